Source: an optimization exercise on an open RTL-to-GDS flow (aim: small area, a short achievable clock period and few clock cycles). Production flows keep margins and buffers that such runs may drop.
RTL that was checked went through simulation tests only; none was proved equivalent to the original.
The runs stand in the order in which they began. Some may have run side by side, so a run need not build on the results above it, and the first need not be the original design.
Some runs may be left out. An edit can pass the tests and still lose a function that they never use.
Function not checked in runs 6 to 9, 15, 16, 23 to 30, 34 and 37: the RTL went through the layout flow alone.
Power and IR drop assume default switching activity.

--- design.v ---
`default_nettype none
package scaler_pkg;
    localparam int SRC_WIDTH  = 160;
    localparam int SRC_HEIGHT = 120;
    localparam int SCALE = 2;
    localparam int READ_LATENCY = 2;
    typedef logic [18:0] addr_t;
    typedef logic [7:0]  pixel_t;
    typedef enum logic [3:0] {
        MODE_REPLICATE = 4'd0,
        MODE_DECIMATE  = 4'd1,
        MODE_AVERAGE   = 4'd3,
        MODE_COPY      = 4'd4
    } mode_t;
endpackage
`default_nettype wire
`timescale 1ns/1ps
`default_nettype none
module stride_engine #(
    parameter int STRIDE = 1
) (
    input  logic   clk,
    input  logic   reset,
    input  logic   run,
    output scaler_pkg::addr_t       rom_addr,
    input  scaler_pkg::pixel_t rom_data,
    output scaler_pkg::addr_t       ram_wraddr,
    output scaler_pkg::pixel_t      ram_data,
    output logic        ram_wren,
    output logic        done
);
    localparam scaler_pkg::addr_t LAST_COL = scaler_pkg::addr_t'(scaler_pkg::SRC_WIDTH - STRIDE);
    localparam scaler_pkg::addr_t COL_STEP = scaler_pkg::addr_t'(STRIDE);
    localparam scaler_pkg::addr_t ROW_STEP = scaler_pkg::addr_t'(STRIDE * scaler_pkg::SRC_WIDTH);
    localparam scaler_pkg::addr_t LAST_ROW = scaler_pkg::addr_t'((scaler_pkg::SRC_HEIGHT - STRIDE) * scaler_pkg::SRC_WIDTH);
    scaler_pkg::addr_t                   col;
    scaler_pkg::addr_t                   row_base;
    scaler_pkg::addr_t                   out_addr;
    logic                    finished;
    logic [scaler_pkg::READ_LATENCY-1:0] valid_pipe;
    scaler_pkg::addr_t                   addr_pipe [scaler_pkg::READ_LATENCY];
    always_ff @(posedge clk) begin
        addr_pipe[0] <= out_addr;
        for (int i = 1; i < scaler_pkg::READ_LATENCY; i++) begin
            addr_pipe[i] <= addr_pipe[i-1];
        end
    end
    always_ff @(posedge clk or negedge reset) begin
        if (!reset) begin
            col        <= '0;
            row_base   <= '0;
            out_addr   <= '0;
            finished   <= 1'b0;
            valid_pipe <= '0;
            rom_addr   <= '0;
            ram_wraddr <= '0;
            ram_data   <= '0;
            ram_wren   <= 1'b0;
            done       <= 1'b0;
        end else if (!run) begin
            col        <= '0;
            row_base   <= '0;
            out_addr   <= '0;
            finished   <= 1'b0;
            valid_pipe <= '0;
            rom_addr   <= '0;
            ram_wraddr <= '0;
            ram_data   <= '0;
            ram_wren   <= 1'b0;
            done       <= 1'b0;
        end else begin
            valid_pipe <= {valid_pipe[scaler_pkg::READ_LATENCY-2:0], !finished};
            if (!finished) begin
                rom_addr <= row_base + col;
                out_addr <= out_addr + 1'b1;
                if (col == LAST_COL) begin
                    col <= '0;
                    if (row_base == LAST_ROW) begin
                        finished <= 1'b1;
                    end else begin
                        row_base <= row_base + ROW_STEP;
                    end
                end else begin
                    col <= col + COL_STEP;
                end
            end
            ram_wren <= valid_pipe[scaler_pkg::READ_LATENCY-1];
            if (valid_pipe[scaler_pkg::READ_LATENCY-1]) begin
                ram_wraddr <= addr_pipe[scaler_pkg::READ_LATENCY-1];
                ram_data   <= rom_data;
            end
            done <= finished && !(|valid_pipe);
        end
    end
endmodule
`default_nettype wire
`timescale 1ns/1ps
`default_nettype none
module replicate_engine (
    input  logic   clk,
    input  logic   reset,
    input  logic   run,
    output scaler_pkg::addr_t       rom_addr,
    input  scaler_pkg::pixel_t rom_data,
    output scaler_pkg::addr_t       ram_wraddr,
    output scaler_pkg::pixel_t      ram_data,
    output logic        ram_wren,
    output logic        done
);
    localparam int    OUT_W    = scaler_pkg::SRC_WIDTH * scaler_pkg::SCALE;
    localparam int    OUT_H    = scaler_pkg::SRC_HEIGHT * scaler_pkg::SCALE;
    localparam scaler_pkg::addr_t LAST_X   = scaler_pkg::addr_t'(OUT_W - 1);
    localparam scaler_pkg::addr_t SRC_LINE = scaler_pkg::addr_t'(scaler_pkg::SRC_WIDTH);
    scaler_pkg::addr_t                   out_x;
    logic [8:0]              out_y;
    scaler_pkg::addr_t                   src_row_base;
    scaler_pkg::addr_t                   out_addr;
    logic                    finished;
    logic [scaler_pkg::READ_LATENCY-1:0] valid_pipe;
    scaler_pkg::addr_t                   addr_pipe [scaler_pkg::READ_LATENCY];
    always_ff @(posedge clk) begin
        addr_pipe[0] <= out_addr;
        for (int i = 1; i < scaler_pkg::READ_LATENCY; i++) begin
            addr_pipe[i] <= addr_pipe[i-1];
        end
    end
    always_ff @(posedge clk or negedge reset) begin
        if (!reset) begin
            out_x        <= '0;
            out_y        <= '0;
            src_row_base <= '0;
            out_addr     <= '0;
            finished     <= 1'b0;
            valid_pipe   <= '0;
            rom_addr     <= '0;
            ram_wraddr   <= '0;
            ram_data     <= '0;
            ram_wren     <= 1'b0;
            done         <= 1'b0;
        end else if (!run) begin
            out_x        <= '0;
            out_y        <= '0;
            src_row_base <= '0;
            out_addr     <= '0;
            finished     <= 1'b0;
            valid_pipe   <= '0;
            rom_addr     <= '0;
            ram_wraddr   <= '0;
            ram_data     <= '0;
            ram_wren     <= 1'b0;
            done         <= 1'b0;
        end else begin
            valid_pipe <= {valid_pipe[scaler_pkg::READ_LATENCY-2:0], !finished};
            if (!finished) begin
                rom_addr <= src_row_base + (out_x >> 1);
                out_addr <= out_addr + 1'b1;
                if (out_x == LAST_X) begin
                    out_x <= '0;
                    if (out_y == 9'(OUT_H - 1)) begin
                        finished <= 1'b1;
                    end else begin
                        out_y <= out_y + 1'b1;
                        if (out_y[0]) begin
                            src_row_base <= src_row_base + SRC_LINE;
                        end
                    end
                end else begin
                    out_x <= out_x + 1'b1;
                end
            end
            ram_wren <= valid_pipe[scaler_pkg::READ_LATENCY-1];
            if (valid_pipe[scaler_pkg::READ_LATENCY-1]) begin
                ram_wraddr <= addr_pipe[scaler_pkg::READ_LATENCY-1];
                ram_data   <= rom_data;
            end
            done <= finished && !(|valid_pipe);
        end
    end
endmodule
`default_nettype wire
`timescale 1ns/1ps
`default_nettype none
module average_engine (
    input  logic   clk,
    input  logic   reset,
    input  logic   run,
    output scaler_pkg::addr_t       rom_addr,
    input  scaler_pkg::pixel_t rom_data,
    output scaler_pkg::addr_t       ram_wraddr,
    output scaler_pkg::pixel_t      ram_data,
    output logic        ram_wren,
    output logic        done
);
    localparam scaler_pkg::addr_t LAST_COL = scaler_pkg::addr_t'(scaler_pkg::SRC_WIDTH - scaler_pkg::SCALE);
    localparam scaler_pkg::addr_t COL_STEP = scaler_pkg::addr_t'(scaler_pkg::SCALE);
    localparam scaler_pkg::addr_t ROW_STEP = scaler_pkg::addr_t'(scaler_pkg::SCALE * scaler_pkg::SRC_WIDTH);
    localparam scaler_pkg::addr_t LAST_ROW = scaler_pkg::addr_t'((scaler_pkg::SRC_HEIGHT - scaler_pkg::SCALE) * scaler_pkg::SRC_WIDTH);
    localparam scaler_pkg::addr_t SRC_LINE = scaler_pkg::addr_t'(scaler_pkg::SRC_WIDTH);
    scaler_pkg::addr_t                   blk_col;
    scaler_pkg::addr_t                   row_base;
    logic [1:0]              sub;
    scaler_pkg::addr_t                   sub_offset;
    scaler_pkg::addr_t                   out_addr;
    logic                    finished;
    logic [scaler_pkg::READ_LATENCY-1:0] valid_pipe;
    scaler_pkg::addr_t                   addr_pipe [scaler_pkg::READ_LATENCY];
    logic [1:0]              sub_pipe [scaler_pkg::READ_LATENCY];
    logic [9:0]              acc;
    logic [9:0]              block_sum;
    assign sub_offset = (sub[1] ? SRC_LINE : '0) + scaler_pkg::addr_t'(sub[0]);
    assign block_sum  = acc + {2'b00, rom_data};
    always_ff @(posedge clk) begin
        addr_pipe[0] <= out_addr;
        sub_pipe[0]  <= sub;
        for (int i = 1; i < scaler_pkg::READ_LATENCY; i++) begin
            addr_pipe[i] <= addr_pipe[i-1];
            sub_pipe[i]  <= sub_pipe[i-1];
        end
    end
    always_ff @(posedge clk or negedge reset) begin
        if (!reset) begin
            blk_col    <= '0;
            row_base   <= '0;
            sub        <= '0;
            out_addr   <= '0;
            finished   <= 1'b0;
            valid_pipe <= '0;
            acc        <= '0;
            rom_addr   <= '0;
            ram_wraddr <= '0;
            ram_data   <= '0;
            ram_wren   <= 1'b0;
            done       <= 1'b0;
        end else if (!run) begin
            blk_col    <= '0;
            row_base   <= '0;
            sub        <= '0;
            out_addr   <= '0;
            finished   <= 1'b0;
            valid_pipe <= '0;
            acc        <= '0;
            rom_addr   <= '0;
            ram_wraddr <= '0;
            ram_data   <= '0;
            ram_wren   <= 1'b0;
            done       <= 1'b0;
        end else begin
            valid_pipe <= {valid_pipe[scaler_pkg::READ_LATENCY-2:0], !finished};
            if (!finished) begin
                rom_addr <= row_base + blk_col + sub_offset;
                sub      <= sub + 1'b1;
                if (sub == 2'd3) begin
                    out_addr <= out_addr + 1'b1;
                    if (blk_col == LAST_COL) begin
                        blk_col <= '0;
                        if (row_base == LAST_ROW) begin
                            finished <= 1'b1;
                        end else begin
                            row_base <= row_base + ROW_STEP;
                        end
                    end else begin
                        blk_col <= blk_col + COL_STEP;
                    end
                end
            end
            if (valid_pipe[scaler_pkg::READ_LATENCY-1]) begin
                if (sub_pipe[scaler_pkg::READ_LATENCY-1] == 2'd0) begin
                    acc <= {2'b00, rom_data};
                end else begin
                    acc <= block_sum;
                end
            end
            ram_wren <= valid_pipe[scaler_pkg::READ_LATENCY-1] && (sub_pipe[scaler_pkg::READ_LATENCY-1] == 2'd3);
            if (valid_pipe[scaler_pkg::READ_LATENCY-1] && (sub_pipe[scaler_pkg::READ_LATENCY-1] == 2'd3)) begin
                ram_wraddr <= addr_pipe[scaler_pkg::READ_LATENCY-1];
                ram_data   <= block_sum[9:2];
            end
            done <= finished && !(|valid_pipe);
        end
    end
endmodule
`default_nettype wire
`timescale 1ns/1ps
`default_nettype none
module mode_arbiter (
    input  logic   clk,
    input  logic   reset,
    input  scaler_pkg::mode_t  mode,
    output logic        copy_run,
    input  scaler_pkg::addr_t  copy_rom_addr,
    input  scaler_pkg::addr_t  copy_ram_wraddr,
    input  scaler_pkg::pixel_t copy_ram_data,
    input  logic   copy_ram_wren,
    input  logic   copy_done,
    output logic        dec_run,
    input  scaler_pkg::addr_t  dec_rom_addr,
    input  scaler_pkg::addr_t  dec_ram_wraddr,
    input  scaler_pkg::pixel_t dec_ram_data,
    input  logic   dec_ram_wren,
    input  logic   dec_done,
    output logic        rep_run,
    input  scaler_pkg::addr_t  rep_rom_addr,
    input  scaler_pkg::addr_t  rep_ram_wraddr,
    input  scaler_pkg::pixel_t rep_ram_data,
    input  logic   rep_ram_wren,
    input  logic   rep_done,
    output logic        avg_run,
    input  scaler_pkg::addr_t  avg_rom_addr,
    input  scaler_pkg::addr_t  avg_ram_wraddr,
    input  scaler_pkg::pixel_t avg_ram_data,
    input  logic   avg_ram_wren,
    input  logic   avg_done,
    output scaler_pkg::addr_t       rom_addr,
    output scaler_pkg::addr_t       ram_wraddr,
    output scaler_pkg::pixel_t      ram_data,
    output logic        ram_wren,
    output logic        done
);
    typedef enum logic [2:0] {
        GRANT_IDLE,
        GRANT_COPY,
        GRANT_DEC,
        GRANT_REP,
        GRANT_AVG
    } grant_t;
    grant_t grant;
    grant_t requested;
    scaler_pkg::addr_t  sel_wraddr;
    scaler_pkg::pixel_t sel_data;
    logic   sel_wren;
    logic   sel_done;
    always_comb begin
        case (mode)
            scaler_pkg::MODE_COPY:      requested = GRANT_COPY;
            scaler_pkg::MODE_DECIMATE:  requested = GRANT_DEC;
            scaler_pkg::MODE_REPLICATE: requested = GRANT_REP;
            scaler_pkg::MODE_AVERAGE:   requested = GRANT_AVG;
            default:        requested = GRANT_IDLE;
        endcase
    end
    assign copy_run = (grant == GRANT_COPY);
    assign dec_run  = (grant == GRANT_DEC);
    assign rep_run  = (grant == GRANT_REP);
    assign avg_run  = (grant == GRANT_AVG);
    always_comb begin
        rom_addr   = '0;
        sel_wraddr = '0;
        sel_data   = '0;
        sel_wren   = 1'b0;
        sel_done   = 1'b0;
        case (grant)
            GRANT_COPY: begin
                rom_addr   = copy_rom_addr;
                sel_wraddr = copy_ram_wraddr;
                sel_data   = copy_ram_data;
                sel_wren   = copy_ram_wren;
                sel_done   = copy_done;
            end
            GRANT_DEC: begin
                rom_addr   = dec_rom_addr;
                sel_wraddr = dec_ram_wraddr;
                sel_data   = dec_ram_data;
                sel_wren   = dec_ram_wren;
                sel_done   = dec_done;
            end
            GRANT_REP: begin
                rom_addr   = rep_rom_addr;
                sel_wraddr = rep_ram_wraddr;
                sel_data   = rep_ram_data;
                sel_wren   = rep_ram_wren;
                sel_done   = rep_done;
            end
            GRANT_AVG: begin
                rom_addr   = avg_rom_addr;
                sel_wraddr = avg_ram_wraddr;
                sel_data   = avg_ram_data;
                sel_wren   = avg_ram_wren;
                sel_done   = avg_done;
            end
            default: begin
                rom_addr = '0;
            end
        endcase
    end
    always_ff @(posedge clk) begin
        ram_wraddr <= sel_wraddr;
        ram_data   <= sel_data;
    end
    always_ff @(posedge clk or negedge reset) begin
        if (!reset) begin
            grant    <= GRANT_IDLE;
            ram_wren <= 1'b0;
            done     <= 1'b0;
        end else if (grant == GRANT_IDLE) begin
            grant    <= requested;
            ram_wren <= 1'b0;
            done     <= 1'b0;
        end else if (requested != grant) begin
            grant    <= GRANT_IDLE;
            ram_wren <= 1'b0;
            done     <= 1'b0;
        end else begin
            ram_wren <= sel_wren;
            done     <= sel_done;
        end
    end
endmodule
`default_nettype wire
`timescale 1ns/1ps
`default_nettype none
module image_scaler (
    input  logic   clk,
    input  logic   reset,
    input  scaler_pkg::mode_t  mode,
    output scaler_pkg::addr_t       rom_addr,
    input  scaler_pkg::pixel_t rom_data,
    output scaler_pkg::addr_t       ram_wraddr,
    output scaler_pkg::pixel_t      ram_data,
    output logic        ram_wren,
    output logic        done
);
    logic   copy_run;
    scaler_pkg::addr_t  copy_rom_addr;
    scaler_pkg::addr_t  copy_ram_wraddr;
    scaler_pkg::pixel_t copy_ram_data;
    logic   copy_ram_wren;
    logic   copy_done;
    logic   dec_run;
    scaler_pkg::addr_t  dec_rom_addr;
    scaler_pkg::addr_t  dec_ram_wraddr;
    scaler_pkg::pixel_t dec_ram_data;
    logic   dec_ram_wren;
    logic   dec_done;
    logic   rep_run;
    scaler_pkg::addr_t  rep_rom_addr;
    scaler_pkg::addr_t  rep_ram_wraddr;
    scaler_pkg::pixel_t rep_ram_data;
    logic   rep_ram_wren;
    logic   rep_done;
    logic   avg_run;
    scaler_pkg::addr_t  avg_rom_addr;
    scaler_pkg::addr_t  avg_ram_wraddr;
    scaler_pkg::pixel_t avg_ram_data;
    logic   avg_ram_wren;
    logic   avg_done;
    stride_engine #(.STRIDE(1)) copy_i (
        .clk        (clk),
        .reset      (reset),
        .run        (copy_run),
        .rom_addr   (copy_rom_addr),
        .rom_data   (rom_data),
        .ram_wraddr (copy_ram_wraddr),
        .ram_data   (copy_ram_data),
        .ram_wren   (copy_ram_wren),
        .done       (copy_done)
    );
    stride_engine #(.STRIDE(scaler_pkg::SCALE)) dec_i (
        .clk        (clk),
        .reset      (reset),
        .run        (dec_run),
        .rom_addr   (dec_rom_addr),
        .rom_data   (rom_data),
        .ram_wraddr (dec_ram_wraddr),
        .ram_data   (dec_ram_data),
        .ram_wren   (dec_ram_wren),
        .done       (dec_done)
    );
    replicate_engine rep_i (
        .clk        (clk),
        .reset      (reset),
        .run        (rep_run),
        .rom_addr   (rep_rom_addr),
        .rom_data   (rom_data),
        .ram_wraddr (rep_ram_wraddr),
        .ram_data   (rep_ram_data),
        .ram_wren   (rep_ram_wren),
        .done       (rep_done)
    );
    average_engine avg_i (
        .clk        (clk),
        .reset      (reset),
        .run        (avg_run),
        .rom_addr   (avg_rom_addr),
        .rom_data   (rom_data),
        .ram_wraddr (avg_ram_wraddr),
        .ram_data   (avg_ram_data),
        .ram_wren   (avg_ram_wren),
        .done       (avg_done)
    );
    mode_arbiter arb_i (
        .clk             (clk),
        .reset           (reset),
        .mode            (mode),
        .copy_run        (copy_run),
        .copy_rom_addr   (copy_rom_addr),
        .copy_ram_wraddr (copy_ram_wraddr),
        .copy_ram_data   (copy_ram_data),
        .copy_ram_wren   (copy_ram_wren),
        .copy_done       (copy_done),
        .dec_run         (dec_run),
        .dec_rom_addr    (dec_rom_addr),
        .dec_ram_wraddr  (dec_ram_wraddr),
        .dec_ram_data    (dec_ram_data),
        .dec_ram_wren    (dec_ram_wren),
        .dec_done        (dec_done),
        .rep_run         (rep_run),
        .rep_rom_addr    (rep_rom_addr),
        .rep_ram_wraddr  (rep_ram_wraddr),
        .rep_ram_data    (rep_ram_data),
        .rep_ram_wren    (rep_ram_wren),
        .rep_done        (rep_done),
        .avg_run         (avg_run),
        .avg_rom_addr    (avg_rom_addr),
        .avg_ram_wraddr  (avg_ram_wraddr),
        .avg_ram_data    (avg_ram_data),
        .avg_ram_wren    (avg_ram_wren),
        .avg_done        (avg_done),
        .rom_addr        (rom_addr),
        .ram_wraddr      (ram_wraddr),
        .ram_data        (ram_data),
        .ram_wren        (ram_wren),
        .done            (done)
    );
endmodule
`default_nettype wire
--- run.sh ---
#!/bin/bash
# synth_recipe.tcl (not shown) runs the flow's synth.tcl, then flattens the netlist and writes it again
# the make line also repeats each setting of config.mk as NAME=value (left out here)
make -C /OpenROAD-flow-scripts/flow DESIGN_CONFIG=/design/flow/config.mk WORK_HOME=/design/flow/orfs CLKGATE_MAP_FILE= SYNTH_SCRIPT=/design/flow/synth_recipe.tcl finish
--- config.mk ---
export PLATFORM = sky130hd
export DESIGN_NAME = image_scaler
export DESIGN_NICKNAME = image_scaler
export VERILOG_FILES = /design/flow/design.v
export SDC_FILE = /design/flow/constraint.sdc
export NUM_CORES = 4
export LEC_CHECK = 0
export CAP_MARGIN = 20
export CORE_MARGIN = 2
export CORE_UTILIZATION = 40
export SLEW_MARGIN = 20
--- constraint.sdc ---
create_clock -name core_clock -period 5.0 [get_ports {clk}]
set_input_delay 1.0000 -clock core_clock [delete_from_list [all_inputs] [get_ports {clk}]]
set_output_delay 1.0000 -clock core_clock [all_outputs]
set_load 0.01 [all_outputs]
==> results.sh, run 1 <==
export IMPL_cts_root_buffer="clkbuf_16"
export IMPL_max_freq_mhz=245
export IMPL_clock_path_buffers=3
export IMPL_worstReg2RegEnd="avg_i.rom_addr[14]"
export IMPL_setup_viol=0
export IMPL_drive_above_1_share_pct=6.13
export IMPL_viasPerCell=5.46
export IMPL_finalMaxSlewViolations=0
export IMPL_drc=0
export IMPL_core_um2=66900
export IMPL_clkLatencyLatePin_ns=0.62
export IMPL_r2r_slack_ns=1.75
export IMPL_postCtsSetupRepairBufs=0
export IMPL_cts_resized=0
export IMPL_clk_pin_slew_ns=0.06
export IMPL_post_place_ws_ns=1.26
export IMPL_avgRoutedWirePerCell_um=19.0
export IMPL_hold_depth=0
export IMPL_nets=2824
export IMPL_whs_ns=0.316
export IMPL_max_cap_violations=0
export IMPL_design_area_um2=30900
export IMPL_rsz0062_at_grt="false"
export IMPL_antenna_found_initial=0
export IMPL_cp_max_fo=28
export IMPL_async_reset_ff_share_pct=70.3
export IMPL_power_total_mw=11.3
export IMPL_placedCellCount=3519
export IMPL_syn2layout_area_growth_pct=14.7
export IMPL_top_level_ports=62
export IMPL_dieArea_um2=69500
export IMPL_finalHoldViolCount=0
export IMPL_ys_types=75
export IMPL_tightest_slew_ns=1.14
export IMPL_dr_pass1_iters=5
export IMPL_holdPathEnd="rep_i.addr_pipe[1][16]"
export IMPL_synth_top_flop_cell="dfrtp_1"
export IMPL_synth_edf_count=0
export IMPL_hold_path_class="register to register"
export IMPL_yosysSeqAreaShare_pct=53.9
export IMPL_cp_data_arrival_time_ns=3.09
export IMPL_yosysWarnings=10
export IMPL_max_slew_margin_pct=24.2
export IMPL_synth_seq_cells=617
export IMPL_critPathLaunchType="register"
export IMPL_period_needed_ns=4.09
export IMPL_vdd_drop_max_mv=0.225
export IMPL_fin_setup_tns_ns=0
export IMPL_cts_tree="built"
export IMPL_grt_total_usage_pct=20.0
export IMPL_grt_remaining_overflow=0
export IMPL_grt_pass1_wl_um=111000
export IMPL_place_area_um2=28600
export IMPL_hpwl_um=47100
export IMPL_period_share_pct=81.8
export IMPL_fin_ws_ns=0.911
export IMPL_final_cells=3646
export IMPL_final_antenna_net_count=0
export IMPL_synth_cells=2659
export IMPL_cts_max_level=3
export IMPL_cp_data_required_time_ns=4.00
export IMPL_fp_dieW_um=264
export IMPL_netlist_area_um2=27000
export IMPL_routed_wl_um=69400
export IMPL_io_buffers=61
export IMPL_grt_pass1_vias=19900
export IMPL_num_vias=19900
export IMPL_reg2reg_depth=11
export IMPL_antenna_cells=0
export IMPL_r2r_start="avg_i.sub[1]"
export IMPL_gp_congestion=0.885
export IMPL_cts_hold_buffers_added=0
export IMPL_outcome="complete, no violations"
export IMPL_grt_max_degree=115
export IMPL_start_util_pct=40.3
export IMPL_fin_util_pct=46.2
export IMPL_fin_skew_ns=0.0451
export IMPL_rows=95
export IMPL_min_from="rep_i.addr_pipe[0][16]"
export IMPL_end_kind="primary output"
export IMPL_leakagePower_nw=13.2
export IMPL_drt_iter0_markers=1650
export IMPL_setup_worst_path_class="register to primary output"
export IMPL_syn_area_per_cell_um2=10.1
export IMPL_clock_sinks=617
export IMPL_die_h_um=264
export IMPL_pwr_density_cell_nw_per_um2=367
export IMPL_cts_made_buffers=69
-- logic make-up after synthesis --
group           share of synthesized area [%]
mux                                      4.28
buf+inv                                  2.05
fa+ha+maj                                4.37
xor+xnor                                 6.60
flops                                    53.9
simple gates                             17.5
other cells                            0.0139
compound gates                           11.3
-- cells in the final DEF, fill, tap and decap left out, types with 17 or more instances in the layout --
| cell | n |
|---|---|
| a21o_1 | 24 |
| a21oi_1 | 129 |
| a22o_1 | 17 |
| a22oi_1 | 96 |
| and3_1 | 47 |
| buf_4 | 29 |
| clkbuf_1 | 17 |
| clkbuf_16 | 70 |
| clkdlybuf4s50_1 | 60 |
| dfrtp_1 | 431 |
| dfxtp_1 | 183 |
| ha_1 | 91 |
| inv_1 | 34 |
| mux2i_1 | 114 |
| nand2_1 | 264 |
| nand2b_1 | 20 |
| nand3_1 | 97 |
| nand4_1 | 34 |
| nor2_1 | 356 |
| nor2b_1 | 21 |
| nor3_1 | 42 |
| nor4_1 | 27 |
| o21ai_0 | 121 |
| or3_1 | 26 |
| xnor2_1 | 100 |
| xor2_1 | 103 |
-- power breakdown --
group | switching, mW | internal, mW
clock network | 2.16 | 3.00
registers | 0.136 | 5.05
logic | 0.761 | 0.239
-- worst max-delay path by stage --
stage                         startpoint            endpoint  slack [ns]  depth (start not counted)
after CTS                 arb_i.grant[1]        rom_addr[13]        0.88                          4
after floorplan             avg_i.sub[1]  avg_i.rom_addr[16]        2.01                         12
final                     arb_i.grant[1]        rom_addr[11]        0.91                          4
after detailed placement     rom_data[0]   avg_i.ram_data[6]        1.26                         10
after global routing      arb_i.grant[1]        rom_addr[13]        0.73                          4
after global placement       rom_data[0]   avg_i.ram_data[6]        1.31                         10
-- layout make-up --
type	count	area (um2)
fill	6192	36000
sequential	617	14500
multi-input combinational	1900	11900
clock buffer	98	1970
tap	873	1090
timing repair buffer	95	916
clock inverter	29	365
inverter	34	128
-- worst max-delay path: stages, from the launching register on --
cell and delay, ns:
dfrtp_1 0.65, and3b_2 0.81, a22oi_1 0.17, nand2_1 0.25
clkdlybuf4s50_1 0.58
-- sequential cells by signal, indices dropped and copies added (netlist names), 38 cells and up --
| name | cells |
|---|---|
| copy_i.addr_pipe | 38 |
| dec_i.addr_pipe | 38 |
| rep_i.addr_pipe | 38 |
| avg_i.addr_pipe | 38 |
-- synth_stat cells, types with 26 or more instances --
cell	count	area, um2
o21ai_0	121	606
and3_1	48	300
a22oi_1	96	721
inv_1	34	128
dfxtp_1	183	3660
clkbuf_1	90	338
mux2i_1	114	1140
xor2_1	103	902
xnor2_1	100	876
dfrtp_1	434	10900
nand2_1	264	991
nor4_1	27	169
ha_1	91	1140
nand3_1	97	485
nand4_1	34	213
or3_1	26	163
a21oi_1	129	646
nor2_1	356	1340
nor3_1	42	210
-- per-layer routing --
metal,vias to the layer above,wire length (um),track usage (%)
li1,9417,-,-
met1,9871,32400,28.0
met2,496,32000,31.9
met3,107,3470,3.56
met4,0,1530,5.58
met5,-,0,0
Testbench counts, summed over its fixed seeds: cycles 960,184.
==> run 2, diff against run 1 <==
==> design.v (replaced) <==
`default_nettype none
package scaler_pkg;
    localparam int SRC_WIDTH  = 160;
    localparam int SRC_HEIGHT = 120;
    localparam int SCALE = 2;
    localparam int READ_LATENCY = 2;
    typedef logic [18:0] addr_t;
    typedef logic [7:0]  pixel_t;
    typedef enum logic [3:0] {
        MODE_REPLICATE = 4'd0,
        MODE_DECIMATE  = 4'd1,
        MODE_AVERAGE   = 4'd3,
        MODE_COPY      = 4'd4
    } mode_t;
endpackage
`default_nettype wire
`timescale 1ns/1ps
`default_nettype none
module image_scaler (
    input  logic        clk,
    input  logic        reset,
    input  logic [3:0]  mode,
    output logic [18:0] rom_addr,
    input  logic [7:0]  rom_data,
    output logic [18:0] ram_wraddr,
    output logic [7:0]  ram_data,
    output logic        ram_wren,
    output logic        done
);
    localparam logic [1:0] M_REP = 2'b00, M_DEC = 2'b01, M_COPY = 2'b10, M_AVG = 2'b11;
    logic        op;
    logic [1:0]  enc;
    logic        act;
    logic [1:0]  m;
    logic        hold;
    assign op   = ~mode[3] & (mode[2] ? (mode[1:0] == 2'b00) : (mode[1:0] != 2'b10));
    assign enc  = mode[2] ? M_COPY : mode[1:0];
    assign hold = op & act & (enc == m);
    wire rep  = (m == M_REP);
    wire dec  = (m == M_DEC);
    wire avg  = (m == M_AVG);
    logic        run;
    logic [14:0] A;
    logic [8:0]  c;
    logic        ry;
    logic [1:0]  sub, sube;
    logic        rowend, last, go;
    logic [14:0] d;
    assign sub    = c[1:0];
    assign sube   = dec ? 2'b11 : sub;
    assign rowend = (c[8:2] == 7'd79) & (sube == 2'b11);
    assign last   = (A == (dec ? 15'd19038 : 15'd19199)) & (~rep | (c[0] & ry));
    assign go     = hold & run & ~last;
    always_comb begin
        case (m)
            M_COPY: d = 15'd1;
            M_DEC:  d = rowend ? 15'd162 : 15'd2;
            M_REP:  d = ~c[0] ? 15'd0 : ((rowend & ~ry) ? -15'd159 : 15'd1);
            default: case (sub)
                2'd1:    d = 15'd159;
                2'd3:    d = rowend ? 15'd1 : -15'd159;
                default: d = 15'd1;
            endcase
        endcase
    end
    always_ff @(posedge clk) begin
        A  <= go ? A + d : 15'd0;
        c  <= (go & ~rowend) ? {c[8:2], sube} + 9'd1 : 9'd0;
        ry <= go & (ry ^ rowend);
    end
    logic        rw, rf, rl;
    logic [9:0]  acc;
    logic [16:0] W;
    always_ff @(posedge clk or negedge reset) begin
        if (!reset) begin
            act  <= 1'b0;
            m    <= M_REP;
            run  <= 1'b0;
            rw   <= 1'b0;
            rl   <= 1'b0;
            ram_wren <= 1'b0;
            done <= 1'b0;
        end else begin
            act  <= op;
            m    <= enc;
            run  <= op & (~hold | (run & ~last));
            rw   <= hold & run & (~avg | (sub == 2'd3));
            rl   <= hold & run & last;
            ram_wren <= hold & rw;
            done <= hold & (done | rl);
        end
    end
    always_ff @(posedge clk) begin
        rf  <= ~avg | (sub == 2'd0);
        acc <= avg ? ((rf ? 10'd0 : acc) + {2'b00, rom_data}) : {rom_data, 2'b00};
        W   <= hold ? W + {16'd0, ram_wren} : 17'd0;
    end
    assign rom_addr   = {4'd0, A};
    assign ram_wraddr = {2'd0, W};
    assign ram_data   = acc[9:2];
endmodule
`default_nettype wire
==> results.sh, run 2 <==
export IMPL_outcome="complete, no violations"
export IMPL_setup_worst_path_class="register to register"
export IMPL_post_place_ws_ns=0.469
export IMPL_synthTopCellsByArea="dfxtp_1 30%, ha_1 9.3%, nor2_1 6.5%"
export IMPL_period_share_pct=91.7
export IMPL_leakagePower_nw=1.64
export IMPL_finalHoldViolCount=0
export IMPL_routed_wl_um=7630
export IMPL_reg2reg_depth=17
export IMPL_fin_skew_ns=0.0109
export IMPL_core_um2=8590
export IMPL_path_cells="nand2b_4 > nand2b_1 > ha_1 > and3_4 > nand3_4 > or3b_4 > inv_2 > ha_1 > nor3b_1 > o21a_1 > ha_1 > and3_1 > a31oi_1 > o311ai_2 > o41ai_1 > xor2_1 > nor2_1"
export IMPL_final_cells=565
export IMPL_ys_types=59
export IMPL_finalMaxSlewViolations=0
export IMPL_min_from="rl"
export IMPL_placedCellCount=549
export IMPL_nets=494
export IMPL_rows=34
export IMPL_end_kind="register"
export IMPL_dr_pass1_iters=4
export IMPL_cts_tree="built"
export IMPL_clkLatencyLatePin_ns=0.34
export IMPL_tightest_slew_ns=0.660
export IMPL_start_util_pct=40.8
export IMPL_cts_resized=0
export IMPL_grt_pass1_vias=2797
export IMPL_netlist_area_um2=3500
export IMPL_cp_slowest_stage_delay_ns=0.48
export IMPL_die_h_um=97.6
export IMPL_cp_data_arrival_time_ns=4.79
export IMPL_cts_made_buffers=9
export IMPL_top_usage_layer="met2"
export IMPL_antenna_found_initial=0
export IMPL_synth_top_flop_cell="dfxtp_1"
export IMPL_hold_path_class="register to register"
export IMPL_dieArea_um2=9520
export IMPL_max_cap_violations=0
export IMPL_syn_area_per_cell_um2=8.69
export IMPL_hpwl_um=5620
export IMPL_grt_total_usage_pct=16.3
export IMPL_max_slew_margin_pct=55.9
export IMPL_antenna_cells=0
export IMPL_fin_ws_ns=0.413
export IMPL_synth_commonest_cells="61 x nor2_1, 53 x dfxtp_1, 26 x ha_1"
export IMPL_yosysWarnings=1
export IMPL_synth_seq_cells=61
export IMPL_synth_most_common_cell="nor2_1"
export IMPL_hold_depth=2
export IMPL_vdd_drop_max_mv=0.136
export IMPL_final_antenna_net_count=0
export IMPL_met3_usage_pct=4.32
export IMPL_async_reset_ff_share_pct=13.1
export IMPL_clk_pin_slew_ns=0.07
export IMPL_crit_slowest_cell="dfrtp_1"
export IMPL_drt_iter0_markers=107
export IMPL_synth_top_area_share_pct=30.3
export IMPL_synth_top_area_cell="dfxtp_1"
export IMPL_clock_path_buffers=2
export IMPL_grt_max_degree=21
export IMPL_grt_use_met1_pct=21.5
export IMPL_viasPerCell=5.22
export IMPL_setup_viol=0
export IMPL_synth_edf_count=0
export IMPL_syn2layout_area_growth_pct=21.8
export IMPL_io_buffers=55
export IMPL_grt_pass1_wl_um=12700
export IMPL_top_regs="W (17), A (15), acc (10)"
export IMPL_gp_congestion=0.951
export IMPL_use_met2_pct=26.2
export IMPL_num_vias=2947
export IMPL_synth_cells=403
export IMPL_clock_sinks=61
export IMPL_cts_hold_buffers_added=0
export IMPL_yosysSeqAreaShare_pct=36.0
export IMPL_mostFrequentLayoutCells="61 x nor2_1, 55 x clkdlybuf4s50_1, 53 x dfxtp_1, 26 x ha_1, 21 x a21oi_1"
export IMPL_grt_remaining_overflow=0
export IMPL_pwr_density_cell_nw_per_um2=236
export IMPL_top_level_ports=62
export IMPL_period_needed_ns=4.59
export IMPL_crit_top_cell="ha_1"
export IMPL_cp_data_required_time_ns=5.20
export IMPL_critPathLaunchType="register"
export IMPL_drive_above_1_share_pct=7.00
export IMPL_layout_commonest_cell="nor2_1"
export IMPL_r2r_start="m[1]"
export IMPL_r2r_slack_ns=0.41
export IMPL_postCtsSetupRepairBufs=0
export IMPL_fp_dieW_um=97.6
export IMPL_holdPathEnd="done"
export IMPL_rsz0062_at_grt="false"
export IMPL_cts_root_buffer="clkbuf_8"
export IMPL_startpoint="m[1]"
export IMPL_worstReg2RegEnd="A[13]"
export IMPL_power_total_mw=1.01
export IMPL_max_freq_mhz=218
export IMPL_top_register="W"
export IMPL_fin_setup_tns_ns=0
export IMPL_drc=0
export IMPL_cts_max_level=3
export IMPL_cp_max_fo=10
export IMPL_avgRoutedWirePerCell_um=13.5
export IMPL_largest_register_ffs=17
-- run 2: cells by family after synthesis --
group / synth area share [%]
flip-flops: 36.0
other: 0.107
XOR/XNOR: 8.00
buffers and inverters: 5.75
AO/OA/AOI/OAI: 15.9
AND/OR/NAND/NOR: 23.5
adder cells (fa/ha/maj): 10.4
multiplexers: 0.286
-- run 2: power breakdown --
group / internal, mW / total [mW] / switching, mW / leakage, nW
logic: 0.0306 / 0.0578 / 0.0272 / 1.01
clock network: 0.233 / 0.449 / 0.216 / 0.100
registers: 0.494 / 0.501 / 0.00625 / 0.535
total: 0.758 / 1.01 / 0.249 / 1.64
-- run 2: area by class of cell --
class | instances | area (um2)
clock inverter | 7 | 73.8
multi-input combinational | 309 | 2060
clock buffer | 9 | 124
fill | 856 | 4330
inverter | 15 | 56.3
tap | 108 | 135
sequential | 61 | 1260
timing repair buffer | 56 | 558
-- run 2: per-stage QoR --
step	utilization [%]	hold slack (ns)	area, um2
3_5_place_dp	47.4	0.464	4070
5_1_grt	49.7	0.489	4270
3_3_place_gp	47.4	0.458	4070
4_1_cts	49.7	0.477	4270
2_1_floorplan	-	0.442	3520
6_report	49.7	0.470	4270
-- run 2: worst max path at each step --
stage | slack, ns | depth (start not counted) | endpoint
floorplan | 0.99 | 18 | A[13]
global placement | 0.69 | 17 | A[13]
detailed placement | 0.47 | 17 | A[13]
CTS | 0.43 | 17 | A[13]
global route | 0.08 | 17 | A[13]
finish | 0.41 | 17 | A[13]
-- run 2: routing by layer --
layer / up-vias / share of wire [%]
met3: 4 / 4.6
met2: 67 / 47
li1: 1492 / -
met4: 0 / 0.89
met5: - / 0
met1: 1384 / 48
-- run 2: worst max-delay path, delay by kind of cell, from the launching register on --
| family | cells | cell delay (ns) |
|---|---|---|
| XOR/XNOR | 1 | 0.18 |
| AND/OR/NAND/NOR | 8 | 1.77 |
| buffers and inverters | 1 | 0.08 |
| AO/OA/AOI/OAI | 4 | 1.24 |
| flip-flops | 1 | 0.48 |
| adder cells (fa/ha/maj) | 3 | 0.69 |
Testbench counts for the RTL of run 2, summed over its fixed seeds: cycles 960,064.
==> run 3, diff against run 2 <==
--- a/config.mk
+++ b/config.mk
@@ -5,6 +5,7 @@
 export SDC_FILE = /design/flow/constraint.sdc
 export NUM_CORES = 4
 export LEC_CHECK = 0
+export ABC_CLOCK_PERIOD_IN_PS = 1800
 export CAP_MARGIN = 20
 export CORE_MARGIN = 2
 export CORE_UTILIZATION = 40
==> results.sh, run 3 <==
export IMPL_outcome="complete, no violations"
export IMPL_rows=34
export IMPL_grt_pass1_wl_um=12700
export IMPL_cp_top_family="simple AND/OR/NAND/NOR gates"
export IMPL_viasPerCell=5.22
export IMPL_cp_data_required_time_ns=5.20
export IMPL_grt_pass1_vias=2797
export IMPL_synth_seq_cells=61
export IMPL_num_vias=2947
export IMPL_place_area_um2=4070
export IMPL_clock_path_buffers=2
export IMPL_antenna_found_initial=0
export IMPL_r2r_start="m[1]"
export IMPL_grt_total_usage_pct=16.3
export IMPL_max_cap_violations=0
export IMPL_startpoint="m[1]"
export IMPL_setup_viol=0
export IMPL_mostFrequentLayoutCells="61 x nor2_1, 55 x clkdlybuf4s50_1, 53 x dfxtp_1, 26 x ha_1, 21 x a21oi_1"
export IMPL_io_buffers=55
export IMPL_r2r_slack_ns=0.41
export IMPL_final_antenna_net_count=0
export IMPL_top_regs="W (17), A (15), acc (10)"
export IMPL_ys_types=59
export IMPL_cts_made_buffers=9
export IMPL_synth_cells=403
export IMPL_max_freq_mhz=218
export IMPL_final_cells=565
export IMPL_design_area_um2=4270
export IMPL_antenna_cells=0
export IMPL_period_needed_ns=4.59
export IMPL_setup_worst_path_class="register to register"
export IMPL_yosysWarnings=1
export IMPL_postCtsSetupRepairBufs=0
export IMPL_max_slew_margin_pct=55.9
export IMPL_finalMaxSlewViolations=0
export IMPL_syn2layout_area_growth_pct=21.8
export IMPL_clkLatencyLatePin_ns=0.34
export IMPL_cts_root_buffer="clkbuf_8"
export IMPL_drt_iter0_markers=107
export IMPL_layout_commonest_cell="nor2_1"
export IMPL_clock_sinks=61
export IMPL_cp_data_arrival_time_ns=4.79
export IMPL_synth_top_flop_cell="dfxtp_1"
export IMPL_routed_wl_um=7630
export IMPL_top_level_ports=62
export IMPL_core_um2=8590
export IMPL_start_util_pct=40.8
export IMPL_fin_skew_ns=0.0109
export IMPL_grt_max_degree=21
export IMPL_cp_slowest_stage_delay_ns=0.48
export IMPL_period_share_pct=91.7
export IMPL_dr_pass1_iters=4
export IMPL_yosysSeqAreaShare_pct=36.0
export IMPL_nets=494
export IMPL_tightest_slew_ns=0.660
export IMPL_netlist_area_um2=3500
export IMPL_crit_top_cell="ha_1"
export IMPL_hpwl_um=5620
export IMPL_grt_remaining_overflow=0
export IMPL_path_cells="nand2b_4 > nand2b_1 > ha_1 > and3_4 > nand3_4 > or3b_4 > inv_2 > ha_1 > nor3b_1 > o21a_1 > ha_1 > and3_1 > a31oi_1 > o311ai_2 > o41ai_1 > xor2_1 > nor2_1"
export IMPL_synth_edf_count=0
export IMPL_critPathLaunchType="register"
export IMPL_end_kind="register"
export IMPL_fp_dieW_um=97.6
export IMPL_placedCellCount=549
export IMPL_cts_resized=0
export IMPL_drive_above_1_share_pct=7.00
export IMPL_cts_hold_buffers_added=0
export IMPL_syn_area_per_cell_um2=8.69
export IMPL_async_reset_ff_share_pct=13.1
export IMPL_clk_pin_slew_ns=0.07
export IMPL_rsz0062_at_grt="false"
export IMPL_pwr_density_cell_nw_per_um2=236
export IMPL_die_h_um=97.6
export IMPL_finalHoldViolCount=0
export IMPL_cp_max_fo=10
export IMPL_cts_tree="built"
export IMPL_synth_top_area_cell="dfxtp_1"
export IMPL_synth_most_common_cell="nor2_1"
export IMPL_min_from="rl"
export IMPL_crit_buf_inv=1
export IMPL_largest_register_ffs=17
export IMPL_drc=0
export IMPL_avgRoutedWirePerCell_um=13.5
export IMPL_dieArea_um2=9520
export IMPL_power_total_mw=1.01
export IMPL_top_register="W"
export IMPL_synthTopCellsByArea="dfxtp_1 30%, ha_1 9.3%, nor2_1 6.5%"
export IMPL_synth_top_area_share_pct=30.3
export IMPL_fin_setup_tns_ns=0
export IMPL_filler_cell_count=856
export IMPL_gp_congestion=0.951
export IMPL_synth_commonest_cells="61 x nor2_1, 53 x dfxtp_1, 26 x ha_1"
export IMPL_hold_path_class="register to register"
export IMPL_vdd_drop_max_mv=0.136
export IMPL_leakagePower_nw=1.64
export IMPL_crit_slowest_cell="dfrtp_1"
export IMPL_cts_max_level=3
==> run 3: cell counts after synthesis <==
No cell type changed its count.
==> run 3: worst paths after layout <==
kind	endpoint	cells past startpoint
worst max-delay path	A[13]	17
worst min-delay path	done	2
worst max register to register	A[13]	17
worst min register to register	done	2
max in group asynchronous	rl	1
min in group asynchronous	rw	1
==> run 3: layer usage <==
layer	GRT usage (%)	vias up	share of wire, %
li1	-	1492	-
met1	21.5	1384	48
met2	26.2	67	47
met3	4.32	4	4.6
met4	4.91	0	0.89
met5	0	-	0
==> run 3: power by group <==
| group | total, mW | switching, mW | leakage, nW | internal, mW |
|---|---|---|---|---|
| clock | 0.449 | 0.216 | 0.100 | 0.233 |
| sequential | 0.501 | 0.00625 | 0.535 | 0.494 |
| combinational | 0.0578 | 0.0272 | 1.01 | 0.0306 |
==> run 3: area by class of cell <==
class                      instances  area [um2]  share of cell area (%)
multi-input combinational        309        2060                    48.3
clock buffer                       9         124                    2.90
timing repair buffer              56         558                    13.1
tap                              108         135                    3.17
sequential                        61        1260                    29.6
inverter                          15        56.3                    1.32
clock inverter                     7        73.8                    1.73
==> run 3: cells by family after synthesis <==
| logic type | Yosys count | synth area share, % |
|---|---|---|
| buffers and inverters | 38 | 5.75 |
| flip-flops | 61 | 36.0 |
| adder cells (fa/ha/maj) | 28 | 10.4 |
| other | 1 | 0.107 |
| multiplexers | 1 | 0.286 |
| XOR/XNOR | 32 | 8.00 |
| AND/OR/NAND/NOR | 158 | 23.5 |
| AO/OA/AOI/OAI | 84 | 15.9 |
==> run 3: metrics by stage <==
step	hold slack, ns	setup slack (ns)	utilization [%]
after CTS	0.477	0.435	49.7
after global routing	0.489	0.0754	49.7
after detailed placement	0.464	0.469	47.4
after floorplan	0.442	0.990	-
after global placement	0.458	0.690	47.4
final	0.470	0.413	49.7
==> run 3: worst reg2reg max path: stages (launching register included) <==
cell	delay (ns)
dfrtp_1	0.48
nand2b_4	0.22
nand2b_1	0.11
ha_1	0.18
and3_4	0.21
nand3_4	0.09
or3b_4	0.44
inv_2	0.08
ha_1	0.13
nor3b_1	0.46
o21a_1	0.42
ha_1	0.38
and3_1	0.19
a31oi_1	0.22
o311ai_2	0.20
o41ai_1	0.40
xor2_1	0.18
nor2_1	0.05
==> run 4, diff against run 3 <==
--- a/config.mk
+++ b/config.mk
@@ -5,8 +5,8 @@
 export SDC_FILE = /design/flow/constraint.sdc
 export NUM_CORES = 4
 export LEC_CHECK = 0
-export ABC_CLOCK_PERIOD_IN_PS = 1800
 export CAP_MARGIN = 20
 export CORE_MARGIN = 2
 export CORE_UTILIZATION = 40
+export SETUP_SLACK_MARGIN = 3.0
 export SLEW_MARGIN = 20
==> results.sh, run 4 <==
export IMPL_drc=0
export IMPL_synthAdderAreaFrac_pct=10.4
export IMPL_drive_above_1_share_pct=39.4
export IMPL_max_slew_margin_pct=66.6
export IMPL_top_level_ports=62
export IMPL_grt_pass1_wl_um=14100
export IMPL_placedCellCount=549
export IMPL_synth_seq_cells=61
export IMPL_yosysWarnings=1
export IMPL_cts_hold_buffers_added=0
export IMPL_final_antenna_net_count=0
export IMPL_cts_tree="built"
export IMPL_fin_skew_ns=0.00658
export IMPL_clock_path_buffers=2
export IMPL_synth_xor_area_share_pct=8.00
export IMPL_dieArea_um2=9520
export IMPL_num_vias=3169
export IMPL_grt_total_usage_pct=18.0
export IMPL_rows=34
export IMPL_setup_worst_path_class="register to register"
export IMPL_synth_comb_area_leader="simple AND/OR/NAND/NOR gates"
export IMPL_die_h_um=97.6
export IMPL_async_reset_ff_share_pct=13.1
export IMPL_syn2layout_area_growth_pct=45.2
export IMPL_yosys_area_share_simple_pct=23.5
export IMPL_yosysSeqAreaShare_pct=36.0
export IMPL_layout_commonest_cell="nor2_1"
export IMPL_ys_types=59
export IMPL_max_freq_mhz=278
export IMPL_final_cells=608
export IMPL_cp_data_arrival_time_ns=3.81
export IMPL_clock_sinks=61
export IMPL_synth_top_area_share_pct=30.3
export IMPL_synth_commonest_cells="61 x nor2_1, 53 x dfxtp_1, 26 x ha_1"
export IMPL_muxShareOfSynthArea_pct=0.286
export IMPL_synth_most_common_cell="nor2_1"
export IMPL_synth_top_area_cell="dfxtp_1"
export IMPL_largest_register_ffs=17
export IMPL_avgRoutedWirePerCell_um=14.1
export IMPL_finalHoldViolCount=0
export IMPL_io_buffers=55
export IMPL_pwr_density_cell_nw_per_um2=191
export IMPL_nets=537
export IMPL_grt_remaining_overflow=0
export IMPL_fp_dieW_um=97.6
export IMPL_crit_slowest_cell="or3b_4"
export IMPL_syn_area_per_cell_um2=8.69
export IMPL_clk_pin_slew_ns=0.08
export IMPL_top_regs="W (17), A (15), acc (10)"
export IMPL_dr_pass1_iters=4
export IMPL_cts_max_level=3
export IMPL_leakagePower_nw=2.05
export IMPL_max_cap_violations=0
export IMPL_cp_slowest_stage_delay_ns=0.44
export IMPL_end_kind="register"
export IMPL_synth_compound_area_share_pct=15.9
export IMPL_tightest_slew_ns=0.496
export IMPL_hold_path_class="register to register"
export IMPL_drt_iter0_markers=98
export IMPL_antenna_cells=0
export IMPL_synth_top_flop_cell="dfxtp_1"
export IMPL_synthTopCellsByArea="dfxtp_1 30%, ha_1 9.3%, nor2_1 6.5%"
export IMPL_rsz0062_at_grt="true"
export IMPL_start_util_pct=40.8
export IMPL_crit_top_cell="buf_4"
export IMPL_top_register="W"
export IMPL_vdd_drop_max_mv=0.138
export IMPL_finalMaxSlewViolations=0
export IMPL_netlist_area_um2=3500
export IMPL_mostFrequentLayoutCells="51 x nor2_1, 36 x buf_4, 25 x dfxtp_1, 23 x dfxtp_2, 17 x nand2_1"
export IMPL_synth_cells=403
export IMPL_grt_pass1_vias=3045
export IMPL_period_share_pct=71.9
export IMPL_critPathLaunchType="register"
export IMPL_clkLatencyLatePin_ns=0.33
export IMPL_routed_wl_um=8600
export IMPL_hpwl_um=5530
export IMPL_path_cells="nand2b_4 > nand2b_1 > ha_2 > and3_4 > nand3_4 > or3b_4 > buf_4 > buf_4 > o22ai_1 > ha_1 > buf_4 > nand3_1 > nor2_1 > a21oi_2 > a22oi_2 > nor4_2 > nor3b_2"
export IMPL_outcome="complete, no violations"
export IMPL_fin_setup_tns_ns=0
export IMPL_grt_max_degree=21
export IMPL_setup_viol=0
export IMPL_core_um2=8590
export IMPL_cts_root_buffer="clkbuf_8"
export IMPL_cp_max_fo=5
export IMPL_viasPerCell=5.21
export IMPL_gp_congestion=0.980
export IMPL_synth_edf_count=0
export IMPL_antenna_found_initial=0
export IMPL_cts_made_buffers=9
export IMPL_period_needed_ns=3.59
export IMPL_cp_data_required_time_ns=5.22
-- run 4: cell counts after synthesis --
Identical to the previous run, type by type.
-- run 4: through the flow --
step | hold slack, ns | util (%) | setup slack, ns | instance area (um2) | power, mW
finish | 0.472 | 59.2 | 1.41 | 5090 | 0.971
global placement | 0.454 | 49.4 | 1.11 | 4250 | 0.575
detailed placement | 0.464 | 49.4 | 0.988 | 4250 | 0.576
global route | 0.508 | 59.2 | 1.25 | 5090 | 1.02
CTS | 0.477 | 55.9 | 1.47 | 4810 | 0.982
floorplan | 0.442 | - | 1.41 | 3730 | 0.557
-- run 4: layer usage --
layer	GRT usage [%]	share of wire, %	vias to the layer above
met2	29.1	47	86
met4	5.77	1.5	0
met5	0	0	-
met3	4.89	4.1	12
met1	23.3	47	1489
li1	-	-	1582
-- run 4: critical path, delay by kind of cell (launching register included) --
| family | cells | cell delay (ns) |
|---|---|---|
| flops | 1 | 0.41 |
| compound gates | 3 | 0.52 |
| simple gates | 9 | 1.57 |
| buf+inv | 3 | 0.48 |
| fa+ha+maj | 2 | 0.49 |
-- run 4: what timing repair did --
item	CTS	global route
gates resized for setup	155	92
pin swaps	32	19
setup buffers	28	13
cloned	2	0
endpoints found under the setup margin	98	69
endpoints found under the hold margin	0	0
-- run 4: report_power, final --
| group | total (mW) | internal, mW | switching, mW |
|---|---|---|---|
| Sequential | 0.497 | 0.492 | 0.00488 |
| Combinational | 0.0738 | 0.0360 | 0.0378 |
| Clock | 0.401 | 0.181 | 0.220 |
-- run 4: cells by family after synthesis --
| kind of cell | count (synthesis) |
|---|---|
| and+or+nand+nor | 158 |
| AOI/OAI and AO/OA | 84 |
| DFF | 61 |
| buffers and inverters | 38 |
| xor gates and xnor gates | 32 |
| adders and majority gates | 28 |
| other | 1 |
| muxes | 1 |
-- run 4: area by class of cell --
type,count,area (um2)
inverter,15,61.3
sequential,61,1310
clock inverter,7,52.6
clock buffer,9,124
multi-input combinational,309,2560
tap,108,135
fill,747,3510
timing repair buffer,99,838
-- run 4: worst paths after layout --
check	start	to	slack, ns	cells past startpoint
min in group asynchronous	reset	ram_wren	0.95	1
min reg2reg	rl	done	0.47	2
max in group asynchronous	reset	m[1]	3.76	1
max	m[1]	A[14]	1.41	17
max reg2reg	m[1]	A[14]	1.41	17
min	rl	done	0.47	2
==> run 5, diff against run 4 <==
--- a/config.mk
+++ b/config.mk
@@ -5,6 +5,7 @@
 export SDC_FILE = /design/flow/constraint.sdc
 export NUM_CORES = 4
 export LEC_CHECK = 0
+export ABC_CLOCK_PERIOD_IN_PS = 1800
 export CAP_MARGIN = 20
 export CORE_MARGIN = 2
 export CORE_UTILIZATION = 40
==> results.sh, run 5 <==
export IMPL_yosysSeqAreaShare_pct=36.0
export IMPL_fin_skew_ns=0.00658
export IMPL_reg2reg_depth=17
export IMPL_top_regs="W (17), A (15), acc (10)"
export IMPL_min_from="rl"
export IMPL_finalHoldViolCount=0
export IMPL_antenna_cells=0
export IMPL_io_buffers=55
export IMPL_drt_iter0_markers=98
export IMPL_setup_worst_path_class="register to register"
export IMPL_finalMaxSlewViolations=0
export IMPL_syn2layout_area_growth_pct=45.2
export IMPL_start_util_pct=40.8
export IMPL_rows=34
export IMPL_max_slew_margin_pct=66.6
export IMPL_pwr_density_cell_nw_per_um2=191
export IMPL_grt_max_degree=21
export IMPL_die_h_um=97.6
export IMPL_r2r_start="m[1]"
export IMPL_period_share_pct=71.9
export IMPL_yosysWarnings=1
export IMPL_critPathLaunchType="register"
export IMPL_startpoint="m[1]"
export IMPL_grt_total_usage_pct=18.0
export IMPL_outcome="complete, no violations"
export IMPL_top_register="W"
export IMPL_largest_register_ffs=17
export IMPL_synth_cells=403
export IMPL_routed_wl_um=8600
export IMPL_crit_slowest_cell="or3b_4"
export IMPL_grt_pass1_vias=3045
export IMPL_ys_types=59
export IMPL_cts_hold_buffers_added=0
export IMPL_drive_above_1_share_pct=39.4
export IMPL_path_cells="nand2b_4 > nand2b_1 > ha_2 > and3_4 > nand3_4 > or3b_4 > buf_4 > buf_4 > o22ai_1 > ha_1 > buf_4 > nand3_1 > nor2_1 > a21oi_2 > a22oi_2 > nor4_2 > nor3b_2"
export IMPL_rsz0062_at_grt="true"
export IMPL_clkLatencyLatePin_ns=0.33
export IMPL_cts_tree="built"
export IMPL_antenna_found_initial=0
export IMPL_intPower_mw=0.709
export IMPL_synthTopCellsByArea="dfxtp_1 30%, ha_1 9.3%, nor2_1 6.5%"
export IMPL_syn_area_per_cell_um2=8.69
export IMPL_cts_made_buffers=9
export IMPL_num_vias=3169
export IMPL_tightest_slew_ns=0.496
export IMPL_fin_setup_tns_ns=0
export IMPL_core_um2=8590
export IMPL_hold_path_class="register to register"
export IMPL_top_level_ports=62
export IMPL_nets=537
export IMPL_synth_top_area_share_pct=30.3
export IMPL_final_antenna_net_count=0
export IMPL_synth_top_area_cell="dfxtp_1"
export IMPL_vdd_drop_max_mv=0.138
export IMPL_synth_top_flop_cell="dfxtp_1"
export IMPL_filler_cell_count=747
export IMPL_netSwitchingFraction_pct=27.0
export IMPL_cts_root_buffer="clkbuf_8"
export IMPL_dieArea_um2=9520
export IMPL_viasPerCell=5.21
export IMPL_hpwl_um=5530
export IMPL_avgRoutedWirePerCell_um=14.1
export IMPL_fp_dieW_um=97.6
export IMPL_dr_pass1_iters=4
export IMPL_grt_pass1_wl_um=14100
export IMPL_layout_commonest_cell="nor2_1"
export IMPL_async_reset_ff_share_pct=13.1
export IMPL_p_clk_share_pct=41.3
export IMPL_crit_top_cell="buf_4"
export IMPL_grt_remaining_overflow=0
export IMPL_netlist_area_um2=3500
export IMPL_setup_viol=0
export IMPL_leakagePower_nw=2.05
export IMPL_mostFrequentLayoutCells="51 x nor2_1, 36 x buf_4, 25 x dfxtp_1, 23 x dfxtp_2, 17 x nand2_1"
export IMPL_cts_max_level=3
export IMPL_gp_congestion=0.980
export IMPL_synth_edf_count=0
export IMPL_comb_power_share_pct=7.6
export IMPL_fin_util_pct=59.2
export IMPL_seq_area_um2=1310
export IMPL_power_switching_mw=0.262
export IMPL_cp_data_arrival_time_ns=3.81
export IMPL_seqPwrFrac_pct=51.1
export IMPL_synth_commonest_cells="61 x nor2_1, 53 x dfxtp_1, 26 x ha_1"
export IMPL_clock_sinks=61
export IMPL_synth_most_common_cell="nor2_1"
export IMPL_max_freq_mhz=278
export IMPL_end_kind="register"
export IMPL_clk_pin_slew_ns=0.08
export IMPL_synth_seq_cells=61
export IMPL_period_needed_ns=3.59
export IMPL_clock_path_buffers=2
export IMPL_cp_max_fo=5
export IMPL_multi_input_area_um2=2560
export IMPL_hold_depth=2
export IMPL_drc=0
export IMPL_cp_slowest_stage_delay_ns=0.44
export IMPL_max_cap_violations=0
export IMPL_cp_data_required_time_ns=5.22
run 5: final cells by class:
type	instances	area share [%]
inverters	15	1.21
well taps	108	2.66
flip-flops and latches	61	25.8
multi-input cells	309	50.4
repair buffers	99	16.5
clock inverters	7	1.03
clock buffers	9	2.44
run 5: power by group through the flow:
stage,Sequential [mW],Combinational [mW],Clock (mW)
finish,0.497,0.0738,0.401
global route,0.498,0.0810,0.444
CTS,0.499,0.0699,0.413
detailed placement,0.512,0.0634,0
global placement,0.512,0.0631,0
floorplan,0.509,0.0483,0
run 5: final timing paths:
path                       endpoint  slack, ns
min                            done       0.47
min in group asynchronous  ram_wren       0.95
max in group asynchronous      m[1]       3.76
max reg2reg                   A[14]       1.41
min reg2reg                    done       0.47
max                           A[14]       1.41
run 5: through the flow:
step	instances	hold slack, ns	setup slack (ns)	instance area, um2	power, mW
after floorplan	408	0.442	1.41	3730	0.557
after global placement	549	0.454	1.11	4250	0.575
after detailed placement	549	0.464	0.988	4250	0.576
after CTS	595	0.477	1.47	4810	0.982
after global routing	608	0.508	1.25	5090	1.02
final	608	0.472	1.41	5090	0.971
run 5: what timing repair did:
action                                  CTS  global route
pin swaps                                32            19
endpoints found under the setup margin   98            69
cloned                                    2             0
resized for setup                       155            92
setup buffers                            28            13
run 5: kinds of logic after synthesis:
logic type      count (synthesis)  synth area share (%)
mux                             1                 0.286
xor+xnor                       32                  8.00
fa+ha+maj                      28                  10.4
flops                          61                  36.0
simple gates                  158                  23.5
compound gates                 84                  15.9
buf+inv                        38                  5.75
other cells                     1                 0.107
run 5: layer usage:
layer / vias up / share of wire [%] / global-route usage (%)
met5: - / 0 / 0
met4: 0 / 1.5 / 5.77
met3: 12 / 4.1 / 4.89
met2: 86 / 47 / 29.1
met1: 1489 / 47 / 23.3
li1: 1582 / - / -
run 5: critical path: cells and delay by family, from the launching register on:
kind	cells	cell delay (ns)
buffers and inverters	3	0.48
adders and majority gates	2	0.49
and+or+nand+nor	9	1.57
DFF	1	0.41
AOI/OAI and AO/OA	3	0.52
==> run 6, diff against run 5 <==
--- a/design.v
+++ b/design.v
@@ -39,18 +39,22 @@
     wire rep  = (m == M_REP);
     wire dec  = (m == M_DEC);
     wire avg  = (m == M_AVG);
+    wire copy = (m == M_COPY);
     logic        run;
     logic [14:0] A;
-    logic [8:0]  c;
-    logic        ry;
+    logic [8:0]  c;        
+    logic        ry;       
+    logic        rowend;   
+    logic        last;     
     logic [1:0]  sub, sube;
-    logic        rowend, last, go;
+    logic        go, prelast;
     logic [14:0] d;
-    assign sub    = c[1:0];
-    assign sube   = dec ? 2'b11 : sub;
-    assign rowend = (c[8:2] == 7'd79) & (sube == 2'b11);
-    assign last   = (A == (dec ? 15'd19038 : 15'd19199)) & (~rep | (c[0] & ry));
-    assign go     = hold & run & ~last;
+    assign sub  = c[1:0];
+    assign sube = dec ? 2'b11 : sub;
+    assign go   = hold & run & ~last;
+    assign prelast = ((copy | avg) & (A == 15'd19198))
+                   | (dec & (A == 15'd19036))
+                   | (rep & ry & ~c[0] & (A == 15'd19199));
     always_comb begin
         case (m)
             M_COPY: d = 15'd1;
@@ -64,9 +68,10 @@
         endcase
     end
     always_ff @(posedge clk) begin
-        A  <= go ? A + d : 15'd0;
-        c  <= (go & ~rowend) ? {c[8:2], sube} + 9'd1 : 9'd0;
-        ry <= go & (ry ^ rowend);
+        A      <= go ? A + d : 15'd0;
+        c      <= (go & ~rowend) ? {c[8:2], sube} + 9'd1 : 9'd0;
+        ry     <= go & (ry ^ rowend);
+        rowend <= go & ~rowend & (dec ? (c[8:2] == 7'd78) : (c == 9'd318));
     end
     logic        rw, rf, rl;
     logic [9:0]  acc;
@@ -76,6 +81,7 @@
             act  <= 1'b0;
             m    <= M_REP;
             run  <= 1'b0;
+            last <= 1'b0;
             rw   <= 1'b0;
             rl   <= 1'b0;
             ram_wren <= 1'b0;
@@ -84,6 +90,7 @@
             act  <= op;
             m    <= enc;
             run  <= op & (~hold | (run & ~last));
+            last <= go & prelast;
             rw   <= hold & run & (~avg | (sub == 2'd3));
             rl   <= hold & run & last;
             ram_wren <= hold & rw;
--- a/config.mk
+++ b/config.mk
@@ -5,7 +5,6 @@
 export SDC_FILE = /design/flow/constraint.sdc
 export NUM_CORES = 4
 export LEC_CHECK = 0
-export ABC_CLOCK_PERIOD_IN_PS = 1800
 export CAP_MARGIN = 20
 export CORE_MARGIN = 2
 export CORE_UTILIZATION = 40
==> results.sh, run 6 <==
export IMPL_cts_made_buffers=9
export IMPL_routed_wl_um=8520
export IMPL_dieArea_um2=9640
export IMPL_cp_data_required_time_ns=5.23
export IMPL_layout_commonest_cell="buf_4"
export IMPL_fp_dieW_um=98.2
export IMPL_hold_path_class="register to register"
export IMPL_synth_most_common_cell="dfxtp_1"
export IMPL_final_antenna_net_count=0
export IMPL_fin_setup_tns_ns=0
export IMPL_seqPwrFrac_pct=51.3
export IMPL_period_share_pct=47.9
export IMPL_dr_pass1_iters=4
export IMPL_rows=34
export IMPL_clk_pin_slew_ns=0.07
export IMPL_netSwitchingFraction_pct=24.4
export IMPL_avgRoutedWirePerCell_um=14.1
export IMPL_pwr_density_cell_nw_per_um2=191
export IMPL_synth_top_flop_cell="dfxtp_1"
export IMPL_power_switching_mw=0.245
export IMPL_cts_tree="built"
export IMPL_whs_ns=0.459
export IMPL_crit_slowest_cell="dfrtp_2"
export IMPL_start_util_pct=40.9
export IMPL_top_level_ports=62
export IMPL_drt_iter0_markers=79
export IMPL_top_regs="W (17), A (15), acc (10)"
export IMPL_grt_total_usage_pct=17.1
export IMPL_end_kind="register"
export IMPL_top_register="W"
export IMPL_finalHoldViolCount=0
export IMPL_drive_above_1_share_pct=40.2
export IMPL_fin_skew_ns=0.00825
export IMPL_reg2reg_depth=9
export IMPL_intPower_mw=0.762
export IMPL_synth_commonest_cells="54 x dfxtp_1, 47 x nor2_1, 28 x nand2_1"
export IMPL_path_cells="and4b_1 > o21ai_4 > inv_4 > ha_4 > a21o_1 > a211o_1 > a21oi_4 > a2111o_1 > o21ai_2"
export IMPL_synth_cells=400
export IMPL_synthTopCellsByArea="dfxtp_1 30%, ha_1 9.2%, dfrtp_1 6.3%"
export IMPL_max_cap_violations=0
export IMPL_finalMaxSlewViolations=0
export IMPL_syn_area_per_cell_um2=8.87
export IMPL_syn2layout_area_growth_pct=49.1
export IMPL_cp_data_arrival_time_ns=2.62
export IMPL_largest_register_ffs=17
export IMPL_antenna_cells=0
export IMPL_netlist_area_um2=3550
export IMPL_core_um2=8680
export IMPL_synth_top_area_share_pct=30.5
export IMPL_leakagePower_nw=2.02
export IMPL_p_clk_share_pct=39.9
export IMPL_hpwl_um=5460
export IMPL_filler_cell_count=753
export IMPL_clkLatencyLatePin_ns=0.34
export IMPL_nets=532
export IMPL_yosysWarnings=1
export IMPL_synth_seq_cells=63
export IMPL_grt_pass1_vias=2931
export IMPL_post_place_ws_ns=1.96
export IMPL_gp_congestion=0.830
export IMPL_setup_worst_path_class="register to register"
export IMPL_fin_util_pct=60.9
export IMPL_grt_pass1_wl_um=13600
export IMPL_io_buffers=55
export IMPL_critPathLaunchType="register"
export IMPL_hold_depth=1
export IMPL_async_reset_ff_share_pct=14.3
export IMPL_yosysSeqAreaShare_pct=36.8
export IMPL_setup_viol=0
export IMPL_cts_max_level=3
export IMPL_mostFrequentLayoutCells="30 x buf_4, 29 x dfxtp_1, 27 x nor2_1, 26 x nand2_1, 25 x clkdlybuf4s15_1"
export IMPL_fin_ws_ns=2.60
export IMPL_cts_root_buffer="clkbuf_8"
export IMPL_clock_path_buffers=2
export IMPL_period_needed_ns=2.40
export IMPL_cp_slowest_stage_delay_ns=0.45
export IMPL_antenna_found_initial=0
export IMPL_cp_max_fo=6
export IMPL_ys_types=57
export IMPL_num_vias=3096
export IMPL_comb_power_share_pct=8.8
export IMPL_power_total_mw=1.01
export IMPL_drc=0
export IMPL_tightest_slew_ns=0.531
export IMPL_vdd_drop_max_mv=0.140
export IMPL_grt_remaining_overflow=0
export IMPL_max_slew_margin_pct=64.2
export IMPL_clock_sinks=63
export IMPL_outcome="complete, no violations"
export IMPL_rsz0062_at_grt="true"
export IMPL_viasPerCell=5.13
export IMPL_synth_edf_count=0
export IMPL_die_h_um=98.2
export IMPL_max_freq_mhz=417
export IMPL_grt_max_degree=20
export IMPL_synth_top_area_cell="dfxtp_1"
-- run 6: cells by family (layout without fill, tap and decap cells) --
family,Yosys count,after routing,share of synthesized area [%]
mux,2,2,0.564
other cells,1,6,0.106
flops,63,63,36.8
xor+xnor,35,35,8.64
fa+ha+maj,28,28,10.3
compound gates,86,86,16.0
simple gates,156,156,22.6
buf+inv,29,119,5.01
-- run 6: repair_timing --
item	4_1_cts	5_1_grt
pin swaps	44	47
setup buffers	23	17
setup endpoints to repair	100	83
gates cloned	1	0
resized for setup	168	127
hold buffers	0	0
-- run 6: metrics by stage --
stage                     cell area (um2)  cells
after floorplan                      3740    405
after global placement               4240    546
after detailed placement             4240    546
after CTS                            4850    586
after global routing                 5290    603
final                                5290    603
-- run 6: path summary, 6_finish.rpt --
| check | slack (ns) | endpoint | start |
|---|---|---|---|
| min in group asynchronous | 0.97 | run | reset |
| worst max register to register | 2.60 | A[13] | m[0] |
| max in group asynchronous | 3.71 | m[1] | reset |
| worst max-delay path | 2.60 | A[13] | m[0] |
| worst min-delay path | 0.46 | ram_wren | rw |
| worst min register to register | 0.46 | ram_wren | rw |
-- run 6: per-layer routing --
layer  vias to the layer above  track usage [%]  part of all wire (%)
li1                       1574                -                     -
met1                      1460             22.2                    46
met2                        52             28.5                    49
met3                        10             3.94                   3.7
met4                         0             5.48                   1.3
met5                         -                0                     0
-- run 6: worst max-delay path, delay by kind of cell (launching register included) --
kind                       cells  cell delay [ns]
DFF                            1             0.45
buffers and inverters          1             0.10
AOI/OAI and AO/OA              6             1.25
and+or+nand+nor                1             0.23
adders and majority gates      1             0.24
-- run 6: final cells by class --
cell class | count | area, um2 | share of cell area [%]
multi-input combinational | 313 | 2740 | 51.8
sequential | 63 | 1340 | 25.4
timing repair buffer | 96 | 866 | 16.4
clock buffer | 13 | 159 | 3.00
tap | 108 | 135 | 2.56
inverter | 7 | 31.3 | 0.591
clock inverter | 3 | 17.5 | 0.331
-- run 6: power groups by stage --
| stage | logic (mW) | registers (mW) | clock network, mW |
|---|---|---|---|
| detailed placement | 0.0620 | 0.529 | 0 |
| floorplan | 0.0483 | 0.526 | 0 |
| global route | 0.0966 | 0.517 | 0.440 |
| finish | 0.0892 | 0.516 | 0.402 |
| global placement | 0.0614 | 0.529 | 0 |
| CTS | 0.0724 | 0.517 | 0.417 |
==> run 7, diff against run 6 <==
--- a/config.mk
+++ b/config.mk
@@ -8,5 +8,4 @@
 export CAP_MARGIN = 20
 export CORE_MARGIN = 2
 export CORE_UTILIZATION = 40
-export SETUP_SLACK_MARGIN = 3.0
 export SLEW_MARGIN = 20
==> results.sh, run 7 <==
export IMPL_synth_top_flop_cell="dfxtp_1"
export IMPL_cp_max_fo=19
export IMPL_pwr_density_cell_nw_per_um2=232
export IMPL_clkLatencyLatePin_ns=0.34
export IMPL_viasPerCell=5.12
export IMPL_cts_tree="built"
export IMPL_start_util_pct=40.9
export IMPL_dr_pass1_iters=6
export IMPL_grt_max_degree=20
export IMPL_tightest_slew_ns=0.640
export IMPL_cts_max_level=3
export IMPL_clock_sinks=63
export IMPL_syn2layout_area_growth_pct=20.8
export IMPL_drc=0
export IMPL_placedCellCount=546
export IMPL_startpoint="m[1]"
export IMPL_max_freq_mhz=316
export IMPL_grt_pass1_vias=2796
export IMPL_final_cells=562
export IMPL_dieArea_um2=9640
export IMPL_max_slew_margin_pct=56.9
export IMPL_gp_congestion=0.869
export IMPL_netSwitchingFraction_pct=23.2
export IMPL_cts_hold_buffers_added=0
export IMPL_intPower_mw=0.763
export IMPL_ys_types=57
export IMPL_rsz0062_at_grt="false"
export IMPL_antenna_found_initial=0
export IMPL_rows=34
export IMPL_hpwl_um=5550
export IMPL_period_needed_ns=3.16
export IMPL_yosysWarnings=1
export IMPL_mostFrequentLayoutCells="55 x clkdlybuf4s50_1, 54 x dfxtp_1, 47 x nor2_1, 28 x nand2_1, 26 x ha_1"
export IMPL_io_buffers=55
export IMPL_grt_remaining_overflow=0
export IMPL_yosysSeqAreaShare_pct=36.8
export IMPL_r2r_start="m[1]"
export IMPL_reg2reg_depth=8
export IMPL_antenna_cells=0
export IMPL_syn_area_per_cell_um2=8.87
export IMPL_cts_made_buffers=9
export IMPL_drive_above_1_share_pct=4.85
export IMPL_avgRoutedWirePerCell_um=13.4
export IMPL_netlist_area_um2=3550
export IMPL_synth_seq_cells=63
export IMPL_period_share_pct=63.2
export IMPL_top_register="W"
export IMPL_outcome="complete, no violations"
export IMPL_end_kind="register"
export IMPL_hold_path_class="register to register"
export IMPL_layout_commonest_cell="clkdlybuf4s50_1"
export IMPL_die_h_um=98.2
export IMPL_cts_resized=0
export IMPL_synthTopCellsByArea="dfxtp_1 30%, ha_1 9.2%, dfrtp_1 6.3%"
export IMPL_synth_top_area_share_pct=30.5
export IMPL_vdd_drop_max_mv=0.103
export IMPL_cp_data_arrival_time_ns=3.42
export IMPL_grt_pass1_wl_um=12900
export IMPL_cts_root_buffer="clkbuf_8"
export IMPL_filler_cell_count=858
export IMPL_clock_path_buffers=2
export IMPL_top_level_ports=62
export IMPL_num_vias=2878
export IMPL_worstReg2RegEnd="A[11]"
export IMPL_drt_iter0_markers=108
export IMPL_setup_worst_path_class="register to register"
export IMPL_p_clk_share_pct=42.0
export IMPL_async_reset_ff_share_pct=14.3
export IMPL_fin_skew_ns=0.00878
export IMPL_core_um2=8680
export IMPL_max_cap_violations=0
export IMPL_final_antenna_net_count=0
export IMPL_synth_edf_count=0
export IMPL_synth_top_area_cell="dfxtp_1"
export IMPL_power_switching_mw=0.231
export IMPL_cp_endpoint="A[11]"
export IMPL_synth_most_common_cell="dfxtp_1"
export IMPL_top_regs="W (17), A (15), acc (10)"
export IMPL_fin_util_pct=49.4
export IMPL_finalHoldViolCount=0
export IMPL_cp_data_required_time_ns=5.26
export IMPL_routed_wl_um=7530
export IMPL_leakagePower_nw=1.68
export IMPL_synth_commonest_cells="54 x dfxtp_1, 47 x nor2_1, 28 x nand2_1"
export IMPL_seqPwrFrac_pct=52.1
export IMPL_postCtsSetupRepairBufs=0
export IMPL_setup_viol=0
export IMPL_largest_register_ffs=17
export IMPL_fp_dieW_um=98.2
export IMPL_clk_pin_slew_ns=0.07
export IMPL_r2r_slack_ns=1.84
export IMPL_finalMaxSlewViolations=0
export IMPL_fin_setup_tns_ns=0
export IMPL_nets=491
export IMPL_critPathLaunchType="register"
export IMPL_grt_total_usage_pct=16.2
export IMPL_synth_cells=400
export IMPL_comb_power_share_pct=5.9
-- run 7: changes by cell type in the layout (fill, tap and decap cells not counted), moves of 10 or more --
cell | before | now
clkdlybuf4s50_1 | 3 | 55
buf_4 | 30 | 0
clkdlybuf4s15_1 | 25 | 0
dfxtp_1 | 29 | 54
dfxtp_2 | 24 | 0
nor2_1 | 27 | 47
nor2_4 | 19 | 0
ha_1 | 8 | 26
o21ai_0 | 4 | 21
ha_4 | 13 | 0
a21oi_1 | 10 | 21
clkbuf_2 | 11 | 0
buf_6 | 10 | 0
o21ai_1 | 10 | 0
-- run 7: final cells by class --
cell class	count	area (um2)	share of cell area, %
clock inverter	2	13.8	0.321
inverter	7	26.3	0.613
tap	108	135	3.15
multi-input combinational	313	2080	48.6
clock buffer	14	173	4.03
timing repair buffer	55	551	12.8
sequential	63	1310	30.5
-- run 7: cell families after synthesis --
| logic type | after synthesis | synth area share, % |
|---|---|---|
| muxes | 2 | 0.564 |
| adders and majority gates | 28 | 10.3 |
| buffers and inverters | 29 | 5.01 |
| and+or+nand+nor | 156 | 22.6 |
| other | 1 | 0.106 |
| DFF | 63 | 36.8 |
| AOI/OAI and AO/OA | 86 | 16.0 |
| xor gates and xnor gates | 35 | 8.64 |
-- run 7: power groups by stage --
stage | sequential [mW] | combinational (mW) | clock (mW)
after floorplan | 0.525 | 0.0424 | 0
after global placement | 0.528 | 0.0580 | 0
after detailed placement | 0.529 | 0.0584 | 0
after CTS | 0.518 | 0.0590 | 0.429
after global routing | 0.519 | 0.0642 | 0.455
final | 0.518 | 0.0583 | 0.417
-- run 7: metal layers --
| metal | part of all wire, % | vias to the layer above | track usage, % |
|---|---|---|---|
| li1 | - | 1494 | - |
| met1 | 50 | 1334 | 21.9 |
| met2 | 45 | 40 | 25.4 |
| met3 | 3.2 | 10 | 3.72 |
| met4 | 1.6 | 0 | 5.69 |
| met5 | 0 | - | 0 |
-- run 7: metrics by stage --
step / setup WS, ns / instance area, um2 / hold WS (ns) / power (mW)
4_1_cts: 1.86 / 4290 / 0.476 / 1.01
2_1_floorplan: 2.41 / 3570 / 0.428 / 0.568
5_1_grt: 1.54 / 4290 / 0.505 / 1.04
3_3_place_gp: 1.77 / 4100 / 0.447 / 0.586
3_5_place_dp: 1.73 / 4100 / 0.458 / 0.587
6_report: 1.84 / 4290 / 0.472 / 0.993
-- run 7: worst min-delay path by stage --
stage | start | end | slack [ns] | depth (start not counted)
after floorplan | rw | ram_wren | 0.43 | 1
after global placement | rl | done | 0.45 | 2
after detailed placement | rw | ram_wren | 0.46 | 1
after CTS | c[8] | rowend | 0.48 | 2
after global routing | c[8] | rowend | 0.50 | 2
final | c[8] | rowend | 0.47 | 2
-- run 7: worst max-delay path: stages (launching register included) --
cell,delay (ns)
dfrtp_1,0.63
nand2_1,0.48
nor2_1,0.44
ha_1,0.35
o21ai_0,0.29
o21ai_0,0.16
a21oi_1,0.36
o311ai_0,0.21
a21oi_1,0.15
==> run 8, diff against run 7 <==
==> design.v (replaced) <==
`default_nettype none
package scaler_pkg;
    localparam int SRC_WIDTH  = 160;
    localparam int SRC_HEIGHT = 120;
    localparam int SCALE = 2;
    localparam int READ_LATENCY = 2;
    typedef logic [18:0] addr_t;
    typedef logic [7:0]  pixel_t;
    typedef enum logic [3:0] {
        MODE_REPLICATE = 4'd0,
        MODE_DECIMATE  = 4'd1,
        MODE_AVERAGE   = 4'd3,
        MODE_COPY      = 4'd4
    } mode_t;
endpackage
`default_nettype wire
`timescale 1ns/1ps
`default_nettype none
module image_scaler (
    input  logic        clk,
    input  logic        reset,
    input  logic [3:0]  mode,
    output logic [18:0] rom_addr,
    input  logic [7:0]  rom_data,
    output logic [18:0] ram_wraddr,
    output logic [7:0]  ram_data,
    output logic        ram_wren,
    output logic        done
);
    logic rep, dec, avg, copy;
    logic m_rep, m_dec, m_avg, m_copy;
    logic hold;
    assign m_rep  = (mode == 4'd0);
    assign m_dec  = (mode == 4'd1);
    assign m_avg  = (mode == 4'd3);
    assign m_copy = (mode == 4'd4);
    assign hold = (m_rep & rep) | (m_dec & dec) | (m_avg & avg) | (m_copy & copy);
    function automatic logic [5:0] step_of(input logic f_rep, input logic f_dec,
                                           input logic f_avg, input logic f_copy,
                                           input logic [1:0] f_sub, input logic f_rowend,
                                           input logic f_ry);
        logic s1, s2, s159, s162, sn;
        s1   = f_copy | (f_rep & f_sub[0] & ~(f_rowend & ~f_ry))
             | (f_avg & (~f_sub[0] | (f_sub[1] & f_rowend)));
        s2   = f_dec & ~f_rowend;
        s162 = f_dec & f_rowend;
        s159 = f_avg & (f_sub == 2'd1);
        sn   = (f_rep & f_sub[0] & f_rowend & ~f_ry) | (f_avg & (f_sub == 2'd3) & ~f_rowend);
        step_of = {sn, s159 | s162, s162 | sn, s159, s2 | s159 | s162, s1 | s159 | sn};
    endfunction
    logic        run;
    logic [14:0] A;
    logic [8:0]  c;        
    logic        ry;       
    logic        rowend;   
    logic        last;     
    logic [5:0]  step;
    logic [1:0]  sub, sube;
    logic        go, prelast, rowend_n, ry_n;
    logic [14:0] d;
    assign sub  = c[1:0];
    assign sube = dec ? 2'b11 : sub;
    assign go   = hold & run & ~last;
    assign prelast = ((copy | avg) & (A == 15'd19198))
                   | (dec & (A == 15'd19036))
                   | (rep & ry & ~c[0] & (A == 15'd19199));
    assign rowend_n = ~rowend & (dec ? (c[8:2] == 7'd78) : (c == 9'd318));
    assign ry_n     = ry ^ rowend;
    assign d = {{7{step[5]}}, step[4], step[5], step[3], step[2], step[2], step[2],
                step[1], step[0]};
    always_ff @(posedge clk) begin
        A      <= go ? A + d : 15'd0;
        c      <= (go & ~rowend) ? {c[8:2], sube} + 9'd1 : 9'd0;
        ry     <= go & ry_n;
        rowend <= go & rowend_n;
        step   <= hold ? step_of(rep, dec, avg, copy, sub + 2'd1, rowend_n, ry_n)
                       : step_of(m_rep, m_dec, m_avg, m_copy, 2'd0, 1'b0, 1'b0);
    end
    logic        rw1, rf1, rl1, rw2, rf2, rl2;
    logic [7:0]  P;
    logic [9:0]  acc;
    logic [16:0] W;
    always_ff @(posedge clk or negedge reset) begin
        if (!reset) begin
            rep  <= 1'b0;
            dec  <= 1'b0;
            avg  <= 1'b0;
            copy <= 1'b0;
            run  <= 1'b0;
            last <= 1'b0;
            rw1  <= 1'b0;
            rl1  <= 1'b0;
            rw2  <= 1'b0;
            rl2  <= 1'b0;
            ram_wren <= 1'b0;
            done <= 1'b0;
        end else begin
            rep  <= m_rep;
            dec  <= m_dec;
            avg  <= m_avg;
            copy <= m_copy;
            run  <= (m_rep | m_dec | m_avg | m_copy) & (~hold | (run & ~last));
            last <= go & prelast;
            rw1  <= hold & run & (~avg | (sub == 2'd3));
            rl1  <= hold & run & last;
            rw2  <= hold & rw1;
            rl2  <= hold & rl1;
            ram_wren <= hold & rw2;
            done <= hold & (done | rl2);
        end
    end
    always_ff @(posedge clk) begin
        rf1 <= (sub == 2'd0);
        rf2 <= rf1;
        P   <= rom_data;
        acc <= avg ? ((rf2 ? 10'd0 : acc) + {2'b00, P}) : {P, 2'b00};
        W   <= hold ? W + {16'd0, ram_wren} : 17'd0;
    end
    assign rom_addr   = {4'd0, A};
    assign ram_wraddr = {2'd0, W};
    assign ram_data   = acc[9:2];
endmodule
`default_nettype wire
--- a/config.mk
+++ b/config.mk
@@ -8,4 +8,5 @@
 export CAP_MARGIN = 20
 export CORE_MARGIN = 2
 export CORE_UTILIZATION = 40
+export SETUP_SLACK_MARGIN = 2.8
 export SLEW_MARGIN = 20
==> results.sh, run 8 <==
export IMPL_outcome="complete, no violations"
export IMPL_top_level_ports=62
export IMPL_synth_top_flop_cell="dfxtp_1"
export IMPL_netSwitchingFraction_pct=22.6
export IMPL_cp_data_required_time_ns=5.29
export IMPL_synth_cells=448
export IMPL_async_reset_ff_share_pct=14.8
export IMPL_clock_sinks=81
export IMPL_drive_above_1_share_pct=15.6
export IMPL_cts_hold_buffers_added=0
export IMPL_max_slew_margin_pct=60.5
export IMPL_dieArea_um2=11100
export IMPL_min_from="rf1"
export IMPL_multi_input_area_um2=2400
export IMPL_synth_top_area_cell="dfxtp_1"
export IMPL_rsz0062_at_grt="true"
export IMPL_grt_pass1_vias=3164
export IMPL_seqPwrFrac_pct=52.4
export IMPL_avgRoutedWirePerCell_um=14.2
export IMPL_place_area_um2=4680
export IMPL_yosysWarnings=1
export IMPL_dr_pass1_iters=4
export IMPL_drc=0
export IMPL_setup_worst_path_class="input pin to register"
export IMPL_grt_pass1_wl_um=15100
export IMPL_filler_cell_count=937
export IMPL_viasPerCell=5.24
export IMPL_layout_commonest_cell="dfxtp_1"
export IMPL_cts_made_buffers=9
export IMPL_intPower_mw=0.979
export IMPL_num_vias=3360
export IMPL_top_regs="W (17), A (15), acc (10)"
export IMPL_period_needed_ns=2.23
export IMPL_setup_viol=0
export IMPL_nets=548
export IMPL_clkLatencyLatePin_ns=0.35
export IMPL_hpwl_um=6100
export IMPL_crit_slowest_cell="a211o_4"
export IMPL_fin_ws_ns=2.77
export IMPL_design_area_um2=5120
export IMPL_crit_buf_inv=1
export IMPL_grt_remaining_overflow=0
export IMPL_ys_types=57
export IMPL_cp_slowest_stage_delay_ns=0.40
export IMPL_seq_area_um2=1710
export IMPL_cp_data_arrival_time_ns=2.52
export IMPL_cp_max_fo=7
export IMPL_grt_total_usage_pct=16.9
export IMPL_largest_register_ffs=17
export IMPL_finalHoldViolCount=0
export IMPL_startpoint="mode[2]"
export IMPL_finalMaxSlewViolations=0
export IMPL_netlist_area_um2=4090
export IMPL_synthTopCellsByArea="dfxtp_1 34%, ha_1 8.9%, dfrtp_1 7.3%"
export IMPL_pwr_density_cell_nw_per_um2=247
export IMPL_start_util_pct=41.5
export IMPL_post_place_ws_ns=1.65
export IMPL_comb_power_share_pct=4.6
export IMPL_drt_iter0_markers=129
export IMPL_top_register="W"
export IMPL_io_buffers=55
export IMPL_synth_most_common_cell="dfxtp_1"
export IMPL_syn2layout_area_growth_pct=25.0
export IMPL_synth_top_area_share_pct=33.7
export IMPL_max_cap_violations=0
export IMPL_die_h_um=105
export IMPL_end_kind="register"
export IMPL_fin_setup_tns_ns=0
export IMPL_r2r_start="A[0]"
export IMPL_vdd_drop_max_mv=0.118
export IMPL_synth_edf_count=0
export IMPL_rows=36
export IMPL_routed_wl_um=9110
export IMPL_path_cells="buf_2 > nor4bb_4 > a31oi_4 > a211o_4 > or4_1 > nand3_1"
export IMPL_cts_max_level=3
export IMPL_cts_root_buffer="clkbuf_8"
export IMPL_synth_commonest_cells="69 x dfxtp_1, 48 x nor2_1, 29 x ha_1"
export IMPL_gp_congestion=0.835
export IMPL_p_clk_share_pct=43.0
export IMPL_max_freq_mhz=448
export IMPL_fin_skew_ns=0.00974
export IMPL_tightest_slew_ns=0.590
export IMPL_grt_max_degree=27
export IMPL_clk_pin_slew_ns=0.08
export IMPL_antenna_found_initial=0
export IMPL_antenna_cells=0
export IMPL_mostFrequentLayoutCells="52 x dfxtp_1, 47 x nor2_1, 41 x dlygate4sd2_1, 26 x ha_1, 23 x a21oi_1"
export IMPL_cp_top_family="simple AND/OR/NAND/NOR gates"
export IMPL_cts_tree="built"
export IMPL_syn_area_per_cell_um2=9.14
export IMPL_core_um2=9860
export IMPL_power_switching_mw=0.285
export IMPL_critPathLaunchType="input pin"
export IMPL_fp_dieW_um=105
export IMPL_synth_seq_cells=81
export IMPL_final_antenna_net_count=0
export IMPL_clock_path_buffers=2
export IMPL_leakagePower_nw=2.12
export IMPL_hold_path_class="register to register"
export IMPL_period_share_pct=44.6
export IMPL_yosysSeqAreaShare_pct=41.1
run 8: area by class of cell:
class / count / area share (%)
multi-input combinational: 334 / 47.0
sequential: 81 / 33.5
timing repair buffer: 63 / 10.7
tap: 133 / 3.25
clock buffer: 10 / 2.69
clock inverter: 6 / 1.76
inverter: 14 / 1.08
run 8: routing by layer:
layer | vias to the layer above | part of all wire (%) | track usage (%)
li1 | 1694 | - | -
met1 | 1574 | 49 | 22.8
met2 | 86 | 45 | 26.0
met3 | 6 | 4.9 | 4.93
met4 | 0 | 1.0 | 5.05
met5 | - | 0 | 0
run 8: path summary, 6_finish.rpt:
kind | endpoint | slack, ns | cells past startpoint
max in group asynchronous | dec | 3.56 | 1
min in group asynchronous | rl2 | 1.01 | 1
worst max register to register | A[14] | 2.83 | 8
worst max-delay path | A[14] | 2.77 | 6
worst min register to register | rf2 | 0.33 | 0
worst min-delay path | rf2 | 0.33 | 0
run 8: stage by stage:
| step | util, % | power [mW] | std cells | hold WS (ns) |
|---|---|---|---|---|
| global route | 51.9 | 1.31 | 641 | 0.338 |
| detailed placement | 47.4 | 0.734 | 615 | 0.321 |
| floorplan | - | 0.718 | 453 | 0.310 |
| global placement | 47.4 | 0.733 | 615 | 0.311 |
| CTS | 51.0 | 1.28 | 639 | 0.335 |
| finish | 51.9 | 1.26 | 641 | 0.330 |
run 8: timing repair:
action / in CTS / in global routing
setup buffers: 6 / 2
setup endpoints to repair: 103 / 40
resized for setup: 87 / 30
pin swaps: 7 / 6
cloned: 2 / 0
run 8: cell families after synthesis:
family / synth area share (%)
and+or+nand+nor: 22.1
AOI/OAI and AO/OA: 14.4
DFF: 41.1
buffers and inverters: 5.20
adders and majority gates: 9.84
xor gates and xnor gates: 5.99
muxes: 1.34
other: 0.0916
run 8: power by group through the flow:
stage	registers [mW]	logic, mW	clock network, mW
floorplan	0.676	0.0421	0
global placement	0.679	0.0543	0
detailed placement	0.679	0.0551	0
CTS	0.663	0.0569	0.565
global route	0.665	0.0632	0.587
finish	0.662	0.0580	0.543
==> run 9, diff against run 8 <==
--- a/config.mk
+++ b/config.mk
@@ -8,5 +8,5 @@
 export CAP_MARGIN = 20
 export CORE_MARGIN = 2
 export CORE_UTILIZATION = 40
-export SETUP_SLACK_MARGIN = 2.8
+export SETUP_SLACK_MARGIN = 3.3
 export SLEW_MARGIN = 20
==> results.sh, run 9 <==
export IMPL_outcome="complete, no violations"
export IMPL_clock_path_buffers=2
export IMPL_yosysWarnings=1
export IMPL_avgRoutedWirePerCell_um=15.5
export IMPL_cts_made_buffers=9
export IMPL_place_area_um2=4740
export IMPL_period_share_pct=42.8
export IMPL_worstReg2RegEnd="acc[6]"
export IMPL_netSwitchingFraction_pct=24.7
export IMPL_drc=0
export IMPL_crit_slowest_cell="or4_4"
export IMPL_cp_data_required_time_ns=5.31
export IMPL_grt_pass1_vias=3648
export IMPL_end_kind="register"
export IMPL_vdd_drop_max_mv=0.117
export IMPL_grt_max_degree=27
export IMPL_nets=618
export IMPL_setup_worst_path_class="input pin to register"
export IMPL_r2r_slack_ns=2.93
export IMPL_top_register="W"
export IMPL_routed_wl_um=11000
export IMPL_die_h_um=105
export IMPL_rows=36
export IMPL_seqPwrFrac_pct=53.7
export IMPL_p_clk_share_pct=39.6
export IMPL_path_cells="buf_12 > nor4bb_4 > a31oi_4 > a211o_4 > or4_4 > nand3_2"
export IMPL_netlist_area_um2=4090
export IMPL_cts_tree="built"
export IMPL_hold_path_class="register to register"
export IMPL_start_util_pct=41.5
export IMPL_hold_depth=0
export IMPL_viasPerCell=5.21
export IMPL_power_switching_mw=0.305
export IMPL_yosysSeqAreaShare_pct=41.1
export IMPL_max_cap_violations=0
export IMPL_top_regs="W (17), A (15), acc (10)"
export IMPL_cts_root_buffer="clkbuf_8"
export IMPL_synth_commonest_cells="69 x dfxtp_1, 48 x nor2_1, 29 x ha_1"
export IMPL_core_um2=9860
export IMPL_cp_max_fo=5
export IMPL_r2r_start="rf2"
export IMPL_dieArea_um2=11100
export IMPL_syn2layout_area_growth_pct=53.0
export IMPL_reg2reg_depth=8
export IMPL_hpwl_um=6120
export IMPL_dr_pass1_iters=4
export IMPL_filler_cell_count=779
export IMPL_pwr_density_cell_nw_per_um2=197
export IMPL_layout_commonest_cell="buf_4"
export IMPL_synth_top_area_share_pct=33.7
export IMPL_cp_data_arrival_time_ns=2.45
export IMPL_grt_pass1_wl_um=17700
export IMPL_largest_register_ffs=17
export IMPL_num_vias=3703
export IMPL_max_freq_mhz=467
export IMPL_synthTopCellsByArea="dfxtp_1 34%, ha_1 8.9%, dfrtp_1 7.3%"
export IMPL_clk_pin_slew_ns=0.09
export IMPL_min_from="rf1"
export IMPL_drt_iter0_markers=137
export IMPL_mostFrequentLayoutCells="59 x buf_4, 56 x buf_6, 40 x dfxtp_2, 29 x nor2_1, 24 x ha_1"
export IMPL_drive_above_1_share_pct=47.8
export IMPL_fp_dieW_um=105
export IMPL_final_antenna_net_count=0
export IMPL_rsz0062_at_grt="true"
export IMPL_async_reset_ff_share_pct=14.8
export IMPL_critPathLaunchType="input pin"
export IMPL_clock_sinks=81
export IMPL_grt_remaining_overflow=0
export IMPL_ys_types=57
export IMPL_fin_skew_ns=0.0115
export IMPL_antenna_found_initial=0
export IMPL_setup_viol=0
export IMPL_synth_top_area_cell="dfxtp_1"
export IMPL_finalHoldViolCount=0
export IMPL_cp_slowest_stage_delay_ns=0.42
export IMPL_period_needed_ns=2.14
export IMPL_design_area_um2=6260
export IMPL_comb_power_share_pct=6.7
export IMPL_max_slew_margin_pct=61.0
export IMPL_syn_area_per_cell_um2=9.14
export IMPL_gp_congestion=0.794
export IMPL_synth_seq_cells=81
export IMPL_grt_total_usage_pct=20.1
export IMPL_io_buffers=55
export IMPL_holdPathEnd="rf2"
export IMPL_synth_top_flop_cell="dfxtp_1"
export IMPL_fin_setup_tns_ns=0
export IMPL_finalMaxSlewViolations=0
export IMPL_tightest_slew_ns=0.577
export IMPL_synth_edf_count=0
export IMPL_clkLatencyLatePin_ns=0.37
export IMPL_synth_cells=448
export IMPL_synth_most_common_cell="dfxtp_1"
export IMPL_whs_ns=0.322
export IMPL_antenna_cells=0
export IMPL_top_level_ports=62
export IMPL_intPower_mw=0.928
export IMPL_cts_max_level=3
export IMPL_leakagePower_nw=2.45
-- run 9: worst max-delay path by stage --
| stage | cells after the start | slack (ns) | endpoint | startpoint |
|---|---|---|---|---|
| after global routing | 6 | 2.84 | A[14] | mode[2] |
| after global placement | 6 | 1.68 | A[14] | mode[0] |
| after detailed placement | 6 | 1.65 | A[14] | mode[0] |
| after floorplan | 6 | 2.65 | A[14] | mode[1] |
| final | 6 | 2.86 | A[14] | mode[2] |
| after CTS | 8 | 2.93 | A[14] | A[0] |
-- run 9: cells by family (layout without fill, tap and decap cells) --
| logic type | after synthesis | count (layout) | synth area share [%] |
|---|---|---|---|
| compound gates | 91 | 95 | 14.4 |
| xor+xnor | 28 | 28 | 5.99 |
| fa+ha+maj | 31 | 31 | 9.84 |
| buf+inv | 40 | 161 | 5.20 |
| flops | 81 | 81 | 41.1 |
| mux | 5 | 5 | 1.34 |
| other cells | 1 | 6 | 0.0916 |
| simple gates | 171 | 171 | 22.1 |
-- run 9: worst max-delay path, delay by kind of cell --
family	cells	cell delay, ns
AND/OR/NAND/NOR	3	0.83
AO/OA/AOI/OAI	2	0.49
buffers and inverters	1	0.11
-- run 9: routing by layer --
| metal | vias up | track usage [%] | share of wire (%) |
|---|---|---|---|
| met3 | 7 | 4.62 | 4.4 |
| met5 | - | 0 | 0 |
| met4 | 0 | 6.00 | 0.75 |
| met2 | 88 | 33.3 | 49 |
| met1 | 1769 | 25.9 | 46 |
| li1 | 1839 | - | - |
-- run 9: cell type report --
type / count / area, um2 / share of cell area [%]
multi-input cells: 336 / 2800 / 44.8
clock buffers: 10 / 128 / 2.04
well taps: 133 / 166 / 2.66
flip-flops and latches: 81 / 1770 / 28.3
inverters: 14 / 55.1 / 0.879
repair buffers: 131 / 1270 / 20.3
clock inverters: 6 / 68.8 / 1.10
-- run 9: power groups by stage --
stage,logic [mW],registers (mW),clock network (mW)
5_1_grt,0.0883,0.664,0.526
6_report,0.0825,0.662,0.488
3_5_place_dp,0.0566,0.680,0
2_1_floorplan,0.0437,0.676,0
4_1_cts,0.0740,0.662,0.497
3_3_place_gp,0.0558,0.680,0
-- run 9: per-stage QoR --
step / setup WS (ns) / utilization [%] / instances / power (mW)
3_3_place_gp: 1.68 / 48.1 / 615 / 0.736
5_1_grt: 2.84 / 63.5 / 711 / 1.28
2_1_floorplan: 2.65 / - / 453 / 0.720
3_5_place_dp: 1.65 / 48.1 / 615 / 0.736
4_1_cts: 2.93 / 60.1 / 697 / 1.23
6_report: 2.86 / 63.5 / 711 / 1.23
-- run 9: what timing repair did --
action                                 CTS  global route
pin swaps                               49            47
setup endpoints to repair              106           107
setup buffers                           61            14
cloned                                   5             0
endpoints found under the hold margin    0             0
resized for setup                      355            62
hold buffers                             0             0
==> run 10, diff against run 9 <==
--- a/design.v
+++ b/design.v
@@ -29,7 +29,7 @@
 );
     logic rep, dec, avg, copy;
     logic m_rep, m_dec, m_avg, m_copy;
-    logic hold;
+    logic hold, hr;
     assign m_rep  = (mode == 4'd0);
     assign m_dec  = (mode == 4'd1);
     assign m_avg  = (mode == 4'd3);
@@ -56,11 +56,12 @@
     logic        last;     
     logic [5:0]  step;
     logic [1:0]  sub, sube;
-    logic        go, prelast, rowend_n, ry_n;
+    logic        rd, go, prelast, rowend_n, ry_n;
     logic [14:0] d;
     assign sub  = c[1:0];
     assign sube = dec ? 2'b11 : sub;
-    assign go   = hold & run & ~last;
+    assign rd   = hr & run;
+    assign go   = rd & ~last;
     assign prelast = ((copy | avg) & (A == 15'd19198))
                    | (dec & (A == 15'd19036))
                    | (rep & ry & ~c[0] & (A == 15'd19199));
@@ -73,10 +74,10 @@
         c      <= (go & ~rowend) ? {c[8:2], sube} + 9'd1 : 9'd0;
         ry     <= go & ry_n;
         rowend <= go & rowend_n;
-        step   <= hold ? step_of(rep, dec, avg, copy, sub + 2'd1, rowend_n, ry_n)
-                       : step_of(m_rep, m_dec, m_avg, m_copy, 2'd0, 1'b0, 1'b0);
+        step   <= hr ? step_of(rep, dec, avg, copy, sub + 2'd1, rowend_n, ry_n)
+                     : step_of(rep, dec, avg, copy, 2'd0, 1'b0, 1'b0);
     end
-    logic        rw1, rf1, rl1, rw2, rf2, rl2;
+    logic        rw1, rl1, rw2, rl2;
     logic [7:0]  P;
     logic [9:0]  acc;
     logic [16:0] W;
@@ -86,6 +87,7 @@
             dec  <= 1'b0;
             avg  <= 1'b0;
             copy <= 1'b0;
+            hr   <= 1'b0;
             run  <= 1'b0;
             last <= 1'b0;
             rw1  <= 1'b0;
@@ -99,10 +101,11 @@
             dec  <= m_dec;
             avg  <= m_avg;
             copy <= m_copy;
-            run  <= (m_rep | m_dec | m_avg | m_copy) & (~hold | (run & ~last));
+            hr   <= hold;
+            run  <= hr ? (run & ~last) : (rep | dec | avg | copy);
             last <= go & prelast;
-            rw1  <= hold & run & (~avg | (sub == 2'd3));
-            rl1  <= hold & run & last;
+            rw1  <= hold & rd & (~avg | (sub == 2'd3));
+            rl1  <= hold & rd & last;
             rw2  <= hold & rw1;
             rl2  <= hold & rl1;
             ram_wren <= hold & rw2;
@@ -110,11 +113,9 @@
         end
     end
     always_ff @(posedge clk) begin
-        rf1 <= (sub == 2'd0);
-        rf2 <= rf1;
         P   <= rom_data;
-        acc <= avg ? ((rf2 ? 10'd0 : acc) + {2'b00, P}) : {P, 2'b00};
-        W   <= hold ? W + {16'd0, ram_wren} : 17'd0;
+        acc <= (avg & (sub != 2'd2)) ? acc + {2'b00, P} : (avg ? {2'b00, P} : {P, 2'b00});
+        W   <= hr ? W + {16'd0, ram_wren} : 17'd0;
     end
     assign rom_addr   = {4'd0, A};
     assign ram_wraddr = {2'd0, W};
--- a/config.mk
+++ b/config.mk
@@ -8,5 +8,5 @@
 export CAP_MARGIN = 20
 export CORE_MARGIN = 2
 export CORE_UTILIZATION = 40
-export SETUP_SLACK_MARGIN = 3.3
+export SETUP_SLACK_MARGIN = 3.1
 export SLEW_MARGIN = 20
==> results.sh, run 10 <==
export IMPL_top_regs="W (17), A (15), acc (10)"
export IMPL_syn_area_per_cell_um2=9.56
export IMPL_top_level_ports=62
export IMPL_max_slew_margin_pct=60.1
export IMPL_nets=551
export IMPL_grt_pass1_vias=3194
export IMPL_cp_data_required_time_ns=5.23
export IMPL_cts_tree="built"
export IMPL_synth_top_area_cell="dfxtp_1"
export IMPL_dr_pass1_iters=4
export IMPL_cp_max_fo=5
export IMPL_core_um2=9820
export IMPL_setup_worst_path_class="register to register"
export IMPL_io_buffers=55
export IMPL_design_area_um2=5160
export IMPL_num_vias=3270
export IMPL_end_kind="register"
export IMPL_power_switching_mw=0.314
export IMPL_start_util_pct=41.3
export IMPL_synth_edf_count=0
export IMPL_netlist_area_um2=4050
export IMPL_fp_dieW_um=105
export IMPL_grt_total_usage_pct=16.1
export IMPL_hold_path_class="register to register"
export IMPL_yosysWarnings=1
export IMPL_grt_max_degree=28
export IMPL_cts_root_buffer="clkbuf_8"
export IMPL_fin_skew_ns=0.00765
export IMPL_rows=36
export IMPL_clkLatencyLatePin_ns=0.35
export IMPL_critPathLaunchType="register"
export IMPL_clock_sinks=80
export IMPL_antenna_found_initial=0
export IMPL_cp_top_family="compound AO/OA/AOI/OAI gates"
export IMPL_synth_most_common_cell="dfxtp_1"
export IMPL_grt_remaining_overflow=0
export IMPL_cp_data_arrival_time_ns=2.17
export IMPL_yosysSeqAreaShare_pct=41.1
export IMPL_comb_power_share_pct=7.5
export IMPL_period_share_pct=38.8
export IMPL_synth_top_area_share_pct=33.1
export IMPL_synth_top_flop_cell="dfxtp_1"
export IMPL_syn2layout_area_growth_pct=27.3
export IMPL_leakagePower_nw=2.22
export IMPL_tightest_slew_ns=0.598
export IMPL_drive_above_1_share_pct=36.0
export IMPL_synth_commonest_cells="67 x dfxtp_1, 35 x nor2_1, 29 x ha_1"
export IMPL_hpwl_um=6000
export IMPL_synthTopCellsByArea="dfxtp_1 33%, ha_1 9.0%, dfrtp_1 8.0%"
export IMPL_drc=0
export IMPL_rsz0062_at_grt="true"
export IMPL_period_needed_ns=1.94
export IMPL_place_area_um2=4640
export IMPL_intPower_mw=0.935
export IMPL_cts_made_buffers=9
export IMPL_max_freq_mhz=515
export IMPL_dieArea_um2=10900
export IMPL_finalMaxSlewViolations=0
export IMPL_fin_ws_ns=3.06
export IMPL_die_h_um=105
export IMPL_p_clk_share_pct=40.0
export IMPL_viasPerCell=5.08
export IMPL_vdd_drop_max_mv=0.123
export IMPL_post_place_ws_ns=2.45
export IMPL_clk_pin_slew_ns=0.09
export IMPL_largest_register_ffs=17
export IMPL_path_cells="ha_4 > inv_2 > fa_2 > nor2b_4 > o31a_4 > o311ai_4 > a32oi_1 > xnor2_1 > nor2_1"
export IMPL_seqPwrFrac_pct=52.5
export IMPL_drt_iter0_markers=98
export IMPL_synth_seq_cells=80
export IMPL_async_reset_ff_share_pct=16.3
export IMPL_final_antenna_net_count=0
export IMPL_multi_input_area_um2=2370
export IMPL_filler_cell_count=942
export IMPL_crit_slowest_cell="dfxtp_4"
export IMPL_ys_types=69
export IMPL_mostFrequentLayoutCells="41 x buf_2, 35 x nor2_1, 34 x dfxtp_2, 34 x buf_4, 24 x dfxtp_1"
export IMPL_fin_setup_tns_ns=0
export IMPL_setup_viol=0
export IMPL_avgRoutedWirePerCell_um=13.5
export IMPL_grt_pass1_wl_um=14500
export IMPL_cts_max_level=3
export IMPL_seq_area_um2=1750
export IMPL_pwr_density_cell_nw_per_um2=242
export IMPL_outcome="complete, no violations"
export IMPL_synth_cells=424
export IMPL_netSwitchingFraction_pct=25.2
export IMPL_fin_util_pct=52.5
export IMPL_finalHoldViolCount=0
export IMPL_crit_buf_inv=1
export IMPL_routed_wl_um=8660
export IMPL_max_cap_violations=0
export IMPL_top_register="W"
export IMPL_gp_congestion=0.804
export IMPL_clock_path_buffers=2
export IMPL_antenna_cells=0
export IMPL_layout_commonest_cell="buf_2"
export IMPL_cp_slowest_stage_delay_ns=0.38
-- run 10: cell families after synthesis --
family	share of synthesized area, %
compound gates	14.5
xor+xnor	7.35
fa+ha+maj	9.94
buf+inv	4.73
flops	41.1
mux	1.51
other cells	0.0926
simple gates	20.7
-- run 10: area by class of cell --
type | count | area share (%)
Multi-Input combinational cell | 313 | 46.0
Sequential cell | 80 | 33.9
Inverter | 11 | 0.801
Tap cell | 133 | 3.23
Clock buffer | 9 | 2.40
Clock inverter | 7 | 1.67
Timing Repair Buffer | 91 | 12.0
-- run 10: timing repair --
item | 4_1_cts | 5_1_grt
pin swaps | 9 | 12
hold buffers | 0 | 0
resized for setup | 233 | 29
endpoints found under the setup margin | 61 | 25
setup buffers | 31 | 5
-- run 10: worst paths after layout --
path | from | endpoint | slack (ns) | depth (start not counted)
min in group asynchronous | reset | last | 1.01 | 1
hold reg to reg | rl1 | rl2 | 0.46 | 1
max in group asynchronous | reset | hr | 3.57 | 1
hold / removal | rl1 | rl2 | 0.46 | 1
setup reg to reg | A[0] | A[14] | 3.06 | 9
setup / recovery | A[0] | A[14] | 3.06 | 9
-- run 10: power groups by stage --
stage	combinational, mW	clock [mW]	sequential, mW
final	0.0940	0.500	0.656
after global routing	0.105	0.546	0.658
after CTS	0.0892	0.520	0.656
after detailed placement	0.0887	0	0.675
after global placement	0.0870	0	0.675
after floorplan	0.0690	0	0.670
-- run 10: per-layer routing --
layer | GRT usage, % | part of all wire, % | up-vias
met1 | 20.3 | 47 | 1544
met2 | 26.9 | 48 | 57
met5 | 0 | 0 | -
li1 | - | - | 1652
met4 | 5.81 | 1.9 | 0
met3 | 3.56 | 3.4 | 17
-- run 10: worst register-to-register path, delay by kind of cell (launching register included) --
| family | cells | cell delay [ns] |
|---|---|---|
| compound gates | 3 | 0.75 |
| xor+xnor | 1 | 0.16 |
| fa+ha+maj | 2 | 0.38 |
| buf+inv | 1 | 0.05 |
| flops | 1 | 0.38 |
| simple gates | 2 | 0.10 |
-- run 10: through the flow --
| step | total power [mW] | hold slack, ns | cells |
|---|---|---|---|
| 2_1_floorplan | 0.739 | 0.428 | 429 |
| 3_3_place_gp | 0.762 | 0.439 | 592 |
| 3_5_place_dp | 0.763 | 0.446 | 592 |
| 4_1_cts | 1.27 | 0.469 | 639 |
| 5_1_grt | 1.31 | 0.480 | 644 |
| 6_report | 1.25 | 0.463 | 644 |
Testbench counts for the RTL of run 10, summed over its fixed seeds: cycles 960,128.
==> run 11, diff against run 10 <==
--- a/config.mk
+++ b/config.mk
@@ -8,5 +8,8 @@
 export CAP_MARGIN = 20
 export CORE_MARGIN = 2
 export CORE_UTILIZATION = 40
-export SETUP_SLACK_MARGIN = 3.1
+export CTS_BUF_LIST = sky130_fd_sc_hd__clkbuf_16
+export CTS_CLUSTER_DIAMETER = 500
+export CTS_CLUSTER_SIZE = 100
+export SETUP_SLACK_MARGIN = 2.8
 export SLEW_MARGIN = 20
==> results.sh, run 11 <==
export IMPL_finalHoldViolCount=0
export IMPL_filler_cell_count=983
export IMPL_netlist_area_um2=4050
export IMPL_max_freq_mhz=483
export IMPL_die_h_um=105
export IMPL_dieArea_um2=10900
export IMPL_synth_top_area_cell="dfxtp_1"
export IMPL_period_needed_ns=2.07
export IMPL_top_level_ports=62
export IMPL_clock_path_buffers=2
export IMPL_grt_pass1_vias=2847
export IMPL_cp_data_arrival_time_ns=2.29
export IMPL_hold_path_class="register to register"
export IMPL_synthTopCellsByArea="dfxtp_1 33%, ha_1 9.0%, dfrtp_1 8.0%"
export IMPL_finalMaxSlewViolations=0
export IMPL_multi_input_area_um2=2220
export IMPL_antenna_found_initial=0
export IMPL_synth_most_common_cell="dfxtp_1"
export IMPL_fin_ws_ns=2.93
export IMPL_grt_pass1_wl_um=13700
export IMPL_drc=0
export IMPL_async_reset_ff_share_pct=16.3
export IMPL_vdd_drop_max_mv=0.168
export IMPL_dr_pass1_iters=4
export IMPL_synth_top_area_share_pct=33.1
export IMPL_yosysSeqAreaShare_pct=41.1
export IMPL_start_util_pct=41.3
export IMPL_cts_root_buffer="clkbuf_16"
export IMPL_synth_edf_count=0
export IMPL_pwr_density_cell_nw_per_um2=279
export IMPL_syn2layout_area_growth_pct=21.1
export IMPL_seq_area_um2=1680
export IMPL_fin_skew_ns=0.00706
export IMPL_largest_register_ffs=17
export IMPL_final_antenna_net_count=0
export IMPL_fp_dieW_um=105
export IMPL_clk_pin_slew_ns=0.07
export IMPL_setup_worst_path_class="register to register"
export IMPL_synth_seq_cells=80
export IMPL_fin_setup_tns_ns=0
export IMPL_top_register="W"
export IMPL_io_buffers=55
export IMPL_postCtsSetupRepairBufs=0
export IMPL_cts_hold_buffers_added=0
export IMPL_end_kind="register"
export IMPL_drt_iter0_markers=109
export IMPL_design_area_um2=4900
export IMPL_routed_wl_um=8140
export IMPL_post_place_ws_ns=2.47
export IMPL_critPathLaunchType="register"
export IMPL_layout_commonest_cell="dfxtp_1"
export IMPL_clock_sinks=80
export IMPL_grt_total_usage_pct=15.2
export IMPL_syn_area_per_cell_um2=9.56
export IMPL_max_cap_violations=0
export IMPL_num_vias=3060
export IMPL_cts_max_level=3
export IMPL_outcome="complete, no violations"
export IMPL_rows=36
export IMPL_drive_above_1_share_pct=9.89
export IMPL_grt_remaining_overflow=0
export IMPL_leakagePower_nw=2.18
export IMPL_period_share_pct=41.4
export IMPL_setup_viol=0
export IMPL_fin_util_pct=49.9
export IMPL_hpwl_um=5980
export IMPL_tightest_slew_ns=0.692
export IMPL_clkLatencyLatePin_ns=0.33
export IMPL_synth_top_flop_cell="dfxtp_1"
export IMPL_ys_types=69
export IMPL_mostFrequentLayoutCells="56 x dfxtp_1, 41 x dlygate4sd2_1, 35 x nor2_1, 28 x ha_1, 23 x a21oi_1"
export IMPL_cp_max_fo=3
export IMPL_cp_data_required_time_ns=5.22
export IMPL_top_regs="W (17), A (15), acc (10)"
export IMPL_max_slew_margin_pct=53.9
export IMPL_antenna_cells=0
export IMPL_place_area_um2=4640
export IMPL_gp_congestion=0.800
export IMPL_viasPerCell=5.03
export IMPL_rsz0062_at_grt="false"
export IMPL_grt_max_degree=28
export IMPL_yosysWarnings=1
export IMPL_core_um2=9820
export IMPL_synth_cells=424
export IMPL_avgRoutedWirePerCell_um=13.4
export IMPL_cts_made_buffers=9
export IMPL_cts_tree="built"
export IMPL_nets=515
export IMPL_synth_commonest_cells="67 x dfxtp_1, 35 x nor2_1, 29 x ha_1"
run 11: cell counts after synthesis:
No cell type changed its count.
run 11: cells by family (layout without fill, tap and decap cells):
group	count (synthesis)	count (layout)	share of synthesized area [%]
other	1	6	0.0926
flip-flops	80	80	41.1
multiplexers	6	6	1.51
adder cells (fa/ha/maj)	31	31	9.94
AO/OA/AOI/OAI	85	85	14.5
buffers and inverters	36	82	4.73
XOR/XNOR	34	34	7.35
AND/OR/NAND/NOR	151	151	20.7
run 11: through the flow:
step	power, mW	std cells	hold WS, ns
6_report	1.37	608	0.444
5_1_grt	1.43	608	0.466
4_1_cts	1.39	608	0.449
3_5_place_dp	0.763	592	0.440
3_3_place_gp	0.762	592	0.438
2_1_floorplan	0.738	429	0.428
run 11: cell type report:
cell class	instances	area share, %
inverter	11	0.842
sequential	80	34.3
multi-input combinational	313	45.3
clock buffer	9	4.59
clock inverter	7	1.28
timing repair buffer	55	10.3
tap	133	3.39
run 11: repair_timing:
item                                    4_1_cts  5_1_grt
endpoints found under the setup margin       42       11
gates resized for setup                      51        8
pin swaps                                     0        0
run 11: worst paths after layout:
kind | slack [ns] | cells past startpoint | startpoint | endpoint
max in group asynchronous | 3.58 | 1 | reset | hr
max | 2.93 | 8 | P[0] | acc[8]
min in group asynchronous | 1.02 | 1 | reset | rl2
min reg2reg | 0.44 | 1 | rw2 | ram_wren
max reg2reg | 2.93 | 8 | P[0] | acc[8]
min | 0.44 | 1 | rw2 | ram_wren
run 11: power by group:
part	internal, mW	leakage [nW]	switching (mW)
clock network	0.346	0.139	0.279
logic	0.0433	1.31	0.0421
registers	0.650	0.730	0.0104
total	1.04	2.18	0.332
run 11: routing by layer:
layer	vias to the layer above	share of wire, %	track usage (%)	wire [um]
li1	1583	-	-	-
met1	1422	48	19.7	3930
met2	45	46	24.5	3780
met3	10	3.7	4.49	300
met4	0	1.5	4.67	119
met5	-	0	0	0
run 11: worst max-delay path, cell delays in order, from the launching register on:
cell and delay [ns]:
dfxtp_1 0.32, ha_1 0.22, fa_1 0.40, a21o_1 0.20, a211oi_2 0.23, o21bai_1 0.16
o31ai_2 0.22, xnor2_1 0.14, o2bb2ai_1 0.07
==> run 12, diff against run 11 <==
==> flow/run.sh (new file) <==
#!/bin/bash
# The standard layout (standard.sh, unchanged synthesis), with plain buffers
# instead of delay cells on the ports. Full make output in standard.log.
bash standard.sh BUFFER_PORTS_ARGS="-buffer_cell sky130_fd_sc_hd__buf_2" finish > standard.log 2>&1
==> standard.sh (new file) <==
#!/bin/bash
# synth_recipe.tcl (not shown) runs the flow's synth.tcl, then flattens the netlist and writes it again
# the make line also repeats each setting of config.mk as NAME=value (left out here)
make -C /OpenROAD-flow-scripts/flow DESIGN_CONFIG=/design/flow/config.mk WORK_HOME=/design/flow/orfs CLKGATE_MAP_FILE= SYNTH_SCRIPT=/design/flow/synth_recipe.tcl "${@:-finish}"
removed: run.sh
==> results.sh, run 12 <==
export IMPL_async_reset_ff_share_pct=16.3
export IMPL_layout_commonest_cell="dfxtp_1"
export IMPL_post_place_ws_ns=2.86
export IMPL_synth_most_common_cell="dfxtp_1"
export IMPL_fin_ws_ns=2.92
export IMPL_fin_setup_tns_ns=0
export IMPL_nets=515
export IMPL_top_register="W"
export IMPL_gp_congestion=0.803
export IMPL_cp_slowest_stage_delay_ns=0.41
export IMPL_final_antenna_net_count=0
export IMPL_cts_made_buffers=9
export IMPL_r2r_start="P[0]"
export IMPL_synth_top_area_cell="dfxtp_1"
export IMPL_r2r_slack_ns=2.92
export IMPL_mostFrequentLayoutCells="65 x dfxtp_1, 55 x buf_2, 35 x nor2_1, 28 x ha_1, 23 x a21oi_1"
export IMPL_grt_total_usage_pct=15.2
export IMPL_yosys_area_share_simple_pct=20.7
export IMPL_cts_tree="built"
export IMPL_synth_commonest_cells="67 x dfxtp_1, 35 x nor2_1, 29 x ha_1"
export IMPL_vdd_drop_max_mv=0.139
export IMPL_synth_seq_cells=80
export IMPL_cp_data_arrival_time_ns=2.30
export IMPL_synthAdderAreaFrac_pct=9.94
export IMPL_setup_viol=0
export IMPL_rows=36
export IMPL_netlist_area_um2=4050
export IMPL_antenna_found_initial=0
export IMPL_cp_top_family="compound AO/OA/AOI/OAI gates"
export IMPL_ys_types=69
export IMPL_clock_sinks=80
export IMPL_synth_cells=424
export IMPL_fin_skew_ns=0.00564
export IMPL_worstReg2RegEnd="acc[8]"
export IMPL_rsz0062_at_grt="false"
export IMPL_start_util_pct=41.3
export IMPL_clk_pin_slew_ns=0.06
export IMPL_top_level_ports=62
export IMPL_reg2reg_depth=8
export IMPL_min_from="rl1"
export IMPL_viasPerCell=5.10
export IMPL_yosysWarnings=1
export IMPL_synthTopCellsByArea="dfxtp_1 33%, ha_1 9.0%, dfrtp_1 8.0%"
export IMPL_power_total_mw=1.39
export IMPL_postCtsSetupRepairBufs=0
export IMPL_num_vias=3103
export IMPL_dieArea_um2=10900
export IMPL_synth_top_flop_cell="dfxtp_1"
export IMPL_clkLatencyLatePin_ns=0.33
export IMPL_fin_util_pct=47.5
export IMPL_leakagePower_nw=2.05
export IMPL_grt_pass1_wl_um=13600
export IMPL_grt_max_degree=28
export IMPL_core_um2=9820
export IMPL_synth_compound_area_share_pct=14.5
export IMPL_crit_buf_inv=0
export IMPL_synth_top_area_share_pct=33.1
export IMPL_pwr_density_cell_nw_per_um2=298
export IMPL_path_cells="ha_1 > fa_1 > a21o_1 > a211oi_2 > o21bai_1 > o31ai_2 > xnor2_1 > o2bb2ai_1"
export IMPL_muxShareOfSynthArea_pct=1.51
export IMPL_clock_path_buffers=2
export IMPL_synth_xor_area_share_pct=7.35
export IMPL_period_needed_ns=2.08
export IMPL_fp_dieW_um=105
export IMPL_io_buffers=55
export IMPL_largest_register_ffs=17
export IMPL_critPathLaunchType="register"
export IMPL_max_slew_margin_pct=53.9
export IMPL_antenna_cells=0
export IMPL_hpwl_um=6010
export IMPL_period_share_pct=41.6
export IMPL_crit_slowest_cell="fa_1"
export IMPL_avgRoutedWirePerCell_um=13.6
export IMPL_cp_max_fo=3
export IMPL_setup_worst_path_class="register to register"
export IMPL_cp_data_required_time_ns=5.22
export IMPL_yosysSeqAreaShare_pct=41.1
export IMPL_top_regs="W (17), A (15), acc (10)"
export IMPL_grt_remaining_overflow=0
export IMPL_die_h_um=105
export IMPL_syn_area_per_cell_um2=9.56
export IMPL_outcome="complete, no violations"
export IMPL_tightest_slew_ns=0.692
export IMPL_cts_max_level=3
export IMPL_synth_edf_count=0
export IMPL_synth_comb_area_leader="simple AND/OR/NAND/NOR gates"
export IMPL_drt_iter0_markers=127
export IMPL_syn2layout_area_growth_pct=15.1
export IMPL_grt_pass1_vias=2873
export IMPL_finalMaxSlewViolations=0
export IMPL_hold_depth=1
export IMPL_drive_above_1_share_pct=18.7
export IMPL_routed_wl_um=8250
export IMPL_max_cap_violations=0
export IMPL_end_kind="register"
export IMPL_holdPathEnd="rl2"
export IMPL_dr_pass1_iters=4
export IMPL_max_freq_mhz=481
export IMPL_drc=0
export IMPL_cts_hold_buffers_added=0
export IMPL_cts_root_buffer="clkbuf_16"
export IMPL_hold_path_class="register to register"
export IMPL_finalHoldViolCount=0
export IMPL_whs_ns=0.446
## run 12: cell counts after synthesis
No cell type changed its count.
## run 12: layout make-up
class / instances / area [um2]
Clock buffer: 9 / 225
Clock inverter: 7 / 68.8
Tap cell: 133 / 166
Fill cell: 984 / 5160
Multi-Input combinational cell: 313 / 2210
Timing Repair Buffer: 55 / 275
Sequential cell: 80 / 1670
Inverter: 11 / 41.3
## run 12: logic make-up (layout without fill, tap and decap cells)
kind of cell / after synthesis / after routing
XOR/XNOR: 34 / 34
AO/OA/AOI/OAI: 85 / 85
multiplexers: 6 / 6
buffers and inverters: 36 / 82
other: 1 / 6
adder cells (fa/ha/maj): 31 / 31
flip-flops: 80 / 80
AND/OR/NAND/NOR: 151 / 151
## run 12: per-stage QoR
| stage | instances | area, um2 |
|---|---|---|
| finish | 608 | 4660 |
| global route | 608 | 4660 |
| CTS | 608 | 4660 |
| detailed placement | 592 | 4360 |
| global placement | 592 | 4360 |
| floorplan | 429 | 4070 |
## run 12: where the power goes
group          switching, mW  total (mW)  internal (mW)
Sequential            0.0105       0.661          0.650
Clock                  0.263       0.649          0.387
Combinational         0.0423      0.0786         0.0363
## run 12: worst max path at each step
stage	cells past startpoint	startpoint	slack (ns)	end
after global placement	7	mode[2]	2.91	rl1
after detailed placement	3	hr	2.86	A[13]
after CTS	3	hr	2.83	A[13]
final	8	P[0]	2.92	acc[8]
after floorplan	9	A[0]	3.05	A[14]
after global routing	9	A[0]	2.82	A[12]
## run 12: metal layers
metal	GRT usage [%]	up-vias	wire length (um)
met4	5.14	0	125
met5	0	-	0
met1	19.8	1442	3920
met2	24.7	70	3870
met3	3.56	13	335
li1	-	1578	-
## run 12: timing repair
item	CTS	global route
endpoints found under the hold margin	0	0
setup endpoints to repair	0	6
resized for setup	0	4
==> run 13, diff against run 12 <==
==> run.sh (new file) <==
#!/bin/bash
# synth_recipe.tcl (not shown) runs the flow's synth.tcl, then flattens the netlist and writes it again
# the make line also repeats each setting of config.mk as NAME=value (left out here)
make -C /OpenROAD-flow-scripts/flow DESIGN_CONFIG=/design/flow/config.mk WORK_HOME=/design/flow/orfs CLKGATE_MAP_FILE= SYNTH_SCRIPT=/design/flow/synth_recipe.tcl finish
--- a/config.mk
+++ b/config.mk
@@ -8,8 +8,5 @@
 export CAP_MARGIN = 20
 export CORE_MARGIN = 2
 export CORE_UTILIZATION = 40
-export CTS_BUF_LIST = sky130_fd_sc_hd__clkbuf_16
-export CTS_CLUSTER_DIAMETER = 500
-export CTS_CLUSTER_SIZE = 100
 export SETUP_SLACK_MARGIN = 2.8
 export SLEW_MARGIN = 20
removed: flow/run.sh
removed: standard.sh
==> results.sh, run 13 <==
export IMPL_outcome="complete, no violations"
export IMPL_yosys_area_share_simple_pct=20.7
export IMPL_antenna_cells=0
export IMPL_synth_cells=424
export IMPL_synth_seq_cells=80
export IMPL_routed_wl_um=8180
export IMPL_top_level_ports=62
export IMPL_period_share_pct=41.4
export IMPL_fp_dieW_um=105
export IMPL_use_met2_pct=24.6
export IMPL_synth_compound_area_share_pct=14.5
export IMPL_worstReg2RegEnd="A[14]"
export IMPL_grt_max_degree=28
export IMPL_grt_remaining_overflow=0
export IMPL_leakagePower_nw=2.13
export IMPL_grt_pass1_wl_um=13600
export IMPL_synth_top_area_cell="dfxtp_1"
export IMPL_grt_use_met1_pct=19.7
export IMPL_dr_pass1_iters=4
export IMPL_die_h_um=105
export IMPL_max_freq_mhz=483
export IMPL_path_cells="ha_1 > inv_1 > fa_1 > nor2b_4 > o31a_4 > o311ai_4 > a32oi_1 > xnor2_1 > nor2_1"
export IMPL_top_register="W"
export IMPL_seqPwrFrac_pct=55.2
export IMPL_drc=0
export IMPL_r2r_slack_ns=2.93
export IMPL_start_util_pct=41.3
export IMPL_postCtsSetupRepairBufs=0
export IMPL_ys_types=69
export IMPL_clk_pin_slew_ns=0.10
export IMPL_clkLatencyLatePin_ns=0.36
export IMPL_cp_max_fo=5
export IMPL_rsz0062_at_grt="false"
export IMPL_viasPerCell=5.06
export IMPL_syn2layout_area_growth_pct=18.6
export IMPL_nets=515
export IMPL_fin_ws_ns=2.93
export IMPL_pwr_density_cell_nw_per_um2=248
export IMPL_clock_sinks=80
export IMPL_cp_slowest_stage_delay_ns=0.35
export IMPL_cts_tree="built"
export IMPL_top_regs="W (17), A (15), acc (10)"
export IMPL_top_usage_layer="met2"
export IMPL_drive_above_1_share_pct=10.7
export IMPL_synth_edf_count=0
export IMPL_fin_skew_ns=0.0106
export IMPL_tightest_slew_ns=0.680
export IMPL_cp_data_arrival_time_ns=2.29
export IMPL_power_switching_mw=0.313
export IMPL_grt_pass1_vias=2847
export IMPL_synthAdderAreaFrac_pct=9.94
export IMPL_muxShareOfSynthArea_pct=1.51
export IMPL_netSwitchingFraction_pct=26.2
export IMPL_netlist_area_um2=4050
export IMPL_io_buffers=55
export IMPL_synth_xor_area_share_pct=7.35
export IMPL_rows=36
export IMPL_synth_most_common_cell="dfxtp_1"
export IMPL_end_kind="register"
export IMPL_max_cap_violations=0
export IMPL_synth_comb_area_leader="simple AND/OR/NAND/NOR gates"
export IMPL_syn_area_per_cell_um2=9.56
export IMPL_clock_path_buffers=2
export IMPL_antenna_found_initial=0
export IMPL_critPathLaunchType="register"
export IMPL_comb_power_share_pct=7.1
export IMPL_period_needed_ns=2.07
export IMPL_final_antenna_net_count=0
export IMPL_cts_root_buffer="clkbuf_8"
export IMPL_grt_total_usage_pct=15.2
export IMPL_setup_viol=0
export IMPL_startpoint="A[0]"
export IMPL_core_um2=9820
export IMPL_async_reset_ff_share_pct=16.3
export IMPL_yosysWarnings=1
export IMPL_dieArea_um2=10900
export IMPL_crit_slowest_cell="dfxtp_2"
export IMPL_layout_commonest_cell="dfxtp_1"
export IMPL_hpwl_um=5980
export IMPL_largest_register_ffs=17
export IMPL_synthTopCellsByArea="dfxtp_1 33%, ha_1 9.0%, dfrtp_1 8.0%"
export IMPL_r2r_start="A[0]"
export IMPL_synth_top_flop_cell="dfxtp_1"
export IMPL_hold_path_class="register to register"
export IMPL_drt_iter0_markers=115
export IMPL_p_clk_share_pct=37.7
export IMPL_whs_ns=0.455
export IMPL_reg2reg_depth=9
export IMPL_cts_made_buffers=9
export IMPL_finalHoldViolCount=0
export IMPL_setup_worst_path_class="register to register"
export IMPL_max_slew_margin_pct=54.7
export IMPL_yosysSeqAreaShare_pct=41.1
export IMPL_synth_commonest_cells="67 x dfxtp_1, 35 x nor2_1, 29 x ha_1"
export IMPL_avgRoutedWirePerCell_um=13.5
export IMPL_finalMaxSlewViolations=0
export IMPL_mostFrequentLayoutCells="52 x dfxtp_1, 41 x dlygate4sd2_1, 35 x nor2_1, 28 x ha_1, 23 x a21oi_1"
export IMPL_intPower_mw=0.881
export IMPL_fin_setup_tns_ns=0
export IMPL_gp_congestion=0.800
export IMPL_cts_max_level=3
export IMPL_vdd_drop_max_mv=0.174
export IMPL_met3_usage_pct=3.74
export IMPL_cp_data_required_time_ns=5.22
export IMPL_post_place_ws_ns=2.47
export IMPL_synth_top_area_share_pct=33.1
export IMPL_num_vias=3077
export IMPL_cp_endpoint="A[14]"
## run 13: metal layers
| metal | vias up | part of all wire (%) |
|---|---|---|
| li1 | 1583 | - |
| met1 | 1440 | 48 |
| met2 | 42 | 47 |
| met3 | 12 | 3.2 |
| met4 | 0 | 1.8 |
| met5 | - | 0 |
## run 13: repair_timing
action                     4_1_cts  5_1_grt
resized for setup               55        8
hold buffers                     0        0
gates cloned                     0        0
setup endpoints to repair       42       11
## run 13: worst min-delay path by stage
stage | from | to | slack, ns | depth (start not counted)
floorplan | rw2 | ram_wren | 0.43 | 1
global placement | rl1 | rl2 | 0.44 | 1
detailed placement | rw2 | ram_wren | 0.44 | 1
CTS | rw2 | ram_wren | 0.46 | 1
global route | rw2 | ram_wren | 0.49 | 1
finish | rw2 | ram_wren | 0.46 | 1
## run 13: final cells by class
cell class | instances | area [um2]
clock buffers | 9 | 124
well taps | 133 | 166
repair buffers | 55 | 504
inverters | 11 | 41.3
flip-flops and latches | 80 | 1690
clock inverters | 7 | 62.6
fillers | 992 | 5010
multi-input cells | 313 | 2220
## run 13: critical path: cells and delay by family, from the launching register on
kind | cells | cell delay (ns)
and+or+nand+nor | 2 | 0.11
xor gates and xnor gates | 1 | 0.17
AOI/OAI and AO/OA | 3 | 0.77
DFF | 1 | 0.35
adders and majority gates | 2 | 0.45
buffers and inverters | 1 | 0.07
## run 13: cell families after synthesis
kind of cell,count (synthesis)
mux,6
fa+ha+maj,31
simple gates,151
flops,80
buf+inv,36
xor+xnor,34
other cells,1
compound gates,85
## run 13: power groups by stage
stage	clock network, mW	registers (mW)	logic (mW)
after floorplan	0	0.670	0.0689
after global placement	0	0.675	0.0870
after detailed placement	0	0.675	0.0884
after CTS	0.473	0.660	0.0854
after global routing	0.499	0.661	0.0947
final	0.450	0.659	0.0848
## run 13: per-stage QoR
stage / cells / total power, mW / util, % / area, um2
global route: 608 / 1.25 / 48.9 / 4810
global placement: 592 / 0.762 / 47.2 / 4640
finish: 608 / 1.19 / 48.9 / 4810
detailed placement: 592 / 0.763 / 47.2 / 4640
floorplan: 429 / 0.738 / - / 4070
CTS: 608 / 1.22 / 48.8 / 4790
==> run 14, diff against run 13 <==
==> flow/run.sh (new file) <==
#!/bin/bash
# The standard layout (standard.sh, unchanged synthesis), with plain buffers
# instead of delay cells on the ports. Full make output in standard.log.
bash standard.sh BUFFER_PORTS_ARGS="-buffer_cell sky130_fd_sc_hd__buf_2" finish > standard.log 2>&1
==> standard.sh (new file) <==
#!/bin/bash
# synth_recipe.tcl (not shown) runs the flow's synth.tcl, then flattens the netlist and writes it again
# the make line also repeats each setting of config.mk as NAME=value (left out here)
make -C /OpenROAD-flow-scripts/flow DESIGN_CONFIG=/design/flow/config.mk WORK_HOME=/design/flow/orfs CLKGATE_MAP_FILE= SYNTH_SCRIPT=/design/flow/synth_recipe.tcl "${@:-finish}"
removed: run.sh
==> results.sh, run 14 <==
export IMPL_async_reset_ff_share_pct=16.3
export IMPL_largest_register_ffs=17
export IMPL_place_area_um2=4360
export IMPL_clock_sinks=80
export IMPL_antenna_cells=0
export IMPL_vdd_drop_max_mv=0.127
export IMPL_placedCellCount=592
export IMPL_synth_commonest_cells="67 x dfxtp_1, 35 x nor2_1, 29 x ha_1"
export IMPL_dieArea_um2=10900
export IMPL_io_buffers=55
export IMPL_end_kind="register"
export IMPL_hold_path_class="register to register"
export IMPL_synth_seq_cells=80
export IMPL_syn_area_per_cell_um2=9.56
export IMPL_grt_total_usage_pct=14.9
export IMPL_fin_skew_ns=0.00905
export IMPL_finalHoldViolCount=0
export IMPL_period_needed_ns=2.09
export IMPL_top_level_ports=62
export IMPL_start_util_pct=41.3
export IMPL_crit_slowest_cell="fa_1"
export IMPL_rows=36
export IMPL_cts_root_buffer="clkbuf_8"
export IMPL_tightest_slew_ns=0.690
export IMPL_netlist_area_um2=4050
export IMPL_holdPathEnd="rl2"
export IMPL_hold_depth=1
export IMPL_fin_setup_tns_ns=0
export IMPL_clk_pin_slew_ns=0.09
export IMPL_r2r_slack_ns=2.91
export IMPL_grt_pass1_wl_um=13400
export IMPL_top_register="W"
export IMPL_routed_wl_um=8110
export IMPL_avgRoutedWirePerCell_um=13.3
export IMPL_leakagePower_nw=2.02
export IMPL_antenna_found_initial=0
export IMPL_yosysWarnings=1
export IMPL_postCtsSetupRepairBufs=0
export IMPL_synth_top_flop_cell="dfxtp_1"
export IMPL_synth_edf_count=0
export IMPL_nets=515
export IMPL_grt_remaining_overflow=0
export IMPL_mostFrequentLayoutCells="65 x dfxtp_1, 55 x buf_2, 35 x nor2_1, 28 x ha_1, 23 x a21oi_1"
export IMPL_synthTopCellsByArea="dfxtp_1 33%, ha_1 9.0%, dfrtp_1 8.0%"
export IMPL_top_regs="W (17), A (15), acc (10)"
export IMPL_core_um2=9820
export IMPL_fp_dieW_um=105
export IMPL_layout_commonest_cell="dfxtp_1"
export IMPL_cts_resized=0
export IMPL_reg2reg_depth=8
export IMPL_finalMaxSlewViolations=0
export IMPL_outcome="complete, no violations"
export IMPL_viasPerCell=5.04
export IMPL_synth_cells=424
export IMPL_yosysSeqAreaShare_pct=41.1
export IMPL_cts_hold_buffers_added=0
export IMPL_final_cells=608
export IMPL_max_cap_violations=0
export IMPL_pwr_density_cell_nw_per_um2=271
export IMPL_dr_pass1_iters=4
export IMPL_min_from="rl1"
export IMPL_clkLatencyLatePin_ns=0.35
export IMPL_cts_tree="built"
export IMPL_num_vias=3065
export IMPL_drc=0
export IMPL_final_antenna_net_count=0
export IMPL_synth_top_area_cell="dfxtp_1"
export IMPL_syn2layout_area_growth_pct=13.1
export IMPL_design_area_um2=4580
export IMPL_hpwl_um=6010
export IMPL_drive_above_1_share_pct=19.2
export IMPL_cp_data_required_time_ns=5.24
export IMPL_grt_max_degree=28
export IMPL_cp_max_fo=3
export IMPL_period_share_pct=41.7
export IMPL_max_slew_margin_pct=54.0
export IMPL_cp_data_arrival_time_ns=2.33
export IMPL_gp_congestion=0.803
export IMPL_die_h_um=105
export IMPL_seq_area_um2=1670
export IMPL_cp_slowest_stage_delay_ns=0.41
export IMPL_path_cells="ha_1 > fa_1 > a21o_1 > a211oi_2 > o21bai_1 > o31ai_2 > xnor2_1 > o2bb2ai_1"
export IMPL_whs_ns=0.452
export IMPL_max_freq_mhz=480
export IMPL_clock_path_buffers=2
export IMPL_rsz0062_at_grt="false"
export IMPL_r2r_start="P[0]"
export IMPL_cts_max_level=3
export IMPL_critPathLaunchType="register"
export IMPL_fin_util_pct=46.6
export IMPL_ys_types=69
export IMPL_setup_viol=0
export IMPL_grt_pass1_vias=2815
export IMPL_filler_cell_count=993
export IMPL_cts_made_buffers=9
export IMPL_setup_worst_path_class="register to register"
export IMPL_drt_iter0_markers=104
export IMPL_synth_top_area_share_pct=33.1
export IMPL_worstReg2RegEnd="acc[8]"
export IMPL_synth_most_common_cell="dfxtp_1"
export IMPL_multi_input_area_um2=2210
run 14: cell counts after synthesis:
Identical to the previous run, type by type.
run 14: cells by family after synthesis:
logic type / Yosys count / share of synthesized area (%)
AND/OR/NAND/NOR: 151 / 20.7
multiplexers: 6 / 1.51
buffers and inverters: 36 / 4.73
other: 1 / 0.0926
adder cells (fa/ha/maj): 31 / 9.94
flip-flops: 80 / 41.1
AO/OA/AOI/OAI: 85 / 14.5
XOR/XNOR: 34 / 7.35
run 14: worst max path at each step:
stage                 start  endpoint  slack [ns]  cells after the start
global route           A[0]     A[12]        2.82                      9
floorplan              A[0]     A[14]        3.05                      9
detailed placement       hr     A[13]        2.86                      3
CTS                      hr     A[13]        2.82                      3
global placement    mode[2]       rl1        2.91                      7
finish                 P[0]    acc[8]        2.91                      8
run 14: through the flow:
step | total power, mW | setup slack (ns)
final | 1.24 | 2.91
after detailed placement | 0.753 | 2.86
after global routing | 1.30 | 2.82
after CTS | 1.26 | 2.82
after global placement | 0.752 | 2.91
after floorplan | 0.738 | 3.05
run 14: routing by layer:
layer,GRT usage (%),share of wire [%],up-vias
met5,0,0,-
met3,2.81,2.9,10
met2,24.0,47,57
met1,19.7,48,1426
li1,-,-,1572
met4,6.29,1.7,0
run 14: final cells by class:
type / instances / area share [%]
clock inverters: 5 / 1.34
repair buffers: 55 / 6.01
multi-input cells: 313 / 48.3
well taps: 133 / 3.63
inverters: 11 / 0.901
flip-flops and latches: 80 / 36.5
clock buffers: 11 / 3.31
run 14: power breakdown:
part | switching (mW) | internal (mW)
combinational | 0.0422 | 0.0363
sequential | 0.0105 | 0.649
clock | 0.242 | 0.262
run 14: worst max-delay path, delay by kind of cell (launching register included):
kind | cells | cell delay, ns
AOI/OAI and AO/OA | 5 | 0.87
xor gates and xnor gates | 1 | 0.14
adders and majority gates | 2 | 0.63
DFF | 1 | 0.33
==> run 15, diff against run 14 <==
==> design.v (replaced) <==
`default_nettype none
package scaler_pkg;
    localparam int SRC_WIDTH  = 160;
    localparam int SRC_HEIGHT = 120;
    localparam int SCALE = 2;
    localparam int READ_LATENCY = 2;
    typedef logic [18:0] addr_t;
    typedef logic [7:0]  pixel_t;
    typedef enum logic [3:0] {
        MODE_REPLICATE = 4'd0,
        MODE_DECIMATE  = 4'd1,
        MODE_AVERAGE   = 4'd3,
        MODE_COPY      = 4'd4
    } mode_t;
endpackage
`default_nettype wire
`timescale 1ns/1ps
`default_nettype none
module image_scaler (
    input  logic        clk,
    input  logic        reset,
    input  logic [3:0]  mode,
    output logic [18:0] rom_addr,
    input  logic [7:0]  rom_data,
    output logic [18:0] ram_wraddr,
    output logic [7:0]  ram_data,
    output logic        ram_wren,
    output logic        done
);
    logic rep, dec, avg, copy;
    logic m_rep, m_dec, m_avg, m_copy;
    logic hold, hr;
    assign m_rep  = (mode == 4'd0);
    assign m_dec  = (mode == 4'd1);
    assign m_avg  = (mode == 4'd3);
    assign m_copy = (mode == 4'd4);
    assign hold = (m_rep & rep) | (m_dec & dec) | (m_avg & avg) | (m_copy & copy);
    function automatic logic [3:0] step_of(input logic f_rep, input logic f_dec,
                                           input logic f_avg, input logic f_copy,
                                           input logic [1:0] f_sub, input logic f_rowend,
                                           input logic f_ry);
        logic up, dn, e1, e2;
        up = (f_dec & f_rowend) | (f_avg & ((f_sub == 2'd0) | ((f_sub == 2'd3) & f_rowend)));
        dn = (f_rep & f_sub[0] & f_rowend & ~f_ry) | (f_avg & (f_sub == 2'd2));
        e2 = f_dec;
        e1 = f_copy | (f_rep & f_sub[0]) | (f_avg & f_sub[0]);
        step_of = {up, dn, e2, e1};
    endfunction
    logic        run;
    logic [14:0] A;
    logic [8:0]  c;        
    logic        ry;       
    logic        rowend;   
    logic        last;     
    logic [3:0]  step;
    logic [1:0]  sub, sube;
    logic        rd, go, prelast, rowend_n, ry_n;
    logic [5:0]  lo;
    logic [10:0] hi;
    assign sub  = c[1:0];
    assign sube = dec ? 2'b11 : sub;
    assign rd   = hr & run;
    assign go   = rd & ~last;
    assign prelast = (copy & (A == 15'd19198))
                   | ((avg | (rep & ry & ~c[0])) & (A == 15'd19199))
                   | (dec & (A == 15'd19036));
    assign rowend_n = ~rowend & (dec ? (c[8:2] == 7'd78) : (c == 9'd318));
    assign ry_n     = ry ^ rowend;
    assign lo = {1'b0, A[4:0]} + {4'd0, step[1], step[0]};
    assign hi = {A[14:5], 1'b1} + {{7{step[2]}}, step[3], step[2], step[3] | step[2], lo[5]};
    always_ff @(posedge clk) begin
        A      <= go ? {hi[10:1], lo[4:0]} : 15'd0;
        c      <= (go & ~rowend) ? {c[8:2], sube} + 9'd1 : 9'd0;
        ry     <= go & ry_n;
        rowend <= go & rowend_n;
        step   <= hr ? step_of(rep, dec, avg, copy, sub + 2'd1, rowend_n, ry_n)
                     : step_of(rep, dec, avg, copy, 2'd0, 1'b0, 1'b0);
    end
    logic        rw1, rl1, rw2, rl2;
    logic [7:0]  P;
    logic [9:0]  acc;
    logic [16:0] W;
    always_ff @(posedge clk or negedge reset) begin
        if (!reset) begin
            hr   <= 1'b0;
            ram_wren <= 1'b0;
            done <= 1'b0;
        end else begin
            hr   <= hold;
            ram_wren <= hold & rw2;
            done <= hold & (done | rl2);
        end
    end
    always_ff @(posedge clk) begin
        rep  <= m_rep;
        dec  <= m_dec;
        avg  <= m_avg;
        copy <= m_copy;
        run  <= hr ? (run & ~last) : (rep | dec | avg | copy);
        last <= go & prelast;
        rw1  <= hold & rd & (~avg | (sub == 2'd3));
        rl1  <= hold & rd & last;
        rw2  <= hold & rw1;
        rl2  <= hold & rl1;
    end
    always_ff @(posedge clk) begin
        P   <= rom_data;
        acc <= (avg & (sub != 2'd2)) ? acc + {2'b00, P} : (avg ? {2'b00, P} : {P, 2'b00});
        W   <= hr ? W + {16'd0, ram_wren} : 17'd0;
    end
    assign rom_addr   = {4'd0, A};
    assign ram_wraddr = {2'd0, W};
    assign ram_data   = acc[9:2];
endmodule
`default_nettype wire
==> results.sh, run 15 <==
export IMPL_max_cap_violations=0
export IMPL_yosysWarnings=1
export IMPL_pwr_density_cell_nw_per_um2=264
export IMPL_yosys_area_share_simple_pct=22.3
export IMPL_die_h_um=101
export IMPL_num_vias=2993
export IMPL_cts_tree="built"
export IMPL_fin_setup_tns_ns=0
export IMPL_top_register="W"
export IMPL_start_util_pct=41.0
export IMPL_hpwl_um=5270
export IMPL_syn_area_per_cell_um2=9.29
export IMPL_cp_data_required_time_ns=5.29
export IMPL_gp_congestion=0.855
export IMPL_mostFrequentLayoutCells="71 x dfxtp_1, 55 x buf_2, 37 x nor2_1, 25 x nand2_1, 21 x and2_1"
export IMPL_min_from="rw1"
export IMPL_synth_seq_cells=78
export IMPL_synth_comb_area_leader="simple AND/OR/NAND/NOR gates"
export IMPL_period_needed_ns=2.24
export IMPL_routed_wl_um=7560
export IMPL_core_um2=9200
export IMPL_r2r_start="step[1]"
export IMPL_drt_iter0_markers=101
export IMPL_muxShareOfSynthArea_pct=0.564
export IMPL_synthAdderAreaFrac_pct=8.89
export IMPL_antenna_cells=0
export IMPL_synth_top_flop_cell="dfxtp_1"
export IMPL_rows=35
export IMPL_critPathLaunchType="register"
export IMPL_grt_remaining_overflow=0
export IMPL_setup_viol=0
export IMPL_grt_pass1_wl_um=12500
export IMPL_top_regs="W (17), A (15), acc (10)"
export IMPL_synth_edf_count=0
export IMPL_vdd_drop_max_mv=0.101
export IMPL_post_place_ws_ns=2.70
export IMPL_cts_max_level=3
export IMPL_cp_max_fo=3
export IMPL_ys_types=63
export IMPL_clock_sinks=78
export IMPL_largest_register_ffs=17
export IMPL_top_level_ports=62
export IMPL_startpoint="step[1]"
export IMPL_cp_slowest_stage_delay_ns=0.36
export IMPL_place_area_um2=4070
export IMPL_cts_hold_buffers_added=0
export IMPL_synth_cells=406
export IMPL_grt_pass1_vias=2770
export IMPL_max_slew_margin_pct=44.4
export IMPL_synth_most_common_cell="dfxtp_1"
export IMPL_io_buffers=55
export IMPL_syn2layout_area_growth_pct=16.3
export IMPL_synthTopCellsByArea="dfxtp_1 40%, ha_1 7.3%, xnor2_1 4.6%"
export IMPL_grt_total_usage_pct=15.2
export IMPL_cp_top_family="compound AO/OA/AOI/OAI gates"
export IMPL_cts_root_buffer="clkbuf_8"
export IMPL_async_reset_ff_share_pct=3.85
export IMPL_end_kind="register"
export IMPL_design_area_um2=4390
export IMPL_synth_compound_area_share_pct=14.2
export IMPL_rsz0062_at_grt="true"
export IMPL_antenna_found_initial=0
export IMPL_synth_top_area_share_pct=39.8
export IMPL_period_share_pct=44.9
export IMPL_fin_ws_ns=2.76
export IMPL_final_antenna_net_count=0
export IMPL_synth_xor_area_share_pct=7.66
export IMPL_filler_cell_count=907
export IMPL_max_freq_mhz=446
export IMPL_clk_pin_slew_ns=0.08
export IMPL_outcome="complete, no violations"
export IMPL_path_cells="ha_4 > a21o_1 > and2_4 > fa_2 > a21oi_2 > o211a_1 > a211oi_4 > nor4b_2 > a311o_1"
export IMPL_cp_data_arrival_time_ns=2.53
export IMPL_dr_pass1_iters=4
export IMPL_setup_worst_path_class="register to register"
export IMPL_viasPerCell=5.14
export IMPL_cts_made_buffers=9
export IMPL_clkLatencyLatePin_ns=0.34
export IMPL_dieArea_um2=10200
export IMPL_drive_above_1_share_pct=22.9
export IMPL_synth_commonest_cells="75 x dfxtp_1, 37 x nor2_1, 25 x nand2_1"
export IMPL_avgRoutedWirePerCell_um=13.0
export IMPL_finalHoldViolCount=0
export IMPL_drc=0
export IMPL_tightest_slew_ns=0.833
export IMPL_hold_path_class="register to register"
export IMPL_finalMaxSlewViolations=0
export IMPL_leakagePower_nw=1.94
export IMPL_fin_skew_ns=0.00827
export IMPL_crit_buf_inv=0
export IMPL_synth_top_area_cell="dfxtp_1"
export IMPL_grt_max_degree=27
export IMPL_nets=505
export IMPL_clock_path_buffers=2
export IMPL_crit_slowest_cell="dfxtp_4"
export IMPL_fp_dieW_um=101
export IMPL_yosysSeqAreaShare_pct=41.8
export IMPL_netlist_area_um2=3770
export IMPL_layout_commonest_cell="dfxtp_1"
run 15: cell types whose count changed in the layout (fill, tap and decap cells not counted), moves of 8 or more:
cell / delta
buf_4: +12
dfrtp_1: -9
ha_1: -8
nor3_1: +8
a21oi_1: -11
run 15: cell families after synthesis:
group           after synthesis
simple gates                158
fa+ha+maj                    25
flops                        78
xor+xnor                     33
buf+inv                      31
other cells                   1
compound gates               78
mux                           2
run 15: per-stage QoR:
stage / std cells / power (mW) / hold slack, ns / utilization, %
3_3_place_gp: 554 / 0.737 / 0.414 / 44.2
6_report: 582 / 1.16 / 0.432 / 47.7
4_1_cts: 573 / 1.18 / 0.419 / 46.6
5_1_grt: 582 / 1.22 / 0.417 / 47.7
3_5_place_dp: 554 / 0.737 / 0.413 / 44.2
2_1_floorplan: 411 / 0.725 / 0.403 / -
run 15: cell type report:
class / instances / area, um2 / area share, %
clock buffers: 11 / 151 / 3.45
clock inverters: 5 / 33.8 / 0.770
inverters: 8 / 30.0 / 0.684
multi-input cells: 302 / 2080 / 47.4
flip-flops and latches: 78 / 1590 / 36.2
well taps: 111 / 139 / 3.17
repair buffers: 67 / 365 / 8.33
run 15: report_power, final:
group / leakage [nW] / internal, mW / switching (mW) / total, mW
sequential: 0.655 / 0.631 / 0.0108 / 0.642
clock: 0.0913 / 0.206 / 0.229 / 0.436
combinational: 1.19 / 0.0392 / 0.0415 / 0.0807
run 15: final timing paths:
kind | endpoint | slack [ns] | cells after the start
worst max register to register | A[14] | 2.76 | 9
max in group asynchronous | hr | 4.46 | 1
min in group asynchronous | ram_wren | 0.44 | 1
worst min-delay path | rw2 | 0.43 | 1
worst min register to register | rw2 | 0.43 | 1
worst max-delay path | A[14] | 2.76 | 9
run 15: timing repair:
item,CTS,global route
endpoints found under the setup margin,2,15
pin swaps,5,11
setup buffers,3,9
gates resized for setup,3,8
run 15: routing by layer:
metal / global-route usage (%) / vias up / routed length (um)
met5: 0 / - / 0
met2: 23.8 / 60 / 3480
li1: - / 1537 / -
met3: 3.33 / 9 / 368
met4: 7.17 / 0 / 114
met1: 19.9 / 1387 / 3600
run 15: worst reg2reg max path: stages (launching register included):
cell	delay [ns]
dfxtp_4	0.36
ha_4	0.23
a21o_1	0.18
and2_4	0.15
fa_2	0.35
a21oi_2	0.16
o211a_1	0.24
a211oi_4	0.06
nor4b_2	0.31
a311o_1	0.15
==> run 16, diff against run 15 <==
--- a/config.mk
+++ b/config.mk
@@ -8,5 +8,5 @@
 export CAP_MARGIN = 20
 export CORE_MARGIN = 2
 export CORE_UTILIZATION = 40
-export SETUP_SLACK_MARGIN = 2.8
+export SETUP_SLACK_MARGIN = 3.0
 export SLEW_MARGIN = 20
==> results.sh, run 16 <==
export IMPL_outcome="complete, no violations"
export IMPL_max_freq_mhz=466
export IMPL_finalHoldViolCount=0
export IMPL_nets=501
export IMPL_yosysWarnings=1
export IMPL_fin_skew_ns=0.00759
export IMPL_fin_setup_tns_ns=0
export IMPL_yosys_area_share_simple_pct=22.3
export IMPL_end_kind="register"
export IMPL_cp_top_family="adder cells"
export IMPL_rows=35
export IMPL_grt_remaining_overflow=0
export IMPL_synth_top_flop_cell="dfxtp_1"
export IMPL_min_from="rl1"
export IMPL_synth_xor_area_share_pct=7.66
export IMPL_crit_slowest_cell="dfxtp_4"
export IMPL_top_register="W"
export IMPL_ys_types=63
export IMPL_synth_compound_area_share_pct=14.2
export IMPL_pwr_density_cell_nw_per_um2=274
export IMPL_top_regs="W (17), A (15), acc (10)"
export IMPL_post_place_ws_ns=2.78
export IMPL_cts_max_level=3
export IMPL_synth_top_area_share_pct=39.8
export IMPL_grt_pass1_wl_um=13200
export IMPL_top_level_ports=62
export IMPL_final_antenna_net_count=0
export IMPL_fp_dieW_um=101
export IMPL_cp_data_required_time_ns=5.25
export IMPL_die_h_um=101
export IMPL_path_cells="ha_4 > a21o_1 > and2_4 > fa_2 > buf_4 > buf_6 > a21o_2 > a21oi_2 > xor2_1 > nor2_1"
export IMPL_leakagePower_nw=1.93
export IMPL_viasPerCell=5.18
export IMPL_syn_area_per_cell_um2=9.29
export IMPL_mostFrequentLayoutCells="69 x dfxtp_1, 55 x buf_2, 37 x nor2_1, 25 x nand2_1, 21 x and2_1"
export IMPL_netlist_area_um2=3770
export IMPL_async_reset_ff_share_pct=3.85
export IMPL_crit_buf_inv=2
export IMPL_period_needed_ns=2.14
export IMPL_grt_pass1_vias=2957
export IMPL_cts_tree="built"
export IMPL_synth_commonest_cells="75 x dfxtp_1, 37 x nor2_1, 25 x nand2_1"
export IMPL_routed_wl_um=7730
export IMPL_antenna_cells=0
export IMPL_drt_iter0_markers=112
export IMPL_cp_max_fo=2
export IMPL_grt_total_usage_pct=16.1
export IMPL_cp_data_arrival_time_ns=2.39
export IMPL_dieArea_um2=10200
export IMPL_clk_pin_slew_ns=0.08
export IMPL_synthTopCellsByArea="dfxtp_1 40%, ha_1 7.3%, xnor2_1 4.6%"
export IMPL_setup_worst_path_class="register to register"
export IMPL_worstReg2RegEnd="A[8]"
export IMPL_gp_congestion=0.851
export IMPL_finalMaxSlewViolations=0
export IMPL_dr_pass1_iters=4
export IMPL_cts_root_buffer="clkbuf_8"
export IMPL_hold_depth=1
export IMPL_avgRoutedWirePerCell_um=13.4
export IMPL_vdd_drop_max_mv=0.145
export IMPL_cts_made_buffers=9
export IMPL_synth_top_area_cell="dfxtp_1"
export IMPL_design_area_um2=4410
export IMPL_grt_max_degree=27
export IMPL_setup_viol=0
export IMPL_synth_seq_cells=78
export IMPL_yosysSeqAreaShare_pct=41.8
export IMPL_fin_ws_ns=2.86
export IMPL_max_slew_margin_pct=41.5
export IMPL_period_share_pct=42.9
export IMPL_r2r_slack_ns=2.86
export IMPL_start_util_pct=41.0
export IMPL_antenna_found_initial=0
export IMPL_synth_most_common_cell="dfxtp_1"
export IMPL_synth_edf_count=0
export IMPL_hpwl_um=5430
export IMPL_power_total_mw=1.21
export IMPL_holdPathEnd="rl2"
export IMPL_core_um2=9200
export IMPL_filler_cell_count=894
export IMPL_synth_cells=406
export IMPL_layout_commonest_cell="dfxtp_1"
export IMPL_rsz0062_at_grt="true"
export IMPL_muxShareOfSynthArea_pct=0.564
export IMPL_reg2reg_depth=10
export IMPL_drc=0
export IMPL_clock_path_buffers=2
export IMPL_io_buffers=55
export IMPL_r2r_start="step[1]"
export IMPL_max_cap_violations=0
export IMPL_num_vias=2995
export IMPL_place_area_um2=4090
export IMPL_clkLatencyLatePin_ns=0.35
export IMPL_syn2layout_area_growth_pct=16.8
export IMPL_clock_sinks=78
export IMPL_hold_path_class="register to register"
export IMPL_tightest_slew_ns=0.876
export IMPL_synthAdderAreaFrac_pct=8.89
export IMPL_drive_above_1_share_pct=24.0
export IMPL_synth_comb_area_leader="simple AND/OR/NAND/NOR gates"
export IMPL_critPathLaunchType="register"
export IMPL_cp_slowest_stage_delay_ns=0.36
export IMPL_largest_register_ffs=17
## run 16: cell counts after synthesis
No cell type changed its count.
## run 16: layout make-up
type	instances	area, um2	area share [%]
Inverter	8	30.0	0.681
Timing Repair Buffer	63	339	7.69
Clock buffer	13	159	3.61
Multi-Input combinational cell	302	2110	47.8
Sequential cell	78	1590	36.1
Tap cell	111	139	3.15
Clock inverter	3	42.5	0.965
## run 16: where the power goes
group / switching [mW] / internal, mW
logic: 0.0429 / 0.0398
clock network: 0.227 / 0.258
registers: 0.0110 / 0.631
## run 16: worst max-delay path by stage
stage | from | end | slack [ns] | cells after the start
finish | step[1] | A[8] | 2.86 | 10
global route | step[1] | A[14] | 2.77 | 9
CTS | A[1] | A[14] | 2.86 | 9
detailed placement | A[1] | A[14] | 2.78 | 9
global placement | A[1] | A[14] | 2.82 | 9
floorplan | A[1] | A[14] | 2.88 | 9
## run 16: metrics by stage
stage	util, %	std cells	hold slack [ns]
2_1_floorplan	-	411	0.395
3_3_place_gp	44.5	554	0.413
3_5_place_dp	44.5	554	0.412
4_1_cts	47.6	577	0.401
5_1_grt	47.9	578	0.399
6_report	47.9	578	0.423
## run 16: cells by family after synthesis
| family | Yosys count |
|---|---|
| AO/OA/AOI/OAI | 78 |
| XOR/XNOR | 33 |
| other | 1 |
| adder cells (fa/ha/maj) | 25 |
| AND/OR/NAND/NOR | 158 |
| buffers and inverters | 31 |
| multiplexers | 2 |
| flip-flops | 78 |
## run 16: repair_timing
action	in CTS	in global routing
hold buffers	0	0
resized for setup	8	8
setup buffers	7	1
pin swaps	10	5
endpoints found under the setup margin	18	15
## run 16: metal layers
layer	vias up	wire length [um]	GRT usage, %
li1	1535	-	-
met5	-	0	0
met2	57	3670	25.7
met1	1392	3570	20.5
met3	11	346	5.13
met4	0	140	6.03
## run 16: worst reg2reg max path: stages (launching register included)
cell and delay (ns):
dfxtp_4 0.36, ha_4 0.23, a21o_1 0.19, and2_4 0.14, fa_2 0.35, buf_4 0.15, buf_6 0.11, a21o_2 0.19
a21oi_2 0.13, xor2_1 0.15, nor2_1 0.05
==> run 17, diff against run 16 <==
--- a/design.v
+++ b/design.v
@@ -48,29 +48,30 @@
     endfunction
     logic        run;
     logic [14:0] A;
-    logic [8:0]  c;        
+    logic [1:0]  sub;      
+    logic [2:0]  xh;       
     logic        ry;       
     logic        rowend;   
     logic        last;     
     logic [3:0]  step;
-    logic [1:0]  sub, sube;
     logic        rd, go, prelast, rowend_n, ry_n;
     logic [5:0]  lo;
     logic [10:0] hi;
-    assign sub  = c[1:0];
-    assign sube = dec ? 2'b11 : sub;
     assign rd   = hr & run;
     assign go   = rd & ~last;
     assign prelast = (copy & (A == 15'd19198))
-                   | ((avg | (rep & ry & ~c[0])) & (A == 15'd19199))
+                   | ((avg | (rep & ry & ~sub[0])) & (A == 15'd19199))
                    | (dec & (A == 15'd19036));
-    assign rowend_n = ~rowend & (dec ? (c[8:2] == 7'd78) : (c == 9'd318));
+    assign rowend_n = ~rowend & (xh == 3'd4)
+                    & ((((rep & ~sub[0]) | (avg & (sub == 2'd2))) & (A[4:0] == 5'd31))
+                       | (dec & (A[4:0] == 5'd28)));
     assign ry_n     = ry ^ rowend;
     assign lo = {1'b0, A[4:0]} + {4'd0, step[1], step[0]};
     assign hi = {A[14:5], 1'b1} + {{7{step[2]}}, step[3], step[2], step[3] | step[2], lo[5]};
     always_ff @(posedge clk) begin
         A      <= go ? {hi[10:1], lo[4:0]} : 15'd0;
-        c      <= (go & ~rowend) ? {c[8:2], sube} + 9'd1 : 9'd0;
+        sub    <= go ? sub + 2'd1 : 2'd0;
+        xh     <= (go & ~rowend) ? xh + {2'd0, lo[5]} : 3'd0;
         ry     <= go & ry_n;
         rowend <= go & rowend_n;
         step   <= hr ? step_of(rep, dec, avg, copy, sub + 2'd1, rowend_n, ry_n)
--- a/config.mk
+++ b/config.mk
@@ -8,5 +8,5 @@
 export CAP_MARGIN = 20
 export CORE_MARGIN = 2
 export CORE_UTILIZATION = 40
-export SETUP_SLACK_MARGIN = 3.0
+export SETUP_SLACK_MARGIN = 2.8
 export SLEW_MARGIN = 20
==> results.sh, run 17 <==
export IMPL_outcome="complete, no violations"
export IMPL_muxShareOfSynthArea_pct=1.74
export IMPL_tightest_slew_ns=0.713
export IMPL_top_regs="W (17), A (15), acc (10)"
export IMPL_whs_ns=0.412
export IMPL_period_share_pct=43.1
export IMPL_use_met2_pct=23.0
export IMPL_start_util_pct=40.8
export IMPL_async_reset_ff_share_pct=4.05
export IMPL_max_cap_violations=0
export IMPL_antenna_cells=0
export IMPL_top_register="W"
export IMPL_synth_top_area_cell="dfxtp_1"
export IMPL_leakagePower_nw=1.81
export IMPL_synth_comb_area_leader="simple AND/OR/NAND/NOR gates"
export IMPL_cts_tree="built"
export IMPL_gp_congestion=0.816
export IMPL_hold_path_class="register to register"
export IMPL_grt_pass1_vias=2557
export IMPL_yosysWarnings=1
export IMPL_synth_compound_area_share_pct=11.6
export IMPL_finalHoldViolCount=0
export IMPL_cp_max_fo=3
export IMPL_dr_pass1_iters=4
export IMPL_r2r_start="step[3]"
export IMPL_p_clk_share_pct=40.9
export IMPL_synth_cells=380
export IMPL_synth_most_common_cell="dfxtp_1"
export IMPL_pwr_density_cell_nw_per_um2=278
export IMPL_drt_iter0_markers=70
export IMPL_critPathLaunchType="register"
export IMPL_clkLatencyLatePin_ns=0.35
export IMPL_synth_edf_count=0
export IMPL_grt_use_met1_pct=20.7
export IMPL_cp_data_arrival_time_ns=2.45
export IMPL_synth_seq_cells=74
export IMPL_num_vias=2729
export IMPL_hpwl_um=4740
export IMPL_largest_register_ffs=17
export IMPL_clock_path_buffers=2
export IMPL_cts_hold_buffers_added=0
export IMPL_synth_commonest_cells="71 x dfxtp_1, 56 x nor2_1, 27 x ha_1"
export IMPL_yosysSeqAreaShare_pct=42.5
export IMPL_min_from="dec"
export IMPL_final_cells=550
export IMPL_syn2layout_area_growth_pct=18.9
export IMPL_syn_area_per_cell_um2=9.26
export IMPL_grt_remaining_overflow=0
export IMPL_cts_made_buffers=9
export IMPL_max_freq_mhz=464
export IMPL_fin_setup_tns_ns=0
export IMPL_place_area_um2=3830
export IMPL_finalMaxSlewViolations=0
export IMPL_fp_dieW_um=97.8
export IMPL_grt_total_usage_pct=15.0
export IMPL_layout_commonest_cell="dfxtp_1"
export IMPL_period_needed_ns=2.16
export IMPL_filler_cell_count=866
export IMPL_intPower_mw=0.892
export IMPL_antenna_found_initial=0
export IMPL_synthTopCellsByArea="dfxtp_1 40%, ha_1 9.6%, nor2_1 6.0%"
export IMPL_top_usage_layer="met2"
export IMPL_comb_power_share_pct=6.7
export IMPL_cp_data_required_time_ns=5.29
export IMPL_cts_root_buffer="clkbuf_8"
export IMPL_ys_types=57
export IMPL_synth_top_area_share_pct=40.4
export IMPL_avgRoutedWirePerCell_um=12.5
export IMPL_viasPerCell=4.96
export IMPL_design_area_um2=4190
export IMPL_netSwitchingFraction_pct=23.3
export IMPL_power_switching_mw=0.270
export IMPL_max_slew_margin_pct=52.4
export IMPL_seqPwrFrac_pct=52.4
export IMPL_setup_viol=0
export IMPL_io_buffers=55
export IMPL_core_um2=8640
export IMPL_drc=0
export IMPL_synth_xor_area_share_pct=7.47
export IMPL_vdd_drop_max_mv=0.147
export IMPL_grt_max_degree=26
export IMPL_drive_above_1_share_pct=24.0
export IMPL_die_h_um=97.8
export IMPL_setup_worst_path_class="register to register"
export IMPL_synth_top_flop_cell="dfxtp_1"
export IMPL_placedCellCount=527
export IMPL_fin_skew_ns=0.00988
export IMPL_cts_max_level=3
export IMPL_routed_wl_um=6860
export IMPL_dieArea_um2=9570
export IMPL_met3_usage_pct=3.01
export IMPL_synthAdderAreaFrac_pct=11.3
export IMPL_final_antenna_net_count=0
export IMPL_end_kind="register"
export IMPL_nets=481
export IMPL_rsz0062_at_grt="true"
export IMPL_top_level_ports=62
export IMPL_yosys_area_share_simple_pct=19.9
export IMPL_startpoint="step[3]"
export IMPL_clock_sinks=74
export IMPL_clk_pin_slew_ns=0.08
export IMPL_grt_pass1_wl_um=11800
export IMPL_rows=34
export IMPL_mostFrequentLayoutCells="66 x dfxtp_1, 55 x nor2_1, 55 x buf_2, 24 x ha_1, 20 x a21oi_1"
export IMPL_netlist_area_um2=3520
run 17: cell families (layout without fill, tap and decap cells):
group,after synthesis,in the layout
flops,74,74
compound gates,64,64
mux,6,6
other cells,1,6
fa+ha+maj,30,30
simple gates,138,138
xor+xnor,30,30
buf+inv,37,94
run 17: area by class of cell:
class	instances	area, um2	area share [%]
inverters	15	56.3	1.35
flip-flops and latches	74	1510	36.1
clock inverters	5	52.6	1.26
multi-input cells	274	1940	46.5
repair buffers	63	335	8.01
clock buffers	11	151	3.62
well taps	108	135	3.23
run 17: per-layer routing:
metal	share of wire, %	wire (um)
met1	50	3460
met2	44	3010
met3	3.9	265
met4	1.8	122
met5	0	0
run 17: worst max-delay path: stages (launching register included):
cell	delay (ns)
dfxtp_2	0.34
or2_2	0.33
ha_4	0.22
nand3_1	0.08
nor3_1	0.07
o31ai_2	0.34
a211oi_2	0.13
or4b_1	0.52
nand2_1	0.08
run 17: power by group through the flow:
| stage | clock, mW | combinational, mW | sequential, mW |
|---|---|---|---|
| 3_5_place_dp | 0 | 0.0750 | 0.624 |
| 3_3_place_gp | 0 | 0.0733 | 0.623 |
| 4_1_cts | 0.492 | 0.0755 | 0.609 |
| 5_1_grt | 0.515 | 0.0893 | 0.610 |
| 2_1_floorplan | 0 | 0.0666 | 0.620 |
| 6_report | 0.476 | 0.0780 | 0.608 |
run 17: timing repair:
item	CTS	global route
setup buffers	4	3
gates resized for setup	12	10
hold endpoints to repair	0	0
pin swaps	8	10
setup endpoints to repair	4	5
run 17: final timing paths:
check,to,slack (ns),depth (start not counted)
worst max-delay path,A[13],2.84,8
worst min-delay path,step[1],0.41,0
worst max register to register,A[13],2.84,8
worst min register to register,step[1],0.41,0
max in group asynchronous,hr,4.45,1
min in group asynchronous,ram_wren,0.44,1
run 17: per-stage QoR:
stage	utilization, %	worst slack (ns)	total power [mW]
global placement	44.3	2.62	0.697
detailed placement	44.3	2.45	0.699
finish	48.5	2.84	1.16
floorplan	-	2.82	0.687
global route	48.5	2.77	1.22
CTS	47.7	2.81	1.18
Testbench counts for the RTL of run 17, summed over its fixed seeds: cycles 960,128.
==> run 18, diff against run 17 <==
--- a/config.mk
+++ b/config.mk
@@ -8,5 +8,5 @@
 export CAP_MARGIN = 20
 export CORE_MARGIN = 2
 export CORE_UTILIZATION = 40
-export SETUP_SLACK_MARGIN = 2.8
+export SETUP_SLACK_MARGIN = 3.0
 export SLEW_MARGIN = 20
==> results.sh, run 18 <==
export IMPL_tightest_slew_ns=0.698
export IMPL_start_util_pct=40.8
export IMPL_syn2layout_area_growth_pct=21.1
export IMPL_netlist_area_um2=3520
export IMPL_leakagePower_nw=1.82
export IMPL_fin_setup_tns_ns=0
export IMPL_clock_sinks=74
export IMPL_layout_commonest_cell="dfxtp_1"
export IMPL_cts_made_buffers=9
export IMPL_grt_pass1_vias=2574
export IMPL_cp_top_family="adder cells"
export IMPL_synth_top_area_cell="dfxtp_1"
export IMPL_core_um2=8640
export IMPL_mostFrequentLayoutCells="60 x dfxtp_1, 55 x buf_2, 54 x nor2_1, 21 x ha_1, 20 x a21oi_1"
export IMPL_cts_tree="built"
export IMPL_synth_cells=380
export IMPL_cts_max_level=3
export IMPL_synthTopCellsByArea="dfxtp_1 40%, ha_1 9.6%, nor2_1 6.0%"
export IMPL_antenna_found_initial=0
export IMPL_grt_pass1_wl_um=11900
export IMPL_grt_remaining_overflow=0
export IMPL_clock_path_buffers=2
export IMPL_nets=487
export IMPL_top_register="W"
export IMPL_grt_total_usage_pct=15.1
export IMPL_hold_path_class="register to register"
export IMPL_finalMaxSlewViolations=0
export IMPL_synth_top_area_share_pct=40.4
export IMPL_period_share_pct=42.0
export IMPL_setup_worst_path_class="register to register"
export IMPL_yosysWarnings=1
export IMPL_dieArea_um2=9570
export IMPL_synth_edf_count=0
export IMPL_finalHoldViolCount=0
export IMPL_outcome="complete, no violations"
export IMPL_rsz0062_at_grt="true"
export IMPL_largest_register_ffs=17
export IMPL_power_total_mw=1.15
export IMPL_crit_top_cell="a21oi_4"
export IMPL_crit_buf_inv=1
export IMPL_routed_wl_um=7040
export IMPL_gp_congestion=0.812
export IMPL_placedCellCount=527
export IMPL_synth_top_flop_cell="dfxtp_1"
export IMPL_end_kind="register"
export IMPL_critPathLaunchType="register"
export IMPL_clkLatencyLatePin_ns=0.34
export IMPL_path_cells="ha_4 > a21oi_4 > nor2_2 > inv_1 > fa_2 > nand2b_4 > a21oi_4 > o41ai_2 > o21bai_1 > xnor2_1 > nor2_1"
export IMPL_synth_most_common_cell="dfxtp_1"
export IMPL_num_vias=2725
export IMPL_max_freq_mhz=476
export IMPL_fp_dieW_um=97.8
export IMPL_final_cells=556
export IMPL_drive_above_1_share_pct=27.5
export IMPL_top_level_ports=62
export IMPL_cts_hold_buffers_added=0
export IMPL_cp_data_required_time_ns=5.23
export IMPL_async_reset_ff_share_pct=4.05
export IMPL_max_slew_margin_pct=53.4
export IMPL_syn_area_per_cell_um2=9.26
export IMPL_antenna_cells=0
export IMPL_avgRoutedWirePerCell_um=12.7
export IMPL_vdd_drop_max_mv=0.154
export IMPL_crit_slowest_cell="dfxtp_2"
export IMPL_grt_max_degree=26
export IMPL_io_buffers=55
export IMPL_cp_data_arrival_time_ns=2.33
export IMPL_ys_types=57
export IMPL_setup_viol=0
export IMPL_synth_seq_cells=74
export IMPL_max_cap_violations=0
export IMPL_viasPerCell=4.90
export IMPL_top_regs="W (17), A (15), acc (10)"
export IMPL_rows=34
export IMPL_hpwl_um=4900
export IMPL_period_needed_ns=2.10
export IMPL_cts_root_buffer="clkbuf_8"
export IMPL_clk_pin_slew_ns=0.08
export IMPL_final_antenna_net_count=0
export IMPL_drc=0
export IMPL_cp_max_fo=3
export IMPL_drt_iter0_markers=37
export IMPL_synth_commonest_cells="71 x dfxtp_1, 56 x nor2_1, 27 x ha_1"
export IMPL_cp_slowest_stage_delay_ns=0.34
export IMPL_dr_pass1_iters=4
export IMPL_fin_skew_ns=0.0108
export IMPL_die_h_um=97.8
export IMPL_pwr_density_cell_nw_per_um2=270
export IMPL_yosysSeqAreaShare_pct=42.5
==> run 18: cell counts after synthesis <==
No cell type changed its count.
==> run 18: path summary, 6_finish.rpt <==
check	to	depth (start not counted)	slack [ns]	startpoint
max	A[12]	11	2.90	step[1]
min	step[1]	0	0.42	dec
max reg2reg	A[12]	11	2.90	step[1]
min reg2reg	step[1]	0	0.42	dec
max in group asynchronous	done	1	4.47	reset
min in group asynchronous	ram_wren	1	0.43	reset
==> run 18: worst register-to-register path: cells and delay by family, from the launching register on <==
kind | cells | cell delay, ns
AOI/OAI and AO/OA | 4 | 0.51
xor gates and xnor gates | 1 | 0.13
adders and majority gates | 2 | 0.61
buffers and inverters | 1 | 0.07
DFF | 1 | 0.34
and+or+nand+nor | 3 | 0.32
==> run 18: cells by family after synthesis <==
family                   synth area share [%]
flip-flops                               42.5
AO/OA/AOI/OAI                            11.6
AND/OR/NAND/NOR                          19.9
buffers and inverters                    5.44
other                                   0.107
multiplexers                             1.74
XOR/XNOR                                 7.47
adder cells (fa/ha/maj)                  11.3
==> run 18: timing repair <==
action                                  CTS  global route
resized for setup                        10            16
pin swaps                                13             9
endpoints found under the setup margin    5            17
setup buffers                             7             6
==> run 18: stage by stage <==
step | instance area, um2 | util, % | hold slack (ns) | worst slack, ns
floorplan | 3610 | - | 0.371 | 2.91
global placement | 3890 | 45.0 | 0.409 | 2.79
detailed placement | 3890 | 45.0 | 0.410 | 2.73
CTS | 4160 | 48.2 | 0.414 | 2.93
global route | 4260 | 49.3 | 0.409 | 2.76
finish | 4260 | 49.3 | 0.420 | 2.90
==> run 18: per-layer routing <==
metal	wire, um	part of all wire [%]	vias to the layer above	track usage, %
li1	-	-	1409	-
met1	3520	50	1267	20.3
met2	3200	45	41	23.7
met3	230	3.3	8	3.22
met4	87	1.2	0	6.73
met5	0	0	-	0
==> run 18: area by class of cell <==
type | instances | area (um2)
tap | 108 | 135
timing repair buffer | 69 | 380
multi-input combinational | 274 | 1980
sequential | 74 | 1520
clock buffer | 10 | 128
inverter | 15 | 56.3
fill | 833 | 4370
clock inverter | 6 | 66.3
==> run 18: power breakdown <==
| group | total [mW] | internal (mW) | switching, mW |
|---|---|---|---|
| combinational | 0.0816 | 0.0400 | 0.0417 |
| clock | 0.461 | 0.231 | 0.230 |
| sequential | 0.609 | 0.599 | 0.00982 |
==> run 19, diff against run 18 <==
--- a/design.v
+++ b/design.v
@@ -67,11 +67,14 @@
                        | (dec & (A[4:0] == 5'd28)));
     assign ry_n     = ry ^ rowend;
     assign lo = {1'b0, A[4:0]} + {4'd0, step[1], step[0]};
-    assign hi = {A[14:5], 1'b1} + {{7{step[2]}}, step[3], step[2], step[3] | step[2], lo[5]};
+    logic z4, cy;
+    assign cy = z4 & (step[1] | (step[0] & A[0]));
+    assign hi = {A[14:5], 1'b1} + {{7{step[2]}}, step[3], step[2], step[3] | step[2], cy};
     always_ff @(posedge clk) begin
         A      <= go ? {hi[10:1], lo[4:0]} : 15'd0;
+        z4     <= go & (&lo[4:1]);
         sub    <= go ? sub + 2'd1 : 2'd0;
-        xh     <= (go & ~rowend) ? xh + {2'd0, lo[5]} : 3'd0;
+        xh     <= (go & ~rowend) ? xh + {2'd0, cy} : 3'd0;
         ry     <= go & ry_n;
         rowend <= go & rowend_n;
         step   <= hr ? step_of(rep, dec, avg, copy, sub + 2'd1, rowend_n, ry_n)
==> results.sh, run 19 <==
export IMPL_synth_top_flop_cell="dfxtp_1"
export IMPL_largest_register_ffs=17
export IMPL_synth_seq_cells=75
export IMPL_synth_commonest_cells="72 x dfxtp_1, 48 x nor2_1, 27 x ha_1"
export IMPL_clkLatencyLatePin_ns=0.35
export IMPL_nets=485
export IMPL_top_register="W"
export IMPL_core_um2=8720
export IMPL_top_regs="W (17), A (15), acc (10)"
export IMPL_start_util_pct=41.2
export IMPL_hold_path_class="register to register"
export IMPL_startpoint="A[0]"
export IMPL_synth_most_common_cell="dfxtp_1"
export IMPL_cp_data_arrival_time_ns=2.22
export IMPL_avgRoutedWirePerCell_um=12.8
export IMPL_ys_types=46
export IMPL_clk_pin_slew_ns=0.08
export IMPL_max_cap_violations=0
export IMPL_async_reset_ff_share_pct=4.00
export IMPL_vdd_drop_max_mv=0.121
export IMPL_netlist_area_um2=3600
export IMPL_synth_top_area_cell="dfxtp_1"
export IMPL_cp_slowest_stage_delay_ns=0.39
export IMPL_yosysWarnings=1
export IMPL_cts_made_buffers=9
export IMPL_period_needed_ns=1.94
export IMPL_fin_setup_tns_ns=0
export IMPL_antenna_found_initial=0
export IMPL_antenna_cells=0
export IMPL_max_freq_mhz=514
export IMPL_drc=0
export IMPL_routed_wl_um=7070
export IMPL_setup_viol=0
export IMPL_hpwl_um=5070
export IMPL_max_slew_margin_pct=65.0
export IMPL_syn_area_per_cell_um2=9.24
export IMPL_grt_total_usage_pct=15.0
export IMPL_drive_above_1_share_pct=21.5
export IMPL_setup_worst_path_class="register to register"
export IMPL_r2r_start="A[0]"
export IMPL_cts_hold_buffers_added=0
export IMPL_comb_power_share_pct=6.1
export IMPL_top_level_ports=62
export IMPL_finalHoldViolCount=0
export IMPL_io_buffers=55
export IMPL_final_antenna_net_count=0
export IMPL_syn2layout_area_growth_pct=17.7
export IMPL_period_share_pct=38.9
export IMPL_post_place_ws_ns=2.78
export IMPL_gp_congestion=0.916
export IMPL_postCtsSetupRepairBufs=0
export IMPL_yosysSeqAreaShare_pct=42.2
export IMPL_outcome="complete, no violations"
export IMPL_rsz0062_at_grt="true"
export IMPL_power_switching_mw=0.283
export IMPL_synth_cells=389
export IMPL_cts_tree="built"
export IMPL_clock_sinks=75
export IMPL_cts_max_level=3
export IMPL_fp_dieW_um=98.8
export IMPL_layout_commonest_cell="dfxtp_1"
export IMPL_pwr_density_cell_nw_per_um2=286
export IMPL_synth_edf_count=0
export IMPL_fin_util_pct=48.5
export IMPL_path_cells="ha_4 > o21a_1 > inv_1 > fa_2 > nand2b_4 > a21oi_4 > nor3_2 > a21oi_2 > mux2i_1"
export IMPL_grt_max_degree=25
export IMPL_min_from="rw1"
export IMPL_finalMaxSlewViolations=0
export IMPL_grt_pass1_vias=2590
export IMPL_mostFrequentLayoutCells="67 x dfxtp_1, 55 x buf_2, 48 x nor2_1, 25 x ha_1, 22 x nand3_1"
export IMPL_synthTopCellsByArea="dfxtp_1 40%, ha_1 9.4%, nor2_1 5.0%"
export IMPL_fin_ws_ns=3.06
export IMPL_tightest_slew_ns=0.525
export IMPL_rows=34
export IMPL_drt_iter0_markers=76
export IMPL_grt_pass1_wl_um=11900
export IMPL_cts_root_buffer="clkbuf_8"
export IMPL_crit_slowest_cell="dfxtp_4"
export IMPL_critPathLaunchType="register"
export IMPL_netSwitchingFraction_pct=23.4
export IMPL_leakagePower_nw=1.81
export IMPL_viasPerCell=5.02
export IMPL_dieArea_um2=9760
export IMPL_grt_remaining_overflow=0
export IMPL_die_h_um=98.8
export IMPL_cp_max_fo=6
export IMPL_end_kind="register"
export IMPL_p_clk_share_pct=43.0
export IMPL_fin_skew_ns=0.0124
export IMPL_seqPwrFrac_pct=50.9
export IMPL_dr_pass1_iters=4
export IMPL_intPower_mw=0.926
export IMPL_num_vias=2783
export IMPL_cp_data_required_time_ns=5.28
export IMPL_synth_top_area_share_pct=40.1
export IMPL_clock_path_buffers=2
## run 19: cell count changes after synthesis, sizes merged, moves of 4 or more
cell,delta
nand3,+10
nor2,-8
nor2b,+6
a21oi,-5
and2,+5
o211ai,+4
## run 19: cell families after synthesis
kind of cell               count (synthesis)  synth area share (%)
adders and majority gates                 30                  11.1
xor gates and xnor gates                  30                  7.31
DFF                                       75                  42.2
AOI/OAI and AO/OA                         60                  10.6
other                                      1                 0.104
buffers and inverters                     32                  4.80
muxes                                      6                  1.70
and+or+nand+nor                          155                  22.3
## run 19: worst max-delay path: cells and delay by family, from the launching register on
| family | cells | cell delay [ns] |
|---|---|---|
| AOI/OAI and AO/OA | 3 | 0.46 |
| buffers and inverters | 1 | 0.06 |
| muxes | 1 | 0.18 |
| DFF | 1 | 0.39 |
| adders and majority gates | 2 | 0.52 |
| and+or+nand+nor | 2 | 0.26 |
## run 19: layout make-up
class,count,area (um2)
timing repair buffer,56,283
sequential,75,1530
clock buffer,9,124
multi-input combinational,287,2020
clock inverter,7,103
tap,108,135
inverter,12,45.0
fill,837,4490
## run 19: power groups by stage
stage	logic, mW	clock network [mW]	registers (mW)
floorplan	0.0628	0	0.628
global placement	0.0723	0	0.631
detailed placement	0.0730	0	0.631
CTS	0.0735	0.535	0.616
global route	0.0848	0.561	0.618
finish	0.0741	0.520	0.616
## run 19: repair_timing
| action | 4_1_cts | 5_1_grt |
|---|---|---|
| pin swaps | 0 | 4 |
| resized for setup | 9 | 14 |
| endpoints found under the hold margin | 0 | 0 |
| endpoints found under the setup margin | 9 | 12 |
| cloned | 0 | 0 |
## run 19: per-layer routing
layer | GRT usage (%) | wire (um)
met1 | 19.9 | 3440
met2 | 23.2 | 3190
met3 | 3.48 | 307
met4 | 6.85 | 134
met5 | 0 | 0
## run 19: path summary, 6_finish.rpt
check                           endpoint  cells past startpoint  slack [ns]
min in group asynchronous       ram_wren                      1        0.44
max in group asynchronous           done                      1        4.45
worst max-delay path               A[12]                      9        3.06
worst min register to register       rw2                      1        0.43
worst min-delay path                 rw2                      1        0.43
worst max register to register     A[12]                      9        3.06
## run 19: through the flow
step | cells | hold WS, ns | power, mW | cell area, um2
floorplan | 394 | 0.371 | 0.691 | 3620
global placement | 538 | 0.408 | 0.703 | 3910
detailed placement | 538 | 0.412 | 0.704 | 3910
CTS | 554 | 0.420 | 1.23 | 4170
global route | 554 | 0.421 | 1.26 | 4230
finish | 554 | 0.434 | 1.21 | 4230
Testbench counts for the RTL of run 19, summed over its fixed seeds: cycles 960,128.
==> run 20, diff against run 19 <==
--- a/config.mk
+++ b/config.mk
@@ -7,6 +7,6 @@
 export LEC_CHECK = 0
 export CAP_MARGIN = 20
 export CORE_MARGIN = 2
-export CORE_UTILIZATION = 40
+export CORE_UTILIZATION = 65
 export SETUP_SLACK_MARGIN = 3.0
 export SLEW_MARGIN = 20
==> results.sh, run 20 <==
export IMPL_max_slew_margin_pct=65.6
export IMPL_design_area_um2=4260
export IMPL_crit_buf_inv=2
export IMPL_viasPerCell=5.61
export IMPL_synthAdderAreaFrac_pct=11.1
export IMPL_place_area_um2=3860
export IMPL_end_kind="primary output"
export IMPL_fin_setup_tns_ns=0
export IMPL_grt_remaining_overflow=0
export IMPL_clk_pin_slew_ns=0.08
export IMPL_max_cap_violations=0
export IMPL_rows=27
export IMPL_synth_comb_area_leader="simple AND/OR/NAND/NOR gates"
export IMPL_max_freq_mhz=504
export IMPL_path_cells="buf_4 > buf_2"
export IMPL_mostFrequentLayoutCells="66 x dfxtp_1, 55 x buf_2, 48 x nor2_1, 25 x ha_1, 22 x nand3_1"
export IMPL_drt_iter0_markers=156
export IMPL_period_needed_ns=1.98
export IMPL_synth_commonest_cells="72 x dfxtp_1, 48 x nor2_1, 27 x ha_1"
export IMPL_syn_area_per_cell_um2=9.24
export IMPL_die_h_um=78.4
export IMPL_synthTopCellsByArea="dfxtp_1 40%, ha_1 9.4%, nor2_1 5.0%"
export IMPL_cp_max_fo=4
export IMPL_syn2layout_area_growth_pct=18.4
export IMPL_setup_viol=0
export IMPL_routed_wl_um=7350
export IMPL_period_share_pct=39.7
export IMPL_io_buffers=55
export IMPL_finalMaxSlewViolations=0
export IMPL_final_antenna_net_count=0
export IMPL_cp_slowest_stage_delay_ns=0.37
export IMPL_cts_max_level=3
export IMPL_leakagePower_nw=1.85
export IMPL_fin_ws_ns=3.02
export IMPL_top_regs="W (17), A (15), acc (10)"
export IMPL_synth_edf_count=0
export IMPL_cts_made_buffers=9
export IMPL_vdd_drop_max_mv=0.231
export IMPL_finalHoldViolCount=0
export IMPL_filler_cell_count=391
export IMPL_hpwl_um=4900
export IMPL_synth_seq_cells=75
export IMPL_start_util_pct=66.1
export IMPL_core_um2=5440
export IMPL_cp_data_arrival_time_ns=0.98
export IMPL_whs_ns=0.425
export IMPL_dr_pass1_iters=4
export IMPL_drc=0
export IMPL_crit_slowest_cell="dfxtp_4"
export IMPL_synth_xor_area_share_pct=7.31
export IMPL_dieArea_um2=6140
export IMPL_yosys_area_share_simple_pct=22.3
export IMPL_muxShareOfSynthArea_pct=1.70
export IMPL_top_level_ports=62
export IMPL_clock_path_buffers=2
export IMPL_tightest_slew_ns=0.515
export IMPL_synth_compound_area_share_pct=10.6
export IMPL_grt_total_usage_pct=24.2
export IMPL_setup_worst_path_class="register to primary output"
export IMPL_synth_cells=389
export IMPL_cp_data_required_time_ns=4.00
export IMPL_outcome="complete, no violations"
export IMPL_grt_max_degree=26
export IMPL_hold_path_class="input pin to async pin"
export IMPL_critPathLaunchType="register"
export IMPL_cp_top_family="flip-flops"
export IMPL_synth_top_area_share_pct=40.1
export IMPL_cts_root_buffer="clkbuf_8"
export IMPL_top_register="W"
export IMPL_layout_commonest_cell="dfxtp_1"
export IMPL_grt_pass1_wl_um=11700
export IMPL_async_reset_ff_share_pct=4.00
export IMPL_yosysWarnings=1
export IMPL_antenna_found_initial=0
export IMPL_drive_above_1_share_pct=22.7
export IMPL_clkLatencyLatePin_ns=0.35
export IMPL_num_vias=2922
export IMPL_pwr_density_cell_nw_per_um2=302
export IMPL_fin_skew_ns=0.0136
export IMPL_fp_dieW_um=78.4
export IMPL_largest_register_ffs=17
export IMPL_synth_top_flop_cell="dfxtp_1"
export IMPL_gp_congestion=0.896
export IMPL_ys_types=46
export IMPL_synth_top_area_cell="dfxtp_1"
export IMPL_synth_most_common_cell="dfxtp_1"
export IMPL_netlist_area_um2=3600
export IMPL_post_place_ws_ns=2.80
export IMPL_antenna_cells=0
export IMPL_rsz0062_at_grt="true"
export IMPL_nets=488
export IMPL_yosysSeqAreaShare_pct=42.2
export IMPL_cts_tree="built"
export IMPL_avgRoutedWirePerCell_um=14.1
export IMPL_clock_sinks=75
export IMPL_grt_pass1_vias=2678
==> run 20: cell counts after synthesis <==
Identical to the previous run, type by type.
==> run 20: area by class of cell <==
| type | instances | area, um2 | share of cell area (%) |
|---|---|---|---|
| Multi-Input combinational cell | 287 | 2030 | 47.6 |
| Sequential cell | 75 | 1530 | 35.9 |
| Timing Repair Buffer | 59 | 305 | 7.17 |
| Clock buffer | 12 | 165 | 3.88 |
| Clock inverter | 4 | 95.1 | 2.23 |
| Tap cell | 72 | 90.1 | 2.12 |
| Inverter | 12 | 45.0 | 1.06 |
==> run 20: final timing paths <==
check                         from          end  slack [ns]  cells after the start
setup / recovery              A[0]  rom_addr[0]        3.02                      2
hold / removal               reset           hr        0.43                      1
setup reg to reg           step[2]        A[14]        3.09                      8
hold reg to reg                rl1          rl2        0.43                      1
max in group asynchronous    reset     ram_wren        4.46                      1
min in group core_clock        rl1          rl2        0.43                      1
==> run 20: layer usage <==
metal  global-route usage, %  wire length (um)  up-vias
li1                        -                 -     1443
met1                    30.8              3300     1355
met2                    37.6              3490      100
met3                    4.94               369       24
met4                    15.1               201        0
met5                       0                 0        -
==> run 20: cells by family (layout without fill, tap and decap cells) <==
group           count (synthesis)  count (layout)
simple gates                  155             155
other cells                     1               6
buf+inv                        32              87
compound gates                 60              60
fa+ha+maj                      30              30
xor+xnor                       30              30
mux                             6               6
flops                          75              75
==> run 20: report_power, final <==
| group | leakage (nW) | total (mW) | switching [mW] | internal, mW |
|---|---|---|---|---|
| combinational | 1.08 | 0.0737 | 0.0389 | 0.0348 |
| sequential | 0.632 | 0.617 | 0.00965 | 0.607 |
| clock | 0.133 | 0.594 | 0.222 | 0.372 |
| total | 1.85 | 1.28 | 0.271 | 1.01 |
==> run 20: worst register-to-register path, delay by kind of cell (launching register included) <==
kind,cells,cell delay [ns]
adders and majority gates,1,0.37
AOI/OAI and AO/OA,2,0.16
and+or+nand+nor,3,0.62
DFF,1,0.37
buffers and inverters,2,0.28
==> run 20: what timing repair did <==
| action | 4_1_cts | 5_1_grt |
|---|---|---|
| hold buffers | 0 | 0 |
| pin swaps | 1 | 6 |
| gates resized for setup | 11 | 18 |
| setup endpoints to repair | 9 | 12 |
| setup buffers | 0 | 4 |
==> run 20: stage by stage <==
stage	util, %	instances	total power, mW
2_1_floorplan	-	394	0.691
3_3_place_gp	70.9	501	0.701
3_5_place_dp	70.9	501	0.703
4_1_cts	76.6	517	1.29
5_1_grt	78.3	521	1.33
6_report	78.3	521	1.28
==> run 21, diff against run 20 <==
--- a/config.mk
+++ b/config.mk
@@ -7,6 +7,6 @@
 export LEC_CHECK = 0
 export CAP_MARGIN = 20
 export CORE_MARGIN = 2
-export CORE_UTILIZATION = 65
-export SETUP_SLACK_MARGIN = 3.0
+export CORE_UTILIZATION = 40
+export SETUP_SLACK_MARGIN = 3.2
 export SLEW_MARGIN = 20
==> results.sh, run 21 <==
export IMPL_outcome="complete, no violations"
export IMPL_setup_worst_path_class="register to primary output"
export IMPL_mostFrequentLayoutCells="54 x buf_4, 47 x nor2_1, 43 x buf_6, 35 x dfxtp_2, 24 x dfxtp_1"
export IMPL_crit_buf_inv=2
export IMPL_largest_register_ffs=17
export IMPL_critPathLaunchType="register"
export IMPL_synthTopCellsByArea="dfxtp_1 40%, ha_1 9.4%, nor2_1 5.0%"
export IMPL_top_level_ports=62
export IMPL_synth_cells=389
export IMPL_drive_above_1_share_pct=43.6
export IMPL_period_needed_ns=1.95
export IMPL_drc=0
export IMPL_grt_remaining_overflow=0
export IMPL_gp_congestion=0.874
export IMPL_clk_pin_slew_ns=0.08
export IMPL_vdd_drop_max_mv=0.126
export IMPL_layout_commonest_cell="buf_4"
export IMPL_crit_slowest_cell="dfxtp_4"
export IMPL_cp_data_required_time_ns=4.00
export IMPL_synth_edf_count=0
export IMPL_io_buffers=55
export IMPL_pwr_density_cell_nw_per_um2=224
export IMPL_max_slew_margin_pct=65.0
export IMPL_routed_wl_um=8100
export IMPL_path_cells="buf_4 > buf_6"
export IMPL_syn2layout_area_growth_pct=42.2
export IMPL_dieArea_um2=9760
export IMPL_nets=539
export IMPL_hold_path_class="input pin to async pin"
export IMPL_cp_top_family="flip-flops"
export IMPL_synth_top_area_share_pct=40.1
export IMPL_yosysSeqAreaShare_pct=42.2
export IMPL_netlist_area_um2=3600
export IMPL_rows=34
export IMPL_drt_iter0_markers=61
export IMPL_max_freq_mhz=512
export IMPL_fin_setup_tns_ns=0
export IMPL_core_um2=8720
export IMPL_cts_root_buffer="clkbuf_8"
export IMPL_synth_most_common_cell="dfxtp_1"
export IMPL_dr_pass1_iters=4
export IMPL_setup_viol=0
export IMPL_avgRoutedWirePerCell_um=13.3
export IMPL_start_util_pct=41.2
export IMPL_final_antenna_net_count=0
export IMPL_cts_made_buffers=9
export IMPL_post_place_ws_ns=2.90
export IMPL_ys_types=46
export IMPL_tightest_slew_ns=0.525
export IMPL_clock_sinks=75
export IMPL_async_reset_ff_share_pct=4.00
export IMPL_cts_tree="built"
export IMPL_fin_ws_ns=3.05
export IMPL_antenna_cells=0
export IMPL_fin_skew_ns=0.00742
export IMPL_finalHoldViolCount=0
export IMPL_finalMaxSlewViolations=0
export IMPL_clkLatencyLatePin_ns=0.35
export IMPL_antenna_found_initial=0
export IMPL_viasPerCell=5.06
export IMPL_leakagePower_nw=2.13
export IMPL_syn_area_per_cell_um2=9.24
export IMPL_fp_dieW_um=98.8
export IMPL_period_share_pct=39.0
export IMPL_grt_pass1_vias=3019
export IMPL_cp_data_arrival_time_ns=0.95
export IMPL_cp_max_fo=3
export IMPL_grt_max_degree=26
export IMPL_top_register="W"
export IMPL_synth_top_flop_cell="dfxtp_1"
export IMPL_grt_total_usage_pct=16.9
export IMPL_end_kind="primary output"
export IMPL_cp_slowest_stage_delay_ns=0.36
export IMPL_synth_top_area_cell="dfxtp_1"
export IMPL_die_h_um=98.8
export IMPL_synth_commonest_cells="72 x dfxtp_1, 48 x nor2_1, 27 x ha_1"
export IMPL_yosysWarnings=1
export IMPL_filler_cell_count=759
export IMPL_cts_max_level=3
export IMPL_max_cap_violations=0
export IMPL_grt_pass1_wl_um=13400
export IMPL_rsz0062_at_grt="true"
export IMPL_hpwl_um=5240
export IMPL_clock_path_buffers=2
export IMPL_top_regs="W (17), A (15), acc (10)"
export IMPL_synth_seq_cells=75
export IMPL_num_vias=3079
run 21: changes by cell type in the layout (fill, tap and decap cells not counted), moves of 4 or more:
| cell | previous run | this run |
|---|---|---|
| buf_4 | 4 | 54 |
| buf_6 | 0 | 43 |
| buf_2 | 55 | 13 |
| dfxtp_1 | 66 | 24 |
| dfxtp_2 | 4 | 35 |
| dfxtp_4 | 2 | 13 |
| ha_1 | 25 | 15 |
| ha_4 | 1 | 8 |
| a21oi_1 | 17 | 13 |
run 21: logic make-up after synthesis:
logic type	after synthesis	synth area share (%)
xor gates and xnor gates	30	7.31
AOI/OAI and AO/OA	60	10.6
adders and majority gates	30	11.1
buffers and inverters	32	4.80
DFF	75	42.2
muxes	6	1.70
and+or+nand+nor	155	22.3
other	1	0.104
run 21: per-layer routing:
layer,GRT usage [%],wire [um],vias up
met5,0,0,-
met4,8.11,123,0
met3,2.91,355,11
met2,28.4,3850,67
met1,21.1,3770,1444
li1,-,-,1557
run 21: repair_timing:
| action | in CTS | in global routing |
|---|---|---|
| pin swaps | 11 | 32 |
| setup endpoints to repair | 57 | 63 |
| resized for setup | 106 | 41 |
| hold buffers | 0 | 0 |
| setup buffers | 43 | 11 |
run 21: final timing paths:
kind | from | endpoint | slack [ns] | depth (start not counted)
setup / recovery | A[0] | rom_addr[0] | 3.05 | 2
setup reg to reg | A[0] | A[12] | 3.12 | 9
hold reg to reg | rw1 | rw2 | 0.43 | 1
hold / removal | reset | hr | 0.43 | 1
max in group asynchronous | reset | ram_wren | 4.47 | 1
min in group core_clock | rw1 | rw2 | 0.43 | 1
run 21: final cells by class:
cell class	instances	area [um2]	area share (%)
timing repair buffer	110	955	18.7
multi-input combinational	287	2190	42.8
inverter	12	45.0	0.881
clock inverter	5	27.5	0.538
tap	108	135	2.64
clock buffer	11	151	2.96
sequential	75	1610	31.5
run 21: per-stage QoR:
step                util [%]  instances  power (mW)  instance area [um2]  hold WS, ns
floorplan                  -        394       0.692                 3660        0.371
global placement        45.4        538       0.703                 3960        0.412
detailed placement      45.4        538       0.704                 3960        0.428
CTS                     55.6        597        1.14                 4850        0.408
global route            58.6        608        1.20                 5110        0.410
finish                  58.6        608        1.14                 5110        0.425
run 21: worst reg2reg max path, cell delays in order, from the launching register on:
cell and delay [ns]:
dfxtp_4 0.36, ha_4 0.13, o21a_1 0.15, inv_2 0.05, fa_2 0.34, nand2b_4 0.16, a21oi_4 0.21, nor3_4 0.07
a21oi_2 0.15, mux2i_1 0.19
run 21: power by group:
group / switching (mW) / internal [mW]
combinational: 0.0462 / 0.0549
clock: 0.225 / 0.204
sequential: 0.0111 / 0.603
==> run 22, diff against run 21 <==
==> flow/run.sh (replaced) <==
#!/bin/bash
# The standard layout (standard.sh, unchanged synthesis), with plain buffers
# instead of delay cells on the ports, and no dummy loads in the clock tree.
# Full make output in standard.log.
bash standard.sh BUFFER_PORTS_ARGS="-buffer_cell sky130_fd_sc_hd__buf_2" \
  CTS_ARGS="-sink_clustering_enable -repair_clock_nets -dont_use_dummy_load" finish > standard.log 2>&1
--- a/config.mk
+++ b/config.mk
@@ -8,5 +8,5 @@
 export CAP_MARGIN = 20
 export CORE_MARGIN = 2
 export CORE_UTILIZATION = 40
-export SETUP_SLACK_MARGIN = 3.2
+export SETUP_SLACK_MARGIN = 3.0
 export SLEW_MARGIN = 20
==> results.sh, run 22 <==
export IMPL_grt_max_degree=25
export IMPL_fin_util_pct=47.1
export IMPL_cp_data_required_time_ns=5.26
export IMPL_clkLatencyLatePin_ns=0.35
export IMPL_synth_cells=389
export IMPL_r2r_slack_ns=3.05
export IMPL_outcome="complete, no violations"
export IMPL_crit_slowest_cell="dfxtp_4"
export IMPL_cts_hold_buffers_added=0
export IMPL_fp_dieW_um=98.8
export IMPL_period_needed_ns=1.95
export IMPL_finalMaxSlewViolations=0
export IMPL_synthTopCellsByArea="dfxtp_1 40%, ha_1 9.4%, nor2_1 5.0%"
export IMPL_synth_edf_count=0
export IMPL_setup_viol=0
export IMPL_tightest_slew_ns=0.524
export IMPL_rsz0062_at_grt="true"
export IMPL_hold_path_class="register to register"
export IMPL_top_regs="W (17), A (15), acc (10)"
export IMPL_clock_path_buffers=2
export IMPL_clock_sinks=75
export IMPL_grt_pass1_wl_um=11800
export IMPL_critPathLaunchType="register"
export IMPL_start_util_pct=41.2
export IMPL_crit_buf_inv=1
export IMPL_end_kind="register"
export IMPL_cp_top_family="adder cells"
export IMPL_finalHoldViolCount=0
export IMPL_gp_congestion=0.916
export IMPL_top_register="W"
export IMPL_core_um2=8720
export IMPL_synth_commonest_cells="72 x dfxtp_1, 48 x nor2_1, 27 x ha_1"
export IMPL_cp_data_arrival_time_ns=2.21
export IMPL_antenna_found_initial=0
export IMPL_fin_skew_ns=0.0270
export IMPL_vdd_drop_max_mv=0.113
export IMPL_period_share_pct=39.0
export IMPL_post_place_ws_ns=2.78
export IMPL_mostFrequentLayoutCells="67 x dfxtp_1, 55 x buf_2, 48 x nor2_1, 25 x ha_1, 22 x nand3_1"
export IMPL_die_h_um=98.8
export IMPL_dieArea_um2=9760
export IMPL_reg2reg_depth=9
export IMPL_routed_wl_um=6940
export IMPL_final_antenna_net_count=0
export IMPL_clk_pin_slew_ns=0.07
export IMPL_cts_made_buffers=9
export IMPL_fin_setup_tns_ns=0
export IMPL_top_level_ports=62
export IMPL_cts_max_level=3
export IMPL_num_vias=2743
export IMPL_netlist_area_um2=3600
export IMPL_max_slew_margin_pct=65.0
export IMPL_cp_max_fo=6
export IMPL_drc=0
export IMPL_max_cap_violations=0
export IMPL_cts_tree="built"
export IMPL_drt_iter0_markers=91
export IMPL_grt_total_usage_pct=14.8
export IMPL_ys_types=46
export IMPL_leakagePower_nw=1.75
export IMPL_r2r_start="A[0]"
export IMPL_synth_top_area_cell="dfxtp_1"
export IMPL_layout_commonest_cell="dfxtp_1"
export IMPL_cts_root_buffer="clkbuf_8"
export IMPL_filler_cell_count=849
export IMPL_worstReg2RegEnd="A[12]"
export IMPL_syn_area_per_cell_um2=9.24
export IMPL_fin_ws_ns=3.05
export IMPL_yosysSeqAreaShare_pct=42.2
export IMPL_avgRoutedWirePerCell_um=12.7
export IMPL_syn2layout_area_growth_pct=14.2
export IMPL_path_cells="ha_4 > o21a_1 > inv_1 > fa_2 > nand2b_4 > a21oi_4 > nor3_1 > a21oi_1 > mux2i_1"
export IMPL_rows=34
export IMPL_hpwl_um=5070
export IMPL_largest_register_ffs=17
export IMPL_setup_worst_path_class="register to register"
export IMPL_drive_above_1_share_pct=19.6
export IMPL_yosysWarnings=1
export IMPL_cp_slowest_stage_delay_ns=0.39
export IMPL_synth_most_common_cell="dfxtp_1"
export IMPL_synth_top_flop_cell="dfxtp_1"
export IMPL_dr_pass1_iters=4
export IMPL_max_freq_mhz=512
export IMPL_nets=485
export IMPL_io_buffers=55
export IMPL_min_from="rw1"
export IMPL_viasPerCell=5.01
export IMPL_synth_seq_cells=75
export IMPL_whs_ns=0.426
export IMPL_grt_pass1_vias=2566
export IMPL_holdPathEnd="rw2"
export IMPL_synth_top_area_share_pct=40.1
export IMPL_async_reset_ff_share_pct=4.00
export IMPL_antenna_cells=0
export IMPL_pwr_density_cell_nw_per_um2=253
export IMPL_hold_depth=1
export IMPL_grt_remaining_overflow=0
## run 22: cell counts after synthesis
No cell type changed its count.
## run 22: final cells by class
type / instances / area, um2 / share of cell area [%]
Sequential cell: 75 / 1530 / 37.1
Clock buffer: 9 / 124 / 3.02
Timing Repair Buffer: 56 / 283 / 6.89
Inverter: 12 / 45.0 / 1.10
Tap cell: 108 / 135 / 3.29
Multi-Input combinational cell: 287 / 1990 / 48.6
## run 22: report_power, final
group          internal (mW)  switching [mW]
Combinational         0.0346          0.0396
Sequential             0.608         0.00837
Clock                  0.161           0.189
## run 22: cell families (layout without fill, tap and decap cells)
family          count (synthesis)  after routing  share of synthesized area [%]
other cells                     1              6                          0.104
mux                             6              6                           1.70
xor+xnor                       30             30                           7.31
compound gates                 60             60                           10.6
flops                          75             75                           42.2
simple gates                  155            155                           22.3
buf+inv                        32             77                           4.80
fa+ha+maj                      30             30                           11.1
## run 22: worst max-delay path by stage
| stage | slack [ns] | cells past startpoint | to | startpoint |
|---|---|---|---|---|
| floorplan | 3.03 | 9 | A[12] | A[0] |
| global placement | 2.84 | 6 | rl1 | mode[0] |
| detailed placement | 2.78 | 6 | rl1 | mode[0] |
| CTS | 3.01 | 1 | rom_addr[1] | A[1] |
| global route | 2.95 | 9 | A[12] | A[0] |
| finish | 3.05 | 9 | A[12] | A[0] |
## run 22: per-stage QoR
step | std cells | instance area, um2 | power [mW]
finish | 547 | 4110 | 1.04
global placement | 538 | 3910 | 0.703
detailed placement | 538 | 3910 | 0.704
CTS | 547 | 4080 | 1.05
floorplan | 394 | 3620 | 0.691
global route | 547 | 4110 | 1.09
## run 22: timing repair
action,4_1_cts,5_1_grt
setup endpoints to repair,8,11
cloned,0,0
endpoints found under the hold margin,0,0
gates resized for setup,10,9
setup buffers,0,0
pin swaps,1,2
## run 22: routing by layer
metal	share of wire [%]	vias to the layer above	global-route usage [%]
met2	45	45	23.2
met4	1.3	0	6.53
met5	0	-	0
met3	3.9	9	3.48
li1	-	1443	-
met1	50	1246	19.5
==> run 23, diff against run 22 <==
--- a/design.v
+++ b/design.v
@@ -80,7 +80,7 @@
         step   <= hr ? step_of(rep, dec, avg, copy, sub + 2'd1, rowend_n, ry_n)
                      : step_of(rep, dec, avg, copy, 2'd0, 1'b0, 1'b0);
     end
-    logic        rw1, rl1, rw2, rl2;
+    logic        rw1, rw2;
     logic [7:0]  P;
     logic [9:0]  acc;
     logic [16:0] W;
@@ -92,7 +92,7 @@
         end else begin
             hr   <= hold;
             ram_wren <= hold & rw2;
-            done <= hold & (done | rl2);
+            done <= hold & (done | (hr & ~run & rw2 & ~rw1));
         end
     end
     always_ff @(posedge clk) begin
@@ -103,9 +103,7 @@
         run  <= hr ? (run & ~last) : (rep | dec | avg | copy);
         last <= go & prelast;
         rw1  <= hold & rd & (~avg | (sub == 2'd3));
-        rl1  <= hold & rd & last;
         rw2  <= hold & rw1;
-        rl2  <= hold & rl1;
     end
     always_ff @(posedge clk) begin
         P   <= rom_data;
==> results.sh, run 23 <==
export IMPL_fin_setup_tns_ns=0
export IMPL_mostFrequentLayoutCells="62 x dfxtp_1, 54 x buf_2, 50 x nor2_1, 25 x ha_1, 22 x nand3_1"
export IMPL_die_h_um=98.0
export IMPL_tightest_slew_ns=0.573
export IMPL_netlist_area_um2=3530
export IMPL_largest_register_ffs=17
export IMPL_synth_most_common_cell="dfxtp_1"
export IMPL_routed_wl_um=7340
export IMPL_core_um2=8640
export IMPL_drive_above_1_share_pct=21.4
export IMPL_viasPerCell=5.10
export IMPL_synth_comb_area_leader="simple AND/OR/NAND/NOR gates"
export IMPL_intPower_mw=0.786
export IMPL_grt_pass1_vias=2588
export IMPL_synth_top_flop_cell="dfxtp_1"
export IMPL_post_place_ws_ns=2.85
export IMPL_max_freq_mhz=498
export IMPL_critPathLaunchType="register"
export IMPL_synth_cells=383
export IMPL_p_clk_share_pct=34.2
export IMPL_syn2layout_area_growth_pct=15.3
export IMPL_pwr_density_cell_nw_per_um2=252
export IMPL_layout_commonest_cell="dfxtp_1"
export IMPL_outcome="complete, no violations"
export IMPL_fp_dieW_um=98.0
export IMPL_drc=0
export IMPL_grt_remaining_overflow=0
export IMPL_finalHoldViolCount=0
export IMPL_gp_congestion=0.833
export IMPL_grt_total_usage_pct=15.6
export IMPL_vdd_drop_max_mv=0.106
export IMPL_setup_worst_path_class="register to register"
export IMPL_reg2reg_depth=9
export IMPL_synthTopCellsByArea="dfxtp_1 40%, ha_1 9.6%, nor2_1 5.4%"
export IMPL_finalMaxSlewViolations=0
export IMPL_cts_max_level=3
export IMPL_cp_slowest_stage_delay_ns=0.36
export IMPL_multi_input_area_um2=1970
export IMPL_crit_slowest_cell="dfxtp_4"
export IMPL_r2r_start="A[0]"
export IMPL_antenna_cells=0
export IMPL_syn_area_per_cell_um2=9.23
export IMPL_filler_cell_count=865
export IMPL_synth_top_area_share_pct=39.6
export IMPL_synth_commonest_cells="70 x dfxtp_1, 51 x nor2_1, 27 x ha_1"
export IMPL_synth_edf_count=0
export IMPL_cts_root_buffer="clkbuf_8"
export IMPL_synth_seq_cells=73
export IMPL_yosysWarnings=1
export IMPL_synth_xor_area_share_pct=7.43
export IMPL_synth_top_area_cell="dfxtp_1"
export IMPL_cp_max_fo=4
export IMPL_dr_pass1_iters=4
export IMPL_cts_tree="built"
export IMPL_fin_ws_ns=2.99
export IMPL_start_util_pct=40.9
export IMPL_fin_skew_ns=0.0165
export IMPL_top_regs="W (17), A (15), acc (10)"
export IMPL_clock_path_buffers=2
export IMPL_period_needed_ns=2.01
export IMPL_path_cells="ha_4 > o21a_1 > inv_1 > fa_2 > nand2b_4 > a21oi_2 > nor3_1 > a21oi_1 > mux2_2"
export IMPL_r2r_slack_ns=2.99
export IMPL_grt_max_degree=26
export IMPL_setup_viol=0
export IMPL_grt_pass1_wl_um=12200
export IMPL_clock_sinks=73
export IMPL_seq_area_um2=1490
export IMPL_netSwitchingFraction_pct=23.3
export IMPL_dieArea_um2=9600
export IMPL_synth_compound_area_share_pct=11.0
export IMPL_cp_data_required_time_ns=5.24
export IMPL_drt_iter0_markers=79
export IMPL_io_buffers=55
export IMPL_seqPwrFrac_pct=58.7
export IMPL_ys_types=51
export IMPL_hpwl_um=5160
export IMPL_max_cap_violations=0
export IMPL_rows=34
export IMPL_synthAdderAreaFrac_pct=11.3
export IMPL_top_register="W"
export IMPL_antenna_found_initial=0
export IMPL_worstReg2RegEnd="A[12]"
export IMPL_rsz0062_at_grt="true"
export IMPL_avgRoutedWirePerCell_um=13.5
export IMPL_async_reset_ff_share_pct=4.11
export IMPL_end_kind="register"
export IMPL_cp_data_arrival_time_ns=2.25
export IMPL_final_antenna_net_count=0
export IMPL_yosysSeqAreaShare_pct=41.8
export IMPL_max_slew_margin_pct=61.7
export IMPL_hold_path_class="input pin to async pin"
export IMPL_clk_pin_slew_ns=0.08
export IMPL_comb_power_share_pct=7.1
export IMPL_cts_hold_buffers_added=0
export IMPL_yosys_area_share_simple_pct=21.4
export IMPL_nets=481
export IMPL_period_share_pct=40.2
export IMPL_leakagePower_nw=1.72
export IMPL_whs_ns=0.428
export IMPL_cts_made_buffers=9
export IMPL_muxShareOfSynthArea_pct=1.77
export IMPL_num_vias=2772
export IMPL_top_level_ports=62
export IMPL_power_switching_mw=0.240
export IMPL_clkLatencyLatePin_ns=0.35
[run 23: cell types whose count changed after synthesis, moves of 2 or more]
cell	before	now
o21ai_0	13	11
clkinv_1	0	2
and2_1	10	6
dfxtp_1	72	70
nand2_1	18	16
nor2b_1	9	6
nor2_1	48	51
[run 23: layout make-up]
cell class / count / share of cell area (%)
Multi-Input combinational cell: 281 / 48.3
Sequential cell: 73 / 36.6
Timing Repair Buffer: 58 / 7.46
Tap cell: 108 / 3.32
Clock buffer: 9 / 3.04
Inverter: 14 / 1.29
[run 23: cells by family after synthesis]
| group | after synthesis |
|---|---|
| DFF | 73 |
| and+or+nand+nor | 148 |
| muxes | 6 |
| AOI/OAI and AO/OA | 60 |
| other | 1 |
| buffers and inverters | 35 |
| adders and majority gates | 30 |
| xor gates and xnor gates | 30 |
[run 23: timing repair]
action,4_1_cts,5_1_grt
setup endpoints to repair,8,14
pin swaps,2,5
setup buffers,2,1
cloned,0,1
gates resized for setup,6,14
[run 23: per-stage QoR]
step                      std cells  power (mW)  util (%)  area, um2
final                           543        1.03      47.2       4070
after global routing            543        1.08      47.2       4070
after CTS                       541        1.04      46.5       4020
after detailed placement        530       0.686      44.7       3860
after global placement          530       0.684      44.7       3860
after floorplan                 388       0.674         -       3580
[run 23: worst max path at each step]
stage | startpoint | to | slack (ns) | cells past startpoint
CTS | A[0] | A[12] | 2.95 | 9
global placement | step[2] | A[12] | 2.91 | 8
finish | A[0] | A[12] | 2.99 | 9
floorplan | A[0] | A[12] | 3.02 | 9
global route | A[0] | A[12] | 2.85 | 9
detailed placement | mode[0] | rw1 | 2.85 | 6
[run 23: power by group through the flow]
stage	Combinational (mW)	Sequential, mW	Clock (mW)
floorplan	0.0620	0.612	0
global placement	0.0690	0.615	0
detailed placement	0.0706	0.615	0
CTS	0.0713	0.602	0.370
global route	0.0828	0.603	0.391
finish	0.0728	0.602	0.351
[run 23: routing by layer]
metal | vias to the layer above | global-route usage (%) | share of wire, % | wire (um)
met4 | 0 | 7.05 | 1.9 | 137
met2 | 71 | 22.2 | 42 | 3090
met3 | 13 | 3.65 | 4.9 | 360
met1 | 1264 | 22.4 | 51 | 3750
li1 | 1424 | - | - | -
met5 | - | 0 | 0 | 0
[run 23: worst max-delay path, delay by kind of cell (launching register included)]
family | cells | cell delay [ns]
compound gates | 3 | 0.43
fa+ha+maj | 2 | 0.49
buf+inv | 1 | 0.06
flops | 1 | 0.36
mux | 1 | 0.34
simple gates | 2 | 0.23
==> run 24, diff against run 23 <==
--- a/design.v
+++ b/design.v
@@ -53,7 +53,7 @@
     logic        ry;       
     logic        rowend;   
     logic        last;     
-    logic [3:0]  step;
+    logic [3:0]  step;     
     logic        rd, go, prelast, rowend_n, ry_n;
     logic [5:0]  lo;
     logic [10:0] hi;
@@ -66,9 +66,9 @@
                     & ((((rep & ~sub[0]) | (avg & (sub == 2'd2))) & (A[4:0] == 5'd31))
                        | (dec & (A[4:0] == 5'd28)));
     assign ry_n     = ry ^ rowend;
-    assign lo = {1'b0, A[4:0]} + {4'd0, step[1], step[0]};
+    assign lo = {1'b0, A[4:0]} + {4'd0, dec, step[0]};
     logic z4, cy;
-    assign cy = z4 & (step[1] | (step[0] & A[0]));
+    assign cy = z4 & (dec | (step[0] & A[0]));
     assign hi = {A[14:5], 1'b1} + {{7{step[2]}}, step[3], step[2], step[3] | step[2], cy};
     always_ff @(posedge clk) begin
         A      <= go ? {hi[10:1], lo[4:0]} : 15'd0;
@@ -80,8 +80,7 @@
         step   <= hr ? step_of(rep, dec, avg, copy, sub + 2'd1, rowend_n, ry_n)
                      : step_of(rep, dec, avg, copy, 2'd0, 1'b0, 1'b0);
     end
-    logic        rw1, rw2;
-    logic [7:0]  P;
+    logic        rw2;
     logic [9:0]  acc;
     logic [16:0] W;
     always_ff @(posedge clk or negedge reset) begin
@@ -92,7 +91,7 @@
         end else begin
             hr   <= hold;
             ram_wren <= hold & rw2;
-            done <= hold & (done | (hr & ~run & rw2 & ~rw1));
+            done <= hold & (done | (hr & ~run & rw2));
         end
     end
     always_ff @(posedge clk) begin
@@ -102,12 +101,10 @@
         copy <= m_copy;
         run  <= hr ? (run & ~last) : (rep | dec | avg | copy);
         last <= go & prelast;
-        rw1  <= hold & rd & (~avg | (sub == 2'd3));
-        rw2  <= hold & rw1;
+        rw2  <= hold & rd & (~avg | (sub == 2'd3));
     end
     always_ff @(posedge clk) begin
-        P   <= rom_data;
-        acc <= (avg & (sub != 2'd2)) ? acc + {2'b00, P} : (avg ? {2'b00, P} : {P, 2'b00});
+        acc <= (avg & (sub != 2'd1)) ? acc + {2'b00, rom_data} : (avg ? {2'b00, rom_data} : {rom_data, 2'b00});
         W   <= hr ? W + {16'd0, ram_wren} : 17'd0;
     end
     assign rom_addr   = {4'd0, A};
==> results.sh, run 24 <==
export IMPL_outcome="complete, no violations"
export IMPL_cts_max_level=3
export IMPL_syn_area_per_cell_um2=9.14
export IMPL_leakagePower_nw=1.78
export IMPL_cp_data_required_time_ns=5.25
export IMPL_max_freq_mhz=446
export IMPL_syn2layout_area_growth_pct=23.3
export IMPL_hpwl_um=5140
export IMPL_grt_pass1_vias=2646
export IMPL_crit_slowest_cell="fa_2"
export IMPL_grt_pass1_wl_um=12200
export IMPL_intPower_mw=0.721
export IMPL_pwr_density_cell_nw_per_um2=231
export IMPL_power_switching_mw=0.235
export IMPL_gp_congestion=0.816
export IMPL_critPathLaunchType="input pin"
export IMPL_rsz0062_at_grt="true"
export IMPL_synthTopCellsByArea="dfxtp_1 36%, ha_1 10%, nor2_1 4.8%"
export IMPL_filler_cell_count=773
export IMPL_fp_dieW_um=95.7
export IMPL_avgRoutedWirePerCell_um=14.1
export IMPL_tightest_slew_ns=0.613
export IMPL_netlist_area_um2=3360
export IMPL_cp_data_arrival_time_ns=2.49
export IMPL_dieArea_um2=9150
export IMPL_max_cap_violations=0
export IMPL_cts_tree="built"
export IMPL_comb_power_share_pct=11.1
export IMPL_synth_commonest_cells="60 x dfxtp_1, 43 x nor2_1, 27 x ha_1"
export IMPL_antenna_cells=0
export IMPL_place_area_um2=3720
export IMPL_drc=0
export IMPL_routed_wl_um=7550
export IMPL_p_clk_share_pct=34.9
export IMPL_fin_skew_ns=0.0168
export IMPL_die_h_um=95.7
export IMPL_clock_sinks=63
export IMPL_core_um2=8180
export IMPL_synth_seq_cells=63
export IMPL_grt_total_usage_pct=17.2
export IMPL_setup_viol=0
export IMPL_rows=33
export IMPL_start_util_pct=41.1
export IMPL_period_needed_ns=2.24
export IMPL_num_vias=2799
export IMPL_startpoint="rom_data[0]"
export IMPL_vdd_drop_max_mv=0.152
export IMPL_cp_top_family="compound AO/OA/AOI/OAI gates"
export IMPL_clkLatencyLatePin_ns=0.34
export IMPL_clock_path_buffers=2
export IMPL_crit_buf_inv=1
export IMPL_mostFrequentLayoutCells="52 x dfxtp_1, 51 x buf_2, 42 x nor2_1, 20 x ha_1, 18 x nand2_1"
export IMPL_grt_remaining_overflow=0
export IMPL_cp_slowest_stage_delay_ns=0.36
export IMPL_finalMaxSlewViolations=0
export IMPL_top_level_ports=62
export IMPL_setup_worst_path_class="input pin to register"
export IMPL_period_share_pct=44.8
export IMPL_io_buffers=55
export IMPL_hold_path_class="input pin to async pin"
export IMPL_yosysWarnings=1
export IMPL_final_antenna_net_count=0
export IMPL_design_area_um2=4140
export IMPL_synth_edf_count=0
export IMPL_dr_pass1_iters=4
export IMPL_cp_max_fo=2
export IMPL_top_register="W"
export IMPL_drive_above_1_share_pct=28.6
export IMPL_use_met2_pct=28.1
export IMPL_ys_types=59
export IMPL_cts_root_buffer="clkbuf_8"
export IMPL_fin_setup_tns_ns=0
export IMPL_largest_register_ffs=17
export IMPL_path_cells="buf_8 > ha_4 > fa_2 > a211oi_2 > nor2_1 > o221ai_1 > xor2_1 > o31ai_1"
export IMPL_met3_usage_pct=5.38
export IMPL_antenna_found_initial=0
export IMPL_synth_top_area_cell="dfxtp_1"
export IMPL_seqPwrFrac_pct=54.0
export IMPL_r2r_start="step[2]"
export IMPL_netSwitchingFraction_pct=24.6
export IMPL_synth_cells=368
export IMPL_cts_made_buffers=9
export IMPL_top_usage_layer="met2"
export IMPL_drt_iter0_markers=67
export IMPL_layout_commonest_cell="dfxtp_1"
export IMPL_async_reset_ff_share_pct=4.76
export IMPL_clk_pin_slew_ns=0.06
export IMPL_viasPerCell=5.23
export IMPL_grt_use_met1_pct=21.5
export IMPL_synth_top_flop_cell="dfxtp_1"
export IMPL_top_regs="W (17), A (15), acc (10)"
export IMPL_grt_max_degree=21
export IMPL_nets=476
export IMPL_cts_hold_buffers_added=0
export IMPL_yosysSeqAreaShare_pct=38.0
export IMPL_synth_most_common_cell="dfxtp_1"
export IMPL_finalHoldViolCount=0
export IMPL_synth_top_area_share_pct=35.7
export IMPL_end_kind="register"
export IMPL_max_slew_margin_pct=59.2
-- run 24: cell count changes after synthesis, sizes merged, moves of 3 or more --
cell / previous run / this run
nor2: 51 / 43
nand3: 22 / 9
xor2: 16 / 13
dfxtp: 70 / 60
nor3: 8 / 12
and4: 1 / 4
o31ai: 1 / 4
or3: 3 / 6
mux2i: 4 / 7
o2bb2ai: 3 / 0
a21o: 1 / 7
buf: 15 / 18
-- run 24: cells by family after synthesis --
kind of cell | Yosys count | synth area share, %
simple gates | 137 | 21.6
buf+inv | 34 | 5.47
fa+ha+maj | 30 | 11.8
flops | 63 | 38.0
xor+xnor | 25 | 6.51
other cells | 1 | 0.112
compound gates | 70 | 14.1
mux | 8 | 2.42
-- run 24: timing repair --
item,4_1_cts,5_1_grt
setup buffers,10,5
hold endpoints to repair,0,0
pin swaps,19,14
setup endpoints to repair,14,16
gates resized for setup,23,27
-- run 24: power groups by stage --
| stage | Clock [mW] | Combinational [mW] | Sequential [mW] |
|---|---|---|---|
| 2_1_floorplan | 0 | 0.0696 | 0.525 |
| 3_3_place_gp | 0 | 0.0826 | 0.528 |
| 3_5_place_dp | 0 | 0.0830 | 0.528 |
| 4_1_cts | 0.347 | 0.0988 | 0.517 |
| 5_1_grt | 0.369 | 0.118 | 0.517 |
| 6_report | 0.333 | 0.106 | 0.516 |
-- run 24: worst reg2reg max path, delay by kind of cell, from the launching register on --
family	cells	cell delay [ns]
DFF	1	0.37
AOI/OAI and AO/OA	4	0.81
adders and majority gates	1	0.26
muxes	1	0.17
and+or+nand+nor	1	0.27
-- run 24: path summary, 6_finish.rpt --
path | depth (start not counted) | slack, ns | end
worst max-delay path | 8 | 2.76 | acc[8]
worst min-delay path | 1 | 0.46 | ram_wren
worst max register to register | 7 | 3.06 | A[13]
worst min register to register | 1 | 0.46 | ram_wren
max in group asynchronous | 1 | 4.44 | done
min in group core_clock | 1 | 0.46 | ram_wren
-- run 24: through the flow --
step	util (%)	power [mW]	setup WS, ns	hold WS (ns)	std cells
after global placement	45.5	0.611	2.39	0.450	511
after CTS	49.0	0.963	2.76	0.434	530
final	50.7	0.956	2.76	0.456	535
after global routing	50.7	1.01	2.70	0.433	535
after floorplan	-	0.595	2.60	0.437	373
after detailed placement	45.5	0.611	2.35	0.452	511
-- run 24: area by class of cell --
class | count | area, um2 | area share [%]
Tap cell | 105 | 131 | 3.17
Multi-Input combinational cell | 276 | 2120 | 51.3
Inverter | 12 | 45.0 | 1.09
Sequential cell | 63 | 1290 | 31.2
Timing Repair Buffer | 70 | 428 | 10.3
Clock buffer | 9 | 124 | 2.99
-- run 24: layer usage --
metal	routed length (um)	share of wire [%]
met5	0	0
met4	102	1.4
met3	348	4.6
met2	3620	48
met1	3480	46
==> run 25, diff against run 24 <==
--- a/design.v
+++ b/design.v
@@ -80,7 +80,8 @@
         step   <= hr ? step_of(rep, dec, avg, copy, sub + 2'd1, rowend_n, ry_n)
                      : step_of(rep, dec, avg, copy, 2'd0, 1'b0, 1'b0);
     end
-    logic        rw2;
+    logic        rw1, rw2;
+    logic [7:0]  P;
     logic [9:0]  acc;
     logic [16:0] W;
     always_ff @(posedge clk or negedge reset) begin
@@ -91,7 +92,7 @@
         end else begin
             hr   <= hold;
             ram_wren <= hold & rw2;
-            done <= hold & (done | (hr & ~run & rw2));
+            done <= hold & (done | (hr & ~run & rw2 & ~rw1));
         end
     end
     always_ff @(posedge clk) begin
@@ -101,10 +102,12 @@
         copy <= m_copy;
         run  <= hr ? (run & ~last) : (rep | dec | avg | copy);
         last <= go & prelast;
-        rw2  <= hold & rd & (~avg | (sub == 2'd3));
+        rw1  <= rd & (~avg | (sub == 2'd3));
+        rw2  <= hold & hr & rw1;
     end
     always_ff @(posedge clk) begin
-        acc <= (avg & (sub != 2'd1)) ? acc + {2'b00, rom_data} : (avg ? {2'b00, rom_data} : {rom_data, 2'b00});
+        P   <= rom_data;
+        acc <= (avg & (sub != 2'd2)) ? acc + {2'b00, P} : (avg ? {2'b00, P} : {P, 2'b00});
         W   <= hr ? W + {16'd0, ram_wren} : 17'd0;
     end
     assign rom_addr   = {4'd0, A};
==> results.sh, run 25 <==
export IMPL_startpoint="A[5]"
export IMPL_drt_iter0_markers=49
export IMPL_viasPerCell=5.05
export IMPL_grt_remaining_overflow=0
export IMPL_nets=493
export IMPL_power_total_mw=1.02
export IMPL_num_vias=2804
export IMPL_cts_root_buffer="clkbuf_8"
export IMPL_fp_dieW_um=98.3
export IMPL_crit_buf_inv=1
export IMPL_synth_top_flop_cell="dfxtp_1"
export IMPL_cp_max_fo=5
export IMPL_ys_types=46
export IMPL_syn2layout_area_growth_pct=16.7
export IMPL_end_kind="primary output"
export IMPL_post_place_ws_ns=2.65
export IMPL_cp_data_required_time_ns=4.00
export IMPL_top_level_ports=62
export IMPL_placedCellCount=542
export IMPL_whs_ns=0.439
export IMPL_max_cap_violations=0
export IMPL_crit_slowest_cell="dfxtp_1"
export IMPL_fin_skew_ns=0.0153
export IMPL_yosysWarnings=1
export IMPL_cts_tree="built"
export IMPL_critPathLaunchType="register"
export IMPL_hpwl_um=5020
export IMPL_max_freq_mhz=508
export IMPL_grt_total_usage_pct=14.9
export IMPL_rsz0062_at_grt="true"
export IMPL_routed_wl_um=6930
export IMPL_syn_area_per_cell_um2=8.98
export IMPL_outcome="complete, no violations"
export IMPL_finalMaxSlewViolations=0
export IMPL_netlist_area_um2=3550
export IMPL_final_antenna_net_count=0
export IMPL_async_reset_ff_share_pct=4.17
export IMPL_cp_endpoint="rom_addr[5]"
export IMPL_worstReg2RegEnd="A[13]"
export IMPL_antenna_cells=0
export IMPL_setup_viol=0
export IMPL_largest_register_ffs=17
export IMPL_synth_commonest_cells="69 x dfxtp_1, 51 x nor2_1, 27 x ha_1"
export IMPL_reg2reg_depth=7
export IMPL_clkLatencyLatePin_ns=0.34
export IMPL_top_register="W"
export IMPL_pwr_density_cell_nw_per_um2=246
export IMPL_cp_top_family="flip-flops"
export IMPL_r2r_start="step[2]"
export IMPL_mostFrequentLayoutCells="63 x dfxtp_1, 55 x buf_2, 51 x nor2_1, 23 x nand2_1, 22 x ha_1"
export IMPL_leakagePower_nw=1.76
export IMPL_gp_congestion=0.788
export IMPL_synth_top_area_share_pct=38.9
export IMPL_synth_cells=396
export IMPL_fin_setup_tns_ns=0
export IMPL_fin_ws_ns=3.03
export IMPL_dieArea_um2=9660
export IMPL_io_buffers=55
export IMPL_path_cells="buf_2"
export IMPL_yosysSeqAreaShare_pct=41.0
export IMPL_synth_most_common_cell="dfxtp_1"
export IMPL_drive_above_1_share_pct=22.1
export IMPL_cts_max_level=3
export IMPL_grt_pass1_vias=2628
export IMPL_cts_made_buffers=9
export IMPL_clock_sinks=72
export IMPL_synth_edf_count=0
export IMPL_layout_commonest_cell="dfxtp_1"
export IMPL_r2r_slack_ns=3.05
export IMPL_vdd_drop_max_mv=0.165
export IMPL_rows=34
export IMPL_top_regs="W (17), A (15), acc (10)"
export IMPL_cp_slowest_stage_delay_ns=0.46
export IMPL_cp_data_arrival_time_ns=0.97
export IMPL_avgRoutedWirePerCell_um=12.5
export IMPL_start_util_pct=41.0
export IMPL_max_slew_margin_pct=65.9
export IMPL_clk_pin_slew_ns=0.08
export IMPL_period_share_pct=39.4
export IMPL_core_um2=8680
export IMPL_synthTopCellsByArea="dfxtp_1 39%, ha_1 9.5%, nor2_1 5.4%"
export IMPL_period_needed_ns=1.97
export IMPL_filler_cell_count=850
export IMPL_grt_max_degree=27
export IMPL_clock_path_buffers=2
export IMPL_dr_pass1_iters=4
export IMPL_tightest_slew_ns=0.511
export IMPL_antenna_found_initial=0
export IMPL_worst_path_stages=1
export IMPL_synth_seq_cells=72
export IMPL_final_cells=555
export IMPL_finalHoldViolCount=0
export IMPL_synth_top_area_cell="dfxtp_1"
export IMPL_drc=0
export IMPL_grt_pass1_wl_um=11900
export IMPL_die_h_um=98.3
export IMPL_hold_path_class="input pin to async pin"
export IMPL_setup_worst_path_class="register to primary output"
## run 25: cell count changes in the layout (fill, tap and decap cells not counted), moves of 5 or more
cell	previous run	this run
nor2_1	42	51
dfxtp_1	52	63
buf_4	13	4
nand2_1	18	23
a21o_1	7	1
nand3_1	9	19
## run 25: repair_timing
action                                  in CTS  in global routing
resized for setup                           13                 19
setup buffers                                0                  4
pin swaps                                    2                  7
endpoints found under the setup margin       9                  9
hold buffers                                 0                  0
## run 25: power by group
group          switching, mW  internal (mW)  leakage (nW)
clock network          0.186          0.161        0.0647
registers            0.00952          0.584         0.608
logic                 0.0425         0.0358          1.09
## run 25: layout make-up
cell class / count / area (um2) / share of cell area (%)
Clock buffer: 9 / 124 / 2.99
Inverter: 14 / 52.6 / 1.27
Multi-Input combinational cell: 293 / 2060 / 49.7
Sequential cell: 72 / 1470 / 35.4
Tap cell: 108 / 135 / 3.26
Timing Repair Buffer: 59 / 305 / 7.36
## run 25: logic make-up after synthesis
logic type      after synthesis  share of synthesized area (%)
fa+ha+maj                    30                           11.2
simple gates                156                           22.3
mux                           5                           1.44
flops                        72                           41.0
xor+xnor                     30                           7.39
buf+inv                      36                           5.31
other cells                   1                          0.105
compound gates               66                           11.3
## run 25: through the flow
step                      instance area (um2)  util, %
after global routing                     4150     47.8
after CTS                                4030     46.4
after detailed placement                 3850     44.4
after global placement                   3850     44.4
final                                    4150     47.8
after floorplan                          3580        -
## run 25: worst min path at each step
| stage | from | to | slack (ns) |
|---|---|---|---|
| 3_3_place_gp | rw2 | ram_wren | 0.44 |
| 4_1_cts | reset | ram_wren | 0.41 |
| 2_1_floorplan | rw2 | ram_wren | 0.43 |
| 5_1_grt | reset | ram_wren | 0.41 |
| 3_5_place_dp | rw2 | ram_wren | 0.44 |
| 6_report | reset | ram_wren | 0.44 |
## run 25: per-layer routing
layer / up-vias / share of wire, % / GRT usage (%)
met2: 56 / 47 / 24.2
met4: 0 / 0.82 / 4.00
met5: - / 0 / 0
li1: 1449 / - / -
met3: 4 / 4.6 / 5.30
met1: 1295 / 48 / 18.9
==> run 26, diff against run 25 <==
--- a/config.mk
+++ b/config.mk
@@ -8,5 +8,5 @@
 export CAP_MARGIN = 20
 export CORE_MARGIN = 2
 export CORE_UTILIZATION = 40
-export SETUP_SLACK_MARGIN = 3.0
+export SETUP_SLACK_MARGIN = 3.1
 export SLEW_MARGIN = 20
==> results.sh, run 26 <==
export IMPL_grt_remaining_overflow=0
export IMPL_core_um2=8680
export IMPL_fp_dieW_um=98.3
export IMPL_cts_made_buffers=9
export IMPL_finalHoldViolCount=0
export IMPL_fin_setup_tns_ns=0
export IMPL_num_vias=2872
export IMPL_cp_data_required_time_ns=4.00
export IMPL_synth_commonest_cells="69 x dfxtp_1, 51 x nor2_1, 27 x ha_1"
export IMPL_cts_hold_buffers_added=0
export IMPL_period_share_pct=37.7
export IMPL_end_kind="primary output"
export IMPL_avgRoutedWirePerCell_um=13.0
export IMPL_clock_sinks=72
export IMPL_mostFrequentLayoutCells="55 x buf_2, 51 x nor2_1, 39 x dfxtp_1, 24 x dfxtp_2, 23 x nand2_1"
export IMPL_grt_pass1_vias=2595
export IMPL_cts_tree="built"
export IMPL_clock_path_buffers=2
export IMPL_top_level_ports=62
export IMPL_antenna_found_initial=0
export IMPL_routed_wl_um=7320
export IMPL_max_slew_margin_pct=66.0
export IMPL_start_util_pct=41.0
export IMPL_die_h_um=98.3
export IMPL_critPathLaunchType="register"
export IMPL_gp_congestion=0.793
export IMPL_leakagePower_nw=1.82
export IMPL_cts_root_buffer="clkbuf_8"
export IMPL_yosysSeqAreaShare_pct=41.0
export IMPL_setup_viol=0
export IMPL_max_freq_mhz=531
export IMPL_synthTopCellsByArea="dfxtp_1 39%, ha_1 9.5%, nor2_1 5.4%"
export IMPL_cp_top_family="flip-flops"
export IMPL_cp_slowest_stage_delay_ns=0.40
export IMPL_netlist_area_um2=3550
export IMPL_io_buffers=55
export IMPL_final_antenna_net_count=0
export IMPL_synth_cells=396
export IMPL_finalMaxSlewViolations=0
export IMPL_ys_types=46
export IMPL_largest_register_ffs=17
export IMPL_hold_path_class="input pin to async pin"
export IMPL_outcome="complete, no violations"
export IMPL_dieArea_um2=9660
export IMPL_cp_max_fo=2
export IMPL_clk_pin_slew_ns=0.08
export IMPL_vdd_drop_max_mv=0.131
export IMPL_synth_top_area_cell="dfxtp_1"
export IMPL_syn2layout_area_growth_pct=21.2
export IMPL_clkLatencyLatePin_ns=0.33
export IMPL_antenna_cells=0
export IMPL_rsz0062_at_grt="true"
export IMPL_syn_area_per_cell_um2=8.98
export IMPL_period_needed_ns=1.88
export IMPL_hpwl_um=5130
export IMPL_drc=0
export IMPL_cts_max_level=3
export IMPL_async_reset_ff_share_pct=4.17
export IMPL_tightest_slew_ns=0.509
export IMPL_max_cap_violations=0
export IMPL_cp_data_arrival_time_ns=0.88
export IMPL_rows=34
export IMPL_synth_top_flop_cell="dfxtp_1"
export IMPL_crit_slowest_cell="dfrtp_1"
export IMPL_nets=502
export IMPL_viasPerCell=5.09
export IMPL_drt_iter0_markers=70
export IMPL_grt_total_usage_pct=15.0
export IMPL_yosysWarnings=1
export IMPL_whs_ns=0.436
export IMPL_dr_pass1_iters=6
export IMPL_pwr_density_cell_nw_per_um2=235
export IMPL_fin_skew_ns=0.0196
export IMPL_crit_buf_inv=1
export IMPL_grt_max_degree=27
export IMPL_setup_worst_path_class="register to primary output"
export IMPL_layout_commonest_cell="buf_2"
export IMPL_synth_top_area_share_pct=38.9
export IMPL_synth_seq_cells=72
export IMPL_top_register="W"
export IMPL_synth_most_common_cell="dfxtp_1"
export IMPL_top_regs="W (17), A (15), acc (10)"
export IMPL_grt_pass1_wl_um=11900
export IMPL_path_cells="buf_2"
export IMPL_drive_above_1_share_pct=30.5
export IMPL_synth_edf_count=0
[run 26: cell counts after synthesis]
No cell type changed its count.
[run 26: where the power goes]
group	switching (mW)	total (mW)	internal (mW)	leakage, nW
clock	0.182	0.343	0.161	0.0647
sequential	0.00958	0.591	0.582	0.621
combinational	0.0426	0.0788	0.0363	1.14
[run 26: stage by stage]
stage	cells	util, %	setup WS, ns	cell area (um2)	power, mW
6_report	564	49.6	3.12	4310	1.01
5_1_grt	564	49.6	2.97	4310	1.07
4_1_cts	555	47.4	3.04	4110	1.03
3_5_place_dp	542	44.6	2.90	3870	0.684
3_3_place_gp	542	44.6	2.95	3870	0.683
2_1_floorplan	401	-	3.07	3590	0.671
[run 26: final timing paths]
kind | cells past startpoint | slack, ns | endpoint | startpoint
setup / recovery | 1 | 3.12 | ram_wren | ram_wren
hold / removal | 1 | 0.44 | ram_wren | reset
setup reg to reg | 7 | 3.12 | A[13] | step[2]
hold reg to reg | 1 | 0.44 | ram_wren | rw2
max in group asynchronous | 1 | 4.44 | hr | reset
min in group core_clock | 1 | 0.44 | ram_wren | rw2
[run 26: cell type report]
cell class | count | area, um2
clock buffer | 9 | 124
tap | 108 | 135
timing repair buffer | 68 | 373
fill | 848 | 4370
sequential | 72 | 1510
inverter | 14 | 52.6
multi-input combinational | 293 | 2110
[run 26: timing repair]
item / in CTS / in global routing
resized for setup: 31 / 36
setup buffers: 4 / 9
gates cloned: 0 / 0
pin swaps: 6 / 12
setup endpoints to repair: 26 / 33
endpoints found under the hold margin: 0 / 0
[run 26: cells by family after synthesis]
logic type / after synthesis / synth area share (%)
and+or+nand+nor: 156 / 22.3
DFF: 72 / 41.0
AOI/OAI and AO/OA: 66 / 11.3
buffers and inverters: 36 / 5.31
adders and majority gates: 30 / 11.2
xor gates and xnor gates: 30 / 7.39
muxes: 5 / 1.44
other: 1 / 0.105
[run 26: layer usage]
metal	wire, um	global-route usage [%]	vias up
li1	-	-	1475
met1	3510	19.7	1337
met2	3420	23.8	58
met3	357	5.37	2
met4	36	3.48	0
met5	0	0	-
==> run 27, diff against run 26 <==
--- a/config.mk
+++ b/config.mk
@@ -8,5 +8,6 @@
 export CAP_MARGIN = 20
 export CORE_MARGIN = 2
 export CORE_UTILIZATION = 40
-export SETUP_SLACK_MARGIN = 3.1
+export SETUP_SLACK_MARGIN = 3.0
 export SLEW_MARGIN = 20
+export TNS_END_PERCENT = 0
==> results.sh, run 27 <==
export IMPL_outcome="complete, no violations"
export IMPL_clkLatencyLatePin_ns=0.34
export IMPL_avgRoutedWirePerCell_um=12.5
export IMPL_synth_top_area_share_pct=38.9
export IMPL_crit_slowest_cell="dfxtp_1"
export IMPL_clk_pin_slew_ns=0.08
export IMPL_io_buffers=55
export IMPL_cp_data_arrival_time_ns=0.98
export IMPL_synth_top_area_cell="dfxtp_1"
export IMPL_yosysSeqAreaShare_pct=41.0
export IMPL_die_h_um=98.3
export IMPL_grt_pass1_vias=2630
export IMPL_vdd_drop_max_mv=0.165
export IMPL_async_reset_ff_share_pct=4.17
export IMPL_grt_max_degree=27
export IMPL_grt_total_usage_pct=14.9
export IMPL_num_vias=2780
export IMPL_setup_viol=0
export IMPL_synth_most_common_cell="dfxtp_1"
export IMPL_drc=0
export IMPL_drt_iter0_markers=62
export IMPL_whs_ns=0.436
export IMPL_top_level_ports=62
export IMPL_final_antenna_net_count=0
export IMPL_antenna_cells=0
export IMPL_max_cap_violations=0
export IMPL_clock_path_buffers=2
export IMPL_cp_data_required_time_ns=4.00
export IMPL_worstReg2RegEnd="A[12]"
export IMPL_worst_path_stages=1
export IMPL_dieArea_um2=9660
export IMPL_fp_dieW_um=98.3
export IMPL_synth_edf_count=0
export IMPL_pwr_density_cell_nw_per_um2=249
export IMPL_hpwl_um=5020
export IMPL_cp_max_fo=6
export IMPL_cts_max_level=3
export IMPL_ys_types=46
export IMPL_gp_congestion=0.788
export IMPL_fin_setup_tns_ns=0
export IMPL_top_regs="W (17), A (15), acc (10)"
export IMPL_fin_skew_ns=0.0153
export IMPL_layout_commonest_cell="dfxtp_1"
export IMPL_cts_tree="built"
export IMPL_cts_made_buffers=9
export IMPL_mostFrequentLayoutCells="65 x dfxtp_1, 55 x buf_2, 51 x nor2_1, 24 x ha_1, 23 x nand2_1"
export IMPL_synth_top_flop_cell="dfxtp_1"
export IMPL_drive_above_1_share_pct=20.0
export IMPL_core_um2=8680
export IMPL_finalHoldViolCount=0
export IMPL_nets=491
export IMPL_syn_area_per_cell_um2=8.98
export IMPL_cp_slowest_stage_delay_ns=0.47
export IMPL_critPathLaunchType="register"
export IMPL_r2r_slack_ns=3.03
export IMPL_yosysWarnings=1
export IMPL_cts_root_buffer="clkbuf_8"
export IMPL_netlist_area_um2=3550
export IMPL_reg2reg_depth=9
export IMPL_path_cells="buf_2"
export IMPL_clock_sinks=72
export IMPL_synth_seq_cells=72
export IMPL_leakagePower_nw=1.71
export IMPL_r2r_start="A[0]"
export IMPL_end_kind="primary output"
export IMPL_syn2layout_area_growth_pct=15.1
export IMPL_rows=34
export IMPL_crit_buf_inv=1
export IMPL_max_freq_mhz=504
export IMPL_dr_pass1_iters=4
export IMPL_finalMaxSlewViolations=0
export IMPL_synthTopCellsByArea="dfxtp_1 39%, ha_1 9.5%, nor2_1 5.4%"
export IMPL_grt_remaining_overflow=0
export IMPL_setup_worst_path_class="register to primary output"
export IMPL_tightest_slew_ns=0.508
export IMPL_top_register="W"
export IMPL_max_slew_margin_pct=66.1
export IMPL_antenna_found_initial=0
export IMPL_cp_top_family="flip-flops"
export IMPL_routed_wl_um=6900
export IMPL_synth_commonest_cells="69 x dfxtp_1, 51 x nor2_1, 27 x ha_1"
export IMPL_synth_cells=396
export IMPL_period_share_pct=39.7
export IMPL_hold_path_class="input pin to async pin"
export IMPL_period_needed_ns=1.98
export IMPL_filler_cell_count=850
export IMPL_viasPerCell=5.03
export IMPL_rsz0062_at_grt="true"
export IMPL_start_util_pct=41.0
export IMPL_largest_register_ffs=17
export IMPL_grt_pass1_wl_um=11900
[run 27: cell counts after synthesis]
Identical to the previous run, type by type.
[run 27: per-stage QoR]
stage                     setup slack (ns)  power, mW  cells  area (um2)  utilization [%]
after global routing                  2.94       1.07    553        4090             47.1
after CTS                             2.94       1.04    551        4010             46.2
after detailed placement              2.65      0.684    542        3850             44.4
after floorplan                       3.01      0.671    401        3580                -
final                                 3.02       1.02    553        4090             47.1
after global placement                2.71      0.683    542        3850             44.4
[run 27: how the worst max path moves through the flow]
stage | start | endpoint | slack, ns
after floorplan | step[2] | A[13] | 3.01
after global placement | step[2] | A[13] | 2.71
after detailed placement | step[2] | A[13] | 2.65
after CTS | A[0] | A[12] | 2.94
after global routing | step[2] | A[13] | 2.94
final | A[1] | rom_addr[1] | 3.02
[run 27: where the power goes]
part           leakage (nW)  total, mW  internal [mW]  switching (mW)
logic                  1.04     0.0783         0.0357          0.0426
clock network        0.0647      0.347          0.161           0.187
registers             0.607      0.593          0.584         0.00953
total                  1.71       1.02          0.780           0.239
[run 27: cells by family after synthesis]
| family | after synthesis | share of synthesized area [%] |
|---|---|---|
| buf+inv | 36 | 5.31 |
| xor+xnor | 30 | 7.39 |
| compound gates | 66 | 11.3 |
| fa+ha+maj | 30 | 11.2 |
| mux | 5 | 1.44 |
| flops | 72 | 41.0 |
| simple gates | 156 | 22.3 |
| other cells | 1 | 0.105 |
[run 27: metal layers]
layer	part of all wire (%)	vias to the layer above	global-route usage [%]	wire length, um
li1	-	1449	-	-
met1	49	1278	18.9	3370
met2	46	48	24.2	3150
met3	4.6	5	5.30	315
met4	0.93	0	4.00	64
met5	0	-	0	0
[run 27: area by class of cell]
type                    instances  area (um2)  area share (%)
well taps                     108         135            3.30
clock buffers                   9         124            3.03
inverters                      14        52.6            1.28
multi-input cells             293        2020            49.4
repair buffers                 57         290            7.10
flip-flops and latches         72        1470            35.9
[run 27: repair_timing]
| action | CTS | global route |
|---|---|---|
| resized for setup | 8 | 13 |
| setup endpoints to repair | 9 | 11 |
| gates cloned | 0 | 0 |
| hold endpoints to repair | 0 | 0 |
| pin swaps | 1 | 6 |
| hold buffers | 0 | 0 |
| setup buffers | 0 | 2 |
==> run 28, diff against run 27 <==
--- a/config.mk
+++ b/config.mk
@@ -8,6 +8,6 @@
 export CAP_MARGIN = 20
 export CORE_MARGIN = 2
 export CORE_UTILIZATION = 40
+export GPL_TIMING_DRIVEN = 0
 export SETUP_SLACK_MARGIN = 3.0
 export SLEW_MARGIN = 20
-export TNS_END_PERCENT = 0
==> results.sh, run 28 <==
export IMPL_synth_top_flop_cell="dfxtp_1"
export IMPL_synth_cells=396
export IMPL_max_freq_mhz=510
export IMPL_fin_util_pct=49.3
export IMPL_top_level_ports=62
export IMPL_max_slew_margin_pct=63.3
export IMPL_viasPerCell=5.08
export IMPL_post_place_ws_ns=2.58
export IMPL_yosysSeqAreaShare_pct=41.0
export IMPL_filler_cell_count=865
export IMPL_cts_hold_buffers_added=0
export IMPL_async_reset_ff_share_pct=4.17
export IMPL_synth_top_area_cell="dfxtp_1"
export IMPL_syn2layout_area_growth_pct=20.4
export IMPL_synth_comb_area_leader="simple AND/OR/NAND/NOR gates"
export IMPL_period_needed_ns=1.96
export IMPL_critPathLaunchType="register"
export IMPL_layout_commonest_cell="dfxtp_1"
export IMPL_synth_seq_cells=72
export IMPL_rows=34
export IMPL_cts_max_level=3
export IMPL_gp_congestion=0.853
export IMPL_max_cap_violations=0
export IMPL_drive_above_1_share_pct=24.5
export IMPL_top_regs="W (17), A (15), acc (10)"
export IMPL_grt_pass1_vias=2773
export IMPL_synth_most_common_cell="dfxtp_1"
export IMPL_die_h_um=98.3
export IMPL_ys_types=46
export IMPL_outcome="complete, no violations"
export IMPL_top_register="W"
export IMPL_synth_commonest_cells="69 x dfxtp_1, 51 x nor2_1, 27 x ha_1"
export IMPL_cts_made_buffers=9
export IMPL_dieArea_um2=9660
export IMPL_fin_setup_tns_ns=0
export IMPL_tightest_slew_ns=0.551
export IMPL_grt_remaining_overflow=0
export IMPL_drc=0
export IMPL_end_kind="primary output"
export IMPL_fp_dieW_um=98.3
export IMPL_nets=516
export IMPL_routed_wl_um=7520
export IMPL_muxShareOfSynthArea_pct=1.44
export IMPL_yosys_area_share_simple_pct=22.3
export IMPL_synth_xor_area_share_pct=7.39
export IMPL_start_util_pct=41.0
export IMPL_cp_max_fo=5
export IMPL_setup_worst_path_class="register to primary output"
export IMPL_cts_root_buffer="clkbuf_8"
export IMPL_cp_data_required_time_ns=4.00
export IMPL_grt_max_degree=12
export IMPL_yosysWarnings=1
export IMPL_drt_iter0_markers=51
export IMPL_synth_compound_area_share_pct=11.3
export IMPL_leakagePower_nw=1.85
export IMPL_fin_ws_ns=3.04
export IMPL_core_um2=8680
export IMPL_antenna_found_initial=0
export IMPL_synthTopCellsByArea="dfxtp_1 39%, ha_1 9.5%, nor2_1 5.4%"
export IMPL_grt_pass1_wl_um=12600
export IMPL_dr_pass1_iters=4
export IMPL_io_buffers=55
export IMPL_synth_top_area_share_pct=38.9
export IMPL_hpwl_um=5480
export IMPL_whs_ns=0.451
export IMPL_netlist_area_um2=3550
export IMPL_setup_viol=0
export IMPL_cts_tree="built"
export IMPL_clock_sinks=72
export IMPL_grt_total_usage_pct=16.0
export IMPL_final_antenna_net_count=0
export IMPL_period_share_pct=39.3
export IMPL_power_total_mw=1.03
export IMPL_syn_area_per_cell_um2=8.98
export IMPL_finalMaxSlewViolations=0
export IMPL_largest_register_ffs=17
export IMPL_rsz0062_at_grt="true"
export IMPL_num_vias=2937
export IMPL_finalHoldViolCount=0
export IMPL_clk_pin_slew_ns=0.07
export IMPL_fin_skew_ns=0.0138
export IMPL_antenna_cells=0
export IMPL_hold_path_class="input pin to async pin"
export IMPL_mostFrequentLayoutCells="62 x dfxtp_1, 56 x buf_2, 51 x nor2_1, 26 x ha_1, 23 x nand2_1"
export IMPL_avgRoutedWirePerCell_um=13.0
export IMPL_vdd_drop_max_mv=0.138
export IMPL_clkLatencyLatePin_ns=0.34
export IMPL_clock_path_buffers=2
export IMPL_synthAdderAreaFrac_pct=11.2
export IMPL_cp_data_arrival_time_ns=0.96
export IMPL_pwr_density_cell_nw_per_um2=242
export IMPL_synth_edf_count=0
[run 28: cell counts after synthesis]
No cell type changed its count.
[run 28: kinds of logic (layout without fill, tap and decap cells)]
| logic type | Yosys count | after routing |
|---|---|---|
| AND/OR/NAND/NOR | 156 | 156 |
| AO/OA/AOI/OAI | 66 | 66 |
| buffers and inverters | 36 | 105 |
| flip-flops | 72 | 72 |
| other | 1 | 6 |
| XOR/XNOR | 30 | 30 |
| multiplexers | 5 | 5 |
| adder cells (fa/ha/maj) | 30 | 30 |
[run 28: metrics by stage]
step / area [um2] / cells
after floorplan: 3580 / 401
after detailed placement: 3990 / 564
after global placement: 3990 / 564
after CTS: 4190 / 576
final: 4280 / 578
after global routing: 4280 / 578
[run 28: repair_timing]
item	CTS	global route
setup buffers	3	2
resized for setup	14	18
endpoints found under the setup margin	10	10
pin swaps	3	5
[run 28: cell type report]
class | instances | area, um2 | share of cell area [%]
multi-input cells | 293 | 2050 | 47.8
flip-flops and latches | 72 | 1470 | 34.4
repair buffers | 60 | 313 | 7.31
plain buffers | 22 | 138 | 3.22
well taps | 108 | 135 | 3.16
clock buffers | 9 | 124 | 2.89
inverters | 14 | 52.6 | 1.23
[run 28: report_power, final]
group          switching [mW]  leakage, nW  total (mW)  internal (mW)
Combinational          0.0459         1.18      0.0904         0.0445
Clock                   0.191       0.0647       0.352          0.161
Sequential            0.00825        0.608       0.592          0.584
[run 28: per-layer routing]
layer	part of all wire [%]	track usage, %	routed length, um	vias up
met3	3.8	3.29	288	9
met2	45	25.8	3390	56
met4	1.6	6.64	121	0
met1	49	21.0	3720	1368
met5	0	0	0	-
li1	-	-	-	1504
[run 28: final timing paths]
check	from	to	slack (ns)	cells past startpoint
max in group asynchronous	reset	ram_wren	4.43	1
min in group core_clock	rw2	ram_wren	0.47	1
worst min register to register	rw2	ram_wren	0.47	1
worst max-delay path	A[0]	rom_addr[0]	3.04	2
worst max register to register	A[0]	A[12]	3.05	9
worst min-delay path	reset	done	0.45	1
[run 28: worst max-delay path, stage by stage (launching register included)]
cell	delay, ns
dfxtp_4	0.35
buf_4	0.15
buf_2	0.13
==> run 29, diff against run 28 <==
--- a/config.mk
+++ b/config.mk
@@ -5,9 +5,9 @@
 export SDC_FILE = /design/flow/constraint.sdc
 export NUM_CORES = 4
 export LEC_CHECK = 0
+export ABC_AREA = 1
 export CAP_MARGIN = 20
 export CORE_MARGIN = 2
 export CORE_UTILIZATION = 40
-export GPL_TIMING_DRIVEN = 0
 export SETUP_SLACK_MARGIN = 3.0
 export SLEW_MARGIN = 20
==> results.sh, run 29 <==
export IMPL_finalMaxSlewViolations=0
export IMPL_top_register="W"
export IMPL_grt_pass1_vias=3086
export IMPL_viasPerCell=4.83
export IMPL_grt_pass1_wl_um=13900
export IMPL_placedCellCount=671
export IMPL_netlist_area_um2=3780
export IMPL_avgRoutedWirePerCell_um=11.7
export IMPL_largest_register_ffs=17
export IMPL_core_um2=9200
export IMPL_crit_slowest_cell="dfxtp_1"
export IMPL_tightest_slew_ns=0.623
export IMPL_power_total_mw=1.02
export IMPL_crit_buf_inv=1
export IMPL_dieArea_um2=10200
export IMPL_antenna_cells=0
export IMPL_end_kind="primary output"
export IMPL_ys_types=39
export IMPL_setup_viol=0
export IMPL_place_area_um2=4080
export IMPL_drc=0
export IMPL_gp_congestion=0.888
export IMPL_whs_ns=0.419
export IMPL_grt_max_degree=19
export IMPL_max_slew_margin_pct=58.4
export IMPL_synth_cells=520
export IMPL_final_antenna_net_count=0
export IMPL_mostFrequentLayoutCells="114 x nand2_1, 73 x nor2_1, 65 x inv_1, 64 x dfxtp_1, 55 x buf_2"
export IMPL_synth_top_flop_cell="dfxtp_1"
export IMPL_async_reset_ff_share_pct=4.17
export IMPL_cts_tree="built"
export IMPL_critPathLaunchType="register"
export IMPL_final_cells=680
export IMPL_clock_sinks=72
export IMPL_start_util_pct=41.1
export IMPL_cp_max_fo=6
export IMPL_top_level_ports=62
export IMPL_cts_root_buffer="clkbuf_8"
export IMPL_synth_commonest_cells="114 x nand2_1, 73 x nor2_1, 69 x dfxtp_1"
export IMPL_synth_most_common_cell="nand2_1"
export IMPL_design_area_um2=4210
export IMPL_post_place_ws_ns=3.03
export IMPL_cts_made_buffers=9
export IMPL_setup_worst_path_class="register to primary output"
export IMPL_drt_iter0_markers=114
export IMPL_syn_area_per_cell_um2=7.27
export IMPL_clock_path_buffers=2
export IMPL_clkLatencyLatePin_ns=0.35
export IMPL_syn2layout_area_growth_pct=11.5
export IMPL_synth_top_area_cell="dfxtp_1"
export IMPL_pwr_density_cell_nw_per_um2=241
export IMPL_fin_skew_ns=0.0296
export IMPL_io_buffers=55
export IMPL_max_cap_violations=0
export IMPL_postCtsSetupRepairBufs=0
export IMPL_num_vias=3283
export IMPL_yosysSeqAreaShare_pct=38.5
export IMPL_grt_total_usage_pct=16.9
export IMPL_rows=35
export IMPL_outcome="complete, no violations"
export IMPL_rsz0062_at_grt="true"
export IMPL_grt_remaining_overflow=0
export IMPL_die_h_um=101
export IMPL_dr_pass1_iters=5
export IMPL_cp_slowest_stage_delay_ns=0.43
export IMPL_nets=615
export IMPL_drive_above_1_share_pct=15.3
export IMPL_leakagePower_nw=2.02
export IMPL_period_needed_ns=1.94
export IMPL_fin_util_pct=45.8
export IMPL_antenna_found_initial=0
export IMPL_layout_commonest_cell="nand2_1"
export IMPL_yosysWarnings=1
export IMPL_synthTopCellsByArea="dfxtp_1 37%, nand2_1 11%, ha_1 8.9%"
export IMPL_synth_top_area_share_pct=36.5
export IMPL_clk_pin_slew_ns=0.09
export IMPL_fin_ws_ns=3.06
export IMPL_finalHoldViolCount=0
export IMPL_fp_dieW_um=101
export IMPL_cp_data_required_time_ns=4.00
export IMPL_cp_data_arrival_time_ns=0.94
export IMPL_hpwl_um=6100
export IMPL_fin_setup_tns_ns=0
export IMPL_cp_top_family="flip-flops"
export IMPL_top_regs="W (17), A (15), acc (10)"
export IMPL_path_cells="buf_2"
export IMPL_max_freq_mhz=516
export IMPL_filler_cell_count=927
export IMPL_vdd_drop_max_mv=0.0919
export IMPL_cts_max_level=3
export IMPL_synth_edf_count=0
export IMPL_synth_seq_cells=72
export IMPL_hold_path_class="input pin to async pin"
export IMPL_routed_wl_um=7990
export IMPL_period_share_pct=38.8
## run 29: cell families (layout without fill, tap and decap cells)
kind of cell | after synthesis | count (layout) | synth area share [%]
other | 1 | 6 | 0.0992
DFF | 72 | 72 | 38.5
buffers and inverters | 89 | 133 | 10.4
AOI/OAI and AO/OA | 70 | 70 | 10.2
xor gates and xnor gates | 6 | 6 | 1.39
and+or+nand+nor | 252 | 252 | 28.9
adders and majority gates | 30 | 30 | 10.5
## run 29: worst paths after layout
kind | startpoint | end | slack, ns | cells past startpoint
max | W[11] | ram_wraddr[11] | 3.06 | 1
min | reset | hr | 0.42 | 1
max reg2reg | A[0] | A[12] | 3.06 | 8
min reg2reg | rw1 | rw2 | 0.44 | 2
max in group asynchronous | reset | hr | 4.46 | 1
min in group core_clock | rw1 | rw2 | 0.44 | 2
## run 29: metal layers
metal  vias up  part of all wire (%)  track usage (%)
met5         -                     0                0
met4         0                   1.5             5.09
met3         7                   4.9             5.38
met2        67                    45             27.5
met1      1466                    48             21.6
li1       1743                     -                -
## run 29: cell type report
cell class | instances | area, um2 | area share, %
inverter | 69 | 259 | 6.15
timing repair buffer | 55 | 275 | 6.53
sequential | 72 | 1460 | 34.7
tap | 111 | 139 | 3.30
clock buffer | 9 | 124 | 2.94
multi-input combinational | 364 | 1950 | 46.3
## run 29: repair_timing
item | in CTS | in global routing
endpoints found under the hold margin | 0 | 0
gates resized for setup | 1 | 6
hold buffers | 0 | 0
endpoints found under the setup margin | 1 | 15
## run 29: where the power goes
part           switching, mW  internal [mW]
logic                 0.0458         0.0294
clock network          0.186          0.161
registers            0.00908          0.585
==> run 30, diff against run 29 <==
==> flow/run.sh (replaced) <==
#!/bin/bash
# The standard layout (standard.sh, unchanged synthesis), with plain buffers
# instead of delay cells on the ports, and no dummy loads in the clock tree.
# Full make output in standard.log.
bash standard.sh BUFFER_PORTS_ARGS="-buffer_cell sky130_fd_sc_hd__buf_1" \
  CTS_ARGS="-sink_clustering_enable -repair_clock_nets -dont_use_dummy_load" finish > standard.log 2>&1
--- a/config.mk
+++ b/config.mk
@@ -5,7 +5,6 @@
 export SDC_FILE = /design/flow/constraint.sdc
 export NUM_CORES = 4
 export LEC_CHECK = 0
-export ABC_AREA = 1
 export CAP_MARGIN = 20
 export CORE_MARGIN = 2
 export CORE_UTILIZATION = 40
==> results.sh, run 30 <==
export IMPL_grt_pass1_wl_um=11900
export IMPL_mostFrequentLayoutCells="61 x dfxtp_1, 54 x buf_1, 51 x nor2_1, 24 x ha_1, 23 x nand2_1"
export IMPL_grt_pass1_vias=2579
export IMPL_max_cap_violations=0
export IMPL_grt_total_usage_pct=15.1
export IMPL_dieArea_um2=9660
export IMPL_rsz0062_at_grt="true"
export IMPL_fin_setup_tns_ns=0
export IMPL_tightest_slew_ns=0.521
export IMPL_vdd_drop_max_mv=0.139
export IMPL_yosysSeqAreaShare_pct=41.0
export IMPL_drt_iter0_markers=64
export IMPL_cp_slowest_stage_delay_ns=0.46
export IMPL_layout_commonest_cell="dfxtp_1"
export IMPL_antenna_found_initial=0
export IMPL_synth_seq_cells=72
export IMPL_rows=34
export IMPL_outcome="complete, no violations"
export IMPL_final_antenna_net_count=0
export IMPL_filler_cell_count=873
export IMPL_core_um2=8680
export IMPL_fin_skew_ns=0.0172
export IMPL_dr_pass1_iters=4
export IMPL_async_reset_ff_share_pct=4.17
export IMPL_max_freq_mhz=507
export IMPL_setup_worst_path_class="register to primary output"
export IMPL_top_register="W"
export IMPL_top_regs="W (17), A (15), acc (10)"
export IMPL_finalHoldViolCount=0
export IMPL_cts_root_buffer="clkbuf_8"
export IMPL_synth_edf_count=0
export IMPL_synth_top_area_cell="dfxtp_1"
export IMPL_synth_commonest_cells="69 x dfxtp_1, 51 x nor2_1, 27 x ha_1"
export IMPL_synth_top_area_share_pct=38.9
export IMPL_startpoint="A[5]"
export IMPL_io_buffers=55
export IMPL_clkLatencyLatePin_ns=0.34
export IMPL_drc=0
export IMPL_fin_ws_ns=3.03
export IMPL_synth_cells=396
export IMPL_routed_wl_um=7080
export IMPL_period_share_pct=39.5
export IMPL_setup_viol=0
export IMPL_clock_path_buffers=2
export IMPL_largest_register_ffs=17
export IMPL_crit_slowest_cell="dfxtp_1"
export IMPL_grt_remaining_overflow=0
export IMPL_cts_hold_buffers_added=0
export IMPL_max_slew_margin_pct=65.2
export IMPL_leakagePower_nw=1.55
export IMPL_num_vias=2841
export IMPL_antenna_cells=0
export IMPL_clk_pin_slew_ns=0.06
export IMPL_post_place_ws_ns=2.67
export IMPL_syn2layout_area_growth_pct=14.9
export IMPL_fp_dieW_um=98.3
export IMPL_ys_types=46
export IMPL_synth_most_common_cell="dfxtp_1"
export IMPL_viasPerCell=5.09
export IMPL_netlist_area_um2=3550
export IMPL_hold_path_class="input pin to async pin"
export IMPL_r2r_slack_ns=3.05
export IMPL_cts_tree="built"
export IMPL_die_h_um=98.3
export IMPL_top_level_ports=62
export IMPL_cp_data_required_time_ns=4.00
export IMPL_cp_top_family="flip-flops"
export IMPL_path_cells="buf_1"
export IMPL_start_util_pct=41.0
export IMPL_drive_above_1_share_pct=10.4
export IMPL_synthTopCellsByArea="dfxtp_1 39%, ha_1 9.5%, nor2_1 5.4%"
export IMPL_crit_buf_inv=1
export IMPL_end_kind="primary output"
export IMPL_clock_sinks=72
export IMPL_r2r_start="step[2]"
export IMPL_avgRoutedWirePerCell_um=12.7
export IMPL_period_needed_ns=1.97
export IMPL_cp_data_arrival_time_ns=0.97
export IMPL_cts_made_buffers=9
export IMPL_cp_max_fo=5
export IMPL_finalMaxSlewViolations=0
export IMPL_grt_max_degree=27
export IMPL_pwr_density_cell_nw_per_um2=248
export IMPL_hpwl_um=5140
export IMPL_syn_area_per_cell_um2=8.98
export IMPL_synth_top_flop_cell="dfxtp_1"
export IMPL_gp_congestion=0.811
export IMPL_nets=496
export IMPL_critPathLaunchType="register"
export IMPL_yosysWarnings=1
export IMPL_cts_max_level=3
[run 30: cell types whose count changed in the layout (fill, tap and decap cells not counted), moves of 5 or more]
cell     delta
nor2b_1     +7
nand2_1    -91
nand3_1    -15
and2_1      +9
buf_1      +54
buf_4       +7
nor2_1     -22
buf_2      -55
a21oi_1    -15
o21ai_0     -5
xor2_1     +13
and3_1      +5
xnor2_1    +11
inv_1      -51
[run 30: kinds of logic after synthesis]
group	after synthesis	synth area share [%]
fa+ha+maj	30	11.2
mux	5	1.44
simple gates	156	22.3
compound gates	66	11.3
buf+inv	36	5.31
xor+xnor	30	7.39
flops	72	41.0
other cells	1	0.105
[run 30: worst paths after layout]
kind	endpoint	cells past startpoint
setup reg to reg	A[13]	7
hold reg to reg	ram_wren	1
hold / removal	hr	1
setup / recovery	rom_addr[5]	1
min in group core_clock	ram_wren	1
max in group asynchronous	ram_wren	1
[run 30: cell type report]
cell class	count	area, um2	area share [%]
Inverter	14	52.6	1.29
Multi-Input combinational cell	293	2040	50.0
Timing Repair Buffer	62	260	6.37
Sequential cell	72	1470	36.0
Clock buffer	9	124	3.03
Tap cell	108	135	3.31
[run 30: timing repair]
action | CTS | global route
hold endpoints to repair | 0 | 0
endpoints found under the setup margin | 9 | 13
pin swaps | 2 | 8
resized for setup | 12 | 18
setup buffers | 0 | 7
[run 30: metal layers]
metal | GRT usage (%) | share of wire (%)
met3 | 4.15 | 3.9
met1 | 20.5 | 49
met5 | 0 | 0
met4 | 5.90 | 1.2
met2 | 23.0 | 46
[run 30: power by group]
group          switching (mW)  total, mW  internal, mW
combinational          0.0424     0.0756        0.0332
sequential            0.00982      0.594         0.584
clock                   0.183      0.343         0.161
total                   0.235       1.01         0.778
[run 30: metrics by stage]
stage	std cells	hold WS, ns	area, um2	util (%)	total power [mW]
floorplan	401	0.428	3580	-	0.671
CTS	551	0.448	3950	45.5	1.03
finish	558	0.458	4080	47.1	1.01
detailed placement	542	0.450	3780	43.6	0.682
global placement	542	0.439	3780	43.6	0.680
global route	558	0.458	4080	47.1	1.07
==> run 31, diff against run 30 <==
--- a/design.v
+++ b/design.v
@@ -53,7 +53,7 @@
     logic        ry;       
     logic        rowend;   
     logic        last;     
-    logic [3:0]  step;     
+    logic [3:0]  step;
     logic        rd, go, prelast, rowend_n, ry_n;
     logic [5:0]  lo;
     logic [10:0] hi;
@@ -66,9 +66,9 @@
                     & ((((rep & ~sub[0]) | (avg & (sub == 2'd2))) & (A[4:0] == 5'd31))
                        | (dec & (A[4:0] == 5'd28)));
     assign ry_n     = ry ^ rowend;
-    assign lo = {1'b0, A[4:0]} + {4'd0, dec, step[0]};
+    assign lo = {1'b0, A[4:0]} + {4'd0, step[1], step[0]};
     logic z4, cy;
-    assign cy = z4 & (dec | (step[0] & A[0]));
+    assign cy = z4 & (step[1] | (step[0] & A[0]));
     assign hi = {A[14:5], 1'b1} + {{7{step[2]}}, step[3], step[2], step[3] | step[2], cy};
     always_ff @(posedge clk) begin
         A      <= go ? {hi[10:1], lo[4:0]} : 15'd0;
@@ -80,7 +80,7 @@
         step   <= hr ? step_of(rep, dec, avg, copy, sub + 2'd1, rowend_n, ry_n)
                      : step_of(rep, dec, avg, copy, 2'd0, 1'b0, 1'b0);
     end
-    logic        rw1, rw2;
+    logic        rw1, rl1, rw2, rl2;
     logic [7:0]  P;
     logic [9:0]  acc;
     logic [16:0] W;
@@ -92,7 +92,7 @@
         end else begin
             hr   <= hold;
             ram_wren <= hold & rw2;
-            done <= hold & (done | (hr & ~run & rw2 & ~rw1));
+            done <= hold & (done | rl2);
         end
     end
     always_ff @(posedge clk) begin
@@ -102,8 +102,10 @@
         copy <= m_copy;
         run  <= hr ? (run & ~last) : (rep | dec | avg | copy);
         last <= go & prelast;
-        rw1  <= rd & (~avg | (sub == 2'd3));
-        rw2  <= hold & hr & rw1;
+        rw1  <= hold & rd & (~avg | (sub == 2'd3));
+        rl1  <= hold & rd & last;
+        rw2  <= hold & rw1;
+        rl2  <= hold & rl1;
     end
     always_ff @(posedge clk) begin
         P   <= rom_data;
==> results.sh, run 31 <==
export IMPL_outcome="complete, no violations"
export IMPL_top_regs="W (17), A (15), acc (10)"
export IMPL_viasPerCell=5.09
export IMPL_leakagePower_nw=1.55
export IMPL_cts_made_buffers=9
export IMPL_top_register="W"
export IMPL_rows=34
export IMPL_dieArea_um2=9760
export IMPL_synthTopCellsByArea="dfxtp_1 40%, ha_1 9.4%, nor2_1 5.0%"
export IMPL_yosysSeqAreaShare_pct=42.2
export IMPL_crit_slowest_cell="dfxtp_1"
export IMPL_syn_area_per_cell_um2=9.24
export IMPL_cp_data_arrival_time_ns=0.94
export IMPL_finalMaxSlewViolations=0
export IMPL_cts_max_level=3
export IMPL_synth_top_area_cell="dfxtp_1"
export IMPL_synth_most_common_cell="dfxtp_1"
export IMPL_core_um2=8720
export IMPL_drive_above_1_share_pct=7.73
export IMPL_fp_dieW_um=98.8
export IMPL_grt_max_degree=25
export IMPL_top_level_ports=62
export IMPL_cts_root_buffer="clkbuf_8"
export IMPL_cts_tree="built"
export IMPL_drt_iter0_markers=70
export IMPL_clock_path_buffers=2
export IMPL_nets=486
export IMPL_cp_max_fo=6
export IMPL_routed_wl_um=6870
export IMPL_synth_top_area_share_pct=40.1
export IMPL_grt_pass1_wl_um=11700
export IMPL_tightest_slew_ns=0.508
export IMPL_die_h_um=98.8
export IMPL_async_reset_ff_share_pct=4.00
export IMPL_period_share_pct=38.7
export IMPL_synth_top_flop_cell="dfxtp_1"
export IMPL_synth_edf_count=0
export IMPL_setup_worst_path_class="register to primary output"
export IMPL_antenna_cells=0
export IMPL_fin_ws_ns=3.06
export IMPL_hold_path_class="register to register"
export IMPL_crit_buf_inv=1
export IMPL_grt_remaining_overflow=0
export IMPL_setup_viol=0
export IMPL_start_util_pct=41.2
export IMPL_max_slew_margin_pct=66.1
export IMPL_finalHoldViolCount=0
export IMPL_final_antenna_net_count=0
export IMPL_place_area_um2=3840
export IMPL_antenna_found_initial=0
export IMPL_ys_types=46
export IMPL_hpwl_um=5010
export IMPL_layout_commonest_cell="dfxtp_1"
export IMPL_critPathLaunchType="register"
export IMPL_netlist_area_um2=3600
export IMPL_max_cap_violations=0
export IMPL_cp_top_family="flip-flops"
export IMPL_synth_cells=389
export IMPL_grt_pass1_vias=2597
export IMPL_vdd_drop_max_mv=0.143
export IMPL_path_cells="buf_1"
export IMPL_fin_skew_ns=0.0214
export IMPL_synth_commonest_cells="72 x dfxtp_1, 48 x nor2_1, 27 x ha_1"
export IMPL_filler_cell_count=826
export IMPL_end_kind="primary output"
export IMPL_synth_seq_cells=75
export IMPL_num_vias=2788
export IMPL_largest_register_ffs=17
export IMPL_max_freq_mhz=516
export IMPL_drc=0
export IMPL_clock_sinks=75
export IMPL_cp_data_required_time_ns=4.00
export IMPL_io_buffers=55
export IMPL_clk_pin_slew_ns=0.07
export IMPL_gp_congestion=0.888
export IMPL_whs_ns=0.404
export IMPL_cp_slowest_stage_delay_ns=0.43
export IMPL_clkLatencyLatePin_ns=0.34
export IMPL_post_place_ws_ns=2.73
export IMPL_yosysWarnings=1
export IMPL_syn2layout_area_growth_pct=12.8
export IMPL_design_area_um2=4060
export IMPL_pwr_density_cell_nw_per_um2=255
export IMPL_grt_total_usage_pct=14.6
export IMPL_fin_setup_tns_ns=0
export IMPL_rsz0062_at_grt="true"
export IMPL_dr_pass1_iters=4
export IMPL_avgRoutedWirePerCell_um=12.5
export IMPL_mostFrequentLayoutCells="68 x dfxtp_1, 55 x buf_1, 48 x nor2_1, 25 x ha_1, 22 x nand3_1"
export IMPL_period_needed_ns=1.94
export IMPL_fin_util_pct=46.5
run 31: changes by cell type after synthesis, sizes merged, moves of 3 or more:
cell,change
dfxtp,+3
nand3,+3
nand2,-5
nand2b,+3
nor2,-3
o21ai,-3
run 31: final cells by class:
type,count,area [um2],share of cell area [%]
multi-input cells,287,2010,49.5
flip-flops and latches,75,1520,37.6
repair buffers,57,221,5.46
well taps,108,135,3.33
clock buffers,9,124,3.05
inverters,12,45.0,1.11
run 31: through the flow:
step | total power, mW | cells
2_1_floorplan | 0.691 | 394
3_3_place_gp | 0.700 | 538
3_5_place_dp | 0.702 | 538
4_1_cts | 1.05 | 547
5_1_grt | 1.08 | 548
6_report | 1.03 | 548
run 31: where the power goes:
part / switching, mW / total [mW] / internal (mW)
Sequential: 0.00848 / 0.617 / 0.608
Combinational: 0.0396 / 0.0718 / 0.0323
Clock: 0.184 / 0.345 / 0.161
Total: 0.232 / 1.03 / 0.801
run 31: per-layer routing:
layer	up-vias	part of all wire [%]	track usage, %
met5	-	0	0
met4	0	1.8	5.69
met3	11	3.8	2.84
met2	55	45	23.4
met1	1282	50	19.4
li1	1440	-	-
run 31: repair_timing:
| item | CTS | global route |
|---|---|---|
| pin swaps | 0 | 2 |
| hold buffers | 0 | 0 |
| resized for setup | 8 | 14 |
| setup buffers | 0 | 1 |
| endpoints found under the setup margin | 9 | 19 |
| hold endpoints to repair | 0 | 0 |
run 31: cell families (layout without fill, tap and decap cells):
logic type / Yosys count / after routing / share of synthesized area (%)
XOR/XNOR: 30 / 30 / 7.31
AO/OA/AOI/OAI: 60 / 60 / 10.6
flip-flops: 75 / 75 / 42.2
buffers and inverters: 32 / 78 / 4.80
multiplexers: 6 / 6 / 1.70
adder cells (fa/ha/maj): 30 / 30 / 11.1
AND/OR/NAND/NOR: 155 / 155 / 22.3
other: 1 / 6 / 0.104
run 31: worst paths after layout:
path / start / endpoint / slack, ns / depth (start not counted)
min in group asynchronous: reset / ram_wren / 0.46 / 1
min reg2reg: rw1 / rw2 / 0.40 / 1
max in group asynchronous: reset / done / 4.39 / 1
max reg2reg: A[0] / A[12] / 3.08 / 9
max: W[3] / ram_wraddr[3] / 3.06 / 1
min: rw1 / rw2 / 0.40 / 1
Testbench counts for the RTL of run 31, summed over its fixed seeds: cycles 960,128.
==> run 32, diff against run 31 <==
--- a/config.mk
+++ b/config.mk
@@ -7,6 +7,6 @@
 export LEC_CHECK = 0
 export CAP_MARGIN = 20
 export CORE_MARGIN = 2
-export CORE_UTILIZATION = 40
+export CORE_UTILIZATION = 30
 export SETUP_SLACK_MARGIN = 3.0
 export SLEW_MARGIN = 20
==> results.sh, run 32 <==
export IMPL_outcome="complete, no violations"
export IMPL_synth_top_area_share_pct=40.1
export IMPL_tightest_slew_ns=0.543
export IMPL_path_cells="ha_4 > o21a_1 > inv_2 > fa_2 > nand2b_4 > a21oi_4 > nor3_1 > a21oi_1 > mux2i_1"
export IMPL_cts_max_level=3
export IMPL_power_switching_mw=0.273
export IMPL_clk_pin_slew_ns=0.06
export IMPL_grt_remaining_overflow=0
export IMPL_seqPwrFrac_pct=50.2
export IMPL_mostFrequentLayoutCells="67 x dfxtp_1, 55 x buf_1, 48 x nor2_1, 24 x ha_1, 22 x nand3_1"
export IMPL_p_clk_share_pct=43.7
export IMPL_period_share_pct=38.8
export IMPL_gp_congestion=0.866
export IMPL_rows=39
export IMPL_viasPerCell=4.82
export IMPL_nets=492
export IMPL_fin_skew_ns=0.0124
export IMPL_comb_power_share_pct=6.1
export IMPL_cts_made_buffers=9
export IMPL_synth_top_flop_cell="dfxtp_1"
export IMPL_dieArea_um2=12900
export IMPL_ys_types=46
export IMPL_syn_area_per_cell_um2=9.24
export IMPL_dr_pass1_iters=6
export IMPL_placedCellCount=573
export IMPL_routed_wl_um=7760
export IMPL_cts_root_buffer="clkbuf_16"
export IMPL_max_slew_margin_pct=63.8
export IMPL_whs_ns=0.423
export IMPL_cp_data_arrival_time_ns=2.21
export IMPL_netlist_area_um2=3600
export IMPL_fp_dieW_um=113
export IMPL_intPower_mw=0.958
export IMPL_start_util_pct=31.1
export IMPL_yosysWarnings=1
export IMPL_top_regs="W (17), A (15), acc (10)"
export IMPL_period_needed_ns=1.94
export IMPL_fin_setup_tns_ns=0
export IMPL_hpwl_um=5520
export IMPL_yosysSeqAreaShare_pct=42.2
export IMPL_antenna_found_initial=0
export IMPL_top_level_ports=62
export IMPL_drt_iter0_markers=153
export IMPL_cp_max_fo=3
export IMPL_synth_edf_count=0
export IMPL_drive_above_1_share_pct=9.64
export IMPL_syn2layout_area_growth_pct=19.3
export IMPL_clock_sinks=75
export IMPL_cts_hold_buffers_added=0
export IMPL_synth_seq_cells=75
export IMPL_cp_slowest_stage_delay_ns=0.37
export IMPL_place_area_um2=3880
export IMPL_critPathLaunchType="register"
export IMPL_avgRoutedWirePerCell_um=13.2
export IMPL_max_freq_mhz=515
export IMPL_vdd_drop_max_mv=0.135
export IMPL_async_reset_ff_share_pct=4.00
export IMPL_hold_path_class="register to register"
export IMPL_io_buffers=55
export IMPL_num_vias=2841
export IMPL_drc=0
export IMPL_leakagePower_nw=1.64
export IMPL_crit_slowest_cell="fa_2"
export IMPL_cp_data_required_time_ns=5.27
export IMPL_cts_tree="built"
export IMPL_pwr_density_cell_nw_per_um2=287
export IMPL_synth_cells=389
export IMPL_layout_commonest_cell="dfxtp_1"
export IMPL_end_kind="register"
export IMPL_synth_top_area_cell="dfxtp_1"
export IMPL_multi_input_area_um2=2040
export IMPL_setup_viol=0
export IMPL_seq_area_um2=1530
export IMPL_final_cells=589
export IMPL_clock_path_buffers=2
export IMPL_synth_commonest_cells="72 x dfxtp_1, 48 x nor2_1, 27 x ha_1"
export IMPL_filler_cell_count=1179
export IMPL_grt_max_degree=25
export IMPL_design_area_um2=4290
export IMPL_synth_most_common_cell="dfxtp_1"
export IMPL_finalHoldViolCount=0
export IMPL_synthTopCellsByArea="dfxtp_1 40%, ha_1 9.4%, nor2_1 5.0%"
export IMPL_finalMaxSlewViolations=0
export IMPL_die_h_um=113
export IMPL_largest_register_ffs=17
export IMPL_top_register="W"
export IMPL_antenna_cells=0
export IMPL_setup_worst_path_class="register to register"
export IMPL_post_place_ws_ns=2.72
export IMPL_final_antenna_net_count=0
export IMPL_fin_ws_ns=3.06
export IMPL_grt_pass1_vias=2753
export IMPL_core_um2=11600
export IMPL_rsz0062_at_grt="true"
export IMPL_max_cap_violations=0
export IMPL_netSwitchingFraction_pct=22.2
export IMPL_grt_pass1_wl_um=13100
export IMPL_grt_total_usage_pct=12.8
export IMPL_clkLatencyLatePin_ns=0.34
==> run 32: cell counts after synthesis <==
No cell type changed its count.
==> run 32: power groups by stage <==
stage | logic, mW | clock network [mW] | registers (mW)
after CTS | 0.0724 | 0.560 | 0.618
after detailed placement | 0.0712 | 0 | 0.632
final | 0.0745 | 0.538 | 0.618
after global routing | 0.0843 | 0.586 | 0.620
after floorplan | 0.0628 | 0 | 0.628
after global placement | 0.0696 | 0 | 0.631
==> run 32: area by class of cell <==
class | count | share of cell area [%]
sequential | 75 | 35.6
multi-input combinational | 287 | 47.6
tap | 143 | 4.17
clock buffer | 9 | 5.25
timing repair buffer | 63 | 6.30
inverter | 12 | 1.05
==> run 32: final timing paths <==
check	from	endpoint	slack (ns)	cells after the start
max	step[0]	A[12]	3.06	9
max in group asynchronous	reset	hr	4.37	1
min in group asynchronous	reset	done	0.46	1
min	rw1	rw2	0.42	1
min reg2reg	rw1	rw2	0.42	1
max reg2reg	step[0]	A[12]	3.06	9
==> run 32: kinds of logic (layout without fill, tap and decap cells) <==
group / after synthesis / after routing / share of synthesized area [%]
mux: 6 / 6 / 1.70
flops: 75 / 75 / 42.2
xor+xnor: 30 / 30 / 7.31
other cells: 1 / 6 / 0.104
simple gates: 155 / 155 / 22.3
compound gates: 60 / 60 / 10.6
buf+inv: 32 / 84 / 4.80
fa+ha+maj: 30 / 30 / 11.1
==> run 32: critical path: cells and delay by family, from the launching register on <==
kind                       cells  cell delay [ns]
muxes                          1             0.19
buffers and inverters          1             0.04
and+or+nand+nor                2             0.27
adders and majority gates      2             0.53
AOI/OAI and AO/OA              3             0.49
DFF                            1             0.36
==> run 32: what timing repair did <==
item                                    CTS  global route
gates resized for setup                  10            20
pin swaps                                 2            13
setup buffers                             0             7
endpoints found under the setup margin   13            19
==> run 32: through the flow <==
step	util [%]	total power [mW]
finish	37.1	1.23
global route	37.1	1.29
CTS	35.9	1.25
detailed placement	33.6	0.703
global placement	33.6	0.701
floorplan	-	0.691
==> run 32: routing by layer <==
metal  part of all wire (%)  track usage, %
met5                      0               0
met4                    2.4            6.02
met3                    4.5            3.99
met2                     46            20.0
met1                     47            16.2
==> run 33, diff against run 32 <==
--- a/config.mk
+++ b/config.mk
@@ -7,6 +7,6 @@
 export LEC_CHECK = 0
 export CAP_MARGIN = 20
 export CORE_MARGIN = 2
-export CORE_UTILIZATION = 30
+export CORE_UTILIZATION = 50
 export SETUP_SLACK_MARGIN = 3.0
 export SLEW_MARGIN = 20
==> results.sh, run 33 <==
export IMPL_gp_congestion=0.810
export IMPL_cts_tree="built"
export IMPL_cts_hold_buffers_added=0
export IMPL_final_cells=539
export IMPL_max_slew_margin_pct=66.0
export IMPL_synth_top_area_share_pct=40.1
export IMPL_largest_register_ffs=17
export IMPL_design_area_um2=4100
export IMPL_avgRoutedWirePerCell_um=13.1
export IMPL_pwr_density_cell_nw_per_um2=252
export IMPL_cp_data_arrival_time_ns=2.17
export IMPL_synth_seq_cells=75
export IMPL_cp_data_required_time_ns=5.21
export IMPL_drc=0
export IMPL_period_share_pct=39.3
export IMPL_grt_total_usage_pct=19.1
export IMPL_fin_setup_tns_ns=0
export IMPL_antenna_found_initial=0
export IMPL_grt_remaining_overflow=0
export IMPL_max_cap_violations=0
export IMPL_synth_top_area_cell="dfxtp_1"
export IMPL_max_freq_mhz=508
export IMPL_cts_root_buffer="clkbuf_8"
export IMPL_synth_top_flop_cell="dfxtp_1"
export IMPL_antenna_cells=0
export IMPL_finalHoldViolCount=0
export IMPL_synth_commonest_cells="72 x dfxtp_1, 48 x nor2_1, 27 x ha_1"
export IMPL_top_regs="W (17), A (15), acc (10)"
export IMPL_drt_iter0_markers=73
export IMPL_synth_edf_count=0
export IMPL_tightest_slew_ns=0.509
export IMPL_ys_types=46
export IMPL_path_cells="or2_2 > ha_4 > o211ai_1 > a211oi_2 > a41oi_2 > xor2_1 > nor2_1"
export IMPL_grt_pass1_vias=2584
export IMPL_cp_top_family="compound AO/OA/AOI/OAI gates"
export IMPL_core_um2=6870
export IMPL_fp_dieW_um=88.8
export IMPL_yosysWarnings=1
export IMPL_fin_skew_ns=0.0217
export IMPL_syn_area_per_cell_um2=9.24
export IMPL_drive_above_1_share_pct=9.48
export IMPL_nets=489
export IMPL_finalMaxSlewViolations=0
export IMPL_top_level_ports=62
export IMPL_grt_pass1_wl_um=11700
export IMPL_yosysSeqAreaShare_pct=42.2
export IMPL_crit_buf_inv=0
export IMPL_place_area_um2=3820
export IMPL_vdd_drop_max_mv=0.164
export IMPL_layout_commonest_cell="dfxtp_1"
export IMPL_mostFrequentLayoutCells="65 x dfxtp_1, 55 x buf_1, 48 x nor2_1, 24 x ha_1, 22 x nand3_1"
export IMPL_die_h_um=88.8
export IMPL_dieArea_um2=7890
export IMPL_cts_max_level=3
export IMPL_cp_slowest_stage_delay_ns=0.40
export IMPL_grt_max_degree=25
export IMPL_leakagePower_nw=1.56
export IMPL_synth_most_common_cell="dfxtp_1"
export IMPL_critPathLaunchType="register"
export IMPL_crit_slowest_cell="a211oi_2"
export IMPL_routed_wl_um=7070
export IMPL_clock_sinks=75
export IMPL_cts_made_buffers=9
export IMPL_synthTopCellsByArea="dfxtp_1 40%, ha_1 9.4%, nor2_1 5.0%"
export IMPL_setup_worst_path_class="register to register"
export IMPL_start_util_pct=52.3
export IMPL_num_vias=2838
export IMPL_outcome="complete, no violations"
export IMPL_async_reset_ff_share_pct=4.00
export IMPL_hpwl_um=5050
export IMPL_hold_path_class="register to register"
export IMPL_syn2layout_area_growth_pct=14.1
export IMPL_synth_cells=389
export IMPL_placedCellCount=526
export IMPL_viasPerCell=5.27
export IMPL_netlist_area_um2=3600
export IMPL_cp_max_fo=3
export IMPL_final_antenna_net_count=0
export IMPL_rows=30
export IMPL_setup_viol=0
export IMPL_dr_pass1_iters=4
export IMPL_clkLatencyLatePin_ns=0.34
export IMPL_period_needed_ns=1.97
export IMPL_end_kind="register"
export IMPL_io_buffers=55
export IMPL_clk_pin_slew_ns=0.07
export IMPL_top_register="W"
export IMPL_clock_path_buffers=2
export IMPL_rsz0062_at_grt="true"
run 33: cell counts after synthesis:
Identical to the previous run, type by type.
run 33: cells by family (layout without fill, tap and decap cells):
group	Yosys count	in the layout	share of synthesized area [%]
AND/OR/NAND/NOR	155	155	22.3
flip-flops	75	75	42.2
AO/OA/AOI/OAI	60	60	10.6
buffers and inverters	32	81	4.80
adder cells (fa/ha/maj)	30	30	11.1
XOR/XNOR	30	30	7.31
multiplexers	6	6	1.70
other	1	6	0.104
run 33: timing repair:
action                                  in CTS  in global routing
setup buffers                                0                  4
pin swaps                                    2                  7
gates resized for setup                     11                 17
gates cloned                                 0                  0
endpoints found under the setup margin      10                 18
run 33: final cells by class:
| type | instances | area [um2] |
|---|---|---|
| inverters | 12 | 45.0 |
| well taps | 96 | 120 |
| repair buffers | 60 | 244 |
| multi-input cells | 287 | 2040 |
| flip-flops and latches | 75 | 1530 |
| fillers | 655 | 2770 |
| clock buffers | 9 | 124 |
run 33: power by group:
part	total, mW	internal, mW	leakage, nW	switching (mW)
registers	0.616	0.608	0.633	0.00855
clock network	0.345	0.161	0.0647	0.185
logic	0.0730	0.0322	0.861	0.0408
total	1.03	0.801	1.56	0.234
run 33: worst register-to-register path: stages, from the launching register on:
cell	delay, ns
dfxtp_4	0.34
or2_2	0.31
ha_4	0.27
o211ai_1	0.14
a211oi_2	0.40
a41oi_2	0.18
xor2_1	0.18
nor2_1	0.05
run 33: worst paths after layout:
check,from,end,slack (ns),depth (start not counted)
max in group asynchronous,reset,ram_wren,4.37,1
hold reg to reg,dec,step[1],0.42,0
hold / removal,dec,step[1],0.42,0
min in group asynchronous,reset,done,0.47,1
setup reg to reg,step[2],A[13],3.03,7
setup / recovery,step[2],A[13],3.03,7
run 33: metrics by stage:
step / power (mW) / util [%] / setup slack [ns] / hold WS (ns)
4_1_cts: 1.05 / 58.2 / 2.96 / 0.423
3_3_place_gp: 0.700 / 55.7 / 2.78 / 0.411
3_5_place_dp: 0.702 / 55.7 / 2.72 / 0.420
6_report: 1.03 / 59.7 / 3.03 / 0.422
5_1_grt: 1.09 / 59.7 / 2.95 / 0.437
2_1_floorplan: 0.691 / - / 3.03 / 0.371
run 33: metal layers:
| layer | share of wire (%) | global-route usage (%) | up-vias |
|---|---|---|---|
| met1 | 50 | 26.6 | 1328 |
| met4 | 0.98 | 8.13 | 0 |
| li1 | - | - | 1451 |
| met2 | 46 | 28.9 | 51 |
| met3 | 3.3 | 3.36 | 8 |
| met5 | 0 | 0 | - |
==> run 34, diff against run 33 <==
--- a/design.v
+++ b/design.v
@@ -80,7 +80,7 @@
         step   <= hr ? step_of(rep, dec, avg, copy, sub + 2'd1, rowend_n, ry_n)
                      : step_of(rep, dec, avg, copy, 2'd0, 1'b0, 1'b0);
     end
-    logic        rw1, rl1, rw2, rl2;
+    logic        rw1, rw2;
     logic [7:0]  P;
     logic [9:0]  acc;
     logic [16:0] W;
@@ -92,7 +92,7 @@
         end else begin
             hr   <= hold;
             ram_wren <= hold & rw2;
-            done <= hold & (done | rl2);
+            done <= hold & (done | (hr & ~run & rw2 & ~rw1));
         end
     end
     always_ff @(posedge clk) begin
@@ -103,9 +103,7 @@
         run  <= hr ? (run & ~last) : (rep | dec | avg | copy);
         last <= go & prelast;
         rw1  <= hold & rd & (~avg | (sub == 2'd3));
-        rl1  <= hold & rd & last;
         rw2  <= hold & rw1;
-        rl2  <= hold & rl1;
     end
     always_ff @(posedge clk) begin
         P   <= rom_data;
--- a/config.mk
+++ b/config.mk
@@ -7,6 +7,6 @@
 export LEC_CHECK = 0
 export CAP_MARGIN = 20
 export CORE_MARGIN = 2
-export CORE_UTILIZATION = 50
+export CORE_UTILIZATION = 40
 export SETUP_SLACK_MARGIN = 3.0
 export SLEW_MARGIN = 20
==> results.sh, run 34 <==
export IMPL_outcome="complete, no violations"
export IMPL_max_cap_violations=0
export IMPL_end_kind="register"
export IMPL_yosysSeqAreaShare_pct=41.8
export IMPL_max_freq_mhz=506
export IMPL_cp_data_arrival_time_ns=2.21
export IMPL_rsz0062_at_grt="true"
export IMPL_period_needed_ns=1.98
export IMPL_synth_commonest_cells="70 x dfxtp_1, 51 x nor2_1, 27 x ha_1"
export IMPL_syn_area_per_cell_um2=9.23
export IMPL_clock_sinks=73
export IMPL_fin_skew_ns=0.0156
export IMPL_period_share_pct=39.5
export IMPL_cp_slowest_stage_delay_ns=0.36
export IMPL_tightest_slew_ns=0.494
export IMPL_syn2layout_area_growth_pct=13.9
export IMPL_setup_viol=0
export IMPL_leakagePower_nw=1.53
export IMPL_cts_max_level=3
export IMPL_drt_iter0_markers=97
export IMPL_place_area_um2=3800
export IMPL_ys_types=51
export IMPL_grt_pass1_wl_um=12000
export IMPL_viasPerCell=5.12
export IMPL_cts_made_buffers=9
export IMPL_top_level_ports=62
export IMPL_dr_pass1_iters=4
export IMPL_vdd_drop_max_mv=0.124
export IMPL_top_register="W"
export IMPL_hold_path_class="register to register"
export IMPL_cts_root_buffer="clkbuf_8"
export IMPL_netlist_area_um2=3530
export IMPL_antenna_cells=0
export IMPL_routed_wl_um=7140
export IMPL_cts_tree="built"
export IMPL_synth_seq_cells=73
export IMPL_largest_register_ffs=17
export IMPL_crit_buf_inv=1
export IMPL_setup_worst_path_class="register to register"
export IMPL_yosysWarnings=1
export IMPL_design_area_um2=4030
export IMPL_finalMaxSlewViolations=0
export IMPL_nets=482
export IMPL_async_reset_ff_share_pct=4.11
export IMPL_grt_pass1_vias=2620
export IMPL_die_h_um=98.0
export IMPL_pwr_density_cell_nw_per_um2=253
export IMPL_synthTopCellsByArea="dfxtp_1 40%, ha_1 9.6%, nor2_1 5.4%"
export IMPL_filler_cell_count=840
export IMPL_clk_pin_slew_ns=0.08
export IMPL_path_cells="ha_4 > o21a_1 > inv_2 > fa_2 > nand2b_4 > a21oi_4 > nor3_4 > a21oi_2 > mux2_4"
export IMPL_grt_remaining_overflow=0
export IMPL_synth_top_flop_cell="dfxtp_1"
export IMPL_cp_top_family="adder cells"
export IMPL_grt_max_degree=26
export IMPL_synth_edf_count=0
export IMPL_whs_ns=0.430
export IMPL_num_vias=2787
export IMPL_synth_most_common_cell="dfxtp_1"
export IMPL_fin_setup_tns_ns=0
export IMPL_top_regs="W (17), A (15), acc (10)"
export IMPL_layout_commonest_cell="dfxtp_1"
export IMPL_synth_top_area_cell="dfxtp_1"
export IMPL_avgRoutedWirePerCell_um=13.1
export IMPL_start_util_pct=40.9
export IMPL_critPathLaunchType="register"
export IMPL_finalHoldViolCount=0
export IMPL_cp_max_fo=3
export IMPL_clkLatencyLatePin_ns=0.34
export IMPL_final_antenna_net_count=0
export IMPL_grt_total_usage_pct=15.3
export IMPL_crit_slowest_cell="fa_2"
export IMPL_power_total_mw=1.02
export IMPL_post_place_ws_ns=2.80
export IMPL_core_um2=8640
export IMPL_drive_above_1_share_pct=9.63
export IMPL_synth_top_area_share_pct=39.6
export IMPL_dieArea_um2=9600
export IMPL_mostFrequentLayoutCells="63 x dfxtp_1, 54 x buf_1, 50 x nor2_1, 25 x ha_1, 22 x nand3_1"
export IMPL_clock_path_buffers=2
export IMPL_io_buffers=55
export IMPL_fin_ws_ns=3.02
export IMPL_antenna_found_initial=0
export IMPL_rows=34
export IMPL_fp_dieW_um=98.0
export IMPL_drc=0
export IMPL_hpwl_um=5240
export IMPL_gp_congestion=0.829
export IMPL_max_slew_margin_pct=66.9
export IMPL_cp_data_required_time_ns=5.24
export IMPL_synth_cells=383
-- run 34: changes by cell type in the layout (fill, tap and decap cells not counted), sizes merged, moves of 2 or more --
cell    delta
and2       -4
dfxtp      -2
nor2b      -3
nor2       +3
clkinv     +2
nand2      -2
o21ai      -2
-- run 34: per-stage QoR --
step | instances | utilization (%)
final | 544 | 46.6
after global placement | 531 | 44.0
after floorplan | 388 | -
after detailed placement | 531 | 44.0
after global routing | 544 | 46.6
after CTS | 542 | 45.8
-- run 34: worst paths after layout --
path / endpoint / startpoint / cells after the start / slack, ns
setup / recovery: A[12] / A[0] / 9 / 3.02
hold / removal: step[1] / dec / 0 / 0.43
setup reg to reg: A[12] / A[0] / 9 / 3.02
hold reg to reg: step[1] / dec / 0 / 0.43
max in group asynchronous: done / reset / 1 / 4.37
min in group asynchronous: hr / reset / 1 / 0.47
-- run 34: metal layers --
metal,track usage [%],part of all wire [%]
met5,0,0
met2,23.4,44
met3,3.87,5.6
met4,6.73,1.3
met1,20.5,49
-- run 34: what timing repair did --
| action | in CTS | in global routing |
|---|---|---|
| gates resized for setup | 6 | 18 |
| endpoints found under the setup margin | 8 | 11 |
| endpoints found under the hold margin | 0 | 0 |
| pin swaps | 2 | 6 |
| setup buffers | 2 | 2 |
| hold buffers | 0 | 0 |
-- run 34: layout make-up --
type / instances / area [um2] / area share (%)
tap: 108 / 135 / 3.36
clock buffer: 9 / 124 / 3.08
inverter: 14 / 52.6 / 1.31
timing repair buffer: 60 / 245 / 6.09
sequential: 73 / 1490 / 37.0
multi-input combinational: 280 / 1980 / 49.1
-- run 34: kinds of logic after synthesis --
logic type                 Yosys count  share of synthesized area (%)
other                                1                          0.106
adders and majority gates           30                           11.3
muxes                                6                           1.77
buffers and inverters               35                           5.24
xor gates and xnor gates            30                           7.43
and+or+nand+nor                    148                           21.4
DFF                                 73                           41.8
AOI/OAI and AO/OA                   60                           11.0
-- run 34: power by group --
part | switching, mW | internal [mW] | leakage (nW)
registers | 0.00964 | 0.592 | 0.617
logic | 0.0381 | 0.0311 | 0.847
clock network | 0.189 | 0.161 | 0.0647
==> run 35, diff against run 34 <==
--- a/design.v
+++ b/design.v
@@ -80,7 +80,7 @@
         step   <= hr ? step_of(rep, dec, avg, copy, sub + 2'd1, rowend_n, ry_n)
                      : step_of(rep, dec, avg, copy, 2'd0, 1'b0, 1'b0);
     end
-    logic        rw1, rw2;
+    logic        rw1, rl1, rw2, rl2;
     logic [7:0]  P;
     logic [9:0]  acc;
     logic [16:0] W;
@@ -92,7 +92,7 @@
         end else begin
             hr   <= hold;
             ram_wren <= hold & rw2;
-            done <= hold & (done | (hr & ~run & rw2 & ~rw1));
+            done <= hold & (done | rl2);
         end
     end
     always_ff @(posedge clk) begin
@@ -103,7 +103,9 @@
         run  <= hr ? (run & ~last) : (rep | dec | avg | copy);
         last <= go & prelast;
         rw1  <= hold & rd & (~avg | (sub == 2'd3));
+        rl1  <= hold & rd & last;
         rw2  <= hold & rw1;
+        rl2  <= hold & rl1;
     end
     always_ff @(posedge clk) begin
         P   <= rom_data;
--- a/config.mk
+++ b/config.mk
@@ -8,5 +8,5 @@
 export CAP_MARGIN = 20
 export CORE_MARGIN = 2
 export CORE_UTILIZATION = 40
-export SETUP_SLACK_MARGIN = 3.0
+export SETUP_SLACK_MARGIN = 2.9
 export SLEW_MARGIN = 20
==> results.sh, run 35 <==
export IMPL_wl_met1_um=3430
export IMPL_holdPathEnd="rw2"
export IMPL_intPower_mw=0.801
export IMPL_drive_above_1_share_pct=6.82
export IMPL_core_um2=8720
export IMPL_dieArea_um2=9760
export IMPL_start_util_pct=41.2
export IMPL_finalHoldViolCount=0
export IMPL_netSwitchingFraction_pct=22.8
export IMPL_grt_max_degree=25
export IMPL_io_buffers=55
export IMPL_fin_setup_tns_ns=0
export IMPL_worstReg2RegEnd="A[12]"
export IMPL_setup_viol=0
export IMPL_synth_top_area_share_pct=40.1
export IMPL_avgRoutedWirePerCell_um=12.5
export IMPL_clock_sinks=75
export IMPL_max_slew_margin_pct=65.8
export IMPL_r2r_slack_ns=3.02
export IMPL_synth_edf_count=0
export IMPL_end_kind="primary output"
export IMPL_synthTopCellsByArea="dfxtp_1 40%, ha_1 9.4%, nor2_1 5.0%"
export IMPL_wl_met2_um=3040
export IMPL_final_antenna_net_count=0
export IMPL_synth_most_common_cell="dfxtp_1"
export IMPL_clk_pin_slew_ns=0.07
export IMPL_rows=34
export IMPL_p_clk_share_pct=33.7
export IMPL_top_regs="W (17), A (15), acc (10)"
export IMPL_critPathLaunchType="register"
export IMPL_muxShareOfSynthArea_pct=1.70
export IMPL_clkLatencyLatePin_ns=0.34
export IMPL_die_h_um=98.8
export IMPL_cp_max_fo=5
export IMPL_hold_depth=1
export IMPL_synth_top_area_cell="dfxtp_1"
export IMPL_rsz0062_at_grt="true"
export IMPL_hpwl_um=5040
export IMPL_cts_tree="built"
export IMPL_drt_iter0_markers=52
export IMPL_top_register="W"
export IMPL_yosysSeqAreaShare_pct=42.2
export IMPL_antenna_found_initial=0
export IMPL_nets=486
export IMPL_outcome="complete, no violations"
export IMPL_cp_data_required_time_ns=4.00
export IMPL_synth_comb_area_leader="simple AND/OR/NAND/NOR gates"
export IMPL_tightest_slew_ns=0.513
export IMPL_synth_compound_area_share_pct=10.6
export IMPL_synth_top_flop_cell="dfxtp_1"
export IMPL_cts_hold_buffers_added=0
export IMPL_clock_path_buffers=2
export IMPL_synthAdderAreaFrac_pct=11.1
export IMPL_fp_dieW_um=98.8
export IMPL_drc=0
export IMPL_min_from="rw1"
export IMPL_fin_skew_ns=0.0224
export IMPL_mostFrequentLayoutCells="70 x dfxtp_1, 55 x buf_1, 48 x nor2_1, 25 x ha_1, 22 x nand3_1"
export IMPL_r2r_start="A[0]"
export IMPL_synth_xor_area_share_pct=7.31
export IMPL_routed_wl_um=6840
export IMPL_max_cap_violations=0
export IMPL_setup_worst_path_class="register to primary output"
export IMPL_leakagePower_nw=1.53
export IMPL_period_share_pct=39.8
export IMPL_antenna_cells=0
export IMPL_top_level_ports=62
export IMPL_cts_made_buffers=9
export IMPL_cts_max_level=3
export IMPL_hold_path_class="register to register"
export IMPL_syn2layout_area_growth_pct=12.5
export IMPL_reg2reg_depth=9
export IMPL_power_switching_mw=0.237
export IMPL_vdd_drop_max_mv=0.142
export IMPL_max_freq_mhz=502
export IMPL_yosys_area_share_simple_pct=22.3
export IMPL_finalMaxSlewViolations=0
export IMPL_yosysWarnings=1
export IMPL_grt_pass1_vias=2532
export IMPL_grt_total_usage_pct=14.4
export IMPL_filler_cell_count=859
export IMPL_layout_commonest_cell="dfxtp_1"
export IMPL_syn_area_per_cell_um2=9.24
export IMPL_grt_pass1_wl_um=11400
export IMPL_num_vias=2765
export IMPL_power_total_mw=1.04
export IMPL_cts_root_buffer="clkbuf_8"
export IMPL_grt_remaining_overflow=0
export IMPL_netlist_area_um2=3600
export IMPL_dr_pass1_iters=4
export IMPL_async_reset_ff_share_pct=4.00
export IMPL_synth_seq_cells=75
export IMPL_pwr_density_cell_nw_per_um2=256
export IMPL_ys_types=46
export IMPL_synth_commonest_cells="72 x dfxtp_1, 48 x nor2_1, 27 x ha_1"
export IMPL_largest_register_ffs=17
export IMPL_viasPerCell=5.05
export IMPL_comb_power_share_pct=6.8
export IMPL_cp_data_arrival_time_ns=0.99
export IMPL_met3_length_um=276
export IMPL_gp_congestion=0.889
export IMPL_synth_cells=389
export IMPL_period_needed_ns=1.99
export IMPL_seqPwrFrac_pct=59.5
export IMPL_top_layer="met4"
run 35: critical path, cell delays in order, from the launching register on:
cell and delay [ns]:
dfxtp_4 0.38, buf_4 0.11, buf_1 0.16
run 35: cell families (layout without fill, tap and decap cells):
| group | Yosys count | after routing |
|---|---|---|
| mux | 6 | 6 |
| other cells | 1 | 6 |
| buf+inv | 32 | 78 |
| xor+xnor | 30 | 30 |
| compound gates | 60 | 60 |
| simple gates | 155 | 155 |
| fa+ha+maj | 30 | 30 |
| flops | 75 | 75 |
run 35: timing repair:
| action | 4_1_cts | 5_1_grt |
|---|---|---|
| setup buffers | 0 | 1 |
| cloned | 0 | 0 |
| gates resized for setup | 3 | 15 |
| endpoints found under the setup margin | 3 | 10 |
| pin swaps | 0 | 3 |
run 35: layout make-up:
cell class | instances | area [um2] | area share [%]
multi-input cells | 287 | 2000 | 49.4
clock buffers | 9 | 124 | 3.06
flip-flops and latches | 75 | 1520 | 37.6
well taps | 108 | 135 | 3.34
inverters | 12 | 45.0 | 1.11
repair buffers | 57 | 221 | 5.47
run 35: worst max path at each step:
stage,to,slack (ns),startpoint,cells after the start
global route,step[2],2.90,sub[0],7
floorplan,A[12],2.94,A[0],9
detailed placement,rl1,2.69,mode[0],6
finish,rom_addr[0],3.01,A[0],2
CTS,A[12],2.90,step[2],8
global placement,rl1,2.75,mode[0],6
run 35: metal layers:
layer  GRT usage [%]  up-vias
met1            19.2     1268
met4            6.32        0
li1                -     1437
met3            3.26        7
met2            22.3       53
met5               0        -
run 35: metrics by stage:
stage	hold slack [ns]	instances	utilization [%]	setup slack (ns)	instance area, um2
2_1_floorplan	0.371	394	-	2.94	3610
3_3_place_gp	0.407	538	44.0	2.75	3840
3_5_place_dp	0.415	538	44.0	2.69	3840
4_1_cts	0.430	547	45.6	2.90	3970
5_1_grt	0.447	548	46.4	2.90	4050
6_report	0.426	548	46.4	3.01	4050
run 35: power by group through the flow:
stage	logic (mW)	registers (mW)	clock network (mW)
finish	0.0707	0.617	0.350
global route	0.0801	0.618	0.385
CTS	0.0707	0.618	0.363
detailed placement	0.0702	0.631	0
global placement	0.0697	0.631	0
floorplan	0.0628	0.628	0
Testbench counts for the RTL of run 35, summed over its fixed seeds: cycles 960,128.
==> run 36, diff against run 35 <==
--- a/config.mk
+++ b/config.mk
@@ -8,5 +8,5 @@
 export CAP_MARGIN = 20
 export CORE_MARGIN = 2
 export CORE_UTILIZATION = 40
-export SETUP_SLACK_MARGIN = 2.9
+export SETUP_SLACK_MARGIN = 3.1
 export SLEW_MARGIN = 20
==> results.sh, run 36 <==
export IMPL_outcome="complete, no violations"
export IMPL_period_share_pct=38.5
export IMPL_top_regs="W (17), A (15), acc (10)"
export IMPL_fin_util_pct=48.8
export IMPL_largest_register_ffs=17
export IMPL_period_needed_ns=1.92
export IMPL_final_cells=556
export IMPL_critPathLaunchType="register"
export IMPL_routed_wl_um=7130
export IMPL_mostFrequentLayoutCells="48 x nor2_1, 46 x dfxtp_1, 31 x buf_1, 23 x ha_1, 22 x nand3_1"
export IMPL_clk_pin_slew_ns=0.07
export IMPL_clkLatencyLatePin_ns=0.34
export IMPL_antenna_found_initial=0
export IMPL_grt_remaining_overflow=0
export IMPL_cts_tree="built"
export IMPL_fin_skew_ns=0.0122
export IMPL_drive_above_1_share_pct=21.2
export IMPL_dieArea_um2=9760
export IMPL_max_slew_margin_pct=66.0
export IMPL_cts_root_buffer="clkbuf_8"
export IMPL_synth_xor_area_share_pct=7.31
export IMPL_cp_data_arrival_time_ns=0.92
export IMPL_crit_slowest_cell="dfxtp_4"
export IMPL_hpwl_um=5040
export IMPL_cp_max_fo=5
export IMPL_yosysSeqAreaShare_pct=42.2
export IMPL_cp_data_required_time_ns=4.00
export IMPL_drt_iter0_markers=91
export IMPL_drc=0
export IMPL_leakagePower_nw=1.69
export IMPL_num_vias=2851
export IMPL_finalHoldViolCount=0
export IMPL_grt_max_degree=25
export IMPL_viasPerCell=5.13
export IMPL_layout_commonest_cell="nor2_1"
export IMPL_async_reset_ff_share_pct=4.00
export IMPL_placedCellCount=538
export IMPL_final_antenna_net_count=0
export IMPL_path_cells="buf_6 > buf_6"
export IMPL_setup_worst_path_class="register to primary output"
export IMPL_antenna_cells=0
export IMPL_pwr_density_cell_nw_per_um2=244
export IMPL_muxShareOfSynthArea_pct=1.70
export IMPL_netlist_area_um2=3600
export IMPL_setup_viol=0
export IMPL_rows=34
export IMPL_synth_most_common_cell="dfxtp_1"
export IMPL_max_freq_mhz=520
export IMPL_synth_commonest_cells="72 x dfxtp_1, 48 x nor2_1, 27 x ha_1"
export IMPL_cts_max_level=3
export IMPL_synth_cells=389
export IMPL_power_total_mw=1.04
export IMPL_syn_area_per_cell_um2=9.24
export IMPL_fin_setup_tns_ns=0
export IMPL_synth_edf_count=0
export IMPL_ys_types=46
export IMPL_io_buffers=55
export IMPL_top_register="W"
export IMPL_whs_ns=0.433
export IMPL_hold_path_class="register to register"
export IMPL_synth_compound_area_share_pct=10.6
export IMPL_clock_sinks=75
export IMPL_grt_pass1_wl_um=12000
export IMPL_max_cap_violations=0
export IMPL_grt_pass1_vias=2601
export IMPL_design_area_um2=4250
export IMPL_synth_top_area_cell="dfxtp_1"
export IMPL_rsz0062_at_grt="true"
export IMPL_grt_total_usage_pct=15.0
export IMPL_die_h_um=98.8
export IMPL_nets=494
export IMPL_post_place_ws_ns=2.68
export IMPL_core_um2=8720
export IMPL_synth_top_flop_cell="dfxtp_1"
export IMPL_vdd_drop_max_mv=0.172
export IMPL_synthAdderAreaFrac_pct=11.1
export IMPL_crit_top_cell="buf_6"
export IMPL_place_area_um2=3850
export IMPL_fp_dieW_um=98.8
export IMPL_tightest_slew_ns=0.510
export IMPL_yosys_area_share_simple_pct=22.3
export IMPL_synth_seq_cells=75
export IMPL_start_util_pct=41.2
export IMPL_top_level_ports=62
export IMPL_synth_top_area_share_pct=40.1
export IMPL_finalMaxSlewViolations=0
export IMPL_cts_made_buffers=9
export IMPL_gp_congestion=0.803
export IMPL_dr_pass1_iters=4
export IMPL_avgRoutedWirePerCell_um=12.8
export IMPL_yosysWarnings=1
export IMPL_end_kind="primary output"
export IMPL_synthTopCellsByArea="dfxtp_1 40%, ha_1 9.4%, nor2_1 5.0%"
export IMPL_syn2layout_area_growth_pct=18.3
export IMPL_cp_slowest_stage_delay_ns=0.36
export IMPL_clock_path_buffers=2
export IMPL_synth_comb_area_leader="simple AND/OR/NAND/NOR gates"
export IMPL_cts_hold_buffers_added=0
export IMPL_fin_ws_ns=3.08
run 36: cell count changes in the layout (fill, tap and decap cells not counted), sizes merged:
cell / previous run / this run
buf: 57 / 48
clkbuf: 9 / 26
run 36: final cells by class:
type                            count  area [um2]
Fill cell                         858        4470
Inverter                           12        45.0
Tap cell                          108         135
Multi-Input combinational cell    287        2060
Clock buffer                        9         124
Timing Repair Buffer               65         322
Sequential cell                    75        1560
run 36: worst max-delay path: cells and delay by family, from the launching register on:
| kind | cells | cell delay, ns |
|---|---|---|
| DFF | 1 | 0.36 |
| buffers and inverters | 2 | 0.23 |
run 36: routing by layer:
layer  share of wire, %  track usage, %  routed length, um
met2                 45            23.2               3240
met5                  0               0                  0
met3                4.2            3.40                303
met1                 49            20.3               3500
met4                1.3            5.69                 93
run 36: worst paths after layout:
check / from / cells past startpoint / slack (ns) / endpoint
min in group asynchronous: reset / 1 / 0.46 / ram_wren
max reg2reg: A[0] / 9 / 3.12 / A[14]
max: A[0] / 2 / 3.08 / rom_addr[0]
min reg2reg: rl1 / 1 / 0.43 / rl2
min: rl1 / 1 / 0.43 / rl2
max in group asynchronous: reset / 1 / 4.39 / hr
run 36: timing repair:
item                                    4_1_cts  5_1_grt
hold endpoints to repair                      0        0
resized for setup                            31       53
pin swaps                                     2       13
cloned                                        0        0
setup buffers                                 0        9
endpoints found under the setup margin       33       45
run 36: where the power goes:
| group | leakage, nW | switching (mW) | internal (mW) | total, mW |
|---|---|---|---|---|
| Combinational | 0.984 | 0.0402 | 0.0342 | 0.0744 |
| Clock | 0.0647 | 0.187 | 0.161 | 0.348 |
| Sequential | 0.643 | 0.00883 | 0.606 | 0.615 |
| Total | 1.69 | 0.236 | 0.801 | 1.04 |
run 36: cells by family (layout without fill, tap and decap cells):
kind of cell / Yosys count / count (layout)
simple gates: 155 / 155
flops: 75 / 75
compound gates: 60 / 60
buf+inv: 32 / 86
fa+ha+maj: 30 / 30
xor+xnor: 30 / 30
mux: 6 / 6
other cells: 1 / 6
==> run 37, diff against run 36 <==
--- a/design.v
+++ b/design.v
@@ -53,7 +53,7 @@
     logic        ry;       
     logic        rowend;   
     logic        last;     
-    logic [3:0]  step;
+    logic [3:0]  step;     
     logic        rd, go, prelast, rowend_n, ry_n;
     logic [5:0]  lo;
     logic [10:0] hi;
@@ -62,6 +62,7 @@
     assign prelast = (copy & (A == 15'd19198))
                    | ((avg | (rep & ry & ~sub[0])) & (A == 15'd19199))
                    | (dec & (A == 15'd19036));
+    assign step = step_of(rep, dec, avg, copy, sub, rowend, ry);
     assign rowend_n = ~rowend & (xh == 3'd4)
                     & ((((rep & ~sub[0]) | (avg & (sub == 2'd2))) & (A[4:0] == 5'd31))
                        | (dec & (A[4:0] == 5'd28)));
@@ -77,10 +78,8 @@
         xh     <= (go & ~rowend) ? xh + {2'd0, cy} : 3'd0;
         ry     <= go & ry_n;
         rowend <= go & rowend_n;
-        step   <= hr ? step_of(rep, dec, avg, copy, sub + 2'd1, rowend_n, ry_n)
-                     : step_of(rep, dec, avg, copy, 2'd0, 1'b0, 1'b0);
     end
-    logic        rw1, rl1, rw2, rl2;
+    logic        rw1, rw2;
     logic [7:0]  P;
     logic [9:0]  acc;
     logic [16:0] W;
@@ -92,7 +91,7 @@
         end else begin
             hr   <= hold;
             ram_wren <= hold & rw2;
-            done <= hold & (done | rl2);
+            done <= hold & (done | (hr & ~run & rw2 & ~rw1));
         end
     end
     always_ff @(posedge clk) begin
@@ -103,9 +102,7 @@
         run  <= hr ? (run & ~last) : (rep | dec | avg | copy);
         last <= go & prelast;
         rw1  <= hold & rd & (~avg | (sub == 2'd3));
-        rl1  <= hold & rd & last;
         rw2  <= hold & rw1;
-        rl2  <= hold & rl1;
     end
     always_ff @(posedge clk) begin
         P   <= rom_data;
--- a/config.mk
+++ b/config.mk
@@ -8,5 +8,5 @@
 export CAP_MARGIN = 20
 export CORE_MARGIN = 2
 export CORE_UTILIZATION = 40
-export SETUP_SLACK_MARGIN = 3.1
+export SETUP_SLACK_MARGIN = 3.0
 export SLEW_MARGIN = 20
==> results.sh, run 37 <==
export IMPL_grt_remaining_overflow=0
export IMPL_clock_path_buffers=2
export IMPL_top_regs="W (17), A (15), acc (10)"
export IMPL_synth_comb_area_leader="simple AND/OR/NAND/NOR gates"
export IMPL_clock_sinks=69
export IMPL_setup_viol=0
export IMPL_p_clk_share_pct=34.5
export IMPL_cp_max_fo=5
export IMPL_synth_most_common_cell="dfxtp_1"
export IMPL_largest_register_ffs=17
export IMPL_max_freq_mhz=427
export IMPL_avgRoutedWirePerCell_um=13.8
export IMPL_routed_wl_um=7510
export IMPL_max_cap_violations=0
export IMPL_whs_ns=0.442
export IMPL_filler_cell_count=815
export IMPL_mostFrequentLayoutCells="55 x buf_1, 53 x dfxtp_1, 36 x nor2_1, 21 x and2_1"
export IMPL_grt_total_usage_pct=15.9
export IMPL_drt_iter0_markers=114
export IMPL_multi_input_area_um2=2120
export IMPL_antenna_found_initial=0
export IMPL_intPower_mw=0.756
export IMPL_viasPerCell=5.26
export IMPL_syn2layout_area_growth_pct=19.4
export IMPL_top_level_ports=62
export IMPL_synth_commonest_cells="66 x dfxtp_1, 36 x nor2_1, 26 x ha_1"
export IMPL_synth_xor_area_share_pct=7.20
export IMPL_clk_pin_slew_ns=0.06
export IMPL_cp_data_required_time_ns=5.20
export IMPL_rows=34
export IMPL_muxShareOfSynthArea_pct=1.45
export IMPL_dr_pass1_iters=4
export IMPL_hold_path_class="input pin to async pin"
export IMPL_antenna_cells=0
export IMPL_netSwitchingFraction_pct=24.5
export IMPL_cts_root_buffer="clkbuf_8"
export IMPL_netlist_area_um2=3530
export IMPL_synth_top_area_share_pct=37.5
export IMPL_seq_area_um2=1420
export IMPL_core_um2=8640
export IMPL_start_util_pct=40.8
export IMPL_post_place_ws_ns=2.44
export IMPL_pwr_density_cell_nw_per_um2=238
export IMPL_drive_above_1_share_pct=19.9
export IMPL_fp_dieW_um=97.9
export IMPL_clkLatencyLatePin_ns=0.35
export IMPL_fin_ws_ns=2.66
export IMPL_synthAdderAreaFrac_pct=10.9
export IMPL_fin_setup_tns_ns=0
export IMPL_finalHoldViolCount=0
export IMPL_cts_hold_buffers_added=0
export IMPL_yosys_area_share_simple_pct=22.1
export IMPL_top_register="W"
export IMPL_ys_types=65
export IMPL_seqPwrFrac_pct=56.9
export IMPL_setup_worst_path_class="register to register"
export IMPL_synth_edf_count=0
export IMPL_cts_made_buffers=9
export IMPL_fin_skew_ns=0.0189
export IMPL_synth_compound_area_share_pct=13.3
export IMPL_grt_pass1_vias=2621
export IMPL_synth_top_area_cell="dfxtp_1"
export IMPL_power_total_mw=1.00
export IMPL_tightest_slew_ns=0.693
export IMPL_syn_area_per_cell_um2=9.51
export IMPL_rsz0062_at_grt="true"
export IMPL_end_kind="register"
export IMPL_fin_util_pct=48.8
export IMPL_finalMaxSlewViolations=0
export IMPL_hpwl_um=5180
export IMPL_async_reset_ff_share_pct=4.35
export IMPL_synth_seq_cells=69
export IMPL_gp_congestion=0.823
export IMPL_yosysSeqAreaShare_pct=39.6
export IMPL_synth_cells=371
export IMPL_grt_max_degree=22
export IMPL_cp_data_arrival_time_ns=2.54
export IMPL_die_h_um=97.9
export IMPL_leakagePower_nw=1.67
export IMPL_synthTopCellsByArea="dfxtp_1 37%, ha_1 9.2%, xnor2_1 4.0%"
export IMPL_num_vias=2864
export IMPL_period_share_pct=46.8
export IMPL_yosysWarnings=1
export IMPL_cts_tree="built"
export IMPL_final_antenna_net_count=0
export IMPL_dieArea_um2=9590
export IMPL_layout_commonest_cell="buf_1"
export IMPL_drc=0
export IMPL_outcome="complete, no violations"
export IMPL_vdd_drop_max_mv=0.120
export IMPL_comb_power_share_pct=8.6
export IMPL_critPathLaunchType="register"
export IMPL_max_slew_margin_pct=53.8
export IMPL_grt_pass1_wl_um=12300
export IMPL_period_needed_ns=2.34
export IMPL_cts_max_level=3
export IMPL_synth_top_flop_cell="dfxtp_1"
export IMPL_io_buffers=55
export IMPL_power_switching_mw=0.246
export IMPL_nets=482
==> run 37: per-stage QoR <==
step | cell area, um2 | std cells
4_1_cts | 4120 | 538
2_1_floorplan | 3590 | 376
6_report | 4210 | 545
3_3_place_gp | 3780 | 516
3_5_place_dp | 3780 | 516
5_1_grt | 4210 | 545
==> run 37: metal layers <==
metal / share of wire, % / vias up / global-route usage [%]
li1: - / 1430 / -
met5: 0 / - / 0
met1: 47 / 1356 / 20.6
met2: 47 / 67 / 25.0
met4: 1.7 / 0 / 5.77
met3: 4.8 / 11 / 4.80
==> run 37: worst paths after layout <==
| kind | from | end | slack [ns] | depth (start not counted) |
|---|---|---|---|---|
| max | rep | A[14] | 2.66 | 11 |
| min | reset | done | 0.44 | 1 |
| max reg2reg | rep | A[14] | 2.66 | 11 |
| min reg2reg | rw2 | ram_wren | 0.47 | 1 |
| max in group asynchronous | reset | hr | 4.40 | 1 |
| min in group core_clock | rw2 | ram_wren | 0.47 | 1 |
==> run 37: final cells by class <==
class,instances,share of cell area [%]
inverter,12,1.25
multi-input combinational,272,50.4
sequential,69,33.7
tap,108,3.21
timing repair buffer,75,8.56
clock buffer,9,2.94
==> run 37: critical path, cell delays in order (launching register included) <==
cell      delay [ns]
dfxtp_1         0.37
o21ai_2         0.15
nand2b_1        0.11
ha_4            0.18
o21a_1          0.20
fa_2            0.38
a21oi_2         0.18
o211ai_2        0.13
buf_4           0.16
o211ai_2        0.14
xnor2_1         0.14
nor2_1          0.05
==> run 37: power groups by stage <==
stage	registers (mW)	logic [mW]	clock network, mW
global placement	0.583	0.0772	0
finish	0.570	0.0866	0.346
CTS	0.570	0.0835	0.361
global route	0.571	0.0968	0.382
detailed placement	0.583	0.0772	0
floorplan	0.579	0.0678	0
==> run 37: kinds of logic (layout without fill, tap and decap cells) <==
kind of cell               count (synthesis)  after routing
DFF                                       69             69
muxes                                      5              5
AOI/OAI and AO/OA                         66             66
buffers and inverters                     35             96
and+or+nand+nor                          137            137
adders and majority gates                 29             29
xor gates and xnor gates                  29             29
other                                      1              6
==> run 37: timing repair <==
item,in CTS,in global routing
pin swaps,18,14
gates resized for setup,29,14
endpoints found under the setup margin,12,18
setup buffers,13,7
==> run 38, diff against run 37 <==
--- a/design.v
+++ b/design.v
@@ -53,7 +53,7 @@
     logic        ry;       
     logic        rowend;   
     logic        last;     
-    logic [3:0]  step;     
+    logic [3:0]  step;
     logic        rd, go, prelast, rowend_n, ry_n;
     logic [5:0]  lo;
     logic [10:0] hi;
@@ -62,7 +62,6 @@
     assign prelast = (copy & (A == 15'd19198))
                    | ((avg | (rep & ry & ~sub[0])) & (A == 15'd19199))
                    | (dec & (A == 15'd19036));
-    assign step = step_of(rep, dec, avg, copy, sub, rowend, ry);
     assign rowend_n = ~rowend & (xh == 3'd4)
                     & ((((rep & ~sub[0]) | (avg & (sub == 2'd2))) & (A[4:0] == 5'd31))
                        | (dec & (A[4:0] == 5'd28)));
@@ -78,8 +77,10 @@
         xh     <= (go & ~rowend) ? xh + {2'd0, cy} : 3'd0;
         ry     <= go & ry_n;
         rowend <= go & rowend_n;
+        step   <= hr ? step_of(rep, dec, avg, copy, sub + 2'd1, rowend_n, ry_n)
+                     : step_of(rep, dec, avg, copy, 2'd0, 1'b0, 1'b0);
     end
-    logic        rw1, rw2;
+    logic        rw1, rl1, rw2, rl2;
     logic [7:0]  P;
     logic [9:0]  acc;
     logic [16:0] W;
@@ -91,7 +92,7 @@
         end else begin
             hr   <= hold;
             ram_wren <= hold & rw2;
-            done <= hold & (done | (hr & ~run & rw2 & ~rw1));
+            done <= hold & (done | rl2);
         end
     end
     always_ff @(posedge clk) begin
@@ -102,7 +103,9 @@
         run  <= hr ? (run & ~last) : (rep | dec | avg | copy);
         last <= go & prelast;
         rw1  <= hold & rd & (~avg | (sub == 2'd3));
+        rl1  <= hold & rd & last;
         rw2  <= hold & rw1;
+        rl2  <= hold & rl1;
     end
     always_ff @(posedge clk) begin
         P   <= rom_data;
--- a/config.mk
+++ b/config.mk
@@ -5,8 +5,8 @@
 export SDC_FILE = /design/flow/constraint.sdc
 export NUM_CORES = 4
 export LEC_CHECK = 0
-export CAP_MARGIN = 20
+export CAP_MARGIN = 0
 export CORE_MARGIN = 2
 export CORE_UTILIZATION = 40
 export SETUP_SLACK_MARGIN = 3.0
-export SLEW_MARGIN = 20
+export SLEW_MARGIN = 0
==> results.sh, run 38 <==
export IMPL_start_util_pct=41.2
export IMPL_antenna_cells=0
export IMPL_clk_pin_slew_ns=0.07
export IMPL_grt_remaining_overflow=0
export IMPL_largest_register_ffs=17
export IMPL_drt_iter0_markers=70
export IMPL_top_regs="W (17), A (15), acc (10)"
export IMPL_leakagePower_nw=1.55
export IMPL_drc=0
export IMPL_antenna_found_initial=0
export IMPL_cts_hold_buffers_added=0
export IMPL_max_freq_mhz=516
export IMPL_dieArea_um2=9760
export IMPL_cp_data_arrival_time_ns=0.94
export IMPL_period_share_pct=38.7
export IMPL_cts_made_buffers=9
export IMPL_routed_wl_um=6870
export IMPL_async_reset_ff_share_pct=4.00
export IMPL_avgRoutedWirePerCell_um=12.5
export IMPL_synth_most_common_cell="dfxtp_1"
export IMPL_cp_max_fo=6
export IMPL_layout_commonest_cell="dfxtp_1"
export IMPL_nets=486
export IMPL_pwr_density_cell_nw_per_um2=255
export IMPL_cp_top_family="flip-flops"
export IMPL_syn_area_per_cell_um2=9.24
export IMPL_cts_root_buffer="clkbuf_8"
export IMPL_fin_util_pct=46.5
export IMPL_grt_pass1_wl_um=11700
export IMPL_finalMaxSlewViolations=0
export IMPL_hpwl_um=5010
export IMPL_rsz0062_at_grt="true"
export IMPL_max_slew_margin_pct=66.1
export IMPL_outcome="complete, no violations"
export IMPL_clock_path_buffers=2
export IMPL_fin_skew_ns=0.0214
export IMPL_fp_dieW_um=98.8
export IMPL_synth_top_area_share_pct=40.1
export IMPL_end_kind="primary output"
export IMPL_clock_sinks=75
export IMPL_critPathLaunchType="register"
export IMPL_dr_pass1_iters=4
export IMPL_setup_viol=0
export IMPL_synthTopCellsByArea="dfxtp_1 40%, ha_1 9.4%, nor2_1 5.0%"
export IMPL_synth_cells=389
export IMPL_tightest_slew_ns=0.508
export IMPL_netlist_area_um2=3600
export IMPL_clkLatencyLatePin_ns=0.34
export IMPL_cts_max_level=3
export IMPL_max_cap_violations=0
export IMPL_fin_setup_tns_ns=0
export IMPL_synth_edf_count=0
export IMPL_core_um2=8720
export IMPL_drive_above_1_share_pct=7.73
export IMPL_yosysWarnings=1
export IMPL_yosysSeqAreaShare_pct=42.2
export IMPL_r2r_slack_ns=3.08
export IMPL_mostFrequentLayoutCells="68 x dfxtp_1, 55 x buf_1, 48 x nor2_1, 25 x ha_1, 22 x nand3_1"
export IMPL_io_buffers=55
export IMPL_crit_slowest_cell="dfxtp_1"
export IMPL_die_h_um=98.8
export IMPL_gp_congestion=0.888
export IMPL_grt_pass1_vias=2597
export IMPL_period_needed_ns=1.94
export IMPL_hold_path_class="register to register"
export IMPL_top_register="W"
export IMPL_cp_data_required_time_ns=4.00
export IMPL_vdd_drop_max_mv=0.143
export IMPL_finalHoldViolCount=0
export IMPL_crit_buf_inv=1
export IMPL_synth_seq_cells=75
export IMPL_rows=34
export IMPL_setup_worst_path_class="register to primary output"
export IMPL_grt_total_usage_pct=14.6
export IMPL_syn2layout_area_growth_pct=12.8
export IMPL_path_cells="buf_1"
export IMPL_final_antenna_net_count=0
export IMPL_viasPerCell=5.09
export IMPL_filler_cell_count=826
export IMPL_grt_max_degree=25
export IMPL_top_level_ports=62
export IMPL_ys_types=46
export IMPL_synth_top_flop_cell="dfxtp_1"
export IMPL_synth_commonest_cells="72 x dfxtp_1, 48 x nor2_1, 27 x ha_1"
export IMPL_num_vias=2788
export IMPL_cts_tree="built"
export IMPL_cp_slowest_stage_delay_ns=0.43
export IMPL_synth_top_area_cell="dfxtp_1"
run 38: logic make-up (layout without fill, tap and decap cells):
family,Yosys count,after routing,synth area share (%)
buf+inv,32,78,4.80
xor+xnor,30,30,7.31
flops,75,75,42.2
other cells,1,6,0.104
compound gates,60,60,10.6
fa+ha+maj,30,30,11.1
simple gates,155,155,22.3
mux,6,6,1.70
run 38: path summary, 6_finish.rpt:
path	from	to	cells after the start
min in group asynchronous	reset	ram_wren	1
worst min register to register	rw1	rw2	1
worst max register to register	A[0]	A[12]	9
worst min-delay path	rw1	rw2	1
worst max-delay path	W[3]	ram_wraddr[3]	1
max in group asynchronous	reset	done	1
run 38: timing repair:
action,CTS,global route
endpoints found under the hold margin,0,0
gates cloned,0,0
resized for setup,8,14
endpoints found under the setup margin,9,19
setup buffers,0,1
pin swaps,0,2
run 38: area by class of cell:
cell class | count | area (um2) | share of cell area, %
sequential | 75 | 1520 | 37.6
multi-input combinational | 287 | 2010 | 49.5
tap | 108 | 135 | 3.33
timing repair buffer | 57 | 221 | 5.46
clock buffer | 9 | 124 | 3.05
inverter | 12 | 45.0 | 1.11
run 38: power breakdown:
group          switching (mW)  internal, mW
Combinational          0.0396        0.0323
Clock                   0.184         0.161
Sequential            0.00848         0.608
run 38: worst reg2reg max path, delay by kind of cell (launching register included):
family          cells  cell delay (ns)
compound gates      3             0.50
fa+ha+maj           2             0.51
buf+inv             1             0.06
flops               1             0.37
mux                 1             0.18
simple gates        2             0.25
run 38: per-layer routing:
metal	routed length (um)	global-route usage (%)	vias up
li1	-	-	1440
met3	259	2.84	11
met4	127	5.69	0
met5	0	0	-
met1	3410	19.4	1282
met2	3080	23.4	55
run 38: stage by stage:
stage                     cells  instance area (um2)  total power, mW  setup slack, ns  hold slack, ns
after CTS                   547                 4000             1.05             2.98           0.407
after global routing        548                 4060             1.08             2.98           0.420
final                       548                 4060             1.03             3.06           0.404
after floorplan             394                 3620            0.691             3.03           0.371
after global placement      538                 3840            0.700             2.79           0.407
after detailed placement    538                 3840            0.702             2.73           0.410
Testbench counts for the RTL of run 38, summed over its fixed seeds: cycles 960,128.

-- what the ideal ports hide --
The flow's constraints put no driver on any port. The routed layouts listed below were extracted and timed again, unchanged, in two steps.
Step 1 sets driving cells, clkbuf_16 on the clock port and buf_2 on the other inputs (assumed; they add their load-dependent delay and slew).
Step 2, shift: input delay + t, output delay - t, t = (earliest + latest rising clock arrival at the registers) / 2. This alone moves slack from input paths to output paths.
a / b / c = ideal ports / drivers / drivers and shift; a / b = the first two.
run | shift t [ns] | slack for setup (ns) | worst register clock-pin slew, ns | worst slew at a driven data input, ns
run 1 | 0.660 | 0.911 / 0.853 / 1.285 | 0.06 / 0.06 | 0.08
run 2 | 0.364 | 0.413 / 0.413 / 0.413 | 0.08 / 0.08 | 0.04
run 3 | 0.364 | 0.413 / 0.413 / 0.413 | 0.08 / 0.08 | 0.04
run 4 | 0.357 | 1.405 / 1.405 / 1.405 | 0.08 / 0.08 | 0.05
run 5 | 0.357 | 1.405 / 1.405 / 1.405 | 0.08 / 0.08 | 0.05
run 6 | 0.368 | 2.605 / 2.605 / 2.522 | 0.07 / 0.07 | 0.07
run 7 | 0.369 | 1.838 / 1.838 / 1.745 | 0.07 / 0.07 | 0.05
run 8 | 0.380 | 2.769 / 2.773 / 2.393 | 0.09 / 0.09 | 0.04
run 9 | 0.392 | 2.860 / 2.828 / 2.436 | 0.09 / 0.09 | 0.08
run 10 | 0.376 | 3.058 / 3.058 / 2.819 | 0.09 / 0.09 | 0.05
run 11 | 0.368 | 2.930 / 2.924 / 2.591 | 0.07 / 0.07 | 0.05
run 12 | 0.368 | 2.920 / 2.920 / 2.853 | 0.06 / 0.06 | 0.03
run 13 | 0.387 | 2.930 / 2.923 / 2.581 | 0.10 / 0.10 | 0.05
run 14 | 0.379 | 2.915 / 2.915 / 2.860 | 0.09 / 0.09 | 0.03
run 15 | 0.371 | 2.757 / 2.757 / 2.757 | 0.08 / 0.08 | 0.03
run 16 | 0.383 | 2.856 / 2.856 / 2.856 | 0.08 / 0.08 | 0.04
run 17 | 0.370 | 2.843 / 2.843 / 2.728 | 0.08 / 0.08 | 0.03
run 18 | 0.369 | 2.899 / 2.899 / 2.843 | 0.08 / 0.08 | 0.04
run 19 | 0.376 | 3.055 / 3.037 / 2.766 | 0.09 / 0.09 | 0.03
run 20 | 0.376 | 3.016 / 2.987 / 2.793 | 0.08 / 0.08 | 0.04
run 21 | 0.379 | 3.048 / 3.016 / 2.948 | 0.08 / 0.08 | 0.05
run 22 | 0.368 | 3.048 / 3.037 / 2.769 | 0.09 / 0.09 | 0.03
run 23 | 0.369 | 2.991 / 2.991 / 2.847 | 0.08 / 0.08 | 0.04
run 24 | 0.366 | 2.760 / 2.752 / 2.386 | 0.08 / 0.08 | 0.06
run 25 | 0.360 | 3.032 / 3.003 / 2.913 | 0.08 / 0.08 | 0.03
run 26 | 0.357 | 3.116 / 3.085 / 2.916 | 0.08 / 0.08 | 0.04
run 27 | 0.362 | 3.017 / 2.988 / 2.901 | 0.08 / 0.08 | 0.03
run 28 | 0.364 | 3.037 / 3.003 / 2.905 | 0.07 / 0.07 | 0.04
run 29 | 0.373 | 3.062 / 3.028 / 3.064 | 0.09 / 0.09 | 0.03
run 30 | 0.362 | 3.026 / 2.994 / 2.841 | 0.08 / 0.08 | 0.04
run 31 | 0.357 | 3.063 / 3.032 / 2.859 | 0.08 / 0.08 | 0.04
run 32 | 0.367 | 3.059 / 3.032 / 2.846 | 0.06 / 0.06 | 0.05
run 33 | 0.359 | 3.033 / 3.024 / 2.888 | 0.08 / 0.08 | 0.04
run 34 | 0.362 | 3.024 / 3.024 / 2.886 | 0.08 / 0.08 | 0.04
run 35 | 0.361 | 3.010 / 2.978 / 2.806 | 0.08 / 0.08 | 0.03
run 36 | 0.359 | 3.076 / 3.045 / 2.875 | 0.08 / 0.08 | 0.04
run 37 | 0.374 | 2.660 / 2.660 / 2.660 | 0.08 / 0.08 | 0.04
run 38 | 0.357 | 3.063 / 3.032 / 2.859 | 0.08 / 0.08 | 0.04
After both steps setup and hold are still met in every run listed. For run 9, which loses most, drivers alone change the setup slack by -0.032 ns; drivers and shift together by -0.424 ns.
